Source: an optimization exercise on an open RTL-to-GDS flow (aim: small area, a short achievable clock period and few clock cycles per item). Production flows keep margins and buffers that such runs may drop.
Where RTL was checked, it was by simulation tests only, not by an equivalence proof against the original.
Runs are listed by start time; runs that overlapped did not see each other's results, and the first one shown may already differ from the original design.
The series may have gaps, and a smaller design here may also do less where the tests do not look.
Only the layout flow was run in runs 3 to 6, 9, 10, 13, 14 and 21; the RTL was not checked for function there.
No driver is modelled on the clock port, so clock power and skew are understated where the tree is cut down; a real chip needs a root buffer or a tree.
Power figures rest on the tool's default switching activity, not on a simulated workload.

[flow/design.v]
`default_nettype none
package fsubm_pkg;
  localparam int MAX_NEEDLE  = 16;
  localparam int OFFSET_BITS = 32;
  localparam int CAP       = (MAX_NEEDLE < 16) ? MAX_NEEDLE : 16;
  localparam int WIN_DEPTH = CAP - 1;
  localparam int LEN_W     = $clog2(CAP + 1);
  localparam int Q_DEPTH = 4;
  localparam int Q_PTR_W = $clog2(Q_DEPTH);
  localparam int ADDR_W = 5;
  localparam int DATA_W = 64;
  localparam logic [1:0] REG_FIRST  = 2'd0;
  localparam logic [1:0] REG_NEXT   = 2'd1;
  localparam logic [1:0] REG_LENGTH = 2'd2;
  typedef struct packed {
    logic [7:0] hay;
    logic       last;
  } hay_word_t;
  typedef struct packed {
    logic [63:0] first;
    logic [63:0] next;
    logic [4:0]  length;
  } needle_cfg_t;
endpackage
`default_nettype wire
`default_nettype none
import fsubm_pkg::*;
module fsubm_front
(
  input  wire logic       clk,
  input  wire logic       rst,
  input  wire logic       in_valid,
  output logic            in_ready,
  input  wire logic [7:0] hay_byte,
  input  wire logic       last_byte,
  output logic            q_valid,
  output logic [8:0]      q_word,
  input  wire logic       q_pop
);
  logic [8:0]           slots [0:Q_DEPTH-1];
  logic [Q_PTR_W-1:0]   wr_ptr;
  logic [Q_PTR_W-1:0]   rd_ptr;
  logic [Q_PTR_W:0]     count;
  logic                 push;
  logic                 pop;
  assign in_ready = (count != (Q_PTR_W+1)'(Q_DEPTH));
  assign q_valid  = (count != '0);
  assign q_word   = slots[rd_ptr];
  assign push     = in_valid && in_ready;
  assign pop      = q_pop && q_valid;
  always_ff @(posedge clk) begin
    if (push) begin
      slots[wr_ptr] <= {hay_byte, last_byte};
    end
  end
  always_ff @(posedge clk) begin
    if (rst) begin
      wr_ptr <= '0;
      rd_ptr <= '0;
      count  <= '0;
    end else begin
      if (push) begin
        wr_ptr <= wr_ptr + 1'b1;
      end
      if (pop) begin
        rd_ptr <= rd_ptr + 1'b1;
      end
      if (push && !pop) begin
        count <= count + 1'b1;
      end else if (pop && !push) begin
        count <= count - 1'b1;
      end
    end
  end
endmodule
`default_nettype wire
`default_nettype none
import fsubm_pkg::*;
module fsubm_back
(
  input  wire logic        clk,
  input  wire logic        rst,
  input  wire logic [132:0] cfg_bits,
  input  wire logic        q_valid,
  input  wire logic [8:0]  q_word_bits,
  output logic             q_pop,
  output logic             out_valid,
  input  wire logic        out_ready,
  output logic             found,
  output logic [31:0]      offset
);
  fsubm_pkg::needle_cfg_t            cfg;
  fsubm_pkg::hay_word_t              q_word;
  logic [7:0]             window [0:WIN_DEPTH-1];
  logic [OFFSET_BITS-1:0] bytes_seen;
  logic                   match_reported;
  logic                   take;
  logic [LEN_W-1:0]       len_eff;
  logic [7:0]             cur [0:CAP-1];
  logic                   hit;
  logic [127:0]           needle_all;
  logic                   eligible;
  logic [OFFSET_BITS-1:0] len_m1;
  logic [OFFSET_BITS-1:0] off;
  logic                   off_fits;
  logic                   res_valid;
  logic                   res_found;
  logic [31:0]            res_offset;
  assign cfg    = cfg_bits;
  assign q_word = q_word_bits;
  assign take  = q_valid && (!out_valid || out_ready);
  assign q_pop = take;
  always_comb begin
    if (cfg.length > 5'(CAP)) begin
      len_eff = LEN_W'(CAP);
    end else begin
      len_eff = cfg.length[LEN_W-1:0];
    end
  end
  always_comb begin
    cur[0] = q_word.hay;
    for (int k = 1; k < CAP; k++) begin
      cur[k] = window[k-1];
    end
  end
  assign needle_all = {cfg.next, cfg.first};
  always_comb begin
    logic [4:0] jj;
    hit = 1'b1;
    for (int k = 0; k < CAP; k++) begin
      jj = 5'(len_eff) - 5'd1 - 5'(k);
      if (5'(k) < 5'(len_eff)) begin
        if (needle_all[{jj[3:0], 3'b000} +: 8] != cur[k]) begin
          hit = 1'b0;
        end
      end
    end
  end
  assign len_m1   = OFFSET_BITS'(len_eff) - OFFSET_BITS'(1);
  assign eligible = (bytes_seen != '1) && (bytes_seen >= len_m1);
  assign off      = bytes_seen - len_m1;
  assign off_fits = (64'(off) <= 64'h0000_0000_FFFF_FFFF);
  always_comb begin
    res_valid  = 1'b0;
    res_found  = 1'b0;
    res_offset = '0;
    if (!match_reported) begin
      if (len_eff == '0) begin
        res_valid = 1'b1;
        res_found = 1'b1;
      end else if (eligible && hit && off_fits) begin
        res_valid  = 1'b1;
        res_found  = 1'b1;
        res_offset = 32'(off);
      end
      if (q_word.last && !res_found) begin
        res_valid = 1'b1;
      end
    end
  end
  always_ff @(posedge clk) begin
    if (take && !match_reported) begin
      window[0] <= q_word.hay;
      for (int i = 1; i < WIN_DEPTH; i++) begin
        window[i] <= window[i-1];
      end
    end
  end
  always_ff @(posedge clk) begin
    if (rst) begin
      bytes_seen     <= '0;
      match_reported <= 1'b0;
      out_valid      <= 1'b0;
    end else begin
      if (take) begin
        out_valid <= res_valid;
      end else if (out_ready) begin
        out_valid <= 1'b0;
      end
      if (take) begin
        if (q_word.last) begin
          bytes_seen     <= '0;
          match_reported <= 1'b0;
        end else if (!match_reported) begin
          if (bytes_seen != '1) begin
            bytes_seen <= bytes_seen + 1'b1;
          end
          match_reported <= res_found;
        end
      end
    end
  end
  always_ff @(posedge clk) begin
    if (take && res_valid) begin
      found  <= res_found;
      offset <= res_offset;
    end
  end
endmodule
`default_nettype wire
`default_nettype none
import fsubm_pkg::*;
module first_substring_match_top
(
  input  wire logic              clk,
  input  wire logic              rst,
  input  wire logic              in_valid,
  output logic                   in_ready,
  input  wire logic [7:0]        hay_byte,
  input  wire logic              last_byte,
  output logic                   out_valid,
  input  wire logic              out_ready,
  output logic                   found,
  output logic [31:0]            offset,
  input  wire logic              psel,
  input  wire logic              penable,
  input  wire logic              pwrite,
  input  wire logic [ADDR_W-1:0] paddr,
  input  wire logic [DATA_W-1:0] pwdata,
  output logic [DATA_W-1:0]      prdata,
  output logic                   pready
);
  fsubm_pkg::needle_cfg_t cfg;
  logic        cfg_write;
  logic [1:0]  reg_sel;
  logic        q_valid;
  logic [8:0]  q_word;
  logic        q_pop;
  assign pready    = 1'b1;
  assign reg_sel   = paddr[4:3];
  assign cfg_write = psel && penable && pwrite && pready;
  always_ff @(posedge clk) begin
    if (rst) begin
      cfg <= '0;
    end else if (cfg_write) begin
      case (reg_sel)
        REG_FIRST:  cfg.first  <= pwdata;
        REG_NEXT:   cfg.next   <= pwdata;
        REG_LENGTH: cfg.length <= pwdata[4:0];
        default:    ;
      endcase
    end
  end
  always_comb begin
    case (reg_sel)
      REG_FIRST:  prdata = cfg.first;
      REG_NEXT:   prdata = cfg.next;
      REG_LENGTH: prdata = DATA_W'(cfg.length);
      default:    prdata = '0;
    endcase
  end
  fsubm_front u_front (
    .clk       (clk),
    .rst       (rst),
    .in_valid  (in_valid),
    .in_ready  (in_ready),
    .hay_byte  (hay_byte),
    .last_byte (last_byte),
    .q_valid   (q_valid),
    .q_word    (q_word),
    .q_pop     (q_pop)
  );
  fsubm_back u_back (
    .clk       (clk),
    .rst       (rst),
    .cfg_bits  (cfg),
    .q_valid   (q_valid),
    .q_word_bits (q_word),
    .q_pop     (q_pop),
    .out_valid (out_valid),
    .out_ready (out_ready),
    .found     (found),
    .offset    (offset)
  );
endmodule
`default_nettype wire
[flow/run.sh]
#!/bin/bash
# synth_recipe.tcl (not shown) runs the flow's synth.tcl, then flattens the netlist and writes it again
# the make line also repeats each setting of config.mk as NAME=value (left out here)
make -C /OpenROAD-flow-scripts/flow DESIGN_CONFIG=/design/flow/config.mk WORK_HOME=/design/flow/orfs CLKGATE_MAP_FILE= SYNTH_SCRIPT=/design/flow/synth_recipe.tcl finish
[flow/config.mk]
export PLATFORM = sky130hd
export DESIGN_NAME = first_substring_match_top
export DESIGN_NICKNAME = first_substring_match_top
export VERILOG_FILES = /design/flow/design.v
export SDC_FILE = /design/flow/constraint.sdc
export NUM_CORES = 4
export LEC_CHECK = 0
export CAP_MARGIN = 20
export CORE_MARGIN = 2
export CORE_UTILIZATION = 40
export SLEW_MARGIN = 20
[flow/constraint.sdc]
create_clock -name core_clock -period 7.0 [get_ports {clk}]
set_input_delay 1.4000 -clock core_clock [delete_from_list [all_inputs] [get_ports {clk}]]
set_output_delay 1.4000 -clock core_clock [all_outputs]
set_load 0.01 [all_outputs]
==> impl_metrics.yaml, run 1 <==
clock_network:
  root_buffer: "clkbuf_16"
  cts_tree: "done"
  cts-buffers-inserted: 44
  postCtsResizedCells: 0
  cts.htree.levels: 2
  post_cts.repair.setup_buffers: 0
  tritoncts_num_sinks: 365
  clkSlewWorstSetupHoldPaths_ps: 60
  post_cts_hold_buffer_count: 0
  clock_insertion_delay_worst_skew_ps: 600
  clockBufferDepth: 3
worst_hold_path:
  min-delay-path-class: "flip-flop to flip-flop"
critical_path:
  critical_path.startpoint_type: "flip-flop"
  critical_path.endpoint_type: "flip-flop"
  crit_path_frequent_cell: "buf_4"
  crit_type: "flip-flop to flip-flop"
  cpMaxStageDelayCell: "mux2i_1"
  worst_ep_arrival_time_ps: 6340
  critical-path-max-stage-delay_ps: 720
  required_time_at_the_endpoint_of_the_critical_path_ps: 7260
  worstPathCellList: "buf_4, and2b_2, clkinv_2, buf_4, buf_4, mux2i_1, mux2i_1, mux4_2, xor2_1, nor2_1, a31o_2, o2111ai_1, a2111o_1, or3_1, a311oi_4, buf_4"
  critical_path_peak_fanout: 40
finish:
  most-common-layout-cells: "nand2_1 (337), mux2i_1 (269), a21oi_1 (210)"
  finish.net_count: 2715
  ratio_of_cells_with_drive_above_1_in_the_final_layout_pct: 12.5
  synthToLayoutAreaGrowth_pct: 16.7
  fill_cells: 5626
  mostFrequentLayoutCell: "nand2_1"
  diodes: 0
sta:
  finalClockSkew_ps: 33.8
  finalSetupViolCount: 0
  timing.final.crit_period_ps: 6080
  post-route-period-util_pct: 86.9
  timing_worst_slew_pin_value_ps: 986
  rsz0062_at_grt: "false"
  tns_ps: 0
  final-hold-violation-count: 0
  max-slew-margin-rel_pct: 33.6
  max_freq_mhz: 164
  final_slew_viol_count: 0
logic_synthesis:
  ys_types: 82
  postSynthCellCount: 2450
  synth_async_sr_flop_share_pct: 0
  synth_enable_flop_cells: 189
  synth_ff_type: "edfxtp_1"
  synth_sequential_area_ratio_pct: 37.4
  mapped_avg_cell_area_um2: 10.0
  ys_ff_latch: 365
  mappedNetlistArea_um2: 24600
  synth.yosys.warnings: 5
  synth_nets: 2585
global_route:
  grt_use_total_pct: 28.7
  antenna_found_initial: 1
  grt_pass1_wl_mm: 135
  via_count_of_the_first_global_routing_pass: 20100
  pin_count_of_the_biggest_net_entering_global_routing: 82
  grt_remaining_overflow: 0
detailed_routing:
  via_count: 21300
  post-route-drc-count: 0
  drtAntennaViolNets: 0
  routed_wl_mm: 92.7
  detail_route.first_pass.iterations: 6
  wl_per_cell_um: 27.3
  drt-vias-per-instance: 6.26
  initialDrtViolationCount: 2303
placed_design:
  quantity_of_i_o_buffers_inserted_on_ports: 180
  globalplace.congestion: 0.974
  hpwl_mm: 70.3
pwr:
  power.static_leakage_nw: 10.4
  power_density_nw_per_um2: 272
  total_power_mw: 7.80
  vdd_drop_max_mv: 0.213
floorplan:
  fp.dieArea_um2: 63500
  die_height_um: 252
  start_util_pct: 40.6
  die_w_um: 252
  rows: 90
  design.portCount: 185
  core_area_um2: 60600
status:
  run_status: "finished clean"
flow_run:
  maxcap_violations: 0
metrics by stage:
step                      cells  worst slack (ps)  area (µm²)  utilization [%]  hold WS [ps]
after CTS                  3394              1000       28700             47.4           466
final                      3395               919       28700             47.4           468
after detailed placement   3315              1040       27200             44.9           444
after global placement     3315              1090       27200             44.9           442
after floorplan            2450              54.7       24600                -           426
after global routing       3395               573       28700             47.4           474
critical path: cells and delay by family, from the launching register on:
family | cells | cell delay (ps)
buffers and inverters | 5 | 1710
AOI/OAI and AO/OA | 4 | 1030
DFF | 1 | 400
xor gates and xnor gates | 1 | 170
muxes | 3 | 1440
and+or+nand+nor | 3 | 900
cell usage after synthesis (all sizes together), types with 6 or more instances:
cell	number	area [µm²]
nor4	24	156
xnor2	83	749
or4	14	105
a211oi	11	87.6
o2111ai	25	219
buf	75	408
o21ai	58	290
mux4	121	2730
a2bb2oi	18	158
a21o	27	203
o22ai	25	156
nand4	27	169
or3	17	106
ha	48	601
a22oi	26	195
nor2	138	518
o21a	10	75.1
nor4b	12	105
dfxtp	176	3520
clkbuf	89	334
inv	37	139
nand2b	13	81.3
nand2	337	1260
nor3	64	332
a21oi	210	1050
mux2i	269	2690
nor2b	10	62.6
o211ai	11	82.6
xor2	73	639
mux2	40	450
and3	19	119
edfxtp	189	5680
o2111a	6	67.6
nor3b	7	62.6
nand3	61	305
flip-flops by register name (all words and copies together), names as in the netlist, named ones only:
name / count
u_back.window: 120
u_back.out_valid: 1
u_front.slots: 36
u_back.bytes_seen: 32
u_front.count: 3
u_back.offset: 32
u_back.match_reported: 1
u_front.rd_ptr: 2
cfg: 133
u_front.wr_ptr: 2
u_back.found: 1
power by group:
| part | internal, mW | switching [mW] |
|---|---|---|
| Combinational | 0.761 | 1.13 |
| Clock | 1.41 | 0.956 |
| Sequential | 3.06 | 0.481 |
path summary, 6_finish.rpt:
kind                                       from                        endpoint  slack (ps)  depth (start not counted)
hold / removal    u_back.window[8][2]$_DFFE_PP_   u_back.window[9][2]$_DFFE_PP_         470                          0
setup reg to reg            cfg[4]$_SDFFE_PP0P_  u_back.offset[0]$_SDFFCE_PP0P_         920                         16
hold reg to reg   u_back.window[8][2]$_DFFE_PP_   u_back.window[9][2]$_DFFE_PP_         470                          0
setup / recovery            cfg[4]$_SDFFE_PP0P_  u_back.offset[0]$_SDFFCE_PP0P_         920                         16
logic make-up (layout without fill, tap and decap cells):
group                      Yosys count  after routing  share of synthesized area (%)
AOI/OAI and AO/OA                  472            472                           12.1
xor gates and xnor gates           156            156                           5.65
adders and majority gates           51             51                           2.64
buffers and inverters              202            365                           3.60
DFF                                365            365                           37.4
muxes                              430            430                           23.9
other                                1              1                         0.0152
and+or+nand+nor                    773            773                           14.8
routing by layer:
| metal | global-route usage (%) | wire length [µm] | up-vias | part of all wire, % |
|---|---|---|---|---|
| met1 | 39.3 | 39000 | 10500 | 42 |
| met3 | 5.82 | 8360 | 185 | 9.0 |
| met5 | 0 | 0 | - | 0 |
| met2 | 45.2 | 42300 | 1039 | 46 |
| li1 | - | - | 9481 | - |
| met4 | 9.69 | 3060 | 0 | 3.3 |
layout make-up:
cell class,instances,area (µm²),share of cell area (%)
Multi-Input combinational cell,1883,14600,50.7
Sequential cell,365,9200,32.0
Timing Repair Buffer,248,2350,8.19
Clock buffer,65,1320,4.58
Tap cell,782,978,3.41
Clock inverter,14,161,0.562
Inverter,38,144,0.501
Testbench counts, summed over its fixed seeds: cycles 379,166, bytes 379,052.
==> run 2, diff against run 1 <==
==> flow/design.v (replaced) <==
`default_nettype none
package fsubm_pkg;
  localparam int CAP    = 16;    
  localparam int ADDR_W = 5;
  localparam int DATA_W = 64;
  localparam logic [1:0] REG_FIRST  = 2'd0;
  localparam logic [1:0] REG_NEXT   = 2'd1;
  localparam logic [1:0] REG_LENGTH = 2'd2;
endpackage
`default_nettype wire
`default_nettype none
module fsubm_front
(
  input  wire logic       clk,
  input  wire logic       rst,
  input  wire logic       in_valid,
  output logic            in_ready,
  input  wire logic [7:0] hay_byte,
  input  wire logic       last_byte,
  output logic            a_v,
  output logic [7:0]      a_byte,
  output logic            a_last,
  input  wire logic       proceed
);
  logic       b_v;
  logic [7:0] b_byte;
  logic       b_last;
  logic       rdy;
  logic       adv;
  logic       fire;
  logic       b_v_nx;
  assign in_ready = rdy;
  assign fire     = in_valid && rdy;
  assign adv      = proceed || !a_v;
  assign b_v_nx   = adv ? 1'b0 : (b_v || fire);
  always_ff @(posedge clk) begin
    if (rst) begin
      a_v <= 1'b0;
      b_v <= 1'b0;
      rdy <= 1'b1;
    end else begin
      if (adv) begin
        a_v <= b_v || fire;
      end
      b_v <= b_v_nx;
      rdy <= !b_v_nx;
    end
  end
  always_ff @(posedge clk) begin
    if (adv) begin
      a_byte <= b_v ? b_byte : hay_byte;
      a_last <= b_v ? b_last : last_byte;
    end
    if (rdy) begin
      b_byte <= hay_byte;
      b_last <= last_byte;
    end
  end
endmodule
`default_nettype wire
`default_nettype none
module fsubm_back
(
  input  wire logic         clk,
  input  wire logic         rst,
  input  wire logic [63:0]  cfg_first,
  input  wire logic [63:0]  cfg_next,
  input  wire logic [4:0]   cfg_len,
  input  wire logic         a_v,
  input  wire logic [7:0]   a_byte,
  input  wire logic         a_last,
  output logic              proceed,
  output logic              out_valid,
  input  wire logic         out_ready,
  output logic              found,
  output logic [31:0]       offset
);
  logic [127:0] needle;
  logic [15:0]  eq;
  logic [15:0]  d;
  logic [15:0]  d_nx;
  logic         prev_last;
  logic         r_v;
  logic         r_first;
  logic         r_last;
  logic         matched;
  logic [31:0]  cnt;
  logic [15:0]  sel;
  logic         len_zero;
  logic [31:0]  init;
  logic         match;
  logic         res;
  logic         zero_off;
  assign needle  = {cfg_next, cfg_first};
  assign proceed = !out_valid || out_ready;
  assign offset  = cnt;
  always_comb begin
    for (int j = 0; j < 16; j++) begin
      eq[j] = (a_byte == needle[8*j +: 8]);
    end
    d_nx[0] = eq[0];
    for (int j = 1; j < 16; j++) begin
      d_nx[j] = eq[j] && d[j-1] && !prev_last;
    end
  end
  always_ff @(posedge clk) begin
    if (proceed && a_v) begin
      d <= d_nx;
    end
  end
  always_ff @(posedge clk) begin
    if (rst) begin
      prev_last <= 1'b1;
      r_v       <= 1'b0;
    end else if (proceed) begin
      r_v <= a_v;
      if (a_v) begin
        prev_last <= a_last;
      end
    end
  end
  always_ff @(posedge clk) begin
    if (proceed) begin
      r_first <= prev_last;
      r_last  <= a_last;
    end
  end
  always_comb begin
    for (int j = 0; j < 15; j++) begin
      sel[j] = !cfg_len[4] && (cfg_len[3:0] == 4'(j + 1));
    end
    sel[15]  = cfg_len[4];
    len_zero = (cfg_len == 5'd0);
    if (cfg_len[4]) begin
      init = 32'hFFFF_FFF1;
    end else if (cfg_len[3:0] == 4'd0) begin
      init = 32'd0;
    end else begin
      init = 32'd1 - 32'(cfg_len[3:0]);
    end
  end
  assign match    = (|(d & sel)) || (len_zero && r_first);
  assign res      = r_v && !matched && (match || r_last);
  assign zero_off = r_last && !match;
  always_ff @(posedge clk) begin
    if (rst) begin
      matched   <= 1'b0;
      out_valid <= 1'b0;
    end else if (proceed) begin
      out_valid <= res;
      if (r_v) begin
        matched <= !r_last && (matched || match);
      end
    end
  end
  always_ff @(posedge clk) begin
    if (proceed && r_v) begin
      found <= match;
      if (zero_off) begin
        cnt <= '0;
      end else if (r_first) begin
        cnt <= init;
      end else begin
        cnt <= cnt + 32'd1;
      end
    end
  end
endmodule
`default_nettype wire
`default_nettype none
module first_substring_match_top
(
  input  wire logic              clk,
  input  wire logic              rst,
  input  wire logic              in_valid,
  output logic                   in_ready,
  input  wire logic [7:0]        hay_byte,
  input  wire logic              last_byte,
  output logic                   out_valid,
  input  wire logic              out_ready,
  output logic                   found,
  output logic [31:0]            offset,
  input  wire logic              psel,
  input  wire logic              penable,
  input  wire logic              pwrite,
  input  wire logic [4:0]        paddr,
  input  wire logic [63:0]       pwdata,
  output logic [63:0]            prdata,
  output logic                   pready
);
  logic [63:0] cfg_first;
  logic [63:0] cfg_next;
  logic [4:0]  cfg_len;
  logic        wr_first;
  logic        wr_next;
  logic        wr_len;
  logic        setup_wr;
  logic        a_v;
  logic [7:0]  a_byte;
  logic        a_last;
  logic        proceed;
  assign pready   = 1'b1;
  assign setup_wr = psel && !penable && pwrite;
  always_ff @(posedge clk) begin
    if (rst) begin
      wr_first <= 1'b0;
      wr_next  <= 1'b0;
      wr_len   <= 1'b0;
    end else begin
      wr_first <= setup_wr && (paddr[4:3] == 2'd0);
      wr_next  <= setup_wr && (paddr[4:3] == 2'd1);
      wr_len   <= setup_wr && (paddr[4:3] == 2'd2);
    end
  end
  always_ff @(posedge clk) begin
    if (rst) begin
      cfg_first <= '0;
      cfg_next  <= '0;
      cfg_len   <= '0;
    end else begin
      if (wr_first) cfg_first <= pwdata;
      if (wr_next)  cfg_next  <= pwdata;
      if (wr_len)   cfg_len   <= pwdata[4:0];
    end
  end
  always_ff @(posedge clk) begin
    case (paddr[4:3])
      2'd0:    prdata <= cfg_first;
      2'd1:    prdata <= cfg_next;
      2'd2:    prdata <= {59'd0, cfg_len};
      default: prdata <= '0;
    endcase
  end
  fsubm_front u_front (
    .clk       (clk),
    .rst       (rst),
    .in_valid  (in_valid),
    .in_ready  (in_ready),
    .hay_byte  (hay_byte),
    .last_byte (last_byte),
    .a_v       (a_v),
    .a_byte    (a_byte),
    .a_last    (a_last),
    .proceed   (proceed)
  );
  fsubm_back u_back (
    .clk       (clk),
    .rst       (rst),
    .cfg_first (cfg_first),
    .cfg_next  (cfg_next),
    .cfg_len   (cfg_len),
    .a_v       (a_v),
    .a_byte    (a_byte),
    .a_last    (a_last),
    .proceed   (proceed),
    .out_valid (out_valid),
    .out_ready (out_ready),
    .found     (found),
    .offset    (offset)
  );
endmodule
`default_nettype wire
==> run 2 against run 1 <==
  * Global-route usage is 9.3 points lower
  * Synthesized cell count decreased by 52%
  * Setup slack better by 2900 ps
  * First-iteration DRC count fell by 77%
  * Power shrank 52%
  * Sequential power down 52%
  * Non-clock buffer count down 52
  * Largest power group is now the clock network
  * Critical path depth is 15 lower
  * Count of clock-buffer cells in the layout decreased by 19
  * Sequential share of layout area rose by 8.1 points
  * Hold slack worse by 1.3 ps
  * Final cell count decreased by 49%
==> impl_metrics.yaml, run 2 <==
sta:
  postLayoutSetupSlackWorst_ps: 3780
  final-hold-violation-count: 0
  post-route-period-util_pct: 46.1
  final_slew_viol_count: 0
  finalSetupViolCount: 0
  timing.final.crit_period_ps: 3220
  timing_worst_slew_pin_value_ps: 954
  finalClockSkew_ps: 27.9
  rsz0062_at_grt: "false"
  tns_ps: 0
  max-slew-margin-rel_pct: 36.3
  max_freq_mhz: 310
logic_synthesis:
  most_frequently_used_cell_type_in_the_post_synthesis_netlist: "nor2_1"
  mappedNetlistArea_um2: 12200
  synth_nets: 1255
  synth_enable_flop_cells: 69
  yosys.area.top_type: "dfxtp_1"
  synth_compound_gate_area_share_pct: 3.99
  ys_ff_latch: 276
  synth_async_sr_flop_share_pct: 0
  mapped_avg_cell_area_um2: 10.5
  post_synth_main_area_contributors: "dfxtp_1 (34%), edfxtp_1 (17%), mux2i_1 (16%)"
  synth_ff_type: "dfxtp_1"
  simple_logic_cell_fraction_of_the_synthesized_area_pct: 14.5
  ys_types: 53
  post_synth_xor_area_fraction_pct: 10.1
  postSynthCellCount: 1167
  synth_sequential_area_ratio_pct: 50.7
  synth_largest_type_area_fraction_pct: 33.8
  main_combinational_cell_family_by_area_after_synthesis: "multiplexers"
  synth.yosys.warnings: 3
  muxShareOfSynthArea_pct: 17.2
  fraction_of_the_mapped_netlist_area_in_adder_cells_pct: 0.306
  synth_top_cells_by_count: "nor2_1 (211), dfxtp_1 (207), mux2i_1 (199), xor2_1 (82), edfxtp_1 (69)"
placed_design:
  dp_worst_setup_slack_ps: 3710
  quantity_of_i_o_buffers_inserted_on_ports: 180
  hpwl_mm: 20.1
  globalplace.congestion: 0.743
  post-place-cells: 1674
detailed_routing:
  initialDrtViolationCount: 534
  via_count: 8843
  wl_per_cell_um: 18.0
  drtAntennaViolNets: 0
  routed_wl_mm: 31.2
  drt-vias-per-instance: 5.10
  detail_route.first_pass.iterations: 5
  post-route-drc-count: 0
finish:
  mostFrequentLayoutCell: "nor2_1"
  most-common-layout-cells: "nor2_1 (211), dfxtp_1 (205), mux2i_1 (199)"
  post_layout_nonfiller_instances: 1734
  finish.net_count: 1400
  reg.largest.list: "cfg_first x64, cfg_next x64, prdata x64"
  ratio_of_cells_with_drive_above_1_in_the_final_layout_pct: 7.03
  synthToLayoutAreaGrowth_pct: 26.7
critical_path:
  critical_path_peak_fanout: 11
  path_delay_family: "flip-flops"
  critical-path-max-stage-delay_ps: 650
  required_time_at_the_endpoint_of_the_critical_path_ps: 5600
  cpMaxStageDelayCell: "dfxtp_1"
  timing.critical_path.buf_inv: 1
  crit_type: "flip-flop to output pin"
  worst_ep_arrival_time_ps: 1820
  critical_path.startpoint_type: "flip-flop"
  worstPathCellList: "clkdlybuf4s50_1"
  critical_path.endpoint_type: "output pin"
floorplan:
  design.portCount: 185
  core_area_um2: 30300
  rows: 64
  fp.dieArea_um2: 32000
  start_util_pct: 40.4
  die_w_um: 179
  die_height_um: 179
global_route:
  grt_pass1_wl_mm: 48.7
  via_count_of_the_first_global_routing_pass: 8703
  grt_remaining_overflow: 0
  grt_use_total_pct: 19.3
  pin_count_of_the_biggest_net_entering_global_routing: 84
  antenna_found_initial: 1
flow_run:
  maxcap_violations: 0
pwr:
  power_density_nw_per_um2: 241
  power.static_leakage_nw: 5.65
  vdd_drop_max_mv: 0.181
clock_network:
  tritoncts_num_sinks: 276
  cts_tree: "done"
  root_buffer: "clkbuf_16"
  cts.htree.levels: 1
  clkSlewWorstSetupHoldPaths_ps: 60
  post_cts.repair.setup_buffers: 0
  cts-buffers-inserted: 31
  post_cts_hold_buffer_count: 0
  postCtsResizedCells: 0
  clockBufferDepth: 3
  clock_insertion_delay_worst_skew_ps: 560
worst_hold_path:
  min-delay-path-class: "flip-flop to flip-flop"
status:
  run_status: "finished clean"
-- run 2: cell types whose count changed in the layout (fill, tap and decap cells not counted), sizes merged, moves of 52 or more --
cell / delta
nor2: +73
nand2: -313
nor3: -57
mux4: -121
a21oi: -191
buf: -52
edfxtp: -120
mux2i: -70
-- run 2: final cells by class --
| cell class | count | area [µm²] |
|---|---|---|
| repair buffers | 196 | 1920 |
| well taps | 396 | 495 |
| clock buffers | 46 | 965 |
| inverters | 14 | 52.6 |
| flip-flops and latches | 276 | 6220 |
| multi-input cells | 793 | 5660 |
| fillers | 2798 | 14800 |
| diodes | 1 | 2.50 |
| clock inverters | 12 | 194 |
-- run 2: path summary, 6_finish.rpt --
path                       startpoint                           end  slack (ps)  depth (start not counted)
max reg2reg   cfg_len[1]$_SDFFE_PP0P_  u_back.cnt[28]$_SDFFCE_PP0P_        4060                          9
min          u_front.a_last$_DFFE_PP_       u_back.r_last$_DFFE_PN_         470                          0
min reg2reg  u_front.a_last$_DFFE_PP_       u_back.r_last$_DFFE_PN_         470                          0
max            u_front.rdy$_SDFF_PP1_                      in_ready        3780                          1
-- run 2: kinds of logic after synthesis --
logic type / count (synthesis)
other cells: 1
fa+ha+maj: 3
flops: 276
buf+inv: 98
xor+xnor: 141
simple gates: 364
compound gates: 75
mux: 209
-- run 2: layer usage --
layer | GRT usage (%) | routed length, µm
met2 | 31.6 | 14500
met3 | 3.56 | 1510
met4 | 3.56 | 410
met1 | 26.9 | 14700
met5 | 0 | 14
-- run 2: report_power, final --
group          internal (mW)  leakage [nW]  switching (mW)
Clock                   1.14         0.576           0.663
Combinational          0.118          2.73           0.131
Sequential              1.66          2.35          0.0299
Total                   2.92          5.65           0.824
-- run 2: through the flow --
step                      hold WS (ps)  total power [mW]  instance area, µm²  utilization, %
after floorplan                    406              1.86               12200               -
after global placement             464              1.98               14300            47.3
after detailed placement           441              1.98               14300            47.3
after CTS                          472              3.78               15500            51.1
after global routing               491              3.87               15500            51.1
final                              467              3.74               15500            51.1
Testbench counts for the RTL of run 2, summed over its fixed seeds: cycles 379,225, bytes 379,052.
==> run 3, diff against run 2 <==
--- a/flow/design.v
+++ b/flow/design.v
@@ -32,3 +32,3 @@
   assign in_ready = rdy;
-  assign fire     = in_valid && rdy;
+  assign fire     = in_valid && !b_v;
   assign adv      = proceed || !a_v;
@@ -53,3 +53,3 @@
     end
-    if (rdy) begin
+    if (!b_v) begin
       b_byte <= hay_byte;
@@ -86,2 +86,4 @@
   logic         matched;
+  logic         r_match;
+  logic         m_nx;
   logic [31:0]  cnt;
@@ -121,2 +123,3 @@
   end
+  assign m_nx = (|(d_nx & sel)) || (len_zero && prev_last);
   always_ff @(posedge clk) begin
@@ -125,2 +128,3 @@
       r_last  <= a_last;
+      r_match <= m_nx;
     end
@@ -141,3 +145,3 @@
   end
-  assign match    = (|(d & sel)) || (len_zero && r_first);
+  assign match    = r_match;
   assign res      = r_v && !matched && (match || r_last);
@@ -197,2 +201,4 @@
   logic        setup_wr;
+  logic        rst_r;
+  logic [63:0] wdata;
   logic        a_v;
@@ -215,14 +221,12 @@
   always_ff @(posedge clk) begin
-    if (rst) begin
-      cfg_first <= '0;
-      cfg_next  <= '0;
-      cfg_len   <= '0;
-    end else begin
-      if (wr_first) cfg_first <= pwdata;
-      if (wr_next)  cfg_next  <= pwdata;
-      if (wr_len)   cfg_len   <= pwdata[4:0];
-    end
-  end
-  always_ff @(posedge clk) begin
-    case (paddr[4:3])
+    rst_r <= rst;
+  end
+  assign wdata = rst_r ? 64'd0 : pwdata;
+  always_ff @(posedge clk) begin
+    if (wr_first || rst_r) cfg_first <= wdata;
+    if (wr_next  || rst_r) cfg_next  <= wdata;
+    if (wr_len   || rst_r) cfg_len   <= wdata[4:0];
+  end
+  always_ff @(posedge clk) begin
+    case (rst_r ? 2'd3 : paddr[4:3])
       2'd0:    prdata <= cfg_first;
==> run 3 against run 2 <==
  * Sequential share of layout area increased by 10 points
  * Power increased by 3.3%
  * Combinational power increased by 41%
  * Die area decreased by 4.9%
  * Critical path depth unchanged
  * Clock skew decreased by 19 ps
  * Fmax increased by 7.6%
  * Critical endpoint is now offset[3]
  * Largest power group is now sequential cells
==> impl_metrics.yaml, run 3 <==
status:
  run_status: "finished clean"
detailed_routing:
  drt-vias-per-instance: 5.05
  post-route-drc-count: 0
  detail_route.first_pass.iterations: 6
  drtAntennaViolNets: 0
  routed_wl_mm: 27.8
  wl_per_cell_um: 19.2
  initialDrtViolationCount: 652
  via_count: 7327
finish:
  diodes: 0
  fill_cells: 2458
  synthToLayoutAreaGrowth_pct: 27.4
  finish.net_count: 1130
  most-common-layout-cells: "edfxtp_1 (193), clkdlybuf4s50_1 (180), xnor2_1 (99)"
  mostFrequentLayoutCell: "edfxtp_1"
  reg.largest.list: "cfg_first x64, cfg_next x64, prdata x64"
  ratio_of_cells_with_drive_above_1_in_the_final_layout_pct: 8.91
sta:
  finalClockSkew_ps: 9.21
  final_slew_viol_count: 0
  timing_worst_slew_pin_value_ps: 976
  timing.final.crit_period_ps: 3000
  max-slew-margin-rel_pct: 34.9
  tns_ps: 0
  worst_hold_slack_ps: 440
  final-hold-violation-count: 0
  rsz0062_at_grt: "false"
  finalSetupViolCount: 0
  max_freq_mhz: 334
  post-route-period-util_pct: 42.8
pwr:
  power_density_nw_per_um2: 260
  vdd_drop_max_mv: 0.193
  power.static_leakage_nw: 5.19
clock_network:
  cts_tree: "done"
  clkSlewWorstSetupHoldPaths_ps: 60
  clock_insertion_delay_worst_skew_ps: 540
  clockBufferDepth: 3
  root_buffer: "clkbuf_16"
  post_cts.repair.setup_buffers: 0
  post_cts_hold_buffer_count: 0
  tritoncts_num_sinks: 277
  cts.htree.levels: 1
  cts-buffers-inserted: 30
  postCtsResizedCells: 0
logic_synthesis:
  most_frequently_used_cell_type_in_the_post_synthesis_netlist: "edfxtp_1"
  simple_logic_cell_fraction_of_the_synthesized_area_pct: 11.7
  synth_compound_gate_area_share_pct: 7.52
  mapped_avg_cell_area_um2: 13.4
  synth_nets: 954
  ys_ff_latch: 277
  ys_types: 57
  post_synth_xor_area_fraction_pct: 11.8
  synth.yosys.warnings: 3
  synth_async_sr_flop_share_pct: 0
  main_combinational_cell_family_by_area_after_synthesis: "XOR/XNOR gates"
  postSynthCellCount: 866
  synth_ff_type: "edfxtp_1"
  synth_sequential_area_ratio_pct: 64.2
  fraction_of_the_mapped_netlist_area_in_adder_cells_pct: 0.322
  yosys.area.top_type: "edfxtp_1"
  mappedNetlistArea_um2: 11600
  muxShareOfSynthArea_pct: 1.66
  synth_top_cells_by_count: "edfxtp_1 (193), xnor2_1 (99), dfxtp_1 (84), nor2b_1 (68), a22o_1 (59)"
  post_synth_main_area_contributors: "edfxtp_1 (50%), dfxtp_1 (14%), xnor2_1 (7.4%)"
  synth_enable_flop_cells: 193
  synth_largest_type_area_fraction_pct: 49.8
floorplan:
  die_height_um: 175
  design.portCount: 185
  start_util_pct: 40.6
  rows: 62
  die_w_um: 175
  fp.dieArea_um2: 30500
  core_area_um2: 28700
worst_hold_path:
  min-delay-path-class: "flip-flop to flip-flop"
critical_path:
  critical_path.endpoint_type: "output pin"
  worstPathCellList: "clkdlybuf4s50_1"
  required_time_at_the_endpoint_of_the_critical_path_ps: 5600
  timing.critical_path.buf_inv: 1
  cpMaxStageDelayCell: "clkdlybuf4s50_1"
  critical-path-max-stage-delay_ps: 590
  critical_path_peak_fanout: 5
  crit_type: "flip-flop to output pin"
  critical_path.startpoint_type: "flip-flop"
  worst_ep_arrival_time_ps: 1600
  path_delay_family: "buffers and inverters"
placed_design:
  quantity_of_i_o_buffers_inserted_on_ports: 180
  hpwl_mm: 17.8
  globalplace.congestion: 0.813
global_route:
  grt_remaining_overflow: 0
  grt_pass1_wl_mm: 42.8
  grt_use_total_pct: 18.1
  pin_count_of_the_biggest_net_entering_global_routing: 75
  antenna_found_initial: 0
  via_count_of_the_first_global_routing_pass: 7505
flow_run:
  maxcap_violations: 0
[run 3: path summary, 6_finish.rpt]
check | slack, ps | start | to | depth (start not counted)
min | 440 | u_front.a_last$_DFFE_PP_ | u_back.r_last$_DFFE_PN_ | 0
max reg2reg | 4430 | u_front.a_byte[6]$_DFFE_PP_ | u_back.r_match$_DFFE_PN_ | 8
max | 4000 | u_back.cnt[3]$_SDFFCE_PP0P_ | offset[3] | 1
min reg2reg | 440 | u_front.a_last$_DFFE_PP_ | u_back.r_last$_DFFE_PN_ | 0
[run 3: routing by layer]
layer | GRT usage (%) | share of wire, % | vias to the layer above
met2 | 29.7 | 47 | 253
met1 | 25.3 | 45 | 3558
met3 | 2.85 | 5.9 | 42
li1 | - | - | 3474
met5 | 0 | 0 | -
met4 | 4.62 | 2.1 | 0
[run 3: through the flow]
step	worst slack (ps)	instance area, µm²	power, mW	instances	utilization [%]
global route	3920	14800	4.01	1450	51.7
floorplan	4080	11600	2.13	866	-
global placement	3480	13800	2.29	1394	48.0
finish	4000	14800	3.86	1450	51.7
detailed placement	3480	13800	2.29	1394	48.0
CTS	3960	14800	3.91	1450	51.7
[run 3: final cells by class]
type / instances / area, µm² / share of cell area, %
sequential: 277 / 7480 / 50.4
multi-input combinational: 526 / 3860 / 26.0
timing repair buffer: 197 / 1930 / 13.0
clock buffer: 45 / 941 / 6.34
tap: 384 / 480 / 3.24
clock inverter: 11 / 104 / 0.700
inverter: 10 / 37.5 / 0.253
[run 3: kinds of logic after synthesis]
logic type | count (synthesis)
multiplexers | 18
XOR/XNOR | 157
AND/OR/NAND/NOR | 234
adder cells (fa/ha/maj) | 3
other | 1
flip-flops | 277
AO/OA/AOI/OAI | 113
buffers and inverters | 63
[run 3: power breakdown]
group | switching [mW] | total [mW] | internal, mW | leakage (nW)
registers | 0.0581 | 1.91 | 1.85 | 2.64
logic | 0.172 | 0.350 | 0.177 | 2.03
clock network | 0.611 | 1.61 | 0.997 | 0.524
total | 0.841 | 3.86 | 3.02 | 5.19
==> run 4, diff against run 3 <==
--- a/flow/config.mk
+++ b/flow/config.mk
@@ -7,5 +7,7 @@
 export LEC_CHECK = 0
+export ABC_CLOCK_PERIOD_IN_PS = 2500
 export CAP_MARGIN = 20
 export CORE_MARGIN = 2
-export CORE_UTILIZATION = 40
+export CORE_UTILIZATION = 60
+export SETUP_SLACK_MARGIN = 4.5
 export SLEW_MARGIN = 20
==> run 4 against run 3 <==
  * Still clean
  * Critical path depth is the same
  * Non-clock buffer count grew 45
  * Hold slack gained 37 ps
  * Setup slack gained 390 ps
  * Final cell count shrank 5.7%
  * First-iteration DRC count shrank 6.9%
  * Count of clock-buffer cells in the layout shrank 4
  * Area after synthesis is the same
  * Global-route usage grew 9.0 points
==> impl_metrics.yaml, run 4 <==
status:
  run_status: "finished clean"
detailed_routing:
  post-route-drc-count: 0
  routed_wl_mm: 27.9
  initialDrtViolationCount: 607
  via_count: 7757
  detail_route.first_pass.iterations: 5
  wl_per_cell_um: 20.4
  drtAntennaViolNets: 0
  drt-vias-per-instance: 5.67
global_route:
  antenna_found_initial: 0
  grt_pass1_wl_mm: 42.6
  grt_use_total_pct: 27.1
  pin_count_of_the_biggest_net_entering_global_routing: 75
  via_count_of_the_first_global_routing_pass: 7860
  grt_remaining_overflow: 0
flow_run:
  maxcap_violations: 0
sta:
  final_slew_viol_count: 0
  finalClockSkew_ps: 12.8
  rsz0062_at_grt: "true"
  max_freq_mhz: 384
  final-hold-violation-count: 0
  finalSetupViolCount: 0
  timing.final.crit_period_ps: 2600
  tns_ps: 0
  post-route-period-util_pct: 37.2
  max-slew-margin-rel_pct: 37.3
  timing_worst_slew_pin_value_ps: 941
logic_synthesis:
  ys_ff_latch: 277
  synth_async_sr_flop_share_pct: 0
  mapped_avg_cell_area_um2: 13.4
  postSynthCellCount: 866
  most_frequently_used_cell_type_in_the_post_synthesis_netlist: "edfxtp_1"
  synth_enable_flop_cells: 193
  synth_nets: 954
  post_synth_main_area_contributors: "edfxtp_1 (50%), dfxtp_1 (14%), xnor2_1 (7.4%)"
  synth.yosys.warnings: 3
  yosys.area.top_type: "edfxtp_1"
  synth_top_cells_by_count: "edfxtp_1 (193), xnor2_1 (99), dfxtp_1 (84), nor2b_1 (68), a22o_1 (59)"
  synth_largest_type_area_fraction_pct: 49.8
  synth_sequential_area_ratio_pct: 64.2
  synth_ff_type: "edfxtp_1"
  mappedNetlistArea_um2: 11600
  ys_types: 57
floorplan:
  design.portCount: 185
  die_w_um: 143
  fp.dieArea_um2: 20500
  die_height_um: 143
  rows: 50
  start_util_pct: 61.6
  core_area_um2: 18900
finish:
  reg.largest.list: "cfg_first x64, cfg_next x64, prdata x64"
  mostFrequentLayoutCell: "edfxtp_1"
  synthToLayoutAreaGrowth_pct: 26.8
  diodes: 0
  finish.net_count: 1174
  ratio_of_cells_with_drive_above_1_in_the_final_layout_pct: 21.0
  final_core_util_pct: 78.1
  most-common-layout-cells: "edfxtp_1 (193), xnor2_1 (99), clkdlybuf4s50_1 (79)"
  layout.cell_area.non_filler_um2: 14800
pwr:
  clkPwrFrac_pct: 39.3
  power.static_leakage_nw: 5.49
  combinationalPowerShare_pct: 9.9
  power.share.sequential_pct: 50.8
  vdd_drop_max_mv: 0.221
  net-switching-power_mw: 0.840
  power_density_nw_per_um2: 254
  total_power_mw: 3.74
  switching_share_pct: 22.4
  p_int_mw: 2.90
critical_path:
  timing.critical_path.buf_inv: 1
  r2r.worst_path.cells: 7
  timing.rr.start: "u_front.a_byte[7]$_DFFE_PP_"
  crit_type: "flip-flop to output pin"
  critical_path.endpoint_type: "output pin"
  cpMaxStageDelayCell: "edfxtp_1"
  critical_path.startpoint_type: "flip-flop"
  worst_ep_arrival_time_ps: 1200
  critical_path.reg2reg.endpoint: "u_back.r_match$_DFFE_PN_"
  critical_path_peak_fanout: 2
  worstPathCellList: "clkdlybuf4s15_1"
  path_delay_family: "flip-flops"
  required_time_at_the_endpoint_of_the_critical_path_ps: 5600
  timing.reg2reg.setup_slack_ps: 4620
  critical-path-max-stage-delay_ps: 400
clock_network:
  clock_insertion_delay_worst_skew_ps: 530
  post_cts_hold_buffer_count: 0
  tritoncts_num_sinks: 277
  cts-buffers-inserted: 28
  cts_tree: "done"
  cts.htree.levels: 1
  root_buffer: "clkbuf_16"
  clockBufferDepth: 3
  clkSlewWorstSetupHoldPaths_ps: 60
placed_design:
  hpwl_mm: 16.7
  globalplace.congestion: 0.843
  placed_cell_area_um2: 13600
  quantity_of_i_o_buffers_inserted_on_ports: 180
worst_hold_path:
  min_path_cells: 1
  min_to: "u_front.b_byte[7]$_DFF_P_"
  min-delay-path-class: "flip-flop to flip-flop"
  hp-start: "u_front.b_byte[7]$_DFF_P_"
## run 4: cell counts after synthesis
No cell type changed its count.
## run 4: cells by family (layout without fill, tap and decap cells)
family | Yosys count | in the layout | share of synthesized area [%]
DFF | 277 | 277 | 64.2
and+or+nand+nor | 234 | 235 | 11.7
xor gates and xnor gates | 157 | 157 | 11.8
AOI/OAI and AO/OA | 113 | 113 | 7.52
buffers and inverters | 63 | 304 | 2.76
muxes | 18 | 18 | 1.66
adders and majority gates | 3 | 3 | 0.322
other | 1 | 1 | 0.0322
## run 4: layer usage
layer	routed length, µm	part of all wire, %	vias to the layer above	global-route usage (%)
met4	790	2.8	0	8.46
met1	11500	41	3812	36.3
met3	1890	6.8	60	3.93
met2	13800	49	317	46.1
li1	-	-	3568	-
met5	0	0	-	0
## run 4: how the worst max path moves through the flow
stage / to / startpoint / slack, ps / cells after the start
floorplan: prdata[53]$_DFF_P_ / paddr[4] / 4510 / 6
global placement: prdata[49]$_DFF_P_ / paddr[3] / 3570 / 5
detailed placement: prdata[44]$_DFF_P_ / paddr[3] / 3490 / 5
CTS: offset[5] / u_back.cnt[5]$_SDFFCE_PP0P_ / 4350 / 1
global route: offset[5] / u_back.cnt[5]$_SDFFCE_PP0P_ / 4360 / 1
finish: offset[5] / u_back.cnt[5]$_SDFFCE_PP0P_ / 4400 / 1
## run 4: cell type report
type                            count  area (µm²)
Sequential cell                   277        7490
Multi-Input combinational cell    527        3920
Clock inverter                     11         100
Fill cell                        1241        4130
Timing Repair Buffer              242        2070
Inverter                           10        41.3
Clock buffer                       41         812
Tap cell                          260         325
## run 4: power groups by stage
| stage | sequential [mW] | clock, mW | combinational, mW |
|---|---|---|---|
| after floorplan | 1.93 | 0 | 0.200 |
| after global placement | 1.95 | 0 | 0.325 |
| after detailed placement | 1.95 | 0 | 0.334 |
| after CTS | 1.90 | 1.48 | 0.368 |
| after global routing | 1.91 | 1.56 | 0.399 |
| final | 1.90 | 1.47 | 0.370 |
## run 4: timing repair
action / 4_1_cts / 5_1_grt
endpoints found under the setup margin: 193 / 194
cloned: 0 / 1
gates resized for setup: 318 / 53
setup buffers: 46 / 6
pin swaps: 0 / 1
## run 4: metrics by stage
step	worst slack [ps]	std cells	hold slack [ps]
2_1_floorplan	4510	866	417
3_3_place_gp	3570	1263	454
3_5_place_dp	3490	1263	466
4_1_cts	4350	1361	479
5_1_grt	4360	1368	500
6_report	4400	1368	477
==> run 5, diff against run 4 <==
==> flow/flow/run.sh (new file) <==
#!/bin/bash
# Standard layout, with the port buffers made of buf_2 instead of the
# cell buffer_ports picks by default.



echo 'export BUFFER_PORTS_ARGS = -buffer_cell sky130_fd_sc_hd__buf_2' >> config.mk
bash standard.sh > standard.log 2>&1
==> flow/standard.sh (new file) <==
#!/bin/bash
# synth_recipe.tcl (not shown) runs the flow's synth.tcl, then flattens the netlist and writes it again
# the make line also repeats each setting of config.mk as NAME=value (left out here)
make -C /OpenROAD-flow-scripts/flow DESIGN_CONFIG=/design/flow/config.mk WORK_HOME=/design/flow/orfs CLKGATE_MAP_FILE= SYNTH_SCRIPT=/design/flow/synth_recipe.tcl "${@:-finish}"
--- a/flow/config.mk
+++ b/flow/config.mk
@@ -11,3 +11,6 @@
 export CORE_UTILIZATION = 60
-export SETUP_SLACK_MARGIN = 4.5
+export CTS_CLUSTER_DIAMETER = 100
+export CTS_CLUSTER_SIZE = 30
+export SETUP_SLACK_MARGIN = 4.7
 export SLEW_MARGIN = 20
+export BUFFER_PORTS_ARGS = -buffer_cell sky130_fd_sc_hd__buf_2
removed: flow/run.sh
==> run 5 against run 4 <==
  * Via count shrank 3.0%
  * Flip-flop and latch count is the same
  * Die area is the same
  * Utilization shrank 4.2 points
  * Final area shrank 5.3%
  * Global-route usage shrank 1.7 points
  * Area after synthesis is the same
  * Sequential power is essentially flat
  * Non-clock buffer count grew 2
  * Synthesized cell count is the same
  * Critical path depth is the same
  * Critical endpoint is now offset[27]
  * Largest cell class unchanged
==> impl_metrics.yaml, run 5 <==
status:
  run_status: "finished clean"
floorplan:
  fp.dieArea_um2: 20500
  die_height_um: 143
  start_util_pct: 61.6
  design.portCount: 185
  rows: 50
  core_area_um2: 18900
  die_w_um: 143
pwr:
  power.static_leakage_nw: 5.31
  switching_share_pct: 23.6
  clkPwrFrac_pct: 27.6
  combinationalPowerShare_pct: 11.2
  p_int_mw: 2.37
  vdd_drop_max_mv: 0.193
  net-switching-power_mw: 0.734
  power.share.sequential_pct: 61.2
  power_density_nw_per_um2: 222
logic_synthesis:
  most_frequently_used_cell_type_in_the_post_synthesis_netlist: "edfxtp_1"
  synth_async_sr_flop_share_pct: 0
  synth_top_cells_by_count: "edfxtp_1 (193), xnor2_1 (99), dfxtp_1 (84), nor2b_1 (68), a22o_1 (59)"
  mapped_avg_cell_area_um2: 13.4
  synth_ff_type: "edfxtp_1"
  post_synth_main_area_contributors: "edfxtp_1 (50%), dfxtp_1 (14%), xnor2_1 (7.4%)"
  ys_ff_latch: 277
  mappedNetlistArea_um2: 11600
  synth_largest_type_area_fraction_pct: 49.8
  ys_types: 57
  synth_sequential_area_ratio_pct: 64.2
  synth_enable_flop_cells: 193
  postSynthCellCount: 866
  synth.yosys.warnings: 3
  synth_nets: 954
  yosys.area.top_type: "edfxtp_1"
finish:
  most-common-layout-cells: "edfxtp_1 (193), buf_2 (136), xnor2_1 (99)"
  diodes: 0
  reg.largest.list: "cfg_first x64, cfg_next x64, prdata x64"
  synthToLayoutAreaGrowth_pct: 20.1
  layout.cell_area.non_filler_um2: 14000
  finish.net_count: 1161
  final_core_util_pct: 74.0
  ratio_of_cells_with_drive_above_1_in_the_final_layout_pct: 31.9
  post_layout_nonfiller_instances: 1340
  mostFrequentLayoutCell: "edfxtp_1"
clock_network:
  root_buffer: "clkbuf_16"
  tritoncts_num_sinks: 277
  cts_tree: "done"
  clockBufferDepth: 3
  clock_insertion_delay_worst_skew_ps: 500
  clkSlewWorstSetupHoldPaths_ps: 110
  cts.htree.levels: 1
  cts-buffers-inserted: 13
critical_path:
  worstPathCellList: "buf_2"
  timing.critical_path.buf_inv: 1
  path_delay_family: "flip-flops"
  critical-path-max-stage-delay_ps: 440
  critical_path.endpoint_type: "output pin"
  crit_type: "flip-flop to output pin"
  critical_path.startpoint_type: "flip-flop"
  worst_ep_arrival_time_ps: 1100
  cpMaxStageDelayCell: "edfxtp_1"
  critical_path_peak_fanout: 3
  required_time_at_the_endpoint_of_the_critical_path_ps: 5600
detailed_routing:
  routed_wl_mm: 26.2
  via_count: 7522
  drt-vias-per-instance: 5.61
  wl_per_cell_um: 19.5
  detail_route.first_pass.iterations: 5
  drtAntennaViolNets: 0
  initialDrtViolationCount: 429
  post-route-drc-count: 0
flow_run:
  maxcap_violations: 0
placed_design:
  quantity_of_i_o_buffers_inserted_on_ports: 180
  post-place-cells: 1266
  hpwl_mm: 16.2
  globalplace.congestion: 0.830
  placed_cell_area_um2: 12700
sta:
  final_slew_viol_count: 0
  tns_ps: 0
  finalSetupViolCount: 0
  final-hold-violation-count: 0
  timing_worst_slew_pin_value_ps: 886
  rsz0062_at_grt: "true"
  post-route-period-util_pct: 35.8
  timing.final.crit_period_ps: 2500
  worst_hold_slack_ps: 457
  max_freq_mhz: 400
  max-slew-margin-rel_pct: 40.6
  finalClockSkew_ps: 30.3
global_route:
  grt_pass1_wl_mm: 40.2
  pin_count_of_the_biggest_net_entering_global_routing: 76
  grt_use_total_pct: 25.4
  antenna_found_initial: 1
  via_count_of_the_first_global_routing_pass: 7583
  grt_remaining_overflow: 0
worst_hold_path:
  min-delay-path-class: "flip-flop to flip-flop"
run 5: cell counts after synthesis:
No cell type changed its count.
run 5: layout make-up:
| cell class | instances | area [µm²] |
|---|---|---|
| sequential | 277 | 7530 |
| fill | 1274 | 4920 |
| multi-input combinational | 527 | 3970 |
| timing repair buffer | 244 | 1730 |
| clock buffer | 19 | 348 |
| tap | 260 | 325 |
| inverter | 10 | 41.3 |
| clock inverter | 3 | 36.3 |
run 5: worst paths after layout:
check | from | to | slack, ps | cells after the start
worst max-delay path | u_back.cnt[27]$_SDFFCE_PP0P_ | offset[27] | 4500 | 1
worst max register to register | u_front.a_byte[7]$_DFFE_PP_ | u_back.r_match$_DFFE_PN_ | 4770 | 7
worst min register to register | u_front.a_last$_DFFE_PP_ | u_back.r_last$_DFFE_PN_ | 460 | 0
worst min-delay path | u_front.a_last$_DFFE_PP_ | u_back.r_last$_DFFE_PN_ | 460 | 0
run 5: power groups by stage:
| stage | registers, mW | logic [mW] | clock network (mW) |
|---|---|---|---|
| after floorplan | 1.93 | 0.204 | 0 |
| after global placement | 1.94 | 0.291 | 0 |
| after detailed placement | 1.94 | 0.298 | 0 |
| after CTS | 1.90 | 0.334 | 0.874 |
| after global routing | 1.91 | 0.377 | 0.929 |
| final | 1.90 | 0.348 | 0.858 |
run 5: stage by stage:
stage          setup slack (ps)  total power, mW
2_1_floorplan              4700             2.13
3_3_place_gp               3720             2.23
3_5_place_dp               3690             2.24
4_1_cts                    4490             3.11
5_1_grt                    4460             3.22
6_report                   4500             3.11
run 5: kinds of logic after synthesis:
group | after synthesis | share of synthesized area, %
AO/OA/AOI/OAI | 113 | 7.52
multiplexers | 18 | 1.66
AND/OR/NAND/NOR | 234 | 11.7
adder cells (fa/ha/maj) | 3 | 0.322
other | 1 | 0.0322
flip-flops | 277 | 64.2
buffers and inverters | 63 | 2.76
XOR/XNOR | 157 | 11.8
run 5: what timing repair did:
action / CTS / global route
pin swaps: 2 / 1
hold buffers: 0 / 0
gates resized for setup: 64 / 47
cloned: 1 / 0
setup buffers: 37 / 14
endpoints found under the setup margin: 283 / 196
run 5: routing by layer:
layer	share of wire [%]	up-vias	GRT usage, %
met1	42	3656	34.5
met2	49	290	43.7
li1	-	3531	-
met4	2.0	2	5.68
met5	0.050	-	0
met3	6.5	43	3.93
==> run 6, diff against run 5 <==
--- a/flow/config.mk
+++ b/flow/config.mk
@@ -11,4 +11,4 @@
 export CORE_UTILIZATION = 60
-export CTS_CLUSTER_DIAMETER = 100
-export CTS_CLUSTER_SIZE = 30
+export CTS_CLUSTER_DIAMETER = 60
+export CTS_CLUSTER_SIZE = 20
 export SETUP_SLACK_MARGIN = 4.7
==> run 6 against run 5 <==
  * Still clean
  * Sequential power about the same
  * Hold slack improved by 14 ps
  * Die area did not move
  * Combinational power is essentially flat
  * Critical endpoint unchanged
  * Highest routed layer unchanged
==> impl_metrics.yaml, run 6 <==
clock_network:
  cts.htree.levels: 1
  clock_insertion_delay_worst_skew_ps: 500
  cts_tree: "done"
  cts-buffers-inserted: 19
  post_cts_hold_buffer_count: 0
  root_buffer: "clkbuf_16"
  tritoncts_num_sinks: 277
  clkSlewWorstSetupHoldPaths_ps: 80
  clockBufferDepth: 3
logic_synthesis:
  yosys.area.top_type: "edfxtp_1"
  synth_ff_type: "edfxtp_1"
  ys_types: 57
  synth_nets: 954
  most_frequently_used_cell_type_in_the_post_synthesis_netlist: "edfxtp_1"
  mappedNetlistArea_um2: 11600
  synth.yosys.warnings: 3
  synth_async_sr_flop_share_pct: 0
  postSynthCellCount: 866
  synth_top_cells_by_count: "edfxtp_1 (193), xnor2_1 (99), dfxtp_1 (84), nor2b_1 (68), a22o_1 (59)"
  synth_enable_flop_cells: 193
  synth_largest_type_area_fraction_pct: 49.8
  synth_sequential_area_ratio_pct: 64.2
  mapped_avg_cell_area_um2: 13.4
  ys_ff_latch: 277
  post_synth_main_area_contributors: "edfxtp_1 (50%), dfxtp_1 (14%), xnor2_1 (7.4%)"
global_route:
  grt_pass1_wl_mm: 40.9
  grt_use_total_pct: 25.8
  via_count_of_the_first_global_routing_pass: 7612
  grt_remaining_overflow: 0
  antenna_found_initial: 1
  pin_count_of_the_biggest_net_entering_global_routing: 76
sta:
  final-hold-violation-count: 0
  max-slew-margin-rel_pct: 39.7
  post-route-period-util_pct: 35.5
  rsz0062_at_grt: "true"
  finalSetupViolCount: 0
  finalClockSkew_ps: 11.8
  worst_hold_slack_ps: 470
  timing_worst_slew_pin_value_ps: 905
  tns_ps: 0
  timing.final.crit_period_ps: 2490
  max_freq_mhz: 402
  final_slew_viol_count: 0
critical_path:
  crit_type: "flip-flop to output pin"
  critical_path.startpoint_type: "flip-flop"
  cpMaxStageDelayCell: "edfxtp_1"
  timing.critical_path.buf_inv: 1
  path_delay_family: "flip-flops"
  worst_ep_arrival_time_ps: 1090
  critical_path_peak_fanout: 3
  worstPathCellList: "buf_2"
  critical-path-max-stage-delay_ps: 420
  critical_path.endpoint_type: "output pin"
  required_time_at_the_endpoint_of_the_critical_path_ps: 5600
detailed_routing:
  met3WireLength_mm: 1.60
  drtAntennaViolNets: 0
  initialDrtViolationCount: 407
  m1WireLength_mm: 11.5
  post-route-drc-count: 0
  wl_per_cell_um: 19.8
  via_count: 7543
  routed_wl_mm: 26.8
  detail_route.first_pass.iterations: 5
  drt-vias-per-instance: 5.58
  wl_met2_mm: 13.1
  route.top_layer_used: "met5"
placed_design:
  globalplace.congestion: 0.830
  hpwl_mm: 16.2
  quantity_of_i_o_buffers_inserted_on_ports: 180
finish:
  most-common-layout-cells: "edfxtp_1 (193), buf_2 (136), xnor2_1 (99)"
  mostFrequentLayoutCell: "edfxtp_1"
  synthToLayoutAreaGrowth_pct: 21.9
  ratio_of_cells_with_drive_above_1_in_the_final_layout_pct: 32.6
  reg.largest.list: "cfg_first x64, cfg_next x64, prdata x64"
  fill_cells: 1243
  finish.net_count: 1169
  diodes: 0
floorplan:
  rows: 50
  die_w_um: 143
  fp.dieArea_um2: 20500
  die_height_um: 143
  core_area_um2: 18900
  start_util_pct: 61.6
  design.portCount: 185
pwr:
  vdd_drop_max_mv: 0.177
  power.static_leakage_nw: 5.42
  total_power_mw: 3.33
  power_density_nw_per_um2: 235
worst_hold_path:
  min-delay-path-class: "flip-flop to flip-flop"
status:
  run_status: "finished clean"
flow_run:
  maxcap_violations: 0
[run 6: worst paths after layout]
path | end | slack [ps] | cells past startpoint | start
worst max-delay path | offset[27] | 4510 | 1 | u_back.cnt[27]$_SDFFCE_PP0P_
worst min-delay path | u_back.r_last$_DFFE_PN_ | 470 | 0 | u_front.a_last$_DFFE_PP_
worst max register to register | u_back.r_match$_DFFE_PN_ | 4760 | 7 | u_front.a_byte[7]$_DFFE_PP_
worst min register to register | u_back.r_last$_DFFE_PN_ | 470 | 0 | u_front.a_last$_DFFE_PP_
[run 6: per-stage QoR]
step / std cells / instance area (µm²) / utilization [%] / setup slack (ps)
global placement: 1266 / 12700 / 67.4 / 3720
floorplan: 866 / 11700 / - / 4700
detailed placement: 1266 / 12700 / 67.4 / 3690
finish: 1352 / 14200 / 75.1 / 4510
global route: 1352 / 14200 / 75.1 / 4480
CTS: 1336 / 13900 / 73.4 / 4500
[run 6: kinds of logic after synthesis]
kind of cell	after synthesis	synth area share (%)
AND/OR/NAND/NOR	234	11.7
buffers and inverters	63	2.76
XOR/XNOR	157	11.8
adder cells (fa/ha/maj)	3	0.322
other	1	0.0322
multiplexers	18	1.66
AO/OA/AOI/OAI	113	7.52
flip-flops	277	64.2
[run 6: power breakdown]
| group | internal (mW) | switching (mW) |
|---|---|---|
| registers | 1.85 | 0.0545 |
| logic | 0.162 | 0.188 |
| clock network | 0.535 | 0.546 |
| total | 2.54 | 0.789 |
[run 6: metal layers]
metal	vias to the layer above	global-route usage, %
met2	247	44.2
met4	2	6.30
met3	40	3.70
met5	-	0
li1	3555	-
met1	3699	35.3
[run 6: area by class of cell]
cell class              count  area, µm²  share of cell area (%)
flip-flops and latches    277       7530                    53.1
multi-input cells         527       3990                    28.1
repair buffers            246       1740                    12.2
clock buffers              26        523                    3.69
well taps                 260        325                    2.29
clock inverters             6       50.0                   0.353
inverters                  10       41.3                   0.291
[run 6: worst reg2reg max path: stages, from the launching register on]
cell and delay (ps):
edfxtp_1 380, buf_6 210, xor2_1 190, nor3_1 230, nand4b_1 150, or4_1 420, a311o_1 360, nand3_1 140
[run 6: what timing repair did]
| action | CTS | global route |
|---|---|---|
| setup endpoints to repair | 283 | 140 |
| gates resized for setup | 64 | 48 |
| setup buffers | 37 | 16 |
| pin swaps | 2 | 3 |
| gates cloned | 1 | 0 |
==> run 7, diff against run 6 <==
--- a/flow/design.v
+++ b/flow/design.v
@@ -22,15 +22,9 @@
   output logic            a_last,
-  input  wire logic       proceed
+  input  wire logic       out_ready,
+  input  wire logic       out_valid_nx
 );
-  logic       b_v;
-  logic [7:0] b_byte;
-  logic       b_last;
-  logic       rdy;
-  logic       adv;
-  logic       fire;
-  logic       b_v_nx;
+  logic rdy;
+  logic a_v_nx;
   assign in_ready = rdy;
-  assign fire     = in_valid && !b_v;
-  assign adv      = proceed || !a_v;
-  assign b_v_nx   = adv ? 1'b0 : (b_v || fire);
+  assign a_v_nx   = rdy ? in_valid : !out_ready;
   always_ff @(posedge clk) begin
@@ -38,20 +32,12 @@
       a_v <= 1'b0;
-      b_v <= 1'b0;
       rdy <= 1'b1;
     end else begin
-      if (adv) begin
-        a_v <= b_v || fire;
-      end
-      b_v <= b_v_nx;
-      rdy <= !b_v_nx;
-    end
-  end
-  always_ff @(posedge clk) begin
-    if (adv) begin
-      a_byte <= b_v ? b_byte : hay_byte;
-      a_last <= b_v ? b_last : last_byte;
-    end
-    if (!b_v) begin
-      b_byte <= hay_byte;
-      b_last <= last_byte;
+      a_v <= a_v_nx;
+      rdy <= !(a_v_nx && out_valid_nx);
+    end
+  end
+  always_ff @(posedge clk) begin
+    if (rdy) begin
+      a_byte <= hay_byte;
+      a_last <= last_byte;
     end
@@ -71,3 +57,3 @@
   input  wire logic         a_last,
-  output logic              proceed,
+  output logic              out_valid_nx,
   output logic              out_valid,
@@ -81,2 +67,3 @@
   logic [15:0]  d_nx;
+  logic [15:0]  pre;
   logic         prev_last;
@@ -85,6 +72,7 @@
   logic         r_last;
-  logic         matched;
   logic         r_match;
   logic         m_nx;
+  logic         matched;
   logic [31:0]  cnt;
+  logic [31:0]  cnt_step;
   logic [15:0]  sel;
@@ -92,8 +80,24 @@
   logic [31:0]  init;
-  logic         match;
+  logic         hold;
+  logic         proceed;
+  logic         step;
   logic         res;
-  logic         zero_off;
   assign needle  = {cfg_next, cfg_first};
-  assign proceed = !out_valid || out_ready;
+  assign hold    = out_valid && !out_ready;
+  assign proceed = !hold;
   assign offset  = cnt;
+  always_comb begin
+    for (int j = 0; j < 15; j++) begin
+      sel[j] = !cfg_len[4] && (cfg_len[3:0] == 4'(j + 1));
+    end
+    sel[15]  = cfg_len[4];
+    len_zero = (cfg_len == 5'd0);
+    if (cfg_len[4]) begin
+      init = 32'hFFFF_FFF1;
+    end else if (cfg_len[3:0] == 4'd0) begin
+      init = 32'd0;
+    end else begin
+      init = 32'd1 - 32'(cfg_len[3:0]);
+    end
+  end
   always_comb begin
@@ -102,2 +106,6 @@
     end
+    pre[0] = sel[0];
+    for (int j = 1; j < 16; j++) begin
+      pre[j] = sel[j] && d[j-1] && !prev_last;
+    end
     d_nx[0] = eq[0];
@@ -107,2 +115,3 @@
   end
+  assign m_nx = (|(eq & pre)) || (len_zero && prev_last);
   always_ff @(posedge clk) begin
@@ -123,3 +132,2 @@
   end
-  assign m_nx = (|(d_nx & sel)) || (len_zero && prev_last);
   always_ff @(posedge clk) begin
@@ -131,19 +139,5 @@
   end
-  always_comb begin
-    for (int j = 0; j < 15; j++) begin
-      sel[j] = !cfg_len[4] && (cfg_len[3:0] == 4'(j + 1));
-    end
-    sel[15]  = cfg_len[4];
-    len_zero = (cfg_len == 5'd0);
-    if (cfg_len[4]) begin
-      init = 32'hFFFF_FFF1;
-    end else if (cfg_len[3:0] == 4'd0) begin
-      init = 32'd0;
-    end else begin
-      init = 32'd1 - 32'(cfg_len[3:0]);
-    end
-  end
-  assign match    = r_match;
-  assign res      = r_v && !matched && (match || r_last);
-  assign zero_off = r_last && !match;
+  assign step = proceed && r_v;
+  assign res  = r_v && !matched && (r_match || r_last);
+  assign out_valid_nx = hold || res;
   always_ff @(posedge clk) begin
@@ -152,6 +146,6 @@
       out_valid <= 1'b0;
-    end else if (proceed) begin
-      out_valid <= res;
-      if (r_v) begin
-        matched <= !r_last && (matched || match);
+    end else begin
+      out_valid <= out_valid_nx;
+      if (step) begin
+        matched <= !r_last && (matched || r_match);
       end
@@ -159,12 +153,11 @@
   end
-  always_ff @(posedge clk) begin
-    if (proceed && r_v) begin
-      found <= match;
-      if (zero_off) begin
-        cnt <= '0;
-      end else if (r_first) begin
-        cnt <= init;
-      end else begin
-        cnt <= cnt + 32'd1;
-      end
+  assign cnt_step = cnt + 32'(step);
+  always_ff @(posedge clk) begin
+    found <= (hold && found) || (!hold && r_match);
+    if (step && r_last && !r_match) begin
+      cnt <= '0;
+    end else if (step && r_first) begin
+      cnt <= init;
+    end else begin
+      cnt <= cnt_step;
     end
@@ -206,3 +199,3 @@
   logic        a_last;
-  logic        proceed;
+  logic        out_valid_nx;
   assign pready   = 1'b1;
@@ -247,3 +240,4 @@
     .a_last    (a_last),
-    .proceed   (proceed)
+    .out_ready (out_ready),
+    .out_valid_nx (out_valid_nx)
   );
@@ -258,3 +252,3 @@
     .a_last    (a_last),
-    .proceed   (proceed),
+    .out_valid_nx (out_valid_nx),
     .out_valid (out_valid),
--- a/flow/flow/run.sh
+++ b/flow/flow/run.sh
@@ -3,5 +3,2 @@
 # cell buffer_ports picks by default.
-
-
-
 echo 'export BUFFER_PORTS_ARGS = -buffer_cell sky130_fd_sc_hd__buf_2' >> config.mk
--- a/flow/config.mk
+++ b/flow/config.mk
@@ -11,4 +11,4 @@
 export CORE_UTILIZATION = 60
-export CTS_CLUSTER_DIAMETER = 60
-export CTS_CLUSTER_SIZE = 20
+export CTS_CLUSTER_DIAMETER = 100
+export CTS_CLUSTER_SIZE = 30
 export SETUP_SLACK_MARGIN = 4.7
==> run 7 against run 6 <==
  * Highest routed layer is now met4
  * Critical path type is now primary input to flip-flop
  * Die area down 4.9%
  * Area after synthesis down 5.0%
  * Sequential power about the same
  * Utilization up 4.2 points
==> impl_metrics.yaml, run 7 <==
finish:
  reg.largest.list: "cfg_first x64, cfg_next x64, prdata x64"
  layout.cell_area.non_filler_um2: 14300
  synthToLayoutAreaGrowth_pct: 29.3
  ratio_of_cells_with_drive_above_1_in_the_final_layout_pct: 39.2
  most-common-layout-cells: "edfxtp_1 (161), buf_2 (109), buf_6 (91)"
  fill_cells: 1080
  finish.net_count: 1196
  mostFrequentLayoutCell: "edfxtp_1"
placed_design:
  quantity_of_i_o_buffers_inserted_on_ports: 180
  placed_cell_area_um2: 12200
  globalplace.congestion: 0.847
  hpwl_mm: 16.2
  dp_worst_setup_slack_ps: 3360
global_route:
  pin_count_of_the_biggest_net_entering_global_routing: 77
  antenna_found_initial: 1
  grt_pass1_wl_mm: 42.0
  grt_remaining_overflow: 0
  via_count_of_the_first_global_routing_pass: 7748
  grt_use_total_pct: 27.4
critical_path:
  critical-path-max-stage-delay_ps: 220
  worst_ep_arrival_time_ps: 3210
  timing.rr.start: "u_back.cnt[9]$_SDFF_PP0_"
  critical_path_peak_fanout: 3
  worstSetupStartpoint: "out_ready"
  path_delay_family: "simple AND/OR/NAND/NOR gates"
  timing.critical_path.buf_inv: 4
  worstPathCellList: "buf_6, nand2b_4, and2_4, ha_4, and2_4, buf_4, buf_6, nand4_1, buf_6, nor3_4, nand4_1, xor2_1, o21ai_1"
  crit_path_frequent_cell: "buf_6"
  required_time_at_the_endpoint_of_the_critical_path_ps: 7410
  critical_path.endpoint_type: "flip-flop"
  crit_type: "primary input to flip-flop"
  cpMaxStageDelayCell: "nor3_4"
  critical_path.startpoint_type: "primary input"
pwr:
  combinationalPowerShare_pct: 20.1
  total_power_mw: 3.40
  switching_share_pct: 26.0
  power.static_leakage_nw: 5.71
  net-switching-power_mw: 0.885
  power.share.sequential_pct: 55.9
  p_int_mw: 2.51
  vdd_drop_max_mv: 0.264
  power_density_nw_per_um2: 238
  clkPwrFrac_pct: 23.9
sta:
  timing.final.crit_period_ps: 2800
  timing_worst_slew_pin_value_ps: 783
  finalSetupViolCount: 0
  worst_hold_slack_ps: 464
  postLayoutSetupSlackWorst_ps: 4200
  final_slew_viol_count: 0
  post-route-period-util_pct: 40.0
  rsz0062_at_grt: "true"
  finalClockSkew_ps: 16.2
  max_freq_mhz: 357
  tns_ps: 0
  final-hold-violation-count: 0
  max-slew-margin-rel_pct: 47.5
clock_network:
  clkSlewWorstSetupHoldPaths_ps: 110
  cts_tree: "done"
  post_cts_hold_buffer_count: 0
  cts.htree.levels: 1
  tritoncts_num_sinks: 267
  root_buffer: "clkbuf_16"
  clock_insertion_delay_worst_skew_ps: 490
  clockBufferDepth: 3
  cts-buffers-inserted: 12
logic_synthesis:
  synth_enable_flop_cells: 161
  most_frequently_used_cell_type_in_the_post_synthesis_netlist: "edfxtp_1"
  fraction_of_the_mapped_netlist_area_in_adder_cells_pct: 0.453
  simple_logic_cell_fraction_of_the_synthesized_area_pct: 13.5
  synth_top_cells_by_count: "edfxtp_1 (161), dfxtp_1 (106), xnor2_1 (92), nor2b_1 (70), xor2_1 (66)"
  postSynthCellCount: 868
  yosys.area.top_type: "edfxtp_1"
  synth_sequential_area_ratio_pct: 62.9
  synth_async_sr_flop_share_pct: 0
  ys_types: 53
  synth_ff_type: "edfxtp_1"
  synth_largest_type_area_fraction_pct: 43.7
  mapped_avg_cell_area_um2: 12.7
  post_synth_xor_area_fraction_pct: 12.5
  synth.yosys.warnings: 3
  ys_ff_latch: 267
  post_synth_main_area_contributors: "edfxtp_1 (44%), dfxtp_1 (19%), xnor2_1 (7.3%)"
  main_combinational_cell_family_by_area_after_synthesis: "simple AND/OR/NAND/NOR gates"
  synth_nets: 957
  muxShareOfSynthArea_pct: 0.543
  mappedNetlistArea_um2: 11100
  synth_compound_gate_area_share_pct: 7.48
detailed_routing:
  wl_per_cell_um: 20.8
  post-route-drc-count: 0
  detail_route.first_pass.iterations: 4
  drtAntennaViolNets: 0
  initialDrtViolationCount: 571
  routed_wl_mm: 28.0
  via_count: 7819
  drt-vias-per-instance: 5.82
floorplan:
  fp.dieArea_um2: 19500
  start_util_pct: 61.3
  die_height_um: 140
  rows: 49
  design.portCount: 185
  core_area_um2: 18000
  die_w_um: 140
worst_hold_path:
  hp-start: "u_front.a_last$_DFFE_PP_"
  min-delay-path-class: "flip-flop to flip-flop"
flow_run:
  maxcap_violations: 0
status:
  run_status: "finished clean"
[run 7: cell families (layout without fill, tap and decap cells)]
kind of cell | after synthesis | count (layout)
XOR/XNOR | 158 | 158
AND/OR/NAND/NOR | 260 | 262
flip-flops | 267 | 267
buffers and inverters | 60 | 303
multiplexers | 6 | 6
other | 1 | 2
adder cells (fa/ha/maj) | 4 | 4
AO/OA/AOI/OAI | 112 | 112
[run 7: cell type report]
| class | count | area, µm² | share of cell area [%] |
|---|---|---|---|
| Sequential cell | 267 | 7070 | 49.4 |
| Multi-Input combinational cell | 543 | 4320 | 30.2 |
| Timing Repair Buffer | 274 | 2240 | 15.7 |
| Clock buffer | 19 | 348 | 2.43 |
| Tap cell | 229 | 287 | 2.00 |
| Inverter | 9 | 33.8 | 0.236 |
| Clock inverter | 1 | 3.75 | 0.0263 |
| Antenna cell | 1 | 2.50 | 0.0175 |
[run 7: power groups by stage]
stage	clock (mW)	combinational, mW	sequential (mW)
2_1_floorplan	0	0.255	1.95
3_3_place_gp	0	0.406	1.95
3_5_place_dp	0	0.416	1.95
4_1_cts	0.829	0.625	1.89
5_1_grt	0.885	0.729	1.91
6_report	0.814	0.685	1.90
[run 7: per-stage QoR]
step / utilization (%) / instances
after floorplan: - / 868
after global placement: 67.6 / 1233
after detailed placement: 67.6 / 1233
after CTS: 76.1 / 1319
after global routing: 79.3 / 1343
final: 79.3 / 1343
[run 7: worst paths after layout]
check        slack [ps]  depth (start not counted)                         to
min                 460                          0    u_back.r_last$_DFFE_PN_
max reg2reg        4690                          9  u_back.cnt[27]$_SDFF_PP0_
min reg2reg         460                          0    u_back.r_last$_DFFE_PN_
max                4200                         13  u_back.cnt[29]$_SDFF_PP0_
[run 7: layer usage]
metal  up-vias  GRT usage, %  share of wire (%)
met3        57          3.34                6.3
li1       3564             -                  -
met4         0          7.63                2.7
met1      3862          37.4                 42
met5         -             0                  0
met2       336          46.6                 49
[run 7: worst reg2reg max path: cells and delay by family (launching register included)]
kind	cells	cell delay, ps
DFF	1	360
AOI/OAI and AO/OA	1	80
and+or+nand+nor	4	1210
buffers and inverters	3	380
xor gates and xnor gates	1	160
[run 7: timing repair]
item	in CTS	in global routing
setup buffers	64	23
setup endpoints to repair	320	261
resized for setup	159	87
pin swaps	21	38
cloned	2	0
Testbench counts for the RTL of run 7, summed over its fixed seeds: cycles 381,470, bytes 379,052.
==> run 8, diff against run 7 <==
--- a/flow/config.mk
+++ b/flow/config.mk
@@ -10,5 +10,6 @@
 export CORE_MARGIN = 2
-export CORE_UTILIZATION = 60
+export CORE_UTILIZATION = 75
 export CTS_CLUSTER_DIAMETER = 100
 export CTS_CLUSTER_SIZE = 30
+export PLACE_DENSITY = 0.8
 export SETUP_SLACK_MARGIN = 4.7
==> run 8 against run 7 <==
  * The run now fails in global routing
  * Area after synthesis is the same
  * Synthesized cell count unchanged
==> impl_metrics.yaml, run 8 <==
status:
  run_status: "stopped before the end"
  last_stage_the_flow_got_to: "global routing"
  toolErrorMsg: "[ERROR DPL-0038] Utilization greater than 100%, impossible to legalize"
logic_synthesis:
  postSynthCellCount: 868
  synth_top_cells_by_count: "edfxtp_1 (161), dfxtp_1 (106), xnor2_1 (92), nor2b_1 (70), xor2_1 (66)"
  synth_compound_gate_area_share_pct: 7.48
  simple_logic_cell_fraction_of_the_synthesized_area_pct: 13.5
  post_synth_xor_area_fraction_pct: 12.5
  most_frequently_used_cell_type_in_the_post_synthesis_netlist: "edfxtp_1"
  synth.yosys.warnings: 3
  synth_ff_type: "edfxtp_1"
  mappedNetlistArea_um2: 11100
  synth_sequential_area_ratio_pct: 62.9
  synth_async_sr_flop_share_pct: 0
  synth_largest_type_area_fraction_pct: 43.7
  synth_nets: 957
  synth_enable_flop_cells: 161
  ys_ff_latch: 267
  post_synth_main_area_contributors: "edfxtp_1 (44%), dfxtp_1 (19%), xnor2_1 (7.3%)"
  mapped_avg_cell_area_um2: 12.7
  main_combinational_cell_family_by_area_after_synthesis: "simple AND/OR/NAND/NOR gates"
  fraction_of_the_mapped_netlist_area_in_adder_cells_pct: 0.453
  ys_types: 53
  muxShareOfSynthArea_pct: 0.543
  yosys.area.top_type: "edfxtp_1"
clock_network:
  cts-buffers-inserted: 12
  post_cts_hold_buffer_count: 0
  tritoncts_num_sinks: 267
  clockBufferDepth: 3
  root_buffer: "clkbuf_16"
  cts.htree.levels: 1
sta:
  worstEndpointGrtRepair: "u_back.cnt[28]$_SDFF_PP0_/D"
  worstEndpointType: "sequential cell input"
placed_design:
  post-place-cells: 1186
  dp_worst_setup_slack_ps: 3430
  globalplace.congestion: 0.870
  quantity_of_i_o_buffers_inserted_on_ports: 180
  hpwl_mm: 16.4
  placed_cell_area_um2: 12100
floorplan:
  design.portCount: 185
  die_w_um: 125
  die_height_um: 125
  rows: 44
  start_util_pct: 76.3
global_route:
  pin_count_of_the_biggest_net_entering_global_routing: 77
[run 8: how the worst max path moves through the flow]
stage | end | slack (ps) | cells after the start
2_1_floorplan | u_back.cnt[31]$_SDFF_PP0_ | 3800 | 11
3_3_place_gp | u_back.cnt[28]$_SDFF_PP0_ | 3510 | 10
3_5_place_dp | u_back.cnt[29]$_SDFF_PP0_ | 3430 | 5
4_1_cts | u_back.cnt[31]$_SDFF_PP0_ | 4170 | 10
[run 8: kinds of logic after synthesis]
group,count (synthesis)
xor gates and xnor gates,158
muxes,6
adders and majority gates,4
other,1
AOI/OAI and AO/OA,112
and+or+nand+nor,260
buffers and inverters,60
DFF,267
[run 8: timing repair]
action	in CTS
gates resized for setup	155
pin swaps	28
setup buffers	74
endpoints found under the setup margin	322
cloned	3
[run 8: power groups by stage]
| stage | Sequential (mW) | Clock (mW) | Combinational [mW] |
|---|---|---|---|
| floorplan | 1.95 | 0 | 0.255 |
| global placement | 1.95 | 0 | 0.392 |
| detailed placement | 1.96 | 0 | 0.407 |
| CTS | 1.90 | 0.802 | 0.627 |
==> run 9, diff against run 8 <==
--- a/flow/design.v
+++ b/flow/design.v
@@ -76,3 +76,4 @@
   logic [31:0]  cnt;
-  logic [31:0]  cnt_step;
+  logic [31:0]  carry;
+  logic [31:0]  cnt_tog;
   logic [15:0]  sel;
@@ -153,5 +154,13 @@
   end
-  assign cnt_step = cnt + 32'(step);
-  always_ff @(posedge clk) begin
-    found <= (hold && found) || (!hold && r_match);
+  always_comb begin
+    carry[0] = 1'b1;
+    for (int i = 1; i < 32; i++) begin
+      carry[i] = carry[i-1] && cnt[i-1];
+    end
+  end
+  assign cnt_tog = cnt ^ ({32{step}} & carry);
+  always_ff @(posedge clk) begin
+    if (!hold) begin
+      found <= r_match;
+    end
     if (step && r_last && !r_match) begin
@@ -161,3 +170,3 @@
     end else begin
-      cnt <= cnt_step;
+      cnt <= cnt_tog;
     end
--- a/flow/config.mk
+++ b/flow/config.mk
@@ -10,6 +10,5 @@
 export CORE_MARGIN = 2
-export CORE_UTILIZATION = 75
+export CORE_UTILIZATION = 60
 export CTS_CLUSTER_DIAMETER = 100
 export CTS_CLUSTER_SIZE = 30
-export PLACE_DENSITY = 0.8
 export SETUP_SLACK_MARGIN = 4.7
==> run 9 against run 8 <==
  * The run now finishes clean
  * Synthesized cell count shrank 0.92%
  * Area after synthesis fell by 0.92%
==> impl_metrics.yaml, run 9 <==
logic_synthesis:
  synth_ff_type: "edfxtp_1"
  synth_top_cells_by_count: "edfxtp_1 (161), xnor2_1 (138), dfxtp_1 (106), nor2b_1 (65), a22o_1 (60)"
  synth_sequential_area_ratio_pct: 63.5
  ys_types: 54
  synth_nets: 948
  ys_ff_latch: 267
  yosys.area.top_type: "edfxtp_1"
  synth_enable_flop_cells: 161
  mappedNetlistArea_um2: 11000
  synth_async_sr_flop_share_pct: 0
  postSynthCellCount: 860
  most_frequently_used_cell_type_in_the_post_synthesis_netlist: "edfxtp_1"
  synth_largest_type_area_fraction_pct: 44.1
  mapped_avg_cell_area_um2: 12.7
  post_synth_main_area_contributors: "edfxtp_1 (44%), dfxtp_1 (19%), xnor2_1 (11%)"
  synth.yosys.warnings: 3
detailed_routing:
  detail_route.first_pass.iterations: 5
  post-route-drc-count: 0
  initialDrtViolationCount: 538
  drtAntennaViolNets: 0
  drt-vias-per-instance: 5.74
  wl_per_cell_um: 21.2
  routed_wl_mm: 28.3
  via_count: 7674
placed_design:
  globalplace.congestion: 0.817
  hpwl_mm: 16.2
  placed_cell_area_um2: 12000
  dp_worst_setup_slack_ps: 3560
  quantity_of_i_o_buffers_inserted_on_ports: 180
sta:
  timing.final.crit_period_ps: 2590
  finalClockSkew_ps: 24.2
  rsz0062_at_grt: "true"
  post-route-period-util_pct: 37.0
  timing_worst_slew_pin_value_ps: 909
  max-slew-margin-rel_pct: 39.4
  max_freq_mhz: 386
  tns_ps: 0
  postLayoutSetupSlackWorst_ps: 4410
  final_slew_viol_count: 0
  finalSetupViolCount: 0
  final-hold-violation-count: 0
floorplan:
  die_w_um: 139
  design.portCount: 185
  rows: 49
  fp.dieArea_um2: 19400
  die_height_um: 139
  core_area_um2: 18000
  start_util_pct: 61.0
critical_path:
  crit_type: "primary input to flip-flop"
  critical_path.startpoint_type: "primary input"
  critical_path_peak_fanout: 6
  worst_ep_arrival_time_ps: 2950
  crit_path_frequent_cell: "and4_4"
  worstPathCellList: "buf_8, nand2b_4, and4_4, and4_4, buf_6, nand4_4, nor2_2, xnor2_1, o21ai_0"
  critical-path-max-stage-delay_ps: 330
  required_time_at_the_endpoint_of_the_critical_path_ps: 7360
  critical_path.endpoint_type: "flip-flop"
  path_delay_family: "simple AND/OR/NAND/NOR gates"
  cpMaxStageDelayCell: "o21ai_0"
  timing.critical_path.buf_inv: 2
finish:
  mostFrequentLayoutCell: "edfxtp_1"
  finish.net_count: 1189
  diodes: 0
  reg.largest.list: "cfg_first x64, cfg_next x64, prdata x64"
  layout.cell_area.non_filler_um2: 14000
  synthToLayoutAreaGrowth_pct: 27.7
  final_core_util_pct: 77.9
  ratio_of_cells_with_drive_above_1_in_the_final_layout_pct: 37.5
  most-common-layout-cells: "edfxtp_1 (161), xnor2_1 (132), buf_2 (116)"
clock_network:
  clkSlewWorstSetupHoldPaths_ps: 120
  cts-buffers-inserted: 12
  post_cts_hold_buffer_count: 0
  root_buffer: "clkbuf_16"
  cts.htree.levels: 1
  tritoncts_num_sinks: 267
  cts_tree: "done"
  clock_insertion_delay_worst_skew_ps: 490
  clockBufferDepth: 3
pwr:
  vdd_drop_max_mv: 0.254
  power_density_nw_per_um2: 245
  power.static_leakage_nw: 5.36
global_route:
  grt_remaining_overflow: 0
  grt_pass1_wl_mm: 40.9
  via_count_of_the_first_global_routing_pass: 7468
  antenna_found_initial: 0
  pin_count_of_the_biggest_net_entering_global_routing: 76
  grt_use_total_pct: 26.9
flow_run:
  maxcap_violations: 0
status:
  run_status: "finished clean"
worst_hold_path:
  min-delay-path-class: "flip-flop to flip-flop"
## run 9: cell types whose count changed after synthesis, sizes merged, moves of 9 or more
cell    delta
xnor2     +46
a21oi      +9
nand4     +11
nand3b    +11
xor2      -48
nor4      -11
## run 9: layout make-up
type / count / area [µm²]
clock buffers: 19 / 348
clock inverters: 1 / 5.00
inverters: 11 / 47.5
well taps: 229 / 287
fillers: 1116 / 3980
multi-input cells: 531 / 4040
repair buffers: 278 / 2200
flip-flops and latches: 267 / 7060
## run 9: cell families after synthesis
family                   share of synthesized area [%]
AND/OR/NAND/NOR                                   12.4
multiplexers                                     0.457
flip-flops                                        63.5
XOR/XNOR                                          12.5
adder cells (fa/ha/maj)                          0.343
AO/OA/AOI/OAI                                     8.19
other                                           0.0342
buffers and inverters                             2.57
## run 9: metrics by stage
step | total power, mW | std cells | hold WS, ps
2_1_floorplan | 2.20 | 860 | 417
3_3_place_gp | 2.35 | 1225 | 479
3_5_place_dp | 2.37 | 1226 | 492
4_1_cts | 3.35 | 1315 | 515
5_1_grt | 3.54 | 1336 | 538
6_report | 3.43 | 1336 | 514
## run 9: worst paths after layout
check / from / to / slack [ps] / depth (start not counted)
max: out_ready / u_back.cnt[25]$_SDFF_PP0_ / 4410 / 9
min: cfg_next[56]$_DFFE_PP_ / prdata[56]$_DFF_P_ / 510 / 1
max reg2reg: u_front.a_byte[0]$_DFFE_PP_ / u_back.r_match$_DFFE_PN_ / 4750 / 8
min reg2reg: cfg_next[56]$_DFFE_PP_ / prdata[56]$_DFF_P_ / 510 / 1
## run 9: per-layer routing
layer	global-route usage [%]	wire length, µm	up-vias
li1	-	-	3548
met3	3.52	1520	43
met5	0	0	-
met1	36.3	11700	3767
met4	7.87	705	0
met2	46.1	14300	316
## run 9: report_power, final
| part | total [mW] | switching [mW] | internal [mW] |
|---|---|---|---|
| logic | 0.704 | 0.340 | 0.364 |
| registers | 1.91 | 0.0963 | 1.81 |
| clock network | 0.816 | 0.466 | 0.350 |
## run 9: repair_timing
| item | in CTS | in global routing |
|---|---|---|
| pin swaps | 12 | 33 |
| setup buffers | 68 | 20 |
| setup endpoints to repair | 312 | 141 |
| gates resized for setup | 138 | 71 |
| gates cloned | 1 | 1 |
## run 9: worst register-to-register path: cells and delay by family (launching register included)
| kind | cells | cell delay (ps) |
|---|---|---|
| compound gates | 4 | 920 |
| simple gates | 2 | 210 |
| flops | 1 | 530 |
| xor+xnor | 1 | 130 |
| buf+inv | 1 | 190 |
==> run 10, diff against run 9 <==
--- a/flow/config.mk
+++ b/flow/config.mk
@@ -7,3 +7,3 @@
 export LEC_CHECK = 0
-export ABC_CLOCK_PERIOD_IN_PS = 2500
+export ABC_AREA = 1
 export CAP_MARGIN = 20
==> run 10 against run 9 <==
  * Final area up 6.3%
  * Wire length up 17%
  * Combinational power down 0.7%
  * Sequential power about the same
  * Synthesized cell count up 28%
  * Fmax down 26%
  * Critical path depth up 12
  * Global-route usage up 4.5 points
  * Setup slack worse by 930 ps
  * Flip-flop and latch count unchanged
  * Utilization up 1.9 points
  * Clock power up 1%
  * Largest power group unchanged
==> impl_metrics.yaml, run 10 <==
logic_synthesis:
  synth_sequential_area_ratio_pct: 61.2
  most_frequently_used_cell_type_in_the_post_synthesis_netlist: "inv_1"
  postSynthCellCount: 1102
  post_synth_main_area_contributors: "edfxtp_1 (43%), dfxtp_1 (19%), inv_1 (6.5%)"
  post_synth_xor_area_fraction_pct: 5.09
  yosys.area.top_type: "edfxtp_1"
  synth.yosys.warnings: 3
  muxShareOfSynthArea_pct: 0.0881
  simple_logic_cell_fraction_of_the_synthesized_area_pct: 14.0
  main_combinational_cell_family_by_area_after_synthesis: "simple AND/OR/NAND/NOR gates"
  fraction_of_the_mapped_netlist_area_in_adder_cells_pct: 0.330
  synth_ff_type: "edfxtp_1"
  ys_types: 46
  mapped_avg_cell_area_um2: 10.3
  synth_top_cells_by_count: "inv_1 (197), edfxtp_1 (161), dfxtp_1 (106), nor2_1 (95), nand2_1 (85)"
  ys_ff_latch: 267
  mappedNetlistArea_um2: 11400
  synth_enable_flop_cells: 161
  synth_async_sr_flop_share_pct: 0
  synth_largest_type_area_fraction_pct: 42.5
  synth_compound_gate_area_share_pct: 10.7
  synth_nets: 1190
floorplan:
  fp.dieArea_um2: 20100
  start_util_pct: 61.0
  die_w_um: 142
  rows: 50
  die_height_um: 142
  core_area_um2: 18600
  design.portCount: 185
status:
  run_status: "finished clean"
clock_network:
  clock_insertion_delay_worst_skew_ps: 490
  clockBufferDepth: 3
  clkSlewWorstSetupHoldPaths_ps: 110
  cts-buffers-inserted: 12
  cts_tree: "done"
  cts.htree.levels: 1
  root_buffer: "clkbuf_16"
  tritoncts_num_sinks: 267
sta:
  finalSetupViolCount: 0
  timing_worst_slew_pin_value_ps: 975
  finalClockSkew_ps: 20.4
  max-slew-margin-rel_pct: 35.0
  post-route-period-util_pct: 50.3
  tns_ps: 0
  final_slew_viol_count: 0
  worst_hold_slack_ps: 488
  max_freq_mhz: 284
  timing.final.crit_period_ps: 3520
  rsz0062_at_grt: "true"
  final-hold-violation-count: 0
critical_path:
  path_delay_family: "simple AND/OR/NAND/NOR gates"
  timing.rr.start: "u_back.r_v$_SDFFE_PP0N_"
  r2r.worst_path.cells: 18
  timing.critical_path.buf_inv: 2
  critical_path_peak_fanout: 4
  cpMaxStageDelayCell: "nor2_2"
  critical_path.startpoint_type: "primary input"
  critical_path.reg2reg.endpoint: "u_back.cnt[31]$_SDFF_PP0_"
  critical-path-max-stage-delay_ps: 170
  required_time_at_the_endpoint_of_the_critical_path_ps: 7420
  worstPathCellList: "buf_8, inv_12, nand2_8, nand2_8, nor2_4, nand4_1, nor2_2, nand4_1, nor2_2, nand4_1, nor2_2, nand4_1, nor2_2, nand4_1, nor2_2, nand4_1, nor2_2, nand4_1, nand2_1, nand3_2, a21oi_2"
  critical_path.endpoint_type: "flip-flop"
  crit_type: "primary input to flip-flop"
  crit_path_frequent_cell: "nand4_1"
  timing.reg2reg.setup_slack_ps: 4080
  worst_ep_arrival_time_ps: 3940
finish:
  reg.largest.list: "cfg_first x64, cfg_next x64, prdata x64"
  synthToLayoutAreaGrowth_pct: 30.8
  layout.cell_area.non_filler_um2: 14900
  fill_cells: 1145
  most-common-layout-cells: "inv_1 (189), edfxtp_1 (161), buf_2 (117)"
  finish.net_count: 1458
  mostFrequentLayoutCell: "inv_1"
  ratio_of_cells_with_drive_above_1_in_the_final_layout_pct: 35.5
  diodes: 0
detailed_routing:
  post-route-drc-count: 0
  wl_per_cell_um: 20.6
  routed_wl_mm: 33.1
  initialDrtViolationCount: 828
  drt-vias-per-instance: 5.79
  detail_route.first_pass.iterations: 5
  via_count: 9317
  drtAntennaViolNets: 0
pwr:
  power_density_nw_per_um2: 231
  vdd_drop_max_mv: 0.191
  power.static_leakage_nw: 6.45
placed_design:
  hpwl_mm: 18.3
  globalplace.congestion: 0.825
  quantity_of_i_o_buffers_inserted_on_ports: 180
  placed_cell_area_um2: 12500
worst_hold_path:
  min_to: "u_back.matched$_SDFFE_PP0P_"
  min_path_cells: 2
  min-delay-path-class: "flip-flop to flip-flop"
  hp-start: "u_back.matched$_SDFFE_PP0P_"
global_route:
  grt_remaining_overflow: 0
  grt_pass1_wl_mm: 48.4
  pin_count_of_the_biggest_net_entering_global_routing: 70
  antenna_found_initial: 0
  grt_use_total_pct: 31.4
  via_count_of_the_first_global_routing_pass: 8910
flow_run:
  maxcap_violations: 0
run 10: area by class of cell:
class	count	area (µm²)	area share, %
Clock buffer	19	348	2.34
Timing Repair Buffer	303	2440	16.4
Timing Repair inverter	3	26.3	0.177
Tap cell	234	293	1.97
Inverter	201	815	5.48
Sequential cell	267	7080	47.6
Clock inverter	1	5.00	0.0337
Multi-Input combinational cell	582	3870	26.0
run 10: where the power goes:
group          internal [mW]  switching [mW]  total, mW
sequential              1.82          0.0975       1.91
clock                  0.351           0.474      0.824
combinational          0.324           0.375      0.699
total                   2.49           0.946       3.44
run 10: cells by family after synthesis:
family | Yosys count
compound gates | 195
xor+xnor | 66
fa+ha+maj | 3
buf+inv | 254
flops | 267
mux | 1
other cells | 1
simple gates | 315
run 10: per-stage QoR:
stage          setup slack, ps  util [%]  power (mW)  instances
6_report                  3480      79.8        3.44       1610
5_1_grt                   3210      79.8        3.56       1610
4_1_cts                   3550      76.1        3.35       1579
3_5_place_dp              2900      66.9        2.38       1474
3_3_place_gp              2960      66.9        2.37       1474
2_1_floorplan             3490         -        2.19       1102
run 10: worst max-delay path by stage:
| stage | start | cells after the start | endpoint | slack [ps] |
|---|---|---|---|---|
| after floorplan | out_ready | 20 | u_back.cnt[31]$_SDFF_PP0_ | 3490 |
| after global placement | out_ready | 21 | u_back.cnt[31]$_SDFF_PP0_ | 2960 |
| after detailed placement | out_ready | 21 | u_back.cnt[31]$_SDFF_PP0_ | 2900 |
| after CTS | out_ready | 21 | u_back.cnt[31]$_SDFF_PP0_ | 3550 |
| after global routing | out_ready | 21 | u_back.cnt[31]$_SDFF_PP0_ | 3210 |
| final | out_ready | 21 | u_back.cnt[31]$_SDFF_PP0_ | 3480 |
run 10: layer usage:
metal / track usage [%] / vias up / wire length, µm
li1: - / 4259 / -
met1: 43.0 / 4452 / 12900
met2: 52.3 / 514 / 16100
met3: 4.69 / 92 / 2980
met4: 10.0 / 0 / 1130
met5: 0 / - / 0
run 10: what timing repair did:
| action | in CTS | in global routing |
|---|---|---|
| resized for setup | 174 | 106 |
| pin swaps | 31 | 56 |
| gates cloned | 3 | 1 |
| setup endpoints to repair | 304 | 134 |
| setup buffers | 82 | 30 |
| hold endpoints to repair | 0 | 0 |
| hold buffers | 0 | 0 |
run 10: worst min-delay path: cells and delay by family, from the launching register on:
kind | cells | cell delay [ps]
flops | 1 | 310
buf+inv | 1 | 60
compound gates | 1 | 70
==> run 11, diff against run 10 <==
--- a/flow/design.v
+++ b/flow/design.v
@@ -22,3 +22,2 @@
   output logic            a_last,
-  input  wire logic       out_ready,
   input  wire logic       out_valid_nx
@@ -28,3 +27,3 @@
   assign in_ready = rdy;
-  assign a_v_nx   = rdy ? in_valid : !out_ready;
+  assign a_v_nx   = !rdy || in_valid;
   always_ff @(posedge clk) begin
@@ -81,3 +80,2 @@
   logic [31:0]  init;
-  logic         hold;
   logic         proceed;
@@ -86,4 +84,3 @@
   assign needle  = {cfg_next, cfg_first};
-  assign hold    = out_valid && !out_ready;
-  assign proceed = !hold;
+  assign proceed = !out_valid;
   assign offset  = cnt;
@@ -142,3 +139,3 @@
   assign res  = r_v && !matched && (r_match || r_last);
-  assign out_valid_nx = hold || res;
+  assign out_valid_nx = out_valid ? !out_ready : res;
   always_ff @(posedge clk) begin
@@ -162,5 +159,3 @@
   always_ff @(posedge clk) begin
-    if (!hold) begin
-      found <= r_match;
-    end
+    found <= out_valid ? (found && !out_ready) : r_match;
     if (step && r_last && !r_match) begin
@@ -249,3 +244,2 @@
     .a_last    (a_last),
-    .out_ready (out_ready),
     .out_valid_nx (out_valid_nx)
--- a/flow/config.mk
+++ b/flow/config.mk
@@ -7,3 +7,3 @@
 export LEC_CHECK = 0
-export ABC_AREA = 1
+export ABC_CLOCK_PERIOD_IN_PS = 2500
 export CAP_MARGIN = 20
==> run 11 against run 10 <==
  * Utilization decreased by 2.9 points
  * Combinational power decreased by 3.6%
  * Sequential power about the same
  * Final cell count shrank 17%
  * Synthesized cell count fell by 23%
  * Setup slack better by 1100 ps
  * Power shrank 1.0%
  * Fmax rose by 47%
  * Global-route usage decreased by 5.2 points
==> impl_metrics.yaml, run 11 <==
global_route:
  grt_remaining_overflow: 0
  globalRouteMet2Util_pct: 45.5
  grt_use_total_pct: 26.2
  antenna_found_initial: 0
  grt_util_met1_pct: 34.4
  grt_pass1_wl_mm: 40.1
  pin_count_of_the_biggest_net_entering_global_routing: 75
  via_count_of_the_first_global_routing_pass: 7415
  grt_util_met3_pct: 4.27
  globalRoute.busiestLayer: "met2"
pwr:
  total_power_mw: 3.40
  power.share.sequential_pct: 56.3
  vdd_drop_max_mv: 0.278
  combinationalPowerShare_pct: 19.8
  net-switching-power_mw: 0.876
  switching_share_pct: 25.7
  clkPwrFrac_pct: 23.9
  power_density_nw_per_um2: 246
  p_int_mw: 2.53
  power.static_leakage_nw: 5.54
finish:
  finish.net_count: 1183
  ratio_of_cells_with_drive_above_1_in_the_final_layout_pct: 36.0
  most-common-layout-cells: "edfxtp_1 (160), buf_2 (112), buf_4 (84)"
  synthToLayoutAreaGrowth_pct: 25.9
  reg.largest.list: "cfg_first x64, cfg_next x64, prdata x64"
  mostFrequentLayoutCell: "edfxtp_1"
  diodes: 0
critical_path:
  timing.rr.start: "u_front.a_byte[7]$_DFFE_PP_"
  path_delay_family: "flip-flops"
  worst_ep_arrival_time_ps: 990
  path_depth: 1
  timing.reg2reg.setup_slack_ps: 4620
  required_time_at_the_endpoint_of_the_critical_path_ps: 5600
  critical_path.reg2reg.endpoint: "u_back.r_match$_DFFE_PN_"
  r2r.worst_path.cells: 9
  cp-endpoint: "out_valid"
  worstSetupStartpoint: "u_back.out_valid$_SDFF_PP0_"
  worstPathCellList: "buf_6"
  timing.critical_path.buf_inv: 1
  critical_path.startpoint_type: "flip-flop"
  critical_path.endpoint_type: "output pin"
  cpMaxStageDelayCell: "dfxtp_4"
  critical_path_peak_fanout: 6
  critical-path-max-stage-delay_ps: 380
  crit_type: "flip-flop to output pin"
clock_network:
  clkSlewWorstSetupHoldPaths_ps: 110
  cts-buffers-inserted: 12
  post_cts_hold_buffer_count: 0
  clockBufferDepth: 3
  clock_insertion_delay_worst_skew_ps: 500
  cts.htree.levels: 1
  tritoncts_num_sinks: 267
  root_buffer: "clkbuf_16"
  cts_tree: "done"
logic_synthesis:
  synth_top_cells_by_count: "edfxtp_1 (160), dfxtp_1 (107), xor2_1 (82), xnor2_1 (74), nor2b_1 (68)"
  synth_sequential_area_ratio_pct: 63.3
  synth_async_sr_flop_share_pct: 0
  yosys.area.top_type: "edfxtp_1"
  synth_enable_flop_cells: 160
  mapped_avg_cell_area_um2: 12.8
  synth_largest_type_area_fraction_pct: 43.8
  synth_nets: 942
  ys_types: 53
  synth_ff_type: "edfxtp_1"
  synth.yosys.warnings: 3
  most_frequently_used_cell_type_in_the_post_synthesis_netlist: "edfxtp_1"
  mappedNetlistArea_um2: 11000
  postSynthCellCount: 854
  post_synth_main_area_contributors: "edfxtp_1 (44%), dfxtp_1 (20%), xor2_1 (6.5%)"
  ys_ff_latch: 267
sta:
  max-slew-margin-rel_pct: 38.4
  final-hold-violation-count: 0
  post-route-period-util_pct: 34.1
  rsz0062_at_grt: "true"
  finalClockSkew_ps: 23.6
  final_slew_viol_count: 0
  finalSetupViolCount: 0
  timing.final.crit_period_ps: 2390
  max_freq_mhz: 419
  timing_worst_slew_pin_value_ps: 919
  tns_ps: 0
detailed_routing:
  drtAntennaViolNets: 0
  post-route-drc-count: 0
  initialDrtViolationCount: 523
  wl_per_cell_um: 20.5
  via_count: 7606
  detail_route.first_pass.iterations: 5
  routed_wl_mm: 27.2
  drt-vias-per-instance: 5.72
worst_hold_path:
  min-delay-path-class: "flip-flop to flip-flop"
floorplan:
  core_area_um2: 18000
  rows: 49
  design.portCount: 185
  fp.dieArea_um2: 19400
  die_height_um: 139
  start_util_pct: 61.1
  die_w_um: 139
flow_run:
  maxcap_violations: 0
placed_design:
  hpwl_mm: 15.8
  quantity_of_i_o_buffers_inserted_on_ports: 180
  globalplace.congestion: 0.818
status:
  run_status: "finished clean"
## run 11: cell families after synthesis
family          Yosys count  share of synthesized area, %
flops                   267                          63.3
fa+ha+maj                 3                         0.342
simple gates            232                          12.5
xor+xnor                156                          12.5
compound gates          120                          7.91
mux                       7                         0.650
buf+inv                  68                          2.81
other cells               1                        0.0342
## run 11: routing by layer
metal  routed length, µm  vias up  share of wire, %
li1                    -     3521                 -
met1               10900     3725                40
met2               13900      300                51
met3                1710       60               6.3
met4                 767        0               2.8
met5                   0        -                 0
## run 11: worst min-delay path by stage
stage	from	to	slack [ps]	cells past startpoint
6_report	u_back.found$_DFF_P_	u_back.found$_DFF_P_	490	2
5_1_grt	u_back.found$_DFF_P_	u_back.found$_DFF_P_	520	2
4_1_cts	u_back.found$_DFF_P_	u_back.found$_DFF_P_	490	2
3_5_place_dp	u_back.found$_DFF_P_	u_back.found$_DFF_P_	470	2
3_3_place_gp	u_back.found$_DFF_P_	u_back.found$_DFF_P_	450	2
2_1_floorplan	u_front.a_last$_DFFE_PP_	u_back.r_last$_DFFE_PN_	430	0
## run 11: worst min-delay path, cell delays in order (launching register included)
cell and delay (ps):
dfxtp_2 340, inv_1 50, o22ai_1 70
## run 11: cell type report
class | count | area (µm²)
Sequential cell | 267 | 7060
Fill cell | 1149 | 4150
Multi-Input combinational cell | 520 | 3860
Timing Repair Buffer | 279 | 2190
Clock buffer | 19 | 348
Tap cell | 229 | 287
Inverter | 15 | 56.3
Clock inverter | 1 | 5.00
## run 11: power by group through the flow
stage | clock network, mW | registers [mW] | logic [mW]
3_3_place_gp | 0 | 1.95 | 0.400
2_1_floorplan | 0 | 1.95 | 0.251
6_report | 0.814 | 1.91 | 0.674
5_1_grt | 0.876 | 1.93 | 0.718
4_1_cts | 0.823 | 1.91 | 0.624
3_5_place_dp | 0 | 1.96 | 0.413
## run 11: metrics by stage
stage	std cells	worst slack, ps	utilization [%]	instance area, µm²	hold slack, ps
2_1_floorplan	854	4690	-	11100	428
4_1_cts	1298	4560	74.3	13300	494
5_1_grt	1330	4560	76.9	13800	523
3_3_place_gp	1218	4050	66.8	12000	452
6_report	1330	4610	76.9	13800	494
3_5_place_dp	1218	4000	66.8	12000	471
## run 11: repair_timing
item / CTS / global route
gates cloned: 0 / 2
setup buffers: 60 / 30
endpoints found under the setup margin: 263 / 123
gates resized for setup: 130 / 49
pin swaps: 0 / 9
endpoints found under the hold margin: 0 / 0
Testbench counts for the RTL of run 11, summed over its fixed seeds: cycles 381,470, bytes 379,052.
==> run 12, diff against run 11 <==
--- a/flow/config.mk
+++ b/flow/config.mk
@@ -7,3 +7,3 @@
 export LEC_CHECK = 0
-export ABC_CLOCK_PERIOD_IN_PS = 2500
+export ABC_CLOCK_PERIOD_IN_PS = 2000
 export CAP_MARGIN = 20
@@ -13,3 +13,3 @@
 export CTS_CLUSTER_SIZE = 30
-export SETUP_SLACK_MARGIN = 4.7
+export SETUP_SLACK_MARGIN = 4.55
 export SLEW_MARGIN = 20
==> run 12 against run 11 <==
  * Sequential power hardly changed
  * Sequential share of layout area up 3.8 points
  * Count of clock-buffer cells in the layout is the same
  * Fmax is 7.7% lower
  * Flip-flop and latch count unchanged
  * Final cell count down 4.9%
  * Still clean
  * Wire length down 7.4%
==> impl_metrics.yaml, run 12 <==
critical_path:
  critical_path.endpoint_type: "flip-flop"
  cpMaxStageDelayCell: "or4_1"
  critical_path_peak_fanout: 8
  crit_type: "flip-flop to flip-flop"
  worst_ep_arrival_time_ps: 2810
  critical_path.startpoint_type: "flip-flop"
  worstPathCellList: "inv_1, ha_1, ha_1, a31o_2, a211oi_1, a31oi_1, or4_1"
  crit_path_frequent_cell: "ha_1"
  required_time_at_the_endpoint_of_the_critical_path_ps: 7220
  critical-path-max-stage-delay_ps: 590
worst_hold_path:
  min-delay-path-class: "flip-flop to flip-flop"
clock_network:
  cts.htree.levels: 1
  cts_tree: "done"
  clkSlewWorstSetupHoldPaths_ps: 110
  tritoncts_num_sinks: 267
  root_buffer: "clkbuf_16"
  clock_insertion_delay_worst_skew_ps: 490
  post_cts_hold_buffer_count: 0
  cts-buffers-inserted: 12
  clockBufferDepth: 3
logic_synthesis:
  most_frequently_used_cell_type_in_the_post_synthesis_netlist: "edfxtp_1"
  mapped_avg_cell_area_um2: 12.8
  synth_ff_type: "edfxtp_1"
  yosys.area.top_type: "edfxtp_1"
  synth_nets: 942
  synth_async_sr_flop_share_pct: 0
  synth_enable_flop_cells: 160
  mappedNetlistArea_um2: 11000
  synth_sequential_area_ratio_pct: 63.3
  synth.yosys.warnings: 3
  synth_largest_type_area_fraction_pct: 43.8
  synth_top_cells_by_count: "edfxtp_1 (160), dfxtp_1 (107), xor2_1 (82), xnor2_1 (74), nor2b_1 (68)"
  postSynthCellCount: 854
  ys_types: 53
  post_synth_main_area_contributors: "edfxtp_1 (44%), dfxtp_1 (20%), xor2_1 (6.5%)"
  ys_ff_latch: 267
pwr:
  power.static_leakage_nw: 5.11
  power_density_nw_per_um2: 250
  vdd_drop_max_mv: 0.208
  total_power_mw: 3.19
placed_design:
  quantity_of_i_o_buffers_inserted_on_ports: 180
  dp_worst_setup_slack_ps: 3610
  globalplace.congestion: 0.895
  placed_cell_area_um2: 12000
  hpwl_mm: 16.0
  post-place-cells: 1218
global_route:
  grt_remaining_overflow: 0
  antenna_found_initial: 1
  grt_pass1_wl_mm: 39.5
  via_count_of_the_first_global_routing_pass: 7403
  grt_use_total_pct: 25.7
  pin_count_of_the_biggest_net_entering_global_routing: 76
sta:
  timing.final.crit_period_ps: 2590
  postLayoutSetupSlackWorst_ps: 4410
  final_slew_viol_count: 0
  final-hold-violation-count: 0
  post-route-period-util_pct: 37.0
  tns_ps: 0
  finalSetupViolCount: 0
  rsz0062_at_grt: "true"
  max-slew-margin-rel_pct: 34.4
  worst_hold_slack_ps: 464
  timing_worst_slew_pin_value_ps: 979
  max_freq_mhz: 387
  finalClockSkew_ps: 14.0
flow_run:
  maxcap_violations: 0
finish:
  ratio_of_cells_with_drive_above_1_in_the_final_layout_pct: 26.6
  finish.net_count: 1117
  final_core_util_pct: 70.8
  synthToLayoutAreaGrowth_pct: 16.0
  most-common-layout-cells: "buf_2 (180), edfxtp_1 (160), xor2_1 (82)"
  mostFrequentLayoutCell: "buf_2"
  fill_cells: 1258
  post_layout_nonfiller_instances: 1265
  reg.largest.list: "cfg_first x64, cfg_next x64, prdata x64"
  layout.cell_area.non_filler_um2: 12700
floorplan:
  design.portCount: 185
  die_w_um: 139
  die_height_um: 139
  rows: 49
  fp.dieArea_um2: 19400
  start_util_pct: 61.1
  core_area_um2: 18000
detailed_routing:
  routed_wl_mm: 25.2
  wl_per_cell_um: 19.9
  detail_route.first_pass.iterations: 5
  initialDrtViolationCount: 487
  via_count: 7213
  post-route-drc-count: 0
  drtAntennaViolNets: 0
  drt-vias-per-instance: 5.70
status:
  run_status: "finished clean"
## run 12: cell families after synthesis
| kind of cell | count (synthesis) | share of synthesized area, % |
|---|---|---|
| other | 1 | 0.0342 |
| buffers and inverters | 68 | 2.81 |
| DFF | 267 | 63.3 |
| and+or+nand+nor | 232 | 12.5 |
| muxes | 7 | 0.650 |
| AOI/OAI and AO/OA | 120 | 7.91 |
| adders and majority gates | 3 | 0.342 |
| xor gates and xnor gates | 156 | 12.5 |
## run 12: power by group
part	internal, mW	leakage (nW)	switching, mW
Sequential	1.81	2.53	0.112
Clock	0.350	0.171	0.461
Combinational	0.211	2.40	0.243
Total	2.37	5.11	0.816
## run 12: worst paths after layout
path                                          startpoint                       end  slack [ps]  cells after the start
worst max-delay path                cfg_len[1]$_DFFE_PP_  u_back.r_match$_DFFE_PN_        4410                      7
worst min-delay path            u_front.a_last$_DFFE_PP_   u_back.r_last$_DFFE_PN_         460                      0
worst max register to register      cfg_len[1]$_DFFE_PP_  u_back.r_match$_DFFE_PN_        4410                      7
worst min register to register  u_front.a_last$_DFFE_PP_   u_back.r_last$_DFFE_PN_         460                      0
## run 12: area by class of cell
class / instances / area, µm² / area share (%)
timing repair buffer: 213 / 1260 / 9.90
clock inverter: 1 / 5.00 / 0.0393
inverter: 15 / 56.3 / 0.442
tap: 229 / 287 / 2.25
multi-input combinational: 520 / 3780 / 29.7
clock buffer: 19 / 348 / 2.73
sequential: 267 / 6990 / 54.9
antenna: 1 / 2.50 / 0.0197
## run 12: critical path, delay by kind of cell (launching register included)
| kind | cells | cell delay, ps |
|---|---|---|
| AOI/OAI and AO/OA | 3 | 570 |
| adders and majority gates | 2 | 430 |
| and+or+nand+nor | 1 | 590 |
| buffers and inverters | 1 | 190 |
| DFF | 1 | 550 |
## run 12: metal layers
metal | track usage [%] | wire length, µm | share of wire (%)
met5 | 0 | 0 | 0
met1 | 34.2 | 10700 | 42
met4 | 5.32 | 371 | 1.5
met3 | 3.48 | 1380 | 5.5
met2 | 45.4 | 12800 | 51
## run 12: repair_timing
action                                  CTS  global route
setup buffers                            25             0
endpoints found under the setup margin   74           170
pin swaps                                 1             0
gates cloned                              1             0
resized for setup                        20            18
==> run 13, diff against run 12 <==
--- a/flow/design.v
+++ b/flow/design.v
@@ -53,2 +53,4 @@
   input  wire logic [4:0]   cfg_len,
+  input  wire logic [15:0]  len_sel,
+  input  wire logic         len_zero,
   input  wire logic         a_v,
@@ -78,3 +80,2 @@
   logic [15:0]  sel;
-  logic         len_zero;
   logic [31:0]  init;
@@ -86,8 +87,4 @@
   assign offset  = cnt;
+  assign sel = len_sel;
   always_comb begin
-    for (int j = 0; j < 15; j++) begin
-      sel[j] = !cfg_len[4] && (cfg_len[3:0] == 4'(j + 1));
-    end
-    sel[15]  = cfg_len[4];
-    len_zero = (cfg_len == 5'd0);
     if (cfg_len[4]) begin
@@ -200,2 +197,5 @@
   logic [63:0] wdata;
+  logic [4:0]  len_nx;
+  logic [15:0] len_sel;
+  logic        len_zero;
   logic        a_v;
@@ -224,3 +224,11 @@
     if (wr_next  || rst_r) cfg_next  <= wdata;
-    if (wr_len   || rst_r) cfg_len   <= wdata[4:0];
+    cfg_len <= len_nx;
+  end
+  assign len_nx = (wr_len || rst_r) ? wdata[4:0] : cfg_len;
+  always_ff @(posedge clk) begin
+    for (int j = 0; j < 15; j++) begin
+      len_sel[j] <= !len_nx[4] && (len_nx[3:0] == 4'(j + 1));
+    end
+    len_sel[15] <= len_nx[4];
+    len_zero    <= (len_nx == 5'd0);
   end
@@ -252,2 +260,4 @@
     .cfg_len   (cfg_len),
+    .len_sel   (len_sel),
+    .len_zero  (len_zero),
     .a_v       (a_v),
==> run 13 against run 12 <==
  * Final area up 4.6%
  * Wire length up 0.22%
  * Count of clock-buffer cells in the layout unchanged
  * Global-route usage down 1.1 points
  * Clock power up 6.7%
  * Synthesized cell count up 6.8%
  * Fmax up 3.4%
  * Sequential power about the same
  * Combinational power down 16%
==> impl_metrics.yaml, run 13 <==
global_route:
  grt_pass1_wl_mm: 38.6
  pin_count_of_the_biggest_net_entering_global_routing: 87
  grt_remaining_overflow: 0
  grt_use_total_pct: 24.6
  antenna_found_initial: 1
  via_count_of_the_first_global_routing_pass: 7199
critical_path:
  critical_path.endpoint_type: "output pin"
  timing.reg2reg.setup_slack_ps: 4690
  critical_path.startpoint_type: "flip-flop"
  critical-path-max-stage-delay_ps: 460
  crit_type: "flip-flop to output pin"
  worst_ep_arrival_time_ps: 1100
  critical_path_peak_fanout: 8
  cpMaxStageDelayCell: "dfxtp_4"
  timing.critical_path.buf_inv: 1
  worstPathCellList: "buf_6"
  required_time_at_the_endpoint_of_the_critical_path_ps: 5600
  path_delay_family: "flip-flops"
sta:
  max_freq_mhz: 400
  final-hold-violation-count: 0
  worst_hold_slack_ps: 473
  timing_worst_slew_pin_value_ps: 971
  finalSetupViolCount: 0
  final_slew_viol_count: 0
  tns_ps: 0
  timing.final.crit_period_ps: 2500
  rsz0062_at_grt: "true"
  post-route-period-util_pct: 35.8
  max-slew-margin-rel_pct: 34.9
  postLayoutSetupSlackWorst_ps: 4500
  finalClockSkew_ps: 38.0
floorplan:
  start_util_pct: 61.1
  fp.dieArea_um2: 20200
  core_area_um2: 18700
  design.portCount: 185
  rows: 50
  die_height_um: 142
  die_w_um: 142
logic_synthesis:
  synth_async_sr_flop_share_pct: 0
  postSynthCellCount: 912
  yosys.area.top_type: "edfxtp_1"
  synth.yosys.warnings: 3
  most_frequently_used_cell_type_in_the_post_synthesis_netlist: "edfxtp_1"
  ys_ff_latch: 283
  mappedNetlistArea_um2: 11400
  synth_nets: 999
  ys_types: 49
  synth_ff_type: "edfxtp_1"
  mapped_avg_cell_area_um2: 12.5
  synth_sequential_area_ratio_pct: 63.1
  synth_largest_type_area_fraction_pct: 40.7
  synth_enable_flop_cells: 155
  synth_top_cells_by_count: "edfxtp_1 (155), xnor2_1 (148), dfxtp_1 (128), nor2b_1 (72), a22o_1 (59)"
  post_synth_main_area_contributors: "edfxtp_1 (41%), dfxtp_1 (22%), xnor2_1 (11%)"
finish:
  finish.net_count: 1187
  synthToLayoutAreaGrowth_pct: 16.3
  reg.largest.list: "cfg_first x64, cfg_next x64, prdata x64"
  layout.cell_area.non_filler_um2: 13300
  most-common-layout-cells: "buf_2 (177), edfxtp_1 (155), xnor2_1 (148)"
  mostFrequentLayoutCell: "buf_2"
  ratio_of_cells_with_drive_above_1_in_the_final_layout_pct: 26.4
worst_hold_path:
  min-delay-path-class: "flip-flop to flip-flop"
detailed_routing:
  wl_per_cell_um: 18.8
  drtAntennaViolNets: 0
  post-route-drc-count: 0
  detail_route.first_pass.iterations: 5
  drt-vias-per-instance: 5.59
  routed_wl_mm: 25.3
  initialDrtViolationCount: 396
  via_count: 7501
clock_network:
  cts_tree: "done"
  tritoncts_num_sinks: 283
  cts-buffers-inserted: 13
  cts.htree.levels: 1
  clockBufferDepth: 3
  clock_insertion_delay_worst_skew_ps: 520
  post_cts_hold_buffer_count: 0
  root_buffer: "clkbuf_16"
  clkSlewWorstSetupHoldPaths_ps: 110
status:
  run_status: "finished clean"
placed_design:
  globalplace.congestion: 0.891
  placed_cell_area_um2: 12500
  hpwl_mm: 16.0
  quantity_of_i_o_buffers_inserted_on_ports: 180
  dp_worst_setup_slack_ps: 4140
pwr:
  total_power_mw: 3.16
  power_density_nw_per_um2: 238
  power.static_leakage_nw: 5.02
  vdd_drop_max_mv: 0.235
flow_run:
  maxcap_violations: 0
run 13: cell types whose count changed in the layout (fill, tap and decap cells not counted), sizes merged, moves of 6 or more:
cell | before | now
dfxtp | 107 | 128
nor3 | 15 | 25
inv | 15 | 27
nand4 | 16 | 23
a21oi | 41 | 16
o21ai | 4 | 30
xnor2 | 74 | 148
nand3b | 3 | 10
xor2 | 82 | 11
nor4 | 17 | 26
and3 | 10 | 1
nand2 | 23 | 17
nor2 | 30 | 44
buf | 213 | 224
run 13: what timing repair did:
item,4_1_cts,5_1_grt
endpoints found under the setup margin,152,36
setup buffers,18,15
gates resized for setup,29,26
run 13: worst paths after layout:
kind	cells after the start	from	end
worst max-delay path	1	u_front.rdy$_SDFF_PP1_	in_ready
worst min register to register	2	u_back.found$_DFF_P_	u_back.found$_DFF_P_
worst min-delay path	2	u_back.found$_DFF_P_	u_back.found$_DFF_P_
worst max register to register	4	u_back.prev_last$_SDFFE_PP1P_	u_back.r_match$_DFFE_PN_
run 13: kinds of logic after synthesis:
| group | Yosys count | share of synthesized area (%) |
|---|---|---|
| DFF | 283 | 63.1 |
| and+or+nand+nor | 260 | 13.2 |
| xor gates and xnor gates | 159 | 12.2 |
| AOI/OAI and AO/OA | 120 | 7.60 |
| buffers and inverters | 77 | 2.83 |
| muxes | 10 | 0.875 |
| adders and majority gates | 2 | 0.219 |
| other | 1 | 0.0328 |
run 13: metrics by stage:
stage,utilization [%],instances
after floorplan,-,912
after global placement,66.9,1286
after detailed placement,66.9,1286
after CTS,70.2,1326
after global routing,71.1,1341
final,71.1,1342
run 13: layout make-up:
cell class                 count  area, µm²
multi-input combinational    552       3920
tap                          234        293
clock buffer                  19        348
inverter                      26       97.6
clock inverter                 3       32.5
sequential                   283       7300
fill                        1355       5400
antenna                        1       2.50
timing repair buffer         224       1310
run 13: power by group:
group / leakage (nW) / switching [mW] / internal [mW] / total [mW]
combinational: 2.18 / 0.201 / 0.180 / 0.381
sequential: 2.65 / 0.0605 / 1.85 / 1.91
clock: 0.179 / 0.505 / 0.360 / 0.865
run 13: routing by layer:
metal	up-vias	track usage [%]	share of wire (%)
met2	223	41.5	48
met5	-	0	0
met1	3634	34.0	45
met4	0	5.74	1.9
li1	3607	-	-
met3	37	3.60	5.3
==> run 14, diff against run 13 <==
--- a/flow/config.mk
+++ b/flow/config.mk
@@ -7,3 +7,3 @@
 export LEC_CHECK = 0
-export ABC_CLOCK_PERIOD_IN_PS = 2000
+export ABC_CLOCK_PERIOD_IN_PS = 2500
 export CAP_MARGIN = 20
@@ -13,3 +13,3 @@
 export CTS_CLUSTER_SIZE = 30
-export SETUP_SLACK_MARGIN = 4.55
+export SETUP_SLACK_MARGIN = 4.7
 export SLEW_MARGIN = 20
==> run 14 against run 13 <==
  * Critical path type unchanged
  * Clock power grew 0.7%
  * Flip-flop and latch count is the same
  * Global-route usage grew 1.8 points
  * Largest power group unchanged
  * Register-to-register slack gained 100 ps
  * Wire length grew 7.9%
  * Critical path depth is the same
  * Largest cell class unchanged
  * Die area is the same
==> impl_metrics.yaml, run 14 <==
placed_design:
  quantity_of_i_o_buffers_inserted_on_ports: 180
  placed_cell_area_um2: 12500
  globalplace.congestion: 0.833
  dp_worst_setup_slack_ps: 4180
  hpwl_mm: 16.0
critical_path:
  timing.critical_path.buf_inv: 1
  critical_path_peak_fanout: 6
  critical-path-max-stage-delay_ps: 430
  crit_type: "flip-flop to output pin"
  worstPathCellList: "buf_6"
  required_time_at_the_endpoint_of_the_critical_path_ps: 5600
  critical_path.startpoint_type: "flip-flop"
  timing.reg2reg.setup_slack_ps: 4790
  worst_ep_arrival_time_ps: 1050
  cpMaxStageDelayCell: "dfxtp_4"
  critical_path.endpoint_type: "output pin"
  path_delay_family: "flip-flops"
detailed_routing:
  post-route-drc-count: 0
  initialDrtViolationCount: 548
  routed_wl_mm: 27.3
  detail_route.first_pass.iterations: 5
  drtAntennaViolNets: 0
  via_count: 7825
  drt-vias-per-instance: 5.67
  wl_per_cell_um: 19.7
logic_synthesis:
  synth_ff_type: "edfxtp_1"
  synth_nets: 999
  synth_top_cells_by_count: "edfxtp_1 (155), xnor2_1 (148), dfxtp_1 (128), nor2b_1 (72), a22o_1 (59)"
  ys_types: 49
  mapped_avg_cell_area_um2: 12.5
  yosys.area.top_type: "edfxtp_1"
  synth_async_sr_flop_share_pct: 0
  postSynthCellCount: 912
  synth_enable_flop_cells: 155
  most_frequently_used_cell_type_in_the_post_synthesis_netlist: "edfxtp_1"
  ys_ff_latch: 283
  synth.yosys.warnings: 3
  synth_largest_type_area_fraction_pct: 40.7
  mappedNetlistArea_um2: 11400
  post_synth_main_area_contributors: "edfxtp_1 (41%), dfxtp_1 (22%), xnor2_1 (11%)"
  synth_sequential_area_ratio_pct: 63.1
finish:
  mostFrequentLayoutCell: "edfxtp_1"
  most-common-layout-cells: "edfxtp_1 (155), xnor2_1 (148), buf_2 (104)"
  reg.largest.list: "cfg_first x64, cfg_next x64, prdata x64"
  synthToLayoutAreaGrowth_pct: 24.3
  ratio_of_cells_with_drive_above_1_in_the_final_layout_pct: 33.1
  layout.cell_area.non_filler_um2: 14200
  finish.net_count: 1226
global_route:
  grt_remaining_overflow: 0
  pin_count_of_the_biggest_net_entering_global_routing: 87
  antenna_found_initial: 2
  grt_use_total_pct: 26.4
  via_count_of_the_first_global_routing_pass: 7707
  grt_pass1_wl_mm: 41.1
pwr:
  net-switching-power_mw: 0.796
  power_density_nw_per_um2: 229
  vdd_drop_max_mv: 0.232
  power.share.sequential_pct: 59.0
  clkPwrFrac_pct: 26.7
  switching_share_pct: 24.4
  p_int_mw: 2.46
  combinationalPowerShare_pct: 14.3
  power.static_leakage_nw: 5.33
sta:
  finalSetupViolCount: 0
  rsz0062_at_grt: "true"
  final_slew_viol_count: 0
  max_freq_mhz: 408
  timing_worst_slew_pin_value_ps: 994
  final-hold-violation-count: 0
  max-slew-margin-rel_pct: 33.5
  tns_ps: 0
  postLayoutSetupSlackWorst_ps: 4550
  finalClockSkew_ps: 27.2
  post-route-period-util_pct: 35.0
  timing.final.crit_period_ps: 2450
clock_network:
  cts-buffers-inserted: 13
  cts.htree.levels: 1
  clkSlewWorstSetupHoldPaths_ps: 120
  cts_tree: "done"
  root_buffer: "clkbuf_16"
  clockBufferDepth: 3
  clock_insertion_delay_worst_skew_ps: 490
  post_cts_hold_buffer_count: 0
  tritoncts_num_sinks: 283
flow_run:
  maxcap_violations: 0
floorplan:
  start_util_pct: 61.1
  rows: 50
  die_height_um: 142
  design.portCount: 185
  fp.dieArea_um2: 20200
  die_w_um: 142
  core_area_um2: 18700
status:
  run_status: "finished clean"
worst_hold_path:
  min-delay-path-class: "flip-flop to flip-flop"
## run 14: worst paths after layout
check / endpoint / cells past startpoint / startpoint
max: in_ready / 1 / u_front.rdy$_SDFF_PP1_
min: u_back.r_last$_DFFE_PN_ / 0 / u_front.a_last$_DFFE_PP_
max reg2reg: u_back.cnt[20]$_SDFF_PP0_ / 7 / u_back.cnt[0]$_SDFF_PP0_
min reg2reg: u_back.r_last$_DFFE_PN_ / 0 / u_front.a_last$_DFFE_PP_
## run 14: power by group through the flow
| stage | sequential, mW | combinational (mW) | clock [mW] |
|---|---|---|---|
| 2_1_floorplan | 1.96 | 0.206 | 0 |
| 3_3_place_gp | 1.98 | 0.303 | 0 |
| 3_5_place_dp | 1.98 | 0.307 | 0 |
| 4_1_cts | 1.92 | 0.436 | 0.879 |
| 5_1_grt | 1.93 | 0.501 | 0.937 |
| 6_report | 1.92 | 0.466 | 0.871 |
## run 14: what timing repair did
action,in CTS,in global routing
resized for setup,144,30
setup endpoints to repair,277,126
cloned,0,0
setup buffers,60,15
## run 14: metrics by stage
step	instances	hold slack [ps]	utilization, %	total power [mW]
2_1_floorplan	912	428	-	2.16
3_3_place_gp	1283	439	66.8	2.28
5_1_grt	1379	500	76.0	3.37
4_1_cts	1364	469	74.7	3.23
6_report	1381	473	76.0	3.26
3_5_place_dp	1283	451	66.8	2.29
## run 14: area by class of cell
type | instances | area, µm²
clock buffer | 20 | 352
clock inverter | 1 | 20.0
fill | 1227 | 4490
inverter | 26 | 97.6
sequential | 283 | 7330
multi-input combinational | 552 | 3960
tap | 234 | 293
timing repair buffer | 263 | 2160
antenna | 2 | 5.00
## run 14: routing by layer
metal / global-route usage (%) / up-vias / share of wire (%)
li1: - / 3687 / -
met4: 4.68 / 0 / 1.8
met2: 45.5 / 268 / 49
met5: 0 / - / 0
met3: 3.16 / 32 / 5.2
met1: 36.7 / 3838 / 44
## run 14: cells by family after synthesis
logic type,count (synthesis),share of synthesized area [%]
compound gates,120,7.60
xor+xnor,159,12.2
fa+ha+maj,2,0.219
buf+inv,77,2.83
flops,283,63.1
mux,10,0.875
other cells,1,0.0328
simple gates,260,13.2
==> run 15, diff against run 14 <==
--- a/flow/design.v
+++ b/flow/design.v
@@ -22,2 +22,3 @@
   output logic            a_last,
+  input  wire logic       out_valid,
   input  wire logic       out_valid_nx
@@ -25,5 +26,7 @@
   logic rdy;
+  logic a_free;
   logic a_v_nx;
   assign in_ready = rdy;
-  assign a_v_nx   = !rdy || in_valid;
+  assign a_free   = !(a_v && out_valid);
+  assign a_v_nx   = !a_free || in_valid;
   always_ff @(posedge clk) begin
@@ -38,3 +41,3 @@
   always_ff @(posedge clk) begin
-    if (rdy) begin
+    if (a_free) begin
       a_byte <= hay_byte;
@@ -252,2 +255,3 @@
     .a_last    (a_last),
+    .out_valid (out_valid),
     .out_valid_nx (out_valid_nx)
--- a/flow/config.mk
+++ b/flow/config.mk
@@ -7,3 +7,3 @@
 export LEC_CHECK = 0
-export ABC_CLOCK_PERIOD_IN_PS = 2500
+export ABC_CLOCK_PERIOD_IN_PS = 2000
 export CAP_MARGIN = 20
@@ -13,3 +13,3 @@
 export CTS_CLUSTER_SIZE = 30
-export SETUP_SLACK_MARGIN = 4.7
+export SETUP_SLACK_MARGIN = 4.55
 export SLEW_MARGIN = 20
==> run 15 against run 14 <==
  * Hold slack got worse by 4.3 ps
  * Sequential power about the same
  * Global-route usage decreased by 1.8 points
  * Count of clock-buffer cells in the layout decreased by 1
  * Sequential share of layout area increased by 4.2 points
  * Clock power decreased by 2.9%
  * Final cell count decreased by 3.7%
  * Non-clock buffer count decreased by 65
  * Utilization decreased by 6.5 points
  * Wire length decreased by 7.6%
  * Critical path type unchanged
  * Largest cell class unchanged
  * Highest routed layer unchanged
==> impl_metrics.yaml, run 15 <==
detailed_routing:
  routed_wl_mm: 25.2
  detail_route.first_pass.iterations: 4
  via_count: 7520
  post-route-drc-count: 0
  drtAntennaViolNets: 0
  drt-vias-per-instance: 5.65
  initialDrtViolationCount: 542
  wl_per_cell_um: 18.9
finish:
  ratio_of_cells_with_drive_above_1_in_the_final_layout_pct: 23.2
  synthToLayoutAreaGrowth_pct: 13.5
  most-common-layout-cells: "buf_2 (180), edfxtp_1 (155), xnor2_1 (144)"
  mostFrequentLayoutCell: "buf_2"
  finish.net_count: 1177
  diodes: 0
  fill_cells: 1392
  reg.largest.list: "cfg_first x64, cfg_next x64, prdata x64"
critical_path:
  critical_path.endpoint_type: "output pin"
  worstSetupStartpoint: "u_back.cnt[3]$_SDFF_PP0_"
  worstPathCellList: "buf_2"
  required_time_at_the_endpoint_of_the_critical_path_ps: 5600
  critical_path.startpoint_type: "flip-flop"
  critical_path.reg2reg.endpoint: "u_back.cnt[29]$_SDFF_PP0_"
  path_depth: 1
  critical_path_peak_fanout: 5
  timing.rr.start: "u_back.out_valid$_SDFF_PP0_"
  critical-path-max-stage-delay_ps: 400
  timing.reg2reg.setup_slack_ps: 4670
  r2r.worst_path.cells: 5
  cpMaxStageDelayCell: "dfxtp_4"
  crit_type: "flip-flop to output pin"
  path_delay_family: "flip-flops"
  worst_ep_arrival_time_ps: 1020
  timing.critical_path.buf_inv: 1
logic_synthesis:
  synth_sequential_area_ratio_pct: 62.8
  synth_largest_type_area_fraction_pct: 40.5
  mapped_avg_cell_area_um2: 12.4
  synth.yosys.warnings: 3
  postSynthCellCount: 929
  synth_async_sr_flop_share_pct: 0
  synth_nets: 1016
  ys_ff_latch: 283
  synth_ff_type: "edfxtp_1"
  synth_top_cells_by_count: "edfxtp_1 (155), xnor2_1 (144), dfxtp_1 (128), nor2b_1 (74), a22o_1 (59)"
  synth_enable_flop_cells: 155
  post_synth_main_area_contributors: "edfxtp_1 (41%), dfxtp_1 (22%), xnor2_1 (11%)"
  ys_types: 53
  mappedNetlistArea_um2: 11500
  yosys.area.top_type: "edfxtp_1"
  most_frequently_used_cell_type_in_the_post_synthesis_netlist: "edfxtp_1"
floorplan:
  die_height_um: 142
  fp.dieArea_um2: 20300
  design.portCount: 185
  core_area_um2: 18800
  start_util_pct: 61.2
  rows: 50
  die_w_um: 142
sta:
  finalClockSkew_ps: 14.6
  timing.final.crit_period_ps: 2420
  tns_ps: 0
  rsz0062_at_grt: "false"
  post-route-period-util_pct: 34.6
  timing_worst_slew_pin_value_ps: 963
  max_freq_mhz: 413
  final_slew_viol_count: 0
  final-hold-violation-count: 0
  max-slew-margin-rel_pct: 35.5
  finalSetupViolCount: 0
  worst_hold_slack_ps: 469
global_route:
  via_count_of_the_first_global_routing_pass: 7065
  grt_pass1_wl_mm: 38.3
  antenna_found_initial: 0
  grt_use_total_pct: 24.6
  pin_count_of_the_biggest_net_entering_global_routing: 60
  grt_remaining_overflow: 0
pwr:
  power.static_leakage_nw: 4.88
  power_density_nw_per_um2: 235
  vdd_drop_max_mv: 0.223
worst_hold_path:
  min_path_cells: 0
  min-delay-path-class: "flip-flop to flip-flop"
  hp-start: "u_front.a_last$_DFFE_PN_"
  min_to: "u_back.r_last$_DFFE_PN_"
clock_network:
  cts-buffers-inserted: 13
  clock_insertion_delay_worst_skew_ps: 490
  tritoncts_num_sinks: 283
  root_buffer: "clkbuf_16"
  clkSlewWorstSetupHoldPaths_ps: 110
  clockBufferDepth: 3
  cts.htree.levels: 1
  cts_tree: "done"
status:
  run_status: "finished clean"
placed_design:
  quantity_of_i_o_buffers_inserted_on_ports: 180
  globalplace.congestion: 0.792
  hpwl_mm: 17.1
flow_run:
  maxcap_violations: 0
## run 15: logic make-up (layout without fill, tap and decap cells)
family / Yosys count / in the layout / synth area share [%]
simple gates: 288 / 288 / 14.2
other cells: 1 / 1 / 0.0327
flops: 283 / 283 / 62.8
xor+xnor: 148 / 148 / 11.3
mux: 10 / 10 / 0.872
buf+inv: 79 / 246 / 2.89
compound gates: 118 / 118 / 7.65
fa+ha+maj: 2 / 2 / 0.218
## run 15: cell type report
class / count / area [µm²] / area share [%]
inverter: 27 / 101 / 0.777
tap: 234 / 293 / 2.25
clock inverter: 2 / 20.0 / 0.154
multi-input combinational: 567 / 3960 / 30.4
sequential: 283 / 7280 / 55.8
timing repair buffer: 198 / 1040 / 7.97
clock buffer: 19 / 348 / 2.67
## run 15: metrics by stage
stage	cells	setup slack [ps]	power (mW)	utilization, %	cell area (µm²)
floorplan	929	4500	2.13	-	11500
global placement	1305	3900	2.25	67.0	12600
detailed placement	1305	3890	2.25	67.0	12600
CTS	1327	4500	3.08	69.2	13000
global route	1330	4550	3.18	69.5	13000
finish	1330	4580	3.06	69.5	13000
## run 15: worst max-delay path by stage
stage	endpoint	slack, ps
2_1_floorplan	cfg_first[0]$_DFFE_PP_	4500
3_3_place_gp	prdata[40]$_DFF_P_	3900
3_5_place_dp	prdata[10]$_DFF_P_	3890
4_1_cts	out_valid	4500
5_1_grt	offset[16]	4550
6_report	offset[3]	4580
## run 15: routing by layer
metal,global-route usage [%],vias up,share of wire (%)
met5,0,-,0
met1,34.8,3620,44
met3,2.86,21,5.4
li1,-,3647,-
met4,4.01,0,1.3
met2,42.2,232,49
## run 15: power breakdown
part | internal, mW | switching, mW | leakage, nW | total (mW)
Combinational | 0.141 | 0.173 | 2.05 | 0.313
Sequential | 1.84 | 0.0619 | 2.65 | 1.91
Clock | 0.358 | 0.489 | 0.178 | 0.846
Total | 2.34 | 0.723 | 4.88 | 3.06
## run 15: what timing repair did
item / CTS / global route
setup endpoints to repair: 113 / 19
setup buffers: 1 / 3
gates resized for setup: 29 / 12
hold buffers: 0 / 0
Testbench counts for the RTL of run 15, summed over its fixed seeds: cycles 381,470, bytes 379,052.
==> run 16, diff against run 15 <==
==> flow/flow/run.sh (replaced) <==
#!/bin/bash
# Standard layout with two changes: the port buffers are buf_2 instead of
# the cell buffer_ports picks by default, and after CTS the clock tree's
# middle level is removed (flatten_cts.tcl) so that the leaf buffers hang
# straight off the root buffer.
echo 'export BUFFER_PORTS_ARGS = -buffer_cell sky130_fd_sc_hd__buf_2' >> config.mk
echo "export POST_CTS_TCL = $PWD/flow/flatten_cts.tcl" >> config.mk
bash standard.sh > standard.log 2>&1
==> flow/flow/flatten_cts.tcl (new file) <==
# POST_CTS hook: drop the clock tree's middle level, so the root buffer
# drives the leaf (sink cluster) buffers directly. The tree stays balanced:
# every register is still two buffers from the clock port.
set block [ord::get_db_block]
set removed 0
foreach inst [$block getInsts] {
  if {![string match "clkbuf_1_*" [$inst getName]]} { continue }
  set in_net [[$inst findITerm A] getNet]
  set out_net [[$inst findITerm X] getNet]
  foreach it [$out_net getITerms] {
    if {[$it getInst] eq $inst} { continue }
    $it disconnect
    $it connect $in_net
  }
  odb::dbInst_destroy $inst
  odb::dbNet_destroy $out_net
  incr removed
}
puts "flatten_cts: removed $removed middle clock buffers"
estimate_parasitics -placement
report_clock_latency
--- a/flow/config.mk
+++ b/flow/config.mk
@@ -16 +16,2 @@
 export BUFFER_PORTS_ARGS = -buffer_cell sky130_fd_sc_hd__buf_2
+export POST_CTS_TCL = /design/flow/flow/flatten_cts.tcl
==> run 16 against run 15 <==
  * Still clean on timing, DRC and antenna
  * Combinational power barely moved
  * Non-clock buffer count decreased by 3
  * Final area decreased by 0.67%
  * Power fell by 2.1%
  * Global-route usage grew 0.68 points
  * Count of clock-buffer cells in the layout down 2
  * Area after synthesis unchanged
  * Utilization fell by 0.47 points
  * Sequential power is essentially flat
  * Register-to-register slack worse by 20 ps
  * Sequential share of layout area is 0.23 points higher
  * Largest power group unchanged
  * Highest routed layer unchanged
==> impl_metrics.yaml, run 16 <==
logic_synthesis:
  ys_types: 53
  synth.yosys.warnings: 3
  postSynthCellCount: 929
  synth_largest_type_area_fraction_pct: 40.5
  synth_nets: 1016
  ys_ff_latch: 283
  post_synth_main_area_contributors: "edfxtp_1 (41%), dfxtp_1 (22%), xnor2_1 (11%)"
  synth_ff_type: "edfxtp_1"
  synth_sequential_area_ratio_pct: 62.8
  synth_top_cells_by_count: "edfxtp_1 (155), xnor2_1 (144), dfxtp_1 (128), nor2b_1 (74), a22o_1 (59)"
  yosys.area.top_type: "edfxtp_1"
  synth_enable_flop_cells: 155
  mappedNetlistArea_um2: 11500
  synth_async_sr_flop_share_pct: 0
  most_frequently_used_cell_type_in_the_post_synthesis_netlist: "edfxtp_1"
  mapped_avg_cell_area_um2: 12.4
critical_path:
  critical_path.reg2reg.endpoint: "u_back.cnt[29]$_SDFF_PP0_"
  worst_ep_arrival_time_ps: 990
  timing.rr.start: "u_back.out_valid$_SDFF_PP0_"
  timing.reg2reg.setup_slack_ps: 4650
  critical_path.startpoint_type: "flip-flop"
  critical-path-max-stage-delay_ps: 410
  r2r.worst_path.cells: 5
  required_time_at_the_endpoint_of_the_critical_path_ps: 5600
  worstPathCellList: "buf_2"
  crit_type: "flip-flop to output pin"
  timing.critical_path.buf_inv: 1
  critical_path.endpoint_type: "output pin"
  path_delay_family: "flip-flops"
  critical_path_peak_fanout: 10
  cpMaxStageDelayCell: "dfxtp_4"
finish:
  diodes: 0
  reg.largest.list: "cfg_first x64, cfg_next x64, prdata x64"
  synthToLayoutAreaGrowth_pct: 12.8
  fill_cells: 1408
  ratio_of_cells_with_drive_above_1_in_the_final_layout_pct: 22.5
  mostFrequentLayoutCell: "buf_2"
  finish.net_count: 1172
  most-common-layout-cells: "buf_2 (180), edfxtp_1 (155), xnor2_1 (144)"
detailed_routing:
  wl_per_cell_um: 19.0
  met3WireLength_mm: 1.42
  detail_route.first_pass.iterations: 5
  initialDrtViolationCount: 568
  routed_wl_mm: 25.2
  drtAntennaViolNets: 0
  wl_met2_mm: 12.3
  route.top_layer_used: "met4"
  post-route-drc-count: 0
  drt-vias-per-instance: 5.66
  m1WireLength_mm: 11.3
  via_count: 7496
floorplan:
  start_util_pct: 61.2
  rows: 50
  core_area_um2: 18800
  die_w_um: 142
  design.portCount: 185
  fp.dieArea_um2: 20300
  die_height_um: 142
sta:
  max_freq_mhz: 419
  finalClockSkew_ps: 16.3
  timing_worst_slew_pin_value_ps: 963
  finalSetupViolCount: 0
  max-slew-margin-rel_pct: 35.5
  worst_hold_slack_ps: 470
  tns_ps: 0
  timing.final.crit_period_ps: 2390
  post-route-period-util_pct: 34.1
  final-hold-violation-count: 0
  rsz0062_at_grt: "false"
  final_slew_viol_count: 0
clock_network:
  cts_tree: "done"
  clkSlewWorstSetupHoldPaths_ps: 100
  clock_insertion_delay_worst_skew_ps: 430
  tritoncts_num_sinks: 283
placed_design:
  quantity_of_i_o_buffers_inserted_on_ports: 180
  globalplace.congestion: 0.792
  hpwl_mm: 17.1
worst_hold_path:
  min_path_cells: 0
  min-delay-path-class: "flip-flop to flip-flop"
  hp-start: "u_front.a_last$_DFFE_PN_"
  min_to: "u_back.r_last$_DFFE_PN_"
pwr:
  power.share.sequential_pct: 63.6
  power_density_nw_per_um2: 232
  p_int_mw: 2.29
  combinationalPowerShare_pct: 10.4
  clkPwrFrac_pct: 26.1
  power.static_leakage_nw: 4.83
  switching_share_pct: 23.7
  net-switching-power_mw: 0.711
  vdd_drop_max_mv: 0.222
global_route:
  grt_use_total_pct: 25.3
  pin_count_of_the_biggest_net_entering_global_routing: 60
  antenna_found_initial: 0
  grt_pass1_wl_mm: 38.3
  via_count_of_the_first_global_routing_pass: 7054
  grt_remaining_overflow: 0
flow_run:
  maxcap_violations: 0
status:
  run_status: "finished clean"
run 16: cell counts after synthesis:
No cell type changed its count.
run 16: layout make-up:
type / instances / area [µm²] / share of cell area (%)
timing repair buffer: 195 / 1020 / 7.85
inverter: 27 / 101 / 0.782
clock buffer: 17 / 298 / 2.30
sequential: 283 / 7260 / 56.0
multi-input combinational: 567 / 3960 / 30.6
tap: 234 / 293 / 2.26
clock inverter: 2 / 20.0 / 0.155
run 16: power by group through the flow:
stage / clock, mW / sequential, mW / combinational, mW
after floorplan: 0 / 1.94 / 0.192
after global placement: 0 / 1.94 / 0.307
after detailed placement: 0 / 1.94 / 0.311
after global routing: 0.857 / 1.92 / 0.341
final: 0.782 / 1.91 / 0.311
run 16: how the worst max path moves through the flow:
| stage | from | endpoint | slack (ps) | cells past startpoint |
|---|---|---|---|---|
| 6_report | u_back.out_valid$_SDFF_PP0_ | out_valid | 4610 | 1 |
| 5_1_grt | u_back.out_valid$_SDFF_PP0_ | u_back.cnt[30]$_SDFF_PP0_ | 4550 | 5 |
| 3_5_place_dp | paddr[3] | prdata[10]$_DFF_P_ | 3890 | 5 |
| 3_3_place_gp | paddr[3] | prdata[40]$_DFF_P_ | 3900 | 5 |
| 2_1_floorplan | rst_r$_DFF_P_ | cfg_first[0]$_DFFE_PP_ | 4500 | 4 |
run 16: through the flow:
| stage | cell area [µm²] | power (mW) | worst slack, ps | std cells | util [%] |
|---|---|---|---|---|---|
| 3_3_place_gp | 12600 | 2.25 | 3900 | 1305 | 67.0 |
| 6_report | 13000 | 3.00 | 4610 | 1325 | 69.0 |
| 2_1_floorplan | 11500 | 2.13 | 4500 | 929 | - |
| 5_1_grt | 13000 | 3.12 | 4550 | 1325 | 69.0 |
| 3_5_place_dp | 12600 | 2.25 | 3890 | 1305 | 67.0 |
run 16: cells by family (layout without fill, tap and decap cells):
| group | after synthesis | in the layout | synth area share [%] |
|---|---|---|---|
| flip-flops | 283 | 283 | 62.8 |
| buffers and inverters | 79 | 241 | 2.89 |
| AO/OA/AOI/OAI | 118 | 118 | 7.65 |
| other | 1 | 1 | 0.0327 |
| multiplexers | 10 | 10 | 0.872 |
| AND/OR/NAND/NOR | 288 | 288 | 14.2 |
| XOR/XNOR | 148 | 148 | 11.3 |
| adder cells (fa/ha/maj) | 2 | 2 | 0.218 |
run 16: routing by layer:
metal	vias to the layer above	global-route usage, %
met5	-	0
met4	0	5.52
met3	15	4.88
met2	222	42.3
met1	3624	34.8
li1	3635	-
==> run 17, diff against run 16 <==
--- a/flow/config.mk
+++ b/flow/config.mk
@@ -13,3 +13,3 @@
 export CTS_CLUSTER_SIZE = 30
-export SETUP_SLACK_MARGIN = 4.55
+export SETUP_SLACK_MARGIN = 4.65
 export SLEW_MARGIN = 20
==> run 17 against run 16 <==
  * Still clean
  * Sequential share of layout area decreased by 3.2 points
  * Final cell count increased by 3.8%
  * Wire length increased by 8.9%
  * Synthesized cell count unchanged
  * Clock skew increased by 5.7 ps
  * Setup slack got worse by 40 ps
  * Critical path type is now flip-flop to flip-flop
  * Largest cell class unchanged
  * Highest routed layer is now met5
==> impl_metrics.yaml, run 17 <==
logic_synthesis:
  post_synth_main_area_contributors: "edfxtp_1 (41%), dfxtp_1 (22%), xnor2_1 (11%)"
  ys_ff_latch: 283
  synth_sequential_area_ratio_pct: 62.8
  yosys.area.top_type: "edfxtp_1"
  synth_enable_flop_cells: 155
  mapped_avg_cell_area_um2: 12.4
  postSynthCellCount: 929
  mappedNetlistArea_um2: 11500
  synth.yosys.warnings: 3
  synth_nets: 1016
  synth_largest_type_area_fraction_pct: 40.5
  ys_types: 53
  synth_top_cells_by_count: "edfxtp_1 (155), xnor2_1 (144), dfxtp_1 (128), nor2b_1 (74), a22o_1 (59)"
  most_frequently_used_cell_type_in_the_post_synthesis_netlist: "edfxtp_1"
  synth_async_sr_flop_share_pct: 0
  synth_ff_type: "edfxtp_1"
detailed_routing:
  drtAntennaViolNets: 0
  detail_route.first_pass.iterations: 5
  wl_per_cell_um: 20.0
  drt-vias-per-instance: 5.63
  via_count: 7747
  routed_wl_mm: 27.5
  initialDrtViolationCount: 444
  post-route-drc-count: 0
finish:
  synthToLayoutAreaGrowth_pct: 20.6
  finish.net_count: 1223
  register_area_um2: 7320
  mostFrequentLayoutCell: "edfxtp_1"
  layout.cell_area.non_filler_um2: 13800
  area_used_by_multi_input_combinational_logic_um2: 4030
  diodes: 0
  most-common-layout-cells: "edfxtp_1 (155), xnor2_1 (144), buf_2 (127)"
  reg.largest.list: "cfg_first x64, cfg_next x64, prdata x64"
  final_core_util_pct: 73.8
  ratio_of_cells_with_drive_above_1_in_the_final_layout_pct: 29.9
  fill_cells: 1301
critical_path:
  timing.reg2reg.setup_slack_ps: 4570
  critical_path.startpoint_type: "flip-flop"
  critical_path.reg2reg.endpoint: "u_back.cnt[30]$_SDFF_PP0_"
  critical_path.endpoint_type: "flip-flop"
  r2r.worst_path.cells: 7
  required_time_at_the_endpoint_of_the_critical_path_ps: 7360
  timing.rr.start: "u_back.cnt[21]$_SDFF_PP0_"
  worst_ep_arrival_time_ps: 2780
  crit_type: "flip-flop to flip-flop"
  critical_path_peak_fanout: 6
global_route:
  via_count_of_the_first_global_routing_pass: 7507
  grt_use_total_pct: 26.7
  grt_remaining_overflow: 0
  antenna_found_initial: 1
  pin_count_of_the_biggest_net_entering_global_routing: 65
  grt_pass1_wl_mm: 40.5
worst_hold_path:
  min_to: "u_back.found$_DFF_P_"
  hp-start: "u_back.found$_DFF_P_"
  min-delay-path-class: "flip-flop to flip-flop"
  min_path_cells: 2
floorplan:
  die_w_um: 142
  die_height_um: 142
  fp.dieArea_um2: 20300
  start_util_pct: 61.2
  rows: 50
  design.portCount: 185
  core_area_um2: 18800
sta:
  finalSetupViolCount: 0
  tns_ps: 0
  timing_worst_slew_pin_value_ps: 1070
  finalClockSkew_ps: 22.0
  postLayoutSetupSlackWorst_ps: 4570
  max-slew-margin-rel_pct: 28.4
  max_freq_mhz: 412
  final_slew_viol_count: 0
  final-hold-violation-count: 0
  rsz0062_at_grt: "true"
  timing.final.crit_period_ps: 2430
  post-route-period-util_pct: 34.7
clock_network:
  clkSlewWorstSetupHoldPaths_ps: 110
  tritoncts_num_sinks: 283
  cts_tree: "done"
  clock_insertion_delay_worst_skew_ps: 420
pwr:
  power_density_nw_per_um2: 222
  power.static_leakage_nw: 5.20
  vdd_drop_max_mv: 0.236
placed_design:
  placed_cell_area_um2: 12600
  globalplace.congestion: 0.879
  hpwl_mm: 16.9
  dp_worst_setup_slack_ps: 3790
  quantity_of_i_o_buffers_inserted_on_ports: 180
status:
  run_status: "finished clean"
flow_run:
  maxcap_violations: 0
[run 17: power breakdown]
| part | internal, mW | switching, mW | total, mW |
|---|---|---|---|
| Sequential | 1.85 | 0.0611 | 1.91 |
| Clock | 0.306 | 0.483 | 0.789 |
| Combinational | 0.187 | 0.191 | 0.379 |
[run 17: worst max-delay path by stage]
| stage | to | depth (start not counted) | start |
|---|---|---|---|
| global placement | prdata[63]$_DFF_P_ | 5 | paddr[3] |
| detailed placement | prdata[63]$_DFF_P_ | 5 | paddr[3] |
| finish | u_back.cnt[30]$_SDFF_PP0_ | 7 | u_back.cnt[21]$_SDFF_PP0_ |
| floorplan | cfg_first[0]$_DFFE_PP_ | 4 | rst_r$_DFF_P_ |
| global route | offset[21] | 2 | u_back.cnt[21]$_SDFF_PP0_ |
[run 17: cells by family after synthesis]
| kind of cell | Yosys count | share of synthesized area, % |
|---|---|---|
| flip-flops | 283 | 62.8 |
| adder cells (fa/ha/maj) | 2 | 0.218 |
| AND/OR/NAND/NOR | 288 | 14.2 |
| XOR/XNOR | 148 | 11.3 |
| multiplexers | 10 | 0.872 |
| buffers and inverters | 79 | 2.89 |
| other | 1 | 0.0327 |
| AO/OA/AOI/OAI | 118 | 7.65 |
[run 17: stage by stage]
step / total power [mW] / instances / hold WS [ps]
floorplan: 2.13 / 929 / 428
global placement: 2.25 / 1303 / 447
detailed placement: 2.25 / 1303 / 453
global route: 3.19 / 1376 / 487
finish: 3.07 / 1376 / 479
[run 17: layer usage]
metal,GRT usage (%),vias to the layer above,share of wire (%)
met5,0,-,0.029
met4,5.78,2,1.2
met3,4.27,25,4.5
met2,47.4,203,52
met1,34.9,3791,42
li1,-,3726,-
[run 17: cell type report]
type | instances | share of cell area (%)
clock buffers | 17 | 2.15
clock inverters | 2 | 0.145
inverters | 27 | 0.732
multi-input cells | 568 | 29.1
flip-flops and latches | 283 | 52.8
well taps | 234 | 2.11
repair buffers | 245 | 13.0
[run 17: worst max-delay path: stages, from the launching register on]
cell and delay [ps]:
dfxtp_2 350, buf_4 130, nand3_2 80, or4_4 550
or4_4 530, buf_12 160, or4_4 460, nand3_1 90
==> run 18, diff against run 17 <==
==> flow/flow/run.sh (replaced) <==
#!/bin/bash
# Standard layout with two changes: the port buffers start as buf_1 instead
# of the cell buffer_ports picks by default (repair_timing sizes them up
# where timing needs it), and after CTS the clock tree's middle level is
# removed (flatten_cts.tcl) so that the leaf buffers hang straight off the
# root buffer.
echo 'export BUFFER_PORTS_ARGS = -buffer_cell sky130_fd_sc_hd__buf_1' >> config.mk
echo "export POST_CTS_TCL = $PWD/flow/flatten_cts.tcl" >> config.mk
bash standard.sh > standard.log 2>&1
--- a/flow/config.mk
+++ b/flow/config.mk
@@ -13,5 +13,5 @@
 export CTS_CLUSTER_SIZE = 30
-export SETUP_SLACK_MARGIN = 4.65
+export SETUP_SLACK_MARGIN = 4.55
 export SLEW_MARGIN = 20
-export BUFFER_PORTS_ARGS = -buffer_cell sky130_fd_sc_hd__buf_2
+export BUFFER_PORTS_ARGS = -buffer_cell sky130_fd_sc_hd__buf_1
 export POST_CTS_TCL = /design/flow/flow/flatten_cts.tcl
==> run 18 against run 17 <==
  * Combinational power shrank 18%
  * Via count decreased by 2.7%
  * Clock power up 2%
  * Sequential share of layout area is 3.8 points higher
  * Final cell count down 3.2%
  * Highest routed layer is now met4
  * Utilization shrank 5.4 points
  * Wire length decreased by 6.8%
  * Die area is the same
  * Fmax increased by 1.0%
  * Sequential power barely moved
  * Flip-flop and latch count unchanged
  * Synthesized cell count unchanged
==> impl_metrics.yaml, run 18 <==
sta:
  post-route-period-util_pct: 34.3
  timing_worst_slew_pin_value_ps: 684
  timing.final.crit_period_ps: 2400
  finalClockSkew_ps: 20.3
  finalSetupViolCount: 0
  max-slew-margin-rel_pct: 54.4
  final-hold-violation-count: 0
  tns_ps: 0
  rsz0062_at_grt: "false"
  max_freq_mhz: 416
  final_slew_viol_count: 0
placed_design:
  post-place-cells: 1305
  globalplace.congestion: 0.800
  hpwl_mm: 16.7
  quantity_of_i_o_buffers_inserted_on_ports: 180
floorplan:
  die_w_um: 142
  fp.dieArea_um2: 20300
  start_util_pct: 61.2
  design.portCount: 185
  core_area_um2: 18800
  rows: 50
  die_height_um: 142
detailed_routing:
  m1WireLength_mm: 11.1
  initialDrtViolationCount: 508
  met3WireLength_mm: 1.64
  detail_route.first_pass.iterations: 5
  post-route-drc-count: 0
  wl_per_cell_um: 19.2
  route.top_layer_used: "met4"
  routed_wl_mm: 25.6
  wl_met2_mm: 12.3
  via_count: 7541
  drtAntennaViolNets: 0
  drt-vias-per-instance: 5.66
flow_run:
  maxcap_violations: 0
logic_synthesis:
  synth_largest_type_area_fraction_pct: 40.5
  post_synth_main_area_contributors: "edfxtp_1 (41%), dfxtp_1 (22%), xnor2_1 (11%)"
  ys_types: 53
  yosys.area.top_type: "edfxtp_1"
  synth.yosys.warnings: 3
  synth_top_cells_by_count: "edfxtp_1 (155), xnor2_1 (144), dfxtp_1 (128), nor2b_1 (74), a22o_1 (59)"
  ys_ff_latch: 283
  mappedNetlistArea_um2: 11500
  most_frequently_used_cell_type_in_the_post_synthesis_netlist: "edfxtp_1"
  synth_sequential_area_ratio_pct: 62.8
  synth_ff_type: "edfxtp_1"
  mapped_avg_cell_area_um2: 12.4
  synth_enable_flop_cells: 155
  synth_async_sr_flop_share_pct: 0
  synth_nets: 1016
  postSynthCellCount: 929
finish:
  area_used_by_multi_input_combinational_logic_um2: 3980
  fill_cells: 1438
  reg.largest.list: "cfg_first x64, cfg_next x64, prdata x64"
  synthToLayoutAreaGrowth_pct: 11.7
  register_area_um2: 7270
  most-common-layout-cells: "buf_1 (165), edfxtp_1 (155), xnor2_1 (144)"
  post_layout_nonfiller_instances: 1332
  ratio_of_cells_with_drive_above_1_in_the_final_layout_pct: 8.01
  finish.net_count: 1178
  mostFrequentLayoutCell: "buf_1"
  final_core_util_pct: 68.3
  diodes: 0
worst_hold_path:
  min-delay-path-class: "flip-flop to flip-flop"
global_route:
  grt_remaining_overflow: 0
  grt_pass1_wl_mm: 38.9
  antenna_found_initial: 0
  pin_count_of_the_biggest_net_entering_global_routing: 87
  grt_use_total_pct: 25.8
  via_count_of_the_first_global_routing_pass: 7134
critical_path:
  worst_ep_arrival_time_ps: 2790
  crit_type: "primary input to flip-flop"
  critical_path_peak_fanout: 12
  critical_path.startpoint_type: "primary input"
  required_time_at_the_endpoint_of_the_critical_path_ps: 7390
  critical_path.endpoint_type: "flip-flop"
clock_network:
  cts_tree: "done"
  clock_insertion_delay_worst_skew_ps: 440
  clkSlewWorstSetupHoldPaths_ps: 120
  tritoncts_num_sinks: 283
pwr:
  power_density_nw_per_um2: 236
  total_power_mw: 3.02
  vdd_drop_max_mv: 0.249
  power.static_leakage_nw: 4.30
status:
  run_status: "finished clean"
run 18: cell counts after synthesis:
No cell type changed its count.
run 18: layout make-up:
class | count | area share (%)
Multi-Input combinational cell | 569 | 31.0
Clock buffer | 18 | 2.35
Sequential cell | 283 | 56.7
Timing Repair Buffer | 199 | 6.64
Inverter | 27 | 0.790
Clock inverter | 2 | 0.224
Tap cell | 234 | 2.28
run 18: path summary, 6_finish.rpt:
check	from	to	slack, ps	cells after the start
hold / removal	u_back.found$_DFF_P_	u_back.found$_DFF_P_	470	2
setup reg to reg	u_back.out_valid$_SDFF_PP0_	u_back.cnt[29]$_SDFF_PP0_	4660	5
setup / recovery	paddr[3]	prdata[5]$_DFF_P_	4600	4
hold reg to reg	u_back.found$_DFF_P_	u_back.found$_DFF_P_	470	2
run 18: cells by family after synthesis:
family | after synthesis | synth area share (%)
flops | 283 | 62.8
other cells | 1 | 0.0327
compound gates | 118 | 7.65
fa+ha+maj | 2 | 0.218
simple gates | 288 | 14.2
mux | 10 | 0.872
xor+xnor | 148 | 11.3
buf+inv | 79 | 2.89
run 18: metrics by stage:
| stage | worst slack, ps | instance area [µm²] | hold slack (ps) |
|---|---|---|---|
| 2_1_floorplan | 4500 | 11500 | 428 |
| 3_3_place_gp | 3490 | 12300 | 443 |
| 3_5_place_dp | 3500 | 12300 | 452 |
| 5_1_grt | 4550 | 12800 | 507 |
| 6_report | 4600 | 12800 | 472 |
run 18: power breakdown:
part,switching [mW],total (mW),internal (mW)
registers,0.0596,1.90,1.84
logic,0.179,0.309,0.130
clock network,0.497,0.808,0.311
run 18: routing by layer:
metal	vias to the layer above	GRT usage [%]
met5	-	0
met4	0	8.91
met3	39	4.61
met2	262	42.4
met1	3594	35.1
li1	3646	-
run 18: worst max-delay path: stages:
cell	delay, ps
buf_2	330
nand2b_1	250
nor2_2	580
a22o_1	220
==> run 19, diff against run 18 <==
--- a/flow/design.v
+++ b/flow/design.v
@@ -22,11 +22,15 @@
   output logic            a_last,
-  input  wire logic       out_valid,
-  input  wire logic       out_valid_nx
+  input  wire logic       proceed
 );
-  logic rdy;
-  logic a_free;
-  logic a_v_nx;
+  logic       b_v;
+  logic [7:0] b_byte;
+  logic       b_last;
+  logic       rdy;
+  logic       adv;
+  logic       fire;
+  logic       b_v_nx;
   assign in_ready = rdy;
-  assign a_free   = !(a_v && out_valid);
-  assign a_v_nx   = !a_free || in_valid;
+  assign fire     = in_valid && !b_v;
+  assign adv      = proceed || !a_v;
+  assign b_v_nx   = adv ? 1'b0 : (b_v || fire);
   always_ff @(posedge clk) begin
@@ -34,12 +38,20 @@
       a_v <= 1'b0;
+      b_v <= 1'b0;
       rdy <= 1'b1;
     end else begin
-      a_v <= a_v_nx;
-      rdy <= !(a_v_nx && out_valid_nx);
-    end
-  end
-  always_ff @(posedge clk) begin
-    if (a_free) begin
-      a_byte <= hay_byte;
-      a_last <= last_byte;
+      if (adv) begin
+        a_v <= b_v || fire;
+      end
+      b_v <= b_v_nx;
+      rdy <= !b_v_nx;
+    end
+  end
+  always_ff @(posedge clk) begin
+    if (adv) begin
+      a_byte <= b_v ? b_byte : hay_byte;
+      a_last <= b_v ? b_last : last_byte;
+    end
+    if (!b_v) begin
+      b_byte <= hay_byte;
+      b_last <= last_byte;
     end
@@ -61,3 +73,3 @@
   input  wire logic         a_last,
-  output logic              out_valid_nx,
+  output logic              proceed,
   output logic              out_valid,
@@ -80,7 +92,6 @@
   logic [31:0]  cnt;
-  logic [31:0]  carry;
-  logic [31:0]  cnt_tog;
   logic [15:0]  sel;
   logic [31:0]  init;
-  logic         proceed;
+  logic         hold;
+  logic         out_valid_nx;
   logic         step;
@@ -88,3 +99,4 @@
   assign needle  = {cfg_next, cfg_first};
-  assign proceed = !out_valid;
+  assign hold    = out_valid && !out_ready;
+  assign proceed = !hold;
   assign offset  = cnt;
@@ -139,3 +151,3 @@
   assign res  = r_v && !matched && (r_match || r_last);
-  assign out_valid_nx = out_valid ? !out_ready : res;
+  assign out_valid_nx = hold || res;
   always_ff @(posedge clk) begin
@@ -151,17 +163,14 @@
   end
-  always_comb begin
-    carry[0] = 1'b1;
-    for (int i = 1; i < 32; i++) begin
-      carry[i] = carry[i-1] && cnt[i-1];
-    end
-  end
-  assign cnt_tog = cnt ^ ({32{step}} & carry);
-  always_ff @(posedge clk) begin
-    found <= out_valid ? (found && !out_ready) : r_match;
-    if (step && r_last && !r_match) begin
-      cnt <= '0;
-    end else if (step && r_first) begin
-      cnt <= init;
-    end else begin
-      cnt <= cnt_tog;
+  always_ff @(posedge clk) begin
+    if (proceed) begin
+      found <= r_match;
+    end
+    if (step) begin
+      if (r_last && !r_match) begin
+        cnt <= '0;
+      end else if (r_first) begin
+        cnt <= init;
+      end else begin
+        cnt <= cnt + 32'd1;
+      end
     end
@@ -206,3 +215,3 @@
   logic        a_last;
-  logic        out_valid_nx;
+  logic        proceed;
   assign pready   = 1'b1;
@@ -255,4 +264,3 @@
     .a_last    (a_last),
-    .out_valid (out_valid),
-    .out_valid_nx (out_valid_nx)
+    .proceed   (proceed)
   );
@@ -269,3 +277,3 @@
     .a_last    (a_last),
-    .out_valid_nx (out_valid_nx),
+    .proceed   (proceed),
     .out_valid (out_valid),
==> flow/flow/run.sh (replaced) <==
#!/bin/bash
# Standard layout with two changes: the port buffers are buf_2 instead of
# the cell buffer_ports picks by default, and after CTS the clock tree's
# middle level is removed (flatten_cts.tcl) so that the leaf buffers hang
# straight off the root buffer.
echo 'export BUFFER_PORTS_ARGS = -buffer_cell sky130_fd_sc_hd__buf_2' >> config.mk
echo "export POST_CTS_TCL = $PWD/flow/flatten_cts.tcl" >> config.mk
bash standard.sh > standard.log 2>&1
--- a/flow/config.mk
+++ b/flow/config.mk
@@ -15,3 +15,3 @@
 export SLEW_MARGIN = 20
-export BUFFER_PORTS_ARGS = -buffer_cell sky130_fd_sc_hd__buf_1
+export BUFFER_PORTS_ARGS = -buffer_cell sky130_fd_sc_hd__buf_2
 export POST_CTS_TCL = /design/flow/flow/flatten_cts.tcl
==> run 19 against run 18 <==
  * Die area rose by 4.9%
  * Final cell count rose by 4.3%
  * Global-route usage shrank 0.57 points
  * Critical path depth fell by 3
  * Sequential power rose by 4%
  * Non-clock buffer count rose by 42
  * Clock skew fell by 6.2 ps
  * Combinational power barely moved
  * Critical endpoint is now offset[0]
  * Largest cell class unchanged
==> impl_metrics.yaml, run 19 <==
status:
  run_status: "finished clean"
global_route:
  pin_count_of_the_biggest_net_entering_global_routing: 69
  via_count_of_the_first_global_routing_pass: 7544
  grt_use_total_pct: 25.3
  antenna_found_initial: 1
  grt_pass1_wl_mm: 41.2
  grt_remaining_overflow: 0
placed_design:
  dp_worst_setup_slack_ps: 3660
  quantity_of_i_o_buffers_inserted_on_ports: 180
  globalplace.congestion: 0.821
  hpwl_mm: 16.8
worst_hold_path:
  min_path_cells: 0
  min-delay-path-class: "flip-flop to flip-flop"
logic_synthesis:
  post_synth_main_area_contributors: "edfxtp_1 (47%), dfxtp_1 (17%), xnor2_1 (7.7%)"
  most_frequently_used_cell_type_in_the_post_synthesis_netlist: "edfxtp_1"
  synth_async_sr_flop_share_pct: 0
  synth_sequential_area_ratio_pct: 64.2
  synth_largest_type_area_fraction_pct: 46.8
  mappedNetlistArea_um2: 12100
  synth_nets: 1002
  synth_enable_flop_cells: 188
  ys_ff_latch: 293
  synth_ff_type: "edfxtp_1"
  postSynthCellCount: 915
  ys_types: 51
  synth.yosys.warnings: 3
  synth_top_cells_by_count: "edfxtp_1 (188), xnor2_1 (106), dfxtp_1 (105), nor2b_1 (68), nor2_1 (61)"
  yosys.area.top_type: "edfxtp_1"
  mapped_avg_cell_area_um2: 13.2
sta:
  finalSetupViolCount: 0
  tns_ps: 0
  timing.final.crit_period_ps: 2430
  post-route-period-util_pct: 34.7
  final_slew_viol_count: 0
  postLayoutSetupSlackWorst_ps: 4570
  max-slew-margin-rel_pct: 31.3
  timing_worst_slew_pin_value_ps: 1020
  finalClockSkew_ps: 14.1
  rsz0062_at_grt: "true"
  final-hold-violation-count: 0
  max_freq_mhz: 411
critical_path:
  path_depth: 1
  path_delay_family: "flip-flops"
  crit_type: "flip-flop to output pin"
  worst_ep_arrival_time_ps: 1030
  critical_path.endpoint_type: "output pin"
  timing.critical_path.buf_inv: 1
  r2r.worst_path.cells: 7
  worstPathCellList: "buf_2"
  required_time_at_the_endpoint_of_the_critical_path_ps: 5600
  critical_path_peak_fanout: 2
  cpMaxStageDelayCell: "edfxtp_1"
  critical_path.startpoint_type: "flip-flop"
  critical-path-max-stage-delay_ps: 440
finish:
  ratio_of_cells_with_drive_above_1_in_the_final_layout_pct: 24.8
  most-common-layout-cells: "edfxtp_1 (188), buf_2 (180), xnor2_1 (106)"
  register_area_um2: 7750
  reg.largest.list: "cfg_first x64, cfg_next x64, prdata x64"
  diodes: 0
  mostFrequentLayoutCell: "edfxtp_1"
  fill_cells: 1445
  synthToLayoutAreaGrowth_pct: 15.0
  finish.net_count: 1205
  area_used_by_multi_input_combinational_logic_um2: 3940
floorplan:
  design.portCount: 185
  core_area_um2: 19600
  fp.dieArea_um2: 21300
  rows: 51
  die_height_um: 146
  start_util_pct: 61.6
  die_w_um: 146
clock_network:
  clkSlewWorstSetupHoldPaths_ps: 110
  cts_tree: "done"
  clock_insertion_delay_worst_skew_ps: 430
  tritoncts_num_sinks: 293
detailed_routing:
  drtAntennaViolNets: 0
  detail_route.first_pass.iterations: 5
  initialDrtViolationCount: 554
  wl_per_cell_um: 19.4
  drt-vias-per-instance: 5.59
  via_count: 7763
  routed_wl_mm: 26.9
  post-route-drc-count: 0
pwr:
  power.static_leakage_nw: 5.34
  vdd_drop_max_mv: 0.219
  power_density_nw_per_um2: 224
flow_run:
  maxcap_violations: 0
==> run 19: final timing paths <==
check                                                 start                  endpoint  slack [ps]
worst min register to register     u_front.a_last$_DFFE_PP_   u_back.r_last$_DFFE_PN_         460
worst max-delay path            u_back.cnt[0]$_SDFFCE_PP0P_                 offset[0]        4570
worst max register to register  u_front.a_byte[5]$_DFFE_PP_  u_back.r_match$_DFFE_PN_        4660
worst min-delay path               u_front.a_last$_DFFE_PP_   u_back.r_last$_DFFE_PN_         460
==> run 19: metrics by stage <==
stage	cells	power, mW	hold WS [ps]	utilization (%)	cell area (µm²)
floorplan	915	2.20	417	-	12100
global placement	1318	2.29	420	66.6	13000
detailed placement	1319	2.30	437	66.7	13100
global route	1389	3.21	487	70.8	13900
finish	1389	3.10	459	70.8	13900
==> run 19: area by class of cell <==
type,instances,share of cell area [%]
clock inverters,1,0.0361
multi-input cells,556,28.4
well taps,265,2.39
flip-flops and latches,293,55.9
inverters,15,0.460
clock buffers,18,2.33
repair buffers,241,10.5
==> run 19: per-layer routing <==
layer | wire, µm | up-vias | track usage (%) | part of all wire (%)
met5 | 13 | - | 0 | 0.048
met4 | 595 | 2 | 7.60 | 2.2
met3 | 1560 | 44 | 4.26 | 5.8
met2 | 12700 | 270 | 40.0 | 47
met1 | 12000 | 3777 | 36.2 | 45
li1 | - | 3670 | - | -
==> run 19: cells by family (layout without fill, tap and decap cells) <==
kind of cell	Yosys count	in the layout	share of synthesized area [%]
AOI/OAI and AO/OA	120	120	7.61
buffers and inverters	68	275	3.46
and+or+nand+nor	256	258	11.5
xor gates and xnor gates	156	156	11.3
muxes	19	19	1.67
adders and majority gates	2	2	0.207
other	1	1	0.0311
DFF	293	293	64.2
==> run 19: report_power, final <==
group	total, mW	switching [mW]	internal (mW)
Clock	0.813	0.490	0.323
Combinational	0.312	0.169	0.143
Sequential	1.98	0.0505	1.93
Total	3.10	0.710	2.39
Testbench counts for the RTL of run 19, summed over its fixed seeds: cycles 379,225, bytes 379,052.
==> run 20, diff against run 19 <==
--- a/flow/config.mk
+++ b/flow/config.mk
@@ -10,3 +10,3 @@
 export CORE_MARGIN = 2
-export CORE_UTILIZATION = 60
+export CORE_UTILIZATION = 67
 export CTS_CLUSTER_DIAMETER = 100
==> run 20 against run 19 <==
  * Synthesized cell count unchanged
  * Flip-flop and latch count unchanged
  * Largest power group unchanged
  * Critical endpoint is now offset[16]
  * Critical path type unchanged
  * Hold slack improved by 29 ps
  * Highest routed layer is now met4
  * Count of clock-buffer cells in the layout unchanged
  * Clock power decreased by 0.5%
  * Utilization increased by 7.4 points
  * Still clean
==> impl_metrics.yaml, run 20 <==
floorplan:
  core_area_um2: 17800
  fp.dieArea_um2: 19100
  die_height_um: 138
  rows: 49
  start_util_pct: 67.6
  die_w_um: 138
  design.portCount: 185
critical_path:
  worstPathCellList: "buf_2"
  critical_path.endpoint_type: "output pin"
  timing.critical_path.buf_inv: 1
  timing.rr.start: "u_back.prev_last$_SDFFE_PP1P_"
  required_time_at_the_endpoint_of_the_critical_path_ps: 5600
  crit_type: "flip-flop to output pin"
  critical-path-max-stage-delay_ps: 470
  critical_path.startpoint_type: "flip-flop"
  worst_ep_arrival_time_ps: 1090
  r2r.worst_path.cells: 5
  cpMaxStageDelayCell: "edfxtp_1"
  timing.reg2reg.setup_slack_ps: 4630
  critical_path_peak_fanout: 5
  path_delay_family: "flip-flops"
  critical_path.reg2reg.endpoint: "u_back.r_match$_DFFE_PN_"
worst_hold_path:
  hp-start: "u_front.b_byte[4]$_DFF_P_"
  min_to: "u_front.b_byte[4]$_DFF_P_"
  min_path_cells: 1
  min-delay-path-class: "flip-flop to flip-flop"
pwr:
  clkPwrFrac_pct: 26.0
  power.share.sequential_pct: 63.6
  power.static_leakage_nw: 5.44
  combinationalPowerShare_pct: 10.4
  net-switching-power_mw: 0.725
  switching_share_pct: 23.3
  power_density_nw_per_um2: 223
  p_int_mw: 2.38
  total_power_mw: 3.11
  vdd_drop_max_mv: 0.324
sta:
  max-slew-margin-rel_pct: 40.8
  finalSetupViolCount: 0
  timing_worst_slew_pin_value_ps: 888
  rsz0062_at_grt: "true"
  tns_ps: 0
  finalClockSkew_ps: 17.3
  timing.final.crit_period_ps: 2490
  final-hold-violation-count: 0
  max_freq_mhz: 401
  final_slew_viol_count: 0
  post-route-period-util_pct: 35.6
  postLayoutSetupSlackWorst_ps: 4510
finish:
  mostFrequentLayoutCell: "edfxtp_1"
  reg.largest.list: "cfg_first x64, cfg_next x64, prdata x64"
  ratio_of_cells_with_drive_above_1_in_the_final_layout_pct: 25.6
  area_used_by_multi_input_combinational_logic_um2: 3930
  register_area_um2: 7750
  synthToLayoutAreaGrowth_pct: 15.7
  finish.net_count: 1220
  most-common-layout-cells: "edfxtp_1 (188), buf_2 (180), xnor2_1 (106)"
  fill_cells: 1074
logic_synthesis:
  mapped_avg_cell_area_um2: 13.2
  ys_types: 51
  simple_logic_cell_fraction_of_the_synthesized_area_pct: 11.5
  most_frequently_used_cell_type_in_the_post_synthesis_netlist: "edfxtp_1"
  muxShareOfSynthArea_pct: 1.67
  ys_ff_latch: 293
  mappedNetlistArea_um2: 12100
  synth_enable_flop_cells: 188
  synth_async_sr_flop_share_pct: 0
  synth_compound_gate_area_share_pct: 7.61
  synth_sequential_area_ratio_pct: 64.2
  synth_top_cells_by_count: "edfxtp_1 (188), xnor2_1 (106), dfxtp_1 (105), nor2b_1 (68), nor2_1 (61)"
  post_synth_xor_area_fraction_pct: 11.3
  yosys.area.top_type: "edfxtp_1"
  main_combinational_cell_family_by_area_after_synthesis: "simple AND/OR/NAND/NOR gates"
  synth_largest_type_area_fraction_pct: 46.8
  post_synth_main_area_contributors: "edfxtp_1 (47%), dfxtp_1 (17%), xnor2_1 (7.7%)"
  synth_nets: 1002
  synth.yosys.warnings: 3
  synth_ff_type: "edfxtp_1"
  fraction_of_the_mapped_netlist_area_in_adder_cells_pct: 0.207
  postSynthCellCount: 915
clock_network:
  clock_insertion_delay_worst_skew_ps: 450
  cts_tree: "done"
  tritoncts_num_sinks: 293
  clkSlewWorstSetupHoldPaths_ps: 120
global_route:
  pin_count_of_the_biggest_net_entering_global_routing: 75
  antenna_found_initial: 1
  grt_remaining_overflow: 0
  grt_use_total_pct: 28.8
  via_count_of_the_first_global_routing_pass: 7760
  grt_pass1_wl_mm: 42.3
detailed_routing:
  detail_route.first_pass.iterations: 5
  via_count: 7877
  wl_per_cell_um: 19.9
  post-route-drc-count: 0
  initialDrtViolationCount: 525
  drtAntennaViolNets: 0
  routed_wl_mm: 27.3
  drt-vias-per-instance: 5.75
status:
  run_status: "finished clean"
placed_design:
  hpwl_mm: 17.1
  globalplace.congestion: 0.858
  dp_worst_setup_slack_ps: 3780
  quantity_of_i_o_buffers_inserted_on_ports: 180
flow_run:
  maxcap_violations: 0
-- run 20: cell count changes in the layout (fill, tap and decap cells not counted), sizes merged --
cell | before | now
buf | 241 | 257
clkinv | 1 | 0
clkinvlp | 2 | 0
diode | 0 | 1
inv | 13 | 17
nor3 | 12 | 11
-- run 20: power by group through the flow --
stage	combinational, mW	sequential, mW	clock, mW
2_1_floorplan	0.190	2.01	0
3_3_place_gp	0.253	2.04	0
3_5_place_dp	0.261	2.04	0
5_1_grt	0.348	1.98	0.879
6_report	0.322	1.98	0.809
-- run 20: worst max path at each step --
stage                                             from                      to  slack [ps]  cells past startpoint
after detailed placement                      paddr[3]      prdata[48]$_DFF_P_        3780                      5
final                     u_back.cnt[16]$_SDFFCE_PP0P_              offset[16]        4510                      1
after global placement                        paddr[3]      prdata[48]$_DFF_P_        3790                      5
after floorplan                          rst_r$_DFF_P_  cfg_first[0]$_DFFE_PP_        4500                      4
after global routing      u_back.cnt[19]$_SDFFCE_PP0P_              offset[19]        4470                      1
-- run 20: area by class of cell --
type,count,share of cell area (%)
Inverter,15,0.403
Clock buffer,18,2.16
Sequential cell,293,55.5
Tap cell,229,2.05
Timing Repair Buffer,257,11.5
Clock inverter,2,0.126
Multi-Input combinational cell,555,28.2
Antenna cell,1,0.0179
-- run 20: cells by family after synthesis --
logic type | Yosys count
xor gates and xnor gates | 156
and+or+nand+nor | 256
muxes | 19
DFF | 293
buffers and inverters | 68
AOI/OAI and AO/OA | 120
adders and majority gates | 2
other | 1
-- run 20: per-stage QoR --
step | util [%] | cells | instance area [µm²] | hold slack [ps]
global route | 78.2 | 1370 | 14000 | 501
floorplan | - | 915 | 12100 | 417
global placement | 72.7 | 1279 | 13000 | 454
finish | 78.2 | 1370 | 14000 | 488
detailed placement | 72.8 | 1280 | 13000 | 461
-- run 20: per-layer routing --
metal / GRT usage [%] / up-vias / wire [µm]
met5: 0 / - / 0
met4: 7.36 / 0 / 509
met3: 5.37 / 39 / 1810
met2: 46.7 / 309 / 13200
met1: 40.8 / 3826 / 11700
li1: - / 3703 / -
==> run 21, diff against run 20 <==
--- a/flow/design.v
+++ b/flow/design.v
@@ -19,5 +19,5 @@
   input  wire logic       last_byte,
-  output logic            a_v,
-  output logic [7:0]      a_byte,
-  output logic            a_last,
+  output logic            x_v,
+  output logic [7:0]      x_byte,
+  output logic            x_last,
   input  wire logic       proceed
@@ -28,3 +28,2 @@
   logic       rdy;
-  logic       adv;
   logic       fire;
@@ -33,7 +32,8 @@
   assign fire     = in_valid && !b_v;
-  assign adv      = proceed || !a_v;
-  assign b_v_nx   = adv ? 1'b0 : (b_v || fire);
-  always_ff @(posedge clk) begin
-    if (rst) begin
-      a_v <= 1'b0;
+  assign x_v      = b_v || fire;
+  assign x_byte   = b_v ? b_byte : hay_byte;
+  assign x_last   = b_v ? b_last : last_byte;
+  assign b_v_nx   = !proceed && x_v;
+  always_ff @(posedge clk) begin
+    if (rst) begin
       b_v <= 1'b0;
@@ -41,5 +41,2 @@
     end else begin
-      if (adv) begin
-        a_v <= b_v || fire;
-      end
       b_v <= b_v_nx;
@@ -49,6 +46,2 @@
   always_ff @(posedge clk) begin
-    if (adv) begin
-      a_byte <= b_v ? b_byte : hay_byte;
-      a_last <= b_v ? b_last : last_byte;
-    end
     if (!b_v) begin
@@ -70,5 +63,5 @@
   input  wire logic         len_zero,
-  input  wire logic         a_v,
-  input  wire logic [7:0]   a_byte,
-  input  wire logic         a_last,
+  input  wire logic         x_v,
+  input  wire logic [7:0]   x_byte,
+  input  wire logic         x_last,
   output logic              proceed,
@@ -83,3 +76,2 @@
   logic [15:0]  d_nx;
-  logic [15:0]  pre;
   logic         prev_last;
@@ -88,10 +80,7 @@
   logic         r_last;
-  logic         r_match;
-  logic         m_nx;
+  logic         match;
   logic         matched;
   logic [31:0]  cnt;
-  logic [15:0]  sel;
   logic [31:0]  init;
   logic         hold;
-  logic         out_valid_nx;
   logic         step;
@@ -99,6 +88,5 @@
   assign needle  = {cfg_next, cfg_first};
+  assign offset  = cnt;
   assign hold    = out_valid && !out_ready;
   assign proceed = !hold;
-  assign offset  = cnt;
-  assign sel = len_sel;
   always_comb begin
@@ -114,7 +102,3 @@
     for (int j = 0; j < 16; j++) begin
-      eq[j] = (a_byte == needle[8*j +: 8]);
-    end
-    pre[0] = sel[0];
-    for (int j = 1; j < 16; j++) begin
-      pre[j] = sel[j] && d[j-1] && !prev_last;
+      eq[j] = (x_byte == needle[8*j +: 8]);
     end
@@ -125,6 +109,7 @@
   end
-  assign m_nx = (|(eq & pre)) || (len_zero && prev_last);
-  always_ff @(posedge clk) begin
-    if (proceed && a_v) begin
-      d <= d_nx;
+  always_ff @(posedge clk) begin
+    if (proceed && x_v) begin
+      d       <= d_nx;
+      r_first <= prev_last;
+      r_last  <= x_last;
     end
@@ -136,5 +121,5 @@
     end else if (proceed) begin
-      r_v <= a_v;
-      if (a_v) begin
-        prev_last <= a_last;
+      r_v <= x_v;
+      if (x_v) begin
+        prev_last <= x_last;
       end
@@ -142,12 +127,5 @@
   end
-  always_ff @(posedge clk) begin
-    if (proceed) begin
-      r_first <= prev_last;
-      r_last  <= a_last;
-      r_match <= m_nx;
-    end
-  end
-  assign step = proceed && r_v;
-  assign res  = r_v && !matched && (r_match || r_last);
-  assign out_valid_nx = hold || res;
+  assign match = (|(d & len_sel)) || (len_zero && r_first);
+  assign step  = proceed && r_v;
+  assign res   = r_v && !matched && (match || r_last);
   always_ff @(posedge clk) begin
@@ -157,5 +135,5 @@
     end else begin
-      out_valid <= out_valid_nx;
+      out_valid <= hold || res;
       if (step) begin
-        matched <= !r_last && (matched || r_match);
+        matched <= !r_last && (matched || match);
       end
@@ -165,6 +143,6 @@
     if (proceed) begin
-      found <= r_match;
+      found <= match;
     end
     if (step) begin
-      if (r_last && !r_match) begin
+      if (r_last && !match) begin
         cnt <= '0;
@@ -212,5 +190,5 @@
   logic        len_zero;
-  logic        a_v;
-  logic [7:0]  a_byte;
-  logic        a_last;
+  logic        x_v;
+  logic [7:0]  x_byte;
+  logic        x_last;
   logic        proceed;
@@ -261,5 +239,5 @@
     .last_byte (last_byte),
-    .a_v       (a_v),
-    .a_byte    (a_byte),
-    .a_last    (a_last),
+    .x_v       (x_v),
+    .x_byte    (x_byte),
+    .x_last    (x_last),
     .proceed   (proceed)
@@ -274,5 +252,5 @@
     .len_zero  (len_zero),
-    .a_v       (a_v),
-    .a_byte    (a_byte),
-    .a_last    (a_last),
+    .x_v       (x_v),
+    .x_byte    (x_byte),
+    .x_last    (x_last),
     .proceed   (proceed),
--- a/flow/config.mk
+++ b/flow/config.mk
@@ -10,3 +10,3 @@
 export CORE_MARGIN = 2
-export CORE_UTILIZATION = 67
+export CORE_UTILIZATION = 60
 export CTS_CLUSTER_DIAMETER = 100
==> run 21 against run 20 <==
  * Still clean on timing, DRC and antenna
  * Utilization fell by 2.8 points
  * Wire length barely moved
  * Die area rose by 8.3%
  * Largest cell class unchanged
  * Highest routed layer unchanged
==> impl_metrics.yaml, run 21 <==
finish:
  synthToLayoutAreaGrowth_pct: 24.3
  fill_cells: 1291
  finish.net_count: 1242
  ratio_of_cells_with_drive_above_1_in_the_final_layout_pct: 32.7
  mostFrequentLayoutCell: "edfxtp_1"
  most-common-layout-cells: "edfxtp_1 (179), buf_2 (175), dfxtp_1 (103)"
  reg.largest.list: "cfg_first x64, cfg_next x64, prdata x64"
pwr:
  power_density_nw_per_um2: 214
  power.static_leakage_nw: 5.76
  total_power_mw: 3.12
  vdd_drop_max_mv: 0.279
critical_path:
  critical_path.endpoint_type: "flip-flop"
  critical_path_peak_fanout: 7
  critical_path.startpoint_type: "primary input"
  r2r.worst_path.cells: 8
  timing.rr.start: "u_front.b_v$_SDFF_PP0_"
  worst_ep_arrival_time_ps: 2850
  crit_type: "primary input to flip-flop"
  timing.reg2reg.setup_slack_ps: 4680
  worstSetupStartpoint: "hay_byte[0]"
  required_time_at_the_endpoint_of_the_critical_path_ps: 7260
  critical_path.reg2reg.endpoint: "u_back.d[6]$_DFFE_PP_"
  cp-endpoint: "u_back.d[6]$_DFFE_PP_"
logic_synthesis:
  synth_ff_type: "edfxtp_1"
  mapped_avg_cell_area_um2: 13.3
  post_synth_main_area_contributors: "edfxtp_1 (46%), dfxtp_1 (18%), xnor2_1 (5.8%)"
  synth_async_sr_flop_share_pct: 0
  synth_nets: 971
  synth_enable_flop_cells: 179
  synth_top_cells_by_count: "edfxtp_1 (179), dfxtp_1 (104), xnor2_1 (78), xor2_1 (75), nor2b_1 (67)"
  synth_sequential_area_ratio_pct: 63.6
  most_frequently_used_cell_type_in_the_post_synthesis_netlist: "edfxtp_1"
  mappedNetlistArea_um2: 11700
  yosys.area.top_type: "edfxtp_1"
  synth_largest_type_area_fraction_pct: 45.8
  ys_types: 48
  ys_ff_latch: 283
  postSynthCellCount: 884
  synth.yosys.warnings: 3
sta:
  timing_worst_slew_pin_value_ps: 956
  tns_ps: 0
  finalClockSkew_ps: 28.9
  finalSetupViolCount: 0
  max_freq_mhz: 386
  timing.final.crit_period_ps: 2590
  rsz0062_at_grt: "true"
  final-hold-violation-count: 0
  post-route-period-util_pct: 37.0
  max-slew-margin-rel_pct: 36.3
  final_slew_viol_count: 0
global_route:
  grt_use_total_pct: 25.3
  via_count_of_the_first_global_routing_pass: 7462
  grt_remaining_overflow: 0
  grt_pass1_wl_mm: 39.0
  antenna_found_initial: 1
  pin_count_of_the_biggest_net_entering_global_routing: 85
clock_network:
  clock_insertion_delay_worst_skew_ps: 430
  cts_tree: "done"
  tritoncts_num_sinks: 283
  clkSlewWorstSetupHoldPaths_ps: 120
floorplan:
  die_w_um: 144
  design.portCount: 185
  rows: 51
  start_util_pct: 60.7
  fp.dieArea_um2: 20700
  die_height_um: 144
  core_area_um2: 19300
status:
  run_status: "finished clean"
detailed_routing:
  via_count: 7850
  initialDrtViolationCount: 513
  drtAntennaViolNets: 0
  wl_per_cell_um: 19.1
  detail_route.first_pass.iterations: 5
  drt-vias-per-instance: 5.50
  post-route-drc-count: 0
  routed_wl_mm: 27.3
placed_design:
  quantity_of_i_o_buffers_inserted_on_ports: 180
  globalplace.congestion: 0.827
  hpwl_mm: 15.7
flow_run:
  maxcap_violations: 0
worst_hold_path:
  min-delay-path-class: "flip-flop to flip-flop"
-- run 21: changes by cell type in the layout (fill, tap and decap cells not counted), sizes merged, moves of 8 or more --
| cell | delta |
|---|---|
| nor4b | +13 |
| o21a | -12 |
| o21ai | -13 |
| buf | +43 |
| nand3 | -16 |
| edfxtp | -9 |
| a21oi | +25 |
| nor4 | +8 |
| xor2 | +25 |
| nor2 | -21 |
| xnor2 | -28 |
| mux2i | +8 |
-- run 21: critical path, cell delays in order --
cell     delay (ps)
buf_6           100
mux2i_4         160
buf_12          170
buf_4           120
xnor2_1          70
nor4_2          350
nand4_1         220
nor4b_2         260
-- run 21: kinds of logic after synthesis --
group                    after synthesis  synth area share, %
multiplexers                          20                 2.51
other                                  1               0.0320
buffers and inverters                 63                 2.50
flip-flops                           283                 63.6
AND/OR/NAND/NOR                      241                 12.3
AO/OA/AOI/OAI                        121                 7.47
XOR/XNOR                             153                 11.4
adder cells (fa/ha/maj)                2                0.213
-- run 21: metrics by stage --
| step | hold WS (ps) | utilization (%) | std cells | worst slack (ps) | cell area [µm²] |
|---|---|---|---|---|---|
| after global routing | 521 | 75.4 | 1426 | 4370 | 14600 |
| after global placement | 461 | 66.4 | 1295 | 3450 | 12800 |
| after detailed placement | 475 | 66.4 | 1295 | 3450 | 12800 |
| final | 494 | 75.4 | 1428 | 4410 | 14600 |
| after floorplan | 438 | - | 884 | 4310 | 11800 |
-- run 21: how the worst min path moves through the flow --
stage,slack [ps],cells past startpoint,to,from
floorplan,440,2,u_back.matched$_SDFFE_PP0P_,u_back.matched$_SDFFE_PP0P_
global placement,460,2,u_back.matched$_SDFFE_PP0P_,u_back.matched$_SDFFE_PP0P_
detailed placement,470,1,u_front.b_last$_DFF_P_,u_front.b_last$_DFF_P_
global route,520,1,u_front.b_last$_DFF_P_,u_front.b_last$_DFF_P_
finish,490,2,u_back.matched$_SDFFE_PP0P_,u_back.matched$_SDFFE_PP0P_
-- run 21: final cells by class --
type / count / area [µm²] / area share [%]
clock buffers: 17 / 298 / 2.04
repair buffers: 301 / 2100 / 14.4
flip-flops and latches: 283 / 7460 / 51.2
clock inverters: 2 / 20.0 / 0.137
inverters: 20 / 75.1 / 0.515
well taps: 265 / 332 / 2.27
multi-input cells: 538 / 4290 / 29.4
diodes: 2 / 5.00 / 0.0343
-- run 21: metal layers --
layer | GRT usage [%] | part of all wire, % | wire length (µm) | vias to the layer above
met2 | 42.4 | 50 | 13700 | 268
met4 | 7.69 | 1.9 | 522 | 0
met1 | 33.5 | 42 | 11500 | 3808
met3 | 5.30 | 5.8 | 1580 | 35
li1 | - | - | - | 3739
met5 | 0 | 0 | 0 | -
-- run 21: where the power goes --
group / internal [mW] / switching [mW] / total, mW
clock network: 0.306 / 0.490 / 0.795
registers: 1.87 / 0.0525 / 1.92
logic: 0.198 / 0.212 / 0.410
==> run 22, diff against run 21 <==
==> flow/design.v: back to that of run 19 <==
--- a/flow/config.mk
+++ b/flow/config.mk
@@ -13,3 +13,3 @@
 export CTS_CLUSTER_SIZE = 30
-export SETUP_SLACK_MARGIN = 4.55
+export SETUP_SLACK_MARGIN = 4.5
 export SLEW_MARGIN = 20
==> run 22 against run 21 <==
  * Clock skew shrank 13 ps
  * Sequential power increased by 3%
  * Sequential share of layout area is 5.2 points higher
  * Critical endpoint is now prdata[38]$_DFF_P_
  * Largest cell class unchanged
==> impl_metrics.yaml, run 22 <==
clock_network:
  clkSlewWorstSetupHoldPaths_ps: 110
  tritoncts_num_sinks: 293
  clock_insertion_delay_worst_skew_ps: 430
  cts_tree: "done"
logic_synthesis:
  postSynthCellCount: 915
  synth_top_cells_by_count: "edfxtp_1 (188), xnor2_1 (106), dfxtp_1 (105), nor2b_1 (68), nor2_1 (61)"
  mapped_avg_cell_area_um2: 13.2
  synth_async_sr_flop_share_pct: 0
  ys_types: 51
  synth_nets: 1002
  most_frequently_used_cell_type_in_the_post_synthesis_netlist: "edfxtp_1"
  synth_largest_type_area_fraction_pct: 46.8
  synth.yosys.warnings: 3
  yosys.area.top_type: "edfxtp_1"
  post_synth_main_area_contributors: "edfxtp_1 (47%), dfxtp_1 (17%), xnor2_1 (7.7%)"
  synth_ff_type: "edfxtp_1"
  mappedNetlistArea_um2: 12100
  synth_sequential_area_ratio_pct: 64.2
  synth_enable_flop_cells: 188
  ys_ff_latch: 293
finish:
  synthToLayoutAreaGrowth_pct: 13.9
  fill_cells: 1482
  area_used_by_multi_input_combinational_logic_um2: 3950
  ratio_of_cells_with_drive_above_1_in_the_final_layout_pct: 23.6
  register_area_um2: 7750
  mostFrequentLayoutCell: "edfxtp_1"
  finish.net_count: 1192
  diodes: 0
  post_layout_nonfiller_instances: 1376
  most-common-layout-cells: "edfxtp_1 (188), buf_2 (180), xnor2_1 (106)"
  reg.largest.list: "cfg_first x64, cfg_next x64, prdata x64"
sta:
  finalClockSkew_ps: 15.5
  max_freq_mhz: 408
  timing_worst_slew_pin_value_ps: 979
  timing.final.crit_period_ps: 2450
  post-route-period-util_pct: 35.0
  tns_ps: 0
  final-hold-violation-count: 0
  final_slew_viol_count: 0
  finalSetupViolCount: 0
  postLayoutSetupSlackWorst_ps: 4550
  worst_hold_slack_ps: 483
  max-slew-margin-rel_pct: 34.4
  rsz0062_at_grt: "false"
flow_run:
  maxcap_violations: 0
detailed_routing:
  initialDrtViolationCount: 469
  wl_per_cell_um: 19.4
  drt-vias-per-instance: 5.58
  via_count: 7677
  detail_route.first_pass.iterations: 5
  drtAntennaViolNets: 0
  post-route-drc-count: 0
  routed_wl_mm: 26.6
floorplan:
  fp.dieArea_um2: 21300
  rows: 51
  die_w_um: 146
  design.portCount: 185
  start_util_pct: 61.6
  core_area_um2: 19600
  die_height_um: 146
placed_design:
  globalplace.congestion: 0.794
  dp_worst_setup_slack_ps: 3660
  quantity_of_i_o_buffers_inserted_on_ports: 180
  hpwl_mm: 16.7
  post-place-cells: 1316
critical_path:
  critical_path_peak_fanout: 32
  critical_path.endpoint_type: "flip-flop"
  required_time_at_the_endpoint_of_the_critical_path_ps: 7370
  crit_type: "primary input to flip-flop"
  critical_path.startpoint_type: "primary input"
  worst_ep_arrival_time_ps: 2820
global_route:
  grt_use_total_pct: 25.2
  via_count_of_the_first_global_routing_pass: 7479
  pin_count_of_the_biggest_net_entering_global_routing: 89
  grt_pass1_wl_mm: 41.0
  antenna_found_initial: 0
  grt_remaining_overflow: 0
pwr:
  power_density_nw_per_um2: 224
  vdd_drop_max_mv: 0.167
  power.static_leakage_nw: 5.27
status:
  run_status: "finished clean"
worst_hold_path:
  min-delay-path-class: "flip-flop to flip-flop"
## run 22: cell count changes after synthesis, sizes merged, moves of 16 or more
cell   delta
nor2     +20
a21oi    -25
xnor2    +28
nand3    +16
xor2     -25
## run 22: metal layers
metal | share of wire, % | global-route usage [%] | up-vias
met1 | 45 | 35.8 | 3778
li1 | - | - | 3640
met3 | 5.6 | 5.24 | 32
met4 | 1.7 | 6.27 | 0
met5 | 0 | 0 | -
met2 | 48 | 40.3 | 227
## run 22: logic make-up (layout without fill, tap and decap cells)
family,after synthesis,count (layout),share of synthesized area [%]
simple gates,256,258,11.5
fa+ha+maj,2,2,0.207
compound gates,120,120,7.61
buf+inv,68,262,3.46
flops,293,293,64.2
xor+xnor,156,156,11.3
mux,19,19,1.67
other cells,1,1,0.0311
## run 22: worst max-delay path, cell delays in order
cell      delay, ps
buf_2           300
nand2b_1        280
nor2_4          220
buf_4           390
a22o_1          200
## run 22: final timing paths
check / from / to / slack (ps) / cells after the start
worst max-delay path: paddr[3] / prdata[38]$_DFF_P_ / 4550 / 5
worst min-delay path: u_front.b_byte[2]$_DFF_P_ / u_front.b_byte[2]$_DFF_P_ / 480 / 1
worst max register to register: u_back.prev_last$_SDFFE_PP1P_ / u_back.r_match$_DFFE_PN_ / 4630 / 5
worst min register to register: u_front.b_byte[2]$_DFF_P_ / u_front.b_byte[2]$_DFF_P_ / 480 / 1
## run 22: area by class of cell
cell class | instances | area share, %
timing repair buffer | 228 | 9.78
inverter | 15 | 0.410
multi-input combinational | 556 | 28.7
clock buffer | 18 | 2.20
clock inverter | 1 | 0.0638
tap | 265 | 2.41
sequential | 293 | 56.4
## run 22: power by group
part	internal (mW)	switching, mW
logic	0.138	0.168
registers	1.93	0.0485
clock network	0.304	0.491
total	2.37	0.708
## run 22: per-stage QoR
step                utilization, %  power (mW)  area (µm²)
global placement              66.5        2.29       13000
detailed placement            66.5        2.30       13000
finish                        70.1        3.08       13700
floorplan                        -        2.20       12100
global route                  70.1        3.19       13700
Testbench counts for the RTL of run 22, summed over its fixed seeds: cycles 379,225, bytes 379,052.
==> run 23, diff against run 22 <==
--- a/flow/config.mk
+++ b/flow/config.mk
@@ -13,3 +13,3 @@
 export CTS_CLUSTER_SIZE = 30
-export SETUP_SLACK_MARGIN = 4.5
+export SETUP_SLACK_MARGIN = 4.6
 export SLEW_MARGIN = 20
==> run 23 against run 22 <==
  * Still clean on timing, DRC and antenna
  * Final area grew 1.3%
  * Global-route usage up 0.51 points
  * Combinational power rose by 3%
  * Count of clock-buffer cells in the layout down 1
  * Hold slack worse by 31 ps
  * Sequential share of layout area fell by 0.68 points
  * Critical path type is now flip-flop to output pin
==> impl_metrics.yaml, run 23 <==
logic_synthesis:
  ys_ff_latch: 293
  most_frequently_used_cell_type_in_the_post_synthesis_netlist: "edfxtp_1"
  synth_top_cells_by_count: "edfxtp_1 (188), xnor2_1 (106), dfxtp_1 (105), nor2b_1 (68), nor2_1 (61)"
  mapped_avg_cell_area_um2: 13.2
  mappedNetlistArea_um2: 12100
  synth_nets: 1002
  yosys.area.top_type: "edfxtp_1"
  ys_types: 51
  synth_sequential_area_ratio_pct: 64.2
  synth_async_sr_flop_share_pct: 0
  synth_largest_type_area_fraction_pct: 46.8
  synth_enable_flop_cells: 188
  post_synth_main_area_contributors: "edfxtp_1 (47%), dfxtp_1 (17%), xnor2_1 (7.7%)"
  synth_ff_type: "edfxtp_1"
  postSynthCellCount: 915
  synth.yosys.warnings: 3
critical_path:
  timing.critical_path.buf_inv: 1
  critical_path.startpoint_type: "flip-flop"
  worstPathCellList: "buf_2"
  critical_path_peak_fanout: 3
  required_time_at_the_endpoint_of_the_critical_path_ps: 5600
  cpMaxStageDelayCell: "edfxtp_1"
  crit_type: "flip-flop to output pin"
  path_delay_family: "flip-flops"
  timing.reg2reg.setup_slack_ps: 4650
  worst_ep_arrival_time_ps: 1020
  critical_path.endpoint_type: "output pin"
  critical-path-max-stage-delay_ps: 440
finish:
  fill_cells: 1430
  reg.largest.list: "cfg_first x64, cfg_next x64, prdata x64"
  mostFrequentLayoutCell: "edfxtp_1"
  ratio_of_cells_with_drive_above_1_in_the_final_layout_pct: 25.6
  area_used_by_multi_input_combinational_logic_um2: 3940
  synthToLayoutAreaGrowth_pct: 15.3
  finish.net_count: 1213
  final_core_util_pct: 71.0
  diodes: 0
  register_area_um2: 7750
  most-common-layout-cells: "edfxtp_1 (188), buf_2 (180), xnor2_1 (106)"
sta:
  tns_ps: 0
  timing.final.crit_period_ps: 2420
  post-route-period-util_pct: 34.6
  finalClockSkew_ps: 19.6
  max-slew-margin-rel_pct: 35.9
  timing_worst_slew_pin_value_ps: 962
  final_slew_viol_count: 0
  final-hold-violation-count: 0
  finalSetupViolCount: 0
  rsz0062_at_grt: "true"
  max_freq_mhz: 412
floorplan:
  die_height_um: 146
  fp.dieArea_um2: 21300
  rows: 51
  design.portCount: 185
  die_w_um: 146
  core_area_um2: 19600
  start_util_pct: 61.6
placed_design:
  quantity_of_i_o_buffers_inserted_on_ports: 180
  hpwl_mm: 17.0
  globalplace.congestion: 0.831
detailed_routing:
  wl_per_cell_um: 19.5
  routed_wl_mm: 27.2
  drtAntennaViolNets: 0
  drt-vias-per-instance: 5.60
  post-route-drc-count: 0
  detail_route.first_pass.iterations: 5
  initialDrtViolationCount: 605
  via_count: 7816
flow_run:
  maxcap_violations: 0
pwr:
  switching_share_pct: 23.0
  vdd_drop_max_mv: 0.210
  power_density_nw_per_um2: 222
  net-switching-power_mw: 0.710
  combinationalPowerShare_pct: 10.2
  clkPwrFrac_pct: 25.7
  power.share.sequential_pct: 64.1
  power.static_leakage_nw: 5.37
  p_int_mw: 2.37
global_route:
  globalRoute.busiestLayer: "met2"
  globalRouteMet2Util_pct: 42.9
  grt_util_met3_pct: 4.55
  via_count_of_the_first_global_routing_pass: 7695
  pin_count_of_the_biggest_net_entering_global_routing: 74
  grt_remaining_overflow: 0
  antenna_found_initial: 0
  grt_use_total_pct: 25.8
  grt_pass1_wl_mm: 41.9
  grt_util_met1_pct: 36.1
status:
  run_status: "finished clean"
clock_network:
  clock_insertion_delay_worst_skew_ps: 420
  clkSlewWorstSetupHoldPaths_ps: 120
  tritoncts_num_sinks: 293
  cts_tree: "done"
worst_hold_path:
  min-delay-path-class: "flip-flop to flip-flop"
## run 23: layout make-up
| type | count | area share [%] |
|---|---|---|
| sequential | 293 | 55.7 |
| multi-input combinational | 556 | 28.3 |
| timing repair buffer | 249 | 10.9 |
| tap | 265 | 2.38 |
| clock buffer | 17 | 2.14 |
| inverter | 15 | 0.459 |
| clock inverter | 1 | 0.0629 |
## run 23: worst paths after layout
path / start / endpoint / depth (start not counted)
hold / removal: u_front.a_last$_DFFE_PP_ / u_back.r_last$_DFFE_PN_ / 0
hold reg to reg: u_front.a_last$_DFFE_PP_ / u_back.r_last$_DFFE_PN_ / 0
setup / recovery: u_back.cnt[10]$_SDFFCE_PP0P_ / offset[10] / 1
setup reg to reg: u_front.a_byte[7]$_DFFE_PP_ / u_back.r_match$_DFFE_PN_ / 7
## run 23: cell families after synthesis
| family | count (synthesis) | share of synthesized area [%] |
|---|---|---|
| mux | 19 | 1.67 |
| xor+xnor | 156 | 11.3 |
| fa+ha+maj | 2 | 0.207 |
| other cells | 1 | 0.0311 |
| buf+inv | 68 | 3.46 |
| simple gates | 256 | 11.5 |
| compound gates | 120 | 7.61 |
| flops | 293 | 64.2 |
## run 23: routing by layer
metal | routed length, µm | vias up | part of all wire, %
li1 | - | 3678 | -
met1 | 12000 | 3843 | 44
met2 | 13200 | 270 | 48
met3 | 1680 | 25 | 6.2
met4 | 363 | 0 | 1.3
met5 | 0 | - | 0
## run 23: power groups by stage
stage	logic [mW]	clock network, mW	registers, mW
finish	0.314	0.792	1.98
global route	0.343	0.866	1.98
detailed placement	0.270	0	2.03
global placement	0.267	0	2.03
floorplan	0.190	0	2.01
## run 23: through the flow
step	area, µm²	setup slack (ps)	std cells	total power [mW]	hold WS, ps
floorplan	12100	4500	915	2.20	417
detailed placement	13000	3820	1318	2.30	427
global placement	13000	3820	1318	2.29	420
global route	13900	4520	1396	3.19	462
finish	13900	4580	1396	3.08	452
==> run 24, diff against run 23 <==
--- a/flow/flow/run.sh
+++ b/flow/flow/run.sh
@@ -3,4 +3,4 @@
 # the cell buffer_ports picks by default, and after CTS the clock tree's
-# middle level is removed (flatten_cts.tcl) so that the leaf buffers hang
-# straight off the root buffer.
+# middle level is removed and its root split in three (flatten_cts.tcl), so
+# that every register is two buffers from the clock port.
 echo 'export BUFFER_PORTS_ARGS = -buffer_cell sky130_fd_sc_hd__buf_2' >> config.mk
--- a/flow/flow/flatten_cts.tcl
+++ b/flow/flow/flatten_cts.tcl
@@ -1,4 +1,7 @@
-# POST_CTS hook: drop the clock tree's middle level, so the root buffer
-# drives the leaf (sink cluster) buffers directly. The tree stays balanced:
-# every register is still two buffers from the clock port.
+# POST_CTS hook, two changes to the clock tree CTS built:
+# 1. Drop its middle level, so the root buffer drives the leaf (sink
+#    cluster) buffers directly.
+# 2. Split the root: the clock port drives three root buffers (the limit is
+#    four), each driving the leaf buffers nearest to it.
+# The tree stays balanced: every register is two buffers from the clock port.
 set block [ord::get_db_block]
@@ -19,2 +22,75 @@
 puts "flatten_cts: removed $removed middle clock buffers"
+
+# Split the root: the clock port drives NROOT root buffers, each driving the
+# leaf buffers nearest to it (leaves grouped by their x/y position).
+proc split_clock_root {nroot} {
+  set block [ord::get_db_block]
+  set root [$block findInst clkbuf_0_clk]
+  set in_net [[$root findITerm A] getNet]
+  set out_net [[$root findITerm X] getNet]
+  set master [$root getMaster]
+  set leaves {}
+  foreach it [$out_net getITerms] {
+    if {[$it getInst] eq $root} { continue }
+    set inst [$it getInst]
+    set box [$inst getBBox]
+    lappend leaves [list $it [expr {([$box xMin] + [$box xMax]) / 2}] [expr {([$box yMin] + [$box yMax]) / 2}]]
+  }
+  # simple k-means on leaf positions
+  set n [llength $leaves]
+  set sorted [lsort -integer -index 1 $leaves]
+  set cents {}
+  for {set k 0} {$k < $nroot} {incr k} {
+    set l [lindex $sorted [expr {int(($k + 0.5) * $n / $nroot)}]]
+    lappend cents [list [lindex $l 1] [lindex $l 2]]
+  }
+  for {set iter 0} {$iter < 20} {incr iter} {
+    set groups {}
+    for {set k 0} {$k < $nroot} {incr k} { lappend groups {} }
+    foreach l $leaves {
+      set best 0; set bd 1e30
+      for {set k 0} {$k < $nroot} {incr k} {
+        set c [lindex $cents $k]
+        set dd [expr {pow([lindex $l 1] - [lindex $c 0], 2) + pow([lindex $l 2] - [lindex $c 1], 2)}]
+        if {$dd < $bd} { set bd $dd; set best $k }
+      }
+      lset groups $best [concat [lindex $groups $best] [list $l]]
+    }
+    set cents {}
+    foreach g $groups {
+      if {[llength $g] == 0} { lappend cents {0 0}; continue }
+      set sx 0; set sy 0
+      foreach l $g { set sx [expr {$sx + [lindex $l 1]}]; set sy [expr {$sy + [lindex $l 2]}] }
+      lappend cents [list [expr {$sx / [llength $g]}] [expr {$sy / [llength $g]}]]
+    }
+  }
+  for {set k 0} {$k < $nroot} {incr k} {
+    set g [lindex $groups $k]
+    if {[llength $g] == 0} { continue }
+    if {$k == 0} {
+      set buf $root
+      set net $out_net
+    } else {
+      set buf [odb::dbInst_create $block $master "clkbuf_0_clk_r$k"]
+      set net [odb::dbNet_create $block "clknet_0_clk_r$k"]
+      $net setSigType CLOCK
+      [$buf findITerm A] connect $in_net
+      [$buf findITerm X] connect $net
+      foreach l $g {
+        set it [lindex $l 0]
+        $it disconnect
+        $it connect $net
+      }
+    }
+    set c [lindex $cents $k]
+    $buf setLocation [expr {int([lindex $c 0])}] [expr {int([lindex $c 1])}]
+    $buf setPlacementStatus PLACED
+  }
+  puts "split_clock_root: [llength $leaves] leaves under $nroot roots"
+}
+
+split_clock_root 3
+global_connect
+detailed_placement
+check_placement -verbose
 estimate_parasitics -placement
--- a/flow/config.mk
+++ b/flow/config.mk
@@ -13,3 +13,3 @@
 export CTS_CLUSTER_SIZE = 30
-export SETUP_SLACK_MARGIN = 4.6
+export SETUP_SLACK_MARGIN = 4.65
 export SLEW_MARGIN = 20
==> run 24 against run 23 <==
  * Power is 2.4% higher
  * First-iteration DRC count is 9.3% lower
  * Critical path depth is 6 higher
  * Hold slack better by 33 ps
  * Global-route usage hardly changed
  * Largest cell class unchanged
  * Sequential power hardly changed
  * Final cell count is 0.57% lower
  * Still clean
  * Final area is 1.8% higher
  * Via count is 0.55% higher
  * Setup slack better by 3.2 ps
  * Register-to-register slack worse by 70 ps
  * Fmax is 0.13% higher
==> impl_metrics.yaml, run 24 <==
critical_path:
  worstSetupStartpoint: "u_front.a_byte[6]$_DFFE_PP_"
  critical-path-max-stage-delay_ps: 650
  worst_ep_arrival_time_ps: 2470
  timing.critical_path.buf_inv: 1
  cpMaxStageDelayCell: "or4_1"
  worstPathCellList: "buf_6, xor2_1, nor2_1, and4_1, a32oi_1, nand4_1, or4_1"
  crit_type: "flip-flop to flip-flop"
  critical_path.startpoint_type: "flip-flop"
  critical_path_peak_fanout: 16
  critical_path.endpoint_type: "flip-flop"
  path_delay_family: "simple AND/OR/NAND/NOR gates"
  required_time_at_the_endpoint_of_the_critical_path_ps: 7050
  timing.rr.start: "u_front.a_byte[6]$_DFFE_PP_"
status:
  run_status: "finished clean"
sta:
  max-slew-margin-rel_pct: 35.9
  finalClockSkew_ps: 31.4
  finalSetupViolCount: 0
  post-route-period-util_pct: 34.6
  tns_ps: 0
  timing_worst_slew_pin_value_ps: 961
  final-hold-violation-count: 0
  timing.final.crit_period_ps: 2420
  max_freq_mhz: 413
  rsz0062_at_grt: "true"
  worst_hold_slack_ps: 486
  final_slew_viol_count: 0
global_route:
  via_count_of_the_first_global_routing_pass: 7683
  grt_use_total_pct: 25.8
  pin_count_of_the_biggest_net_entering_global_routing: 74
  grt_pass1_wl_mm: 42.4
  antenna_found_initial: 2
  grt_remaining_overflow: 0
logic_synthesis:
  ys_types: 51
  synth_largest_type_area_fraction_pct: 46.8
  synth_ff_type: "edfxtp_1"
  post_synth_main_area_contributors: "edfxtp_1 (47%), dfxtp_1 (17%), xnor2_1 (7.7%)"
  synth_sequential_area_ratio_pct: 64.2
  synth_enable_flop_cells: 188
  yosys.area.top_type: "edfxtp_1"
  postSynthCellCount: 915
  ys_ff_latch: 293
  mappedNetlistArea_um2: 12100
  mapped_avg_cell_area_um2: 13.2
  synth_nets: 1002
  synth.yosys.warnings: 3
  synth_async_sr_flop_share_pct: 0
  most_frequently_used_cell_type_in_the_post_synthesis_netlist: "edfxtp_1"
  synth_top_cells_by_count: "edfxtp_1 (188), xnor2_1 (106), dfxtp_1 (105), nor2b_1 (68), nor2_1 (61)"
clock_network:
  cts_tree: "done"
  clock_insertion_delay_worst_skew_ps: 340
  tritoncts_num_sinks: 293
  clkSlewWorstSetupHoldPaths_ps: 110
pwr:
  power_density_nw_per_um2: 223
  total_power_mw: 3.16
  power.static_leakage_nw: 5.38
  vdd_drop_max_mv: 0.269
finish:
  reg.largest.list: "cfg_first x64, cfg_next x64, prdata x64"
  synthToLayoutAreaGrowth_pct: 17.4
  ratio_of_cells_with_drive_above_1_in_the_final_layout_pct: 28.3
  mostFrequentLayoutCell: "edfxtp_1"
  most-common-layout-cells: "edfxtp_1 (188), buf_2 (144), xnor2_1 (106)"
  area_used_by_multi_input_combinational_logic_um2: 3990
  register_area_um2: 7790
  fill_cells: 1448
  finish.net_count: 1202
floorplan:
  die_height_um: 146
  design.portCount: 185
  rows: 51
  start_util_pct: 61.6
  die_w_um: 146
  core_area_um2: 19600
  fp.dieArea_um2: 21300
detailed_routing:
  post-route-drc-count: 0
  drt-vias-per-instance: 5.66
  initialDrtViolationCount: 549
  routed_wl_mm: 27.6
  drtAntennaViolNets: 0
  detail_route.first_pass.iterations: 5
  via_count: 7859
  wl_per_cell_um: 19.9
worst_hold_path:
  hp-start: "u_front.a_last$_DFFE_PP_"
  min-delay-path-class: "flip-flop to flip-flop"
placed_design:
  quantity_of_i_o_buffers_inserted_on_ports: 180
  globalplace.congestion: 0.849
  hpwl_mm: 17.0
flow_run:
  maxcap_violations: 0
run 24: metal layers:
layer / part of all wire [%] / up-vias / track usage, %
met1: 44 / 3861 / 37.1
li1: - / 3668 / -
met5: 0 / - / 0
met2: 48 / 289 / 41.8
met4: 2.1 / 0 / 7.11
met3: 5.7 / 41 / 3.23
run 24: worst reg2reg max path, stage by stage (launching register included):
cell and delay, ps:
edfxtp_1 350, buf_6 260, xor2_1 200, nor2_1 60, and4_1 210, a32oi_1 260, nand4_1 130, or4_1 650
run 24: final timing paths:
path	end	slack [ps]	cells after the start
min	u_back.r_last$_DFFE_PN_	490	0
min reg2reg	u_back.r_last$_DFFE_PN_	490	0
max reg2reg	u_back.r_match$_DFFE_PN_	4580	7
max	u_back.r_match$_DFFE_PN_	4580	7
run 24: kinds of logic after synthesis:
group	count (synthesis)	synth area share [%]
AOI/OAI and AO/OA	120	7.61
DFF	293	64.2
xor gates and xnor gates	156	11.3
other	1	0.0311
buffers and inverters	68	3.46
adders and majority gates	2	0.207
muxes	19	1.67
and+or+nand+nor	256	11.5
run 24: report_power, final:
| group | total, mW | switching, mW | internal, mW |
|---|---|---|---|
| clock | 0.856 | 0.498 | 0.358 |
| combinational | 0.321 | 0.171 | 0.150 |
| sequential | 1.98 | 0.0515 | 1.93 |
run 24: through the flow:
stage	cell area [µm²]	std cells	utilization, %	worst slack (ps)
finish	14200	1388	72.3	4580
detailed placement	13100	1318	66.6	3810
floorplan	12100	915	-	4500
global route	14200	1387	72.3	4490
global placement	13100	1318	66.6	3810
run 24: layout make-up, without the clock buffers:
type                       instances  area share, %
antenna                            2         0.0353
buffer                             2          0.353
clock inverter                     1         0.0618
inverter                          15          0.450
multi-input combinational        556           28.2
sequential                       293           55.0
tap                              265           2.34
timing repair buffer             236           11.5
==> run 25, diff against run 24 <==
--- a/flow/config.mk
+++ b/flow/config.mk
@@ -13,3 +13,3 @@
 export CTS_CLUSTER_SIZE = 30
-export SETUP_SLACK_MARGIN = 4.65
+export SETUP_SLACK_MARGIN = 4.55
 export SLEW_MARGIN = 20
==> run 25 against run 24 <==
  * Utilization is 1.1 points lower
  * Fmax is 0.83% lower
  * Synthesized cell count stayed put
  * Clock skew is 42 ps higher
  * Power is 0.12% lower
  * Final cell count is 0.22% higher
  * Final area is 1.5% lower
  * Critical path type unchanged
==> impl_metrics.yaml, run 25 <==
critical_path:
  crit_type: "flip-flop to flip-flop"
  critical_path.endpoint_type: "flip-flop"
  critical_path.startpoint_type: "flip-flop"
  critical_path_peak_fanout: 9
  required_time_at_the_endpoint_of_the_critical_path_ps: 7070
  worst_ep_arrival_time_ps: 2520
placed_design:
  globalplace.congestion: 0.821
  hpwl_mm: 16.8
  placed_cell_area_um2: 13100
  quantity_of_i_o_buffers_inserted_on_ports: 180
  dp_worst_setup_slack_ps: 3660
detailed_routing:
  detail_route.first_pass.iterations: 4
  wl_per_cell_um: 19.5
  drt-vias-per-instance: 5.61
  via_count: 7801
  wl_met2_mm: 12.8
  met3WireLength_mm: 1.63
  post-route-drc-count: 0
  routed_wl_mm: 27.1
  initialDrtViolationCount: 482
  m1WireLength_mm: 12.0
  drtAntennaViolNets: 0
  route.top_layer_used: "met5"
sta:
  final-hold-violation-count: 0
  postLayoutSetupSlackWorst_ps: 4560
  timing_worst_slew_pin_value_ps: 972
  max-slew-margin-rel_pct: 35.2
  post-route-period-util_pct: 34.9
  finalClockSkew_ps: 73.2
  timing.final.crit_period_ps: 2440
  rsz0062_at_grt: "true"
  max_freq_mhz: 410
  finalSetupViolCount: 0
  final_slew_viol_count: 0
  tns_ps: 0
logic_synthesis:
  synth_enable_flop_cells: 188
  synth_top_cells_by_count: "edfxtp_1 (188), xnor2_1 (106), dfxtp_1 (105), nor2b_1 (68), nor2_1 (61)"
  synth_async_sr_flop_share_pct: 0
  synth_ff_type: "edfxtp_1"
  synth_nets: 1002
  mappedNetlistArea_um2: 12100
  synth_sequential_area_ratio_pct: 64.2
  synth_largest_type_area_fraction_pct: 46.8
  postSynthCellCount: 915
  mapped_avg_cell_area_um2: 13.2
  post_synth_main_area_contributors: "edfxtp_1 (47%), dfxtp_1 (17%), xnor2_1 (7.7%)"
  yosys.area.top_type: "edfxtp_1"
  synth.yosys.warnings: 3
  ys_ff_latch: 293
  ys_types: 51
  most_frequently_used_cell_type_in_the_post_synthesis_netlist: "edfxtp_1"
floorplan:
  rows: 51
  die_height_um: 146
  core_area_um2: 19600
  fp.dieArea_um2: 21300
  design.portCount: 185
  start_util_pct: 61.6
  die_w_um: 146
finish:
  finish.net_count: 1207
  mostFrequentLayoutCell: "edfxtp_1"
  ratio_of_cells_with_drive_above_1_in_the_final_layout_pct: 25.0
  diodes: 0
  synthToLayoutAreaGrowth_pct: 15.6
  reg.largest.list: "cfg_first x64, cfg_next x64, prdata x64"
  most-common-layout-cells: "edfxtp_1 (188), buf_2 (180), xnor2_1 (106)"
  layout.cell_area.non_filler_um2: 14000
global_route:
  grt_pass1_wl_mm: 41.3
  pin_count_of_the_biggest_net_entering_global_routing: 69
  grt_use_total_pct: 25.2
  via_count_of_the_first_global_routing_pass: 7570
  grt_remaining_overflow: 0
  antenna_found_initial: 1
pwr:
  power_density_nw_per_um2: 226
  power.static_leakage_nw: 5.37
  vdd_drop_max_mv: 0.220
clock_network:
  clock_insertion_delay_worst_skew_ps: 350
  cts_tree: "done"
  tritoncts_num_sinks: 293
  clkSlewWorstSetupHoldPaths_ps: 110
flow_run:
  maxcap_violations: 0
worst_hold_path:
  min-delay-path-class: "flip-flop to flip-flop"
status:
  run_status: "finished clean"
[run 25: cell counts after synthesis]
Identical to the previous run, type by type.
[run 25: area by class of cell, without the clock buffers]
cell class / instances / area [µm²]
fillers: 1440 / 5640
inverters: 15 / 63.8
clock inverters: 1 / 5.00
multi-input cells: 557 / 3970
repair buffers: 240 / 1460
plain buffers: 2 / 50.0
well taps: 265 / 332
flip-flops and latches: 293 / 7750
[run 25: metrics by stage]
step / utilization [%] / power (mW) / hold WS [ps] / std cells
after global routing: 71.2 / 3.26 / 486 / 1391
after global placement: 66.6 / 2.29 / 420 / 1318
after detailed placement: 66.7 / 2.30 / 437 / 1319
final: 71.2 / 3.15 / 465 / 1391
after floorplan: - / 2.20 / 417 / 915
[run 25: critical path: stages, from the launching register on]
cell        delay, ps
dfxtp_1           640
clkinvlp_4        160
buf_4             200
nand3_1            90
nor3_1             70
and2_1            200
a41o_1            240
or4_1             570
[run 25: cells by family after synthesis]
kind of cell | synth area share, %
DFF | 64.2
AOI/OAI and AO/OA | 7.61
other | 0.0311
xor gates and xnor gates | 11.3
adders and majority gates | 0.207
buffers and inverters | 3.46
and+or+nand+nor | 11.5
muxes | 1.67
[run 25: metal layers]
layer	up-vias	global-route usage [%]
li1	3679	-
met1	3812	36.1
met2	266	40.2
met3	42	3.51
met4	2	8.33
met5	-	0
[run 25: report_power, final]
group	switching [mW]	internal, mW	total [mW]
clock network	0.486	0.376	0.862
logic	0.170	0.144	0.313
registers	0.0509	1.93	1.98
total	0.707	2.44	3.15
[run 25: final timing paths]
check	end	start	cells past startpoint	slack, ps
min	prdata[22]$_DFF_P_	cfg_next[22]$_DFFE_PP_	1	470
min reg2reg	prdata[22]$_DFF_P_	cfg_next[22]$_DFFE_PP_	1	470
max	u_back.r_match$_DFFE_PN_	u_back.prev_last$_SDFFE_PP1P_	7	4560
max reg2reg	u_back.r_match$_DFFE_PN_	u_back.prev_last$_SDFFE_PP1P_	7	4560
==> run 26, diff against run 25 <==
==> flow/flow/run.sh (replaced) <==
#!/bin/bash
# Standard layout with two changes: the port buffers are buf_2 instead of
# the cell buffer_ports picks by default, and after CTS the clock tree's
# middle level is removed (flatten_cts.tcl) so that the leaf buffers hang
# straight off the root buffer.
echo 'export BUFFER_PORTS_ARGS = -buffer_cell sky130_fd_sc_hd__buf_2' >> config.mk
echo "export POST_CTS_TCL = $PWD/flow/flatten_cts.tcl" >> config.mk
bash standard.sh > standard.log 2>&1
==> flow/flow/flatten_cts.tcl (replaced) <==
# POST_CTS hook: drop the clock tree's middle level, so the root buffer
# drives the leaf (sink cluster) buffers directly. The tree stays balanced:
# every register is still two buffers from the clock port.
set block [ord::get_db_block]
set removed 0
foreach inst [$block getInsts] {
  if {![string match "clkbuf_1_*" [$inst getName]]} { continue }
  set in_net [[$inst findITerm A] getNet]
  set out_net [[$inst findITerm X] getNet]
  foreach it [$out_net getITerms] {
    if {[$it getInst] eq $inst} { continue }
    $it disconnect
    $it connect $in_net
  }
  odb::dbInst_destroy $inst
  odb::dbNet_destroy $out_net
  incr removed
}
puts "flatten_cts: removed $removed middle clock buffers"
estimate_parasitics -placement
report_clock_latency
--- a/flow/config.mk
+++ b/flow/config.mk
@@ -7,3 +7,3 @@
 export LEC_CHECK = 0
-export ABC_CLOCK_PERIOD_IN_PS = 2000
+export ABC_CLOCK_PERIOD_IN_PS = 1500
 export CAP_MARGIN = 20
@@ -13,3 +13,3 @@
 export CTS_CLUSTER_SIZE = 30
-export SETUP_SLACK_MARGIN = 4.55
+export SETUP_SLACK_MARGIN = 4.6
 export SLEW_MARGIN = 20
==> run 26 against run 25 <==
  * Die area unchanged
  * Setup slack improved by 17 ps
  * Register-to-register slack improved by 90 ps
  * Sequential share of layout area is 0.19 points higher
  * Final cell count rose by 0.36%
  * Critical path depth fell by 6
  * Combinational power about the same
  * Global-route usage is 0.53 points higher
  * Via count up 0.19%
  * Clock skew is 54 ps lower
  * Clock power shrank 8.1%
  * Largest cell class unchanged
  * Highest routed layer is now met4
==> impl_metrics.yaml, run 26 <==
status:
  run_status: "finished clean"
logic_synthesis:
  postSynthCellCount: 915
  mapped_avg_cell_area_um2: 13.2
  synth_largest_type_area_fraction_pct: 46.8
  synth_enable_flop_cells: 188
  synth_ff_type: "edfxtp_1"
  fraction_of_the_mapped_netlist_area_in_adder_cells_pct: 0.207
  muxShareOfSynthArea_pct: 1.67
  post_synth_xor_area_fraction_pct: 11.3
  main_combinational_cell_family_by_area_after_synthesis: "simple AND/OR/NAND/NOR gates"
  synth_compound_gate_area_share_pct: 7.61
  yosys.area.top_type: "edfxtp_1"
  synth_sequential_area_ratio_pct: 64.2
  synth_async_sr_flop_share_pct: 0
  ys_types: 51
  most_frequently_used_cell_type_in_the_post_synthesis_netlist: "edfxtp_1"
  post_synth_main_area_contributors: "edfxtp_1 (47%), dfxtp_1 (17%), xnor2_1 (7.7%)"
  synth.yosys.warnings: 3
  simple_logic_cell_fraction_of_the_synthesized_area_pct: 11.5
  synth_top_cells_by_count: "edfxtp_1 (188), xnor2_1 (106), dfxtp_1 (105), nor2b_1 (68), nor2_1 (61)"
  ys_ff_latch: 293
  mappedNetlistArea_um2: 12100
  synth_nets: 1002
critical_path:
  timing.reg2reg.setup_slack_ps: 4650
  worstPathCellList: "buf_2"
  worst_ep_arrival_time_ps: 1020
  r2r.worst_path.cells: 7
  timing.critical_path.buf_inv: 1
  crit_type: "flip-flop to output pin"
  critical-path-max-stage-delay_ps: 440
  critical_path.reg2reg.endpoint: "u_back.r_match$_DFFE_PN_"
  timing.rr.start: "u_front.a_byte[7]$_DFFE_PP_"
  path_delay_family: "flip-flops"
  critical_path.endpoint_type: "output pin"
  critical_path_peak_fanout: 3
  critical_path.startpoint_type: "flip-flop"
  cpMaxStageDelayCell: "edfxtp_1"
  required_time_at_the_endpoint_of_the_critical_path_ps: 5600
clock_network:
  tritoncts_num_sinks: 293
  clkSlewWorstSetupHoldPaths_ps: 120
  clock_insertion_delay_worst_skew_ps: 420
  cts_tree: "done"
global_route:
  antenna_found_initial: 0
  grt_pass1_wl_mm: 41.9
  grt_remaining_overflow: 0
  via_count_of_the_first_global_routing_pass: 7695
  grt_use_total_pct: 25.8
  pin_count_of_the_biggest_net_entering_global_routing: 74
pwr:
  switching_share_pct: 23.0
  clkPwrFrac_pct: 25.7
  power.share.sequential_pct: 64.1
  power_density_nw_per_um2: 222
  power.static_leakage_nw: 5.37
  total_power_mw: 3.08
  net-switching-power_mw: 0.710
  vdd_drop_max_mv: 0.210
  combinationalPowerShare_pct: 10.2
  p_int_mw: 2.37
sta:
  max-slew-margin-rel_pct: 35.9
  timing_worst_slew_pin_value_ps: 962
  final_slew_viol_count: 0
  final-hold-violation-count: 0
  finalSetupViolCount: 0
  postLayoutSetupSlackWorst_ps: 4580
  post-route-period-util_pct: 34.6
  worst_hold_slack_ps: 452
  max_freq_mhz: 412
  timing.final.crit_period_ps: 2420
  finalClockSkew_ps: 19.6
  rsz0062_at_grt: "true"
  tns_ps: 0
flow_run:
  maxcap_violations: 0
floorplan:
  rows: 51
  die_height_um: 146
  core_area_um2: 19600
  design.portCount: 185
  start_util_pct: 61.6
  die_w_um: 146
  fp.dieArea_um2: 21300
detailed_routing:
  drtAntennaViolNets: 0
  wl_per_cell_um: 19.5
  routed_wl_mm: 27.2
  initialDrtViolationCount: 605
  via_count: 7816
  detail_route.first_pass.iterations: 5
  drt-vias-per-instance: 5.60
  post-route-drc-count: 0
finish:
  mostFrequentLayoutCell: "edfxtp_1"
  finish.net_count: 1213
  synthToLayoutAreaGrowth_pct: 15.3
  reg.largest.list: "cfg_first x64, cfg_next x64, prdata x64"
  diodes: 0
  most-common-layout-cells: "edfxtp_1 (188), buf_2 (180), xnor2_1 (106)"
  ratio_of_cells_with_drive_above_1_in_the_final_layout_pct: 25.6
  post_layout_nonfiller_instances: 1396
placed_design:
  globalplace.congestion: 0.831
  dp_worst_setup_slack_ps: 3820
  quantity_of_i_o_buffers_inserted_on_ports: 180
  hpwl_mm: 17.0
  post-place-cells: 1318
worst_hold_path:
  min-delay-path-class: "flip-flop to flip-flop"
  min_path_cells: 0
  min_to: "u_back.r_last$_DFFE_PN_"
  hp-start: "u_front.a_last$_DFFE_PP_"
[run 26: area by class of cell]
type	instances	area (µm²)
Fill cell	1430	5680
Inverter	15	63.8
Timing Repair Buffer	249	1510
Clock inverter	1	8.76
Sequential cell	293	7750
Tap cell	265	332
Multi-Input combinational cell	556	3940
Clock buffer	17	298
[run 26: worst max-delay path by stage]
stage                                             from                     end  slack, ps  cells after the start
after floorplan                          rst_r$_DFF_P_  cfg_first[0]$_DFFE_PP_       4500                      4
after global placement                        paddr[3]       prdata[5]$_DFF_P_       3820                      5
after detailed placement                      paddr[3]      prdata[14]$_DFF_P_       3820                      5
after global routing      u_back.cnt[10]$_SDFFCE_PP0P_              offset[10]       4520                      1
final                     u_back.cnt[10]$_SDFFCE_PP0P_              offset[10]       4580                      1
[run 26: power groups by stage]
stage	clock network, mW	registers [mW]	logic (mW)
floorplan	0	2.01	0.190
global placement	0	2.03	0.267
detailed placement	0	2.03	0.270
global route	0.866	1.98	0.343
finish	0.792	1.98	0.314
[run 26: kinds of logic (layout without fill, tap and decap cells)]
kind of cell    count (synthesis)  in the layout
buf+inv                        68            282
fa+ha+maj                       2              2
xor+xnor                      156            156
mux                            19             19
simple gates                  256            258
flops                         293            293
compound gates                120            120
other cells                     1              1
[run 26: routing by layer]
metal	vias up	track usage [%]	routed length, µm
met4	0	5.00	363
met3	25	4.55	1680
met5	-	0	0
li1	3678	-	-
met1	3843	36.1	12000
met2	270	42.9	13200
[run 26: through the flow]
stage	util, %	instance area, µm²
3_5_place_dp	66.6	13000
3_3_place_gp	66.6	13000
6_report	71.0	13900
5_1_grt	71.0	13900
2_1_floorplan	-	12100
==> run 27, diff against run 26 <==
--- a/flow/flow/run.sh
+++ b/flow/flow/run.sh
@@ -3,4 +3,4 @@
 # the cell buffer_ports picks by default, and after CTS the clock tree's
-# middle level is removed (flatten_cts.tcl) so that the leaf buffers hang
-# straight off the root buffer.
+# middle level is removed and its root split in three (flatten_cts.tcl), so
+# that every register is two buffers from the clock port.
 echo 'export BUFFER_PORTS_ARGS = -buffer_cell sky130_fd_sc_hd__buf_2' >> config.mk
==> flow/flow/flatten_cts.tcl: back to that of run 24 <==
==> run 27 against run 26 <==
  * Wire length increased by 0.93%
  * Still clean
  * Fmax increased by 2.6%
  * Via count decreased by 0.52%
  * Die area unchanged
  * Area after synthesis unchanged
  * Global-route usage decreased by 0.20 points
  * Utilization increased by 0.24 points
==> impl_metrics.yaml, run 27 <==
status:
  run_status: "finished clean"
logic_synthesis:
  synth_enable_flop_cells: 188
  yosys.area.top_type: "edfxtp_1"
  postSynthCellCount: 915
  mapped_avg_cell_area_um2: 13.2
  synth_ff_type: "edfxtp_1"
  synth_largest_type_area_fraction_pct: 46.8
  ys_types: 51
  post_synth_main_area_contributors: "edfxtp_1 (47%), dfxtp_1 (17%), xnor2_1 (7.7%)"
  synth_top_cells_by_count: "edfxtp_1 (188), xnor2_1 (106), dfxtp_1 (105), nor2b_1 (68), nor2_1 (61)"
  synth_async_sr_flop_share_pct: 0
  ys_ff_latch: 293
  mappedNetlistArea_um2: 12100
  synth.yosys.warnings: 3
  synth_sequential_area_ratio_pct: 64.2
  synth_nets: 1002
  most_frequently_used_cell_type_in_the_post_synthesis_netlist: "edfxtp_1"
detailed_routing:
  post-route-drc-count: 0
  drt-vias-per-instance: 5.59
  drtAntennaViolNets: 0
  detail_route.first_pass.iterations: 5
  via_count: 7775
  routed_wl_mm: 27.5
  wl_per_cell_um: 19.7
  initialDrtViolationCount: 553
sta:
  final-hold-violation-count: 0
  rsz0062_at_grt: "true"
  timing.final.crit_period_ps: 2360
  tns_ps: 0
  finalSetupViolCount: 0
  finalClockSkew_ps: 44.2
  timing_worst_slew_pin_value_ps: 959
  max-slew-margin-rel_pct: 36.1
  max_freq_mhz: 423
  post-route-period-util_pct: 33.7
  final_slew_viol_count: 0
  worst_hold_slack_ps: 453
pwr:
  vdd_drop_max_mv: 0.212
  power_density_nw_per_um2: 225
  total_power_mw: 3.14
  power.static_leakage_nw: 5.37
finish:
  finish.net_count: 1208
  synthToLayoutAreaGrowth_pct: 15.7
  layout.cell_area.non_filler_um2: 14000
  fill_cells: 1419
  mostFrequentLayoutCell: "edfxtp_1"
  ratio_of_cells_with_drive_above_1_in_the_final_layout_pct: 25.8
  most-common-layout-cells: "edfxtp_1 (188), buf_2 (180), xnor2_1 (106)"
  reg.largest.list: "cfg_first x64, cfg_next x64, prdata x64"
  diodes: 0
placed_design:
  hpwl_mm: 17.0
  globalplace.congestion: 0.831
  placed_cell_area_um2: 13000
  quantity_of_i_o_buffers_inserted_on_ports: 180
global_route:
  pin_count_of_the_biggest_net_entering_global_routing: 74
  via_count_of_the_first_global_routing_pass: 7691
  grt_remaining_overflow: 0
  antenna_found_initial: 0
  grt_pass1_wl_mm: 42.0
  grt_use_total_pct: 25.6
floorplan:
  design.portCount: 185
  rows: 51
  fp.dieArea_um2: 21300
  die_w_um: 146
  core_area_um2: 19600
  start_util_pct: 61.6
  die_height_um: 146
clock_network:
  clkSlewWorstSetupHoldPaths_ps: 120
  cts_tree: "done"
  tritoncts_num_sinks: 293
  clock_insertion_delay_worst_skew_ps: 350
critical_path:
  required_time_at_the_endpoint_of_the_critical_path_ps: 7240
  critical_path.startpoint_type: "primary input"
  crit_type: "primary input to flip-flop"
  critical_path.endpoint_type: "flip-flop"
  worst_ep_arrival_time_ps: 2610
  crit_path_frequent_cell: "nor2_1"
  worstPathCellList: "buf_2, mux2i_2, nor2_1, or4_1, nor2_1"
  cpMaxStageDelayCell: "or4_1"
  critical-path-max-stage-delay_ps: 610
  critical_path_peak_fanout: 4
flow_run:
  maxcap_violations: 0
worst_hold_path:
  min-delay-path-class: "flip-flop to flip-flop"
-- run 27: per-stage QoR --
| step | setup WS (ps) | instances | utilization (%) |
|---|---|---|---|
| final | 4640 | 1391 | 71.3 |
| after global routing | 4560 | 1391 | 71.3 |
| after detailed placement | 3820 | 1318 | 66.6 |
| after global placement | 3820 | 1318 | 66.6 |
| after floorplan | 4500 | 915 | - |
-- run 27: worst max-delay path: cells and delay by family --
family | cells | cell delay [ps]
AND/OR/NAND/NOR | 3 | 860
multiplexers | 1 | 220
buffers and inverters | 1 | 120
-- run 27: power by group --
group          internal (mW)  total (mW)  switching, mW  leakage (nW)
logic                  0.145       0.315          0.171          2.44
registers               1.93        1.98         0.0501          2.76
clock network          0.355       0.849          0.494         0.172
-- run 27: cell families after synthesis --
logic type / synth area share (%)
other: 0.0311
DFF: 64.2
muxes: 1.67
buffers and inverters: 3.46
xor gates and xnor gates: 11.3
and+or+nand+nor: 11.5
adders and majority gates: 0.207
AOI/OAI and AO/OA: 7.61
-- run 27: layout make-up, without the clock buffers --
cell class | count | area, µm² | share of cell area, %
well taps | 265 | 332 | 2.38
inverters | 15 | 63.8 | 0.457
plain buffers | 2 | 50.0 | 0.359
repair buffers | 242 | 1480 | 10.6
flip-flops and latches | 293 | 7750 | 55.5
clock inverters | 1 | 8.76 | 0.0627
multi-input cells | 556 | 3970 | 28.4
-- run 27: final timing paths --
path,start,to,slack [ps],cells after the start
max reg2reg,u_front.a_byte[7]$_DFFE_PP_,u_back.r_match$_DFFE_PN_,4650,7
min,u_front.a_last$_DFFE_PP_,u_back.r_last$_DFFE_PN_,450,0
max,pwdata[4],len_sel[4]$_DFF_P_,4640,5
min reg2reg,u_front.a_last$_DFFE_PP_,u_back.r_last$_DFFE_PN_,450,0
-- run 27: per-layer routing --
metal  GRT usage [%]  share of wire [%]  vias up
met5               0                  0        -
met4            5.74                1.6        0
met3            3.10                5.4       25
met1            36.2                 45     3833
met2            42.8                 48      250
li1                -                  -     3667
==> run 28, diff against run 27 <==
--- a/flow/design.v
+++ b/flow/design.v
@@ -85,2 +85,3 @@
   logic         prev_last;
+  logic         mid;
   logic         r_v;
@@ -122,3 +123,3 @@
     for (int j = 1; j < 16; j++) begin
-      d_nx[j] = eq[j] && d[j-1] && !prev_last;
+      d_nx[j] = eq[j] && d[j-1] && mid;
     end
@@ -134,2 +135,3 @@
       prev_last <= 1'b1;
+      mid       <= 1'b0;
       r_v       <= 1'b0;
@@ -139,2 +141,3 @@
         prev_last <= a_last;
+        mid       <= !a_last;
       end
@@ -241,6 +244,6 @@
     for (int j = 0; j < 15; j++) begin
-      len_sel[j] <= !len_nx[4] && (len_nx[3:0] == 4'(j + 1));
-    end
-    len_sel[15] <= len_nx[4];
-    len_zero    <= (len_nx == 5'd0);
+      len_sel[j] <= !rst_r && !cfg_len[4] && (cfg_len[3:0] == 4'(j + 1));
+    end
+    len_sel[15] <= !rst_r && cfg_len[4];
+    len_zero    <= rst_r || (cfg_len == 5'd0);
   end
==> run 28 against run 27 <==
  * Via count is 0.73% lower
  * Sequential power barely moved
  * Die area is 1.3% higher
  * Clock power decreased by 0.9%
  * Largest cell class unchanged
==> impl_metrics.yaml, run 28 <==
sta:
  final_slew_viol_count: 0
  rsz0062_at_grt: "false"
  tns_ps: 0
  worst_hold_slack_ps: 479
  finalClockSkew_ps: 24.4
  max_freq_mhz: 425
  post-route-period-util_pct: 33.6
  postLayoutSetupSlackWorst_ps: 4650
  timing.final.crit_period_ps: 2350
  finalSetupViolCount: 0
  max-slew-margin-rel_pct: 53.4
  timing_worst_slew_pin_value_ps: 699
  final-hold-violation-count: 0
global_route:
  antenna_found_initial: 0
  grt_use_total_pct: 24.7
  via_count_of_the_first_global_routing_pass: 7519
  grt_remaining_overflow: 0
  grt_pass1_wl_mm: 41.1
  pin_count_of_the_biggest_net_entering_global_routing: 60
pwr:
  vdd_drop_max_mv: 0.296
  power_density_nw_per_um2: 227
  total_power_mw: 3.18
  power.static_leakage_nw: 5.38
floorplan:
  die_w_um: 147
  design.portCount: 185
  die_height_um: 147
  fp.dieArea_um2: 21500
  rows: 52
  start_util_pct: 60.8
  core_area_um2: 20100
critical_path:
  critical_path.endpoint_type: "output pin"
  critical_path.startpoint_type: "flip-flop"
  path_delay_family: "flip-flops"
  critical_path_peak_fanout: 2
  r2r.worst_path.cells: 7
  path_depth: 1
  required_time_at_the_endpoint_of_the_critical_path_ps: 5600
  cpMaxStageDelayCell: "edfxtp_1"
  timing.critical_path.buf_inv: 1
  worstPathCellList: "buf_2"
  crit_type: "flip-flop to output pin"
  worst_ep_arrival_time_ps: 950
  critical-path-max-stage-delay_ps: 460
finish:
  synthToLayoutAreaGrowth_pct: 15.0
  most-common-layout-cells: "edfxtp_1 (193), buf_2 (180), xnor2_1 (96)"
  ratio_of_cells_with_drive_above_1_in_the_final_layout_pct: 25.5
  fill_cells: 1461
  finish.net_count: 1215
  mostFrequentLayoutCell: "edfxtp_1"
  diodes: 0
  reg.largest.list: "cfg_first x64, cfg_next x64, prdata x64"
logic_synthesis:
  simple_logic_cell_fraction_of_the_synthesized_area_pct: 12.6
  synth_compound_gate_area_share_pct: 7.12
  synth_largest_type_area_fraction_pct: 47.4
  postSynthCellCount: 928
  synth.yosys.warnings: 3
  main_combinational_cell_family_by_area_after_synthesis: "simple AND/OR/NAND/NOR gates"
  ys_types: 52
  synth_ff_type: "edfxtp_1"
  synth_async_sr_flop_share_pct: 0
  post_synth_main_area_contributors: "edfxtp_1 (47%), dfxtp_1 (17%), xnor2_1 (6.9%)"
  synth_sequential_area_ratio_pct: 64.1
  yosys.area.top_type: "edfxtp_1"
  ys_ff_latch: 295
  post_synth_xor_area_fraction_pct: 11.5
  muxShareOfSynthArea_pct: 1.32
  mapped_avg_cell_area_um2: 13.2
  most_frequently_used_cell_type_in_the_post_synthesis_netlist: "edfxtp_1"
  synth_top_cells_by_count: "edfxtp_1 (193), dfxtp_1 (102), xnor2_1 (96), nor2b_1 (71)"
  synth_nets: 1016
  mappedNetlistArea_um2: 12200
  fraction_of_the_mapped_netlist_area_in_adder_cells_pct: 0.307
  synth_enable_flop_cells: 193
detailed_routing:
  drtAntennaViolNets: 0
  routed_wl_mm: 26.6
  initialDrtViolationCount: 491
  via_count: 7718
  drt-vias-per-instance: 5.51
  detail_route.first_pass.iterations: 4
  wl_per_cell_um: 19.0
  post-route-drc-count: 0
clock_network:
  tritoncts_num_sinks: 295
  cts_tree: "done"
  clock_insertion_delay_worst_skew_ps: 330
  clkSlewWorstSetupHoldPaths_ps: 110
flow_run:
  maxcap_violations: 0
placed_design:
  globalplace.congestion: 0.788
  hpwl_mm: 17.2
  quantity_of_i_o_buffers_inserted_on_ports: 180
  dp_worst_setup_slack_ps: 3920
worst_hold_path:
  min_path_cells: 0
  min-delay-path-class: "flip-flop to flip-flop"
status:
  run_status: "finished clean"
## run 28: changes by cell type in the layout (fill, tap and decap cells not counted), sizes merged, moves of 4 or more
| cell | change |
|---|---|
| nor3 | +5 |
| buf | -7 |
| nor4 | +13 |
| nand2 | +9 |
| xor2 | +9 |
| mux2i | -4 |
| nand4 | -5 |
| and3 | +4 |
| xnor2 | -7 |
| nor2 | -8 |
| edfxtp | +5 |
## run 28: path summary, 6_finish.rpt
path                                from                       end  slack, ps
max          u_back.cnt[1]$_SDFFCE_PP0P_                 offset[1]       4650
min             u_front.a_last$_DFFE_PP_   u_back.r_last$_DFFE_PN_        480
max reg2reg  u_front.a_byte[4]$_DFFE_PP_  u_back.r_match$_DFFE_PN_       4740
min reg2reg     u_front.a_last$_DFFE_PP_   u_back.r_last$_DFFE_PN_        480
## run 28: power breakdown
part | internal, mW | switching (mW)
sequential | 1.95 | 0.0562
clock | 0.352 | 0.489
combinational | 0.153 | 0.184
total | 2.45 | 0.730
## run 28: metal layers
layer | up-vias | part of all wire, % | GRT usage (%)
met1 | 3781 | 46 | 35.6
li1 | 3706 | - | -
met4 | 0 | 1.4 | 6.21
met2 | 208 | 48 | 40.6
met5 | - | 0 | 0
met3 | 23 | 4.5 | 3.01
## run 28: cell type report, without the clock buffers
cell class	instances	area [µm²]	area share, %
clock inverter	1	6.26	0.0445
tap	270	338	2.40
multi-input combinational	569	4060	28.9
sequential	295	7850	55.8
inverter	12	48.8	0.347
timing repair buffer	236	1410	10.0
buffer	2	50.0	0.356
## run 28: cells by family after synthesis
logic type / after synthesis
AO/OA/AOI/OAI: 111
XOR/XNOR: 158
adder cells (fa/ha/maj): 3
buffers and inverters: 65
flip-flops: 295
multiplexers: 15
other: 1
AND/OR/NAND/NOR: 280
## run 28: stage by stage
stage	util (%)	cell area (µm²)	instances
after floorplan	-	12200	928
after global placement	66.0	13300	1338
after detailed placement	66.1	13300	1339
after global routing	69.9	14100	1401
final	69.9	14100	1401
Testbench counts for the RTL of run 28, summed over its fixed seeds: cycles 379,225, bytes 379,052.
==> run 29, diff against run 28 <==
--- a/flow/flow/flatten_cts.tcl
+++ b/flow/flow/flatten_cts.tcl
@@ -6,2 +6,3 @@
 # The tree stays balanced: every register is two buffers from the clock port.
+# 3. The port buffers of pwdata, which has plenty of slack, become buf_1.
 set block [ord::get_db_block]
@@ -92,2 +93,17 @@
 split_clock_root 3
+
+set buf1 [[ord::get_db] findMaster sky130_fd_sc_hd__buf_1]
+set swapped 0
+foreach inst [$block getInsts] {
+  if {[[$inst getMaster] getName] ne "sky130_fd_sc_hd__buf_2"} { continue }
+  set net [[$inst findITerm A] getNet]
+  if {$net eq "NULL"} { continue }
+  foreach bt [$net getBTerms] {
+    if {[string match "pwdata*" [$bt getName]]} {
+      $inst swapMaster $buf1
+      incr swapped
+    }
+  }
+}
+puts "port buffers of pwdata made buf_1: $swapped"
 global_connect
==> run 29 against run 28 <==
  * Area after synthesis unchanged
  * Final cell count did not move
  * Still clean on timing, DRC and antenna
  * Critical path type unchanged
  * Power decreased by 0.14%
  * Wire length barely moved
  * Highest routed layer unchanged
==> impl_metrics.yaml, run 29 <==
logic_synthesis:
  postSynthCellCount: 928
  synth_async_sr_flop_share_pct: 0
  ys_types: 52
  yosys.area.top_type: "edfxtp_1"
  synth_enable_flop_cells: 193
  mappedNetlistArea_um2: 12200
  post_synth_main_area_contributors: "edfxtp_1 (47%), dfxtp_1 (17%), xnor2_1 (6.9%)"
  synth_sequential_area_ratio_pct: 64.1
  synth_largest_type_area_fraction_pct: 47.4
  synth.yosys.warnings: 3
  mapped_avg_cell_area_um2: 13.2
  synth_nets: 1016
  synth_ff_type: "edfxtp_1"
  synth_top_cells_by_count: "edfxtp_1 (193), dfxtp_1 (102), xnor2_1 (96), nor2b_1 (71)"
  most_frequently_used_cell_type_in_the_post_synthesis_netlist: "edfxtp_1"
  ys_ff_latch: 295
sta:
  final-hold-violation-count: 0
  timing.final.crit_period_ps: 2350
  post-route-period-util_pct: 33.6
  timing_worst_slew_pin_value_ps: 698
  final_slew_viol_count: 0
  tns_ps: 0
  rsz0062_at_grt: "false"
  max-slew-margin-rel_pct: 53.4
  finalClockSkew_ps: 24.0
  finalSetupViolCount: 0
  max_freq_mhz: 425
detailed_routing:
  via_count: 7721
  wl_per_cell_um: 19.0
  routed_wl_mm: 26.6
  detail_route.first_pass.iterations: 4
  drtAntennaViolNets: 0
  initialDrtViolationCount: 478
  post-route-drc-count: 0
  drt-vias-per-instance: 5.51
clock_network:
  tritoncts_num_sinks: 295
  clkSlewWorstSetupHoldPaths_ps: 110
  clock_insertion_delay_worst_skew_ps: 330
  cts_tree: "done"
floorplan:
  core_area_um2: 20100
  rows: 52
  design.portCount: 185
  die_w_um: 147
  start_util_pct: 60.8
  fp.dieArea_um2: 21500
  die_height_um: 147
flow_run:
  maxcap_violations: 0
critical_path:
  timing.critical_path.buf_inv: 1
  timing.reg2reg.setup_slack_ps: 4730
  crit_type: "flip-flop to output pin"
  cpMaxStageDelayCell: "edfxtp_1"
  critical-path-max-stage-delay_ps: 460
  critical_path_peak_fanout: 2
  path_delay_family: "flip-flops"
  critical_path.startpoint_type: "flip-flop"
  worstPathCellList: "buf_2"
  critical_path.endpoint_type: "output pin"
  required_time_at_the_endpoint_of_the_critical_path_ps: 5600
  worst_ep_arrival_time_ps: 950
finish:
  most-common-layout-cells: "edfxtp_1 (193), buf_2 (116), xnor2_1 (96)"
  final_core_util_pct: 69.5
  ratio_of_cells_with_drive_above_1_in_the_final_layout_pct: 19.8
  finish.net_count: 1215
  mostFrequentLayoutCell: "edfxtp_1"
  synthToLayoutAreaGrowth_pct: 14.3
  post_layout_nonfiller_instances: 1401
  diodes: 0
  fill_cells: 1497
  reg.largest.list: "cfg_first x64, cfg_next x64, prdata x64"
  register_area_um2: 7850
  area_used_by_multi_input_combinational_logic_um2: 4060
global_route:
  grt_pass1_wl_mm: 41.1
  pin_count_of_the_biggest_net_entering_global_routing: 60
  via_count_of_the_first_global_routing_pass: 7519
  grt_remaining_overflow: 0
  antenna_found_initial: 0
  grt_use_total_pct: 24.7
placed_design:
  globalplace.congestion: 0.788
  quantity_of_i_o_buffers_inserted_on_ports: 180
  post-place-cells: 1339
  hpwl_mm: 17.2
status:
  run_status: "finished clean"
pwr:
  vdd_drop_max_mv: 0.297
  power_density_nw_per_um2: 228
  power.static_leakage_nw: 5.21
worst_hold_path:
  min-delay-path-class: "flip-flop to flip-flop"
run 29: cell count changes in the layout (fill, tap and decap cells not counted):
cell | previous run | this run
buf_1 | 0 | 64
buf_2 | 180 | 116
run 29: per-layer routing:
layer  part of all wire [%]  track usage (%)  wire, µm
met1                     46             35.6     12300
met2                     48             40.6     12800
met3                    4.5             3.01      1190
met4                    1.4             6.21       380
met5                      0                0         0
run 29: cells by family after synthesis:
kind of cell | synth area share (%)
muxes | 1.32
and+or+nand+nor | 12.6
adders and majority gates | 0.307
buffers and inverters | 2.95
xor gates and xnor gates | 11.5
DFF | 64.1
AOI/OAI and AO/OA | 7.12
other | 0.0307
run 29: final cells by class, without the clock buffers:
cell class              count  area share, %
well taps                 270           2.42
flip-flops and latches    295           56.2
repair buffers            236           9.48
plain buffers               2          0.358
clock inverters             1         0.0448
inverters                  12          0.349
multi-input cells         569           29.1
run 29: where the power goes:
group,internal (mW),switching [mW],total [mW]
sequential,1.95,0.0562,2.01
combinational,0.148,0.184,0.333
clock,0.352,0.489,0.841
run 29: final timing paths:
kind                            cells past startpoint                   startpoint                       end
worst min-delay path                                0     u_front.a_last$_DFFE_PP_   u_back.r_last$_DFFE_PN_
worst min register to register                      0     u_front.a_last$_DFFE_PP_   u_back.r_last$_DFFE_PN_
worst max register to register                      7  u_front.a_byte[4]$_DFFE_PP_  u_back.r_match$_DFFE_PN_
worst max-delay path                                1  u_back.cnt[1]$_SDFFCE_PP0P_                 offset[1]
run 29: metrics by stage:
step	hold WS [ps]	area (µm²)	setup slack [ps]	power [mW]
2_1_floorplan	427	12200	4600	2.25
3_3_place_gp	455	13300	3560	2.35
3_5_place_dp	461	13300	3920	2.36
5_1_grt	497	14000	4610	3.30
6_report	479	14000	4650	3.18
==> run 30, diff against run 29 <==
--- a/flow/flow/flatten_cts.tcl
+++ b/flow/flow/flatten_cts.tcl
@@ -1,2 +1,3 @@
-# POST_CTS hook, two changes to the clock tree CTS built:
+# POST_CTS hook: two changes to the clock tree CTS built, and smaller port
+# buffers where timing allows:
 # 1. Drop its middle level, so the root buffer drives the leaf (sink
@@ -6,3 +7,3 @@
 # The tree stays balanced: every register is two buffers from the clock port.
-# 3. The port buffers of pwdata, which has plenty of slack, become buf_1.
+# 3. Port buffers on paths with plenty of slack become buf_1.
 set block [ord::get_db_block]
@@ -94,3 +95,8 @@
 
+# Port buffers that are far from critical become buf_1: every input's but
+# paddr's and out_ready's, and the outputs prdata, found, out_valid and
+# in_ready (offset keeps buf_2).
 set buf1 [[ord::get_db] findMaster sky130_fd_sc_hd__buf_1]
+set small_in {hay_byte* in_valid last_byte psel penable pwrite pwdata* rst}
+set small_out {prdata* found out_valid in_ready}
 set swapped 0
@@ -98,12 +104,21 @@
   if {[[$inst getMaster] getName] ne "sky130_fd_sc_hd__buf_2"} { continue }
+  set hit 0
   set net [[$inst findITerm A] getNet]
-  if {$net eq "NULL"} { continue }
-  foreach bt [$net getBTerms] {
-    if {[string match "pwdata*" [$bt getName]]} {
-      $inst swapMaster $buf1
-      incr swapped
+  if {$net ne "NULL"} {
+    foreach bt [$net getBTerms] {
+      foreach pat $small_in { if {[string match $pat [$bt getName]]} { set hit 1 } }
     }
   }
+  set net [[$inst findITerm X] getNet]
+  if {$net ne "NULL"} {
+    foreach bt [$net getBTerms] {
+      foreach pat $small_out { if {[string match $pat [$bt getName]]} { set hit 1 } }
+    }
+  }
+  if {$hit} {
+    $inst swapMaster $buf1
+    incr swapped
+  }
 }
-puts "port buffers of pwdata made buf_1: $swapped"
+puts "port buffers made buf_1: $swapped"
 global_connect
==> run 30 against run 29 <==
  * Area after synthesis stayed put
  * Critical path depth stayed put
  * Sequential power hardly changed
  * Die area stayed put
  * Global-route usage is the same
  * Setup slack about the same
  * Clock skew barely moved
  * First-iteration DRC count grew 0.21%
  * Critical endpoint unchanged
  * Fmax about the same
==> impl_metrics.yaml, run 30 <==
logic_synthesis:
  yosys.area.top_type: "edfxtp_1"
  synth_nets: 1016
  synth_largest_type_area_fraction_pct: 47.4
  synth_sequential_area_ratio_pct: 64.1
  ys_types: 52
  synth_ff_type: "edfxtp_1"
  post_synth_main_area_contributors: "edfxtp_1 (47%), dfxtp_1 (17%), xnor2_1 (6.9%)"
  synth_enable_flop_cells: 193
  mapped_avg_cell_area_um2: 13.2
  mappedNetlistArea_um2: 12200
  ys_ff_latch: 295
  postSynthCellCount: 928
  synth.yosys.warnings: 3
  synth_async_sr_flop_share_pct: 0
  most_frequently_used_cell_type_in_the_post_synthesis_netlist: "edfxtp_1"
  synth_top_cells_by_count: "edfxtp_1 (193), dfxtp_1 (102), xnor2_1 (96), nor2b_1 (71)"
critical_path:
  cpMaxStageDelayCell: "edfxtp_1"
  required_time_at_the_endpoint_of_the_critical_path_ps: 5600
  r2r.worst_path.cells: 7
  critical_path.reg2reg.endpoint: "u_back.r_match$_DFFE_PN_"
  critical_path.startpoint_type: "flip-flop"
  crit_type: "flip-flop to output pin"
  critical_path.endpoint_type: "output pin"
  worstPathCellList: "buf_2"
  critical_path_peak_fanout: 2
  timing.critical_path.buf_inv: 1
  worst_ep_arrival_time_ps: 950
  critical-path-max-stage-delay_ps: 460
  path_delay_family: "flip-flops"
  timing.rr.start: "u_front.a_byte[4]$_DFFE_PP_"
  timing.reg2reg.setup_slack_ps: 4730
sta:
  postLayoutSetupSlackWorst_ps: 4650
  timing_worst_slew_pin_value_ps: 699
  post-route-period-util_pct: 33.6
  max_freq_mhz: 425
  finalSetupViolCount: 0
  rsz0062_at_grt: "false"
  tns_ps: 0
  max-slew-margin-rel_pct: 53.4
  timing.final.crit_period_ps: 2350
  final_slew_viol_count: 0
  final-hold-violation-count: 0
  worst_hold_slack_ps: 479
  finalClockSkew_ps: 24.3
worst_hold_path:
  hp-start: "u_front.a_last$_DFFE_PP_"
  min_path_cells: 0
  min-delay-path-class: "flip-flop to flip-flop"
  min_to: "u_back.r_last$_DFFE_PN_"
detailed_routing:
  routed_wl_mm: 26.6
  via_count: 7716
  drt-vias-per-instance: 5.51
  wl_per_cell_um: 19.0
  initialDrtViolationCount: 479
  detail_route.first_pass.iterations: 4
  post-route-drc-count: 0
  drtAntennaViolNets: 0
floorplan:
  fp.dieArea_um2: 21500
  design.portCount: 185
  rows: 52
  die_height_um: 147
  die_w_um: 147
  core_area_um2: 20100
  start_util_pct: 60.8
finish:
  layout.cell_area.non_filler_um2: 13900
  synthToLayoutAreaGrowth_pct: 13.5
  post_layout_nonfiller_instances: 1401
  reg.largest.list: "cfg_first x64, cfg_next x64, prdata x64"
  finish.net_count: 1215
  most-common-layout-cells: "edfxtp_1 (193), buf_1 (145), xnor2_1 (96)"
  diodes: 0
  ratio_of_cells_with_drive_above_1_in_the_final_layout_pct: 12.6
  final_core_util_pct: 69.0
  mostFrequentLayoutCell: "edfxtp_1"
status:
  run_status: "finished clean"
placed_design:
  globalplace.congestion: 0.788
  quantity_of_i_o_buffers_inserted_on_ports: 180
  placed_cell_area_um2: 13300
  post-place-cells: 1339
  hpwl_mm: 17.2
  dp_worst_setup_slack_ps: 3920
clock_network:
  tritoncts_num_sinks: 295
  cts_tree: "done"
  clock_insertion_delay_worst_skew_ps: 330
  clkSlewWorstSetupHoldPaths_ps: 110
global_route:
  antenna_found_initial: 0
  grt_use_total_pct: 24.7
  grt_pass1_wl_mm: 41.1
  pin_count_of_the_biggest_net_entering_global_routing: 60
  via_count_of_the_first_global_routing_pass: 7519
  grt_remaining_overflow: 0
flow_run:
  maxcap_violations: 0
pwr:
  power.static_leakage_nw: 4.90
  total_power_mw: 3.18
  power_density_nw_per_um2: 229
  vdd_drop_max_mv: 0.297
run 30: cell type report, without the clock buffers:
cell class,instances,area (µm²)
Clock inverter,1,6.26
Tap cell,270,338
Inverter,12,48.8
Buffer,2,50.0
Timing Repair Buffer,236,1220
Multi-Input combinational cell,569,4060
Fill cell,1545,6230
Sequential cell,295,7850
run 30: routing by layer:
metal	wire length, µm	up-vias	track usage (%)	share of wire (%)
met4	380	0	6.21	1.4
met2	12800	203	40.6	48
met3	1210	23	3.01	4.5
met5	0	-	0	0
li1	-	3706	-	-
met1	12300	3784	35.6	46
run 30: worst max-delay path by stage:
stage	from	end	depth (start not counted)
global placement	paddr[3]	prdata[38]$_DFF_P_	4
finish	u_back.cnt[1]$_SDFFCE_PP0P_	offset[1]	1
global route	u_back.cnt[18]$_SDFFCE_PP0P_	offset[18]	1
floorplan	paddr[3]	prdata[53]$_DFF_P_	5
detailed placement	paddr[3]	prdata[30]$_DFF_P_	5
run 30: report_power, final:
part	internal (mW)	switching [mW]	total, mW
Combinational	0.143	0.184	0.327
Clock	0.352	0.490	0.842
Sequential	1.95	0.0566	2.01
run 30: kinds of logic after synthesis:
group	count (synthesis)	synth area share, %
simple gates	280	12.6
xor+xnor	158	11.5
compound gates	111	7.12
flops	295	64.1
buf+inv	65	2.95
other cells	1	0.0307
fa+ha+maj	3	0.307
mux	15	1.32
==> run 31, diff against run 30 <==
==> flow/flow/run.sh (replaced) <==
#!/bin/bash
# Standard layout with these changes: the port buffers are buf_2 instead of
# the cell buffer_ports picks by default; after CTS (flatten_cts.tcl) the
# clock tree's middle level is removed and its root split in three, so that
# every register is two buffers from the clock port, and the port buffers
# on paths with plenty of slack become buf_1.
echo 'export BUFFER_PORTS_ARGS = -buffer_cell sky130_fd_sc_hd__buf_2' >> config.mk
echo "export POST_CTS_TCL = $PWD/flow/flatten_cts.tcl" >> config.mk
bash standard.sh > standard.log 2>&1
==> run 31 against run 30 <==
  * Largest cell class unchanged
  * Largest power group unchanged
  * Register-to-register slack about the same
  * Via count is the same
  * Combinational power hardly changed
  * Power unchanged
  * Synthesized cell count stayed put
  * Sequential power about the same
  * Critical path depth stayed put
==> impl_metrics.yaml, run 31 <==
status:
  run_status: "finished clean"
logic_synthesis:
  synth_async_sr_flop_share_pct: 0
  synth.yosys.warnings: 3
  synth_ff_type: "edfxtp_1"
  synth_largest_type_area_fraction_pct: 47.4
  post_synth_main_area_contributors: "edfxtp_1 (47%), dfxtp_1 (17%), xnor2_1 (6.9%)"
  synth_enable_flop_cells: 193
  synth_sequential_area_ratio_pct: 64.1
  synth_nets: 1016
  postSynthCellCount: 928
  ys_ff_latch: 295
  mapped_avg_cell_area_um2: 13.2
  yosys.area.top_type: "edfxtp_1"
  ys_types: 52
  most_frequently_used_cell_type_in_the_post_synthesis_netlist: "edfxtp_1"
  synth_top_cells_by_count: "edfxtp_1 (193), dfxtp_1 (102), xnor2_1 (96), nor2b_1 (71)"
  mappedNetlistArea_um2: 12200
detailed_routing:
  routed_wl_mm: 26.6
  initialDrtViolationCount: 479
  drt-vias-per-instance: 5.51
  post-route-drc-count: 0
  wl_per_cell_um: 19.0
  detail_route.first_pass.iterations: 4
  drtAntennaViolNets: 0
  via_count: 7716
critical_path:
  critical_path.startpoint_type: "flip-flop"
  cpMaxStageDelayCell: "edfxtp_1"
  worst_ep_arrival_time_ps: 950
  timing.reg2reg.setup_slack_ps: 4730
  crit_type: "flip-flop to output pin"
  timing.critical_path.buf_inv: 1
  critical_path.endpoint_type: "output pin"
  path_delay_family: "flip-flops"
  critical_path_peak_fanout: 2
  r2r.worst_path.cells: 7
  required_time_at_the_endpoint_of_the_critical_path_ps: 5600
  critical_path.reg2reg.endpoint: "u_back.r_match$_DFFE_PN_"
  path_depth: 1
  worstPathCellList: "buf_2"
  critical-path-max-stage-delay_ps: 460
  timing.rr.start: "u_front.a_byte[4]$_DFFE_PP_"
pwr:
  vdd_drop_max_mv: 0.297
  power.static_leakage_nw: 4.90
  p_int_mw: 2.44
  total_power_mw: 3.18
  power_density_nw_per_um2: 229
  power.share.sequential_pct: 63.2
  clkPwrFrac_pct: 26.5
  combinationalPowerShare_pct: 10.3
  switching_share_pct: 23.0
  net-switching-power_mw: 0.730
sta:
  postLayoutSetupSlackWorst_ps: 4650
  final_slew_viol_count: 0
  final-hold-violation-count: 0
  rsz0062_at_grt: "false"
  finalClockSkew_ps: 24.3
  post-route-period-util_pct: 33.6
  timing_worst_slew_pin_value_ps: 699
  timing.final.crit_period_ps: 2350
  finalSetupViolCount: 0
  max-slew-margin-rel_pct: 53.4
  max_freq_mhz: 425
  tns_ps: 0
floorplan:
  die_w_um: 147
  die_height_um: 147
  design.portCount: 185
  start_util_pct: 60.8
  core_area_um2: 20100
  fp.dieArea_um2: 21500
  rows: 52
worst_hold_path:
  min_to: "u_back.r_last$_DFFE_PN_"
  min-delay-path-class: "flip-flop to flip-flop"
  hp-start: "u_front.a_last$_DFFE_PP_"
  min_path_cells: 0
placed_design:
  globalplace.congestion: 0.788
  dp_worst_setup_slack_ps: 3920
  placed_cell_area_um2: 13300
  hpwl_mm: 17.2
  quantity_of_i_o_buffers_inserted_on_ports: 180
flow_run:
  maxcap_violations: 0
finish:
  diodes: 0
  fill_cells: 1545
  mostFrequentLayoutCell: "edfxtp_1"
  layout.cell_area.non_filler_um2: 13900
  ratio_of_cells_with_drive_above_1_in_the_final_layout_pct: 12.6
  finish.net_count: 1215
  synthToLayoutAreaGrowth_pct: 13.5
  reg.largest.list: "cfg_first x64, cfg_next x64, prdata x64"
  most-common-layout-cells: "edfxtp_1 (193), buf_1 (145), xnor2_1 (96)"
clock_network:
  tritoncts_num_sinks: 295
  clkSlewWorstSetupHoldPaths_ps: 110
  clock_insertion_delay_worst_skew_ps: 330
  cts_tree: "done"
global_route:
  grt_pass1_wl_mm: 41.1
  via_count_of_the_first_global_routing_pass: 7519
  antenna_found_initial: 0
  pin_count_of_the_biggest_net_entering_global_routing: 60
  grt_remaining_overflow: 0
  grt_use_total_pct: 24.7
==> run 31: cell counts in the layout (fill, tap and decap cells not counted) <==
Identical to the previous run, type by type.
==> run 31: area by class of cell, without the clock buffers <==
cell class              count  area [µm²]  share of cell area (%)
clock inverters             1        6.26                  0.0451
multi-input cells         569        4060                    29.3
repair buffers            236        1220                    8.82
flip-flops and latches    295        7850                    56.6
well taps                 270         338                    2.44
inverters                  12        48.8                   0.352
plain buffers               2        50.0                   0.361
==> run 31: power groups by stage <==
stage / sequential [mW] / combinational, mW / clock (mW)
2_1_floorplan: 2.04 / 0.210 / 0
3_3_place_gp: 2.05 / 0.300 / 0
3_5_place_dp: 2.06 / 0.305 / 0
5_1_grt: 2.02 / 0.358 / 0.918
6_report: 2.01 / 0.327 / 0.842
==> run 31: worst max path at each step <==
stage | start | endpoint | slack, ps
3_5_place_dp | paddr[3] | prdata[30]$_DFF_P_ | 3920
5_1_grt | u_back.cnt[18]$_SDFFCE_PP0P_ | offset[18] | 4610
3_3_place_gp | paddr[3] | prdata[38]$_DFF_P_ | 3560
6_report | u_back.cnt[1]$_SDFFCE_PP0P_ | offset[1] | 4650
2_1_floorplan | paddr[3] | prdata[53]$_DFF_P_ | 4600
==> run 31: cells by family (layout without fill, tap and decap cells) <==
kind of cell / after synthesis / count (layout) / share of synthesized area (%)
flops: 295 / 295 / 64.1
simple gates: 280 / 281 / 12.6
xor+xnor: 158 / 158 / 11.5
compound gates: 111 / 111 / 7.12
buf+inv: 65 / 267 / 2.95
mux: 15 / 15 / 1.32
fa+ha+maj: 3 / 3 / 0.307
other cells: 1 / 1 / 0.0307
==> run 31: stage by stage <==
stage          utilization [%]  hold slack, ps  instances
2_1_floorplan                -             427        928
3_3_place_gp              66.0             455       1338
3_5_place_dp              66.1             461       1339
5_1_grt                   69.0             497       1401
6_report                  69.0             479       1401
==> run 31: layer usage <==
layer / vias up / GRT usage (%) / share of wire, %
met2: 203 / 40.6 / 48
li1: 3706 / - / -
met1: 3784 / 35.6 / 46
met5: - / 0 / 0
met4: 0 / 6.21 / 1.4
met3: 23 / 3.01 / 4.5
==> run 32, diff against run 31 <==
--- a/flow/config.mk
+++ b/flow/config.mk
@@ -10,3 +10,3 @@
 export CORE_MARGIN = 2
-export CORE_UTILIZATION = 60
+export CORE_UTILIZATION = 50
 export CTS_CLUSTER_DIAMETER = 100
==> run 32 against run 31 <==
  * Sequential share of layout area about the same
  * Clock skew up 12 ps
  * Clock power up 1%
  * Hold slack worse by 5.1 ps
  * Setup slack better by 13 ps
  * Via count down 1.3%
==> impl_metrics.yaml, run 32 <==
global_route:
  antenna_found_initial: 0
  grt_util_met1_pct: 30.5
  grt_pass1_wl_mm: 41.7
  pin_count_of_the_biggest_net_entering_global_routing: 60
  globalRouteMet2Util_pct: 34.5
  grt_use_total_pct: 21.2
  grt_util_met3_pct: 3.41
  via_count_of_the_first_global_routing_pass: 7388
  globalRoute.busiestLayer: "met2"
  grt_remaining_overflow: 0
critical_path:
  critical_path.endpoint_type: "output pin"
  critical_path_peak_fanout: 2
  crit_type: "flip-flop to output pin"
  worst_ep_arrival_time_ps: 940
  critical_path.startpoint_type: "flip-flop"
  path_delay_family: "flip-flops"
  worstPathCellList: "buf_2"
  critical-path-max-stage-delay_ps: 440
  timing.critical_path.buf_inv: 1
  cpMaxStageDelayCell: "edfxtp_1"
  required_time_at_the_endpoint_of_the_critical_path_ps: 5600
clock_network:
  clkSlewWorstSetupHoldPaths_ps: 120
  tritoncts_num_sinks: 295
  cts_tree: "done"
  clock_insertion_delay_worst_skew_ps: 340
detailed_routing:
  routed_wl_mm: 27.8
  wl_per_cell_um: 19.2
  post-route-drc-count: 0
  drt-vias-per-instance: 5.25
  initialDrtViolationCount: 510
  via_count: 7619
  drtAntennaViolNets: 0
  detail_route.first_pass.iterations: 5
pwr:
  net-switching-power_mw: 0.739
  vdd_drop_max_mv: 0.165
  p_int_mw: 2.44
  power.share.sequential_pct: 63.0
  clkPwrFrac_pct: 26.7
  power.static_leakage_nw: 4.86
  power_density_nw_per_um2: 229
  switching_share_pct: 23.2
  combinationalPowerShare_pct: 10.3
placed_design:
  hpwl_mm: 17.9
  placed_cell_area_um2: 13400
  quantity_of_i_o_buffers_inserted_on_ports: 180
  globalplace.congestion: 0.773
sta:
  final-hold-violation-count: 0
  max_freq_mhz: 428
  tns_ps: 0
  finalSetupViolCount: 0
  final_slew_viol_count: 0
  post-route-period-util_pct: 33.4
  timing_worst_slew_pin_value_ps: 870
  finalClockSkew_ps: 36.6
  rsz0062_at_grt: "false"
  max-slew-margin-rel_pct: 41.4
  timing.final.crit_period_ps: 2340
logic_synthesis:
  synth.yosys.warnings: 3
  synth_async_sr_flop_share_pct: 0
  synth_ff_type: "edfxtp_1"
  post_synth_main_area_contributors: "edfxtp_1 (47%), dfxtp_1 (17%), xnor2_1 (6.9%)"
  mapped_avg_cell_area_um2: 13.2
  most_frequently_used_cell_type_in_the_post_synthesis_netlist: "edfxtp_1"
  synth_top_cells_by_count: "edfxtp_1 (193), dfxtp_1 (102), xnor2_1 (96), nor2b_1 (71)"
  yosys.area.top_type: "edfxtp_1"
  synth_enable_flop_cells: 193
  ys_ff_latch: 295
  synth_nets: 1016
  mappedNetlistArea_um2: 12200
  synth_largest_type_area_fraction_pct: 47.4
  postSynthCellCount: 928
  synth_sequential_area_ratio_pct: 64.1
  ys_types: 52
floorplan:
  start_util_pct: 50.5
  core_area_um2: 24200
  rows: 57
  die_w_um: 160
  die_height_um: 160
  design.portCount: 185
  fp.dieArea_um2: 25700
finish:
  diodes: 0
  ratio_of_cells_with_drive_above_1_in_the_final_layout_pct: 12.7
  synthToLayoutAreaGrowth_pct: 13.6
  layout.cell_area.non_filler_um2: 13900
  finish.net_count: 1209
  reg.largest.list: "cfg_first x64, cfg_next x64, prdata x64"
  mostFrequentLayoutCell: "edfxtp_1"
  most-common-layout-cells: "edfxtp_1 (193), buf_1 (144), xnor2_1 (96)"
status:
  run_status: "finished clean"
flow_run:
  maxcap_violations: 0
worst_hold_path:
  min-delay-path-class: "flip-flop to flip-flop"
-- run 32: cell counts after synthesis --
Identical to the previous run, type by type.
-- run 32: metrics by stage --
step / hold slack (ps) / setup WS [ps] / cells / power, mW / util [%]
floorplan: 427 / 4600 / 928 / 2.25 / -
detailed placement: 440 / 3870 / 1394 / 2.37 / 55.2
global route: 488 / 4610 / 1451 / 3.30 / 57.4
finish: 474 / 4660 / 1451 / 3.18 / 57.4
global placement: 438 / 3900 / 1394 / 2.36 / 55.2
-- run 32: cell families (layout without fill, tap and decap cells) --
logic type	count (synthesis)	after routing	synth area share, %
adder cells (fa/ha/maj)	3	3	0.307
buffers and inverters	65	262	2.95
flip-flops	295	295	64.1
AND/OR/NAND/NOR	280	282	12.6
multiplexers	15	15	1.32
other	1	1	0.0307
XOR/XNOR	158	158	11.5
AO/OA/AOI/OAI	111	111	7.12
-- run 32: path summary, 6_finish.rpt --
check | startpoint | end | slack [ps] | cells past startpoint
setup / recovery | u_back.cnt[1]$_SDFFCE_PP0P_ | offset[1] | 4660 | 1
hold / removal | u_front.a_last$_DFFE_PP_ | u_back.r_last$_DFFE_PN_ | 470 | 0
setup reg to reg | u_front.a_byte[5]$_DFFE_PP_ | u_back.r_match$_DFFE_PN_ | 4670 | 6
hold reg to reg | u_front.a_last$_DFFE_PP_ | u_back.r_last$_DFFE_PN_ | 470 | 0
-- run 32: layout make-up, without the clock buffers --
class                           count  area [µm²]
Fill cell                        2105       10300
Buffer                              2        50.0
Inverter                           12        48.8
Clock inverter                      1        7.51
Multi-Input combinational cell    570        4080
Tap cell                          324         405
Sequential cell                   295        7860
Timing Repair Buffer              229        1130
-- run 32: power groups by stage --
stage | sequential, mW | combinational, mW | clock, mW
after floorplan | 2.04 | 0.210 | 0
after global placement | 2.05 | 0.313 | 0
after detailed placement | 2.05 | 0.316 | 0
after global routing | 2.02 | 0.359 | 0.926
final | 2.01 | 0.327 | 0.852
-- run 32: metal layers --
layer / wire length (µm) / vias to the layer above
li1: - / 3693
met3: 1370 / 24
met5: 0 / -
met2: 13100 / 188
met4: 360 / 0
met1: 13000 / 3714
==> run 33, diff against run 32 <==
--- a/flow/config.mk
+++ b/flow/config.mk
@@ -10,3 +10,3 @@
 export CORE_MARGIN = 2
-export CORE_UTILIZATION = 50
+export CORE_UTILIZATION = 55
 export CTS_CLUSTER_DIAMETER = 100
==> run 33 against run 32 <==
  * Largest cell class unchanged
  * Setup slack better by 10 ps
  * Sequential share of layout area down 0.18 points
  * Fmax up 0.43%
  * Final area up 0.28%
  * Critical endpoint is now prdata[26]$_DFF_P_
==> impl_metrics.yaml, run 33 <==
placed_design:
  globalplace.congestion: 0.830
  placed_cell_area_um2: 13300
  hpwl_mm: 17.5
  quantity_of_i_o_buffers_inserted_on_ports: 180
  post-place-cells: 1349
logic_synthesis:
  synth_async_sr_flop_share_pct: 0
  ys_ff_latch: 295
  mapped_avg_cell_area_um2: 13.2
  synth_top_cells_by_count: "edfxtp_1 (193), dfxtp_1 (102), xnor2_1 (96), nor2b_1 (71)"
  yosys.area.top_type: "edfxtp_1"
  ys_types: 52
  synth_sequential_area_ratio_pct: 64.1
  most_frequently_used_cell_type_in_the_post_synthesis_netlist: "edfxtp_1"
  postSynthCellCount: 928
  synth_enable_flop_cells: 193
  post_synth_main_area_contributors: "edfxtp_1 (47%), dfxtp_1 (17%), xnor2_1 (6.9%)"
  synth_nets: 1016
  synth_largest_type_area_fraction_pct: 47.4
  mappedNetlistArea_um2: 12200
  synth_ff_type: "edfxtp_1"
  synth.yosys.warnings: 3
sta:
  finalClockSkew_ps: 59.8
  finalSetupViolCount: 0
  final_slew_viol_count: 0
  max-slew-margin-rel_pct: 43.6
  post-route-period-util_pct: 33.3
  worst_hold_slack_ps: 482
  timing_worst_slew_pin_value_ps: 841
  timing.final.crit_period_ps: 2330
  max_freq_mhz: 430
  final-hold-violation-count: 0
  tns_ps: 0
  rsz0062_at_grt: "false"
global_route:
  antenna_found_initial: 0
  grt_remaining_overflow: 0
  grt_use_total_pct: 23.2
  pin_count_of_the_biggest_net_entering_global_routing: 53
  via_count_of_the_first_global_routing_pass: 7509
  grt_pass1_wl_mm: 42.1
critical_path:
  crit_type: "primary input to flip-flop"
  critical_path.endpoint_type: "flip-flop"
  worst_ep_arrival_time_ps: 2580
  r2r.worst_path.cells: 7
  critical_path.startpoint_type: "primary input"
  critical_path_peak_fanout: 40
  timing.critical_path.buf_inv: 3
  critical_path.reg2reg.endpoint: "u_back.r_match$_DFFE_PN_"
  cpMaxStageDelayCell: "buf_6"
  timing.rr.start: "u_front.a_byte[2]$_DFFE_PP_"
  path_delay_family: "buffers and inverters"
  timing.reg2reg.setup_slack_ps: 4740
  critical-path-max-stage-delay_ps: 320
  worstPathCellList: "buf_2, nor3_4, buf_12, buf_6, a22o_1"
  required_time_at_the_endpoint_of_the_critical_path_ps: 7250
floorplan:
  die_height_um: 153
  design.portCount: 185
  start_util_pct: 56.0
  rows: 54
  die_w_um: 153
  core_area_um2: 21800
  fp.dieArea_um2: 23400
detailed_routing:
  post-route-drc-count: 0
  detail_route.first_pass.iterations: 5
  drtAntennaViolNets: 0
  routed_wl_mm: 27.4
  via_count: 7738
  drt-vias-per-instance: 5.47
  wl_per_cell_um: 19.3
  initialDrtViolationCount: 411
clock_network:
  clock_insertion_delay_worst_skew_ps: 350
  cts_tree: "done"
  clkSlewWorstSetupHoldPaths_ps: 110
  tritoncts_num_sinks: 295
finish:
  finish.net_count: 1216
  reg.largest.list: "cfg_first x64, cfg_next x64, prdata x64"
  mostFrequentLayoutCell: "edfxtp_1"
  diodes: 0
  synthToLayoutAreaGrowth_pct: 13.9
  layout.cell_area.non_filler_um2: 13900
  fill_cells: 1812
  post_layout_nonfiller_instances: 1415
  final_core_util_pct: 63.8
  ratio_of_cells_with_drive_above_1_in_the_final_layout_pct: 13.4
  most-common-layout-cells: "edfxtp_1 (193), buf_1 (145), xnor2_1 (96)"
pwr:
  vdd_drop_max_mv: 0.162
  power.static_leakage_nw: 4.91
  power_density_nw_per_um2: 230
worst_hold_path:
  hp-start: "u_front.b_byte[1]$_DFF_P_"
  min_to: "u_front.b_byte[1]$_DFF_P_"
  min-delay-path-class: "flip-flop to flip-flop"
  min_path_cells: 1
status:
  run_status: "finished clean"
flow_run:
  maxcap_violations: 0
[run 33: cell families (layout without fill, tap and decap cells)]
kind of cell	after synthesis	count (layout)	synth area share, %
flops	295	295	64.1
simple gates	280	284	12.6
xor+xnor	158	158	11.5
compound gates	111	111	7.12
buf+inv	65	268	2.95
mux	15	15	1.32
fa+ha+maj	3	3	0.307
other cells	1	1	0.0307
[run 33: final cells by class, without the clock buffers]
type | count | area, µm² | share of cell area, %
flip-flops and latches | 295 | 7850 | 56.4
multi-input cells | 572 | 4090 | 29.4
repair buffers | 234 | 1200 | 8.60
well taps | 280 | 350 | 2.52
plain buffers | 2 | 50.0 | 0.360
inverters | 12 | 48.8 | 0.351
clock inverters | 2 | 13.8 | 0.0989
[run 33: per-layer routing]
metal	global-route usage [%]	up-vias	part of all wire [%]
met4	6.04	0	1.4
met1	33.5	3766	46
met2	37.4	229	48
met3	3.18	22	5.4
li1	-	3721	-
met5	0	-	0
[run 33: per-stage QoR]
stage	power (mW)	setup slack, ps
floorplan	2.25	4600
global placement	2.36	3690
detailed placement	2.36	3670
global route	3.32	4620
finish	3.20	4670
[run 33: worst max path at each step]
stage | startpoint | end | slack, ps | cells past startpoint
2_1_floorplan | paddr[3] | prdata[53]$_DFF_P_ | 4600 | 5
3_3_place_gp | paddr[3] | prdata[28]$_DFF_P_ | 3690 | 4
3_5_place_dp | paddr[3] | prdata[24]$_DFF_P_ | 3670 | 4
5_1_grt | out_ready | u_back.prev_last$_SDFFE_PP1P_ | 4620 | 8
6_report | paddr[3] | prdata[26]$_DFF_P_ | 4670 | 5
[run 33: report_power, final]
group / total [mW] / switching (mW) / internal, mW
logic: 0.329 / 0.187 / 0.142
registers: 2.01 / 0.0559 / 1.95
clock network: 0.864 / 0.496 / 0.368
total: 3.20 / 0.739 / 2.46
[run 33: worst reg2reg max path, cell delays in order, from the launching register on]
cell	delay [ps]
edfxtp_1	380
buf_4	260
xor2_1	210
nor4_2	390
nand3_1	150
o41a_1	380
and4b_1	200
o211ai_2	90
==> run 34, diff against run 33 <==
--- a/flow/flow/flatten_cts.tcl
+++ b/flow/flow/flatten_cts.tcl
@@ -8,2 +8,3 @@
 # 3. Port buffers on paths with plenty of slack become buf_1.
+# 4. CTS's dummy clock loads are removed.
 set block [ord::get_db_block]
@@ -24,2 +25,14 @@
 puts "flatten_cts: removed $removed middle clock buffers"
+
+# CTS's dummy loads (clkload*, for balancing) drive nothing; drop them.
+set dropped 0
+foreach inst [$block getInsts] {
+  if {![string match "clkload*" [$inst getName]]} { continue }
+  foreach it [$inst getITerms] {
+    if {[$it isInputSignal] || [$it isOutputSignal]} { $it disconnect }
+  }
+  odb::dbInst_destroy $inst
+  incr dropped
+}
+puts "flatten_cts: dropped $dropped dummy clock loads"
 
==> run 34 against run 33 <==
  * Still clean
  * Register-to-register slack improved by 20 ps
  * Clock power down 5.3%
  * First-iteration DRC count up 28%
  * Critical path depth down 4
  * Clock skew is 39 ps lower
  * Setup slack got worse by 12 ps
  * Area after synthesis unchanged
  * Synthesized cell count is the same
  * Critical endpoint is now offset[2]
==> impl_metrics.yaml, run 34 <==
floorplan:
  core_area_um2: 21800
  rows: 54
  start_util_pct: 56.0
  design.portCount: 185
  fp.dieArea_um2: 23400
  die_height_um: 153
  die_w_um: 153
detailed_routing:
  drtAntennaViolNets: 0
  drt-vias-per-instance: 5.50
  wl_per_cell_um: 19.5
  initialDrtViolationCount: 525
  post-route-drc-count: 0
  via_count: 7738
  detail_route.first_pass.iterations: 5
  routed_wl_mm: 27.4
finish:
  reg.largest.list: "cfg_first x64, cfg_next x64, prdata x64"
  most-common-layout-cells: "edfxtp_1 (193), buf_1 (145), xnor2_1 (96)"
  mostFrequentLayoutCell: "edfxtp_1"
  synthToLayoutAreaGrowth_pct: 13.5
  ratio_of_cells_with_drive_above_1_in_the_final_layout_pct: 13.1
  finish.net_count: 1216
critical_path:
  critical_path.startpoint_type: "flip-flop"
  cpMaxStageDelayCell: "edfxtp_1"
  worst_ep_arrival_time_ps: 940
  worstPathCellList: "buf_2"
  timing.critical_path.buf_inv: 1
  crit_type: "flip-flop to output pin"
  critical-path-max-stage-delay_ps: 450
  critical_path_peak_fanout: 2
  critical_path.endpoint_type: "output pin"
  required_time_at_the_endpoint_of_the_critical_path_ps: 5600
  path_delay_family: "flip-flops"
placed_design:
  dp_worst_setup_slack_ps: 3670
  hpwl_mm: 17.5
  globalplace.congestion: 0.830
  quantity_of_i_o_buffers_inserted_on_ports: 180
logic_synthesis:
  synth_nets: 1016
  synth_largest_type_area_fraction_pct: 47.4
  mappedNetlistArea_um2: 12200
  synth_async_sr_flop_share_pct: 0
  synth_top_cells_by_count: "edfxtp_1 (193), dfxtp_1 (102), xnor2_1 (96), nor2b_1 (71)"
  synth_enable_flop_cells: 193
  mapped_avg_cell_area_um2: 13.2
  ys_ff_latch: 295
  postSynthCellCount: 928
  ys_types: 52
  synth.yosys.warnings: 3
  most_frequently_used_cell_type_in_the_post_synthesis_netlist: "edfxtp_1"
  synth_ff_type: "edfxtp_1"
  post_synth_main_area_contributors: "edfxtp_1 (47%), dfxtp_1 (17%), xnor2_1 (6.9%)"
  synth_sequential_area_ratio_pct: 64.1
  yosys.area.top_type: "edfxtp_1"
status:
  run_status: "finished clean"
sta:
  final-hold-violation-count: 0
  tns_ps: 0
  worst_hold_slack_ps: 481
  max_freq_mhz: 427
  timing_worst_slew_pin_value_ps: 894
  finalClockSkew_ps: 20.4
  postLayoutSetupSlackWorst_ps: 4660
  finalSetupViolCount: 0
  max-slew-margin-rel_pct: 40.1
  post-route-period-util_pct: 33.4
  rsz0062_at_grt: "true"
  timing.final.crit_period_ps: 2340
  final_slew_viol_count: 0
worst_hold_path:
  min-delay-path-class: "flip-flop to flip-flop"
global_route:
  grt_use_total_pct: 23.2
  pin_count_of_the_biggest_net_entering_global_routing: 53
  via_count_of_the_first_global_routing_pass: 7480
  antenna_found_initial: 1
  grt_remaining_overflow: 0
  grt_pass1_wl_mm: 42.1
clock_network:
  tritoncts_num_sinks: 295
  clkSlewWorstSetupHoldPaths_ps: 110
  clock_insertion_delay_worst_skew_ps: 330
pwr:
  vdd_drop_max_mv: 0.155
  power.static_leakage_nw: 4.88
  power_density_nw_per_um2: 227
flow_run:
  maxcap_violations: 0
==> run 34: metrics by stage <==
stage	power [mW]	utilization, %	area, µm²	cells
2_1_floorplan	2.25	-	12200	928
5_1_grt	3.27	63.5	13900	1407
3_3_place_gp	2.36	60.9	13300	1349
6_report	3.15	63.5	13900	1407
3_5_place_dp	2.36	60.9	13300	1349
==> run 34: area by class of cell, without the clock buffers <==
| class | instances | area, µm² |
|---|---|---|
| Buffer | 2 | 50.0 |
| Sequential cell | 295 | 7850 |
| Antenna cell | 1 | 2.50 |
| Fill cell | 1823 | 7960 |
| Multi-Input combinational cell | 572 | 4090 |
| Timing Repair Buffer | 234 | 1200 |
| Tap cell | 280 | 350 |
| Inverter | 12 | 48.8 |
==> run 34: cell families after synthesis <==
logic type	count (synthesis)	synth area share, %
buffers and inverters	65	2.95
AO/OA/AOI/OAI	111	7.12
XOR/XNOR	158	11.5
other	1	0.0307
multiplexers	15	1.32
flip-flops	295	64.1
AND/OR/NAND/NOR	280	12.6
adder cells (fa/ha/maj)	3	0.307
==> run 34: worst reg2reg max path, stage by stage, from the launching register on <==
cell and delay, ps:
dfxtp_4 610, buf_6 440, or2_4 410, buf_6 410
==> run 34: report_power, final <==
group          switching [mW]  internal [mW]
clock                   0.479          0.339
sequential             0.0561           1.95
combinational           0.186          0.142
==> run 34: path summary, 6_finish.rpt <==
check / start / slack, ps / cells past startpoint / endpoint
max: u_back.cnt[2]$_SDFFCE_PP0P_ / 4660 / 1 / offset[2]
min: u_front.b_byte[1]$_DFF_P_ / 480 / 1 / u_front.b_byte[1]$_DFF_P_
min reg2reg: u_front.b_byte[1]$_DFF_P_ / 480 / 1 / u_front.b_byte[1]$_DFF_P_
max reg2reg: rst_r$_DFF_P_ / 4760 / 3 / cfg_first[35]$_DFFE_PP_
==> run 34: layer usage <==
metal | wire (µm) | track usage, % | vias to the layer above
li1 | - | - | 3709
met4 | 332 | 5.25 | 0
met5 | 0 | 0 | -
met2 | 13000 | 37.2 | 235
met3 | 1480 | 3.97 | 23
met1 | 12600 | 33.6 | 3771

separate check: timing with driven ports:
No port has a modelled driver above. Below, the same layouts with a new extraction and two added sets of constraints. Step 1: set_driving_cell puts a clkbuf_16 on clk and a buf_2 on each other input, an assumption about the parent block. Step 2 adds t to the input delays and takes it off the output delays; t is the mean of the earliest and latest rising clock arrival at the registers after step 1. Input paths then give back, and output paths get back, about the clock's delay inside the block. Slacks: ideal ports / drivers / drivers and shift; pairs: ideal ports / drivers.
run	shift t [ns]	setup WS [ns]	clock arrival spread, ns	worst slew at a driven data input, ns	cell pins on the clock port's net
run 1	0.641	0.919 / 0.919 / 0.919	0.039 / 0.039	0.10	1
run 2	0.599	3.775 / 3.728 / 3.656	0.033 / 0.033	0.08	1
run 3	0.589	4.003 / 3.953 / 3.439	0.012 / 0.012	0.07	1
run 4	0.573	4.396 / 4.351 / 4.025	0.015 / 0.014	0.05	1
run 5	0.524	4.497 / 4.454 / 4.237	0.030 / 0.030	0.06	1
run 6	0.546	4.512 / 4.464 / 4.191	0.016 / 0.016	0.07	1
run 7	0.529	4.199 / 4.208 / 3.679	0.019 / 0.018	0.07	1
run 9	0.526	4.409 / 4.388 / 3.862	0.025 / 0.025	0.06	1
run 10	0.528	3.479 / 3.467 / 2.939	0.025 / 0.025	0.06	1
run 11	0.531	4.611 / 4.565 / 4.296	0.028 / 0.028	0.05	1
run 12	0.528	4.413 / 4.413 / 4.202	0.015 / 0.015	0.06	1
run 13	0.541	4.497 / 4.453 / 4.113	0.043 / 0.043	0.06	1
run 14	0.523	4.550 / 4.509 / 4.207	0.029 / 0.028	0.08	1
run 15	0.526	4.579 / 4.533 / 4.219	0.015 / 0.015	0.05	1
run 16	0.470	4.613 / 4.567 / 4.267	0.016 / 0.017	0.05	1
run 17	0.456	4.573 / 4.537 / 4.265	0.026 / 0.026	0.08	1
run 18	0.477	4.598 / 4.563 / 4.109	0.023 / 0.022	0.06	1
run 19	0.465	4.569 / 4.524 / 4.163	0.014 / 0.015	0.06	1
run 20	0.483	4.508 / 4.465 / 4.091	0.017 / 0.017	0.07	1
run 21	0.466	4.412 / 4.420 / 3.954	0.030 / 0.030	0.07	1
run 22	0.470	4.551 / 4.520 / 4.101	0.015 / 0.015	0.04	1
run 23	0.457	4.575 / 4.530 / 4.216	0.020 / 0.020	0.05	1
run 24	0.403	4.578 / 4.574 / 4.370	0.032 / 0.032	0.07	3
run 25	0.401	4.558 / 4.543 / 4.286	0.074 / 0.073	0.06	3
run 26	0.457	4.575 / 4.530 / 4.216	0.020 / 0.020	0.05	1
run 27	0.403	4.638 / 4.564 / 4.291	0.044 / 0.045	0.05	3
run 28	0.402	4.649 / 4.569 / 4.274	0.025 / 0.025	0.06	3
run 29	0.403	4.649 / 4.569 / 4.274	0.025 / 0.025	0.06	3
run 30	0.403	4.649 / 4.568 / 4.272	0.025 / 0.025	0.06	3
run 31	0.403	4.649 / 4.568 / 4.272	0.025 / 0.025	0.06	3
run 32	0.403	4.662 / 4.583 / 4.297	0.039 / 0.039	0.06	3
run 33	0.403	4.672 / 4.597 / 4.302	0.060 / 0.060	0.06	3
run 34	0.400	4.660 / 4.579 / 4.312	0.025 / 0.026	0.06	3
After both steps every run listed still meets setup and hold. For run 3, which loses most, drivers alone change the setup slack by -0.050 ns; drivers and shift together by -0.564 ns.
